Context: an optimization exercise on an open-source flow, tuned for small area and a short achievable clock period. The choices shown serve that exercise and are no tape-out recipe. At most, simulation tests tie the RTL to the original design; equivalence was not proved. Runs are listed by start time; runs that overlapped did not see each other's results, and the first one shown may already differ from the original design. The series may have gaps, and a smaller design here may also do less where the tests do not look. Only the layout flow was run in runs 2 to 5, 8, 12, 13, 15 to 17 and 21 to 24; the RTL was not checked for function there. Power figures rest on the tool's default switching activity, not on a simulated workload.

===== flow/config.mk =====
export PLATFORM = sky130hd
export DESIGN_NAME = bmd_ep_mem
export DESIGN_NICKNAME = bmd_ep_mem
export VERILOG_FILES = /design/flow/design.v
export SDC_FILE = /design/flow/constraint.sdc
export NUM_CORES = 4
export LEC_CHECK = 0
export CAP_MARGIN = 20
export CORE_MARGIN = 2
export CORE_UTILIZATION = 40
export SLEW_MARGIN = 20

===== flow/constraint.sdc =====
create_clock -name core_clock -period 5.8 [get_ports {clk}]
set_input_delay 1.1600 -clock core_clock [delete_from_list [all_inputs] [get_ports {clk}]]
set_output_delay 1.1600 -clock core_clock [all_outputs]
set_load 0.01 [all_outputs]

===== flow/design.v =====
`timescale 1ns/10ps
`default_nettype none
package bmd_pkg;
   localparam int CSR_ADDR_W = 7;
   localparam logic [7:0] FPGA_FAMILY    = 8'h15;
   localparam logic [3:0] INTERFACE_TYPE = 4'h2;
   localparam logic [7:0] VERSION_NUMBER = 8'h16;
   localparam logic [7:0] WRR_CNT_RESET = 8'h04;
   typedef enum logic [CSR_ADDR_W-1:0] {
      REG_CTRL         = 7'd0,
      REG_DMA_CS       = 7'd1,
      REG_MWR_ADDR     = 7'd2,
      REG_MWR_LEN      = 7'd3,
      REG_MWR_COUNT    = 7'd4,
      REG_MWR_DATA     = 7'd5,
      REG_CPL_DATA     = 7'd6,
      REG_MRD_ADDR     = 7'd7,
      REG_MRD_LEN      = 7'd8,
      REG_MRD_COUNT    = 7'd9,
      REG_MWR_PERF     = 7'd10,
      REG_MRD_PERF     = 7'd11,
      REG_CPL_STATUS   = 7'd12,
      REG_CPLD_FOUND   = 7'd13,
      REG_CPLD_SIZE    = 7'd14,
      REG_LINK_WIDTH   = 7'd15,
      REG_LINK_PAYLOAD = 7'd16,
      REG_ARB_CTRL     = 7'd17
   } csr_idx_e;
   typedef struct packed {
      logic [31:0] addr;
      logic [15:0] len;              
      logic [15:0] count;            
      logic [2:0]  tc;               
      logic        en_64b;
      logic        phant_func_dis1;
      logic [7:0]  up_addr;          
      logic        relaxed;
      logic        nosnoop;
      logic        int_dis;
      logic        start;
   } dma_desc_t;
   typedef struct packed {
      logic [7:0]  ur_found;
      logic [7:0]  ur_tag;
      logic [31:0] found;
      logic [31:0] data_size;
      logic        malformed;
      logic        data_err;
   } cpl_status_t;
   typedef struct packed {
      logic [3:0] lnk_width;
      logic [1:0] max_payload;
      logic [2:0] max_rd_req;
   } link_cfg_t;
endpackage
`default_nettype wire
`timescale 1ns/10ps
`default_nettype none
import bmd_pkg::*;
module csr_regfile
(
   input  wire              clk,
   input  wire              rst_i,
   input  bmd_pkg::csr_idx_e     a_i,
   input  wire              wr_en_i,
   input  wire [31:0]       wr_d_i,
   output logic [31:0]      rd_d_o,
   input  wire              mwr_done_i,
   input  wire              mrd_done_i,
   input  bmd_pkg::cpl_status_t     cpl_status_i,
   input  bmd_pkg::link_cfg_t     link_cfg_i,
   input  wire [31:0]       mwr_perf_i,
   input  wire [31:0]       mrd_perf_i,
   output logic             init_rst_o,
   output bmd_pkg::dma_desc_t mwr_desc_o,
   output bmd_pkg::dma_desc_t mrd_desc_o,
   output logic [31:0]      mwr_data_o,
   output logic             mwr_zerolen_en_o,
   output logic [3:0]       trn_wait_count_o,
   output logic [31:0]      cpld_data_o,
   output logic             rd_metering_o,
   output logic [7:0]       mwr_wrr_cnt_o,
   output logic [7:0]       mrd_wrr_cnt_o,
   output logic             mwr_perf_ld_o,
   output logic             mrd_perf_ld_o
);
   logic [31:0] rd_word;
   always_ff @(posedge clk) begin
      if (rst_i) begin
         init_rst_o       <= 1'b1;
         mwr_desc_o       <= '0;
         mrd_desc_o       <= '0;
         mwr_data_o       <= '0;
         mwr_zerolen_en_o <= 1'b0;
         trn_wait_count_o <= '0;
         cpld_data_o      <= '0;
         rd_metering_o    <= 1'b0;
         mwr_wrr_cnt_o    <= WRR_CNT_RESET;
         mrd_wrr_cnt_o    <= WRR_CNT_RESET;
      end else begin
         if (wr_en_i) begin
            case (a_i)
               REG_CTRL: init_rst_o <= wr_d_i[0];
               REG_DMA_CS: begin
                  mwr_desc_o.start   <= wr_d_i[0];
                  mwr_desc_o.relaxed <= wr_d_i[5];
                  mwr_desc_o.nosnoop <= wr_d_i[6];
                  mwr_desc_o.int_dis <= wr_d_i[7];
                  mrd_desc_o.start   <= wr_d_i[16];
                  mrd_desc_o.relaxed <= wr_d_i[21];
                  mrd_desc_o.nosnoop <= wr_d_i[22];
                  mrd_desc_o.int_dis <= wr_d_i[23];
               end
               REG_MWR_ADDR: mwr_desc_o.addr <= wr_d_i;
               REG_MWR_LEN: begin
                  mwr_desc_o.len             <= wr_d_i[15:0];
                  mwr_desc_o.tc              <= wr_d_i[18:16];
                  mwr_desc_o.en_64b          <= wr_d_i[19];
                  mwr_desc_o.phant_func_dis1 <= wr_d_i[20];
                  mwr_zerolen_en_o           <= wr_d_i[21];
                  mwr_desc_o.up_addr         <= wr_d_i[31:24];
               end
               REG_MWR_COUNT: begin
                  mwr_desc_o.count <= wr_d_i[15:0];
                  trn_wait_count_o <= wr_d_i[19:16];
               end
               REG_MWR_DATA: mwr_data_o <= wr_d_i;
               REG_CPL_DATA: cpld_data_o <= wr_d_i;
               REG_MRD_ADDR: mrd_desc_o.addr <= wr_d_i;
               REG_MRD_LEN: begin
                  mrd_desc_o.len             <= wr_d_i[15:0];
                  mrd_desc_o.tc              <= wr_d_i[18:16];
                  mrd_desc_o.en_64b          <= wr_d_i[19];
                  mrd_desc_o.phant_func_dis1 <= wr_d_i[20];
                  mrd_desc_o.up_addr         <= wr_d_i[31:24];
               end
               REG_MRD_COUNT: mrd_desc_o.count <= wr_d_i[15:0];
               REG_ARB_CTRL: begin
                  rd_metering_o <= wr_d_i[1];
                  mwr_wrr_cnt_o <= wr_d_i[23:16];
                  mrd_wrr_cnt_o <= wr_d_i[31:24];
               end
               default: ;
            endcase
         end
         if (init_rst_o) begin
            mwr_desc_o.start <= 1'b0;
            mrd_desc_o.start <= 1'b0;
         end
      end
   end
   assign mwr_perf_ld_o = !rst_i && wr_en_i && (a_i == REG_MWR_PERF);
   assign mrd_perf_ld_o = !rst_i && wr_en_i && (a_i == REG_MRD_PERF);
   always_comb begin
      case (a_i)
         REG_CTRL:
            rd_word = {FPGA_FAMILY, 4'b0, INTERFACE_TYPE, VERSION_NUMBER, 7'b0, init_rst_o};
         REG_DMA_CS:
            rd_word = {cpl_status_i.data_err, 6'b0, mrd_done_i,
                       mrd_desc_o.int_dis, mrd_desc_o.nosnoop, mrd_desc_o.relaxed, 4'b0,
                       mrd_desc_o.start,
                       7'b0, mwr_done_i,
                       mwr_desc_o.int_dis, mwr_desc_o.nosnoop, mwr_desc_o.relaxed, 4'b0,
                       mwr_desc_o.start};
         REG_MWR_ADDR: rd_word = mwr_desc_o.addr;
         REG_MWR_LEN:
            rd_word = {mwr_desc_o.up_addr, 2'b0, mwr_zerolen_en_o,
                       mwr_desc_o.phant_func_dis1, mwr_desc_o.en_64b, mwr_desc_o.tc,
                       mwr_desc_o.len};
         REG_MWR_COUNT: rd_word = {12'b0, trn_wait_count_o, mwr_desc_o.count};
         REG_MWR_DATA:  rd_word = mwr_data_o;
         REG_CPL_DATA:  rd_word = cpld_data_o;
         REG_MRD_ADDR:  rd_word = mrd_desc_o.addr;
         REG_MRD_LEN:
            rd_word = {mrd_desc_o.up_addr, 3'b0, mrd_desc_o.phant_func_dis1,
                       mrd_desc_o.en_64b, mrd_desc_o.tc, mrd_desc_o.len};
         REG_MRD_COUNT: rd_word = {16'b0, mrd_desc_o.count};
         REG_MWR_PERF: rd_word = mwr_perf_i;
         REG_MRD_PERF: rd_word = mrd_perf_i;
         REG_CPL_STATUS:
            rd_word = {15'b0, cpl_status_i.malformed, cpl_status_i.ur_tag,
                       cpl_status_i.ur_found};
         REG_CPLD_FOUND: rd_word = cpl_status_i.found;
         REG_CPLD_SIZE:  rd_word = cpl_status_i.data_size;
         REG_LINK_WIDTH: rd_word = {26'b0, link_cfg_i.lnk_width, 2'b0};
         REG_LINK_PAYLOAD:
            rd_word = {17'b0, link_cfg_i.max_rd_req, 5'b0, link_cfg_i.max_payload, 5'b0};
         REG_ARB_CTRL:
            rd_word = {mrd_wrr_cnt_o, mwr_wrr_cnt_o, 14'b0, rd_metering_o, 1'b0};
         default: rd_word = '0;
      endcase
   end
   always_ff @(posedge clk) begin
      rd_d_o <= rd_word;
   end
endmodule
`default_nettype wire
`timescale 1ns/10ps
`default_nettype none
module dma_perf_monitor #(
   parameter int PERF_W = 32
) (
   input  wire         clk,
   input  wire         init_rst_i,
   input  wire         mwr_start_i,
   input  wire         mwr_done_i,
   input  wire         mrd_start_i,
   input  wire         mrd_done_i,
   input  wire         mwr_ld_i,
   input  wire         mrd_ld_i,
   input  wire [31:0]  ld_d_i,
   output logic [31:0] mwr_perf_o,
   output logic [31:0] mrd_perf_o
);
   logic [1:0]        start_v;
   logic [1:0]        done_v;
   logic [1:0]        ld_v;
   logic [PERF_W-1:0] cnt_q [2];
   assign start_v = {mrd_start_i, mwr_start_i};
   assign done_v  = {mrd_done_i, mwr_done_i};
   assign ld_v    = {mrd_ld_i, mwr_ld_i};
   always_ff @(posedge clk) begin
      for (int i = 0; i < 2; i++) begin
         if (init_rst_i) begin
            cnt_q[i] <= '0;
         end else if (ld_v[i]) begin
            cnt_q[i] <= ld_d_i[PERF_W-1:0];
         end else if (start_v[i] && !done_v[i]) begin
            cnt_q[i] <= cnt_q[i] + 1'b1;
         end
      end
   end
   assign mwr_perf_o = 32'(cnt_q[0]);
   assign mrd_perf_o = 32'(cnt_q[1]);
endmodule
`default_nettype wire
`timescale 1ns/10ps
`default_nettype none
import bmd_pkg::*;
module cpl_tracker
#(
   parameter int CPL_SIZE_W = 21
) (
   input  wire            clk,
   input  wire            init_rst_i,
   input  bmd_pkg::dma_desc_t     mrd_desc_i,
   input  wire [31:0]     cpld_data_size_i,
   input  wire            tags_all_back_i,
   output logic           mrd_done_o
);
   typedef enum logic [1:0] {
      TRK_IDLE,
      TRK_WAIT,
      TRK_DONE
   } trk_state_e;
   trk_state_e            state_q;
   trk_state_e            state_d;
   logic [31:0]           exp_prod;
   logic [CPL_SIZE_W-1:0] exp_size_q;
   logic [CPL_SIZE_W-1:0] rcv_size_q;
   logic                  size_match_q;
   logic                  all_back;
   assign exp_prod = 32'(mrd_desc_i.len) * 32'(mrd_desc_i.count);
   always_ff @(posedge clk) begin
      exp_size_q <= exp_prod[CPL_SIZE_W-1:0];
      rcv_size_q <= cpld_data_size_i[CPL_SIZE_W-1:0];
   end
   always_ff @(posedge clk) begin
      if (init_rst_i) begin
         size_match_q <= 1'b0;
      end else begin
         size_match_q <= (exp_size_q == rcv_size_q);
      end
   end
   assign all_back = size_match_q && tags_all_back_i;
   always_comb begin
      state_d = state_q;
      case (state_q)
         TRK_IDLE: begin
            if (mrd_desc_i.start) begin
               state_d = all_back ? TRK_DONE : TRK_WAIT;
            end
         end
         TRK_WAIT: begin
            if (!mrd_desc_i.start) begin
               state_d = TRK_IDLE;
            end else if (all_back) begin
               state_d = TRK_DONE;
            end
         end
         TRK_DONE: state_d = TRK_DONE;
         default:  state_d = TRK_IDLE;
      endcase
   end
   always_ff @(posedge clk) begin
      if (init_rst_i) begin
         state_q <= TRK_IDLE;
      end else begin
         state_q <= state_d;
      end
   end
   assign mrd_done_o = (state_q == TRK_DONE);
endmodule
`default_nettype wire
`timescale 1ns/10ps
`default_nettype none
import bmd_pkg::*;
module bmd_ep_mem
(
   input  wire              clk,
   input  wire              rst_i,
   input  wire [6:0]        a_i,
   input  wire              wr_en_i,
   input  wire [31:0]       wr_d_i,
   output logic [31:0]      rd_d_o,
   output logic             init_rst_o,
   output logic [80:0]      mwr_desc_o,
   output logic [80:0]      mrd_desc_o,
   output logic [31:0]      mwr_data_o,
   output logic             mwr_zerolen_en_o,
   output logic [3:0]       trn_wait_count_o,
   output logic [31:0]      cpld_data_o,
   output logic             rd_metering_o,
   output logic [7:0]       mwr_wrr_cnt_o,
   output logic [7:0]       mrd_wrr_cnt_o,
   output logic             mrd_done_o,
   input  wire              mwr_done_i,
   input  wire [81:0]       cpl_status_i,
   input  wire [8:0]        link_cfg_i,
   input  wire              tags_all_back_i
);
   localparam int CPL_SIZE_W = 21;
   localparam int PERF_W     = 32;
   bmd_pkg::csr_idx_e    a_idx;
   bmd_pkg::dma_desc_t   mwr_desc;
   bmd_pkg::dma_desc_t   mrd_desc;
   bmd_pkg::cpl_status_t cpl_status;
   bmd_pkg::link_cfg_t   link_cfg;
   assign a_idx      = bmd_pkg::csr_idx_e'(a_i);
   assign cpl_status = cpl_status_i;
   assign link_cfg   = link_cfg_i;
   assign mwr_desc_o = mwr_desc;
   assign mrd_desc_o = mrd_desc;
   logic [31:0] mwr_perf;
   logic [31:0] mrd_perf;
   logic        mwr_perf_ld;
   logic        mrd_perf_ld;
   csr_regfile u_csr_regfile (
      .clk              (clk),
      .rst_i            (rst_i),
      .a_i              (a_idx),
      .wr_en_i          (wr_en_i),
      .wr_d_i           (wr_d_i),
      .rd_d_o           (rd_d_o),
      .mwr_done_i       (mwr_done_i),
      .mrd_done_i       (mrd_done_o),
      .cpl_status_i     (cpl_status),
      .link_cfg_i       (link_cfg),
      .mwr_perf_i       (mwr_perf),
      .mrd_perf_i       (mrd_perf),
      .init_rst_o       (init_rst_o),
      .mwr_desc_o       (mwr_desc),
      .mrd_desc_o       (mrd_desc),
      .mwr_data_o       (mwr_data_o),
      .mwr_zerolen_en_o (mwr_zerolen_en_o),
      .trn_wait_count_o (trn_wait_count_o),
      .cpld_data_o      (cpld_data_o),
      .rd_metering_o    (rd_metering_o),
      .mwr_wrr_cnt_o    (mwr_wrr_cnt_o),
      .mrd_wrr_cnt_o    (mrd_wrr_cnt_o),
      .mwr_perf_ld_o    (mwr_perf_ld),
      .mrd_perf_ld_o    (mrd_perf_ld)
   );
   cpl_tracker #(
      .CPL_SIZE_W (CPL_SIZE_W)
   ) u_cpl_tracker (
      .clk              (clk),
      .init_rst_i       (init_rst_o),
      .mrd_desc_i       (mrd_desc),
      .cpld_data_size_i (cpl_status.data_size),
      .tags_all_back_i  (tags_all_back_i),
      .mrd_done_o       (mrd_done_o)
   );
   dma_perf_monitor #(
      .PERF_W (PERF_W)
   ) u_dma_perf_monitor (
      .clk         (clk),
      .init_rst_i  (init_rst_o),
      .mwr_start_i (mwr_desc.start),
      .mwr_done_i  (mwr_done_i),
      .mrd_start_i (mrd_desc.start),
      .mrd_done_i  (mrd_done_o),
      .mwr_ld_i    (mwr_perf_ld),
      .mrd_ld_i    (mrd_perf_ld),
      .ld_d_i      (wr_d_i),
      .mwr_perf_o  (mwr_perf),
      .mrd_perf_o  (mrd_perf)
   );
endmodule
`default_nettype wire

===== flow/run.sh =====
#!/bin/bash
# synth_recipe.tcl (not shown) runs the flow's synth.tcl, then flattens the netlist and writes it again
# the make line also repeats each setting of config.mk as NAME=value (left out here)
make -C /OpenROAD-flow-scripts/flow DESIGN_CONFIG=/design/flow/config.mk WORK_HOME=/design/flow/orfs CLKGATE_MAP_FILE= SYNTH_SCRIPT=/design/flow/synth_recipe.tcl finish

==> notes.md, run 1 <==
- Drt via density: 5.781
- Initial antenna violation count: 6
- Mean area per synthesized cell: between 8 and 9 um2
- Unrepaired setup endpoints after global routing: no
- Die area: between 50000 and 60000 um2
- Ports: ~420
- Die X: around 240 um
- Max Slew Vio Count: 0
- First-pass GRT wire length: 154.4 mm
- Clock transition at path regs: 0.06 ns
- Number of CTS-inserted buffers: 43
- Max rail drop VDD: 0.1817 mV
- CP required: 6.29 ns
- Final setup viols: 0
- Power Density: 197.0 nW/um2
- DRC Markers: 0
- Startpoint types: flop
- Routed Antenna Nets: 0
- Final period util: 95.77%
- Distinct cells, synth: 67
- CP max FO: 8
- H-tree level count: 2
- Die Ht: about 240 um
- Cells along the critical path: buf_4, nand2_1, fa_1, inv_1, fa_1, ha_1, inv_1, fa_1, fa_1, inv_1, fa_1, ha_1, o211ai_1, a21boi_0, nand4_1, or2_2, a31oi_1, xor2_1
- Top_reg_cell synth: dfxtp_1
- HP Class: reg -> reg
- Syn_nets: 3149
- Initial Util: between 40% and 50%
- Hpwl dp: 78.70 mm
- Slowest Stage Delay on Critical Path: 0.57 ns
- Layout area overhead: 27.60%
- Ys async rst share: 0%
- Filler cells: 5453
- Vias in the first global route: 22510
- Placer congestion estimate: 0.9789
- Post-synthesis sequential area ratio: 33.83%
- CTS Root Cell: clkbuf_16
- Setup TNS: 0 ns
- Fmax: between 150 and 200 MHz
- Flops & latches, synth: 390
- # clock sinks: 390
- WL final: 106.6 mm
- Leak: 10.99 nW
- Most common cell on crit path: fa_1
- Worst setup path class: reg -> reg
- Row count: 88
- Vias: 22780
- CTS tree: done
- 1st-pass router iterations: 7
- Max stage delay cell, worst path: dfxtp_1
- MaxCap Viol Count: 0
- Worst slew margin: 17.41%
- Arr. time, crit path: 6.04 ns
- Fraction of layout cells with a size suffix above 1: between 7 and 8%
- Outcome: complete, no violations
- Fin crit period: 5.554 ns
- Initial DRC count: 2577
- GRT Util Overall: 34.98%
- Synthesized cell area: 23080 um2
- GRT Residual Overflow: 0
- EDFF count, synth: 0
- Final Net Count: ~3500
- Area of the core: 57370 um2
- Endpoints failing hold: 0
- # Post-CTS Setup Buffers: 0
- Setup crit end kind: flop
- Pin count of the biggest net entering global routing: 207
- Yosys Warn Count: 4
- Post-Synthesis Cells: 2811
- Number of port buffers: 416
- Final core utilization: approximately half
- Routed length per instance: about 27 um
- Reg2reg path depth: 18
- Clock tree buffer depth: 3
- Hold Crit Depth: 1
- Worst-Margin Slew: around 1.2 ns
- Worst Clk Skew: roughly 0.024 ns
- Clk latency of the worst-skew pair: 0.59 ns
[power by group]
part	switching, mW	internal [mW]	total (mW)
clock network	1.19	1.52	2.71
logic	0.242	0.139	0.381
registers	0.0111	2.70	2.71
total	1.44	4.36	5.80
[synthesized netlist by cell type (all sizes together), types with 3 or more instances]
library cell,n,area [um2]
a211oi,66,495.5
a21o,5,37.54
a21oi,272,1361
a221o,4,40.04
a221oi,32,280.3
a222oi,17,170.2
a22o,11,96.34
a22oi,47,352.8
a311oi,3,26.28
a31oi,12,75.07
a32oi,8,70.07
and2,97,606.8
and3,25,156.4
and4,6,57.55
buf,51,257.8
clkbuf,178,668.1
dfxtp,390,7807
fa,142,2843
ha,61,763.2
inv,190,713.2
mux2,20,225.2
mux2i,32,320.3
mux4,12,270.3
nand2,678,2545
nand2b,6,37.54
nand3,63,320.3
nand3b,6,45.04
nand4,17,133.9
nor2,123,466.7
nor2b,7,43.79
nor3,17,100.1
nor4,10,83.83
o211ai,10,75.07
o21ai,36,180.2
o21bai,4,30.03
o221ai,3,26.28
o22ai,7,43.79
or3,3,18.77
xnor2,57,499.2
xor2,62,543.0
[final timing paths]
kind,slack [ns],startpoint,endpoint
setup / recovery,0.25,u_csr_regfile.mrd_desc_o[37]$_SDFFE_PP0P_,u_cpl_tracker.exp_size_q[19]$_DFF_P_
hold / removal,0.47,u_cpl_tracker.state_q[1]$_SDFFE_PP0P_,u_cpl_tracker.state_q[0]$_SDFFE_PP0P_
setup reg to reg,0.25,u_csr_regfile.mrd_desc_o[37]$_SDFFE_PP0P_,u_cpl_tracker.exp_size_q[19]$_DFF_P_
hold reg to reg,0.47,u_cpl_tracker.state_q[1]$_SDFFE_PP0P_,u_cpl_tracker.state_q[0]$_SDFFE_PP0P_
[cell families after synthesis]
group	synth area share, %
simple gates	20.20
compound gates	15.09
buf+inv	7.118
flops	33.83
fa+ha+maj	15.62
xor+xnor	4.613
mux	3.534
[final cells by class]
type                            count  area (um2)  area share, %
Timing Repair Buffer              513        4926          16.73
Tap cell                          765       957.2          3.250
Clock buffer                       63        1241          4.214
Multi-Input combinational cell   2001       13690          46.47
Clock inverter                     12       92.59         0.3144
Sequential cell                   390        7818          26.54
Antenna cell                        6       15.01        0.05098
Inverter                          191       716.9          2.434
[what timing repair did]
item,4_1_cts,5_1_grt
hold buffers,0,0
setup endpoints to repair,0,5
gates resized for setup,0,7
[registers in the layout, indices dropped and copies added, names as in the netlist]
name	cells
u_csr_regfile.cpld_data_o	32
u_csr_regfile.init_rst_o	1
u_csr_regfile.mwr_wrr_cnt_o	8
u_cpl_tracker.rcv_size_q	21
u_csr_regfile.mrd_desc_o	81
u_csr_regfile.mwr_data_o	32
u_csr_regfile.rd_metering_o	1
u_cpl_tracker.exp_size_q	21
u_csr_regfile.trn_wait_count_o	4
u_csr_regfile.mwr_zerolen_en_o	1
u_cpl_tracker.size_match_q	1
u_cpl_tracker.state_q	2
u_csr_regfile.mrd_wrr_cnt_o	8
u_csr_regfile.rd_d_o	32
u_dma_perf_monitor.cnt_q	64
u_csr_regfile.mwr_desc_o	81
[metrics by stage]
stage	worst slack (ns)	hold WS (ns)	power, mW	instances	cell area, um2
after CTS	0.1055	0.4665	5.801	3935	29420
after floorplan	0.2688	0.4175	2.906	2811	23080
after global routing	0.005066	0.4875	5.913	3937	29440
after detailed placement	0.1311	0.4549	3.133	3860	28080
after global placement	0.3044	0.4267	3.134	3860	28080
final	0.2455	0.4732	5.803	3941	29450
[cell usage in the layout (no fill, tap or decap), types with 10 or more instances in the layout]
cell             netlist  final
inv_1                190    190
a22o_1                11     11
clkdlybuf4s50_1        0    413
a21oi_1              272    272
dfxtp_1              390    382
a22oi_1               47     47
nor3_1                14     13
o211ai_1              10     10
nand4_1               14     14
clkbuf_16              0     43
mux4_2                12     12
a222oi_1              17     17
nand2_1              678    676
a211oi_1              66     66
and3_1                25     24
buf_4                  4     96
ha_1                  61     61
xnor2_1               57     57
fa_1                 142    142
mux2_2                20     20
clkbuf_1             178     11
a31oi_1               12     12
o21ai_0               36     36
nor2_1               121    116
xor2_1                62     62
a221oi_1              32     32
and2_1                97     97
nand3_1               62     62
mux2i_1               32     32
[routing by layer]
metal / vias up / part of all wire [%] / GRT usage [%]
met4: 4 / 5.6 / 17.75
li1: 9981 / - / -
met5: - / 0.019 / 0
met3: 278 / 10 / 8.088
met2: 1354 / 45 / 55.73
met1: 11170 / 39 / 44.39
[worst max-delay path: cells and delay by family (launching register included)]
family          cells  cell delay [ns]
fa+ha+maj           7             3.00
compound gates      3             0.70
simple gates        3             0.61
flops               1             0.57
buf+inv             4             0.37
xor+xnor            1             0.20
==> run 2: changes to the inputs <==
--- a/flow/design.v
+++ b/flow/design.v
@@ -250,45 +250,997 @@
 );
-   typedef enum logic [1:0] {
-      TRK_IDLE,
-      TRK_WAIT,
-      TRK_DONE
-   } trk_state_e;
-   trk_state_e            state_q;
-   trk_state_e            state_d;
-   logic [31:0]           exp_prod;
-   logic [CPL_SIZE_W-1:0] exp_size_q;
-   logic [CPL_SIZE_W-1:0] rcv_size_q;
-   logic                  size_match_q;
-   logic                  all_back;
-   assign exp_prod = 32'(mrd_desc_i.len) * 32'(mrd_desc_i.count);
-   always_ff @(posedge clk) begin
-      exp_size_q <= exp_prod[CPL_SIZE_W-1:0];
-      rcv_size_q <= cpld_data_size_i[CPL_SIZE_W-1:0];
+   logic [15:0] pp [16];
+   logic [20:0] nr;
+   logic [82:0] st1_d, st1_q;
+   logic [35:0] st2_d, st2_q;
+   logic clr_q;
+   logic match;
+   logic done_q;
+   logic s1;
+   logic c2;
+   logic s3;
+   logic c4;
+   logic s5;
+   logic c6;
+   logic s7;
+   logic c8;
+   logic s9;
+   logic c10;
+   logic s11;
+   logic c12;
+   logic s13;
+   logic c14;
+   logic s15;
+   logic c16;
+   logic s17;
+   logic c18;
+   logic s19;
+   logic c20;
+   logic s21;
+   logic c22;
+   logic s23;
+   logic c24;
+   logic s25;
+   logic c26;
+   logic s27;
+   logic c28;
+   logic s29;
+   logic c30;
+   logic s31;
+   logic c32;
+   logic s33;
+   logic c34;
+   logic s35;
+   logic c36;
+   logic s37;
+   logic c38;
+   logic s39;
+   logic c40;
+   logic s41;
+   logic c42;
+   logic s43;
+   logic c44;
+   logic s45;
+   logic c46;
+   logic s47;
+   logic c48;
+   logic s49;
+   logic c50;
+   logic s51;
+   logic c52;
+   logic s53;
+   logic c54;
+   logic s55;
+   logic c56;
+   logic s57;
+   logic c58;
+   logic s59;
+   logic c60;
+   logic s61;
+   logic c62;
+   logic s63;
+   logic c64;
+   logic s65;
+   logic c66;
+   logic s67;
+   logic c68;
+   logic s69;
+   logic c70;
+   logic s71;
+   logic c72;
+   logic s73;
+   logic c74;
+   logic s75;
+   logic c76;
+   logic s77;
+   logic c78;
+   logic s79;
+   logic c80;
+   logic s81;
+   logic c82;
+   logic s83;
+   logic c84;
+   logic s85;
+   logic c86;
+   logic s87;
+   logic c88;
+   logic s89;
+   logic c90;
+   logic s91;
+   logic c92;
+   logic s93;
+   logic c94;
+   logic s95;
+   logic c96;
+   logic s97;
+   logic c98;
+   logic s99;
+   logic c100;
+   logic s101;
+   logic c102;
+   logic s103;
+   logic c104;
+   logic s105;
+   logic c106;
+   logic s107;
+   logic c108;
+   logic s109;
+   logic c110;
+   logic s111;
+   logic c112;
+   logic s113;
+   logic c114;
+   logic s115;
+   logic c116;
+   logic s117;
+   logic c118;
+   logic s119;
+   logic c120;
+   logic s121;
+   logic c122;
+   logic s123;
+   logic c124;
+   logic s125;
+   logic c126;
+   logic s127;
+   logic c128;
+   logic s129;
+   logic c130;
+   logic s131;
+   logic c132;
+   logic s133;
+   logic c134;
+   logic s135;
+   logic c136;
+   logic s137;
+   logic c138;
+   logic s139;
+   logic c140;
+   logic s141;
+   logic c142;
+   logic s143;
+   logic c144;
+   logic s145;
+   logic c146;
+   logic s147;
+   logic c148;
+   logic s149;
+   logic c150;
+   logic s151;
+   logic c152;
+   logic s153;
+   logic c154;
+   logic s155;
+   logic c156;
+   logic s157;
+   logic c158;
+   logic s159;
+   logic c160;
+   logic s161;
+   logic c162;
+   logic s163;
+   logic c164;
+   logic s165;
+   logic c166;
+   logic s167;
+   logic c168;
+   logic s169;
+   logic c170;
+   logic s171;
+   logic c172;
+   logic s173;
+   logic c174;
+   logic s175;
+   logic c176;
+   logic s177;
+   logic c178;
+   logic s179;
+   logic c180;
+   logic s181;
+   logic c182;
+   logic s183;
+   logic c184;
+   logic s185;
+   logic c186;
+   logic s187;
+   logic c188;
+   logic s189;
+   logic c190;
+   logic s191;
+   logic c192;
+   logic s193;
+   logic c194;
+   logic s195;
+   logic c196;
+   logic s197;
+   logic c198;
+   logic s199;
+   logic c200;
+   logic s201;
+   logic c202;
+   logic s203;
+   logic c204;
+   logic s205;
+   logic c206;
+   logic s207;
+   logic c208;
+   logic s209;
+   logic c210;
+   logic s211;
+   logic c212;
+   logic s213;
+   logic c214;
+   logic s215;
+   logic c216;
+   logic s217;
+   logic c218;
+   logic s219;
+   logic c220;
+   logic s221;
+   logic c222;
+   logic s223;
+   logic c224;
+   logic s225;
+   logic c226;
+   logic s227;
+   logic c228;
+   logic s229;
+   logic c230;
+   logic s231;
+   logic c232;
+   logic s233;
+   logic c234;
+   logic s235;
+   logic c236;
+   logic s237;
+   logic c238;
+   logic s239;
+   logic c240;
+   logic s241;
+   logic c242;
+   logic s243;
+   logic c244;
+   logic s245;
+   logic c246;
+   logic s247;
+   logic c248;
+   logic s249;
+   logic c250;
+   logic s251;
+   logic c252;
+   logic s253;
+   logic c254;
+   logic s255;
+   logic c256;
+   logic s257;
+   logic c258;
+   logic s259;
+   logic c260;
+   logic s261;
+   logic c262;
+   logic k263;
+   logic ok264;
+   logic cy265;
+   logic s266;
+   logic c267;
+   logic s268;
+   logic c269;
+   logic s270;
+   logic c271;
+   logic s272;
+   logic c273;
+   logic s274;
+   logic c275;
+   logic s276;
+   logic c277;
+   logic s278;
+   logic c279;
+   logic s280;
+   logic c281;
+   logic s282;
+   logic c283;
+   logic s284;
+   logic c285;
+   logic s286;
+   logic c287;
+   logic s288;
+   logic c289;
+   logic s290;
+   logic c291;
+   logic s292;
+   logic c293;
+   logic s294;
+   logic c295;
+   logic s296;
+   logic c297;
+   logic s298;
+   logic c299;
+   logic s300;
+   logic c301;
+   logic s302;
+   logic c303;
+   logic s304;
+   logic c305;
+   logic s306;
+   logic c307;
+   logic s308;
+   logic c309;
+   logic s310;
+   logic c311;
+   logic s312;
+   logic c313;
+   logic s314;
+   logic c315;
+   logic s316;
+   logic c317;
+   logic s318;
+   logic c319;
+   logic s320;
+   logic c321;
+   logic s322;
+   logic c323;
+   logic s324;
+   logic c325;
+   logic s326;
+   logic c327;
+   logic s328;
+   logic c329;
+   logic s330;
+   logic c331;
+   logic s332;
+   logic c333;
+   logic s334;
+   logic c335;
+   logic s336;
+   logic c337;
+   logic s338;
+   logic c339;
+   logic s340;
+   logic c341;
+   logic s342;
+   logic c343;
+   logic s344;
+   logic c345;
+   logic k346;
+   logic ok347;
+   logic k348;
+   logic ok349;
+   logic k350;
+   logic ok351;
+   logic s352;
+   logic c353;
+   logic s354;
+   logic c355;
+   logic s356;
+   logic c357;
+   logic s358;
+   logic c359;
+   logic s360;
+   logic c361;
+   logic s362;
+   logic c363;
+   logic s364;
+   logic c365;
+   logic s366;
+   logic c367;
+   logic s368;
+   logic c369;
+   logic s370;
+   logic c371;
+   logic s372;
+   logic c373;
+   logic s374;
+   logic c375;
+   logic s376;
+   logic c377;
+   logic s378;
+   logic c379;
+   logic s380;
+   logic c381;
+   logic k382;
+   logic ok383;
+   logic k384;
+   logic ok385;
+   logic k386;
+   logic ok387;
+   logic cy388;
+   logic k389;
+   logic ok390;
+   logic cy391;
+   logic k392;
+   logic ok393;
+   logic cy394;
+   logic k395;
+   logic ok396;
+   logic cy397;
+   logic k398;
+   logic ok399;
+   logic cy400;
+   logic k401;
+   logic ok402;
+   logic cy403;
+   logic k404;
+   logic ok405;
+   logic cy406;
+   logic k407;
+   logic ok408;
+   logic cy409;
+   logic k410;
+   logic ok411;
+   logic cy412;
+   logic k413;
+   logic ok414;
+   logic cy415;
+   logic k416;
+   logic ok417;
+   logic cy418;
+   logic k419;
+   logic ok420;
+   logic cy421;
+   logic k422;
+   logic ok423;
+   logic cy424;
+   logic k425;
+   logic ok426;
+   logic cy427;
+   logic k428;
+   logic ok429;
+   always_comb begin
+      for (int i = 0; i < 16; i++)
+         for (int j = 0; j < 16; j++)
+            pp[i][j] = mrd_desc_i.len[i] & mrd_desc_i.count[j];
    end
+   assign nr = ~cpld_data_size_i[20:0];
+   assign s1 = pp[0][1] ^ pp[1][0] ^ nr[1];
+   assign c2 = (pp[0][1] & pp[1][0]) | (nr[1] & (pp[0][1] ^ pp[1][0]));
+   assign s3 = pp[0][2] ^ pp[1][1] ^ pp[2][0];
+   assign c4 = (pp[0][2] & pp[1][1]) | (pp[2][0] & (pp[0][2] ^ pp[1][1]));
+   assign s5 = pp[0][3] ^ pp[1][2] ^ pp[2][1];
+   assign c6 = (pp[0][3] & pp[1][2]) | (pp[2][1] & (pp[0][3] ^ pp[1][2]));
+   assign s7 = pp[3][0] ^ c4 ^ s5;
+   assign c8 = (pp[3][0] & c4) | (s5 & (pp[3][0] ^ c4));
+   assign s9 = pp[0][4] ^ pp[1][3] ^ pp[2][2];
+   assign c10 = (pp[0][4] & pp[1][3]) | (pp[2][2] & (pp[0][4] ^ pp[1][3]));
+   assign s11 = pp[3][1] ^ pp[4][0] ^ c6;
+   assign c12 = (pp[3][1] & pp[4][0]) | (c6 & (pp[3][1] ^ pp[4][0]));
+   assign s13 = s9 ^ nr[4] ^ c8;
+   assign c14 = (s9 & nr[4]) | (c8 & (s9 ^ nr[4]));
+   assign s15 = pp[0][5] ^ pp[1][4] ^ pp[2][3];
+   assign c16 = (pp[0][5] & pp[1][4]) | (pp[2][3] & (pp[0][5] ^ pp[1][4]));
+   assign s17 = pp[3][2] ^ pp[4][1] ^ pp[5][0];
+   assign c18 = (pp[3][2] & pp[4][1]) | (pp[5][0] & (pp[3][2] ^ pp[4][1]));
+   assign s19 = c10 ^ s15 ^ s17;
+   assign c20 = (c10 & s15) | (s17 & (c10 ^ s15));
+   assign s21 = nr[5] ^ c12 ^ s19;
+   assign c22 = (nr[5] & c12) | (s19 & (nr[5] ^ c12));
+   assign s23 = pp[0][6] ^ pp[1][5] ^ pp[2][4];
+   assign c24 = (pp[0][6] & pp[1][5]) | (pp[2][4] & (pp[0][6] ^ pp[1][5]));
+   assign s25 = pp[3][3] ^ pp[4][2] ^ pp[5][1];
+   assign c26 = (pp[3][3] & pp[4][2]) | (pp[5][1] & (pp[3][3] ^ pp[4][2]));
+   assign s27 = pp[6][0] ^ c16 ^ c18;
+   assign c28 = (pp[6][0] & c16) | (c18 & (pp[6][0] ^ c16));
+   assign s29 = s23 ^ s25 ^ nr[6];
+   assign c30 = (s23 & s25) | (nr[6] & (s23 ^ s25));
+   assign s31 = pp[0][7] ^ pp[1][6] ^ pp[2][5];
+   assign c32 = (pp[0][7] & pp[1][6]) | (pp[2][5] & (pp[0][7] ^ pp[1][6]));
+   assign s33 = pp[3][4] ^ pp[4][3] ^ pp[5][2];
+   assign c34 = (pp[3][4] & pp[4][3]) | (pp[5][2] & (pp[3][4] ^ pp[4][3]));
+   assign s35 = pp[6][1] ^ pp[7][0] ^ c24;
+   assign c36 = (pp[6][1] & pp[7][0]) | (c24 & (pp[6][1] ^ pp[7][0]));
+   assign s37 = c26 ^ s31 ^ s33;
+   assign c38 = (c26 & s31) | (s33 & (c26 ^ s31));
+   assign s39 = nr[7] ^ c28 ^ s35;
+   assign c40 = (nr[7] & c28) | (s35 & (nr[7] ^ c28));
+   assign s41 = pp[0][8] ^ pp[1][7] ^ pp[2][6];
+   assign c42 = (pp[0][8] & pp[1][7]) | (pp[2][6] & (pp[0][8] ^ pp[1][7]));
+   assign s43 = pp[3][5] ^ pp[4][4] ^ pp[5][3];
+   assign c44 = (pp[3][5] & pp[4][4]) | (pp[5][3] & (pp[3][5] ^ pp[4][4]));
+   assign s45 = pp[6][2] ^ pp[7][1] ^ pp[8][0];
+   assign c46 = (pp[6][2] & pp[7][1]) | (pp[8][0] & (pp[6][2] ^ pp[7][1]));
+   assign s47 = c32 ^ c34 ^ s41;
+   assign c48 = (c32 & c34) | (s41 & (c32 ^ c34));
+   assign s49 = s43 ^ s45 ^ nr[8];
+   assign c50 = (s43 & s45) | (nr[8] & (s43 ^ s45));
+   assign s51 = c36 ^ c38 ^ s47;
+   assign c52 = (c36 & c38) | (s47 & (c36 ^ c38));
+   assign s53 = pp[0][9] ^ pp[1][8] ^ pp[2][7];
+   assign c54 = (pp[0][9] & pp[1][8]) | (pp[2][7] & (pp[0][9] ^ pp[1][8]));
+   assign s55 = pp[3][6] ^ pp[4][5] ^ pp[5][4];
+   assign c56 = (pp[3][6] & pp[4][5]) | (pp[5][4] & (pp[3][6] ^ pp[4][5]));
+   assign s57 = pp[6][3] ^ pp[7][2] ^ pp[8][1];
+   assign c58 = (pp[6][3] & pp[7][2]) | (pp[8][1] & (pp[6][3] ^ pp[7][2]));
+   assign s59 = pp[9][0] ^ c42 ^ c44;
+   assign c60 = (pp[9][0] & c42) | (c44 & (pp[9][0] ^ c42));
+   assign s61 = c46 ^ s53 ^ s55;
+   assign c62 = (c46 & s53) | (s55 & (c46 ^ s53));
+   assign s63 = s57 ^ nr[9] ^ c48;
+   assign c64 = (s57 & nr[9]) | (c48 & (s57 ^ nr[9]));
+   assign s65 = pp[0][10] ^ pp[1][9] ^ pp[2][8];
+   assign c66 = (pp[0][10] & pp[1][9]) | (pp[2][8] & (pp[0][10] ^ pp[1][9]));
+   assign s67 = pp[3][7] ^ pp[4][6] ^ pp[5][5];
+   assign c68 = (pp[3][7] & pp[4][6]) | (pp[5][5] & (pp[3][7] ^ pp[4][6]));
+   assign s69 = pp[6][4] ^ pp[7][3] ^ pp[8][2];
+   assign c70 = (pp[6][4] & pp[7][3]) | (pp[8][2] & (pp[6][4] ^ pp[7][3]));
+   assign s71 = pp[9][1] ^ pp[10][0] ^ c54;
+   assign c72 = (pp[9][1] & pp[10][0]) | (c54 & (pp[9][1] ^ pp[10][0]));
+   assign s73 = c56 ^ c58 ^ s65;
+   assign c74 = (c56 & c58) | (s65 & (c56 ^ c58));
+   assign s75 = s67 ^ s69 ^ nr[10];
+   assign c76 = (s67 & s69) | (nr[10] & (s67 ^ s69));
+   assign s77 = c60 ^ c62 ^ s71;
+   assign c78 = (c60 & c62) | (s71 & (c60 ^ c62));
+   assign s79 = pp[0][11] ^ pp[1][10] ^ pp[2][9];
+   assign c80 = (pp[0][11] & pp[1][10]) | (pp[2][9] & (pp[0][11] ^ pp[1][10]));
+   assign s81 = pp[3][8] ^ pp[4][7] ^ pp[5][6];
+   assign c82 = (pp[3][8] & pp[4][7]) | (pp[5][6] & (pp[3][8] ^ pp[4][7]));
+   assign s83 = pp[6][5] ^ pp[7][4] ^ pp[8][3];
+   assign c84 = (pp[6][5] & pp[7][4]) | (pp[8][3] & (pp[6][5] ^ pp[7][4]));
+   assign s85 = pp[9][2] ^ pp[10][1] ^ pp[11][0];
+   assign c86 = (pp[9][2] & pp[10][1]) | (pp[11][0] & (pp[9][2] ^ pp[10][1]));
+   assign s87 = c66 ^ c68 ^ c70;
+   assign c88 = (c66 & c68) | (c70 & (c66 ^ c68));
+   assign s89 = s79 ^ s81 ^ s83;
+   assign c90 = (s79 & s81) | (s83 & (s79 ^ s81));
+   assign s91 = s85 ^ nr[11] ^ c72;
+   assign c92 = (s85 & nr[11]) | (c72 & (s85 ^ nr[11]));
+   assign s93 = c74 ^ s87 ^ s89;
+   assign c94 = (c74 & s87) | (s89 & (c74 ^ s87));
+   assign s95 = pp[0][12] ^ pp[1][11] ^ pp[2][10];
+   assign c96 = (pp[0][12] & pp[1][11]) | (pp[2][10] & (pp[0][12] ^ pp[1][11]));
+   assign s97 = pp[3][9] ^ pp[4][8] ^ pp[5][7];
+   assign c98 = (pp[3][9] & pp[4][8]) | (pp[5][7] & (pp[3][9] ^ pp[4][8]));
+   assign s99 = pp[6][6] ^ pp[7][5] ^ pp[8][4];
+   assign c100 = (pp[6][6] & pp[7][5]) | (pp[8][4] & (pp[6][6] ^ pp[7][5]));
+   assign s101 = pp[9][3] ^ pp[10][2] ^ pp[11][1];
+   assign c102 = (pp[9][3] & pp[10][2]) | (pp[11][1] & (pp[9][3] ^ pp[10][2]));
+   assign s103 = pp[12][0] ^ c80 ^ c82;
+   assign c104 = (pp[12][0] & c80) | (c82 & (pp[12][0] ^ c80));
+   assign s105 = c84 ^ c86 ^ s95;
+   assign c106 = (c84 & c86) | (s95 & (c84 ^ c86));
+   assign s107 = s97 ^ s99 ^ s101;
+   assign c108 = (s97 & s99) | (s101 & (s97 ^ s99));
+   assign s109 = nr[12] ^ c88 ^ c90;
+   assign c110 = (nr[12] & c88) | (c90 & (nr[12] ^ c88));
+   assign s111 = s103 ^ s105 ^ s107;
+   assign c112 = (s103 & s105) | (s107 & (s103 ^ s105));
+   assign s113 = pp[0][13] ^ pp[1][12] ^ pp[2][11];
+   assign c114 = (pp[0][13] & pp[1][12]) | (pp[2][11] & (pp[0][13] ^ pp[1][12]));
+   assign s115 = pp[3][10] ^ pp[4][9] ^ pp[5][8];
+   assign c116 = (pp[3][10] & pp[4][9]) | (pp[5][8] & (pp[3][10] ^ pp[4][9]));
+   assign s117 = pp[6][7] ^ pp[7][6] ^ pp[8][5];
+   assign c118 = (pp[6][7] & pp[7][6]) | (pp[8][5] & (pp[6][7] ^ pp[7][6]));
+   assign s119 = pp[9][4] ^ pp[10][3] ^ pp[11][2];
+   assign c120 = (pp[9][4] & pp[10][3]) | (pp[11][2] & (pp[9][4] ^ pp[10][3]));
+   assign s121 = pp[12][1] ^ pp[13][0] ^ c96;
+   assign c122 = (pp[12][1] & pp[13][0]) | (c96 & (pp[12][1] ^ pp[13][0]));
+   assign s123 = c98 ^ c100 ^ c102;
+   assign c124 = (c98 & c100) | (c102 & (c98 ^ c100));
+   assign s125 = s113 ^ s115 ^ s117;
+   assign c126 = (s113 & s115) | (s117 & (s113 ^ s115));
+   assign s127 = s119 ^ nr[13] ^ c104;
+   assign c128 = (s119 & nr[13]) | (c104 & (s119 ^ nr[13]));
+   assign s129 = c106 ^ c108 ^ s121;
+   assign c130 = (c106 & c108) | (s121 & (c106 ^ c108));
+   assign s131 = pp[0][14] ^ pp[1][13] ^ pp[2][12];
+   assign c132 = (pp[0][14] & pp[1][13]) | (pp[2][12] & (pp[0][14] ^ pp[1][13]));
+   assign s133 = pp[3][11] ^ pp[4][10] ^ pp[5][9];
+   assign c134 = (pp[3][11] & pp[4][10]) | (pp[5][9] & (pp[3][11] ^ pp[4][10]));
+   assign s135 = pp[6][8] ^ pp[7][7] ^ pp[8][6];
+   assign c136 = (pp[6][8] & pp[7][7]) | (pp[8][6] & (pp[6][8] ^ pp[7][7]));
+   assign s137 = pp[9][5] ^ pp[10][4] ^ pp[11][3];
+   assign c138 = (pp[9][5] & pp[10][4]) | (pp[11][3] & (pp[9][5] ^ pp[10][4]));
+   assign s139 = pp[12][2] ^ pp[13][1] ^ pp[14][0];
+   assign c140 = (pp[12][2] & pp[13][1]) | (pp[14][0] & (pp[12][2] ^ pp[13][1]));
+   assign s141 = c114 ^ c116 ^ c118;
+   assign c142 = (c114 & c116) | (c118 & (c114 ^ c116));
+   assign s143 = c120 ^ s131 ^ s133;
+   assign c144 = (c120 & s131) | (s133 & (c120 ^ s131));
+   assign s145 = s135 ^ s137 ^ s139;
+   assign c146 = (s135 & s137) | (s139 & (s135 ^ s137));
+   assign s147 = nr[14] ^ c122 ^ c124;
+   assign c148 = (nr[14] & c122) | (c124 & (nr[14] ^ c122));
+   assign s149 = c126 ^ s141 ^ s143;
+   assign c150 = (c126 & s141) | (s143 & (c126 ^ s141));
+   assign s151 = pp[0][15] ^ pp[1][14] ^ pp[2][13];
+   assign c152 = (pp[0][15] & pp[1][14]) | (pp[2][13] & (pp[0][15] ^ pp[1][14]));
+   assign s153 = pp[3][12] ^ pp[4][11] ^ pp[5][10];
+   assign c154 = (pp[3][12] & pp[4][11]) | (pp[5][10] & (pp[3][12] ^ pp[4][11]));
+   assign s155 = pp[6][9] ^ pp[7][8] ^ pp[8][7];
+   assign c156 = (pp[6][9] & pp[7][8]) | (pp[8][7] & (pp[6][9] ^ pp[7][8]));
+   assign s157 = pp[9][6] ^ pp[10][5] ^ pp[11][4];
+   assign c158 = (pp[9][6] & pp[10][5]) | (pp[11][4] & (pp[9][6] ^ pp[10][5]));
+   assign s159 = pp[12][3] ^ pp[13][2] ^ pp[14][1];
+   assign c160 = (pp[12][3] & pp[13][2]) | (pp[14][1] & (pp[12][3] ^ pp[13][2]));
+   assign s161 = pp[15][0] ^ c132 ^ c134;
+   assign c162 = (pp[15][0] & c132) | (c134 & (pp[15][0] ^ c132));
+   assign s163 = c136 ^ c138 ^ c140;
+   assign c164 = (c136 & c138) | (c140 & (c136 ^ c138));
+   assign s165 = s151 ^ s153 ^ s155;
+   assign c166 = (s151 & s153) | (s155 & (s151 ^ s153));
+   assign s167 = s157 ^ s159 ^ nr[15];
+   assign c168 = (s157 & s159) | (nr[15] & (s157 ^ s159));
+   assign s169 = c142 ^ c144 ^ c146;
+   assign c170 = (c142 & c144) | (c146 & (c142 ^ c144));
+   assign s171 = s161 ^ s163 ^ s165;
+   assign c172 = (s161 & s163) | (s165 & (s161 ^ s163));
+   assign s173 = pp[1][15] ^ pp[2][14] ^ pp[3][13];
+   assign c174 = (pp[1][15] & pp[2][14]) | (pp[3][13] & (pp[1][15] ^ pp[2][14]));
+   assign s175 = pp[4][12] ^ pp[5][11] ^ pp[6][10];
+   assign c176 = (pp[4][12] & pp[5][11]) | (pp[6][10] & (pp[4][12] ^ pp[5][11]));
+   assign s177 = pp[7][9] ^ pp[8][8] ^ pp[9][7];
+   assign c178 = (pp[7][9] & pp[8][8]) | (pp[9][7] & (pp[7][9] ^ pp[8][8]));
+   assign s179 = pp[10][6] ^ pp[11][5] ^ pp[12][4];
+   assign c180 = (pp[10][6] & pp[11][5]) | (pp[12][4] & (pp[10][6] ^ pp[11][5]));
+   assign s181 = pp[13][3] ^ pp[14][2] ^ pp[15][1];
+   assign c182 = (pp[13][3] & pp[14][2]) | (pp[15][1] & (pp[13][3] ^ pp[14][2]));
+   assign s183 = c152 ^ c154 ^ c156;
+   assign c184 = (c152 & c154) | (c156 & (c152 ^ c154));
+   assign s185 = c158 ^ c160 ^ s173;
+   assign c186 = (c158 & c160) | (s173 & (c158 ^ c160));
+   assign s187 = s175 ^ s177 ^ s179;
+   assign c188 = (s175 & s177) | (s179 & (s175 ^ s177));
+   assign s189 = s181 ^ nr[16] ^ c162;
+   assign c190 = (s181 & nr[16]) | (c162 & (s181 ^ nr[16]));
+   assign s191 = c164 ^ c166 ^ s183;
+   assign c192 = (c164 & c166) | (s183 & (c164 ^ c166));
+   assign s193 = pp[2][15] ^ pp[3][14] ^ pp[4][13];
+   assign c194 = (pp[2][15] & pp[3][14]) | (pp[4][13] & (pp[2][15] ^ pp[3][14]));
+   assign s195 = pp[5][12] ^ pp[6][11] ^ pp[7][10];
+   assign c196 = (pp[5][12] & pp[6][11]) | (pp[7][10] & (pp[5][12] ^ pp[6][11]));
+   assign s197 = pp[8][9] ^ pp[9][8] ^ pp[10][7];
+   assign c198 = (pp[8][9] & pp[9][8]) | (pp[10][7] & (pp[8][9] ^ pp[9][8]));
+   assign s199 = pp[11][6] ^ pp[12][5] ^ pp[13][4];
+   assign c200 = (pp[11][6] & pp[12][5]) | (pp[13][4] & (pp[11][6] ^ pp[12][5]));
+   assign s201 = pp[14][3] ^ pp[15][2] ^ c174;
+   assign c202 = (pp[14][3] & pp[15][2]) | (c174 & (pp[14][3] ^ pp[15][2]));
+   assign s203 = c176 ^ c178 ^ c180;
+   assign c204 = (c176 & c178) | (c180 & (c176 ^ c178));
+   assign s205 = c182 ^ s193 ^ s195;
+   assign c206 = (c182 & s193) | (s195 & (c182 ^ s193));
+   assign s207 = s197 ^ s199 ^ nr[17];
+   assign c208 = (s197 & s199) | (nr[17] & (s197 ^ s199));
+   assign s209 = c184 ^ c186 ^ c188;
+   assign c210 = (c184 & c186) | (c188 & (c184 ^ c186));
+   assign s211 = s201 ^ s203 ^ s205;
+   assign c212 = (s201 & s203) | (s205 & (s201 ^ s203));
+   assign s213 = pp[3][15] ^ pp[4][14] ^ pp[5][13];
+   assign c214 = (pp[3][15] & pp[4][14]) | (pp[5][13] & (pp[3][15] ^ pp[4][14]));
+   assign s215 = pp[6][12] ^ pp[7][11] ^ pp[8][10];
+   assign c216 = (pp[6][12] & pp[7][11]) | (pp[8][10] & (pp[6][12] ^ pp[7][11]));
+   assign s217 = pp[9][9] ^ pp[10][8] ^ pp[11][7];
+   assign c218 = (pp[9][9] & pp[10][8]) | (pp[11][7] & (pp[9][9] ^ pp[10][8]));
+   assign s219 = pp[12][6] ^ pp[13][5] ^ pp[14][4];
+   assign c220 = (pp[12][6] & pp[13][5]) | (pp[14][4] & (pp[12][6] ^ pp[13][5]));
+   assign s221 = pp[15][3] ^ c194 ^ c196;
+   assign c222 = (pp[15][3] & c194) | (c196 & (pp[15][3] ^ c194));
+   assign s223 = c198 ^ c200 ^ s213;
+   assign c224 = (c198 & c200) | (s213 & (c198 ^ c200));
+   assign s225 = s215 ^ s217 ^ s219;
+   assign c226 = (s215 & s217) | (s219 & (s215 ^ s217));
+   assign s227 = nr[18] ^ c202 ^ c204;
+   assign c228 = (nr[18] & c202) | (c204 & (nr[18] ^ c202));
+   assign s229 = c206 ^ s221 ^ s223;
+   assign c230 = (c206 & s221) | (s223 & (c206 ^ s221));
+   assign s231 = pp[4][15] ^ pp[5][14] ^ pp[6][13];
+   assign c232 = (pp[4][15] & pp[5][14]) | (pp[6][13] & (pp[4][15] ^ pp[5][14]));
+   assign s233 = pp[7][12] ^ pp[8][11] ^ pp[9][10];
+   assign c234 = (pp[7][12] & pp[8][11]) | (pp[9][10] & (pp[7][12] ^ pp[8][11]));
+   assign s235 = pp[10][9] ^ pp[11][8] ^ pp[12][7];
+   assign c236 = (pp[10][9] & pp[11][8]) | (pp[12][7] & (pp[10][9] ^ pp[11][8]));
+   assign s237 = pp[13][6] ^ pp[14][5] ^ pp[15][4];
+   assign c238 = (pp[13][6] & pp[14][5]) | (pp[15][4] & (pp[13][6] ^ pp[14][5]));
+   assign s239 = c214 ^ c216 ^ c218;
+   assign c240 = (c214 & c216) | (c218 & (c214 ^ c216));
+   assign s241 = c220 ^ s231 ^ s233;
+   assign c242 = (c220 & s231) | (s233 & (c220 ^ s231));
+   assign s243 = s235 ^ s237 ^ nr[19];
+   assign c244 = (s235 & s237) | (nr[19] & (s235 ^ s237));
+   assign s245 = c222 ^ c224 ^ c226;
+   assign c246 = (c222 & c224) | (c226 & (c222 ^ c224));
+   assign s247 = pp[5][15] ^ pp[6][14] ^ pp[7][13];
+   assign c248 = (pp[5][15] & pp[6][14]) | (pp[7][13] & (pp[5][15] ^ pp[6][14]));
+   assign s249 = pp[8][12] ^ pp[9][11] ^ pp[10][10];
+   assign c250 = (pp[8][12] & pp[9][11]) | (pp[10][10] & (pp[8][12] ^ pp[9][11]));
+   assign s251 = pp[11][9] ^ pp[12][8] ^ pp[13][7];
+   assign c252 = (pp[11][9] & pp[12][8]) | (pp[13][7] & (pp[11][9] ^ pp[12][8]));
+   assign s253 = pp[14][6] ^ pp[15][5] ^ c232;
+   assign c254 = (pp[14][6] & pp[15][5]) | (c232 & (pp[14][6] ^ pp[15][5]));
+   assign s255 = c234 ^ c236 ^ c238;
+   assign c256 = (c234 & c236) | (c238 & (c234 ^ c236));
+   assign s257 = s247 ^ s249 ^ s251;
+   assign c258 = (s247 & s249) | (s251 & (s247 ^ s249));
+   assign s259 = nr[20] ^ c240 ^ c242;
+   assign c260 = (nr[20] & c240) | (c242 & (nr[20] ^ c240));
+   assign s261 = s253 ^ s255 ^ s257;
+   assign c262 = (s253 & s255) | (s257 & (s253 ^ s255));
+   assign k263 = ~(pp[0][0] ^ nr[0]);
+   assign ok264 = ~k263;
+   assign cy265 = pp[0][0] & nr[0];
+   assign s266 = st1_q[1] ^ st1_q[2] ^ st1_q[3];
+   assign c267 = (st1_q[1] & st1_q[2]) | (st1_q[3] & (st1_q[1] ^ st1_q[2]));
+   assign s268 = st1_q[4] ^ st1_q[5] ^ c267;
+   assign c269 = (st1_q[4] & st1_q[5]) | (c267 & (st1_q[4] ^ st1_q[5]));
+   assign s270 = st1_q[6] ^ st1_q[7] ^ c269;
+   assign c271 = (st1_q[6] & st1_q[7]) | (c269 & (st1_q[6] ^ st1_q[7]));
+   assign s272 = st1_q[10] ^ st1_q[11] ^ st1_q[12];
+   assign c273 = (st1_q[10] & st1_q[11]) | (st1_q[12] & (st1_q[10] ^ st1_q[11]));
+   assign s274 = st1_q[14] ^ st1_q[15] ^ st1_q[16];
+   assign c275 = (st1_q[14] & st1_q[15]) | (st1_q[16] & (st1_q[14] ^ st1_q[15]));
+   assign s276 = st1_q[17] ^ st1_q[18] ^ st1_q[19];
+   assign c277 = (st1_q[17] & st1_q[18]) | (st1_q[19] & (st1_q[17] ^ st1_q[18]));
+   assign s278 = st1_q[20] ^ st1_q[21] ^ st1_q[22];
+   assign c279 = (st1_q[20] & st1_q[21]) | (st1_q[22] & (st1_q[20] ^ st1_q[21]));
+   assign s280 = st1_q[23] ^ st1_q[24] ^ c277;
+   assign c281 = (st1_q[23] & st1_q[24]) | (c277 & (st1_q[23] ^ st1_q[24]));
+   assign s282 = st1_q[25] ^ st1_q[26] ^ st1_q[27];
+   assign c283 = (st1_q[25] & st1_q[26]) | (st1_q[27] & (st1_q[25] ^ st1_q[26]));
+   assign s284 = st1_q[28] ^ c279 ^ s282;
+   assign c285 = (st1_q[28] & c279) | (s282 & (st1_q[28] ^ c279));
+   assign s286 = st1_q[29] ^ st1_q[30] ^ st1_q[31];
+   assign c287 = (st1_q[29] & st1_q[30]) | (st1_q[31] & (st1_q[29] ^ st1_q[30]));
+   assign s288 = st1_q[32] ^ c283 ^ s286;
+   assign c289 = (st1_q[32] & c283) | (s286 & (st1_q[32] ^ c283));
+   assign s290 = st1_q[33] ^ st1_q[34] ^ st1_q[35];
+   assign c291 = (st1_q[33] & st1_q[34]) | (st1_q[35] & (st1_q[33] ^ st1_q[34]));
+   assign s292 = st1_q[36] ^ c287 ^ s290;
+   assign c293 = (st1_q[36] & c287) | (s290 & (st1_q[36] ^ c287));
+   assign s294 = st1_q[37] ^ st1_q[38] ^ st1_q[39];
+   assign c295 = (st1_q[37] & st1_q[38]) | (st1_q[39] & (st1_q[37] ^ st1_q[38]));
+   assign s296 = st1_q[40] ^ st1_q[41] ^ st1_q[42];
+   assign c297 = (st1_q[40] & st1_q[41]) | (st1_q[42] & (st1_q[40] ^ st1_q[41]));
+   assign s298 = c291 ^ s294 ^ s296;
+   assign c299 = (c291 & s294) | (s296 & (c291 ^ s294));
+   assign s300 = st1_q[43] ^ st1_q[44] ^ st1_q[45];
+   assign c301 = (st1_q[43] & st1_q[44]) | (st1_q[45] & (st1_q[43] ^ st1_q[44]));
+   assign s302 = st1_q[46] ^ st1_q[47] ^ c295;
+   assign c303 = (st1_q[46] & st1_q[47]) | (c295 & (st1_q[46] ^ st1_q[47]));
+   assign s304 = c297 ^ s300 ^ c299;
+   assign c305 = (c297 & s300) | (c299 & (c297 ^ s300));
+   assign s306 = st1_q[48] ^ st1_q[49] ^ st1_q[50];
+   assign c307 = (st1_q[48] & st1_q[49]) | (st1_q[50] & (st1_q[48] ^ st1_q[49]));
+   assign s308 = st1_q[51] ^ st1_q[52] ^ c301;
+   assign c309 = (st1_q[51] & st1_q[52]) | (c301 & (st1_q[51] ^ st1_q[52]));
+   assign s310 = s306 ^ c303 ^ s308;
+   assign c311 = (s306 & c303) | (s308 & (s306 ^ c303));
+   assign s312 = st1_q[53] ^ st1_q[54] ^ st1_q[55];
+   assign c313 = (st1_q[53] & st1_q[54]) | (st1_q[55] & (st1_q[53] ^ st1_q[54]));
+   assign s314 = st1_q[56] ^ st1_q[57] ^ st1_q[58];
+   assign c315 = (st1_q[56] & st1_q[57]) | (st1_q[58] & (st1_q[56] ^ st1_q[57]));
+   assign s316 = st1_q[59] ^ c307 ^ s312;
+   assign c317 = (st1_q[59] & c307) | (s312 & (st1_q[59] ^ c307));
+   assign s318 = s314 ^ c309 ^ s316;
+   assign c319 = (s314 & c309) | (s316 & (s314 ^ c309));
+   assign s320 = st1_q[60] ^ st1_q[61] ^ st1_q[62];
+   assign c321 = (st1_q[60] & st1_q[61]) | (st1_q[62] & (st1_q[60] ^ st1_q[61]));
+   assign s322 = st1_q[63] ^ st1_q[64] ^ c313;
+   assign c323 = (st1_q[63] & st1_q[64]) | (c313 & (st1_q[63] ^ st1_q[64]));
+   assign s324 = c315 ^ s320 ^ c317;
+   assign c325 = (c315 & s320) | (c317 & (c315 ^ s320));
+   assign s326 = st1_q[65] ^ st1_q[66] ^ st1_q[67];
+   assign c327 = (st1_q[65] & st1_q[66]) | (st1_q[67] & (st1_q[65] ^ st1_q[66]));
+   assign s328 = st1_q[68] ^ st1_q[69] ^ st1_q[70];
+   assign c329 = (st1_q[68] & st1_q[69]) | (st1_q[70] & (st1_q[68] ^ st1_q[69]));
+   assign s330 = c321 ^ s326 ^ s328;
+   assign c331 = (c321 & s326) | (s328 & (c321 ^ s326));
+   assign s332 = st1_q[71] ^ st1_q[72] ^ st1_q[73];
+   assign c333 = (st1_q[71] & st1_q[72]) | (st1_q[73] & (st1_q[71] ^ st1_q[72]));
+   assign s334 = st1_q[74] ^ st1_q[75] ^ st1_q[76];
+   assign c335 = (st1_q[74] & st1_q[75]) | (st1_q[76] & (st1_q[74] ^ st1_q[75]));
+   assign s336 = c327 ^ c329 ^ s332;
+   assign c337 = (c327 & c329) | (s332 & (c327 ^ c329));
+   assign s338 = s334 ^ c331 ^ s336;
+   assign c339 = (s334 & c331) | (s336 & (s334 ^ c331));
+   assign s340 = st1_q[77] ^ st1_q[78] ^ st1_q[79];
+   assign c341 = (st1_q[77] & st1_q[78]) | (st1_q[79] & (st1_q[77] ^ st1_q[78]));
+   assign s342 = st1_q[80] ^ c333 ^ c335;
+   assign c343 = (st1_q[80] & c333) | (c335 & (st1_q[80] ^ c333));
+   assign s344 = s340 ^ c337 ^ s342;
+   assign c345 = (s340 & c337) | (s342 & (s340 ^ c337));
+   assign k346 = ~(st1_q[0] ^ st1_q[82]);
+   assign ok347 = st1_q[81] & ~k346;
+   assign k348 = ~(s266);
+   assign ok349 = ok347 & ~k348;
+   assign k350 = ~(s268);
+   assign ok351 = ok349 & ~k350;
+   assign s352 = st2_q[1] ^ st2_q[2] ^ st2_q[3];
+   assign c353 = (st2_q[1] & st2_q[2]) | (st2_q[3] & (st2_q[1] ^ st2_q[2]));
+   assign s354 = st2_q[4] ^ st2_q[5];
+   assign c355 = st2_q[4] & st2_q[5];
+   assign s356 = st2_q[6] ^ st2_q[7];
+   assign c357 = st2_q[6] & st2_q[7];
+   assign s358 = st2_q[8] ^ st2_q[9];
+   assign c359 = st2_q[8] & st2_q[9];
+   assign s360 = st2_q[10] ^ st2_q[11];
+   assign c361 = st2_q[10] & st2_q[11];
+   assign s362 = st2_q[12] ^ st2_q[13];
+   assign c363 = st2_q[12] & st2_q[13];
+   assign s364 = st2_q[14] ^ st2_q[15];
+   assign c365 = st2_q[14] & st2_q[15];
+   assign s366 = st2_q[16] ^ st2_q[17];
+   assign c367 = st2_q[16] & st2_q[17];
+   assign s368 = st2_q[18] ^ st2_q[19];
+   assign c369 = st2_q[18] & st2_q[19];
+   assign s370 = st2_q[20] ^ st2_q[21];
+   assign c371 = st2_q[20] & st2_q[21];
+   assign s372 = st2_q[22] ^ st2_q[23];
+   assign c373 = st2_q[22] & st2_q[23];
+   assign s374 = st2_q[24] ^ st2_q[25];
+   assign c375 = st2_q[24] & st2_q[25];
+   assign s376 = st2_q[26] ^ st2_q[27] ^ st2_q[28];
+   assign c377 = (st2_q[26] & st2_q[27]) | (st2_q[28] & (st2_q[26] ^ st2_q[27]));
+   assign s378 = st2_q[29] ^ st2_q[30] ^ st2_q[31];
+   assign c379 = (st2_q[29] & st2_q[30]) | (st2_q[31] & (st2_q[29] ^ st2_q[30]));
+   assign s380 = st2_q[33] ^ st2_q[34];
+   assign c381 = st2_q[33] & st2_q[34];
+   assign k382 = ~(st2_q[0]);
+   assign ok383 = st2_q[35] & ~k382;
+   assign k384 = ~(s352);
+   assign ok385 = ok383 & ~k384;
+   assign k386 = ~(c353 ^ s354);
+   assign ok387 = ok385 & ~k386;
+   assign cy388 = c353 & s354;
+   assign k389 = ~(c355 ^ s356 ^ cy388);
+   assign ok390 = ok387 & ~k389;
+   assign cy391 = c355 & s356;
+   assign k392 = ~(c357 ^ s358 ^ cy391);
+   assign ok393 = ok390 & ~k392;
+   assign cy394 = c357 & s358;
+   assign k395 = ~(c359 ^ s360 ^ cy394);
+   assign ok396 = ok393 & ~k395;
+   assign cy397 = c359 & s360;
+   assign k398 = ~(c361 ^ s362 ^ cy397);
+   assign ok399 = ok396 & ~k398;
+   assign cy400 = c361 & s362;
+   assign k401 = ~(c363 ^ s364 ^ cy400);
+   assign ok402 = ok399 & ~k401;
+   assign cy403 = c363 & s364;
+   assign k404 = ~(c365 ^ s366 ^ cy403);
+   assign ok405 = ok402 & ~k404;
+   assign cy406 = c365 & s366;
+   assign k407 = ~(c367 ^ s368 ^ cy406);
+   assign ok408 = ok405 & ~k407;
+   assign cy409 = c367 & s368;
+   assign k410 = ~(c369 ^ s370 ^ cy409);
+   assign ok411 = ok408 & ~k410;
+   assign cy412 = c369 & s370;
+   assign k413 = ~(c371 ^ s372 ^ cy412);
+   assign ok414 = ok411 & ~k413;
+   assign cy415 = c371 & s372;
+   assign k416 = ~(c373 ^ s374 ^ cy415);
+   assign ok417 = ok414 & ~k416;
+   assign cy418 = c373 & s374;
+   assign k419 = ~(c375 ^ s376 ^ cy418);
+   assign ok420 = ok417 & ~k419;
+   assign cy421 = c375 & s376;
+   assign k422 = ~(c377 ^ s378 ^ cy421);
+   assign ok423 = ok420 & ~k422;
+   assign cy424 = c377 & s378;
+   assign k425 = ~(c379 ^ st2_q[32] ^ cy424);
+   assign ok426 = ok423 & ~k425;
+   assign cy427 = c379 & st2_q[32];
+   assign k428 = ~(s380 ^ cy427);
+   assign ok429 = ok426 & ~k428;
+   assign st1_d[0] = s1;
+   assign st1_d[1] = s3;
+   assign st1_d[2] = nr[2];
+   assign st1_d[3] = c2;
+   assign st1_d[4] = nr[3];
+   assign st1_d[5] = s7;
+   assign st1_d[6] = s11;
+   assign st1_d[7] = s13;
+   assign st1_d[8] = c14;
+   assign st1_d[9] = s21;
+   assign st1_d[10] = c20;
+   assign st1_d[11] = s27;
+   assign st1_d[12] = s29;
+   assign st1_d[13] = c22;
+   assign st1_d[14] = s37;
+   assign st1_d[15] = c30;
+   assign st1_d[16] = s39;
+   assign st1_d[17] = s49;
+   assign st1_d[18] = c40;
+   assign st1_d[19] = s51;
+   assign st1_d[20] = s59;
+   assign st1_d[21] = s61;
+   assign st1_d[22] = c50;
+   assign st1_d[23] = c52;
+   assign st1_d[24] = s63;
+   assign st1_d[25] = s73;
+   assign st1_d[26] = s75;
+   assign st1_d[27] = c64;
+   assign st1_d[28] = s77;
+   assign st1_d[29] = c76;
+   assign st1_d[30] = c78;
+   assign st1_d[31] = s91;
+   assign st1_d[32] = s93;
+   assign st1_d[33] = c92;
+   assign st1_d[34] = c94;
+   assign st1_d[35] = s109;
+   assign st1_d[36] = s111;
+   assign st1_d[37] = s123;
+   assign st1_d[38] = s125;
+   assign st1_d[39] = c110;
+   assign st1_d[40] = c112;
+   assign st1_d[41] = s127;
+   assign st1_d[42] = s129;
+   assign st1_d[43] = s145;
+   assign st1_d[44] = c128;
+   assign st1_d[45] = c130;
+   assign st1_d[46] = s147;
+   assign st1_d[47] = s149;
+   assign st1_d[48] = s167;
+   assign st1_d[49] = c148;
+   assign st1_d[50] = c150;
+   assign st1_d[51] = s169;
+   assign st1_d[52] = s171;
+   assign st1_d[53] = s185;
+   assign st1_d[54] = s187;
+   assign st1_d[55] = c168;
+   assign st1_d[56] = c170;
+   assign st1_d[57] = c172;
+   assign st1_d[58] = s189;
+   assign st1_d[59] = s191;
+   assign st1_d[60] = s207;
+   assign st1_d[61] = c190;
+   assign st1_d[62] = c192;
+   assign st1_d[63] = s209;
+   assign st1_d[64] = s211;
+   assign st1_d[65] = s225;
+   assign st1_d[66] = c208;
+   assign st1_d[67] = c210;
+   assign st1_d[68] = c212;
+   assign st1_d[69] = s227;
+   assign st1_d[70] = s229;
+   assign st1_d[71] = s239;
+   assign st1_d[72] = s241;
+   assign st1_d[73] = s243;
+   assign st1_d[74] = c228;
+   assign st1_d[75] = c230;
+   assign st1_d[76] = s245;
+   assign st1_d[77] = c244;
+   assign st1_d[78] = c246;
+   assign st1_d[79] = s259;
+   assign st1_d[80] = s261;
+   assign st1_d[81] = ok264;
+   assign st1_d[82] = cy265;
+   assign st2_d[0] = s270;
+   assign st2_d[1] = st1_q[8];
+   assign st2_d[2] = st1_q[9];
+   assign st2_d[3] = c271;
+   assign st2_d[4] = st1_q[13];
+   assign st2_d[5] = s272;
+   assign st2_d[6] = c273;
+   assign st2_d[7] = s274;
+   assign st2_d[8] = c275;
+   assign st2_d[9] = s276;
+   assign st2_d[10] = s278;
+   assign st2_d[11] = s280;
+   assign st2_d[12] = c281;
+   assign st2_d[13] = s284;
+   assign st2_d[14] = c285;
+   assign st2_d[15] = s288;
+   assign st2_d[16] = c289;
+   assign st2_d[17] = s292;
+   assign st2_d[18] = c293;
+   assign st2_d[19] = s298;
+   assign st2_d[20] = s302;
+   assign st2_d[21] = s304;
+   assign st2_d[22] = c305;
+   assign st2_d[23] = s310;
+   assign st2_d[24] = c311;
+   assign st2_d[25] = s318;
+   assign st2_d[26] = s322;
+   assign st2_d[27] = c319;
+   assign st2_d[28] = s324;
+   assign st2_d[29] = c323;
+   assign st2_d[30] = s330;
+   assign st2_d[31] = c325;
+   assign st2_d[32] = s338;
+   assign st2_d[33] = c339;
+   assign st2_d[34] = s344;
+   assign st2_d[35] = ok351;
+   assign match = ok429;
    always_ff @(posedge clk) begin
-      if (init_rst_i) begin
-         size_match_q <= 1'b0;
-      end else begin
-         size_match_q <= (exp_size_q == rcv_size_q);
-      end
-   end
-   assign all_back = size_match_q && tags_all_back_i;
-   always_comb begin
-      state_d = state_q;
-      case (state_q)
-         TRK_IDLE: begin
-            if (mrd_desc_i.start) begin
-               state_d = all_back ? TRK_DONE : TRK_WAIT;
-            end
-         end
-         TRK_WAIT: begin
-            if (!mrd_desc_i.start) begin
-               state_d = TRK_IDLE;
-            end else if (all_back) begin
-               state_d = TRK_DONE;
-            end
-         end
-         TRK_DONE: state_d = TRK_DONE;
-         default:  state_d = TRK_IDLE;
-      endcase
+      st1_q <= st1_d;
+      st2_q <= st2_d;
+      clr_q <= init_rst_i;
    end
@@ -296,8 +1248,8 @@
       if (init_rst_i) begin
-         state_q <= TRK_IDLE;
-      end else begin
-         state_q <= state_d;
+         done_q <= 1'b0;
+      end else if (mrd_desc_i.start && !clr_q && match && tags_all_back_i) begin
+         done_q <= 1'b1;
       end
    end
-   assign mrd_done_o = (state_q == TRK_DONE);
+   assign mrd_done_o = done_q;
 endmodule
==> notes.md, run 2 <==
- Outcome: complete, no violations
- Hpwl dp: 82.02 mm
- Worst slew margin: 21.18%
- GRT Util Overall: a little over a third
- Worst Clk Skew: 0.03160 ns
- Syn_nets: 3166
- Startpoint types: input pin
- MaxCap Viol Count: 0
- Most common cell on crit path: buf_4
- Met3 Usage GRT: 9.609%
- Hold buffer count at cts: 0
- CP required: approximately 6.3 ns
- Commonest non-fill, non-tap cell in the layout: nand2_1
- Final core utilization: 50.57%
- Initial Util: approximately two fifths
- Final period util: between 60% and 70%
- Layout area overhead: 25.71%
- Post-synthesis sequential area ratio: 37.79%
- Max stage delay cell, worst path: nand3_1
- Initial antenna violation count: 7
- Area of the core: 61370 um2
- Number of port buffers: 416
- DRC Markers: 0
- GRT Residual Overflow: 0
- WL final: 113.5 mm
- Max FFs per register: 83
- Most flops, register: u_cpl_tracker.st1_q
- CP max FO: 17
- Synthesized cell area: 24690 um2
- Power Density: around 230 nW/um2
- Post-Synthesis Cells: 2840
- Met2 Resource Use GR: 52.85%
- Die Ht: about 250 um
- Post-synth top cells: nand2_1 (599), dfxtp_1 (466), a21oi_1 (262), inv_1 (187), fa_1 (163)
- Cell area after layout: 31030 um2
- Flops & latches, synth: 466
- Fraction of layout cells with a size suffix above 1: 5.962%
- Vias: 23240
- Register area: approximately 9300 um2
- Distinct cells, synth: 66
- Largest registers: u_cpl_tracker.st1_q x83, u_csr_regfile.mrd_desc_o x81, u_csr_regfile.mwr_desc_o x81
- Vias in the first global route: approximately 23000
- Ys async rst share: 0%
- # clock sinks: 466
- Row count: 91
- Fmax: 265.4 MHz
- Yosys Warn Count: 5
- Endpoints failing hold: 0
- CTS tree: done
- EDFF count, synth: 0
- Commonest non-fill, non-tap cells in the layout: nand2_1 (599), dfxtp_1 (465), clkdlybuf4s50_1 (411), a21oi_1 (262), inv_1 (187)
- Drt via density: 5.863
- HP Class: reg -> reg
- Filler cells: ~5700
- R2R Setup Slk: 2.91 ns
- CTS Root Cell: clkbuf_16
- Leak: 11.57 nW
- Placer congestion estimate: 0.9709
- Worst-Margin Slew: 1.180 ns
- Pin count of the biggest net entering global routing: 94
- Cells along the critical path: clkdlybuf4s50_1, or3_1, nor3_4, buf_4, nand3_1, buf_4, nand2_1, a21oi_1
- Most frequent cell after synthesis: nand2_1
- Yosys top cell area share: 37.79%
- Clock tree buffer depth: 3
- Mean area per synthesized cell: 8.693 um2
- Delay-heaviest family, CP: simple AND/OR/NAND/NOR gates
- First-pass GRT wire length: 162.0 mm
- 1st-pass router iterations: 7
- Die area: 63720 um2
- Number of CTS-inserted buffers: 51
- Final Net Count: 3454
- H-tree level count: 2
- Grt peak-use layer: met2
- Top_reg_cell synth: dfxtp_1
- Synth area leaders: dfxtp_1 (38%), fa_1 (13%), nand2_1 (9.1%), a21oi_1 (5.3%), and2_1 (3.8%)
- CP bufs+invs: 3
- Unrepaired setup endpoints after global routing: no
- Arr. time, crit path: 4.24 ns
- Max Slew Vio Count: 0
- Routed Antenna Nets: 0
- Routed length per instance: between 20 and 30 um
- Fin crit period: 3.768 ns
- Number of gates resized after cts: 0
- Multi-input combinational cell area: about 14000 um2
- Setup TNS: 0 ns
- Met1 GRT Util: 46.54%
- Final setup viols: 0
- Total power: 7.235 mW
- Initial DRC count: 3347
- Slowest Stage Delay on Critical Path: approximately 0.6 ns
- Placed cell area: 29230 um2
- # Post-CTS Setup Buffers: 0
- Worst setup path class: in -> reg
- Clock transition at path regs: 0.06 ns
- Ports: 417
- Clk latency of the worst-skew pair: between 0.6 and 0.7 ns
- Setup crit end kind: flop
- Max rail drop VDD: 0.2503 mV
- Die X: 252.4 um
- Synth area leader: dfxtp_1
-- run 2: cell types whose count changed in the layout (fill, tap and decap cells not counted), moves of 19 or more --
cell | previous run | this run
fa_1 | 142 | 163
mux2i_1 | 32 | 59
nand4_1 | 14 | 33
ha_1 | 61 | 28
a221oi_1 | 32 | 12
dfxtp_1 | 382 | 465
nand2_1 | 676 | 599
and2_1 | 97 | 148
buf_4 | 96 | 44
-- run 2: metal layers --
metal | part of all wire, % | vias to the layer above
met5 | 0.044 | -
met4 | 5.2 | 8
met3 | 12 | 302
met2 | 44 | 1581
met1 | 40 | 11390
li1 | - | 9953
-- run 2: cell type report --
class,instances,area share [%]
well taps,790,3.185
clock inverters,27,1.177
flip-flops and latches,466,30.06
clock buffers,68,4.612
inverters,187,2.262
multi-input cells,1962,44.18
repair buffers,460,14.49
diodes,3,0.02419
-- run 2: final timing paths --
kind,from,end,cells past startpoint
setup / recovery,a_i[6],u_csr_regfile.mwr_desc_o[65]$_SDFFE_PP0P_,8
hold / removal,u_cpl_tracker.st1_q[9]$_DFF_P_,u_cpl_tracker.st2_q[2]$_DFF_P_,0
setup reg to reg,u_csr_regfile.mrd_desc_o[20]$_SDFFE_PP0P_,u_cpl_tracker.st1_q[64]$_DFF_P_,5
hold reg to reg,u_cpl_tracker.st1_q[9]$_DFF_P_,u_cpl_tracker.st2_q[2]$_DFF_P_,0
-- run 2: cell families (layout without fill, tap and decap cells) --
family,count (synthesis),after routing,synth area share (%)
AOI/OAI and AO/OA,501,501,12.61
xor gates and xnor gates,99,99,3.512
adders and majority gates,191,191,14.64
buffers and inverters,412,742,6.761
DFF,466,466,37.79
muxes,97,97,4.810
other,0,3,0
and+or+nand+nor,1074,1074,19.88
-- run 2: per-stage QoR --
stage	hold WS, ns	setup slack, ns	std cells
after floorplan	0.3096	3.148	2840
after global placement	0.3117	1.645	3865
after detailed placement	0.3121	1.517	3865
after CTS	0.3254	2.170	3960
after global routing	0.3351	2.026	3960
final	0.3248	2.032	3963
-- run 2: power by group --
group | switching [mW] | internal [mW] | leakage [nW]
Clock | 1.44 | 2.10 | 0.882
Combinational | 0.307 | 0.157 | 6.92
Sequential | 0.0161 | 3.22 | 3.77
==> run 3: changes to the inputs <==
--- a/flow/config.mk
+++ b/flow/config.mk
@@ -10,2 +10,3 @@
 export CORE_UTILIZATION = 40
+export SETUP_SLACK_MARGIN = 3.0
 export SLEW_MARGIN = 20
==> notes.md, run 3 <==
- Layout area overhead: 29.62%
- Vias in the first global route: 23020
- Hold Crit Depth: 0
- # clock sinks: about 470
- Hold worst-path end: u_cpl_tracker.st2_q[2]$_DFF_P_
- Largest registers: u_cpl_tracker.st1_q x83, u_csr_regfile.mrd_desc_o x81, u_csr_regfile.mwr_desc_o x81
- Placer congestion estimate: 0.9709
- Synth area leaders: dfxtp_1 (38%), fa_1 (13%), nand2_1 (9.1%), a21oi_1 (5.3%), and2_1 (3.8%)
- Setup crit end kind: flop
- R2R Setup Slk: 3.21 ns
- Synth area leader: dfxtp_1
- Syn_nets: 3166
- Most frequent cell after synthesis: nand2_1
- CTS tree: done
- Leak: between 10 and 15 nW
- Max FFs per register: 83
- Initial antenna violation count: 5
- Max stage delay cell, worst path: buf_4
- Ys async rst share: 0%
- Fmax: 352.1 MHz
- Arr. time, crit path: 3.40 ns
- Area of the core: 61370 um2
- Delay-heaviest family, CP: compound AO/OA/AOI/OAI gates
- Reg2reg path depth: 7
- Routed length per instance: slightly below 30 um
- Mean area per synthesized cell: 8.693 um2
- Worst Clk Skew: 0.03620 ns
- Hold buffer count at cts: 0
- Yosys top cell area share: a little under two fifths
- Die Ht: about 250 um
- Number of CTS-inserted buffers: 51
- Top_reg_cell synth: dfxtp_1
- Yosys Warn Count: 5
- Initial Util: 40.23%
- Reg-to-reg startpoint: u_csr_regfile.mrd_desc_o[35]$_SDFFE_PP0P_
- Post-synth top cells: nand2_1 (599), dfxtp_1 (466), a21oi_1 (262), inv_1 (187), fa_1 (163)
- Die area: 63720 um2
- Fin crit period: 2.840 ns
- Distinct cells, synth: 66
- H-tree level count: 2
- Max Slew Vio Count: 0
- Ports: 417
- Drt via density: 5.869
- Max rail drop VDD: 0.2567 mV
- Flops & latches, synth: 466
- CP bufs+invs: 2
- 1st-pass router iterations: 8
- Fraction of layout cells with a size suffix above 1: ~11%
- Cells along the critical path: buf_6, nor2b_4, buf_4, a22oi_1, o32a_1, o21ai_0, a221o_1
- Die X: between 200 and 300 um
- Worst slew margin: 16.95%
- Outcome: complete, no violations
- WL final: approximately 120 mm
- Worst setup path class: in -> reg
- Most flops, register: u_cpl_tracker.st1_q
- Clk latency of the worst-skew pair: 0.62 ns
- HP Class: reg -> reg
- MaxCap Viol Count: 0
- Setup TNS: 0 ns
- DRC Markers: 0
- Final setup viols: 0
- Post-Synthesis Cells: 2840
- Post-synthesis sequential area ratio: a little under two fifths
- Worst hold start: u_cpl_tracker.st1_q[9]$_DFF_P_
- Vias: 23600
- Row count: 91
- Worst-Margin Slew: 1.240 ns
- Final Net Count: 3513
- Hpwl dp: 82.02 mm
- Slowest Stage Delay on Critical Path: 0.48 ns
- Startpoint types: input pin
- Endpoints failing hold: 0
- Total power: 7.251 mW
- CTS Root Cell: clkbuf_16
- Commonest non-fill, non-tap cell in the layout: nand2_1
- Commonest non-fill, non-tap cells in the layout: nand2_1 (596), dfxtp_1 (383), clkdlybuf4s50_1 (359), a21oi_1 (260), inv_1 (186)
- Reg2Reg Capture Point: u_cpl_tracker.st1_q[64]$_DFF_P_
- Clock transition at path regs: 0.06 ns
- GRT Residual Overflow: 0
- Final period util: 48.97%
- Synthesized cell area: 24690 um2
- CP max FO: 37
- GRT Util Overall: 35.87%
- Initial DRC count: 3175
- Routed Antenna Nets: 0
- Number of port buffers: 416
- Power Density: between 200 and 250 nW/um2
- Clock tree buffer depth: 3
- Pin count of the biggest net entering global routing: 94
- CP required: approximately 6.4 ns
- Unrepaired setup endpoints after global routing: yes
- EDFF count, synth: 0
- First-pass GRT wire length: 165.2 mm
[run 3: through the flow]
step           worst slack, ns  util [%]  instance area, um2  hold WS, ns  cells
5_1_grt                  2.896     52.14               32000       0.3351   4019
2_1_floorplan            3.148         -               24690       0.3096   2840
3_5_place_dp             1.517     47.63               29230       0.3121   3865
4_1_cts                  2.994     51.73               31750       0.3254   4008
6_report                 2.960     52.14               32000       0.3248   4021
3_3_place_gp             1.645     47.63               29230       0.3117   3865
[run 3: metal layers]
metal,global-route usage [%],wire [um],vias to the layer above
met3,10.19,14480,333
met1,47.52,45540,11550
met2,54.53,50540,1636
li1,-,-,10070
met4,15.69,6431,10
met5,0,71,-
[run 3: kinds of logic (layout without fill, tap and decap cells)]
logic type / count (synthesis) / after routing / share of synthesized area, %
simple gates: 1074 / 1076 / 19.88
buf+inv: 412 / 799 / 6.761
compound gates: 501 / 501 / 12.61
mux: 97 / 97 / 4.810
flops: 466 / 466 / 37.79
other cells: 0 / 2 / 0
fa+ha+maj: 191 / 191 / 14.64
xor+xnor: 99 / 99 / 3.512
[run 3: area by class of cell]
type | instances | area [um2]
Clock buffer | 68 | 1431
Antenna cell | 2 | 5.005
Tap cell | 790 | 988.4
Fill cell | 5675 | 29370
Sequential cell | 466 | 9520
Inverter | 187 | 705.7
Clock inverter | 27 | 365.4
Multi-Input combinational cell | 1964 | 13880
Timing Repair Buffer | 517 | 5102
[run 3: where the power goes]
part           internal (mW)  leakage, nW  total [mW]  switching, mW
combinational          0.171         7.74       0.494          0.322
sequential              3.21         3.82        3.22         0.0137
clock                   2.10        0.882        3.54           1.44
total                   5.47         12.4        7.25           1.78
[run 3: worst max path at each step]
stage / slack, ns / start / end / depth (start not counted)
3_3_place_gp: 1.64 / a_i[6] / u_csr_regfile.mwr_desc_o[73]$_SDFFE_PP0P_ / 8
6_report: 2.96 / a_i[1] / u_csr_regfile.rd_d_o[30]$_DFF_P_ / 7
2_1_floorplan: 3.15 / a_i[1] / u_csr_regfile.rd_d_o[7]$_DFF_P_ / 6
3_5_place_dp: 1.52 / a_i[6] / u_csr_regfile.mwr_desc_o[78]$_SDFFE_PP0P_ / 8
4_1_cts: 2.99 / a_i[5] / u_csr_regfile.rd_d_o[18]$_DFF_P_ / 9
5_1_grt: 2.90 / a_i[0] / u_csr_regfile.rd_d_o[17]$_DFF_P_ / 7
[run 3: repair_timing]
action | in CTS | in global routing
setup buffers | 47 | 7
resized for setup | 192 | 42
setup endpoints to repair | 465 | 187
endpoints found under the hold margin | 0 | 0
pin swaps | 5 | 1
cloned | 1 | 4
==> run 4: changes to the inputs <==
--- a/flow/design.v
+++ b/flow/design.v
@@ -153,40 +153,42 @@
    assign mrd_perf_ld_o = !rst_i && wr_en_i && (a_i == REG_MRD_PERF);
+   logic [17:0] sel;
    always_comb begin
-      case (a_i)
-         REG_CTRL:
-            rd_word = {FPGA_FAMILY, 4'b0, INTERFACE_TYPE, VERSION_NUMBER, 7'b0, init_rst_o};
-         REG_DMA_CS:
-            rd_word = {cpl_status_i.data_err, 6'b0, mrd_done_i,
-                       mrd_desc_o.int_dis, mrd_desc_o.nosnoop, mrd_desc_o.relaxed, 4'b0,
-                       mrd_desc_o.start,
-                       7'b0, mwr_done_i,
-                       mwr_desc_o.int_dis, mwr_desc_o.nosnoop, mwr_desc_o.relaxed, 4'b0,
-                       mwr_desc_o.start};
-         REG_MWR_ADDR: rd_word = mwr_desc_o.addr;
-         REG_MWR_LEN:
-            rd_word = {mwr_desc_o.up_addr, 2'b0, mwr_zerolen_en_o,
-                       mwr_desc_o.phant_func_dis1, mwr_desc_o.en_64b, mwr_desc_o.tc,
-                       mwr_desc_o.len};
-         REG_MWR_COUNT: rd_word = {12'b0, trn_wait_count_o, mwr_desc_o.count};
-         REG_MWR_DATA:  rd_word = mwr_data_o;
-         REG_CPL_DATA:  rd_word = cpld_data_o;
-         REG_MRD_ADDR:  rd_word = mrd_desc_o.addr;
-         REG_MRD_LEN:
-            rd_word = {mrd_desc_o.up_addr, 3'b0, mrd_desc_o.phant_func_dis1,
-                       mrd_desc_o.en_64b, mrd_desc_o.tc, mrd_desc_o.len};
-         REG_MRD_COUNT: rd_word = {16'b0, mrd_desc_o.count};
-         REG_MWR_PERF: rd_word = mwr_perf_i;
-         REG_MRD_PERF: rd_word = mrd_perf_i;
-         REG_CPL_STATUS:
-            rd_word = {15'b0, cpl_status_i.malformed, cpl_status_i.ur_tag,
-                       cpl_status_i.ur_found};
-         REG_CPLD_FOUND: rd_word = cpl_status_i.found;
-         REG_CPLD_SIZE:  rd_word = cpl_status_i.data_size;
-         REG_LINK_WIDTH: rd_word = {26'b0, link_cfg_i.lnk_width, 2'b0};
-         REG_LINK_PAYLOAD:
-            rd_word = {17'b0, link_cfg_i.max_rd_req, 5'b0, link_cfg_i.max_payload, 5'b0};
-         REG_ARB_CTRL:
-            rd_word = {mrd_wrr_cnt_o, mwr_wrr_cnt_o, 14'b0, rd_metering_o, 1'b0};
-         default: rd_word = '0;
-      endcase
+      for (int k = 0; k < 18; k++) begin
+         sel[k] = (a_i == 7'(k));
+      end
+   end
+   always_comb begin
+      rd_word = ({32{sel[REG_CTRL]}} &
+                 {FPGA_FAMILY, 4'b0, INTERFACE_TYPE, VERSION_NUMBER, 7'b0, init_rst_o})
+              | ({32{sel[REG_DMA_CS]}} &
+                 {cpl_status_i.data_err, 6'b0, mrd_done_i,
+                  mrd_desc_o.int_dis, mrd_desc_o.nosnoop, mrd_desc_o.relaxed, 4'b0,
+                  mrd_desc_o.start,
+                  7'b0, mwr_done_i,
+                  mwr_desc_o.int_dis, mwr_desc_o.nosnoop, mwr_desc_o.relaxed, 4'b0,
+                  mwr_desc_o.start})
+              | ({32{sel[REG_MWR_ADDR]}} & mwr_desc_o.addr)
+              | ({32{sel[REG_MWR_LEN]}} &
+                 {mwr_desc_o.up_addr, 2'b0, mwr_zerolen_en_o,
+                  mwr_desc_o.phant_func_dis1, mwr_desc_o.en_64b, mwr_desc_o.tc,
+                  mwr_desc_o.len})
+              | ({32{sel[REG_MWR_COUNT]}} & {12'b0, trn_wait_count_o, mwr_desc_o.count})
+              | ({32{sel[REG_MWR_DATA]}} & mwr_data_o)
+              | ({32{sel[REG_CPL_DATA]}} & cpld_data_o)
+              | ({32{sel[REG_MRD_ADDR]}} & mrd_desc_o.addr)
+              | ({32{sel[REG_MRD_LEN]}} &
+                 {mrd_desc_o.up_addr, 3'b0, mrd_desc_o.phant_func_dis1,
+                  mrd_desc_o.en_64b, mrd_desc_o.tc, mrd_desc_o.len})
+              | ({32{sel[REG_MRD_COUNT]}} & {16'b0, mrd_desc_o.count})
+              | ({32{sel[REG_MWR_PERF]}} & mwr_perf_i)
+              | ({32{sel[REG_MRD_PERF]}} & mrd_perf_i)
+              | ({32{sel[REG_CPL_STATUS]}} &
+                 {15'b0, cpl_status_i.malformed, cpl_status_i.ur_tag, cpl_status_i.ur_found})
+              | ({32{sel[REG_CPLD_FOUND]}} & cpl_status_i.found)
+              | ({32{sel[REG_CPLD_SIZE]}} & cpl_status_i.data_size)
+              | ({32{sel[REG_LINK_WIDTH]}} & {26'b0, link_cfg_i.lnk_width, 2'b0})
+              | ({32{sel[REG_LINK_PAYLOAD]}} &
+                 {17'b0, link_cfg_i.max_rd_req, 5'b0, link_cfg_i.max_payload, 5'b0})
+              | ({32{sel[REG_ARB_CTRL]}} &
+                 {mrd_wrr_cnt_o, mwr_wrr_cnt_o, 14'b0, rd_metering_o, 1'b0});
    end
==> flow/flow/run.sh (new file) <==
#!/bin/bash
# Standard layout, with the smallest plain buffer on every port instead of the
# default delay buffer; ORFS's resizer still upsizes any that timing needs.
set -uo pipefail
export BUFFER_PORTS_ARGS="-buffer_cell sky130_fd_sc_hd__buf_1"
bash standard.sh > standard.log 2>&1
==> flow/standard.sh (new file) <==
#!/bin/bash
# synth_recipe.tcl (not shown) runs the flow's synth.tcl, then flattens the netlist and writes it again
# the make line also repeats each setting of config.mk as NAME=value (left out here)
make -C /OpenROAD-flow-scripts/flow DESIGN_CONFIG=/design/flow/config.mk WORK_HOME=/design/flow/orfs CLKGATE_MAP_FILE= SYNTH_SCRIPT=/design/flow/synth_recipe.tcl "${@:-finish}"
--- a/flow/config.mk
+++ b/flow/config.mk
@@ -10,3 +10,3 @@
 export CORE_UTILIZATION = 40
-export SETUP_SLACK_MARGIN = 3.0
+export SETUP_SLACK_MARGIN = 3.2
 export SLEW_MARGIN = 20
removed: flow/run.sh
==> notes.md, run 4 <==
- Outcome: complete, no violations
- Mean area per synthesized cell: slightly below 9 um2
- Vias in the first global route: around 23000
- Drt via density: 5.941
- Distinct cells, synth: 77
- Die Ht: about 250 um
- Ports: approximately 420
- Routed length per instance: 28.32 um
- Post-Synthesis Cells: roughly 2800
- Dpl ws: 1.592 ns
- Post-synth top cells: nand2_1 (610), dfxtp_1 (466), a21oi_1 (274), inv_1 (181), clkbuf_1 (168)
- Area of the core: 61370 um2
- Worst-Margin Slew: ~1.1 ns
- Hold buffer count at cts: 0
- CTS tree: done
- Initial antenna violation count: 7
- Internal: 5.191 mW
- Worst setup path class: in -> reg
- Arr. time, crit path: roughly 3.2 ns
- Yosys Warn Count: 5
- GRT Util Overall: between 30 and 40%
- Worst slew margin: a little over a quarter
- Synth area leaders: dfxtp_1 (38%), fa_1 (13%), nand2_1 (9.3%), a21oi_1 (5.6%), and2_1 (3.7%)
- 1st-pass router iterations: 6
- Seq pwr share: ~46%
- Post-synthesis sequential area ratio: between 30% and 40%
- First-pass GRT wire length: 160.7 mm
- Commonest non-fill, non-tap cell in the layout: nand2_1
- Max rail drop VDD: 0.2300 mV
- Endpoints failing hold: 0
- Clock tree buffer depth: 3
- Vias: 23800
- GRT Residual Overflow: 0
- Die area: 63750 um2
- Unrepaired setup endpoints after global routing: yes
- H-tree level count: 2
- Startpoint types: input pin
- CP required: approximately 6.3 ns
- Final period util: 45.50%
- Register area: 9429 um2
- Clk latency of the worst-skew pair: 0.64 ns
- Switching Share: 25.45%
- CP max FO: 15
- Flops & latches, synth: 466
- Pin count of the biggest net entering global routing: 94
- Largest registers: u_cpl_tracker.st1_q x83, u_csr_regfile.mrd_desc_o x81, u_csr_regfile.mwr_desc_o x81
- Fraction of layout cells with a size suffix above 1: 9.844%
- Synth area leader: dfxtp_1
- Final Net Count: 3497
- Most frequent cell after synthesis: nand2_1
- Number of port buffers: 416
- Routed Antenna Nets: 0
- Fmax: 379.0 MHz
- Final core utilization: between 40% and 50%
- Clock group share of total power: 47.3%
- Max stage delay cell, worst path: nor2_1
- HP Class: reg -> reg
- Row count: 91
- # clock sinks: 466
- Ys async rst share: 0%
- Clock transition at path regs: 0.06 ns
- CTS Root Cell: clkbuf_16
- Initial Util: between 40% and 50%
- Combinational share of power: 6.4%
- Layout area overhead: 18.98%
- Max FFs per register: 83
- Initial DRC count: approximately 3000
- DRC Markers: 0
- Synthesized cell area: 24700 um2
- Fin crit period: 2.639 ns
- Switch Pwr: ~1.8 mW
- Worst Clk Skew: 0.03325 ns
- Filler cells: 5894
- MaxCap Viol Count: 0
- Setup crit end kind: flop
- WL final: 113.4 mm
- Setup WS post-layout: 3.161 ns
- Yosys top cell area share: 37.77%
- Delay-heaviest family, CP: simple AND/OR/NAND/NOR gates
- Worst Hold Margin: 0.3252 ns
- Slowest Stage Delay on Critical Path: 0.62 ns
- Placer congestion estimate: between 0.9 and 1
- CP bufs+invs: 2
- Most flops, register: u_cpl_tracker.st1_q
- Commonest non-fill, non-tap cells in the layout: nand2_1 (606), dfxtp_1 (432), buf_1 (407), a21oi_1 (273), inv_1 (181)
- Final setup viols: 0
- Setup TNS: 0 ns
- EDFF count, synth: 0
- Hpwl dp: 78.93 mm
- Multi-input combinational cell area: 14070 um2
- Power Density: 236.9 nW/um2
- Max Slew Vio Count: 0
- Die X: about 250 um
- Cells along the critical path: clkbuf_2, buf_4, nor2_1, nand2_1, o221a_2, o211ai_1
- Syn_nets: between 3000 and 4000
- Top_reg_cell synth: dfxtp_1
- Leak: roughly 11 nW
- Number of CTS-inserted buffers: 52
==> run 4: changes by cell type in the layout (fill, tap and decap cells not counted), sizes merged, moves of 11 or more <==
cell | previous run | this run
o21ai | 20 | 58
dlymetal6s2s | 14 | 0
dlygate4sd2 | 38 | 0
nor2 | 134 | 96
clkdlybuf4s50 | 359 | 0
clkbuf | 70 | 82
mux2i | 59 | 44
buf | 103 | 496
nand2 | 599 | 610
a21oi | 262 | 274
==> run 4: cell families (layout without fill, tap and decap cells) <==
logic type               after synthesis  count (layout)  share of synthesized area [%]
multiplexers                          87              87                          4.519
XOR/XNOR                              89              89                          3.156
adder cells (fa/ha/maj)              191             191                          14.63
AO/OA/AOI/OAI                        549             549                          13.60
other                                  0               5                              0
flip-flops                           466             466                          37.77
buffers and inverters                413             778                          6.656
AND/OR/NAND/NOR                     1044            1050                          19.67
==> run 4: layer usage <==
layer	global-route usage (%)	wire, um	vias to the layer above
met5	0	16	-
met3	11.93	14470	419
met4	20.20	8147	2
met1	41.52	40780	11590
li1	-	-	10130
met2	54.01	50030	1655
==> run 4: layout make-up <==
cell class | count | share of cell area (%)
Timing Repair Buffer | 503 | 8.639
Inverter | 182 | 2.325
Sequential cell | 466 | 32.09
Clock inverter | 16 | 0.3321
Multi-Input combinational cell | 1966 | 47.88
Antenna cell | 5 | 0.04258
Tap cell | 790 | 3.364
Clock buffer | 77 | 5.335
==> run 4: repair_timing <==
| action | CTS | global route |
|---|---|---|
| endpoints found under the setup margin | 406 | 202 |
| resized for setup | 116 | 25 |
| setup buffers | 18 | 20 |
| endpoints found under the hold margin | 0 | 0 |
| pin swaps | 8 | 5 |
| cloned | 7 | 2 |
==> run 4: path summary, 6_finish.rpt <==
| check | startpoint | end | slack (ns) | depth (start not counted) |
|---|---|---|---|---|
| worst min register to register | u_cpl_tracker.st1_q[8]$_DFF_P_ | u_cpl_tracker.st2_q[1]$_DFF_P_ | 0.33 | 0 |
| worst min-delay path | u_cpl_tracker.st1_q[8]$_DFF_P_ | u_cpl_tracker.st2_q[1]$_DFF_P_ | 0.33 | 0 |
| worst max-delay path | a_i[2] | u_csr_regfile.rd_d_o[10]$_DFF_P_ | 3.16 | 6 |
| worst max register to register | u_csr_regfile.mrd_desc_o[37]$_SDFFE_PP0P_ | u_cpl_tracker.st1_q[36]$_DFF_P_ | 3.38 | 5 |
==> run 4: per-stage QoR <==
step	cells	cell area (um2)	power (mW)
3_5_place_dp	3860	26750	3.693
5_1_grt	4000	29370	7.113
4_1_cts	3978	29030	6.957
6_report	4005	29390	6.963
2_1_floorplan	2839	24930	3.503
3_3_place_gp	3860	26750	3.689
==> run 4: power by group through the flow <==
stage	Sequential [mW]	Combinational [mW]	Clock [mW]
finish	3.23	0.443	3.29
global route	3.23	0.451	3.43
CTS	3.23	0.415	3.31
detailed placement	3.31	0.384	0
global placement	3.31	0.380	0
floorplan	3.31	0.196	0
==> run 5: changes to the inputs <==
--- a/flow/design.v
+++ b/flow/design.v
@@ -691,5 +691,5 @@
          for (int j = 0; j < 16; j++)
-            pp[i][j] = mrd_desc_i.len[i] & mrd_desc_i.count[j];
+            pp[i][j] = ~(mrd_desc_i.len[i] & mrd_desc_i.count[j]);
    end
-   assign nr = ~cpld_data_size_i[20:0];
+   assign nr = cpld_data_size_i[20:0];
    assign s1 = pp[0][1] ^ pp[1][0] ^ nr[1];
@@ -956,5 +956,5 @@
    assign c262 = (s253 & s255) | (s257 & (s253 ^ s255));
-   assign k263 = ~(pp[0][0] ^ nr[0]);
+   assign k263 = ~(~pp[0][0] ^ ~nr[0]);
    assign ok264 = ~k263;
-   assign cy265 = pp[0][0] & nr[0];
+   assign cy265 = ~pp[0][0] & ~nr[0];
    assign s266 = st1_q[1] ^ st1_q[2] ^ st1_q[3];
@@ -1039,7 +1039,7 @@
    assign c345 = (s340 & c337) | (s342 & (s340 ^ c337));
-   assign k346 = ~(st1_q[0] ^ st1_q[82]);
+   assign k346 = ~(~st1_q[0] ^ st1_q[82]);
    assign ok347 = st1_q[81] & ~k346;
-   assign k348 = ~(s266);
+   assign k348 = ~(~s266);
    assign ok349 = ok347 & ~k348;
-   assign k350 = ~(s268);
+   assign k350 = ~(~s268);
    assign ok351 = ok349 & ~k350;
@@ -1047,24 +1047,24 @@
    assign c353 = (st2_q[1] & st2_q[2]) | (st2_q[3] & (st2_q[1] ^ st2_q[2]));
-   assign s354 = st2_q[4] ^ st2_q[5];
-   assign c355 = st2_q[4] & st2_q[5];
-   assign s356 = st2_q[6] ^ st2_q[7];
-   assign c357 = st2_q[6] & st2_q[7];
-   assign s358 = st2_q[8] ^ st2_q[9];
-   assign c359 = st2_q[8] & st2_q[9];
-   assign s360 = st2_q[10] ^ st2_q[11];
-   assign c361 = st2_q[10] & st2_q[11];
-   assign s362 = st2_q[12] ^ st2_q[13];
-   assign c363 = st2_q[12] & st2_q[13];
-   assign s364 = st2_q[14] ^ st2_q[15];
-   assign c365 = st2_q[14] & st2_q[15];
-   assign s366 = st2_q[16] ^ st2_q[17];
-   assign c367 = st2_q[16] & st2_q[17];
-   assign s368 = st2_q[18] ^ st2_q[19];
-   assign c369 = st2_q[18] & st2_q[19];
-   assign s370 = st2_q[20] ^ st2_q[21];
-   assign c371 = st2_q[20] & st2_q[21];
-   assign s372 = st2_q[22] ^ st2_q[23];
-   assign c373 = st2_q[22] & st2_q[23];
-   assign s374 = st2_q[24] ^ st2_q[25];
-   assign c375 = st2_q[24] & st2_q[25];
+   assign s354 = ~(st2_q[4] ^ st2_q[5]);
+   assign c355 = st2_q[4] | st2_q[5];
+   assign s356 = ~(st2_q[6] ^ st2_q[7]);
+   assign c357 = st2_q[6] | st2_q[7];
+   assign s358 = ~(st2_q[8] ^ st2_q[9]);
+   assign c359 = st2_q[8] | st2_q[9];
+   assign s360 = ~(st2_q[10] ^ st2_q[11]);
+   assign c361 = st2_q[10] | st2_q[11];
+   assign s362 = ~(st2_q[12] ^ st2_q[13]);
+   assign c363 = st2_q[12] | st2_q[13];
+   assign s364 = ~(st2_q[14] ^ st2_q[15]);
+   assign c365 = st2_q[14] | st2_q[15];
+   assign s366 = ~(st2_q[16] ^ st2_q[17]);
+   assign c367 = st2_q[16] | st2_q[17];
+   assign s368 = ~(st2_q[18] ^ st2_q[19]);
+   assign c369 = st2_q[18] | st2_q[19];
+   assign s370 = ~(st2_q[20] ^ st2_q[21]);
+   assign c371 = st2_q[20] | st2_q[21];
+   assign s372 = ~(st2_q[22] ^ st2_q[23]);
+   assign c373 = st2_q[22] | st2_q[23];
+   assign s374 = ~(st2_q[24] ^ st2_q[25]);
+   assign c375 = st2_q[24] | st2_q[25];
    assign s376 = st2_q[26] ^ st2_q[27] ^ st2_q[28];
@@ -1073,51 +1073,51 @@
    assign c379 = (st2_q[29] & st2_q[30]) | (st2_q[31] & (st2_q[29] ^ st2_q[30]));
-   assign s380 = st2_q[33] ^ st2_q[34];
-   assign c381 = st2_q[33] & st2_q[34];
-   assign k382 = ~(st2_q[0]);
+   assign s380 = ~(st2_q[33] ^ st2_q[34]);
+   assign c381 = st2_q[33] | st2_q[34];
+   assign k382 = ~(~st2_q[0]);
    assign ok383 = st2_q[35] & ~k382;
-   assign k384 = ~(s352);
+   assign k384 = ~(~s352);
    assign ok385 = ok383 & ~k384;
-   assign k386 = ~(c353 ^ s354);
+   assign k386 = ~(~c353 ^ ~s354);
    assign ok387 = ok385 & ~k386;
-   assign cy388 = c353 & s354;
-   assign k389 = ~(c355 ^ s356 ^ cy388);
+   assign cy388 = ~c353 & ~s354;
+   assign k389 = ~(~c355 ^ ~s356 ^ cy388);
    assign ok390 = ok387 & ~k389;
-   assign cy391 = c355 & s356;
-   assign k392 = ~(c357 ^ s358 ^ cy391);
+   assign cy391 = ~c355 & ~s356;
+   assign k392 = ~(~c357 ^ ~s358 ^ cy391);
    assign ok393 = ok390 & ~k392;
-   assign cy394 = c357 & s358;
-   assign k395 = ~(c359 ^ s360 ^ cy394);
+   assign cy394 = ~c357 & ~s358;
+   assign k395 = ~(~c359 ^ ~s360 ^ cy394);
    assign ok396 = ok393 & ~k395;
-   assign cy397 = c359 & s360;
-   assign k398 = ~(c361 ^ s362 ^ cy397);
+   assign cy397 = ~c359 & ~s360;
+   assign k398 = ~(~c361 ^ ~s362 ^ cy397);
    assign ok399 = ok396 & ~k398;
-   assign cy400 = c361 & s362;
-   assign k401 = ~(c363 ^ s364 ^ cy400);
+   assign cy400 = ~c361 & ~s362;
+   assign k401 = ~(~c363 ^ ~s364 ^ cy400);
    assign ok402 = ok399 & ~k401;
-   assign cy403 = c363 & s364;
-   assign k404 = ~(c365 ^ s366 ^ cy403);
+   assign cy403 = ~c363 & ~s364;
+   assign k404 = ~(~c365 ^ ~s366 ^ cy403);
    assign ok405 = ok402 & ~k404;
-   assign cy406 = c365 & s366;
-   assign k407 = ~(c367 ^ s368 ^ cy406);
+   assign cy406 = ~c365 & ~s366;
+   assign k407 = ~(~c367 ^ ~s368 ^ cy406);
    assign ok408 = ok405 & ~k407;
-   assign cy409 = c367 & s368;
-   assign k410 = ~(c369 ^ s370 ^ cy409);
+   assign cy409 = ~c367 & ~s368;
+   assign k410 = ~(~c369 ^ ~s370 ^ cy409);
    assign ok411 = ok408 & ~k410;
-   assign cy412 = c369 & s370;
-   assign k413 = ~(c371 ^ s372 ^ cy412);
+   assign cy412 = ~c369 & ~s370;
+   assign k413 = ~(~c371 ^ ~s372 ^ cy412);
    assign ok414 = ok411 & ~k413;
-   assign cy415 = c371 & s372;
-   assign k416 = ~(c373 ^ s374 ^ cy415);
+   assign cy415 = ~c371 & ~s372;
+   assign k416 = ~(~c373 ^ ~s374 ^ cy415);
    assign ok417 = ok414 & ~k416;
-   assign cy418 = c373 & s374;
-   assign k419 = ~(c375 ^ s376 ^ cy418);
+   assign cy418 = ~c373 & ~s374;
+   assign k419 = ~(~c375 ^ ~s376 ^ cy418);
    assign ok420 = ok417 & ~k419;
-   assign cy421 = c375 & s376;
-   assign k422 = ~(c377 ^ s378 ^ cy421);
+   assign cy421 = ~c375 & ~s376;
+   assign k422 = ~(~c377 ^ ~s378 ^ cy421);
    assign ok423 = ok420 & ~k422;
-   assign cy424 = c377 & s378;
-   assign k425 = ~(c379 ^ st2_q[32] ^ cy424);
+   assign cy424 = ~c377 & ~s378;
+   assign k425 = ~(~c379 ^ ~st2_q[32] ^ cy424);
    assign ok426 = ok423 & ~k425;
-   assign cy427 = c379 & st2_q[32];
-   assign k428 = ~(s380 ^ cy427);
+   assign cy427 = ~c379 & ~st2_q[32];
+   assign k428 = ~(~s380 ^ cy427);
    assign ok429 = ok426 & ~k428;
==> flow/flow/run.sh (replaced) <==
#!/bin/bash
# Standard layout, with the smallest plain buffer on every port instead of the
# default delay buffer (the resizer still upsizes any that timing needs), and a
# clock tree of smaller buffers without dummy balancing loads.
set -uo pipefail
export BUFFER_PORTS_ARGS="-buffer_cell sky130_fd_sc_hd__buf_1"
export CTS_ARGS="-sink_clustering_enable -repair_clock_nets -dont_use_dummy_load -buf_list {sky130_fd_sc_hd__clkbuf_4 sky130_fd_sc_hd__clkbuf_8}"
bash standard.sh > standard.log 2>&1
--- a/flow/config.mk
+++ b/flow/config.mk
@@ -10,3 +10,3 @@
 export CORE_UTILIZATION = 40
-export SETUP_SLACK_MARGIN = 3.2
+export SETUP_SLACK_MARGIN = 3.3
 export SLEW_MARGIN = 20
==> notes.md, run 5 <==
- Outcome: complete, no violations
- Vias in the first global route: 23420
- H-tree level count: 3
- Worst setup path class: in -> reg
- Reg-to-reg startpoint: u_csr_regfile.mrd_desc_o[36]$_SDFFE_PP0P_
- Number of CTS-inserted buffers: 84
- Clock tree buffer depth: 3
- Top_reg_cell synth: dfxtp_1
- Post-synthesis sequential area ratio: 37.27%
- Vias: 24280
- GRT Util Overall: 35.44%
- Setup TNS: 0 ns
- Routed Antenna Nets: 0
- Placed cell area: 27210 um2
- Clock transition at path regs: 0.06 ns
- Ys async rst share: 0%
- Final setup viols: 0
- 1st-pass router iterations: 6
- R2R Setup Slk: 3.34 ns
- GRT Residual Overflow: 0
- Initial Util: 40.48%
- # clock sinks: 466
- Drt via density: just under 6
- Routed length per instance: 28.53 um
- Filler cells: 5955
- Yosys top cell area share: a little under two fifths
- Worst hold start: u_cpl_tracker.st1_q[13]$_DFF_P_
- Register area: 9465 um2
- Clk latency of the worst-skew pair: 0.69 ns
- Max rail drop VDD: 0.1971 mV
- Number of port buffers: 416
- Fraction of layout cells with a size suffix above 1: between 10% and 20%
- Layout area overhead: 19.35%
- Die X: 254.1 um
- Startpoint types: input pin
- EDFF count, synth: 0
- Pin count of the biggest net entering global routing: 183
- Post-synth top cells: nand2_1 (571), dfxtp_1 (466), a21oi_1 (247), inv_1 (205), fa_1 (163)
- Final core utilization: approximately 48%
- Arr. time, crit path: 3.03 ns
- Placer congestion estimate: 0.9781
- Cell area after layout: 29870 um2
- Most flops, register: u_cpl_tracker.st1_q
- Syn_nets: ~3200
- CP max FO: 10
- Multi-input combinational cell area: around 14000 um2
- Hpwl dp: around 80 mm
- Most frequent cell after synthesis: nand2_1
- HP Class: reg -> reg
- Synth area leaders: dfxtp_1 (37%), fa_1 (13%), nand2_1 (8.6%), a21oi_1 (4.9%), and2_1 (3.6%)
- Fmax: around 400 MHz
- Die Ht: roughly 250 um
- Initial DRC count: 2999
- Die area: roughly 65000 um2
- CTS Root Cell: clkbuf_8
- Critical Path Start: a_i[1]
- Area of the core: 61830 um2
- CTS tree: done
- Distinct cells, synth: 73
- Synthesized cell area: 25030 um2
- Row count: just over 90
- CP required: 6.33 ns
- Hold Crit Depth: 0
- Worst Clk Skew: 0.08843 ns
- Hold buffer count at cts: 0
- Unrepaired setup endpoints after global routing: yes
- Flops & latches, synth: 466
- Largest registers: u_cpl_tracker.st1_q x83, u_csr_regfile.mrd_desc_o x81, u_csr_regfile.mwr_desc_o x81
- Leak: 10.69 nW
- MaxCap Viol Count: 0
- Hold worst-path end: u_cpl_tracker.st2_q[4]$_DFF_P_
- Mean area per synthesized cell: 8.825 um2
- Max FFs per register: 83
- Setup crit end kind: flop
- Synth area leader: dfxtp_1
- Fin crit period: 2.507 ns
- Ports: 417
- WL final: 116.9 mm
- Yosys Warn Count: 5
- Worst-Margin Slew: 1.249 ns
- Endpoints failing hold: 0
- Commonest non-fill, non-tap cell in the layout: nand2_1
- Worst slew margin: 16.73%
- Power Density: 209.9 nW/um2
- Reg2Reg Capture Point: u_cpl_tracker.st1_q[9]$_DFF_P_
- Final period util: 43.23%
- First-pass GRT wire length: 164.8 mm
- Post-Synthesis Cells: 2836
- Reg2reg path depth: 7
- Max Slew Vio Count: 0
- Final Net Count: between 3000 and 4000
- DRC Markers: 0
- Commonest non-fill, non-tap cells in the layout: nand2_1 (568), dfxtp_1 (423), buf_1 (395), a21oi_1 (247), inv_1 (204)
- Initial antenna violation count: 6
==> run 5: cell types whose count changed after synthesis, sizes merged, moves of 16 or more <==
cell    previous run  this run
mux2i             44        65
clkbuf           168       146
inv              181       205
buf               63        82
xor2              51        27
xnor2             38        71
a21oi            274       247
o21ai             58        22
nor2              95       132
nand2            610       572
a221oi             7        23
==> run 5: per-stage QoR <==
step	setup slack (ns)	hold WS [ns]	power (mW)	cells
final	3.293	0.3282	6.269	4097
after global routing	3.299	0.3313	6.418	4096
after CTS	3.288	0.3279	6.253	4080
after detailed placement	1.545	0.3150	3.699	3896
after global placement	1.655	0.3147	3.695	3896
after floorplan	3.213	0.3096	3.510	2836
==> run 5: how the worst max path moves through the flow <==
| stage | slack [ns] | to | cells past startpoint |
|---|---|---|---|
| 5_1_grt | 3.30 | u_csr_regfile.cpld_data_o[15]$_SDFFE_PP0P_ | 8 |
| 3_3_place_gp | 1.65 | u_dma_perf_monitor.cnt_q[0][10]$_SDFFE_PP0P_ | 7 |
| 6_report | 3.29 | u_csr_regfile.rd_d_o[14]$_DFF_P_ | 7 |
| 3_5_place_dp | 1.55 | u_dma_perf_monitor.cnt_q[0][9]$_SDFFE_PP0P_ | 7 |
| 2_1_floorplan | 3.21 | u_csr_regfile.rd_d_o[5]$_DFF_P_ | 7 |
| 4_1_cts | 3.29 | u_csr_regfile.rd_d_o[18]$_DFF_P_ | 8 |
==> run 5: repair_timing <==
action | CTS | global route
setup buffers | 93 | 13
pin swaps | 11 | 3
setup endpoints to repair | 426 | 197
resized for setup | 115 | 36
cloned | 7 | 1
==> run 5: area by class of cell <==
class	count	share of cell area, %
inverter	205	2.589
sequential	466	31.69
antenna	3	0.02513
multi-input combinational	1939	48.02
timing repair buffer	563	10.30
clock buffer	84	3.870
tap	837	3.506
==> run 5: kinds of logic (layout without fill, tap and decap cells) <==
family	after synthesis	in the layout	share of synthesized area (%)
compound gates	495	495	13.19
xor+xnor	98	98	3.430
fa+ha+maj	191	191	14.44
buf+inv	433	852	7.164
flops	466	466	37.27
mux	103	103	4.849
other cells	0	3	0
simple gates	1050	1052	19.65
==> run 5: per-layer routing <==
metal | track usage [%] | vias up | share of wire [%]
met5 | 0 | - | 0.036
met3 | 10.39 | 448 | 13
met2 | 53.45 | 1763 | 43
met4 | 21.01 | 6 | 6.8
li1 | - | 10180 | -
met1 | 45.04 | 11880 | 37
==> run 5: critical path, stage by stage <==
cell,delay (ns)
buf_4,0.21
buf_16,0.17
buf_4,0.18
nand2b_1,0.45
o221ai_2,0.21
a22o_1,0.22
or4_1,0.42
==> run 5: report_power, final <==
part           leakage (nW)  total (mW)  switching, mW  internal (mW)
clock                 0.604        2.57           1.30           1.27
combinational          6.28       0.471          0.347          0.125
sequential             3.80        3.22         0.0131           3.21
total                  10.7        6.27           1.66           4.61
==> run 6: changes to the inputs <==
==> flow/design.v (replaced) <==
`timescale 1ns/10ps
`default_nettype none
package bmd_pkg;
   localparam int CSR_ADDR_W = 7;
   localparam logic [7:0] FPGA_FAMILY    = 8'h15;
   localparam logic [3:0] INTERFACE_TYPE = 4'h2;
   localparam logic [7:0] VERSION_NUMBER = 8'h16;
   localparam logic [7:0] WRR_CNT_RESET = 8'h04;
   typedef enum logic [CSR_ADDR_W-1:0] {
      REG_CTRL         = 7'd0,
      REG_DMA_CS       = 7'd1,
      REG_MWR_ADDR     = 7'd2,
      REG_MWR_LEN      = 7'd3,
      REG_MWR_COUNT    = 7'd4,
      REG_MWR_DATA     = 7'd5,
      REG_CPL_DATA     = 7'd6,
      REG_MRD_ADDR     = 7'd7,
      REG_MRD_LEN      = 7'd8,
      REG_MRD_COUNT    = 7'd9,
      REG_MWR_PERF     = 7'd10,
      REG_MRD_PERF     = 7'd11,
      REG_CPL_STATUS   = 7'd12,
      REG_CPLD_FOUND   = 7'd13,
      REG_CPLD_SIZE    = 7'd14,
      REG_LINK_WIDTH   = 7'd15,
      REG_LINK_PAYLOAD = 7'd16,
      REG_ARB_CTRL     = 7'd17
   } csr_idx_e;
   typedef struct packed {
      logic [31:0] addr;
      logic [15:0] len;              
      logic [15:0] count;            
      logic [2:0]  tc;               
      logic        en_64b;
      logic        phant_func_dis1;
      logic [7:0]  up_addr;          
      logic        relaxed;
      logic        nosnoop;
      logic        int_dis;
      logic        start;
   } dma_desc_t;
   typedef struct packed {
      logic [7:0]  ur_found;
      logic [7:0]  ur_tag;
      logic [31:0] found;
      logic [31:0] data_size;
      logic        malformed;
      logic        data_err;
   } cpl_status_t;
   typedef struct packed {
      logic [3:0] lnk_width;
      logic [1:0] max_payload;
      logic [2:0] max_rd_req;
   } link_cfg_t;
endpackage
`default_nettype wire
`timescale 1ns/10ps
`default_nettype none
import bmd_pkg::*;
module csr_regfile
(
   input  wire              clk,
   input  wire              rst_i,
   input  bmd_pkg::csr_idx_e     a_i,
   input  wire              wr_en_i,
   input  wire [31:0]       wr_d_i,
   output logic [31:0]      rd_d_o,
   input  wire              mwr_done_i,
   input  wire              mrd_done_i,
   input  bmd_pkg::cpl_status_t     cpl_status_i,
   input  bmd_pkg::link_cfg_t     link_cfg_i,
   input  wire [31:0]       mwr_perf_i,
   input  wire [31:0]       mrd_perf_i,
   output logic             init_rst_o,
   output bmd_pkg::dma_desc_t mwr_desc_o,
   output bmd_pkg::dma_desc_t mrd_desc_o,
   output logic [31:0]      mwr_data_o,
   output logic             mwr_zerolen_en_o,
   output logic [3:0]       trn_wait_count_o,
   output logic [31:0]      cpld_data_o,
   output logic             rd_metering_o,
   output logic [7:0]       mwr_wrr_cnt_o,
   output logic [7:0]       mrd_wrr_cnt_o,
   output logic             mwr_perf_ld_o,
   output logic             mrd_perf_ld_o
);
   logic [31:0] rd_word;
   logic [17:0] we;
   logic [17:0] hold;
   logic [17:0] sel;
   bmd_csr_dec u_dec (
      .a_i     (a_i),
      .wr_en_i (wr_en_i),
      .rst_i   (rst_i),
      .sel_o   (sel),
      .we_o    (we),
      .hold_o  (hold)
   );
   logic start_we;
   logic start_hold;
   assign start_we   = we[REG_DMA_CS] && !init_rst_o;
   assign start_hold = hold[REG_DMA_CS] && !init_rst_o;
   always_ff @(posedge clk) begin
      init_rst_o <= (we[REG_CTRL] & wr_d_i[0]) | (hold[REG_CTRL] & init_rst_o) | rst_i;
      mwr_desc_o.start   <= (start_we & wr_d_i[0]) | (start_hold & mwr_desc_o.start);
      mwr_desc_o.relaxed <= (we[REG_DMA_CS] & wr_d_i[5]) | (hold[REG_DMA_CS] & mwr_desc_o.relaxed);
      mwr_desc_o.nosnoop <= (we[REG_DMA_CS] & wr_d_i[6]) | (hold[REG_DMA_CS] & mwr_desc_o.nosnoop);
      mwr_desc_o.int_dis <= (we[REG_DMA_CS] & wr_d_i[7]) | (hold[REG_DMA_CS] & mwr_desc_o.int_dis);
      mrd_desc_o.start   <= (start_we & wr_d_i[16]) | (start_hold & mrd_desc_o.start);
      mrd_desc_o.relaxed <= (we[REG_DMA_CS] & wr_d_i[21]) | (hold[REG_DMA_CS] & mrd_desc_o.relaxed);
      mrd_desc_o.nosnoop <= (we[REG_DMA_CS] & wr_d_i[22]) | (hold[REG_DMA_CS] & mrd_desc_o.nosnoop);
      mrd_desc_o.int_dis <= (we[REG_DMA_CS] & wr_d_i[23]) | (hold[REG_DMA_CS] & mrd_desc_o.int_dis);
      mwr_desc_o.addr <= ({32{we[REG_MWR_ADDR]}} & wr_d_i) | ({32{hold[REG_MWR_ADDR]}} & mwr_desc_o.addr);
      mwr_desc_o.len             <= ({16{we[REG_MWR_LEN]}} & wr_d_i[15:0]) | ({16{hold[REG_MWR_LEN]}} & mwr_desc_o.len);
      mwr_desc_o.tc              <= ({3{we[REG_MWR_LEN]}} & wr_d_i[18:16]) | ({3{hold[REG_MWR_LEN]}} & mwr_desc_o.tc);
      mwr_desc_o.en_64b          <= (we[REG_MWR_LEN] & wr_d_i[19]) | (hold[REG_MWR_LEN] & mwr_desc_o.en_64b);
      mwr_desc_o.phant_func_dis1 <= (we[REG_MWR_LEN] & wr_d_i[20]) | (hold[REG_MWR_LEN] & mwr_desc_o.phant_func_dis1);
      mwr_zerolen_en_o           <= (we[REG_MWR_LEN] & wr_d_i[21]) | (hold[REG_MWR_LEN] & mwr_zerolen_en_o);
      mwr_desc_o.up_addr         <= ({8{we[REG_MWR_LEN]}} & wr_d_i[31:24]) | ({8{hold[REG_MWR_LEN]}} & mwr_desc_o.up_addr);
      mwr_desc_o.count <= ({16{we[REG_MWR_COUNT]}} & wr_d_i[15:0]) | ({16{hold[REG_MWR_COUNT]}} & mwr_desc_o.count);
      trn_wait_count_o <= ({4{we[REG_MWR_COUNT]}} & wr_d_i[19:16]) | ({4{hold[REG_MWR_COUNT]}} & trn_wait_count_o);
      mwr_data_o  <= ({32{we[REG_MWR_DATA]}} & wr_d_i) | ({32{hold[REG_MWR_DATA]}} & mwr_data_o);
      cpld_data_o <= ({32{we[REG_CPL_DATA]}} & wr_d_i) | ({32{hold[REG_CPL_DATA]}} & cpld_data_o);
      mrd_desc_o.addr <= ({32{we[REG_MRD_ADDR]}} & wr_d_i) | ({32{hold[REG_MRD_ADDR]}} & mrd_desc_o.addr);
      mrd_desc_o.len             <= ({16{we[REG_MRD_LEN]}} & wr_d_i[15:0]) | ({16{hold[REG_MRD_LEN]}} & mrd_desc_o.len);
      mrd_desc_o.tc              <= ({3{we[REG_MRD_LEN]}} & wr_d_i[18:16]) | ({3{hold[REG_MRD_LEN]}} & mrd_desc_o.tc);
      mrd_desc_o.en_64b          <= (we[REG_MRD_LEN] & wr_d_i[19]) | (hold[REG_MRD_LEN] & mrd_desc_o.en_64b);
      mrd_desc_o.phant_func_dis1 <= (we[REG_MRD_LEN] & wr_d_i[20]) | (hold[REG_MRD_LEN] & mrd_desc_o.phant_func_dis1);
      mrd_desc_o.up_addr         <= ({8{we[REG_MRD_LEN]}} & wr_d_i[31:24]) | ({8{hold[REG_MRD_LEN]}} & mrd_desc_o.up_addr);
      mrd_desc_o.count <= ({16{we[REG_MRD_COUNT]}} & wr_d_i[15:0]) | ({16{hold[REG_MRD_COUNT]}} & mrd_desc_o.count);
      rd_metering_o <= (we[REG_ARB_CTRL] & wr_d_i[1]) | (hold[REG_ARB_CTRL] & rd_metering_o);
      mwr_wrr_cnt_o <= ({8{we[REG_ARB_CTRL]}} & wr_d_i[23:16]) | ({8{hold[REG_ARB_CTRL]}} & mwr_wrr_cnt_o)
                     | ({8{rst_i}} & WRR_CNT_RESET);
      mrd_wrr_cnt_o <= ({8{we[REG_ARB_CTRL]}} & wr_d_i[31:24]) | ({8{hold[REG_ARB_CTRL]}} & mrd_wrr_cnt_o)
                     | ({8{rst_i}} & WRR_CNT_RESET);
   end
   assign mwr_perf_ld_o = we[REG_MWR_PERF];
   assign mrd_perf_ld_o = we[REG_MRD_PERF];
   always_comb begin
      rd_word = ({32{sel[REG_CTRL]}} &
                 {FPGA_FAMILY, 4'b0, INTERFACE_TYPE, VERSION_NUMBER, 7'b0, init_rst_o})
              | ({32{sel[REG_DMA_CS]}} &
                 {cpl_status_i.data_err, 6'b0, mrd_done_i,
                  mrd_desc_o.int_dis, mrd_desc_o.nosnoop, mrd_desc_o.relaxed, 4'b0,
                  mrd_desc_o.start,
                  7'b0, mwr_done_i,
                  mwr_desc_o.int_dis, mwr_desc_o.nosnoop, mwr_desc_o.relaxed, 4'b0,
                  mwr_desc_o.start})
              | ({32{sel[REG_MWR_ADDR]}} & mwr_desc_o.addr)
              | ({32{sel[REG_MWR_LEN]}} &
                 {mwr_desc_o.up_addr, 2'b0, mwr_zerolen_en_o,
                  mwr_desc_o.phant_func_dis1, mwr_desc_o.en_64b, mwr_desc_o.tc,
                  mwr_desc_o.len})
              | ({32{sel[REG_MWR_COUNT]}} & {12'b0, trn_wait_count_o, mwr_desc_o.count})
              | ({32{sel[REG_MWR_DATA]}} & mwr_data_o)
              | ({32{sel[REG_CPL_DATA]}} & cpld_data_o)
              | ({32{sel[REG_MRD_ADDR]}} & mrd_desc_o.addr)
              | ({32{sel[REG_MRD_LEN]}} &
                 {mrd_desc_o.up_addr, 3'b0, mrd_desc_o.phant_func_dis1,
                  mrd_desc_o.en_64b, mrd_desc_o.tc, mrd_desc_o.len})
              | ({32{sel[REG_MRD_COUNT]}} & {16'b0, mrd_desc_o.count})
              | ({32{sel[REG_MWR_PERF]}} & mwr_perf_i)
              | ({32{sel[REG_MRD_PERF]}} & mrd_perf_i)
              | ({32{sel[REG_CPL_STATUS]}} &
                 {15'b0, cpl_status_i.malformed, cpl_status_i.ur_tag, cpl_status_i.ur_found})
              | ({32{sel[REG_CPLD_FOUND]}} & cpl_status_i.found)
              | ({32{sel[REG_CPLD_SIZE]}} & cpl_status_i.data_size)
              | ({32{sel[REG_LINK_WIDTH]}} & {26'b0, link_cfg_i.lnk_width, 2'b0})
              | ({32{sel[REG_LINK_PAYLOAD]}} &
                 {17'b0, link_cfg_i.max_rd_req, 5'b0, link_cfg_i.max_payload, 5'b0})
              | ({32{sel[REG_ARB_CTRL]}} &
                 {mrd_wrr_cnt_o, mwr_wrr_cnt_o, 14'b0, rd_metering_o, 1'b0});
   end
   always_ff @(posedge clk) begin
      rd_d_o <= rd_word;
   end
endmodule
`default_nettype wire
`default_nettype none
module bmd_csr_dec (
   input  wire [6:0]   a_i,
   input  wire         wr_en_i,
   input  wire         rst_i,
   output logic [17:0] sel_o,
   output logic [17:0] we_o,
   output logic [17:0] hold_o
);
   always_comb begin
      for (int k = 0; k < 18; k++) begin
         sel_o[k]  = (a_i == 7'(k));
         we_o[k]   = wr_en_i && sel_o[k] && !rst_i;
         hold_o[k] = !(wr_en_i && sel_o[k]) && !rst_i;
      end
   end
endmodule
`default_nettype wire
`timescale 1ns/10ps
`default_nettype none
module dma_perf_monitor #(
   parameter int PERF_W = 32
) (
   input  wire         clk,
   input  wire         init_rst_i,
   input  wire         mwr_start_i,
   input  wire         mwr_done_i,
   input  wire         mrd_start_i,
   input  wire         mrd_done_i,
   input  wire         mwr_ld_i,
   input  wire         mrd_ld_i,
   input  wire [31:0]  ld_d_i,
   output logic [31:0] mwr_perf_o,
   output logic [31:0] mrd_perf_o
);
   logic [1:0]        start_v;
   logic [1:0]        done_v;
   logic [1:0]        ld_v;
   logic [PERF_W-1:0] cnt_q [2];
   assign start_v = {mrd_start_i, mwr_start_i};
   assign done_v  = {mrd_done_i, mwr_done_i};
   assign ld_v    = {mrd_ld_i, mwr_ld_i};
   for (genvar ch = 0; ch < 2; ch++) begin : g_ch
      logic [PERF_W-1:0] q;
      logic [PERF_W/4-1:0] grp;       
      logic [PERF_W/4-1:0] below;     
      logic [PERF_W-1:0] t;
      logic              en;
      logic              ld;
      logic              keep;
      assign q = cnt_q[ch];
      assign en = start_v[ch] && !done_v[ch];
      assign ld = ld_v[ch] && !init_rst_i;
      assign keep = !ld_v[ch] && !init_rst_i;
      always_comb begin
         for (int g = 0; g < PERF_W/4; g++) begin
            grp[g] = &q[4*g +: 4];
         end
         below[0] = 1'b1;
         for (int g = 1; g < PERF_W/4; g++) begin
            below[g] = below[g-1] & grp[g-1];
         end
         for (int g = 0; g < PERF_W/4; g++) begin
            t[4*g]   = en & below[g];
            t[4*g+1] = en & below[g] & q[4*g];
            t[4*g+2] = en & below[g] & q[4*g] & q[4*g+1];
            t[4*g+3] = en & below[g] & q[4*g] & q[4*g+1] & q[4*g+2];
         end
      end
      logic [PERF_W-1:0] d;
      for (genvar i = 0; i < PERF_W; i++) begin : g_bit
         bmd_ao22 u_ao (.a(ld), .b(ld_d_i[i]), .c(keep), .d(q[i] ^ t[i]), .y(d[i]));
      end
      always_ff @(posedge clk) begin
         cnt_q[ch] <= d;
      end
   end
   assign mwr_perf_o = 32'(cnt_q[0]);
   assign mrd_perf_o = 32'(cnt_q[1]);
endmodule
`default_nettype wire
`default_nettype none
module bmd_ao22 (
   input  wire  a,
   input  wire  b,
   input  wire  c,
   input  wire  d,
   output logic y
);
   assign y = (a & b) | (c & d);
endmodule
`default_nettype wire
`timescale 1ns/10ps
`default_nettype none
import bmd_pkg::*;
module cpl_tracker
#(
   parameter int CPL_SIZE_W = 21
) (
   input  wire            clk,
   input  wire            init_rst_i,
   input  bmd_pkg::dma_desc_t     mrd_desc_i,
   input  wire [31:0]     cpld_data_size_i,
   input  wire            tags_all_back_i,
   output logic           mrd_done_o
);
   logic [15:0] pp [16];
   logic [20:0] nr;
   logic [82:0] st1_d, st1_q;
   logic [35:0] st2_d, st2_q;
   logic clr_q;
   logic match;
   logic done_q;
   logic s1;
   logic c2;
   logic s3;
   logic c4;
   logic s5;
   logic c6;
   logic s7;
   logic c8;
   logic s9;
   logic c10;
   logic s11;
   logic c12;
   logic s13;
   logic c14;
   logic s15;
   logic c16;
   logic s17;
   logic c18;
   logic s19;
   logic c20;
   logic s21;
   logic c22;
   logic s23;
   logic c24;
   logic s25;
   logic c26;
   logic s27;
   logic c28;
   logic s29;
   logic c30;
   logic s31;
   logic c32;
   logic s33;
   logic c34;
   logic s35;
   logic c36;
   logic s37;
   logic c38;
   logic s39;
   logic c40;
   logic s41;
   logic c42;
   logic s43;
   logic c44;
   logic s45;
   logic c46;
   logic s47;
   logic c48;
   logic s49;
   logic c50;
   logic s51;
   logic c52;
   logic s53;
   logic c54;
   logic s55;
   logic c56;
   logic s57;
   logic c58;
   logic s59;
   logic c60;
   logic s61;
   logic c62;
   logic s63;
   logic c64;
   logic s65;
   logic c66;
   logic s67;
   logic c68;
   logic s69;
   logic c70;
   logic s71;
   logic c72;
   logic s73;
   logic c74;
   logic s75;
   logic c76;
   logic s77;
   logic c78;
   logic s79;
   logic c80;
   logic s81;
   logic c82;
   logic s83;
   logic c84;
   logic s85;
   logic c86;
   logic s87;
   logic c88;
   logic s89;
   logic c90;
   logic s91;
   logic c92;
   logic s93;
   logic c94;
   logic s95;
   logic c96;
   logic s97;
   logic c98;
   logic s99;
   logic c100;
   logic s101;
   logic c102;
   logic s103;
   logic c104;
   logic s105;
   logic c106;
   logic s107;
   logic c108;
   logic s109;
   logic c110;
   logic s111;
   logic c112;
   logic s113;
   logic c114;
   logic s115;
   logic c116;
   logic s117;
   logic c118;
   logic s119;
   logic c120;
   logic s121;
   logic c122;
   logic s123;
   logic c124;
   logic s125;
   logic c126;
   logic s127;
   logic c128;
   logic s129;
   logic c130;
   logic s131;
   logic c132;
   logic s133;
   logic c134;
   logic s135;
   logic c136;
   logic s137;
   logic c138;
   logic s139;
   logic c140;
   logic s141;
   logic c142;
   logic s143;
   logic c144;
   logic s145;
   logic c146;
   logic s147;
   logic c148;
   logic s149;
   logic c150;
   logic s151;
   logic c152;
   logic s153;
   logic c154;
   logic s155;
   logic c156;
   logic s157;
   logic c158;
   logic s159;
   logic c160;
   logic s161;
   logic c162;
   logic s163;
   logic c164;
   logic s165;
   logic c166;
   logic s167;
   logic c168;
   logic s169;
   logic c170;
   logic s171;
   logic c172;
   logic s173;
   logic c174;
   logic s175;
   logic c176;
   logic s177;
   logic c178;
   logic s179;
   logic c180;
   logic s181;
   logic c182;
   logic s183;
   logic c184;
   logic s185;
   logic c186;
   logic s187;
   logic c188;
   logic s189;
   logic c190;
   logic s191;
   logic c192;
   logic s193;
   logic c194;
   logic s195;
   logic c196;
   logic s197;
   logic c198;
   logic s199;
   logic c200;
   logic s201;
   logic c202;
   logic s203;
   logic c204;
   logic s205;
   logic c206;
   logic s207;
   logic c208;
   logic s209;
   logic c210;
   logic s211;
   logic c212;
   logic s213;
   logic c214;
   logic s215;
   logic c216;
   logic s217;
   logic c218;
   logic s219;
   logic c220;
   logic s221;
   logic c222;
   logic s223;
   logic c224;
   logic s225;
   logic c226;
   logic s227;
   logic c228;
   logic s229;
   logic c230;
   logic s231;
   logic c232;
   logic s233;
   logic c234;
   logic s235;
   logic c236;
   logic s237;
   logic c238;
   logic s239;
   logic c240;
   logic s241;
   logic c242;
   logic s243;
   logic c244;
   logic s245;
   logic c246;
   logic s247;
   logic c248;
   logic s249;
   logic c250;
   logic s251;
   logic c252;
   logic s253;
   logic c254;
   logic s255;
   logic c256;
   logic s257;
   logic c258;
   logic s259;
   logic c260;
   logic s261;
   logic c262;
   logic k263;
   logic ok264;
   logic cy265;
   logic s266;
   logic c267;
   logic s268;
   logic c269;
   logic s270;
   logic c271;
   logic s272;
   logic c273;
   logic s274;
   logic c275;
   logic s276;
   logic c277;
   logic s278;
   logic c279;
   logic s280;
   logic c281;
   logic s282;
   logic c283;
   logic s284;
   logic c285;
   logic s286;
   logic c287;
   logic s288;
   logic c289;
   logic s290;
   logic c291;
   logic s292;
   logic c293;
   logic s294;
   logic c295;
   logic s296;
   logic c297;
   logic s298;
   logic c299;
   logic s300;
   logic c301;
   logic s302;
   logic c303;
   logic s304;
   logic c305;
   logic s306;
   logic c307;
   logic s308;
   logic c309;
   logic s310;
   logic c311;
   logic s312;
   logic c313;
   logic s314;
   logic c315;
   logic s316;
   logic c317;
   logic s318;
   logic c319;
   logic s320;
   logic c321;
   logic s322;
   logic c323;
   logic s324;
   logic c325;
   logic s326;
   logic c327;
   logic s328;
   logic c329;
   logic s330;
   logic c331;
   logic s332;
   logic c333;
   logic s334;
   logic c335;
   logic s336;
   logic c337;
   logic s338;
   logic c339;
   logic s340;
   logic c341;
   logic s342;
   logic c343;
   logic s344;
   logic c345;
   logic k346;
   logic ok347;
   logic k348;
   logic ok349;
   logic k350;
   logic ok351;
   logic s352;
   logic c353;
   logic s354;
   logic c355;
   logic s356;
   logic c357;
   logic s358;
   logic c359;
   logic s360;
   logic c361;
   logic s362;
   logic c363;
   logic s364;
   logic c365;
   logic s366;
   logic c367;
   logic s368;
   logic c369;
   logic s370;
   logic c371;
   logic s372;
   logic c373;
   logic s374;
   logic c375;
   logic s376;
   logic c377;
   logic s378;
   logic c379;
   logic s380;
   logic c381;
   logic k382;
   logic ok383;
   logic k384;
   logic ok385;
   logic k386;
   logic ok387;
   logic cy388;
   logic k389;
   logic ok390;
   logic cy391;
   logic k392;
   logic ok393;
   logic cy394;
   logic k395;
   logic ok396;
   logic cy397;
   logic k398;
   logic ok399;
   logic cy400;
   logic k401;
   logic ok402;
   logic cy403;
   logic k404;
   logic ok405;
   logic cy406;
   logic k407;
   logic ok408;
   logic cy409;
   logic k410;
   logic ok411;
   logic cy412;
   logic k413;
   logic ok414;
   logic cy415;
   logic k416;
   logic ok417;
   logic cy418;
   logic k419;
   logic ok420;
   logic cy421;
   logic k422;
   logic ok423;
   logic cy424;
   logic k425;
   logic ok426;
   logic cy427;
   logic k428;
   logic ok429;
   always_comb begin
      for (int i = 0; i < 16; i++)
         for (int j = 0; j < 16; j++)
            pp[i][j] = ~(mrd_desc_i.len[i] & mrd_desc_i.count[j]);
   end
   assign nr = cpld_data_size_i[20:0];
   bmd_fa u_fa2 (.a(pp[0][1]), .b(pp[1][0]), .c(nr[1]), .s(s1), .co(c2));
   bmd_fa u_fa4 (.a(pp[0][2]), .b(pp[1][1]), .c(pp[2][0]), .s(s3), .co(c4));
   bmd_fa u_fa6 (.a(pp[0][3]), .b(pp[1][2]), .c(pp[2][1]), .s(s5), .co(c6));
   bmd_fa u_fa8 (.a(pp[3][0]), .b(c4), .c(s5), .s(s7), .co(c8));
   bmd_fa u_fa10 (.a(pp[0][4]), .b(pp[1][3]), .c(pp[2][2]), .s(s9), .co(c10));
   bmd_fa u_fa12 (.a(pp[3][1]), .b(pp[4][0]), .c(c6), .s(s11), .co(c12));
   bmd_fa u_fa14 (.a(s9), .b(nr[4]), .c(c8), .s(s13), .co(c14));
   bmd_fa u_fa16 (.a(pp[0][5]), .b(pp[1][4]), .c(pp[2][3]), .s(s15), .co(c16));
   bmd_fa u_fa18 (.a(pp[3][2]), .b(pp[4][1]), .c(pp[5][0]), .s(s17), .co(c18));
   bmd_fa u_fa20 (.a(c10), .b(s15), .c(s17), .s(s19), .co(c20));
   bmd_fa u_fa22 (.a(nr[5]), .b(c12), .c(s19), .s(s21), .co(c22));
   bmd_fa u_fa24 (.a(pp[0][6]), .b(pp[1][5]), .c(pp[2][4]), .s(s23), .co(c24));
   bmd_fa u_fa26 (.a(pp[3][3]), .b(pp[4][2]), .c(pp[5][1]), .s(s25), .co(c26));
   bmd_fa u_fa28 (.a(pp[6][0]), .b(c16), .c(c18), .s(s27), .co(c28));
   bmd_fa u_fa30 (.a(s23), .b(s25), .c(nr[6]), .s(s29), .co(c30));
   bmd_fa u_fa32 (.a(pp[0][7]), .b(pp[1][6]), .c(pp[2][5]), .s(s31), .co(c32));
   bmd_fa u_fa34 (.a(pp[3][4]), .b(pp[4][3]), .c(pp[5][2]), .s(s33), .co(c34));
   bmd_fa u_fa36 (.a(pp[6][1]), .b(pp[7][0]), .c(c24), .s(s35), .co(c36));
   bmd_fa u_fa38 (.a(c26), .b(s31), .c(s33), .s(s37), .co(c38));
   bmd_fa u_fa40 (.a(nr[7]), .b(c28), .c(s35), .s(s39), .co(c40));
   bmd_fa u_fa42 (.a(pp[0][8]), .b(pp[1][7]), .c(pp[2][6]), .s(s41), .co(c42));
   bmd_fa u_fa44 (.a(pp[3][5]), .b(pp[4][4]), .c(pp[5][3]), .s(s43), .co(c44));
   bmd_fa u_fa46 (.a(pp[6][2]), .b(pp[7][1]), .c(pp[8][0]), .s(s45), .co(c46));
   bmd_fa u_fa48 (.a(c32), .b(c34), .c(s41), .s(s47), .co(c48));
   bmd_fa u_fa50 (.a(s43), .b(s45), .c(nr[8]), .s(s49), .co(c50));
   bmd_fa u_fa52 (.a(c36), .b(c38), .c(s47), .s(s51), .co(c52));
   bmd_fa u_fa54 (.a(pp[0][9]), .b(pp[1][8]), .c(pp[2][7]), .s(s53), .co(c54));
   bmd_fa u_fa56 (.a(pp[3][6]), .b(pp[4][5]), .c(pp[5][4]), .s(s55), .co(c56));
   bmd_fa u_fa58 (.a(pp[6][3]), .b(pp[7][2]), .c(pp[8][1]), .s(s57), .co(c58));
   bmd_fa u_fa60 (.a(pp[9][0]), .b(c42), .c(c44), .s(s59), .co(c60));
   bmd_fa u_fa62 (.a(c46), .b(s53), .c(s55), .s(s61), .co(c62));
   bmd_fa u_fa64 (.a(s57), .b(nr[9]), .c(c48), .s(s63), .co(c64));
   bmd_fa u_fa66 (.a(pp[0][10]), .b(pp[1][9]), .c(pp[2][8]), .s(s65), .co(c66));
   bmd_fa u_fa68 (.a(pp[3][7]), .b(pp[4][6]), .c(pp[5][5]), .s(s67), .co(c68));
   bmd_fa u_fa70 (.a(pp[6][4]), .b(pp[7][3]), .c(pp[8][2]), .s(s69), .co(c70));
   bmd_fa u_fa72 (.a(pp[9][1]), .b(pp[10][0]), .c(c54), .s(s71), .co(c72));
   bmd_fa u_fa74 (.a(c56), .b(c58), .c(s65), .s(s73), .co(c74));
   bmd_fa u_fa76 (.a(s67), .b(s69), .c(nr[10]), .s(s75), .co(c76));
   bmd_fa u_fa78 (.a(c60), .b(c62), .c(s71), .s(s77), .co(c78));
   bmd_fa u_fa80 (.a(pp[0][11]), .b(pp[1][10]), .c(pp[2][9]), .s(s79), .co(c80));
   bmd_fa u_fa82 (.a(pp[3][8]), .b(pp[4][7]), .c(pp[5][6]), .s(s81), .co(c82));
   bmd_fa u_fa84 (.a(pp[6][5]), .b(pp[7][4]), .c(pp[8][3]), .s(s83), .co(c84));
   bmd_fa u_fa86 (.a(pp[9][2]), .b(pp[10][1]), .c(pp[11][0]), .s(s85), .co(c86));
   bmd_fa u_fa88 (.a(c66), .b(c68), .c(c70), .s(s87), .co(c88));
   bmd_fa u_fa90 (.a(s79), .b(s81), .c(s83), .s(s89), .co(c90));
   bmd_fa u_fa92 (.a(s85), .b(nr[11]), .c(c72), .s(s91), .co(c92));
   bmd_fa u_fa94 (.a(c74), .b(s87), .c(s89), .s(s93), .co(c94));
   bmd_fa u_fa96 (.a(pp[0][12]), .b(pp[1][11]), .c(pp[2][10]), .s(s95), .co(c96));
   bmd_fa u_fa98 (.a(pp[3][9]), .b(pp[4][8]), .c(pp[5][7]), .s(s97), .co(c98));
   bmd_fa u_fa100 (.a(pp[6][6]), .b(pp[7][5]), .c(pp[8][4]), .s(s99), .co(c100));
   bmd_fa u_fa102 (.a(pp[9][3]), .b(pp[10][2]), .c(pp[11][1]), .s(s101), .co(c102));
   bmd_fa u_fa104 (.a(pp[12][0]), .b(c80), .c(c82), .s(s103), .co(c104));
   bmd_fa u_fa106 (.a(c84), .b(c86), .c(s95), .s(s105), .co(c106));
   bmd_fa u_fa108 (.a(s97), .b(s99), .c(s101), .s(s107), .co(c108));
   bmd_fa u_fa110 (.a(nr[12]), .b(c88), .c(c90), .s(s109), .co(c110));
   bmd_fa u_fa112 (.a(s103), .b(s105), .c(s107), .s(s111), .co(c112));
   bmd_fa u_fa114 (.a(pp[0][13]), .b(pp[1][12]), .c(pp[2][11]), .s(s113), .co(c114));
   bmd_fa u_fa116 (.a(pp[3][10]), .b(pp[4][9]), .c(pp[5][8]), .s(s115), .co(c116));
   bmd_fa u_fa118 (.a(pp[6][7]), .b(pp[7][6]), .c(pp[8][5]), .s(s117), .co(c118));
   bmd_fa u_fa120 (.a(pp[9][4]), .b(pp[10][3]), .c(pp[11][2]), .s(s119), .co(c120));
   bmd_fa u_fa122 (.a(pp[12][1]), .b(pp[13][0]), .c(c96), .s(s121), .co(c122));
   bmd_fa u_fa124 (.a(c98), .b(c100), .c(c102), .s(s123), .co(c124));
   bmd_fa u_fa126 (.a(s113), .b(s115), .c(s117), .s(s125), .co(c126));
   bmd_fa u_fa128 (.a(s119), .b(nr[13]), .c(c104), .s(s127), .co(c128));
   bmd_fa u_fa130 (.a(c106), .b(c108), .c(s121), .s(s129), .co(c130));
   bmd_fa u_fa132 (.a(pp[0][14]), .b(pp[1][13]), .c(pp[2][12]), .s(s131), .co(c132));
   bmd_fa u_fa134 (.a(pp[3][11]), .b(pp[4][10]), .c(pp[5][9]), .s(s133), .co(c134));
   bmd_fa u_fa136 (.a(pp[6][8]), .b(pp[7][7]), .c(pp[8][6]), .s(s135), .co(c136));
   bmd_fa u_fa138 (.a(pp[9][5]), .b(pp[10][4]), .c(pp[11][3]), .s(s137), .co(c138));
   bmd_fa u_fa140 (.a(pp[12][2]), .b(pp[13][1]), .c(pp[14][0]), .s(s139), .co(c140));
   bmd_fa u_fa142 (.a(c114), .b(c116), .c(c118), .s(s141), .co(c142));
   bmd_fa u_fa144 (.a(c120), .b(s131), .c(s133), .s(s143), .co(c144));
   bmd_fa u_fa146 (.a(s135), .b(s137), .c(s139), .s(s145), .co(c146));
   bmd_fa u_fa148 (.a(nr[14]), .b(c122), .c(c124), .s(s147), .co(c148));
   bmd_fa u_fa150 (.a(c126), .b(s141), .c(s143), .s(s149), .co(c150));
   bmd_fa u_fa152 (.a(pp[0][15]), .b(pp[1][14]), .c(pp[2][13]), .s(s151), .co(c152));
   bmd_fa u_fa154 (.a(pp[3][12]), .b(pp[4][11]), .c(pp[5][10]), .s(s153), .co(c154));
   bmd_fa u_fa156 (.a(pp[6][9]), .b(pp[7][8]), .c(pp[8][7]), .s(s155), .co(c156));
   bmd_fa u_fa158 (.a(pp[9][6]), .b(pp[10][5]), .c(pp[11][4]), .s(s157), .co(c158));
   bmd_fa u_fa160 (.a(pp[12][3]), .b(pp[13][2]), .c(pp[14][1]), .s(s159), .co(c160));
   bmd_fa u_fa162 (.a(pp[15][0]), .b(c132), .c(c134), .s(s161), .co(c162));
   bmd_fa u_fa164 (.a(c136), .b(c138), .c(c140), .s(s163), .co(c164));
   bmd_fa u_fa166 (.a(s151), .b(s153), .c(s155), .s(s165), .co(c166));
   bmd_fa u_fa168 (.a(s157), .b(s159), .c(nr[15]), .s(s167), .co(c168));
   bmd_fa u_fa170 (.a(c142), .b(c144), .c(c146), .s(s169), .co(c170));
   bmd_fa u_fa172 (.a(s161), .b(s163), .c(s165), .s(s171), .co(c172));
   bmd_fa u_fa174 (.a(pp[1][15]), .b(pp[2][14]), .c(pp[3][13]), .s(s173), .co(c174));
   bmd_fa u_fa176 (.a(pp[4][12]), .b(pp[5][11]), .c(pp[6][10]), .s(s175), .co(c176));
   bmd_fa u_fa178 (.a(pp[7][9]), .b(pp[8][8]), .c(pp[9][7]), .s(s177), .co(c178));
   bmd_fa u_fa180 (.a(pp[10][6]), .b(pp[11][5]), .c(pp[12][4]), .s(s179), .co(c180));
   bmd_fa u_fa182 (.a(pp[13][3]), .b(pp[14][2]), .c(pp[15][1]), .s(s181), .co(c182));
   bmd_fa u_fa184 (.a(c152), .b(c154), .c(c156), .s(s183), .co(c184));
   bmd_fa u_fa186 (.a(c158), .b(c160), .c(s173), .s(s185), .co(c186));
   bmd_fa u_fa188 (.a(s175), .b(s177), .c(s179), .s(s187), .co(c188));
   bmd_fa u_fa190 (.a(s181), .b(nr[16]), .c(c162), .s(s189), .co(c190));
   bmd_fa u_fa192 (.a(c164), .b(c166), .c(s183), .s(s191), .co(c192));
   bmd_fa u_fa194 (.a(pp[2][15]), .b(pp[3][14]), .c(pp[4][13]), .s(s193), .co(c194));
   bmd_fa u_fa196 (.a(pp[5][12]), .b(pp[6][11]), .c(pp[7][10]), .s(s195), .co(c196));
   bmd_fa u_fa198 (.a(pp[8][9]), .b(pp[9][8]), .c(pp[10][7]), .s(s197), .co(c198));
   bmd_fa u_fa200 (.a(pp[11][6]), .b(pp[12][5]), .c(pp[13][4]), .s(s199), .co(c200));
   bmd_fa u_fa202 (.a(pp[14][3]), .b(pp[15][2]), .c(c174), .s(s201), .co(c202));
   bmd_fa u_fa204 (.a(c176), .b(c178), .c(c180), .s(s203), .co(c204));
   bmd_fa u_fa206 (.a(c182), .b(s193), .c(s195), .s(s205), .co(c206));
   bmd_fa u_fa208 (.a(s197), .b(s199), .c(nr[17]), .s(s207), .co(c208));
   bmd_fa u_fa210 (.a(c184), .b(c186), .c(c188), .s(s209), .co(c210));
   bmd_fa u_fa212 (.a(s201), .b(s203), .c(s205), .s(s211), .co(c212));
   bmd_fa u_fa214 (.a(pp[3][15]), .b(pp[4][14]), .c(pp[5][13]), .s(s213), .co(c214));
   bmd_fa u_fa216 (.a(pp[6][12]), .b(pp[7][11]), .c(pp[8][10]), .s(s215), .co(c216));
   bmd_fa u_fa218 (.a(pp[9][9]), .b(pp[10][8]), .c(pp[11][7]), .s(s217), .co(c218));
   bmd_fa u_fa220 (.a(pp[12][6]), .b(pp[13][5]), .c(pp[14][4]), .s(s219), .co(c220));
   bmd_fa u_fa222 (.a(pp[15][3]), .b(c194), .c(c196), .s(s221), .co(c222));
   bmd_fa u_fa224 (.a(c198), .b(c200), .c(s213), .s(s223), .co(c224));
   bmd_fa u_fa226 (.a(s215), .b(s217), .c(s219), .s(s225), .co(c226));
   bmd_fa u_fa228 (.a(nr[18]), .b(c202), .c(c204), .s(s227), .co(c228));
   bmd_fa u_fa230 (.a(c206), .b(s221), .c(s223), .s(s229), .co(c230));
   bmd_fa u_fa232 (.a(pp[4][15]), .b(pp[5][14]), .c(pp[6][13]), .s(s231), .co(c232));
   bmd_fa u_fa234 (.a(pp[7][12]), .b(pp[8][11]), .c(pp[9][10]), .s(s233), .co(c234));
   bmd_fa u_fa236 (.a(pp[10][9]), .b(pp[11][8]), .c(pp[12][7]), .s(s235), .co(c236));
   bmd_fa u_fa238 (.a(pp[13][6]), .b(pp[14][5]), .c(pp[15][4]), .s(s237), .co(c238));
   bmd_fa u_fa240 (.a(c214), .b(c216), .c(c218), .s(s239), .co(c240));
   bmd_fa u_fa242 (.a(c220), .b(s231), .c(s233), .s(s241), .co(c242));
   bmd_fa u_fa244 (.a(s235), .b(s237), .c(nr[19]), .s(s243), .co(c244));
   bmd_fa u_fa246 (.a(c222), .b(c224), .c(c226), .s(s245), .co(c246));
   bmd_fa u_fa248 (.a(pp[5][15]), .b(pp[6][14]), .c(pp[7][13]), .s(s247), .co(c248));
   bmd_fa u_fa250 (.a(pp[8][12]), .b(pp[9][11]), .c(pp[10][10]), .s(s249), .co(c250));
   bmd_fa u_fa252 (.a(pp[11][9]), .b(pp[12][8]), .c(pp[13][7]), .s(s251), .co(c252));
   bmd_fa u_fa254 (.a(pp[14][6]), .b(pp[15][5]), .c(c232), .s(s253), .co(c254));
   bmd_fa u_fa256 (.a(c234), .b(c236), .c(c238), .s(s255), .co(c256));
   bmd_fa u_fa258 (.a(s247), .b(s249), .c(s251), .s(s257), .co(c258));
   bmd_fa u_fa260 (.a(nr[20]), .b(c240), .c(c242), .s(s259), .co(c260));
   bmd_fa u_fa262 (.a(s253), .b(s255), .c(s257), .s(s261), .co(c262));
   assign k263 = ~(~pp[0][0] ^ ~nr[0]);
   assign ok264 = ~k263;
   assign cy265 = ~pp[0][0] & ~nr[0];
   bmd_fa u_fa267 (.a(st1_q[1]), .b(st1_q[2]), .c(st1_q[3]), .s(s266), .co(c267));
   bmd_fa u_fa269 (.a(st1_q[4]), .b(st1_q[5]), .c(c267), .s(s268), .co(c269));
   bmd_fa u_fa271 (.a(st1_q[6]), .b(st1_q[7]), .c(c269), .s(s270), .co(c271));
   bmd_fa u_fa273 (.a(st1_q[10]), .b(st1_q[11]), .c(st1_q[12]), .s(s272), .co(c273));
   bmd_fa u_fa275 (.a(st1_q[14]), .b(st1_q[15]), .c(st1_q[16]), .s(s274), .co(c275));
   bmd_fa u_fa277 (.a(st1_q[17]), .b(st1_q[18]), .c(st1_q[19]), .s(s276), .co(c277));
   bmd_fa u_fa279 (.a(st1_q[20]), .b(st1_q[21]), .c(st1_q[22]), .s(s278), .co(c279));
   bmd_fa u_fa281 (.a(st1_q[23]), .b(st1_q[24]), .c(c277), .s(s280), .co(c281));
   bmd_fa u_fa283 (.a(st1_q[25]), .b(st1_q[26]), .c(st1_q[27]), .s(s282), .co(c283));
   bmd_fa u_fa285 (.a(st1_q[28]), .b(c279), .c(s282), .s(s284), .co(c285));
   bmd_fa u_fa287 (.a(st1_q[29]), .b(st1_q[30]), .c(st1_q[31]), .s(s286), .co(c287));
   bmd_fa u_fa289 (.a(st1_q[32]), .b(c283), .c(s286), .s(s288), .co(c289));
   bmd_fa u_fa291 (.a(st1_q[33]), .b(st1_q[34]), .c(st1_q[35]), .s(s290), .co(c291));
   bmd_fa u_fa293 (.a(st1_q[36]), .b(c287), .c(s290), .s(s292), .co(c293));
   bmd_fa u_fa295 (.a(st1_q[37]), .b(st1_q[38]), .c(st1_q[39]), .s(s294), .co(c295));
   bmd_fa u_fa297 (.a(st1_q[40]), .b(st1_q[41]), .c(st1_q[42]), .s(s296), .co(c297));
   bmd_fa u_fa299 (.a(c291), .b(s294), .c(s296), .s(s298), .co(c299));
   bmd_fa u_fa301 (.a(st1_q[43]), .b(st1_q[44]), .c(st1_q[45]), .s(s300), .co(c301));
   bmd_fa u_fa303 (.a(st1_q[46]), .b(st1_q[47]), .c(c295), .s(s302), .co(c303));
   bmd_fa u_fa305 (.a(c297), .b(s300), .c(c299), .s(s304), .co(c305));
   bmd_fa u_fa307 (.a(st1_q[48]), .b(st1_q[49]), .c(st1_q[50]), .s(s306), .co(c307));
   bmd_fa u_fa309 (.a(st1_q[51]), .b(st1_q[52]), .c(c301), .s(s308), .co(c309));
   bmd_fa u_fa311 (.a(s306), .b(c303), .c(s308), .s(s310), .co(c311));
   bmd_fa u_fa313 (.a(st1_q[53]), .b(st1_q[54]), .c(st1_q[55]), .s(s312), .co(c313));
   bmd_fa u_fa315 (.a(st1_q[56]), .b(st1_q[57]), .c(st1_q[58]), .s(s314), .co(c315));
   bmd_fa u_fa317 (.a(st1_q[59]), .b(c307), .c(s312), .s(s316), .co(c317));
   bmd_fa u_fa319 (.a(s314), .b(c309), .c(s316), .s(s318), .co(c319));
   bmd_fa u_fa321 (.a(st1_q[60]), .b(st1_q[61]), .c(st1_q[62]), .s(s320), .co(c321));
   bmd_fa u_fa323 (.a(st1_q[63]), .b(st1_q[64]), .c(c313), .s(s322), .co(c323));
   bmd_fa u_fa325 (.a(c315), .b(s320), .c(c317), .s(s324), .co(c325));
   bmd_fa u_fa327 (.a(st1_q[65]), .b(st1_q[66]), .c(st1_q[67]), .s(s326), .co(c327));
   bmd_fa u_fa329 (.a(st1_q[68]), .b(st1_q[69]), .c(st1_q[70]), .s(s328), .co(c329));
   bmd_fa u_fa331 (.a(c321), .b(s326), .c(s328), .s(s330), .co(c331));
   bmd_fa u_fa333 (.a(st1_q[71]), .b(st1_q[72]), .c(st1_q[73]), .s(s332), .co(c333));
   bmd_fa u_fa335 (.a(st1_q[74]), .b(st1_q[75]), .c(st1_q[76]), .s(s334), .co(c335));
   bmd_fa u_fa337 (.a(c327), .b(c329), .c(s332), .s(s336), .co(c337));
   bmd_fa u_fa339 (.a(s334), .b(c331), .c(s336), .s(s338), .co(c339));
   bmd_fa u_fa341 (.a(st1_q[77]), .b(st1_q[78]), .c(st1_q[79]), .s(s340), .co(c341));
   bmd_fa u_fa343 (.a(st1_q[80]), .b(c333), .c(c335), .s(s342), .co(c343));
   bmd_fa u_fa345 (.a(s340), .b(c337), .c(s342), .s(s344), .co(c345));
   assign k346 = ~(~st1_q[0] ^ st1_q[82]);
   assign ok347 = st1_q[81] & ~k346;
   assign k348 = ~(~s266);
   assign ok349 = ok347 & ~k348;
   assign k350 = ~(~s268);
   assign ok351 = ok349 & ~k350;
   bmd_fa u_fa353 (.a(st2_q[1]), .b(st2_q[2]), .c(st2_q[3]), .s(s352), .co(c353));
   assign s354 = ~(st2_q[4] ^ st2_q[5]);
   assign c355 = st2_q[4] | st2_q[5];
   assign s356 = ~(st2_q[6] ^ st2_q[7]);
   assign c357 = st2_q[6] | st2_q[7];
   assign s358 = ~(st2_q[8] ^ st2_q[9]);
   assign c359 = st2_q[8] | st2_q[9];
   assign s360 = ~(st2_q[10] ^ st2_q[11]);
   assign c361 = st2_q[10] | st2_q[11];
   assign s362 = ~(st2_q[12] ^ st2_q[13]);
   assign c363 = st2_q[12] | st2_q[13];
   assign s364 = ~(st2_q[14] ^ st2_q[15]);
   assign c365 = st2_q[14] | st2_q[15];
   assign s366 = ~(st2_q[16] ^ st2_q[17]);
   assign c367 = st2_q[16] | st2_q[17];
   assign s368 = ~(st2_q[18] ^ st2_q[19]);
   assign c369 = st2_q[18] | st2_q[19];
   assign s370 = ~(st2_q[20] ^ st2_q[21]);
   assign c371 = st2_q[20] | st2_q[21];
   assign s372 = ~(st2_q[22] ^ st2_q[23]);
   assign c373 = st2_q[22] | st2_q[23];
   assign s374 = ~(st2_q[24] ^ st2_q[25]);
   assign c375 = st2_q[24] | st2_q[25];
   bmd_fa u_fa377 (.a(st2_q[26]), .b(st2_q[27]), .c(st2_q[28]), .s(s376), .co(c377));
   bmd_fa u_fa379 (.a(st2_q[29]), .b(st2_q[30]), .c(st2_q[31]), .s(s378), .co(c379));
   assign s380 = ~(st2_q[33] ^ st2_q[34]);
   assign c381 = st2_q[33] | st2_q[34];
   assign k382 = ~(~st2_q[0]);
   assign ok383 = st2_q[35] & ~k382;
   assign k384 = ~(~s352);
   assign ok385 = ok383 & ~k384;
   assign k386 = ~(~c353 ^ ~s354);
   assign ok387 = ok385 & ~k386;
   assign cy388 = ~c353 & ~s354;
   assign k389 = ~(~c355 ^ ~s356 ^ cy388);
   assign ok390 = ok387 & ~k389;
   assign cy391 = ~c355 & ~s356;
   assign k392 = ~(~c357 ^ ~s358 ^ cy391);
   assign ok393 = ok390 & ~k392;
   assign cy394 = ~c357 & ~s358;
   assign k395 = ~(~c359 ^ ~s360 ^ cy394);
   assign ok396 = ok393 & ~k395;
   assign cy397 = ~c359 & ~s360;
   assign k398 = ~(~c361 ^ ~s362 ^ cy397);
   assign ok399 = ok396 & ~k398;
   assign cy400 = ~c361 & ~s362;
   assign k401 = ~(~c363 ^ ~s364 ^ cy400);
   assign ok402 = ok399 & ~k401;
   assign cy403 = ~c363 & ~s364;
   assign k404 = ~(~c365 ^ ~s366 ^ cy403);
   assign ok405 = ok402 & ~k404;
   assign cy406 = ~c365 & ~s366;
   assign k407 = ~(~c367 ^ ~s368 ^ cy406);
   assign ok408 = ok405 & ~k407;
   assign cy409 = ~c367 & ~s368;
   assign k410 = ~(~c369 ^ ~s370 ^ cy409);
   assign ok411 = ok408 & ~k410;
   assign cy412 = ~c369 & ~s370;
   assign k413 = ~(~c371 ^ ~s372 ^ cy412);
   assign ok414 = ok411 & ~k413;
   assign cy415 = ~c371 & ~s372;
   assign k416 = ~(~c373 ^ ~s374 ^ cy415);
   assign ok417 = ok414 & ~k416;
   assign cy418 = ~c373 & ~s374;
   assign k419 = ~(~c375 ^ ~s376 ^ cy418);
   assign ok420 = ok417 & ~k419;
   assign cy421 = ~c375 & ~s376;
   assign k422 = ~(~c377 ^ ~s378 ^ cy421);
   assign ok423 = ok420 & ~k422;
   assign cy424 = ~c377 & ~s378;
   assign k425 = ~(~c379 ^ ~st2_q[32] ^ cy424);
   assign ok426 = ok423 & ~k425;
   assign cy427 = ~c379 & ~st2_q[32];
   assign k428 = ~(~s380 ^ cy427);
   assign ok429 = ok426 & ~k428;
   assign st1_d[0] = s1;
   assign st1_d[1] = s3;
   assign st1_d[2] = nr[2];
   assign st1_d[3] = c2;
   assign st1_d[4] = nr[3];
   assign st1_d[5] = s7;
   assign st1_d[6] = s11;
   assign st1_d[7] = s13;
   assign st1_d[8] = c14;
   assign st1_d[9] = s21;
   assign st1_d[10] = c20;
   assign st1_d[11] = s27;
   assign st1_d[12] = s29;
   assign st1_d[13] = c22;
   assign st1_d[14] = s37;
   assign st1_d[15] = c30;
   assign st1_d[16] = s39;
   assign st1_d[17] = s49;
   assign st1_d[18] = c40;
   assign st1_d[19] = s51;
   assign st1_d[20] = s59;
   assign st1_d[21] = s61;
   assign st1_d[22] = c50;
   assign st1_d[23] = c52;
   assign st1_d[24] = s63;
   assign st1_d[25] = s73;
   assign st1_d[26] = s75;
   assign st1_d[27] = c64;
   assign st1_d[28] = s77;
   assign st1_d[29] = c76;
   assign st1_d[30] = c78;
   assign st1_d[31] = s91;
   assign st1_d[32] = s93;
   assign st1_d[33] = c92;
   assign st1_d[34] = c94;
   assign st1_d[35] = s109;
   assign st1_d[36] = s111;
   assign st1_d[37] = s123;
   assign st1_d[38] = s125;
   assign st1_d[39] = c110;
   assign st1_d[40] = c112;
   assign st1_d[41] = s127;
   assign st1_d[42] = s129;
   assign st1_d[43] = s145;
   assign st1_d[44] = c128;
   assign st1_d[45] = c130;
   assign st1_d[46] = s147;
   assign st1_d[47] = s149;
   assign st1_d[48] = s167;
   assign st1_d[49] = c148;
   assign st1_d[50] = c150;
   assign st1_d[51] = s169;
   assign st1_d[52] = s171;
   assign st1_d[53] = s185;
   assign st1_d[54] = s187;
   assign st1_d[55] = c168;
   assign st1_d[56] = c170;
   assign st1_d[57] = c172;
   assign st1_d[58] = s189;
   assign st1_d[59] = s191;
   assign st1_d[60] = s207;
   assign st1_d[61] = c190;
   assign st1_d[62] = c192;
   assign st1_d[63] = s209;
   assign st1_d[64] = s211;
   assign st1_d[65] = s225;
   assign st1_d[66] = c208;
   assign st1_d[67] = c210;
   assign st1_d[68] = c212;
   assign st1_d[69] = s227;
   assign st1_d[70] = s229;
   assign st1_d[71] = s239;
   assign st1_d[72] = s241;
   assign st1_d[73] = s243;
   assign st1_d[74] = c228;
   assign st1_d[75] = c230;
   assign st1_d[76] = s245;
   assign st1_d[77] = c244;
   assign st1_d[78] = c246;
   assign st1_d[79] = s259;
   assign st1_d[80] = s261;
   assign st1_d[81] = ok264;
   assign st1_d[82] = cy265;
   assign st2_d[0] = s270;
   assign st2_d[1] = st1_q[8];
   assign st2_d[2] = st1_q[9];
   assign st2_d[3] = c271;
   assign st2_d[4] = st1_q[13];
   assign st2_d[5] = s272;
   assign st2_d[6] = c273;
   assign st2_d[7] = s274;
   assign st2_d[8] = c275;
   assign st2_d[9] = s276;
   assign st2_d[10] = s278;
   assign st2_d[11] = s280;
   assign st2_d[12] = c281;
   assign st2_d[13] = s284;
   assign st2_d[14] = c285;
   assign st2_d[15] = s288;
   assign st2_d[16] = c289;
   assign st2_d[17] = s292;
   assign st2_d[18] = c293;
   assign st2_d[19] = s298;
   assign st2_d[20] = s302;
   assign st2_d[21] = s304;
   assign st2_d[22] = c305;
   assign st2_d[23] = s310;
   assign st2_d[24] = c311;
   assign st2_d[25] = s318;
   assign st2_d[26] = s322;
   assign st2_d[27] = c319;
   assign st2_d[28] = s324;
   assign st2_d[29] = c323;
   assign st2_d[30] = s330;
   assign st2_d[31] = c325;
   assign st2_d[32] = s338;
   assign st2_d[33] = c339;
   assign st2_d[34] = s344;
   assign st2_d[35] = ok351;
   assign match = ok429;
   always_ff @(posedge clk) begin
      st1_q <= st1_d;
      st2_q <= st2_d;
      clr_q <= init_rst_i;
   end
   always_ff @(posedge clk) begin
      if (init_rst_i) begin
         done_q <= 1'b0;
      end else if (mrd_desc_i.start && !clr_q && match && tags_all_back_i) begin
         done_q <= 1'b1;
      end
   end
   assign mrd_done_o = done_q;
endmodule
`default_nettype wire
`default_nettype none
module bmd_fa (
   input  wire  a,
   input  wire  b,
   input  wire  c,
   output logic s,
   output logic co
);
   assign s  = a ^ b ^ c;
   assign co = (a & b) | (c & (a ^ b));
endmodule
`default_nettype wire
`timescale 1ns/10ps
`default_nettype none
import bmd_pkg::*;
module bmd_ep_mem
(
   input  wire              clk,
   input  wire              rst_i,
   input  wire [6:0]        a_i,
   input  wire              wr_en_i,
   input  wire [31:0]       wr_d_i,
   output logic [31:0]      rd_d_o,
   output logic             init_rst_o,
   output logic [80:0]      mwr_desc_o,
   output logic [80:0]      mrd_desc_o,
   output logic [31:0]      mwr_data_o,
   output logic             mwr_zerolen_en_o,
   output logic [3:0]       trn_wait_count_o,
   output logic [31:0]      cpld_data_o,
   output logic             rd_metering_o,
   output logic [7:0]       mwr_wrr_cnt_o,
   output logic [7:0]       mrd_wrr_cnt_o,
   output logic             mrd_done_o,
   input  wire              mwr_done_i,
   input  wire [81:0]       cpl_status_i,
   input  wire [8:0]        link_cfg_i,
   input  wire              tags_all_back_i
);
   localparam int CPL_SIZE_W = 21;
   localparam int PERF_W     = 32;
   bmd_pkg::csr_idx_e    a_idx;
   bmd_pkg::dma_desc_t   mwr_desc;
   bmd_pkg::dma_desc_t   mrd_desc;
   bmd_pkg::cpl_status_t cpl_status;
   bmd_pkg::link_cfg_t   link_cfg;
   assign a_idx      = bmd_pkg::csr_idx_e'(a_i);
   assign cpl_status = cpl_status_i;
   assign link_cfg   = link_cfg_i;
   assign mwr_desc_o = mwr_desc;
   assign mrd_desc_o = mrd_desc;
   logic [31:0] mwr_perf;
   logic [31:0] mrd_perf;
   logic        mwr_perf_ld;
   logic        mrd_perf_ld;
   csr_regfile u_csr_regfile (
      .clk              (clk),
      .rst_i            (rst_i),
      .a_i              (a_idx),
      .wr_en_i          (wr_en_i),
      .wr_d_i           (wr_d_i),
      .rd_d_o           (rd_d_o),
      .mwr_done_i       (mwr_done_i),
      .mrd_done_i       (mrd_done_o),
      .cpl_status_i     (cpl_status),
      .link_cfg_i       (link_cfg),
      .mwr_perf_i       (mwr_perf),
      .mrd_perf_i       (mrd_perf),
      .init_rst_o       (init_rst_o),
      .mwr_desc_o       (mwr_desc),
      .mrd_desc_o       (mrd_desc),
      .mwr_data_o       (mwr_data_o),
      .mwr_zerolen_en_o (mwr_zerolen_en_o),
      .trn_wait_count_o (trn_wait_count_o),
      .cpld_data_o      (cpld_data_o),
      .rd_metering_o    (rd_metering_o),
      .mwr_wrr_cnt_o    (mwr_wrr_cnt_o),
      .mrd_wrr_cnt_o    (mrd_wrr_cnt_o),
      .mwr_perf_ld_o    (mwr_perf_ld),
      .mrd_perf_ld_o    (mrd_perf_ld)
   );
   cpl_tracker #(
      .CPL_SIZE_W (CPL_SIZE_W)
   ) u_cpl_tracker (
      .clk              (clk),
      .init_rst_i       (init_rst_o),
      .mrd_desc_i       (mrd_desc),
      .cpld_data_size_i (cpl_status.data_size),
      .tags_all_back_i  (tags_all_back_i),
      .mrd_done_o       (mrd_done_o)
   );
   dma_perf_monitor #(
      .PERF_W (PERF_W)
   ) u_dma_perf_monitor (
      .clk         (clk),
      .init_rst_i  (init_rst_o),
      .mwr_start_i (mwr_desc.start),
      .mwr_done_i  (mwr_done_i),
      .mrd_start_i (mrd_desc.start),
      .mrd_done_i  (mrd_done_o),
      .mwr_ld_i    (mwr_perf_ld),
      .mrd_ld_i    (mrd_perf_ld),
      .ld_d_i      (wr_d_i),
      .mwr_perf_o  (mwr_perf),
      .mrd_perf_o  (mrd_perf)
   );
endmodule
`default_nettype wire
--- a/flow/config.mk
+++ b/flow/config.mk
@@ -12 +12,2 @@
 export SLEW_MARGIN = 20
+export SYNTH_HIERARCHICAL = 1
==> notes.md, run 6 <==
- Filler cells: 4791
- Syn_nets: 2202
- HP Class: reg -> reg
- DRC Markers: 0
- Routed Antenna Nets: 0
- Drt via density: 6.278
- Worst Clk Skew: approximately 0.11 ns
- Placed cell area: 23690 um2
- Number of CTS-inserted buffers: 80
- Clock transition at path regs: 0.06 ns
- Commonest non-fill, non-tap cell in the layout: dfxtp_1
- Most flops, register: u_cpl_tracker.st1_q
- Layout area overhead: 22.80%
- Setup crit end kind: primary output
- Multi-input combinational cell area: about 12000 um2
- GRT Residual Overflow: 0
- Mean area per synthesized cell: roughly 12 um2
- Cells along the critical path: buf_1
- MaxCap Viol Count: 0
- Vias: 18830
- Die area: 55290 um2
- Outcome: complete, no violations
- Register area: 9458 um2
- Slowest Stage Delay on Critical Path: 0.36 ns
- Max FFs per register: 83
- Fraction of layout cells with a size suffix above 1: 17.69%
- Unrepaired setup endpoints after global routing: yes
- Final period util: ~43%
- Area of the core: ~53000 um2
- GRT Util Overall: approximately 32%
- Number of port buffers: roughly 420
- Largest registers: u_cpl_tracker.st1_q x83, u_csr_regfile.mrd_desc_o x81, u_csr_regfile.mwr_desc_o x81
- Commonest non-fill, non-tap cells in the layout: dfxtp_1 (429), buf_1 (370), a22o_1 (350), nand2_1 (202), fa_1 (174)
- Pin count of the biggest net entering global routing: 33
- Setup TNS: 0 ns
- Placer congestion estimate: 0.9213
- Leak: 9.461 nW
- # clock sinks: 466
- Vias in the first global route: roughly 19000
- Power Density: between 200 and 250 nW/um2
- Cell area after layout: 26240 um2
- Worst-Margin Slew: 1.043 ns
- Max rail drop VDD: about 0.15 mV
- First-pass GRT wire length: 131.1 mm
- Final Net Count: 2692
- Placed Cells: ~2800
- Initial DRC count: 2054
- CP required: 4.64 ns
- Clk latency of the worst-skew pair: 0.70 ns
- Initial Util: 40.59%
- Hpwl dp: 62.88 mm
- Non-Filler Instances: 3000
- Final core utilization: 49.84%
- Routed length per instance: 30.75 um
- Die Ht: 235.1 um
- Startpoint types: flop
- Die X: between 200 and 250 um
- Max stage delay cell, worst path: buf_1
- Ports: 417
- Delay-heaviest family, CP: buffers and inverters
- Fin crit period: ~2.5 ns
- Post-Synthesis Cells: 1819
- Endpoints failing hold: 0
- Arr. time, crit path: between 1 and 1.5 ns
- CP bufs+invs: 1
- WL final: 92.26 mm
- CTS Root Cell: clkbuf_8
- Yosys Warn Count: 13
- CTS tree: done
- CP max FO: 3
- 1st-pass router iterations: 6
- Max Slew Vio Count: 0
- Worst slew margin: a little under a third
- Worst setup path class: reg -> out
- Clock tree buffer depth: 3
- Setup WS post-layout: 3.292 ns
- H-tree level count: 3
- Initial antenna violation count: 9
- Fmax: 398.8 MHz
- Row count: 84
- Synthesized cell area: 21370 um2
- Final setup viols: 0
- Dpl ws: 1.570 ns
[run 6: timing repair]
action                     CTS  global route
gates cloned                 3             2
gates resized for setup    137            36
setup buffers               84            19
setup endpoints to repair  393           113
pin swaps                   19            14
hold buffers                 0             0
[run 6: cell type report]
cell class                 count  area share (%)
clock buffer                  80           4.195
antenna                        5         0.04768
multi-input combinational   1161           44.02
sequential                   466           36.04
tap                          688           3.280
inverter                      35          0.5149
timing repair buffer         565           11.90
[run 6: metrics by stage]
step | hold WS, ns | power [mW]
3_5_place_dp | 0.3147 | 3.586
3_3_place_gp | 0.3152 | 3.584
6_report | 0.3286 | 5.979
2_1_floorplan | 0.3096 | 3.424
5_1_grt | 0.3309 | 6.144
4_1_cts | 0.3274 | 5.980
[run 6: worst paths after layout]
kind	start	endpoint	slack (ns)	cells after the start
setup / recovery	u_csr_regfile.mwr_desc_o[44]$_DFF_P_	mwr_desc_o[44]	3.29	1
hold / removal	u_cpl_tracker.st1_q[13]$_DFF_P_	u_cpl_tracker.st2_q[4]$_DFF_P_	0.33	0
setup reg to reg	u_csr_regfile.mrd_desc_o[38]$_DFF_P_	u_cpl_tracker.st1_q[80]$_DFF_P_	3.35	5
hold reg to reg	u_cpl_tracker.st1_q[13]$_DFF_P_	u_cpl_tracker.st2_q[4]$_DFF_P_	0.33	0
[run 6: power by group]
part           internal, mW  switching, mW  leakage (nW)
registers              3.21         0.0145          3.80
logic                0.0783          0.229          5.08
clock network          1.21           1.23         0.575
total                  4.50           1.48          9.46
[run 6: worst register-to-register path: stages, from the launching register on]
cell and delay (ns):
dfxtp_1 0.41, buf_6 0.23, nand2_1 0.12, fa_1 0.52
fa_1 0.59, fa_1 0.45
[run 6: routing by layer]
layer,part of all wire (%),routed length (um),up-vias,global-route usage (%)
li1,-,-,7674,-
met1,36,33520,9448,38.27
met2,46,42280,1372,51.94
met3,12,11390,328,10.99
met4,5.4,4992,12,15.23
met5,0.089,82,-,0
==> run 7: changes to the inputs <==
--- a/flow/flow/run.sh
+++ b/flow/flow/run.sh
@@ -6,3 +6,3 @@
 export BUFFER_PORTS_ARGS="-buffer_cell sky130_fd_sc_hd__buf_1"
-export CTS_ARGS="-sink_clustering_enable -repair_clock_nets -dont_use_dummy_load -buf_list {sky130_fd_sc_hd__clkbuf_4 sky130_fd_sc_hd__clkbuf_8}"
+export CTS_ARGS="-sink_clustering_enable -repair_clock_nets -dont_use_dummy_load -sink_clustering_size 16 -sink_clustering_max_diameter 50 -buf_list {sky130_fd_sc_hd__clkbuf_4 sky130_fd_sc_hd__clkbuf_8}"
 bash standard.sh > standard.log 2>&1
==> notes.md, run 7 <==
- DRC Markers: 0
- Mean area per synthesized cell: around 12 um2
- Die area: 55290 um2
- First-pass GRT wire length: 130.3 mm
- Final Net Count: 2658
- Worst Hold Margin: 0.2994 ns
- GRT Util Overall: around a third
- Hpwl dp: roughly 63 mm
- Initial antenna violation count: 10
- Dpl ws: approximately 1.6 ns
- Commonest non-fill, non-tap cells in the layout: dfxtp_1 (422), buf_1 (373), a22o_1 (350), nand2_1 (202), fa_1 (174)
- # clock sinks: 466
- Max FFs per register: 83
- Drt via density: 6.266
- Arr. time, crit path: 3.14 ns
- Worst setup path class: in -> reg
- Synthesized cell area: 21370 um2
- Layout area overhead: 20.77%
- Largest registers: u_cpl_tracker.st1_q x83, u_csr_regfile.mrd_desc_o x81, u_csr_regfile.mwr_desc_o x81
- Initial DRC count: 1968
- 1st-pass router iterations: 8
- Unrepaired setup endpoints after global routing: yes
- Syn_nets: 2202
- Worst-Margin Slew: 1.039 ns
- Yosys Warn Count: 13
- Fin crit period: ~2.5 ns
- Post-Synthesis Cells: around 1800
- Die X: 235.1 um
- Routed Antenna Nets: 0
- Endpoints failing hold: 0
- Row count: 84
- Ports: between 400 and 500
- Area of the core: 52660 um2
- Number of port buffers: between 400 and 500
- H-tree level count: 2
- Die Ht: about 240 um
- Leak: 9.242 nW
- Max Slew Vio Count: 0
- Fmax: 393.5 MHz
- WL final: slightly above 90 mm
- HP Class: reg -> reg
- CP max FO: 16
- CTS Root Cell: clkbuf_8
- Startpoint types: input pin
- MaxCap Viol Count: 0
- Routed length per instance: approximately 30 um
- Final period util: roughly 44%
- CTS tree: done
- Vias: 18570
- Power Density: 206.7 nW/um2
- Initial Util: 40.59%
- Filler cells: 4827
- Clk latency of the worst-skew pair: between 0.6 and 0.7 ns
- Commonest non-fill, non-tap cell in the layout: dfxtp_1
- CP required: 6.40 ns
- Outcome: complete, no violations
- Worst Clk Skew: 0.1322 ns
- Fraction of layout cells with a size suffix above 1: 16.89%
- Setup TNS: 0 ns
- Worst slew margin: between 30 and 40%
- Clock transition at path regs: ~0.080 ns
- Placer congestion estimate: about 0.92
- GRT Residual Overflow: 0
- Setup crit end kind: flop
- Number of CTS-inserted buffers: 47
- Most flops, register: u_cpl_tracker.st1_q
- Pin count of the biggest net entering global routing: 33
- Final setup viols: 0
- Vias in the first global route: 18720
- Max rail drop VDD: 0.1568 mV
- Setup WS post-layout: ~3.3 ns
- R2R Setup Slk: 3.34 ns
- Clock tree buffer depth: 3
- Final core utilization: 49.02%
[run 7: worst paths after layout]
kind                                                      startpoint                                to  cells after the start
worst max-delay path                                          a_i[5]  u_csr_regfile.rd_d_o[24]$_DFF_P_                      7
worst min-delay path                  u_cpl_tracker.st1_q[8]$_DFF_P_    u_cpl_tracker.st2_q[1]$_DFF_P_                      0
worst max register to register  u_csr_regfile.mrd_desc_o[38]$_DFF_P_   u_cpl_tracker.st1_q[80]$_DFF_P_                      5
worst min register to register        u_cpl_tracker.st1_q[8]$_DFF_P_    u_cpl_tracker.st2_q[1]$_DFF_P_                      0
[run 7: per-layer routing]
layer / vias to the layer above / routed length [um] / global-route usage (%) / part of all wire, %
met2: 1253 / 43030 / 52.47 / 47
met4: 14 / 4230 / 13.50 / 4.6
met3: 283 / 10600 / 10.39 / 12
met5: - / 95 / 0 / 0.10
met1: 9415 / 33460 / 38.21 / 37
li1: 7606 / - / - / -
[run 7: report_power, final]
group          internal, mW  leakage (nW)  switching [mW]
combinational        0.0775          5.10           0.228
sequential             3.21          3.80          0.0146
clock                 0.718         0.338            1.09
total                  4.00          9.24            1.33
[run 7: area by class of cell]
type                            count  area (um2)  area share, %
Antenna cell                        3       7.507        0.02909
Clock buffer                       47       646.9          2.506
Inverter                           35       135.1         0.5235
Multi-Input combinational cell   1160       11610          44.98
Sequential cell                   466        9464          36.67
Tap cell                          688       860.8          3.335
Timing Repair Buffer              565        3088          11.96
[run 7: metrics by stage]
step / cell area [um2] / total power, mW / instances
after floorplan: 21770 / 3.424 / 1819
after global placement: 23660 / 3.584 / 2805
after detailed placement: 23690 / 3.586 / 2807
after CTS: 25440 / 5.343 / 2948
after global routing: 25800 / 5.478 / 2961
final: 25810 / 5.335 / 2964
[run 7: what timing repair did]
action	4_1_cts	5_1_grt
gates resized for setup	131	55
setup endpoints to repair	401	131
cloned	2	1
endpoints found under the hold margin	0	0
hold buffers	0	0
pin swaps	17	10
setup buffers	92	12
[run 7: worst max-delay path, stage by stage]
cell      delay (ns)
buf_1           0.15
or4b_2          0.84
nor3_4          0.27
buf_8           0.25
a222oi_1        0.19
and3_1          0.20
nand4_1         0.07
==> run 8: changes to the inputs <==
--- a/flow/design.v
+++ b/flow/design.v
@@ -179,2 +179,16 @@
 `default_nettype none
+module bmd_csr_dec1 #(
+   parameter int K = 0
+) (
+   input  wire [6:0] a_i,
+   input  wire       wr_en_i,
+   input  wire       rst_i,
+   output logic      sel_o,
+   output logic      we_o,
+   output logic      hold_o
+);
+   assign sel_o  = (a_i == 7'(K));
+   assign we_o   = wr_en_i && sel_o && !rst_i;
+   assign hold_o = !(wr_en_i && sel_o) && !rst_i;
+endmodule
 module bmd_csr_dec (
@@ -187,8 +201,11 @@
 );
-   always_comb begin
-      for (int k = 0; k < 18; k++) begin
-         sel_o[k]  = (a_i == 7'(k));
-         we_o[k]   = wr_en_i && sel_o[k] && !rst_i;
-         hold_o[k] = !(wr_en_i && sel_o[k]) && !rst_i;
-      end
+   for (genvar k = 0; k < 18; k++) begin : g_idx
+      bmd_csr_dec1 #(.K(k)) u_dec1 (
+         .a_i     (a_i),
+         .wr_en_i (wr_en_i),
+         .rst_i   (rst_i),
+         .sel_o   (sel_o[k]),
+         .we_o    (we_o[k]),
+         .hold_o  (hold_o[k])
+      );
    end
==> flow/flow/run.sh (replaced) <==
#!/bin/bash
# Standard layout, with the smallest plain buffer on every port instead of the
# default delay buffer (the resizer still upsizes any that timing needs), and a
# clock tree of smaller buffers without dummy balancing loads.
set -uo pipefail
export BUFFER_PORTS_ARGS="-buffer_cell sky130_fd_sc_hd__buf_1"
export CTS_ARGS="-sink_clustering_enable -repair_clock_nets -dont_use_dummy_load -buf_list {sky130_fd_sc_hd__clkbuf_4 sky130_fd_sc_hd__clkbuf_8}"
bash standard.sh > standard.log 2>&1
==> notes.md, run 8 <==
- Mean area per synthesized cell: ~12 um2
- Commonest non-fill, non-tap cells in the layout: dfxtp_1 (429), buf_1 (375), a22o_1 (350), nand2_1 (204), fa_1 (174)
- Number of port buffers: 416
- Die Ht: 236.4 um
- Drt via density: 6.254
- Non-Filler Instances: 2988
- Yosys Warn Count: 12
- Worst Hold Margin: about 0.33 ns
- Clk latency of the worst-skew pair: 0.68 ns
- Initial DRC count: 1929
- Number of CTS-inserted buffers: 80
- Row count: 85
- WL final: 91.69 mm
- Max Slew Vio Count: 0
- Hpwl dp: between 60 and 70 mm
- Worst Clk Skew: 0.06525 ns
- Syn_nets: approximately 2200
- Max rail drop VDD: between 0.1 and 0.15 mV
- CTS tree: done
- Hold buffer count at cts: 0
- Ports: 417
- Filler cells: 4960
- Unrepaired setup endpoints after global routing: yes
- CP max FO: 18
- HP Class: reg -> reg
- Setup crit end kind: flop
- Placed Cells: between 2000 and 3000
- Vias in the first global route: 19070
- DRC Markers: 0
- Final setup viols: 0
- R2R Setup Slk: about 3.4 ns
- Worst slew margin: 31.08%
- Clock transition at path regs: 0.06 ns
- Worst-Margin Slew: 1.034 ns
- Setup TNS: 0 ns
- Final period util: 43.83%
- Leak: 9.327 nW
- GRT Residual Overflow: 0
- Clock tree buffer depth: 3
- Outcome: complete, no violations
- Routed length per instance: 30.69 um
- Power Density: 227.7 nW/um2
- Layout area overhead: 21.40%
- Fraction of layout cells with a size suffix above 1: 16.94%
- Worst setup path class: in -> reg
- Commonest non-fill, non-tap cell in the layout: dfxtp_1
- CTS Root Cell: clkbuf_8
- Placer congestion estimate: ~0.9
- H-tree level count: 3
- # clock sinks: 466
- Area of the core: 53600 um2
- Initial Util: 40.29%
- Final Net Count: between 2000 and 3000
- Post-Synthesis Cells: 1818
- First-pass GRT wire length: 130.1 mm
- Die X: approximately 240 um
- Total power: 5.970 mW
- Endpoints failing hold: 0
- Vias: between 15000 and 20000
- Die area: between 50000 and 60000 um2
- Fin crit period: ~2.5 ns
- MaxCap Viol Count: 0
- Most flops, register: u_cpl_tracker.st1_q
- Initial antenna violation count: 7
- Largest registers: u_cpl_tracker.st1_q x83, u_csr_regfile.mrd_desc_o x81, u_csr_regfile.mwr_desc_o x81
- CP required: 6.41 ns
- Fmax: 393.3 MHz
- Max FFs per register: slightly above 80
- GRT Util Overall: 31.90%
- 1st-pass router iterations: 7
- Routed Antenna Nets: 0
- Startpoint types: input pin
- Synthesized cell area: 21600 um2
- Pin count of the biggest net entering global routing: 33
- Arr. time, crit path: 3.15 ns
-- run 8: timing repair --
action	4_1_cts	5_1_grt
resized for setup	134	23
cloned	1	3
endpoints found under the setup margin	419	85
pin swaps	13	5
setup buffers	66	8
-- run 8: layout make-up --
cell class / instances / area [um2] / area share, %
repair buffers: 539 / 2851 / 10.88
multi-input cells: 1171 / 11810 / 45.03
clock buffers: 80 / 1101 / 4.199
well taps: 696 / 870.8 / 3.321
diodes: 2 / 5.005 / 0.01909
flip-flops and latches: 466 / 9455 / 36.06
inverters: 34 / 127.6 / 0.4868
-- run 8: worst max-delay path: stages --
cell	delay, ns
buf_2	0.21
or4b_4	0.60
nor4b_4	0.37
buf_4	0.20
buf_6	0.26
a221oi_1	0.19
nand3_1	0.15
-- run 8: routing by layer --
metal / vias to the layer above / track usage (%) / wire [um]
met1: 9480 / 38.26 / 33750
met2: 1231 / 51.61 / 42730
met5: - / 0 / 52
met4: 8 / 14.94 / 4513
li1: 7699 / - / -
met3: 270 / 10.75 / 10650
-- run 8: path summary, 6_finish.rpt --
check,from,end,cells after the start
max,a_i[4],u_csr_regfile.rd_d_o[18]$_DFF_P_,7
min,u_cpl_tracker.st1_q[13]$_DFF_P_,u_cpl_tracker.st2_q[4]$_DFF_P_,0
max reg2reg,u_csr_regfile.mrd_desc_o[33]$_DFF_P_,u_cpl_tracker.st1_q[52]$_DFF_P_,5
min reg2reg,u_cpl_tracker.st1_q[13]$_DFF_P_,u_cpl_tracker.st2_q[4]$_DFF_P_,0
-- run 8: power by group --
group | internal [mW] | switching [mW]
Sequential | 3.21 | 0.0151
Clock | 1.21 | 1.22
Combinational | 0.0842 | 0.223
-- run 8: stage by stage --
stage	util (%)	area [um2]	worst slack, ns
floorplan	-	21840	3.101
global placement	44.72	23970	1.701
detailed placement	44.81	24020	1.774
CTS	48.53	26010	3.257
global route	48.91	26210	3.254
finish	48.91	26220	3.258
==> run 9: changes to the inputs <==
--- a/flow/design.v
+++ b/flow/design.v
@@ -179,16 +179,2 @@
 `default_nettype none
-module bmd_csr_dec1 #(
-   parameter int K = 0
-) (
-   input  wire [6:0] a_i,
-   input  wire       wr_en_i,
-   input  wire       rst_i,
-   output logic      sel_o,
-   output logic      we_o,
-   output logic      hold_o
-);
-   assign sel_o  = (a_i == 7'(K));
-   assign we_o   = wr_en_i && sel_o && !rst_i;
-   assign hold_o = !(wr_en_i && sel_o) && !rst_i;
-endmodule
 module bmd_csr_dec (
@@ -201,11 +187,8 @@
 );
-   for (genvar k = 0; k < 18; k++) begin : g_idx
-      bmd_csr_dec1 #(.K(k)) u_dec1 (
-         .a_i     (a_i),
-         .wr_en_i (wr_en_i),
-         .rst_i   (rst_i),
-         .sel_o   (sel_o[k]),
-         .we_o    (we_o[k]),
-         .hold_o  (hold_o[k])
-      );
+   always_comb begin
+      for (int k = 0; k < 18; k++) begin
+         sel_o[k]  = (a_i == 7'(k));
+         we_o[k]   = wr_en_i && sel_o[k] && !rst_i;
+         hold_o[k] = !(wr_en_i && sel_o[k]) && !rst_i;
+      end
    end
--- a/flow/flow/run.sh
+++ b/flow/flow/run.sh
@@ -6,3 +6,3 @@
 export BUFFER_PORTS_ARGS="-buffer_cell sky130_fd_sc_hd__buf_1"
-export CTS_ARGS="-sink_clustering_enable -repair_clock_nets -dont_use_dummy_load -buf_list {sky130_fd_sc_hd__clkbuf_4 sky130_fd_sc_hd__clkbuf_8}"
+export CTS_ARGS="-sink_clustering_enable -repair_clock_nets -dont_use_dummy_load -sink_clustering_size 16 -sink_clustering_max_diameter 50 -buf_list {sky130_fd_sc_hd__clkbuf_4 sky130_fd_sc_hd__clkbuf_8}"
 bash standard.sh > standard.log 2>&1
--- a/flow/config.mk
+++ b/flow/config.mk
@@ -10,3 +10,3 @@
 export CORE_UTILIZATION = 40
-export SETUP_SLACK_MARGIN = 3.3
+export SETUP_SLACK_MARGIN = 3.4
 export SLEW_MARGIN = 20
==> notes.md, run 9 <==
- Outcome: complete, no violations
- Critical Path Start: a_i[3]
- Number of CTS-inserted buffers: 47
- CP required: 6.36 ns
- Setup TNS: 0 ns
- Die Ht: 235.1 um
- DRC Markers: 0
- Initial DRC count: roughly 2200
- Placed cell area: 23700 um2
- Clk latency of the worst-skew pair: just under 0.7 ns
- Drt via density: ~6.4
- Max stage delay cell, worst path: or4_4
- Setup crit end kind: flop
- Die area: 55290 um2
- Initial antenna violation count: 8
- Placer congestion estimate: 0.9397
- Clock tree buffer depth: 3
- Largest registers: u_cpl_tracker.st1_q x83, u_csr_regfile.mrd_desc_o x81, u_csr_regfile.mwr_desc_o x81
- Unrepaired setup endpoints after global routing: yes
- Row count: 84
- Max rail drop VDD: 0.1744 mV
- Clock transition at path regs: about 0.1 ns
- Worst setup path class: in -> reg
- Endpoints failing hold: 0
- Commonest non-fill, non-tap cells in the layout: a22o_1 (350), dfxtp_1 (258), buf_4 (224), buf_1 (218), nand2_1 (202)
- CP bufs+invs: 6
- Mean area per synthesized cell: 11.75 um2
- R2R Setup Slk: 3.40 ns
- Final period util: 44.01%
- Most flops, register: u_cpl_tracker.st1_q
- Worst slew margin: 43.99%
- Most common cell on crit path: buf_6
- Startpoint types: input pin
- Cells along the critical path: buf_8, or4_4, buf_12, buf_6, buf_6, nor3_4, buf_6, buf_8, a22oi_1, and3_1, nand3_1
- Synthesized cell area: around 21000 um2
- Final Net Count: between 2000 and 3000
- Routed Antenna Nets: 0
- Filler cells: 4402
- HP Class: reg -> reg
- Ports: 417
- Cell area after layout: 28510 um2
- Fin crit period: around 2.6 ns
- Number of port buffers: 416
- Worst setup endpoint: u_csr_regfile.rd_d_o[15]$_DFF_P_
- CP max FO: 6
- WL final: a little under 100 mm
- GRT Util Overall: 34.06%
- Hold buffer count at cts: 0
- Max Slew Vio Count: 0
- Reg2reg path depth: 10
- MaxCap Viol Count: 0
- GRT Residual Overflow: 0
- Layout area overhead: 33.38%
- Arr. time, crit path: a little over 3 ns
- Commonest non-fill, non-tap cell in the layout: a22o_1
- Multi-input combinational cell area: 11870 um2
- Routed length per instance: 31.84 um
- Area of the core: around 53000 um2
- CTS Root Cell: clkbuf_8
- Reg2Reg Capture Point: u_dma_perf_monitor.cnt_q[1][19]$_DFF_P_
- Fmax: 391.7 MHz
- 1st-pass router iterations: 8
- First-pass GRT wire length: 138.1 mm
- Vias: 19770
- Post-Synthesis Cells: 1819
- Leak: around 11 nW
- Vias in the first global route: 19460
- Worst Clk Skew: about 0.08 ns
- Fraction of layout cells with a size suffix above 1: 36.81%
- Die X: 235.1 um
- Hpwl dp: 63.05 mm
- Reg-to-reg startpoint: u_csr_regfile.mrd_desc_o[0]$_DFF_P_
- Worst-Margin Slew: 0.8401 ns
- Yosys Warn Count: 13
- Power Density: 189.9 nW/um2
- Delay-heaviest family, CP: simple AND/OR/NAND/NOR gates
- H-tree level count: 2
- Max FFs per register: 83
- CP Depth: 11
- Pin count of the biggest net entering global routing: 31
- Slowest Stage Delay on Critical Path: ~0.56 ns
- Final setup viols: 0
- Syn_nets: 2202
- Register area: ~9700 um2
- # clock sinks: 466
- CTS tree: done
- Initial Util: between 40% and 50%
==> run 9: repair_timing <==
action | CTS | global route
resized for setup | 559 | 174
gates cloned | 14 | 1
setup endpoints to repair | 562 | 236
hold endpoints to repair | 0 | 0
setup buffers | 185 | 56
pin swaps | 64 | 39
==> run 9: per-layer routing <==
layer	share of wire, %	vias to the layer above	GRT usage (%)
met3	13	419	13.10
li1	-	7919	-
met1	34	9868	39.10
met4	7.3	6	21.29
met5	0.047	-	0
met2	45	1562	53.47
==> run 9: where the power goes <==
group	switching [mW]	leakage, nW	internal [mW]
logic	0.251	6.75	0.112
registers	0.0148	3.89	3.20
clock network	1.12	0.338	0.719
==> run 9: final cells by class <==
type,count,share of cell area (%)
tap,688,3.020
clock buffer,47,2.269
inverter,35,0.4740
multi-input combinational,1161,41.65
antenna,7,0.06145
sequential,466,34.13
timing repair buffer,709,18.40
==> run 9: worst min-delay path by stage <==
| stage | start | end | slack [ns] | cells after the start |
|---|---|---|---|---|
| final | u_cpl_tracker.st1_q[8]$_DFF_P_ | u_cpl_tracker.st2_q[1]$_DFF_P_ | 0.28 | 0 |
| after global routing | u_cpl_tracker.st1_q[8]$_DFF_P_ | u_cpl_tracker.st2_q[1]$_DFF_P_ | 0.29 | 0 |
| after CTS | u_cpl_tracker.st1_q[8]$_DFF_P_ | u_cpl_tracker.st2_q[1]$_DFF_P_ | 0.29 | 0 |
| after detailed placement | u_cpl_tracker.st1_q[8]$_DFF_P_ | u_cpl_tracker.st2_q[1]$_DFF_P_ | 0.32 | 0 |
| after global placement | u_cpl_tracker.st1_q[9]$_DFF_P_ | u_cpl_tracker.st2_q[2]$_DFF_P_ | 0.31 | 0 |
| after floorplan | u_cpl_tracker.st1_q[8]$_DFF_P_ | u_cpl_tracker.st2_q[1]$_DFF_P_ | 0.31 | 0 |
==> run 9: stage by stage <==
| step | power (mW) | setup WS, ns | cells | hold slack (ns) | util [%] |
|---|---|---|---|---|---|
| 5_1_grt | 5.559 | 3.254 | 3109 | 0.2856 | 54.12 |
| 6_report | 5.414 | 3.247 | 3113 | 0.2812 | 54.14 |
| 4_1_cts | 5.395 | 3.189 | 3049 | 0.2871 | 52.28 |
| 2_1_floorplan | 3.426 | 3.069 | 1819 | 0.3096 | - |
| 3_3_place_gp | 3.586 | 2.032 | 2803 | 0.3145 | 45.01 |
| 3_5_place_dp | 3.591 | 2.041 | 2803 | 0.3189 | 45.01 |
==> run 9: worst register-to-register path, stage by stage, from the launching register on <==
cell	delay [ns]
dfxtp_4	0.43
buf_4	0.16
nand2b_4	0.07
or4_4	0.60
buf_4	0.18
nor2_2	0.10
ha_2	0.19
ha_1	0.15
ha_1	0.16
xor2_1	0.23
a22o_1	0.16
==> run 10: changes to the inputs <==
--- a/flow/config.mk
+++ b/flow/config.mk
@@ -9,4 +9,4 @@
 export CORE_MARGIN = 2
-export CORE_UTILIZATION = 40
-export SETUP_SLACK_MARGIN = 3.4
+export CORE_UTILIZATION = 55
+export SETUP_SLACK_MARGIN = 3.3
 export SLEW_MARGIN = 20
==> notes.md, run 10 <==
- Max rail drop VDD: 0.1996 mV
- Routed Antenna Nets: 0
- Worst slew margin: 39.89%
- Final period util: 43.21%
- GRT Residual Overflow: 0
- Row count: 72
- Internal: slightly below 4 mW
- Met2 Resource Use GR: 65.29%
- Initial DRC count: 2260
- CTS tree: done
- Post-Synthesis Cells: 1819
- Initial Util: 55.56%
- Clk latency of the worst-skew pair: between 0.6 and 0.7 ns
- Max stage delay cell, worst path: dfxtp_1
- Critical Path Start: u_csr_regfile.mrd_desc_o[64]$_DFF_P_
- # clock sinks: 466
- Clock tree buffer depth: 3
- Vias: 18560
- Largest registers: u_cpl_tracker.st1_q x83, u_csr_regfile.mrd_desc_o x81, u_csr_regfile.mwr_desc_o x81
- GRT Util Overall: 41.10%
- WL final: about 85 mm
- Most flops, register: u_cpl_tracker.st1_q
- Outcome: complete, no violations
- Final Net Count: 2669
- Pin count of the biggest net entering global routing: 33
- Mean area per synthesized cell: 11.75 um2
- Met1 GRT Util: 51.40%
- Setup crit end kind: primary output
- Arr. time, crit path: 1.35 ns
- Met3 Usage GRT: 10.88%
- MaxCap Viol Count: 0
- CP bufs+invs: 1
- Fraction of layout cells with a size suffix above 1: 16.20%
- Power Density: 204.6 nW/um2
- H-tree level count: 2
- Worst Clk Skew: 0.09546 ns
- Slowest Stage Delay on Critical Path: 0.45 ns
- CP Depth: 1
- Final core utilization: about two thirds
- Worst hold start: u_cpl_tracker.st1_q[9]$_DFF_P_
- Routed length per instance: 30.44 um
- Hold Crit Depth: 0
- Seq pwr share: 61.3%
- Die X: between 200 and 250 um
- Switch Pwr: 1.310 mW
- Yosys Warn Count: 13
- Die Ht: 201.1 um
- Ports: 417
- Leak: 9.192 nW
- 1st-pass router iterations: 6
- Worst setup path class: reg -> out
- CTS Root Cell: clkbuf_8
- Fmax: roughly 400 MHz
- Max Slew Vio Count: 0
- Synthesized cell area: 21370 um2
- Cells along the critical path: buf_2
- CP required: 4.64 ns
- Startpoint types: flop
- Fin crit period: 2.506 ns
- First-pass GRT wire length: 122.3 mm
- Clock transition at path regs: 0.10 ns
- Number of port buffers: 416
- HP Class: reg -> reg
- Syn_nets: 2202
- Reg2Reg Capture Point: u_cpl_tracker.st1_q[80]$_DFF_P_
- Drt via density: 6.613
- Layout area overhead: 20.25%
- Endpoints failing hold: 0
- Grt peak-use layer: met2
- Setup TNS: 0 ns
- Max FFs per register: 83
- Commonest non-fill, non-tap cell in the layout: dfxtp_1
- R2R Setup Slk: around 3.4 ns
- DRC Markers: 0
- Placer congestion estimate: 0.9344
- Cell area after layout: 25700 um2
- Die area: 40450 um2
- Reg-to-reg startpoint: u_csr_regfile.mrd_desc_o[38]$_DFF_P_
- Combinational share of power: 5.7%
- Reg2reg path depth: 5
- Hold worst-path end: u_cpl_tracker.st2_q[2]$_DFF_P_
- Switching Share: 24.91%
- Hpwl dp: 58.00 mm
- Delay-heaviest family, CP: flip-flops
- Placed cell area: 23500 um2
- Number of CTS-inserted buffers: 43
- Initial antenna violation count: 5
- Clock group share of total power: 33.0%
- Unrepaired setup endpoints after global routing: no
- Area of the core: 38470 um2
- Worst-Margin Slew: 0.9016 ns
- CP max FO: 3
- Final setup viols: 0
- Worst Hold Margin: about 0.33 ns
- Commonest non-fill, non-tap cells in the layout: dfxtp_1 (428), buf_1 (391), a22o_1 (349), nand2_1 (202), fa_1 (174)
- Vias in the first global route: about 18000
==> run 10: cell types whose count changed in the layout (fill, tap and decap cells not counted), moves of 12 or more <==
cell,change
buf_6,-39
a22oi_1,+18
buf_8,-12
dfxtp_1,+170
clkbuf_2,-12
buf_1,+173
a22oi_2,-18
dfxtp_2,-144
buf_2,-104
dfxtp_4,-26
buf_4,-113
==> run 10: stage by stage <==
| stage | power, mW | cells | setup WS (ns) |
|---|---|---|---|
| floorplan | 3.424 | 1819 | 3.069 |
| global placement | 3.576 | 2634 | 2.089 |
| detailed placement | 3.582 | 2636 | 2.026 |
| CTS | 5.254 | 2777 | 3.158 |
| global route | 5.402 | 2805 | 3.301 |
| finish | 5.257 | 2806 | 3.294 |
==> run 10: cell type report <==
type	instances	area, um2
diodes	4	10.01
clock buffers	43	591.8
fillers	3091	12770
inverters	35	135.1
multi-input cells	1161	11560
flip-flops and latches	466	9452
well taps	518	648.1
repair buffers	579	3306
==> run 10: power by group through the flow <==
stage | combinational, mW | clock, mW | sequential, mW
4_1_cts | 0.287 | 1.74 | 3.22
2_1_floorplan | 0.114 | 0 | 3.31
6_report | 0.301 | 1.73 | 3.22
3_3_place_gp | 0.264 | 0 | 3.31
3_5_place_dp | 0.271 | 0 | 3.31
5_1_grt | 0.310 | 1.87 | 3.22
==> run 10: worst max-delay path by stage <==
stage                                                          to
after floorplan           u_dma_perf_monitor.cnt_q[0][30]$_DFF_P_
after global placement           u_csr_regfile.rd_d_o[14]$_DFF_P_
after CTS                                          mrd_desc_o[23]
final                                              mrd_desc_o[64]
after detailed placement         u_csr_regfile.rd_d_o[14]$_DFF_P_
after global routing      u_dma_perf_monitor.cnt_q[0][22]$_DFF_P_
==> run 10: routing by layer <==
metal	share of wire (%)	vias up
li1	-	7631
met1	36	9232
met2	46	1372
met3	12	320
met4	6.3	2
met5	0.019	-
==> run 10: repair_timing <==
action	CTS	global route
hold buffers	0	0
gates cloned	3	1
pin swaps	24	10
setup endpoints to repair	345	192
setup buffers	95	24
resized for setup	122	37
==> run 11: changes to the inputs <==
--- a/flow/config.mk
+++ b/flow/config.mk
@@ -9,3 +9,3 @@
 export CORE_MARGIN = 2
-export CORE_UTILIZATION = 55
+export CORE_UTILIZATION = 65
 export SETUP_SLACK_MARGIN = 3.3
==> notes.md, run 11 <==
- Initial Util: 65.85%
- Pin count of the biggest net entering global routing: 33
- Worst-Margin Slew: ~1.2 ns
- Worst setup path class: in -> reg
- H-tree level count: 2
- Setup TNS: 0 ns
- Arr. time, crit path: 3.12 ns
- Layout area overhead: 19.69%
- Row count: between 60 and 70
- Commonest non-fill, non-tap cell in the layout: dfxtp_1
- Initial antenna violation count: 8
- Hpwl dp: 56.04 mm
- Max FFs per register: between 80 and 90
- HP Class: reg -> reg
- Startpoint types: input pin
- Post-Synthesis Cells: 1819
- Reg2Reg Capture Point: u_cpl_tracker.st1_q[52]$_DFF_P_
- Final period util: about 45%
- Max Slew Vio Count: 0
- Met2 Resource Use GR: 75.21%
- Largest registers: u_cpl_tracker.st1_q x83, u_csr_regfile.mrd_desc_o x81, u_csr_regfile.mwr_desc_o x81
- R2R Setup Slk: 3.37 ns
- Synthesized cell area: 21370 um2
- Most flops, register: u_cpl_tracker.st1_q
- CTS tree: done
- First-pass GRT wire length: around 120 mm
- Mean area per synthesized cell: 11.75 um2
- CTS Root Cell: clkbuf_8
- Final setup viols: 0
- Worst Clk Skew: 0.07430 ns
- Die X: 185.3 um
- Met3 Usage GRT: between 10% and 20%
- Hold buffer count at cts: 0
- Grt peak-use layer: met2
- Vias: 19760
- 1st-pass router iterations: 10
- DRC Markers: 0
- Hold Crit Depth: 0
- Leak: 9.067 nW
- Routed length per instance: between 30 and 40 um
- Max rail drop VDD: between 0.15 and 0.2 mV
- Vias in the first global route: 19390
- Fraction of layout cells with a size suffix above 1: 15.01%
- Final Net Count: 2650
- CP required: 6.34 ns
- Clock transition at path regs: 0.09 ns
- Fin crit period: 2.586 ns
- Fmax: ~390 MHz
- Endpoints failing hold: 0
- Die area: between 30000 and 40000 um2
- Drt via density: 7.285
- Hold worst-path end: u_cpl_tracker.st2_q[1]$_DFF_P_
- Area of the core: 32450 um2
- Worst Hold Margin: 0.3011 ns
- GRT Util Overall: 48.63%
- Worst hold start: u_cpl_tracker.st1_q[8]$_DFF_P_
- Unrepaired setup endpoints after global routing: yes
- MaxCap Viol Count: 0
- Ports: 417
- # clock sinks: 466
- Syn_nets: 2202
- Number of CTS-inserted buffers: 42
- Worst slew margin: approximately 18%
- Reg-to-reg startpoint: u_csr_regfile.mrd_desc_o[39]$_DFF_P_
- Routed Antenna Nets: 0
- Clk latency of the worst-skew pair: 0.61 ns
- CP max FO: 8
- Setup crit end kind: flop
- Clock tree buffer depth: 3
- Power Density: between 200 and 250 nW/um2
- Initial DRC count: 2972
- Commonest non-fill, non-tap cells in the layout: dfxtp_1 (430), buf_1 (407), a22o_1 (350), nand2_1 (202), fa_1 (174)
- GRT Residual Overflow: 0
- WL final: ~88 mm
- Yosys Warn Count: 13
- Placer congestion estimate: 0.9607
- Outcome: complete, no violations
- Met1 GRT Util: 57.21%
- Die Ht: 185.3 um
- Reg2reg path depth: 5
- Number of port buffers: 416
run 11: worst max-delay path by stage:
stage	endpoint	startpoint	slack, ns
4_1_cts	u_dma_perf_monitor.cnt_q[1][8]$_DFF_P_	rst_i	3.24
6_report	u_csr_regfile.rd_d_o[0]$_DFF_P_	a_i[3]	3.21
5_1_grt	u_csr_regfile.rd_d_o[0]$_DFF_P_	a_i[3]	3.23
3_3_place_gp	u_csr_regfile.rd_d_o[10]$_DFF_P_	a_i[5]	2.11
3_5_place_dp	u_csr_regfile.rd_d_o[2]$_DFF_P_	a_i[5]	2.07
2_1_floorplan	u_dma_perf_monitor.cnt_q[0][30]$_DFF_P_	mwr_done_i	3.07
run 11: timing repair:
item                       in CTS  in global routing
setup endpoints to repair     357                217
pin swaps                      27                 12
gates cloned                    5                  6
gates resized for setup       119                 44
setup buffers                  61                 39
run 11: metrics by stage:
stage | area, um2 | total power [mW] | cells | utilization, % | setup WS (ns)
final | 25580 | 5.253 | 2712 | 78.82 | 3.214
after global placement | 23320 | 3.569 | 2554 | 71.86 | 2.106
after detailed placement | 23330 | 3.574 | 2554 | 71.88 | 2.074
after floorplan | 21770 | 3.424 | 1819 | - | 3.069
after CTS | 24860 | 5.192 | 2662 | 76.59 | 3.243
after global routing | 25570 | 5.354 | 2710 | 78.80 | 3.235
run 11: layout make-up:
class / instances / area [um2]
Clock buffer: 42 / 578.1
Multi-Input combinational cell: 1162 / 11650
Sequential cell: 466 / 9444
Timing Repair Buffer: 560 / 3209
Inverter: 35 / 135.1
Antenna cell: 5 / 12.51
Tap cell: 442 / 553.0
Fill cell: 2058 / 6874
run 11: power by group:
| part | internal (mW) | switching (mW) |
|---|---|---|
| Clock | 0.648 | 1.06 |
| Sequential | 3.21 | 0.0177 |
| Combinational | 0.0837 | 0.233 |
| Total | 3.94 | 1.31 |
run 11: metal layers:
layer / wire length (um) / share of wire [%]
met5: 38 / 0.043
met3: 13380 / 15
met1: 27970 / 32
met4: 8318 / 9.4
met2: 38770 / 44
run 11: critical path, cell delays in order:
cell and delay, ns:
buf_2 0.16, or4b_4 0.60, buf_6 0.18, buf_4 0.14
nor3_4 0.19, buf_4 0.20, clkbuf_16 0.18, a22oi_1 0.16
nand4_1 0.13
==> run 12: changes to the inputs <==
--- a/flow/design.v
+++ b/flow/design.v
@@ -87,6 +87,9 @@
    logic [31:0] rd_word;
-   logic [17:0] we;
-   logic [17:0] hold;
-   logic [17:0] sel;
-   bmd_csr_dec u_dec (
+   logic [17:0] we_lo, we_hi;
+   logic [17:0] hold_lo, hold_hi;
+   logic [17:0] sel_lo, sel_hi;
+   logic [17:0][31:0] we32;
+   logic [17:0][31:0] hold32;
+   logic [17:0][31:0] sel32;
+   bmd_csr_dec u_dec_lo (
       .a_i     (a_i),
@@ -94,50 +97,69 @@
       .rst_i   (rst_i),
-      .sel_o   (sel),
-      .we_o    (we),
-      .hold_o  (hold)
+      .sel_o   (sel_lo),
+      .we_o    (we_lo),
+      .hold_o  (hold_lo)
    );
+   bmd_csr_dec u_dec_hi (
+      .a_i     (a_i),
+      .wr_en_i (wr_en_i),
+      .rst_i   (rst_i),
+      .sel_o   (sel_hi),
+      .we_o    (we_hi),
+      .hold_o  (hold_hi)
+   );
+   always_comb begin
+      for (int k = 0; k < 18; k++) begin
+         we32[k]   = {{16{we_hi[k]}}, {16{we_lo[k]}}};
+         hold32[k] = {{16{hold_hi[k]}}, {16{hold_lo[k]}}};
+         sel32[k]  = {{16{sel_hi[k]}}, {16{sel_lo[k]}}};
+      end
+   end
    logic start_we;
    logic start_hold;
-   assign start_we   = we[REG_DMA_CS] && !init_rst_o;
-   assign start_hold = hold[REG_DMA_CS] && !init_rst_o;
+   logic start_we_hi;
+   logic start_hold_hi;
+   assign start_we      = we_lo[REG_DMA_CS] && !init_rst_o;
+   assign start_hold    = hold_lo[REG_DMA_CS] && !init_rst_o;
+   assign start_we_hi   = we_hi[REG_DMA_CS] && !init_rst_o;
+   assign start_hold_hi = hold_hi[REG_DMA_CS] && !init_rst_o;
    always_ff @(posedge clk) begin
-      init_rst_o <= (we[REG_CTRL] & wr_d_i[0]) | (hold[REG_CTRL] & init_rst_o) | rst_i;
+      init_rst_o <= (we32[REG_CTRL][0] & wr_d_i[0]) | (hold32[REG_CTRL][0] & init_rst_o) | rst_i;
       mwr_desc_o.start   <= (start_we & wr_d_i[0]) | (start_hold & mwr_desc_o.start);
-      mwr_desc_o.relaxed <= (we[REG_DMA_CS] & wr_d_i[5]) | (hold[REG_DMA_CS] & mwr_desc_o.relaxed);
-      mwr_desc_o.nosnoop <= (we[REG_DMA_CS] & wr_d_i[6]) | (hold[REG_DMA_CS] & mwr_desc_o.nosnoop);
-      mwr_desc_o.int_dis <= (we[REG_DMA_CS] & wr_d_i[7]) | (hold[REG_DMA_CS] & mwr_desc_o.int_dis);
-      mrd_desc_o.start   <= (start_we & wr_d_i[16]) | (start_hold & mrd_desc_o.start);
-      mrd_desc_o.relaxed <= (we[REG_DMA_CS] & wr_d_i[21]) | (hold[REG_DMA_CS] & mrd_desc_o.relaxed);
-      mrd_desc_o.nosnoop <= (we[REG_DMA_CS] & wr_d_i[22]) | (hold[REG_DMA_CS] & mrd_desc_o.nosnoop);
-      mrd_desc_o.int_dis <= (we[REG_DMA_CS] & wr_d_i[23]) | (hold[REG_DMA_CS] & mrd_desc_o.int_dis);
-      mwr_desc_o.addr <= ({32{we[REG_MWR_ADDR]}} & wr_d_i) | ({32{hold[REG_MWR_ADDR]}} & mwr_desc_o.addr);
-      mwr_desc_o.len             <= ({16{we[REG_MWR_LEN]}} & wr_d_i[15:0]) | ({16{hold[REG_MWR_LEN]}} & mwr_desc_o.len);
-      mwr_desc_o.tc              <= ({3{we[REG_MWR_LEN]}} & wr_d_i[18:16]) | ({3{hold[REG_MWR_LEN]}} & mwr_desc_o.tc);
-      mwr_desc_o.en_64b          <= (we[REG_MWR_LEN] & wr_d_i[19]) | (hold[REG_MWR_LEN] & mwr_desc_o.en_64b);
-      mwr_desc_o.phant_func_dis1 <= (we[REG_MWR_LEN] & wr_d_i[20]) | (hold[REG_MWR_LEN] & mwr_desc_o.phant_func_dis1);
-      mwr_zerolen_en_o           <= (we[REG_MWR_LEN] & wr_d_i[21]) | (hold[REG_MWR_LEN] & mwr_zerolen_en_o);
-      mwr_desc_o.up_addr         <= ({8{we[REG_MWR_LEN]}} & wr_d_i[31:24]) | ({8{hold[REG_MWR_LEN]}} & mwr_desc_o.up_addr);
-      mwr_desc_o.count <= ({16{we[REG_MWR_COUNT]}} & wr_d_i[15:0]) | ({16{hold[REG_MWR_COUNT]}} & mwr_desc_o.count);
-      trn_wait_count_o <= ({4{we[REG_MWR_COUNT]}} & wr_d_i[19:16]) | ({4{hold[REG_MWR_COUNT]}} & trn_wait_count_o);
-      mwr_data_o  <= ({32{we[REG_MWR_DATA]}} & wr_d_i) | ({32{hold[REG_MWR_DATA]}} & mwr_data_o);
-      cpld_data_o <= ({32{we[REG_CPL_DATA]}} & wr_d_i) | ({32{hold[REG_CPL_DATA]}} & cpld_data_o);
-      mrd_desc_o.addr <= ({32{we[REG_MRD_ADDR]}} & wr_d_i) | ({32{hold[REG_MRD_ADDR]}} & mrd_desc_o.addr);
-      mrd_desc_o.len             <= ({16{we[REG_MRD_LEN]}} & wr_d_i[15:0]) | ({16{hold[REG_MRD_LEN]}} & mrd_desc_o.len);
-      mrd_desc_o.tc              <= ({3{we[REG_MRD_LEN]}} & wr_d_i[18:16]) | ({3{hold[REG_MRD_LEN]}} & mrd_desc_o.tc);
-      mrd_desc_o.en_64b          <= (we[REG_MRD_LEN] & wr_d_i[19]) | (hold[REG_MRD_LEN] & mrd_desc_o.en_64b);
-      mrd_desc_o.phant_func_dis1 <= (we[REG_MRD_LEN] & wr_d_i[20]) | (hold[REG_MRD_LEN] & mrd_desc_o.phant_func_dis1);
-      mrd_desc_o.up_addr         <= ({8{we[REG_MRD_LEN]}} & wr_d_i[31:24]) | ({8{hold[REG_MRD_LEN]}} & mrd_desc_o.up_addr);
-      mrd_desc_o.count <= ({16{we[REG_MRD_COUNT]}} & wr_d_i[15:0]) | ({16{hold[REG_MRD_COUNT]}} & mrd_desc_o.count);
-      rd_metering_o <= (we[REG_ARB_CTRL] & wr_d_i[1]) | (hold[REG_ARB_CTRL] & rd_metering_o);
-      mwr_wrr_cnt_o <= ({8{we[REG_ARB_CTRL]}} & wr_d_i[23:16]) | ({8{hold[REG_ARB_CTRL]}} & mwr_wrr_cnt_o)
+      mwr_desc_o.relaxed <= (we32[REG_DMA_CS][5] & wr_d_i[5]) | (hold32[REG_DMA_CS][5] & mwr_desc_o.relaxed);
+      mwr_desc_o.nosnoop <= (we32[REG_DMA_CS][6] & wr_d_i[6]) | (hold32[REG_DMA_CS][6] & mwr_desc_o.nosnoop);
+      mwr_desc_o.int_dis <= (we32[REG_DMA_CS][7] & wr_d_i[7]) | (hold32[REG_DMA_CS][7] & mwr_desc_o.int_dis);
+      mrd_desc_o.start   <= (start_we_hi & wr_d_i[16]) | (start_hold_hi & mrd_desc_o.start);
+      mrd_desc_o.relaxed <= (we32[REG_DMA_CS][21] & wr_d_i[21]) | (hold32[REG_DMA_CS][21] & mrd_desc_o.relaxed);
+      mrd_desc_o.nosnoop <= (we32[REG_DMA_CS][22] & wr_d_i[22]) | (hold32[REG_DMA_CS][22] & mrd_desc_o.nosnoop);
+      mrd_desc_o.int_dis <= (we32[REG_DMA_CS][23] & wr_d_i[23]) | (hold32[REG_DMA_CS][23] & mrd_desc_o.int_dis);
+      mwr_desc_o.addr <= (we32[REG_MWR_ADDR] & wr_d_i) | (hold32[REG_MWR_ADDR] & mwr_desc_o.addr);
+      mwr_desc_o.len             <= (we32[REG_MWR_LEN][15:0] & wr_d_i[15:0]) | (hold32[REG_MWR_LEN][15:0] & mwr_desc_o.len);
+      mwr_desc_o.tc              <= (we32[REG_MWR_LEN][18:16] & wr_d_i[18:16]) | (hold32[REG_MWR_LEN][18:16] & mwr_desc_o.tc);
+      mwr_desc_o.en_64b          <= (we32[REG_MWR_LEN][19] & wr_d_i[19]) | (hold32[REG_MWR_LEN][19] & mwr_desc_o.en_64b);
+      mwr_desc_o.phant_func_dis1 <= (we32[REG_MWR_LEN][20] & wr_d_i[20]) | (hold32[REG_MWR_LEN][20] & mwr_desc_o.phant_func_dis1);
+      mwr_zerolen_en_o           <= (we32[REG_MWR_LEN][21] & wr_d_i[21]) | (hold32[REG_MWR_LEN][21] & mwr_zerolen_en_o);
+      mwr_desc_o.up_addr         <= (we32[REG_MWR_LEN][31:24] & wr_d_i[31:24]) | (hold32[REG_MWR_LEN][31:24] & mwr_desc_o.up_addr);
+      mwr_desc_o.count <= (we32[REG_MWR_COUNT][15:0] & wr_d_i[15:0]) | (hold32[REG_MWR_COUNT][15:0] & mwr_desc_o.count);
+      trn_wait_count_o <= (we32[REG_MWR_COUNT][19:16] & wr_d_i[19:16]) | (hold32[REG_MWR_COUNT][19:16] & trn_wait_count_o);
+      mwr_data_o  <= (we32[REG_MWR_DATA] & wr_d_i) | (hold32[REG_MWR_DATA] & mwr_data_o);
+      cpld_data_o <= (we32[REG_CPL_DATA] & wr_d_i) | (hold32[REG_CPL_DATA] & cpld_data_o);
+      mrd_desc_o.addr <= (we32[REG_MRD_ADDR] & wr_d_i) | (hold32[REG_MRD_ADDR] & mrd_desc_o.addr);
+      mrd_desc_o.len             <= (we32[REG_MRD_LEN][15:0] & wr_d_i[15:0]) | (hold32[REG_MRD_LEN][15:0] & mrd_desc_o.len);
+      mrd_desc_o.tc              <= (we32[REG_MRD_LEN][18:16] & wr_d_i[18:16]) | (hold32[REG_MRD_LEN][18:16] & mrd_desc_o.tc);
+      mrd_desc_o.en_64b          <= (we32[REG_MRD_LEN][19] & wr_d_i[19]) | (hold32[REG_MRD_LEN][19] & mrd_desc_o.en_64b);
+      mrd_desc_o.phant_func_dis1 <= (we32[REG_MRD_LEN][20] & wr_d_i[20]) | (hold32[REG_MRD_LEN][20] & mrd_desc_o.phant_func_dis1);
+      mrd_desc_o.up_addr         <= (we32[REG_MRD_LEN][31:24] & wr_d_i[31:24]) | (hold32[REG_MRD_LEN][31:24] & mrd_desc_o.up_addr);
+      mrd_desc_o.count <= (we32[REG_MRD_COUNT][15:0] & wr_d_i[15:0]) | (hold32[REG_MRD_COUNT][15:0] & mrd_desc_o.count);
+      rd_metering_o <= (we32[REG_ARB_CTRL][1] & wr_d_i[1]) | (hold32[REG_ARB_CTRL][1] & rd_metering_o);
+      mwr_wrr_cnt_o <= (we32[REG_ARB_CTRL][23:16] & wr_d_i[23:16]) | (hold32[REG_ARB_CTRL][23:16] & mwr_wrr_cnt_o)
                      | ({8{rst_i}} & WRR_CNT_RESET);
-      mrd_wrr_cnt_o <= ({8{we[REG_ARB_CTRL]}} & wr_d_i[31:24]) | ({8{hold[REG_ARB_CTRL]}} & mrd_wrr_cnt_o)
+      mrd_wrr_cnt_o <= (we32[REG_ARB_CTRL][31:24] & wr_d_i[31:24]) | (hold32[REG_ARB_CTRL][31:24] & mrd_wrr_cnt_o)
                      | ({8{rst_i}} & WRR_CNT_RESET);
    end
-   assign mwr_perf_ld_o = we[REG_MWR_PERF];
-   assign mrd_perf_ld_o = we[REG_MRD_PERF];
+   assign mwr_perf_ld_o = we_lo[REG_MWR_PERF];
+   assign mrd_perf_ld_o = we_hi[REG_MRD_PERF];
    always_comb begin
-      rd_word = ({32{sel[REG_CTRL]}} &
+      rd_word = (sel32[REG_CTRL] &
                  {FPGA_FAMILY, 4'b0, INTERFACE_TYPE, VERSION_NUMBER, 7'b0, init_rst_o})
-              | ({32{sel[REG_DMA_CS]}} &
+              | (sel32[REG_DMA_CS] &
                  {cpl_status_i.data_err, 6'b0, mrd_done_i,
@@ -148,4 +170,4 @@
                   mwr_desc_o.start})
-              | ({32{sel[REG_MWR_ADDR]}} & mwr_desc_o.addr)
-              | ({32{sel[REG_MWR_LEN]}} &
+              | (sel32[REG_MWR_ADDR] & mwr_desc_o.addr)
+              | (sel32[REG_MWR_LEN] &
                  {mwr_desc_o.up_addr, 2'b0, mwr_zerolen_en_o,
@@ -153,20 +175,20 @@
                   mwr_desc_o.len})
-              | ({32{sel[REG_MWR_COUNT]}} & {12'b0, trn_wait_count_o, mwr_desc_o.count})
-              | ({32{sel[REG_MWR_DATA]}} & mwr_data_o)
-              | ({32{sel[REG_CPL_DATA]}} & cpld_data_o)
-              | ({32{sel[REG_MRD_ADDR]}} & mrd_desc_o.addr)
-              | ({32{sel[REG_MRD_LEN]}} &
+              | (sel32[REG_MWR_COUNT] & {12'b0, trn_wait_count_o, mwr_desc_o.count})
+              | (sel32[REG_MWR_DATA] & mwr_data_o)
+              | (sel32[REG_CPL_DATA] & cpld_data_o)
+              | (sel32[REG_MRD_ADDR] & mrd_desc_o.addr)
+              | (sel32[REG_MRD_LEN] &
                  {mrd_desc_o.up_addr, 3'b0, mrd_desc_o.phant_func_dis1,
                   mrd_desc_o.en_64b, mrd_desc_o.tc, mrd_desc_o.len})
-              | ({32{sel[REG_MRD_COUNT]}} & {16'b0, mrd_desc_o.count})
-              | ({32{sel[REG_MWR_PERF]}} & mwr_perf_i)
-              | ({32{sel[REG_MRD_PERF]}} & mrd_perf_i)
-              | ({32{sel[REG_CPL_STATUS]}} &
+              | (sel32[REG_MRD_COUNT] & {16'b0, mrd_desc_o.count})
+              | (sel32[REG_MWR_PERF] & mwr_perf_i)
+              | (sel32[REG_MRD_PERF] & mrd_perf_i)
+              | (sel32[REG_CPL_STATUS] &
                  {15'b0, cpl_status_i.malformed, cpl_status_i.ur_tag, cpl_status_i.ur_found})
-              | ({32{sel[REG_CPLD_FOUND]}} & cpl_status_i.found)
-              | ({32{sel[REG_CPLD_SIZE]}} & cpl_status_i.data_size)
-              | ({32{sel[REG_LINK_WIDTH]}} & {26'b0, link_cfg_i.lnk_width, 2'b0})
-              | ({32{sel[REG_LINK_PAYLOAD]}} &
+              | (sel32[REG_CPLD_FOUND] & cpl_status_i.found)
+              | (sel32[REG_CPLD_SIZE] & cpl_status_i.data_size)
+              | (sel32[REG_LINK_WIDTH] & {26'b0, link_cfg_i.lnk_width, 2'b0})
+              | (sel32[REG_LINK_PAYLOAD] &
                  {17'b0, link_cfg_i.max_rd_req, 5'b0, link_cfg_i.max_payload, 5'b0})
-              | ({32{sel[REG_ARB_CTRL]}} &
+              | (sel32[REG_ARB_CTRL] &
                  {mrd_wrr_cnt_o, mwr_wrr_cnt_o, 14'b0, rd_metering_o, 1'b0});
--- a/flow/config.mk
+++ b/flow/config.mk
@@ -9,3 +9,3 @@
 export CORE_MARGIN = 2
-export CORE_UTILIZATION = 65
+export CORE_UTILIZATION = 55
 export SETUP_SLACK_MARGIN = 3.3
==> notes.md, run 12 <==
- Setup WS post-layout: about 3.3 ns
- Vias: approximately 19000
- Seq pwr share: 60.5%
- Max stage delay cell, worst path: a22oi_1
- Number of CTS-inserted buffers: 45
- Vias in the first global route: 18550
- Dpl ws: 1.977 ns
- Post-Synthesis Cells: about 1900
- Placer congestion estimate: between 0.9 and 1
- Initial Util: a little under three fifths
- HP Class: reg -> reg
- Placed Cells: 2710
- Routed length per instance: 28.84 um
- Die X: 204.3 um
- Final period util: 43.57%
- Syn_nets: 2287
- Routed wl met3: 9.492 mm
- Commonest non-fill, non-tap cell in the layout: dfxtp_1
- Leak: 9.162 nW
- Fin crit period: 2.527 ns
- Final Net Count: 2710
- Endpoints failing hold: 0
- Synthesized cell area: 22060 um2
- CTS tree: done
- Worst Hold Margin: between 0.3 and 0.4 ns
- Max rail drop VDD: between 0.1 and 0.15 mV
- Worst hold start: u_cpl_tracker.st1_q[9]$_DFF_P_
- First-pass GRT wire length: roughly 120 mm
- Clk latency of the worst-skew pair: 0.67 ns
- Slowest Stage Delay on Critical Path: roughly 0.39 ns
- Arr. time, crit path: ~3.1 ns
- Clock tree buffer depth: 3
- Internal: 3.984 mW
- Filler cells: 3244
- Drt via density: 6.583
- Clock group share of total power: approximately a third
- Max FFs per register: 83
- Met1 Wirelength: 31.54 mm
- Placed cell area: 23970 um2
- Switch Pwr: roughly 1.3 mW
- GRT Residual Overflow: 0
- Worst setup path class: in -> reg
- Power Density: roughly 210 nW/um2
- Reg-to-reg startpoint: u_csr_regfile.mrd_desc_o[37]$_DFF_P_
- Die area: 41730 um2
- Area of the core: 39640 um2
- Yosys Warn Count: 13
- Max Slew Vio Count: 0
- Switching Share: approximately 25%
- Uppermost layer routed: met5
- DRC Markers: 0
- WL final: 82.35 mm
- Outcome: complete, no violations
- Met2 WL: roughly 38 mm
- Number of port buffers: about 420
- # clock sinks: 466
- Pin count of the biggest net entering global routing: 33
- Die Ht: 204.3 um
- Ports: ~420
- Cells along the critical path: buf_2, nand2b_2, nor3_2, buf_4, a22oi_1, nand2_1, a221oi_2, nand4_1
- Routed Antenna Nets: 0
- Critical Path Start: a_i[1]
- Final core utilization: 65.17%
- Initial antenna violation count: 3
- CTS Root Cell: clkbuf_8
- CP required: between 6 and 7 ns
- Total power: 5.322 mW
- Final setup viols: 0
- Largest registers: u_cpl_tracker.st1_q x83, u_csr_regfile.mrd_desc_o x81, u_csr_regfile.mwr_desc_o x81
- Hpwl dp: approximately 57 mm
- GRT Util Overall: 38.74%
- Clock transition at path regs: roughly 0.090 ns
- R2R Setup Slk: about 3.3 ns
- Mean area per synthesized cell: 11.59 um2
- Startpoint types: input pin
- Row count: 73
- MaxCap Viol Count: 0
- Worst Clk Skew: 0.07279 ns
- Setup TNS: 0 ns
- Initial DRC count: 1941
- H-tree level count: 2
- Fmax: approximately 400 MHz
- Worst slew margin: 38.12%
- Worst-Margin Slew: 0.9282 ns
- Unrepaired setup endpoints after global routing: yes
- Non-Filler Instances: 2855
- Commonest non-fill, non-tap cells in the layout: dfxtp_1 (430), buf_1 (404), a22o_1 (344), nand2_1 (223), fa_1 (174)
- Layout area overhead: 17.11%
- Delay-heaviest family, CP: simple AND/OR/NAND/NOR gates
- Fraction of layout cells with a size suffix above 1: between 15 and 20%
- CP max FO: 28
- Setup crit end kind: flop
- Cell area after layout: 25830 um2
- 1st-pass router iterations: 6
- Most flops, register: u_cpl_tracker.st1_q
- Combinational share of power: around 6%
- CP bufs+invs: 2
-- run 12: area by class of cell --
cell class / instances / area [um2] / share of cell area, %
antenna: 5 / 12.51 / 0.04843
clock buffer: 45 / 619.3 / 2.397
inverter: 36 / 142.6 / 0.5521
multi-input combinational: 1221 / 12030 / 46.55
sequential: 466 / 9439 / 36.54
tap: 525 / 656.9 / 2.543
timing repair buffer: 557 / 2939 / 11.38
-- run 12: worst paths after layout --
path                                                        end  cells after the start
worst max-delay path            u_csr_regfile.rd_d_o[1]$_DFF_P_                      8
worst min-delay path             u_cpl_tracker.st2_q[2]$_DFF_P_                      0
worst max register to register  u_cpl_tracker.st1_q[64]$_DFF_P_                      5
worst min register to register   u_cpl_tracker.st2_q[2]$_DFF_P_                      0
-- run 12: power groups by stage --
| stage | Sequential, mW | Combinational (mW) | Clock (mW) |
|---|---|---|---|
| 3_5_place_dp | 3.31 | 0.289 | 0 |
| 3_3_place_gp | 3.31 | 0.284 | 0 |
| 2_1_floorplan | 3.31 | 0.134 | 0 |
| 6_report | 3.22 | 0.321 | 1.78 |
| 5_1_grt | 3.22 | 0.334 | 1.90 |
| 4_1_cts | 3.22 | 0.306 | 1.79 |
-- run 12: timing repair --
item	in CTS	in global routing
hold buffers	0	0
setup endpoints to repair	335	132
gates resized for setup	102	12
setup buffers	81	11
pin swaps	20	4
cloned	3	0
-- run 12: routing by layer --
| layer | GRT usage, % | vias up |
|---|---|---|
| met1 | 52.40 | 9377 |
| li1 | - | 7816 |
| met3 | 9.327 | 256 |
| met2 | 60.07 | 1343 |
| met4 | 15.37 | 2 |
| met5 | 0 | - |
==> run 13: changes to the inputs <==
--- a/flow/config.mk
+++ b/flow/config.mk
@@ -10,3 +10,3 @@
 export CORE_UTILIZATION = 55
-export SETUP_SLACK_MARGIN = 3.3
+export SETUP_SLACK_MARGIN = 3.38
 export SLEW_MARGIN = 20
==> notes.md, run 13 <==
- Worst Hold Margin: 0.3423 ns
- CP Depth: 9
- Routed Antenna Nets: 0
- Setup crit end kind: flop
- Number of port buffers: 416
- Reg2reg path depth: 5
- Number of CTS-inserted buffers: between 40 and 50
- MaxCap Viol Count: 0
- Fmax: 410.8 MHz
- Arr. time, crit path: 3.05 ns
- Vias: 19020
- Final core utilization: between 60 and 70%
- CTS tree: done
- Hold Crit Depth: 0
- GRT Residual Overflow: 0
- Mean area per synthesized cell: 11.59 um2
- Die X: between 200 and 250 um
- Multi-input combinational cell area: 12120 um2
- Clk latency of the worst-skew pair: about 0.67 ns
- Max Slew Vio Count: 0
- Commonest non-fill, non-tap cell in the layout: dfxtp_1
- Critical Path Start: a_i[4]
- Total power: 5.304 mW
- Setup TNS: 0 ns
- GRT Util Overall: 40.29%
- Placer congestion estimate: 0.9520
- Startpoint types: input pin
- # clock sinks: 466
- Fin crit period: 2.434 ns
- Clock tree buffer depth: 3
- CP bufs+invs: 4
- Area of the core: approximately 40000 um2
- Worst Clk Skew: 0.06615 ns
- H-tree level count: 2
- Final period util: 41.97%
- Pin count of the biggest net entering global routing: 33
- Commonest non-fill, non-tap cells in the layout: dfxtp_1 (364), a22o_1 (344), buf_1 (327), nand2_1 (223), fa_1 (173)
- Largest registers: u_cpl_tracker.st1_q x83, u_csr_regfile.mrd_desc_o x81, u_csr_regfile.mwr_desc_o x81
- Die area: around 42000 um2
- Power Density: 198.9 nW/um2
- Reg-to-reg startpoint: u_csr_regfile.mrd_desc_o[42]$_DFF_P_
- Routed length per instance: 29.71 um
- Worst hold start: u_cpl_tracker.st1_q[13]$_DFF_P_
- CTS Root Cell: clkbuf_8
- Clock transition at path regs: 0.10 ns
- Cells along the critical path: clkbuf_4, or4b_4, buf_12, nor3_4, clkbuf_16, buf_4, a22o_2, a221oi_2, nand3_1
- HP Class: reg -> reg
- Final setup viols: 0
- Most flops, register: u_cpl_tracker.st1_q
- Placed Cells: 2703
- Synthesized cell area: 22060 um2
- CP required: 6.41 ns
- Worst-Margin Slew: 0.7487 ns
- Initial DRC count: roughly 2300
- Final Net Count: 2745
- Vias in the first global route: ~19000
- WL final: 85.80 mm
- Leak: approximately 10 nW
- Register area: 9544 um2
- Delay-heaviest family, CP: simple AND/OR/NAND/NOR gates
- Initial Util: 55.65%
- DRC Markers: 0
- Yosys Warn Count: 13
- Filler cells: 3100
- Initial antenna violation count: 6
- Max FFs per register: 83
- Fraction of layout cells with a size suffix above 1: between 20% and 30%
- 1st-pass router iterations: 6
- Post-Synthesis Cells: approximately 1900
- Ports: 417
- Unrepaired setup endpoints after global routing: yes
- Slowest Stage Delay on Critical Path: 0.58 ns
- Syn_nets: 2287
- Non-Filler Instances: 2888
- Outcome: complete, no violations
- Row count: 73
- Max stage delay cell, worst path: or4b_4
- Endpoints failing hold: 0
- Worst setup path class: in -> reg
- First-pass GRT wire length: 123.3 mm
- Hpwl dp: 57.81 mm
- CP max FO: 14
- Die Ht: 204.3 um
- Worst slew margin: 50.09%
- Layout area overhead: 20.88%
- Drt via density: 6.585
- Max rail drop VDD: 0.1945 mV
==> run 13: power by group <==
part	switching (mW)	internal, mW
combinational	0.240	0.0899
sequential	0.0144	3.20
clock	1.09	0.662
total	1.35	3.96
==> run 13: final cells by class <==
cell class	instances	area share, %
tap	525	2.463
sequential	466	35.79
multi-input combinational	1222	45.43
clock buffer	43	2.219
timing repair buffer	593	13.53
antenna	3	0.02815
inverter	36	0.5349
==> run 13: per-layer routing <==
layer	GRT usage [%]	wire (um)	vias up	share of wire (%)
met5	0	23	-	0.027
met2	64.37	40290	1296	47
li1	-	-	7907	-
met3	9.965	9557	330	11
met1	50.65	30920	9481	36
met4	21.04	5012	4	5.8
==> run 13: through the flow <==
stage	area [um2]	worst slack, ns
finish	26670	3.366
global route	26660	3.303
CTS	26030	3.367
detailed placement	23960	1.910
global placement	23960	1.999
floorplan	22600	3.096
==> run 13: repair_timing <==
action,4_1_cts,5_1_grt
endpoints found under the setup margin,499,214
resized for setup,195,114
gates cloned,2,3
setup buffers,102,32
pin swaps,20,20
hold buffers,0,0
==> run 13: path summary, 6_finish.rpt <==
path | end | slack (ns)
worst min register to register | u_cpl_tracker.st2_q[4]$_DFF_P_ | 0.34
worst min-delay path | u_cpl_tracker.st2_q[4]$_DFF_P_ | 0.34
worst max register to register | u_cpl_tracker.st1_q[80]$_DFF_P_ | 3.39
worst max-delay path | u_csr_regfile.rd_d_o[31]$_DFF_P_ | 3.37
==> run 13: worst reg2reg max path, delay by kind of cell, from the launching register on <==
kind | cells | cell delay, ns
buf+inv | 1 | 0.24
simple gates | 1 | 0.12
flops | 1 | 0.38
fa+ha+maj | 3 | 1.51
==> run 14: changes to the inputs <==
--- a/flow/design.v
+++ b/flow/design.v
@@ -209,10 +209,54 @@
 );
-   always_comb begin
-      for (int k = 0; k < 18; k++) begin
-         sel_o[k]  = (a_i == 7'(k));
-         we_o[k]   = wr_en_i && sel_o[k] && !rst_i;
-         hold_o[k] = !(wr_en_i && sel_o[k]) && !rst_i;
+   logic [2:0] na;
+   logic [7:0] lo;
+   logic [2:0] hz;
+   logic [2:0] hzw;
+   logic [2:0] hzr;
+   logic       wv;
+   for (genvar i = 0; i < 3; i++) begin : g_inv
+      bmd_g_inv u_inv (.a(a_i[i]), .y(na[i]));
+   end
+   for (genvar j = 0; j < 8; j++) begin : g_lo
+      bmd_g_nor3 u_lo (.a(j[0] ? na[0] : a_i[0]), .b(j[1] ? na[1] : a_i[1]),
+                       .c(j[2] ? na[2] : a_i[2]), .y(lo[j]));
+   end
+   for (genvar m = 0; m < 3; m++) begin : g_hz
+      if (m == 0) begin : g_m0
+         bmd_g_nor4 u_hz (.a(a_i[6]), .b(a_i[5]), .c(a_i[4]), .d(a_i[3]), .y(hz[m]));
+      end else if (m == 1) begin : g_m1
+         bmd_g_nor4b u_hz (.a(a_i[6]), .b(a_i[5]), .c(a_i[4]), .dn(a_i[3]), .y(hz[m]));
+      end else begin : g_m2
+         bmd_g_nor4b u_hz (.a(a_i[6]), .b(a_i[5]), .c(a_i[3]), .dn(a_i[4]), .y(hz[m]));
       end
+      bmd_g_and2 u_hzw (.a(hz[m]), .b(wv), .y(hzw[m]));
+      bmd_g_and2 u_hzr (.a(hz[m]), .b(wr_en_i), .y(hzr[m]));
+   end
+   bmd_g_nor2b u_wv (.a(rst_i), .bn(wr_en_i), .y(wv));
+   for (genvar k = 0; k < 18; k++) begin : g_out
+      bmd_g_and2  u_sel  (.a(lo[k % 8]), .b(hz[k / 8]), .y(sel_o[k]));
+      bmd_g_and2  u_we   (.a(lo[k % 8]), .b(hzw[k / 8]), .y(we_o[k]));
+      bmd_g_a21oi u_hold (.a1(lo[k % 8]), .a2(hzr[k / 8]), .b1(rst_i), .y(hold_o[k]));
    end
 endmodule
+module bmd_g_inv (input wire a, output logic y);
+   assign y = ~a;
+endmodule
+module bmd_g_and2 (input wire a, input wire b, output logic y);
+   assign y = a & b;
+endmodule
+module bmd_g_nor2b (input wire a, input wire bn, output logic y);
+   assign y = ~a & bn;
+endmodule
+module bmd_g_nor3 (input wire a, input wire b, input wire c, output logic y);
+   assign y = ~(a | b | c);
+endmodule
+module bmd_g_nor4 (input wire a, input wire b, input wire c, input wire d, output logic y);
+   assign y = ~(a | b | c | d);
+endmodule
+module bmd_g_nor4b (input wire a, input wire b, input wire c, input wire dn, output logic y);
+   assign y = ~(a | b | c) & dn;
+endmodule
+module bmd_g_a21oi (input wire a1, input wire a2, input wire b1, output logic y);
+   assign y = ~((a1 & a2) | b1);
+endmodule
 `default_nettype wire
--- a/flow/config.mk
+++ b/flow/config.mk
@@ -10,3 +10,3 @@
 export CORE_UTILIZATION = 55
-export SETUP_SLACK_MARGIN = 3.38
+export SETUP_SLACK_MARGIN = 3.3
 export SLEW_MARGIN = 20
==> notes.md, run 14 <==
- Outcome: complete, no violations
- Max rail drop VDD: between 0.15 and 0.2 mV
- Worst hold start: u_cpl_tracker.st1_q[8]$_DFF_P_
- R2R Setup Slk: 3.32 ns
- Setup TNS: 0 ns
- MaxCap Viol Count: 0
- Ports: approximately 420
- Fraction of layout cells with a size suffix above 1: 13.83%
- Initial Util: 56.10%
- Vias: 18340
- Initial antenna violation count: 5
- CP required: roughly 6.3 ns
- CP max FO: 16
- Pin count of the biggest net entering global routing: 26
- CTS tree: done
- Synthesized cell area: between 20000 and 25000 um2
- Hold worst-path end: u_cpl_tracker.st2_q[1]$_DFF_P_
- # clock sinks: 466
- Die X: 203.2 um
- Placer congestion estimate: 0.9598
- Total power: 5.289 mW
- Max Slew Vio Count: 0
- Reg2reg path depth: 5
- Vias in the first global route: between 15000 and 20000
- Most flops, register: u_cpl_tracker.st1_q
- Reg2Reg Capture Point: u_cpl_tracker.st1_q[36]$_DFF_P_
- Endpoints failing hold: 0
- Arr. time, crit path: 2.98 ns
- Max FFs per register: 83
- Routed length per instance: 30.01 um
- Diode count: 0
- Setup crit end kind: flop
- Final setup viols: 0
- Hold Crit Depth: 0
- Number of CTS-inserted buffers: 45
- Number of port buffers: 416
- Die area: 41300 um2
- Power Density: 212.0 nW/um2
- Final Net Count: 2633
- CTS Root Cell: clkbuf_8
- HP Class: reg -> reg
- Drt via density: ~6.6
- GRT Residual Overflow: 0
- Clk latency of the worst-skew pair: ~0.67 ns
- Row count: approximately 70
- 1st-pass router iterations: 6
- Clock tree buffer depth: 3
- Setup WS post-layout: between 3 and 4 ns
- Post-Synthesis Cells: 1877
- Fmax: 403.4 MHz
- Worst slew margin: 22.51%
- Largest registers: u_cpl_tracker.st1_q x83, u_csr_regfile.mrd_desc_o x81, u_csr_regfile.mwr_desc_o x81
- Worst Clk Skew: 0.06926 ns
- Clock transition at path regs: 0.09 ns
- Worst-Margin Slew: 1.162 ns
- Fin crit period: 2.479 ns
- Initial DRC count: 2099
- Syn_nets: approximately 2300
- Die Ht: 203.2 um
- WL final: around 83 mm
- Hold buffer count at cts: 0
- Commonest non-fill, non-tap cell in the layout: dfxtp_1
- Final period util: between 40% and 50%
- Mean area per synthesized cell: 11.63 um2
- Dpl ws: 1.918 ns
- Yosys Warn Count: 12
- GRT Util Overall: about two fifths
- Startpoint types: flop
- DRC Markers: 0
- Unrepaired setup endpoints after global routing: yes
- Routed Antenna Nets: 0
- H-tree level count: 2
- Hpwl dp: 57.66 mm
- Commonest non-fill, non-tap cells in the layout: dfxtp_1 (424), buf_1 (403), a22o_1 (344), nand2_1 (222), fa_1 (174)
- First-pass GRT wire length: 120.1 mm
- Leak: 8.828 nW
- Reg-to-reg startpoint: u_csr_regfile.mrd_desc_o[37]$_DFF_P_
- Area of the core: 38920 um2
- Worst setup path class: reg -> reg
- Layout area overhead: 14.29%
-- run 14: how the worst max path moves through the flow --
stage                                    startpoint                                       to  slack (ns)  cells past startpoint
2_1_floorplan                            mwr_done_i  u_dma_perf_monitor.cnt_q[0][30]$_DFF_P_        3.07                      7
3_3_place_gp                                 a_i[0]          u_csr_regfile.rd_d_o[1]$_DFF_P_        1.97                      8
3_5_place_dp                                 a_i[0]          u_csr_regfile.rd_d_o[1]$_DFF_P_        1.92                      8
4_1_cts        u_csr_regfile.mrd_desc_o[22]$_DFF_P_                           mrd_desc_o[22]        3.30                      1
5_1_grt                                  mwr_done_i  u_dma_perf_monitor.cnt_q[0][31]$_DFF_P_        3.28                      9
6_report       u_csr_regfile.mrd_desc_o[37]$_DFF_P_          u_cpl_tracker.st1_q[36]$_DFF_P_        3.32                      5
-- run 14: repair_timing --
item	4_1_cts	5_1_grt
gates cloned	2	0
resized for setup	147	24
setup buffers	50	10
hold endpoints to repair	0	0
pin swaps	0	2
endpoints found under the setup margin	406	165
-- run 14: power by group --
part           switching, mW  internal (mW)  leakage [nW]
Combinational          0.215         0.0699          4.70
Clock                   1.09          0.691         0.324
Sequential            0.0142           3.21          3.80
Total                   1.32           3.97          8.83
-- run 14: final cells by class --
| cell class | count | area, um2 |
|---|---|---|
| Sequential cell | 466 | 9462 |
| Tap cell | 518 | 648.1 |
| Timing Repair Buffer | 484 | 2248 |
| Fill cell | 3261 | 13960 |
| Inverter | 40 | 150.1 |
| Multi-Input combinational cell | 1213 | 11830 |
| Clock buffer | 45 | 619.3 |
-- run 14: critical path: stages, from the launching register on --
cell,delay [ns]
dfxtp_2,0.48
buf_6,0.26
nand2_1,0.11
fa_1,0.51
fa_1,0.58
fa_1,0.42
-- run 14: through the flow --
step                utilization, %  instance area (um2)  hold WS [ns]  cells
detailed placement           60.02                23360        0.3121   2659
global placement             60.02                23360        0.3137   2659
CTS                          63.70                24790        0.3250   2756
finish                       64.12                24950        0.3266   2766
floorplan                        -                21940        0.3096   1877
global route                 64.12                24950        0.3313   2766
-- run 14: metal layers --
metal  track usage, %  vias up  wire length [um]
li1                 -     7565                 -
met1            50.83     9168             31220
met2            62.74     1315             38510
met3            9.044      285              8903
met4            20.15        6              4331
met5                0        -                44
==> run 15: changes to the inputs <==
--- a/flow/design.v
+++ b/flow/design.v
@@ -209,31 +209,32 @@
 );
-   logic [2:0] na;
-   logic [7:0] lo;
-   logic [2:0] hz;
-   logic [2:0] hzw;
-   logic [2:0] hzr;
+   logic [4:0] na;
+   logic [7:0] lo_n;
+   logic [2:0] hz_n;
+   logic [2:0] hzw_n;
+   logic [2:0] hzr_n;
+   logic       z;
    logic       wv;
-   for (genvar i = 0; i < 3; i++) begin : g_inv
+   logic       rst_n;
+   for (genvar i = 0; i < 5; i++) begin : g_inv
       bmd_g_inv u_inv (.a(a_i[i]), .y(na[i]));
    end
+   bmd_g_inv   u_rst_n (.a(rst_i), .y(rst_n));
+   bmd_g_nor2  u_z     (.a(a_i[6]), .b(a_i[5]), .y(z));
+   bmd_g_nor2b u_wv    (.a(rst_i), .bn(wr_en_i), .y(wv));
    for (genvar j = 0; j < 8; j++) begin : g_lo
-      bmd_g_nor3 u_lo (.a(j[0] ? na[0] : a_i[0]), .b(j[1] ? na[1] : a_i[1]),
-                       .c(j[2] ? na[2] : a_i[2]), .y(lo[j]));
+      bmd_g_nand3 u_lo (.a(j[0] ? a_i[0] : na[0]), .b(j[1] ? a_i[1] : na[1]),
+                        .c(j[2] ? a_i[2] : na[2]), .y(lo_n[j]));
    end
    for (genvar m = 0; m < 3; m++) begin : g_hz
-      if (m == 0) begin : g_m0
-         bmd_g_nor4 u_hz (.a(a_i[6]), .b(a_i[5]), .c(a_i[4]), .d(a_i[3]), .y(hz[m]));
-      end else if (m == 1) begin : g_m1
-         bmd_g_nor4b u_hz (.a(a_i[6]), .b(a_i[5]), .c(a_i[4]), .dn(a_i[3]), .y(hz[m]));
-      end else begin : g_m2
-         bmd_g_nor4b u_hz (.a(a_i[6]), .b(a_i[5]), .c(a_i[3]), .dn(a_i[4]), .y(hz[m]));
-      end
-      bmd_g_and2 u_hzw (.a(hz[m]), .b(wv), .y(hzw[m]));
-      bmd_g_and2 u_hzr (.a(hz[m]), .b(wr_en_i), .y(hzr[m]));
+      bmd_g_nand3 u_hz  (.a(z), .b(m[1] ? a_i[4] : na[4]), .c(m[0] ? a_i[3] : na[3]),
+                         .y(hz_n[m]));
+      bmd_g_nand4 u_hzw (.a(z), .b(m[1] ? a_i[4] : na[4]), .c(m[0] ? a_i[3] : na[3]),
+                         .d(wv), .y(hzw_n[m]));
+      bmd_g_nand4 u_hzr (.a(z), .b(m[1] ? a_i[4] : na[4]), .c(m[0] ? a_i[3] : na[3]),
+                         .d(wr_en_i), .y(hzr_n[m]));
    end
-   bmd_g_nor2b u_wv (.a(rst_i), .bn(wr_en_i), .y(wv));
    for (genvar k = 0; k < 18; k++) begin : g_out
-      bmd_g_and2  u_sel  (.a(lo[k % 8]), .b(hz[k / 8]), .y(sel_o[k]));
-      bmd_g_and2  u_we   (.a(lo[k % 8]), .b(hzw[k / 8]), .y(we_o[k]));
-      bmd_g_a21oi u_hold (.a1(lo[k % 8]), .a2(hzr[k / 8]), .b1(rst_i), .y(hold_o[k]));
+      bmd_g_nor2 u_sel  (.a(lo_n[k % 8]), .b(hz_n[k / 8]), .y(sel_o[k]));
+      bmd_g_nor2 u_we   (.a(lo_n[k % 8]), .b(hzw_n[k / 8]), .y(we_o[k]));
+      bmd_g_o21a u_hold (.a1(lo_n[k % 8]), .a2(hzr_n[k / 8]), .b1(rst_n), .y(hold_o[k]));
    end
@@ -243,4 +244,4 @@
 endmodule
-module bmd_g_and2 (input wire a, input wire b, output logic y);
-   assign y = a & b;
+module bmd_g_nor2 (input wire a, input wire b, output logic y);
+   assign y = ~(a | b);
 endmodule
@@ -249,13 +250,10 @@
 endmodule
-module bmd_g_nor3 (input wire a, input wire b, input wire c, output logic y);
-   assign y = ~(a | b | c);
+module bmd_g_nand3 (input wire a, input wire b, input wire c, output logic y);
+   assign y = ~(a & b & c);
 endmodule
-module bmd_g_nor4 (input wire a, input wire b, input wire c, input wire d, output logic y);
-   assign y = ~(a | b | c | d);
+module bmd_g_nand4 (input wire a, input wire b, input wire c, input wire d, output logic y);
+   assign y = ~(a & b & c & d);
 endmodule
-module bmd_g_nor4b (input wire a, input wire b, input wire c, input wire dn, output logic y);
-   assign y = ~(a | b | c) & dn;
-endmodule
-module bmd_g_a21oi (input wire a1, input wire a2, input wire b1, output logic y);
-   assign y = ~((a1 & a2) | b1);
+module bmd_g_o21a (input wire a1, input wire a2, input wire b1, output logic y);
+   assign y = (a1 | a2) & b1;
 endmodule
==> notes.md, run 15 <==
- Outcome: complete, no violations
- Hold Crit Depth: 0
- 1st-pass router iterations: 6
- Max rail drop VDD: 0.1742 mV
- Clock transition at path regs: 0.09 ns
- Initial antenna violation count: 3
- Max FFs per register: 83
- Arr. time, crit path: 3.02 ns
- Row count: around 70
- Worst hold start: u_cpl_tracker.st1_q[9]$_DFF_P_
- CTS tree: done
- Endpoints failing hold: 0
- Worst Clk Skew: 0.07409 ns
- Routed Antenna Nets: 0
- # clock sinks: 466
- Setup TNS: 0 ns
- Final setup viols: 0
- Routed length per instance: 29.99 um
- First-pass GRT wire length: around 120 mm
- Clk latency of the worst-skew pair: 0.66 ns
- Reg2Reg Capture Point: u_cpl_tracker.st1_q[70]$_DFF_P_
- Most flops, register: u_cpl_tracker.st1_q
- Placed cell area: 23280 um2
- Initial Util: between 50% and 60%
- Synthesized cell area: 21560 um2
- Cell area after layout: about 25000 um2
- Leak: 8.717 nW
- Placer congestion estimate: about 0.97
- Die Ht: about 200 um
- CP max FO: 16
- CP required: 6.30 ns
- Worst slew margin: between 20% and 30%
- Syn_nets: 2268
- Post-Synthesis Cells: 1885
- CTS Root Cell: clkbuf_8
- Ports: 417
- Vias in the first global route: 18460
- Fmax: just under 400 MHz
- Setup crit end kind: flop
- Die area: 40810 um2
- Die X: about 200 um
- Hold buffer count at cts: 0
- Number of port buffers: 416
- GRT Util Overall: between 40 and 50%
- Reg-to-reg startpoint: u_csr_regfile.mrd_desc_o[21]$_DFF_P_
- R2R Setup Slk: roughly 3.4 ns
- Filler cells: 3197
- Hold worst-path end: u_cpl_tracker.st2_q[2]$_DFF_P_
- HP Class: reg -> reg
- Drt via density: 6.617
- WL final: 83.78 mm
- Pin count of the biggest net entering global routing: 33
- Hpwl dp: 59.15 mm
- Power Density: 213.7 nW/um2
- Mean area per synthesized cell: 11.44 um2
- Final Net Count: 2660
- Commonest non-fill, non-tap cells in the layout: dfxtp_1 (427), buf_1 (405), a22o_1 (344), nand2_1 (222), fa_1 (174)
- Reg2reg path depth: 6
- MaxCap Viol Count: 0
- Unrepaired setup endpoints after global routing: yes
- Layout area overhead: 14.59%
- Area of the core: 38650 um2
- Worst setup path class: in -> reg
- Startpoint types: input pin
- Number of CTS-inserted buffers: between 40 and 50
- Worst-Margin Slew: between 1 and 1.5 ns
- Initial DRC count: about 2100
- Final period util: around 43%
- Max Slew Vio Count: 0
- GRT Residual Overflow: 0
- Clock tree buffer depth: 3
- H-tree level count: 2
- Commonest non-fill, non-tap cell in the layout: dfxtp_1
- Yosys Warn Count: 12
- Largest registers: u_cpl_tracker.st1_q x83, u_csr_regfile.mrd_desc_o x81, u_csr_regfile.mwr_desc_o x81
- Vias: 18490
- Fin crit period: 2.521 ns
- DRC Markers: 0
- Fraction of layout cells with a size suffix above 1: between 10% and 20%
run 15: layout make-up:
class                           instances  area (um2)  share of cell area, %
Timing Repair Buffer                  503        2356                  9.534
Clock buffer                           45       619.3                  2.506
Sequential cell                       466        9460                  38.28
Tap cell                              518       648.1                  2.623
Antenna cell                            1       2.502                0.01013
Multi-Input combinational cell       1215       11450                  46.34
Inverter                               46       172.7                 0.6987
run 15: repair_timing:
item	4_1_cts	5_1_grt
setup endpoints to repair	202	179
gates resized for setup	83	36
pin swaps	0	1
gates cloned	1	1
hold endpoints to repair	0	0
setup buffers	44	8
run 15: how the worst max path moves through the flow:
stage / startpoint / end / slack [ns]
3_5_place_dp: a_i[5] / u_csr_regfile.rd_d_o[6]$_DFF_P_ / 2.41
5_1_grt: a_i[5] / u_csr_regfile.mwr_data_o[10]$_DFF_P_ / 3.25
3_3_place_gp: a_i[5] / u_csr_regfile.rd_d_o[25]$_DFF_P_ / 2.28
6_report: a_i[5] / u_csr_regfile.mwr_data_o[3]$_DFF_P_ / 3.28
4_1_cts: u_csr_regfile.mrd_desc_o[21]$_DFF_P_ / mrd_desc_o[21] / 3.10
2_1_floorplan: mwr_done_i / u_dma_perf_monitor.cnt_q[0][30]$_DFF_P_ / 3.07
run 15: metrics by stage:
stage | hold slack (ns) | cells | util, % | setup WS (ns) | total power, mW
floorplan | 0.3096 | 1885 | - | 3.069 | 3.419
global placement | 0.3145 | 2694 | 60.21 | 2.282 | 3.566
detailed placement | 0.3150 | 2694 | 60.24 | 2.406 | 3.569
CTS | 0.3190 | 2784 | 63.37 | 3.095 | 5.273
global route | 0.3237 | 2793 | 63.93 | 3.254 | 5.407
finish | 0.3161 | 2794 | 63.94 | 3.279 | 5.280
run 15: critical path: stages:
cell and delay, ns:
buf_1 0.11, nor2_2 0.34, nand4_1 0.44, o21a_1 0.65, a22o_1 0.32
run 15: layer usage:
layer,track usage (%),part of all wire (%)
met1,53.17,38
met2,65.12,46
met3,8.417,11
met4,16.96,4.7
met5,0,0.031
run 15: where the power goes:
part	total (mW)	internal, mW	switching [mW]
Sequential	3.22	3.21	0.0163
Clock	1.78	0.691	1.09
Combinational	0.280	0.0653	0.214
Total	5.28	3.96	1.32
==> run 16: changes to the inputs <==
--- a/flow/config.mk
+++ b/flow/config.mk
@@ -10,3 +10,3 @@
 export CORE_UTILIZATION = 55
-export SETUP_SLACK_MARGIN = 3.3
+export SETUP_SLACK_MARGIN = 3.45
 export SLEW_MARGIN = 20
==> notes.md, run 16 <==
- Outcome: complete, no violations
- Drt via density: 6.572
- Area of the core: 38650 um2
- Die area: between 40000 and 50000 um2
- Max rail drop VDD: ~0.14 mV
- Routed length per instance: roughly 30 um
- Hpwl dp: about 57 mm
- Number of port buffers: ~420
- Row count: 72
- Worst hold start: u_cpl_tracker.st1_q[13]$_DFF_P_
- Switch Pwr: 1.300 mW
- Setup crit end kind: flop
- Clock transition at path regs: ~0.1 ns
- Layout area overhead: 22.29%
- Vias in the first global route: 18180
- Max FFs per register: 83
- Hold Crit Depth: 0
- Worst slew margin: 34.90%
- Power Density: 198.4 nW/um2
- Max Slew Vio Count: 0
- Pin count of the biggest net entering global routing: 33
- Fraction of layout cells with a size suffix above 1: 32.82%
- Fmax: 409.3 MHz
- Number of CTS-inserted buffers: 43
- Cells along the critical path: buf_1, nor2b_4, nand4_1, nor2_1, a22oi_1, nor2_1
- Fin crit period: 2.443 ns
- Reg2Reg Capture Point: u_cpl_tracker.st1_q[36]$_DFF_P_
- Diode count: 0
- Setup TNS: 0 ns
- GRT Residual Overflow: 0
- Yosys Warn Count: 12
- R2R Setup Slk: around 3.4 ns
- Commonest non-fill, non-tap cells in the layout: a22o_1 (344), dfxtp_1 (242), nand2_1 (222), dfxtp_2 (174), buf_1 (167)
- Final setup viols: 0
- Seq pwr share: between 60% and 70%
- MaxCap Viol Count: 0
- GRT Util Overall: 40.09%
- Max stage delay cell, worst path: nor2_1
- Die X: between 200 and 250 um
- 1st-pass router iterations: 6
- # clock sinks: 466
- Vias: 18700
- Commonest non-fill, non-tap cell in the layout: a22o_1
- Final Net Count: 2713
- Ports: 417
- Combinational share of power: 5.5%
- Hold worst-path end: u_cpl_tracker.st2_q[4]$_DFF_P_
- Clock tree buffer depth: 3
- Die Ht: 202.0 um
- Clk latency of the worst-skew pair: 0.65 ns
- CP required: 6.39 ns
- Most flops, register: u_cpl_tracker.st1_q
- Initial Util: between 50% and 60%
- Worst setup path class: in -> reg
- WL final: 84.55 mm
- CP max FO: 8
- Routed Antenna Nets: 0
- Leak: slightly above 10 nW
- Placer congestion estimate: approximately 0.96
- CTS tree: done
- Internal: 3.933 mW
- Endpoints failing hold: 0
- Most common cell on crit path: nor2_1
- Unrepaired setup endpoints after global routing: yes
- Worst-Margin Slew: 0.9755 ns
- Initial antenna violation count: 0
- Startpoint types: input pin
- Synthesized cell area: 21560 um2
- Mean area per synthesized cell: around 11 um2
- CTS Root Cell: clkbuf_8
- HP Class: reg -> reg
- Worst Clk Skew: 0.06176 ns
- Post-Synthesis Cells: 1885
- Initial DRC count: roughly 2100
- Syn_nets: around 2300
- Reg-to-reg startpoint: u_csr_regfile.mrd_desc_o[36]$_DFF_P_
- Switching Share: between 20% and 30%
- Final core utilization: roughly 70%
- Reg2reg path depth: 5
- Total power: 5.233 mW
- Largest registers: u_cpl_tracker.st1_q x83, u_csr_regfile.mrd_desc_o x81, u_csr_regfile.mwr_desc_o x81
- DRC Markers: 0
- Arr. time, crit path: 3.04 ns
- H-tree level count: 2
- Final period util: 42.13%
- First-pass GRT wire length: 120.5 mm
- Clock group share of total power: 33.1%
- Slowest Stage Delay on Critical Path: 0.58 ns
[run 16: worst max-delay path by stage]
stage,end,startpoint,depth (start not counted),slack [ns]
after global placement,u_csr_regfile.mwr_desc_o[59]$_DFF_P_,wr_en_i,5,2.59
after CTS,u_csr_regfile.mwr_data_o[19]$_DFF_P_,wr_en_i,5,3.29
after global routing,u_csr_regfile.mrd_desc_o[0]$_DFF_P_,wr_en_i,6,3.33
final,u_csr_regfile.mrd_desc_o[0]$_DFF_P_,wr_en_i,6,3.36
after floorplan,u_dma_perf_monitor.cnt_q[0][30]$_DFF_P_,mwr_done_i,7,3.07
after detailed placement,u_csr_regfile.mwr_desc_o[59]$_DFF_P_,wr_en_i,5,2.52
[run 16: timing repair]
action	in CTS	in global routing
pin swaps	1	19
hold endpoints to repair	0	0
hold buffers	0	0
gates resized for setup	463	209
setup buffers	70	41
setup endpoints to repair	513	398
gates cloned	2	2
[run 16: per-stage QoR]
stage,hold slack (ns),instance area (um2),worst slack [ns],std cells
6_report,0.3348,26370,3.357,2846
5_1_grt,0.3411,26370,3.331,2846
4_1_cts,0.3371,25390,3.285,2803
3_5_place_dp,0.3151,23280,2.523,2688
3_3_place_gp,0.3141,23280,2.593,2688
2_1_floorplan,0.3096,21850,3.069,1885
[run 16: critical path, delay by kind of cell]
kind | cells | cell delay (ns)
and+or+nand+nor | 4 | 1.43
buffers and inverters | 1 | 0.28
AOI/OAI and AO/OA | 1 | 0.17
[run 16: final cells by class]
class | instances | area [um2]
flip-flops and latches | 466 | 9734
multi-input cells | 1215 | 11540
clock buffers | 43 | 591.8
fillers | 2969 | 12280
repair buffers | 558 | 3687
inverters | 46 | 172.7
well taps | 518 | 648.1
[run 16: metal layers]
metal / share of wire [%] / track usage [%] / up-vias
li1: - / - / 7731
met3: 11 / 8.707 / 285
met4: 5.5 / 19.17 / 0
met5: 0 / 0 / -
met1: 37 / 52.89 / 9330
met2: 46 / 63.03 / 1358
[run 16: power by group through the flow]
stage	clock, mW	combinational, mW	sequential [mW]
floorplan	0	0.120	3.31
global placement	0	0.249	3.31
detailed placement	0	0.253	3.31
CTS	1.74	0.271	3.21
global route	1.88	0.298	3.21
finish	1.73	0.288	3.21
==> run 17: changes to the inputs <==
--- a/flow/design.v
+++ b/flow/design.v
@@ -288,10 +288,10 @@
       logic [PERF_W/4-1:0] below;     
-      logic [PERF_W-1:0] t;
+      logic [PERF_W-1:0] c;           
+      logic [PERF_W-1:0] q1;
       logic              en;
       logic              ld;
+      logic              inc;
       logic              keep;
+      logic [PERF_W-1:0] d;
       assign q = cnt_q[ch];
-      assign en = start_v[ch] && !done_v[ch];
-      assign ld = ld_v[ch] && !init_rst_i;
-      assign keep = !ld_v[ch] && !init_rst_i;
       always_comb begin
@@ -305,11 +305,16 @@
          for (int g = 0; g < PERF_W/4; g++) begin
-            t[4*g]   = en & below[g];
-            t[4*g+1] = en & below[g] & q[4*g];
-            t[4*g+2] = en & below[g] & q[4*g] & q[4*g+1];
-            t[4*g+3] = en & below[g] & q[4*g] & q[4*g+1] & q[4*g+2];
+            c[4*g]   = below[g];
+            c[4*g+1] = below[g] & q[4*g];
+            c[4*g+2] = below[g] & q[4*g] & q[4*g+1];
+            c[4*g+3] = below[g] & q[4*g] & q[4*g+1] & q[4*g+2];
          end
       end
-      logic [PERF_W-1:0] d;
+      assign q1 = q ^ c;
+      assign en   = start_v[ch] && !done_v[ch];
+      assign ld   = ld_v[ch] && !init_rst_i;
+      assign inc  = !ld_v[ch] && !init_rst_i && en;
+      assign keep = !ld_v[ch] && !init_rst_i && !en;
       for (genvar i = 0; i < PERF_W; i++) begin : g_bit
-         bmd_ao22 u_ao (.a(ld), .b(ld_d_i[i]), .c(keep), .d(q[i] ^ t[i]), .y(d[i]));
+         bmd_ao222 u_ao (.a1(ld), .a2(ld_d_i[i]), .b1(inc), .b2(q1[i]), .c1(keep), .c2(q[i]),
+                         .y(d[i]));
       end
@@ -324,10 +329,12 @@
 `default_nettype none
-module bmd_ao22 (
-   input  wire  a,
-   input  wire  b,
-   input  wire  c,
-   input  wire  d,
+module bmd_ao222 (
+   input  wire  a1,
+   input  wire  a2,
+   input  wire  b1,
+   input  wire  b2,
+   input  wire  c1,
+   input  wire  c2,
    output logic y
 );
-   assign y = (a & b) | (c & d);
+   assign y = (a1 & a2) | (b1 & b2) | (c1 & c2);
 endmodule
--- a/flow/config.mk
+++ b/flow/config.mk
@@ -10,3 +10,3 @@
 export CORE_UTILIZATION = 55
-export SETUP_SLACK_MARGIN = 3.45
+export SETUP_SLACK_MARGIN = 3.38
 export SLEW_MARGIN = 20
==> notes.md, run 17 <==
- Drt via density: 6.647
- Routed length per instance: 29.99 um
- Met2 WL: 39.70 mm
- CP max FO: 4
- Fmax: 402.8 MHz
- Mean area per synthesized cell: 11.24 um2
- Synthesized cell area: ~22000 um2
- Area of the core: a little under 40000 um2
- GRT Residual Overflow: 0
- Pin count of the biggest net entering global routing: 33
- Max rail drop VDD: around 0.2 mV
- Filler cells: 3222
- Final Net Count: around 2800
- Die X: 203.4 um
- DRC Markers: 0
- GRT Util Overall: slightly above 40%
- Most flops, register: u_cpl_tracker.st1_q
- Die area: 41370 um2
- Max Slew Vio Count: 0
- Initial antenna violation count: 6
- Endpoints failing hold: 0
- Clock group share of total power: approximately 34%
- 1st-pass router iterations: 6
- CP required: between 6 and 7 ns
- CTS tree: done
- Combinational share of power: 5.5%
- Power Density: 203.8 nW/um2
- Fin crit period: 2.483 ns
- Die Ht: 203.4 um
- Placer congestion estimate: 1.009
- Fraction of layout cells with a size suffix above 1: 19.73%
- Met1 Wirelength: 31.68 mm
- Number of CTS-inserted buffers: 45
- Multi-input combinational cell area: 11830 um2
- Number of port buffers: 416
- Seq pwr share: 61.0%
- Arr. time, crit path: 3.04 ns
- Vias in the first global route: 18630
- Syn_nets: 2327
- Placed cell area: 23660 um2
- Setup WS post-layout: 3.317 ns
- Setup TNS: 0 ns
- Switch Pwr: 1.312 mW
- Routed Antenna Nets: 0
- Worst setup path class: reg -> reg
- Most common cell on crit path: ha_4
- WL final: around 87 mm
- Startpoint types: flop
- HP Class: reg -> reg
- Worst-Margin Slew: 0.9989 ns
- Worst Hold Margin: 0.3328 ns
- Vias: 19290
- CTS Root Cell: clkbuf_8
- Max FFs per register: 83
- First-pass GRT wire length: 123.9 mm
- Initial Util: 55.42%
- Leak: just under 10 nW
- Clk latency of the worst-skew pair: around 0.66 ns
- MaxCap Viol Count: 0
- Commonest non-fill, non-tap cells in the layout: buf_1 (350), dfxtp_1 (346), a22o_1 (280), nand2_1 (221), fa_1 (174)
- Row count: 73
- Commonest non-fill, non-tap cell in the layout: buf_1
- # clock sinks: 466
- H-tree level count: 2
- Largest registers: u_cpl_tracker.st1_q x83, u_csr_regfile.mrd_desc_o x81, u_csr_regfile.mwr_desc_o x81
- Hpwl dp: 59.56 mm
- Clock tree buffer depth: 3
- Setup crit end kind: flop
- Clock transition at path regs: ~0.1 ns
- Initial DRC count: between 2000 and 3000
- Routed wl met3: 10.91 mm
- Ports: about 420
- Switching Share: 24.88%
- Max stage delay cell, worst path: or4_4
- Final setup viols: 0
- Worst Clk Skew: 0.05722 ns
- Layout area overhead: 18.37%
- Uppermost layer routed: met5
- Register area: 9579 um2
- Final period util: 42.80%
- Outcome: complete, no violations
- Cell area after layout: 25880 um2
- Yosys Warn Count: 12
- Worst slew margin: 33.41%
- Post-Synthesis Cells: 1946
- Cells along the critical path: ha_4, nand3_4, or4_4, buf_6, buf_4, nor2_4, ha_4, ha_4, ha_4, xor2_1, a222oi_1, inv_1
- Internal: 3.962 mW
- Unrepaired setup endpoints after global routing: yes
- Dpl ws: ~2.5 ns
- Final core utilization: about 66%
- Slowest Stage Delay on Critical Path: 0.56 ns
[run 17: worst paths after layout]
kind | to | cells after the start | slack, ns | start
worst max-delay path | u_dma_perf_monitor.cnt_q[0][23]$_DFF_P_ | 12 | 3.32 | u_dma_perf_monitor.cnt_q[0][0]$_DFF_P_
worst min-delay path | u_cpl_tracker.st2_q[4]$_DFF_P_ | 0 | 0.33 | u_cpl_tracker.st1_q[13]$_DFF_P_
worst max register to register | u_dma_perf_monitor.cnt_q[0][23]$_DFF_P_ | 12 | 3.32 | u_dma_perf_monitor.cnt_q[0][0]$_DFF_P_
worst min register to register | u_cpl_tracker.st2_q[4]$_DFF_P_ | 0 | 0.33 | u_cpl_tracker.st1_q[13]$_DFF_P_
[run 17: stage by stage]
stage	instances	power, mW
floorplan	1946	3.421
global placement	2768	3.570
detailed placement	2768	3.573
CTS	2881	5.274
global route	2900	5.425
finish	2902	5.274
[run 17: cell type report]
type,instances,share of cell area [%]
multi-input cells,1210,45.70
flip-flops and latches,466,37.01
repair buffers,539,10.69
well taps,525,2.538
clock buffers,45,2.393
inverters,112,1.624
diodes,5,0.04834
[run 17: power groups by stage]
stage	sequential, mW	clock [mW]	combinational, mW
floorplan	3.31	0	0.111
global placement	3.31	0	0.257
detailed placement	3.31	0	0.259
CTS	3.22	1.78	0.273
global route	3.22	1.91	0.299
finish	3.22	1.77	0.292
[run 17: timing repair]
action                                 4_1_cts  5_1_grt
setup endpoints to repair                  321      277
hold buffers                                 0        0
setup buffers                               66       16
endpoints found under the hold margin        0        0
gates cloned                                 2        0
pin swaps                                    9       17
resized for setup                          163      162
[run 17: critical path, delay by kind of cell (launching register included)]
kind | cells | cell delay [ns]
DFF | 1 | 0.38
buffers and inverters | 3 | 0.37
xor gates and xnor gates | 1 | 0.07
adders and majority gates | 4 | 0.55
AOI/OAI and AO/OA | 1 | 0.27
and+or+nand+nor | 3 | 0.73
[run 17: routing by layer]
| metal | global-route usage (%) | vias up |
|---|---|---|
| met5 | 0 | - |
| met4 | 19.99 | 2 |
| met3 | 10.04 | 298 |
| met2 | 63.94 | 1518 |
| met1 | 53.57 | 9513 |
| li1 | - | 7958 |
==> run 18: changes to the inputs <==
==> flow/design.v: back to that of run 14 <==
==> notes.md, run 18 <==
- Outcome: complete, no violations
- Row count: 72
- Setup TNS: 0 ns
- Placed Cells: 2659
- Number of port buffers: 416
- CTS Root Cell: clkbuf_8
- Syn_nets: 2260
- GRT Util Overall: 39.73%
- Synthesized cell area: 21830 um2
- WL final: around 84 mm
- Post-Synthesis Cells: 1877
- Cells along the critical path: buf_2, inv_1, nor3_2, and2_2, a22o_1
- Arr. time, crit path: about 3.0 ns
- Fin crit period: 2.447 ns
- Fmax: 408.6 MHz
- CTS tree: done
- Final setup viols: 0
- DRC Markers: 0
- Final Net Count: 2643
- Layout area overhead: 15.74%
- Switch Pwr: 1.287 mW
- Setup WS post-layout: 3.353 ns
- Fraction of layout cells with a size suffix above 1: 17.71%
- Number of CTS-inserted buffers: between 40 and 50
- Total power: 5.196 mW
- Mean area per synthesized cell: 11.63 um2
- Ports: approximately 420
- Worst setup path class: in -> reg
- Most flops, register: u_cpl_tracker.st1_q
- Cell area after layout: 25270 um2
- Max FFs per register: a little over 80
- Initial antenna violation count: 3
- Clock tree buffer depth: 3
- 1st-pass router iterations: 7
- Non-Filler Instances: 2777
- Clock group share of total power: 32.5%
- Seq pwr share: roughly 62%
- MaxCap Viol Count: 0
- Worst Clk Skew: 0.04026 ns
- Hold Crit Depth: 0
- Dpl ws: 1.917 ns
- Unrepaired setup endpoints after global routing: yes
- Die area: 41300 um2
- Hpwl dp: a little under 60 mm
- GRT Residual Overflow: 0
- Area of the core: around 40000 um2
- Reg2reg path depth: 5
- Yosys Warn Count: 12
- Largest registers: u_cpl_tracker.st1_q x83, u_csr_regfile.mrd_desc_o x81, u_csr_regfile.mwr_desc_o x81
- Worst slew margin: 38.65%
- Commonest non-fill, non-tap cell in the layout: dfxtp_1
- Initial DRC count: 2079
- Vias in the first global route: roughly 18000
- Endpoints failing hold: 0
- Vias: 18480
- Slowest Stage Delay on Critical Path: 0.65 ns
- Final period util: a little over two fifths
- Clk latency of the worst-skew pair: 0.65 ns
- Combinational share of power: 5.6%
- Die Ht: 203.2 um
- Commonest non-fill, non-tap cells in the layout: dfxtp_1 (388), buf_1 (374), a22o_1 (344), nand2_1 (222), fa_1 (173)
- Pin count of the biggest net entering global routing: 26
- Initial Util: 56.10%
- First-pass GRT wire length: approximately 120 mm
- Placer congestion estimate: 0.9563
- # clock sinks: 466
- CP required: 6.35 ns
- Max rail drop VDD: 0.1954 mV
- Worst-Margin Slew: between 0.9 and 1 ns
- Switching Share: 24.77%
- Leak: 9.039 nW
- Routed Antenna Nets: 0
- Die X: 203.2 um
- Max Slew Vio Count: 0
- Setup crit end kind: flop
- HP Class: reg -> reg
- Clock transition at path regs: 0.09 ns
- Drt via density: 6.654
- Startpoint types: input pin
- R2R Setup Slk: 3.40 ns
- Internal: 3.909 mW
- Reg2Reg Capture Point: u_cpl_tracker.st1_q[32]$_DFF_P_
- Placed cell area: 23360 um2
- Hold worst-path end: u_cpl_tracker.st2_q[1]$_DFF_P_
- H-tree level count: 2
- Power Density: between 200 and 250 nW/um2
- Reg-to-reg startpoint: u_csr_regfile.mrd_desc_o[25]$_DFF_P_
- Max stage delay cell, worst path: and2_2
- CP max FO: 16
- Worst hold start: u_cpl_tracker.st1_q[8]$_DFF_P_
- Routed length per instance: 30.23 um
[run 18: cell type report]
class,instances,area (um2)
fill,3117,13650
multi-input combinational,1213,11980
sequential,466,9512
timing repair buffer,498,2415
tap,518,648.1
clock buffer,41,564.3
inverter,40,150.1
antenna,1,2.502
[run 18: worst max-delay path by stage]
| stage | start | to | cells after the start |
|---|---|---|---|
| finish | a_i[1] | u_csr_regfile.mrd_desc_o[53]$_DFF_P_ | 5 |
| global route | mwr_done_i | u_dma_perf_monitor.cnt_q[0][27]$_DFF_P_ | 9 |
| CTS | a_i[4] | u_csr_regfile.rd_d_o[21]$_DFF_P_ | 7 |
| detailed placement | a_i[0] | u_csr_regfile.rd_d_o[1]$_DFF_P_ | 8 |
| global placement | a_i[0] | u_csr_regfile.rd_d_o[1]$_DFF_P_ | 8 |
| floorplan | mwr_done_i | u_dma_perf_monitor.cnt_q[0][30]$_DFF_P_ | 7 |
[run 18: stage by stage]
step / util, % / hold WS (ns)
after floorplan: - / 0.3096
after global placement: 60.04 / 0.3150
after global routing: 64.92 / 0.3472
final: 64.93 / 0.3362
after detailed placement: 60.04 / 0.3147
after CTS: 63.82 / 0.3361
[run 18: worst max-delay path, delay by kind of cell]
family	cells	cell delay [ns]
AOI/OAI and AO/OA	1	0.25
buffers and inverters	2	0.53
and+or+nand+nor	2	1.04
[run 18: per-layer routing]
layer | track usage (%) | wire length [um] | up-vias
met2 | 62.81 | 38940 | 1400
met3 | 6.663 | 8725 | 296
met4 | 21.53 | 4740 | 6
met5 | 0 | 35 | -
li1 | - | - | 7589
met1 | 52.37 | 31500 | 9186
[run 18: what timing repair did]
item | in CTS | in global routing
pin swaps | 0 | 5
setup endpoints to repair | 464 | 325
gates cloned | 2 | 0
resized for setup | 203 | 81
setup buffers | 56 | 18
hold buffers | 0 | 0
[run 18: power groups by stage]
stage,registers [mW],clock network [mW],logic [mW]
final,3.22,1.69,0.291
after global routing,3.22,1.82,0.302
after CTS,3.22,1.71,0.276
after detailed placement,3.31,0,0.262
after global placement,3.31,0,0.259
after floorplan,3.31,0,0.119
==> run 19: changes to the inputs <==
==> flow/flow/run.sh (replaced) <==
#!/bin/bash
# Standard layout, with the smallest plain buffer on every port instead of the
# default delay buffer (the resizer still upsizes any that timing needs), and a
# clock tree of smaller buffers without dummy balancing loads.
set -uo pipefail
export BUFFER_PORTS_ARGS="-buffer_cell sky130_fd_sc_hd__buf_1"
export CTS_ARGS="-sink_clustering_enable -repair_clock_nets -dont_use_dummy_load -sink_clustering_size 12 -sink_clustering_max_diameter 40 -buf_list {sky130_fd_sc_hd__clkbuf_4 sky130_fd_sc_hd__clkbuf_8}"
bash standard.sh > standard.log 2>&1
==> notes.md, run 19 <==
- Yosys Warn Count: 12
- Final setup viols: 0
- Worst Clk Skew: 0.06536 ns
- Fin crit period: ~2.5 ns
- Clock tree buffer depth: 3
- Worst setup path class: reg -> out
- HP Class: reg -> reg
- Clock transition at path regs: 0.08 ns
- Commonest non-fill, non-tap cell in the layout: dfxtp_1
- Switching Share: 24.52%
- Most flops, register: u_cpl_tracker.st1_q
- DRC Markers: 0
- Setup TNS: 0 ns
- Hold buffer count at cts: 0
- Power Density: about 220 nW/um2
- Seq pwr share: between 50% and 60%
- Row count: 72
- Commonest non-fill, non-tap cells in the layout: dfxtp_1 (351), a22o_1 (344), buf_1 (277), nand2_1 (222), fa_1 (170)
- Setup WS post-layout: 3.344 ns
- GRT Residual Overflow: 0
- First-pass GRT wire length: 122.0 mm
- Switch Pwr: 1.360 mW
- Largest registers: u_cpl_tracker.st1_q x83, u_csr_regfile.mrd_desc_o x81, u_csr_regfile.mwr_desc_o x81
- Hpwl dp: 58.23 mm
- Ports: 417
- Die Ht: 203.2 um
- Placer congestion estimate: 0.9563
- Dpl ws: 1.917 ns
- Leak: 9.584 nW
- Startpoint types: flop
- Initial antenna violation count: 4
- Placed cell area: roughly 23000 um2
- Vias in the first global route: 18660
- Drt via density: 6.615
- Mean area per synthesized cell: 11.63 um2
- Max rail drop VDD: 0.2007 mV
- MaxCap Viol Count: 0
- Max FFs per register: 83
- CP max FO: 2
- Syn_nets: 2260
- # clock sinks: approximately 470
- 1st-pass router iterations: 6
- Cell area after layout: 25760 um2
- Worst slew margin: 38.88%
- Fraction of layout cells with a size suffix above 1: about a quarter
- Outcome: complete, no violations
- Vias: ~18000
- Synthesized cell area: 21830 um2
- Fmax: approximately 410 MHz
- Reg-to-reg startpoint: u_csr_regfile.mrd_desc_o[20]$_DFF_P_
- Critical Path Start: u_csr_regfile.mrd_desc_o[17]$_DFF_P_
- Unrepaired setup endpoints after global routing: yes
- Routed length per instance: 30.25 um
- WL final: 84.58 mm
- Clk latency of the worst-skew pair: between 0.6 and 0.7 ns
- Layout area overhead: 18.00%
- CTS tree: done
- Number of port buffers: 416
- H-tree level count: 2
- Filler cells: 3067
- Arr. time, crit path: 1.30 ns
- Die area: 41300 um2
- Worst-Margin Slew: 0.9168 ns
- Final Net Count: 2663
- CP required: ~4.6 ns
- Final period util: between 40% and 50%
- Initial DRC count: 2052
- GRT Util Overall: 40.26%
- CTS Root Cell: clkbuf_8
- Post-Synthesis Cells: between 1500 and 2000
- Die X: 203.2 um
- Routed Antenna Nets: 0
- Area of the core: 38920 um2
- Clock group share of total power: 36.7%
- Endpoints failing hold: 0
- Setup crit end kind: primary output
- Max Slew Vio Count: 0
- Diode count: 0
- Initial Util: 56.10%
- Pin count of the biggest net entering global routing: 26
- Worst hold start: u_cpl_tracker.st1_q[13]$_DFF_P_
- Internal: 4.185 mW
- Combinational share of power: 5.2%
- Number of CTS-inserted buffers: 60
## run 19: cell count changes in the layout (fill, tap and decap cells not counted), sizes merged
cell and change:
buf -65, clkbuf +85, diode -1
## run 19: worst paths after layout
kind | to | slack (ns) | depth (start not counted)
min | u_cpl_tracker.st2_q[4]$_DFF_P_ | 0.34 | 0
max reg2reg | u_cpl_tracker.st1_q[9]$_DFF_P_ | 3.38 | 7
max | mrd_desc_o[17] | 3.34 | 2
min reg2reg | u_cpl_tracker.st2_q[4]$_DFF_P_ | 0.34 | 0
## run 19: power by group through the flow
stage / Combinational [mW] / Clock [mW] / Sequential (mW)
2_1_floorplan: 0.119 / 0 / 3.31
3_3_place_gp: 0.259 / 0 / 3.31
3_5_place_dp: 0.262 / 0 / 3.31
4_1_cts: 0.277 / 2.05 / 3.22
5_1_grt: 0.301 / 2.18 / 3.22
6_report: 0.291 / 2.03 / 3.22
## run 19: metal layers
layer / track usage (%) / wire length, um / vias to the layer above
met5: 0 / 55 / -
met4: 20.20 / 4401 / 8
met3: 9.124 / 8990 / 280
met2: 63.76 / 39230 / 1302
met1: 52.06 / 31910 / 9267
li1: - / - / 7638
## run 19: per-stage QoR
| step | hold WS [ns] | util, % | cells | total power, mW |
|---|---|---|---|---|
| 6_report | 0.3367 | 66.19 | 2796 | 5.544 |
| 3_5_place_dp | 0.3147 | 60.04 | 2659 | 3.573 |
| 2_1_floorplan | 0.3096 | - | 1877 | 3.429 |
| 4_1_cts | 0.3359 | 65.01 | 2785 | 5.551 |
| 5_1_grt | 0.3364 | 66.19 | 2796 | 5.705 |
| 3_3_place_gp | 0.3150 | 60.04 | 2659 | 3.570 |
## run 19: area by class of cell
class | count | area (um2) | share of cell area, %
multi-input cells | 1213 | 11950 | 46.40
flip-flops and latches | 466 | 9565 | 37.13
repair buffers | 499 | 2618 | 10.16
clock buffers | 60 | 825.8 | 3.206
well taps | 518 | 648.1 | 2.516
inverters | 40 | 150.1 | 0.5828
## run 19: repair_timing
item,4_1_cts,5_1_grt
pin swaps,2,11
cloned,2,0
resized for setup,248,178
setup buffers,64,11
setup endpoints to repair,494,295
## run 19: critical path, stage by stage, from the launching register on
cell and delay [ns]:
dfxtp_4 0.37, buf_12 0.13, buf_6 0.11
==> run 20: changes to the inputs <==
==> flow/flow/run.sh (replaced) <==
#!/bin/bash
# Standard layout, with the smallest plain buffer on every port instead of the
# default delay buffer (the resizer still upsizes any that timing needs), and a
# clock tree of smaller buffers without dummy balancing loads.
set -uo pipefail
export BUFFER_PORTS_ARGS="-buffer_cell sky130_fd_sc_hd__buf_1"
export CTS_ARGS="-sink_clustering_enable -repair_clock_nets -dont_use_dummy_load -sink_clustering_size 16 -sink_clustering_max_diameter 50 -buf_list {sky130_fd_sc_hd__clkbuf_4 sky130_fd_sc_hd__clkbuf_8}"
bash standard.sh > standard.log 2>&1
--- a/flow/config.mk
+++ b/flow/config.mk
@@ -10,2 +10,3 @@
 export CORE_UTILIZATION = 55
+export PLACE_DENSITY = 0.72
 export SETUP_SLACK_MARGIN = 3.38
==> notes.md, run 20 <==
- Arr. time, crit path: 2.97 ns
- Max Slew Vio Count: 0
- Final Net Count: roughly 2600
- Largest registers: u_cpl_tracker.st1_q x83, u_csr_regfile.mrd_desc_o x81, u_csr_regfile.mwr_desc_o x81
- Switch Pwr: 1.278 mW
- Commonest non-fill, non-tap cell in the layout: dfxtp_1
- Mean area per synthesized cell: 11.63 um2
- Seq pwr share: 61.8%
- Met3 Usage GRT: 10.82%
- Cells along the critical path: buf_2, nor4_4, buf_4, and2_4, a21oi_2, a22o_1
- Yosys Warn Count: 12
- Outcome: complete, no violations
- Number of port buffers: 416
- Total power: 5.213 mW
- Grt peak-use layer: met2
- Area of the core: 38920 um2
- Final period util: 42.64%
- Routed length per instance: around 29 um
- Hold buffer count at cts: 0
- 1st-pass router iterations: 8
- Slowest Stage Delay on Critical Path: 0.88 ns
- GRT Residual Overflow: 0
- GRT Util Overall: 38.67%
- Worst-Margin Slew: 1.295 ns
- Worst slew margin: roughly 14%
- Delay-heaviest family, CP: compound AO/OA/AOI/OAI gates
- Worst Clk Skew: 0.1103 ns
- Combinational share of power: 5.4%
- CP max FO: 16
- Clock tree buffer depth: 3
- CP required: 6.30 ns
- Setup TNS: 0 ns
- Initial antenna violation count: 6
- Layout area overhead: 15.41%
- Internal: 3.935 mW
- DRC Markers: 0
- Vias: 18590
- MaxCap Viol Count: 0
- Switching Share: 24.52%
- Met2 Resource Use GR: between 50% and 60%
- Die X: 203.2 um
- Fraction of layout cells with a size suffix above 1: 19.33%
- Initial DRC count: 2556
- Vias in the first global route: roughly 19000
- Unrepaired setup endpoints after global routing: yes
- H-tree level count: 2
- Met1 GRT Util: 49.04%
- Drt via density: 6.686
- Setup crit end kind: flop
- Pin count of the biggest net entering global routing: 26
- WL final: 81.50 mm
- Die area: 41300 um2
- Endpoints failing hold: 0
- HP Class: reg -> reg
- Die Ht: 203.2 um
- Startpoint types: input pin
- Row count: 72
- Final setup viols: 0
- Post-Synthesis Cells: about 1900
- Routed Antenna Nets: 0
- Fmax: 404.4 MHz
- Number of CTS-inserted buffers: 43
- Placer congestion estimate: 0.9896
- Power Density: 206.9 nW/um2
- Ports: 417
- Leak: a little over 9 nW
- Max rail drop VDD: 0.1718 mV
- # clock sinks: ~470
- Most flops, register: u_cpl_tracker.st1_q
- Max stage delay cell, worst path: a21oi_2
- Worst setup path class: in -> reg
- CTS tree: done
- First-pass GRT wire length: 118.2 mm
- R2R Setup Slk: 3.41 ns
- Clock group share of total power: approximately a third
- Hpwl dp: 55.15 mm
- Max FFs per register: 83
- Synthesized cell area: 21830 um2
- Commonest non-fill, non-tap cells in the layout: dfxtp_1 (385), a22o_1 (344), buf_1 (335), nand2_1 (222), fa_1 (173)
- Syn_nets: 2260
- CP bufs+invs: 2
- Initial Util: 56.10%
- Clk latency of the worst-skew pair: approximately 0.67 ns
- CTS Root Cell: clkbuf_8
- Clock transition at path regs: roughly 0.080 ns
- Fin crit period: 2.473 ns
-- run 20: changes by cell type in the layout (fill, tap and decap cells not counted), moves of 13 or more --
cell      change
a21oi_2      +13
a21oi_4      -13
buf_1        +58
buf_2        -22
clkbuf_2     -35
clkbuf_8     -17
dfxtp_1      +34
dfxtp_2      -32
-- run 20: per-layer routing --
metal | wire length (um) | vias up | share of wire (%)
met2 | 36520 | 1558 | 45
met4 | 5372 | 8 | 6.6
li1 | - | 7589 | -
met3 | 10390 | 374 | 13
met1 | 29170 | 9065 | 36
met5 | 51 | - | 0.063
-- run 20: power by group through the flow --
stage                     Sequential, mW  Combinational, mW  Clock [mW]
after floorplan                     3.31              0.119           0
after global placement              3.31              0.250           0
after detailed placement            3.31              0.253           0
after CTS                           3.22              0.267        1.72
after global routing                3.22              0.290        1.84
final                               3.22              0.281        1.71
-- run 20: path summary, 6_finish.rpt --
path | to | cells after the start | from
setup / recovery | u_csr_regfile.mwr_data_o[16]$_DFF_P_ | 6 | a_i[6]
hold / removal | u_cpl_tracker.st2_q[4]$_DFF_P_ | 0 | u_cpl_tracker.st1_q[13]$_DFF_P_
setup reg to reg | u_cpl_tracker.st1_q[64]$_DFF_P_ | 5 | u_csr_regfile.mrd_desc_o[35]$_DFF_P_
hold reg to reg | u_cpl_tracker.st2_q[4]$_DFF_P_ | 0 | u_cpl_tracker.st1_q[13]$_DFF_P_
-- run 20: final cells by class --
type | instances | area, um2
multi-input cells | 1213 | 11780
diodes | 2 | 5.005
flip-flops and latches | 466 | 9518
inverters | 40 | 150.1
clock buffers | 43 | 591.8
well taps | 518 | 648.1
repair buffers | 499 | 2500
fillers | 3168 | 13720
-- run 20: through the flow --
| stage | cell area (um2) | utilization [%] | hold slack (ns) | setup WS, ns | instances |
|---|---|---|---|---|---|
| after floorplan | 22130 | - | 0.3096 | 3.069 | 1877 |
| after global placement | 23320 | 59.92 | 0.3120 | 2.068 | 2653 |
| after detailed placement | 23320 | 59.92 | 0.3121 | 1.985 | 2653 |
| after CTS | 24790 | 63.71 | 0.3315 | 3.376 | 2763 |
| after global routing | 25190 | 64.73 | 0.3447 | 3.326 | 2779 |
| final | 25200 | 64.74 | 0.3314 | 3.327 | 2781 |
-- run 20: what timing repair did --
action	4_1_cts	5_1_grt
setup buffers	65	16
pin swaps	0	10
endpoints found under the hold margin	0	0
cloned	2	0
resized for setup	175	119
setup endpoints to repair	475	167
==> run 21: changes to the inputs <==
--- a/flow/design.v
+++ b/flow/design.v
@@ -87,5 +87,7 @@
    logic [31:0] rd_word;
+   logic [3:0][17:0] we_b;
+   logic [3:0][17:0] hold_b;
+   logic [3:0][17:0] sel_b;
    logic [17:0] we_lo, we_hi;
    logic [17:0] hold_lo, hold_hi;
-   logic [17:0] sel_lo, sel_hi;
    logic [17:0][31:0] we32;
@@ -93,23 +95,23 @@
    logic [17:0][31:0] sel32;
-   bmd_csr_dec u_dec_lo (
-      .a_i     (a_i),
-      .wr_en_i (wr_en_i),
-      .rst_i   (rst_i),
-      .sel_o   (sel_lo),
-      .we_o    (we_lo),
-      .hold_o  (hold_lo)
-   );
-   bmd_csr_dec u_dec_hi (
-      .a_i     (a_i),
-      .wr_en_i (wr_en_i),
-      .rst_i   (rst_i),
-      .sel_o   (sel_hi),
-      .we_o    (we_hi),
-      .hold_o  (hold_hi)
-   );
+   for (genvar g = 0; g < 4; g++) begin : g_dec
+      bmd_csr_dec u_dec (
+         .a_i     (a_i),
+         .wr_en_i (wr_en_i),
+         .rst_i   (rst_i),
+         .sel_o   (sel_b[g]),
+         .we_o    (we_b[g]),
+         .hold_o  (hold_b[g])
+      );
+   end
+   assign we_lo   = we_b[0];
+   assign hold_lo = hold_b[0];
+   assign we_hi   = we_b[2];
+   assign hold_hi = hold_b[2];
    always_comb begin
       for (int k = 0; k < 18; k++) begin
-         we32[k]   = {{16{we_hi[k]}}, {16{we_lo[k]}}};
-         hold32[k] = {{16{hold_hi[k]}}, {16{hold_lo[k]}}};
-         sel32[k]  = {{16{sel_hi[k]}}, {16{sel_lo[k]}}};
+         for (int g = 0; g < 4; g++) begin
+            we32[k][8*g +: 8]   = {8{we_b[g][k]}};
+            hold32[k][8*g +: 8] = {8{hold_b[g][k]}};
+            sel32[k][8*g +: 8]  = {8{sel_b[g][k]}};
+         end
       end
@@ -158,4 +160,4 @@
    end
-   assign mwr_perf_ld_o = we_lo[REG_MWR_PERF];
-   assign mrd_perf_ld_o = we_hi[REG_MRD_PERF];
+   assign mwr_perf_ld_o = we_b[1][REG_MWR_PERF];
+   assign mrd_perf_ld_o = we_b[3][REG_MRD_PERF];
    always_comb begin
--- a/flow/config.mk
+++ b/flow/config.mk
@@ -10,3 +10,2 @@
 export CORE_UTILIZATION = 55
-export PLACE_DENSITY = 0.72
 export SETUP_SLACK_MARGIN = 3.38
==> notes.md, run 21 <==
- Setup TNS: 0 ns
- Fin crit period: 2.465 ns
- CTS tree: done
- Fraction of layout cells with a size suffix above 1: 18.19%
- Initial Util: ~56%
- # clock sinks: 466
- H-tree level count: 2
- Arr. time, crit path: roughly 3 ns
- Outcome: complete, no violations
- First-pass GRT wire length: 116.0 mm
- Post-Synthesis Cells: 1975
- Number of CTS-inserted buffers: 47
- GRT Residual Overflow: 0
- Drt via density: between 6 and 7
- Most flops, register: u_cpl_tracker.st1_q
- Filler cells: 3307
- Final Net Count: 2749
- WL final: 79.15 mm
- Layout area overhead: 16.00%
- Die X: 205.2 um
- Setup crit end kind: flop
- Cell area after layout: 25820 um2
- Syn_nets: 2358
- Placed cell area: 24020 um2
- Mean area per synthesized cell: 11.27 um2
- Row count: 73
- Hold buffer count at cts: 0
- GRT Util Overall: 37.24%
- Worst-Margin Slew: 0.9355 ns
- Largest registers: u_cpl_tracker.st1_q x83, u_csr_regfile.mrd_desc_o x81, u_csr_regfile.mwr_desc_o x81
- HP Class: reg -> reg
- Number of port buffers: 416
- Pin count of the biggest net entering global routing: 33
- Commonest non-fill, non-tap cell in the layout: dfxtp_1
- MaxCap Viol Count: 0
- Max rail drop VDD: 0.1935 mV
- Hpwl dp: 55.56 mm
- Unrepaired setup endpoints after global routing: yes
- CP max FO: 10
- Max Slew Vio Count: 0
- CP required: 6.31 ns
- Multi-input combinational cell area: 12380 um2
- Worst setup path class: in -> reg
- Final setup viols: 0
- Area of the core: between 30000 and 40000 um2
- DRC Markers: 0
- Clock transition at path regs: 0.09 ns
- Yosys Warn Count: 12
- Fmax: 405.7 MHz
- Final period util: a little over two fifths
- Placer congestion estimate: about 0.94
- Routed length per instance: 27.38 um
- Final core utilization: 64.83%
- Leak: 9.320 nW
- Ports: roughly 420
- Vias: 18730
- Clock tree buffer depth: 3
- Routed Antenna Nets: 0
- Synthesized cell area: 22260 um2
- Register area: around 9500 um2
- Clk latency of the worst-skew pair: 0.67 ns
- Initial antenna violation count: 8
- CTS Root Cell: clkbuf_8
- Worst slew margin: 37.63%
- Power Density: 206.8 nW/um2
- Die area: 42090 um2
- Vias in the first global route: 18530
- Max FFs per register: 83
- Worst Clk Skew: 0.05564 ns
- 1st-pass router iterations: 6
- Commonest non-fill, non-tap cells in the layout: dfxtp_1 (373), buf_1 (362), a22o_1 (348), nand2_1 (222), fa_1 (174)
- Initial DRC count: 1933
- Die Ht: 205.2 um
- Endpoints failing hold: 0
- Startpoint types: input pin
## run 21: through the flow
step	hold slack, ns	power [mW]	worst slack (ns)	instances
global route	0.3392	5.504	3.331	2890
CTS	0.3361	5.342	3.195	2886
floorplan	0.3096	3.433	3.069	1975
detailed placement	0.3143	3.600	2.090	2765
global placement	0.3106	3.596	2.143	2765
finish	0.3355	5.338	3.335	2891
## run 21: repair_timing
action | in CTS | in global routing
cloned | 2 | 0
setup buffers | 72 | 3
endpoints found under the setup margin | 442 | 106
pin swaps | 5 | 1
gates resized for setup | 138 | 119
## run 21: area by class of cell
| class | count | share of cell area, % |
|---|---|---|
| multi-input cells | 1305 | 47.96 |
| inverters | 46 | 0.6833 |
| clock buffers | 47 | 2.506 |
| repair buffers | 500 | 9.363 |
| flip-flops and latches | 466 | 36.92 |
| diodes | 2 | 0.01939 |
| well taps | 525 | 2.544 |
## run 21: final timing paths
kind	startpoint	end	slack, ns	cells past startpoint
hold reg to reg	u_cpl_tracker.st1_q[13]$_DFF_P_	u_cpl_tracker.st2_q[4]$_DFF_P_	0.34	0
setup / recovery	a_i[0]	u_csr_regfile.rd_d_o[12]$_DFF_P_	3.34	8
hold / removal	u_cpl_tracker.st1_q[13]$_DFF_P_	u_cpl_tracker.st2_q[4]$_DFF_P_	0.34	0
setup reg to reg	u_csr_regfile.mrd_desc_o[33]$_DFF_P_	u_cpl_tracker.st1_q[52]$_DFF_P_	3.42	5
## run 21: routing by layer
layer	track usage [%]	part of all wire [%]	wire length, um
met1	47.34	38	29910
met2	61.97	48	38190
met3	7.159	9.2	7317
met4	16.08	4.6	3653
met5	0	0.099	78
## run 21: worst max-delay path, cell delays in order
cell and delay [ns]:
buf_2 0.20, buf_4 0.23, inv_1 0.17, nor3_2 0.09, and2_2 0.29, a22oi_1 0.38
nand4_1 0.21, nand4b_1 0.22
## run 21: report_power, final
group / internal [mW] / total, mW / switching (mW)
Sequential: 3.20 / 3.22 / 0.0149
Combinational: 0.0813 / 0.311 / 0.230
Clock: 0.721 / 1.81 / 1.09
==> run 22: changes to the inputs <==
--- a/flow/design.v
+++ b/flow/design.v
@@ -211,31 +211,32 @@
 );
-   logic [2:0] na;
-   logic [7:0] lo;
-   logic [2:0] hz;
-   logic [2:0] hzw;
-   logic [2:0] hzr;
+   logic [4:0] na;
+   logic [7:0] lo_n;
+   logic [2:0] hz_n;
+   logic [2:0] hzw_n;
+   logic [2:0] hzr_n;
+   logic       z;
    logic       wv;
-   for (genvar i = 0; i < 3; i++) begin : g_inv
+   logic       rst_n;
+   for (genvar i = 0; i < 5; i++) begin : g_inv
       bmd_g_inv u_inv (.a(a_i[i]), .y(na[i]));
    end
+   bmd_g_inv   u_rst_n (.a(rst_i), .y(rst_n));
+   bmd_g_nor2  u_z     (.a(a_i[6]), .b(a_i[5]), .y(z));
+   bmd_g_nor2b u_wv    (.a(rst_i), .bn(wr_en_i), .y(wv));
    for (genvar j = 0; j < 8; j++) begin : g_lo
-      bmd_g_nor3 u_lo (.a(j[0] ? na[0] : a_i[0]), .b(j[1] ? na[1] : a_i[1]),
-                       .c(j[2] ? na[2] : a_i[2]), .y(lo[j]));
+      bmd_g_nand3 u_lo (.a(j[0] ? a_i[0] : na[0]), .b(j[1] ? a_i[1] : na[1]),
+                        .c(j[2] ? a_i[2] : na[2]), .y(lo_n[j]));
    end
    for (genvar m = 0; m < 3; m++) begin : g_hz
-      if (m == 0) begin : g_m0
-         bmd_g_nor4 u_hz (.a(a_i[6]), .b(a_i[5]), .c(a_i[4]), .d(a_i[3]), .y(hz[m]));
-      end else if (m == 1) begin : g_m1
-         bmd_g_nor4b u_hz (.a(a_i[6]), .b(a_i[5]), .c(a_i[4]), .dn(a_i[3]), .y(hz[m]));
-      end else begin : g_m2
-         bmd_g_nor4b u_hz (.a(a_i[6]), .b(a_i[5]), .c(a_i[3]), .dn(a_i[4]), .y(hz[m]));
-      end
-      bmd_g_and2 u_hzw (.a(hz[m]), .b(wv), .y(hzw[m]));
-      bmd_g_and2 u_hzr (.a(hz[m]), .b(wr_en_i), .y(hzr[m]));
+      bmd_g_nand3 u_hz  (.a(z), .b(m[1] ? a_i[4] : na[4]), .c(m[0] ? a_i[3] : na[3]),
+                         .y(hz_n[m]));
+      bmd_g_nand4 u_hzw (.a(z), .b(m[1] ? a_i[4] : na[4]), .c(m[0] ? a_i[3] : na[3]),
+                         .d(wv), .y(hzw_n[m]));
+      bmd_g_nand4 u_hzr (.a(z), .b(m[1] ? a_i[4] : na[4]), .c(m[0] ? a_i[3] : na[3]),
+                         .d(wr_en_i), .y(hzr_n[m]));
    end
-   bmd_g_nor2b u_wv (.a(rst_i), .bn(wr_en_i), .y(wv));
    for (genvar k = 0; k < 18; k++) begin : g_out
-      bmd_g_and2  u_sel  (.a(lo[k % 8]), .b(hz[k / 8]), .y(sel_o[k]));
-      bmd_g_and2  u_we   (.a(lo[k % 8]), .b(hzw[k / 8]), .y(we_o[k]));
-      bmd_g_a21oi u_hold (.a1(lo[k % 8]), .a2(hzr[k / 8]), .b1(rst_i), .y(hold_o[k]));
+      bmd_g_nor2 u_sel  (.a(lo_n[k % 8]), .b(hz_n[k / 8]), .y(sel_o[k]));
+      bmd_g_nor2 u_we   (.a(lo_n[k % 8]), .b(hzw_n[k / 8]), .y(we_o[k]));
+      bmd_g_o21a u_hold (.a1(lo_n[k % 8]), .a2(hzr_n[k / 8]), .b1(rst_n), .y(hold_o[k]));
    end
@@ -245,4 +246,4 @@
 endmodule
-module bmd_g_and2 (input wire a, input wire b, output logic y);
-   assign y = a & b;
+module bmd_g_nor2 (input wire a, input wire b, output logic y);
+   assign y = ~(a | b);
 endmodule
@@ -251,13 +252,10 @@
 endmodule
-module bmd_g_nor3 (input wire a, input wire b, input wire c, output logic y);
-   assign y = ~(a | b | c);
+module bmd_g_nand3 (input wire a, input wire b, input wire c, output logic y);
+   assign y = ~(a & b & c);
 endmodule
-module bmd_g_nor4 (input wire a, input wire b, input wire c, input wire d, output logic y);
-   assign y = ~(a | b | c | d);
+module bmd_g_nand4 (input wire a, input wire b, input wire c, input wire d, output logic y);
+   assign y = ~(a & b & c & d);
 endmodule
-module bmd_g_nor4b (input wire a, input wire b, input wire c, input wire dn, output logic y);
-   assign y = ~(a | b | c) & dn;
-endmodule
-module bmd_g_a21oi (input wire a1, input wire a2, input wire b1, output logic y);
-   assign y = ~((a1 & a2) | b1);
+module bmd_g_o21a (input wire a1, input wire a2, input wire b1, output logic y);
+   assign y = (a1 | a2) & b1;
 endmodule
==> notes.md, run 22 <==
- Outcome: complete, no violations
- Fin crit period: 2.517 ns
- H-tree level count: 2
- Drt via density: roughly 6.5
- CTS tree: done
- Layout area overhead: 16.89%
- Fraction of layout cells with a size suffix above 1: 13.91%
- Arr. time, crit path: 3.10 ns
- Post-Synthesis Cells: 1991
- # clock sinks: 466
- Pin count of the biggest net entering global routing: 33
- Uppermost layer routed: met5
- Cell area after layout: 25430 um2
- HP Class: reg -> reg
- Routed length per instance: 27.60 um
- Clock transition at path regs: 0.08 ns
- Yosys Warn Count: 12
- First-pass GRT wire length: 117.3 mm
- Power Density: 207.2 nW/um2
- GRT Residual Overflow: 0
- Final period util: 43.40%
- Met1 Wirelength: ~30 mm
- CTS Root Cell: clkbuf_8
- Worst-Margin Slew: between 0.8 and 0.9 ns
- Worst slew margin: 40.17%
- WL final: 79.90 mm
- Vias: roughly 19000
- Clk latency of the worst-skew pair: 0.67 ns
- GRT Util Overall: 38.09%
- Commonest non-fill, non-tap cells in the layout: dfxtp_1 (396), buf_1 (390), a22o_1 (348), nand2_1 (222), fa_1 (174)
- DRC Markers: 0
- Number of port buffers: 416
- Leak: between 8 and 9 nW
- Non-Filler Instances: 2895
- Placed cell area: approximately 23000 um2
- Unrepaired setup endpoints after global routing: yes
- Synthesized cell area: 21760 um2
- Syn_nets: 2374
- Hpwl dp: roughly 56 mm
- Clock tree buffer depth: 3
- Number of CTS-inserted buffers: 44
- Hold buffer count at cts: 0
- Max Slew Vio Count: 0
- Max FFs per register: 83
- Row count: 72
- Initial DRC count: 1982
- Total power: 5.270 mW
- Die area: 41170 um2
- Initial Util: 56.04%
- Fmax: 397.3 MHz
- Max rail drop VDD: 0.1545 mV
- Met2 WL: 37.74 mm
- Final setup viols: 0
- CP max FO: 11
- Worst Clk Skew: around 0.066 ns
- Largest registers: u_cpl_tracker.st1_q x83, u_csr_regfile.mrd_desc_o x81, u_csr_regfile.mwr_desc_o x81
- Die Ht: ~200 um
- Final Net Count: roughly 2800
- Placed Cells: about 2800
- Startpoint types: input pin
- Setup crit end kind: flop
- Mean area per synthesized cell: ~11 um2
- Initial antenna violation count: 9
- Most flops, register: u_cpl_tracker.st1_q
- Ports: 417
- MaxCap Viol Count: 0
- Routed Antenna Nets: 0
- Die X: 202.9 um
- Worst setup path class: in -> reg
- CP required: around 6.4 ns
- 1st-pass router iterations: 7
- Endpoints failing hold: 0
- Area of the core: 38830 um2
- Routed wl met3: a little under 8 mm
- Vias in the first global route: approximately 19000
- Commonest non-fill, non-tap cell in the layout: dfxtp_1
- Setup TNS: 0 ns
- Placer congestion estimate: 0.9724
run 22: worst paths after layout:
kind | cells after the start | start | slack (ns) | end
worst min register to register | 0 | u_cpl_tracker.st1_q[9]$_DFF_P_ | 0.33 | u_cpl_tracker.st2_q[2]$_DFF_P_
worst max-delay path | 5 | rst_i | 3.28 | u_csr_regfile.mwr_desc_o[69]$_DFF_P_
worst max register to register | 5 | u_csr_regfile.mrd_desc_o[28]$_DFF_P_ | 3.41 | u_cpl_tracker.st1_q[32]$_DFF_P_
worst min-delay path | 0 | u_cpl_tracker.st1_q[9]$_DFF_P_ | 0.33 | u_cpl_tracker.st2_q[2]$_DFF_P_
run 22: cell type report:
| class | instances | area, um2 |
|---|---|---|
| well taps | 518 | 648.1 |
| flip-flops and latches | 466 | 9504 |
| repair buffers | 494 | 2401 |
| clock buffers | 44 | 605.6 |
| inverters | 58 | 217.7 |
| diodes | 5 | 12.51 |
| multi-input cells | 1310 | 12050 |
| fillers | 3224 | 13390 |
run 22: critical path, cell delays in order:
cell and delay [ns]:
clkdlybuf4s15_2 0.39, nor2b_4 0.22, nand4_1 0.34, nor2_1 0.73, a22o_1 0.26
run 22: report_power, final:
part | internal, mW | total [mW] | switching, mW
logic | 0.0745 | 0.307 | 0.232
clock network | 0.677 | 1.74 | 1.07
registers | 3.20 | 3.22 | 0.0146
run 22: what timing repair did:
action                     4_1_cts  5_1_grt
pin swaps                        0        6
gates resized for setup        186       82
cloned                           2        1
setup buffers                   65        9
setup endpoints to repair      415      248
run 22: metrics by stage:
stage	worst slack [ns]	hold slack [ns]	utilization [%]
3_3_place_gp	2.212	0.3108	60.32
3_5_place_dp	2.152	0.3121	60.33
2_1_floorplan	3.069	0.3096	-
6_report	3.283	0.3318	65.51
4_1_cts	3.173	0.3298	64.54
5_1_grt	3.266	0.3527	65.48
run 22: per-layer routing:
metal  vias to the layer above  global-route usage (%)
met5                         -                       0
met3                       274                   8.299
li1                       7997                       -
met1                      9353                   46.88
met4                         6                   21.79
met2                      1180                   62.08
==> run 23: changes to the inputs <==
--- a/flow/design.v
+++ b/flow/design.v
@@ -90,2 +90,4 @@
    logic [3:0][17:0] sel_b;
+   logic [3:0][7:0]  lo_n_b;
+   logic [3:0][2:0]  hz_n_b;
    logic [17:0] we_lo, we_hi;
@@ -102,3 +104,5 @@
          .we_o    (we_b[g]),
-         .hold_o  (hold_b[g])
+         .hold_o  (hold_b[g]),
+         .lo_n_o  (lo_n_b[g]),
+         .hz_n_o  (hz_n_b[g])
       );
@@ -162,36 +166,38 @@
    assign mrd_perf_ld_o = we_b[3][REG_MRD_PERF];
+   logic [23:0][31:0] rw;
+   logic [2:0][31:0]  grp_word;
+   assign rw[0] = {FPGA_FAMILY, 4'b0, INTERFACE_TYPE, VERSION_NUMBER, 7'b0, init_rst_o};
+   assign rw[1] = {cpl_status_i.data_err, 6'b0, mrd_done_i, mrd_desc_o.int_dis, mrd_desc_o.nosnoop, mrd_desc_o.relaxed, 4'b0, mrd_desc_o.start, 7'b0, mwr_done_i, mwr_desc_o.int_dis, mwr_desc_o.nosnoop, mwr_desc_o.relaxed, 4'b0, mwr_desc_o.start};
+   assign rw[2] = mwr_desc_o.addr;
+   assign rw[3] = {mwr_desc_o.up_addr, 2'b0, mwr_zerolen_en_o, mwr_desc_o.phant_func_dis1, mwr_desc_o.en_64b, mwr_desc_o.tc, mwr_desc_o.len};
+   assign rw[4] = {12'b0, trn_wait_count_o, mwr_desc_o.count};
+   assign rw[5] = mwr_data_o;
+   assign rw[6] = cpld_data_o;
+   assign rw[7] = mrd_desc_o.addr;
+   assign rw[8] = {mrd_desc_o.up_addr, 3'b0, mrd_desc_o.phant_func_dis1, mrd_desc_o.en_64b, mrd_desc_o.tc, mrd_desc_o.len};
+   assign rw[9] = {16'b0, mrd_desc_o.count};
+   assign rw[10] = mwr_perf_i;
+   assign rw[11] = mrd_perf_i;
+   assign rw[12] = {15'b0, cpl_status_i.malformed, cpl_status_i.ur_tag, cpl_status_i.ur_found};
+   assign rw[13] = cpl_status_i.found;
+   assign rw[14] = cpl_status_i.data_size;
+   assign rw[15] = {26'b0, link_cfg_i.lnk_width, 2'b0};
+   assign rw[16] = {17'b0, link_cfg_i.max_rd_req, 5'b0, link_cfg_i.max_payload, 5'b0};
+   assign rw[17] = {mrd_wrr_cnt_o, mwr_wrr_cnt_o, 14'b0, rd_metering_o, 1'b0};
+   assign rw[23:18] = '0;
    always_comb begin
-      rd_word = (sel32[REG_CTRL] &
-                 {FPGA_FAMILY, 4'b0, INTERFACE_TYPE, VERSION_NUMBER, 7'b0, init_rst_o})
-              | (sel32[REG_DMA_CS] &
-                 {cpl_status_i.data_err, 6'b0, mrd_done_i,
-                  mrd_desc_o.int_dis, mrd_desc_o.nosnoop, mrd_desc_o.relaxed, 4'b0,
-                  mrd_desc_o.start,
-                  7'b0, mwr_done_i,
-                  mwr_desc_o.int_dis, mwr_desc_o.nosnoop, mwr_desc_o.relaxed, 4'b0,
-                  mwr_desc_o.start})
-              | (sel32[REG_MWR_ADDR] & mwr_desc_o.addr)
-              | (sel32[REG_MWR_LEN] &
-                 {mwr_desc_o.up_addr, 2'b0, mwr_zerolen_en_o,
-                  mwr_desc_o.phant_func_dis1, mwr_desc_o.en_64b, mwr_desc_o.tc,
-                  mwr_desc_o.len})
-              | (sel32[REG_MWR_COUNT] & {12'b0, trn_wait_count_o, mwr_desc_o.count})
-              | (sel32[REG_MWR_DATA] & mwr_data_o)
-              | (sel32[REG_CPL_DATA] & cpld_data_o)
-              | (sel32[REG_MRD_ADDR] & mrd_desc_o.addr)
-              | (sel32[REG_MRD_LEN] &
-                 {mrd_desc_o.up_addr, 3'b0, mrd_desc_o.phant_func_dis1,
-                  mrd_desc_o.en_64b, mrd_desc_o.tc, mrd_desc_o.len})
-              | (sel32[REG_MRD_COUNT] & {16'b0, mrd_desc_o.count})
-              | (sel32[REG_MWR_PERF] & mwr_perf_i)
-              | (sel32[REG_MRD_PERF] & mrd_perf_i)
-              | (sel32[REG_CPL_STATUS] &
-                 {15'b0, cpl_status_i.malformed, cpl_status_i.ur_tag, cpl_status_i.ur_found})
-              | (sel32[REG_CPLD_FOUND] & cpl_status_i.found)
-              | (sel32[REG_CPLD_SIZE] & cpl_status_i.data_size)
-              | (sel32[REG_LINK_WIDTH] & {26'b0, link_cfg_i.lnk_width, 2'b0})
-              | (sel32[REG_LINK_PAYLOAD] &
-                 {17'b0, link_cfg_i.max_rd_req, 5'b0, link_cfg_i.max_payload, 5'b0})
-              | (sel32[REG_ARB_CTRL] &
-                 {mrd_wrr_cnt_o, mwr_wrr_cnt_o, 14'b0, rd_metering_o, 1'b0});
+      for (int m = 0; m < 3; m++) begin
+         for (int g = 0; g < 4; g++) begin
+            grp_word[m][8*g +: 8] = '0;
+            for (int j = 0; j < 8; j++) begin
+               grp_word[m][8*g +: 8] |= {8{!lo_n_b[g][j]}} & rw[8*m+j][8*g +: 8];
+            end
+         end
+      end
+      for (int g = 0; g < 4; g++) begin
+         rd_word[8*g +: 8] = '0;
+         for (int m = 0; m < 3; m++) begin
+            rd_word[8*g +: 8] |= {8{!hz_n_b[g][m]}} & grp_word[m][8*g +: 8];
+         end
+      end
    end
@@ -209,3 +215,5 @@
    output logic [17:0] we_o,
-   output logic [17:0] hold_o
+   output logic [17:0] hold_o,
+   output logic [7:0]  lo_n_o,
+   output logic [2:0]  hz_n_o
 );
@@ -237,2 +245,4 @@
    end
+   assign lo_n_o = lo_n;
+   assign hz_n_o = hz_n;
    for (genvar k = 0; k < 18; k++) begin : g_out
==> notes.md, run 23 <==
- Outcome: complete, no violations
- Total power: 5.352 mW
- GRT Util Overall: 37.50%
- Syn_nets: 2348
- CTS tree: done
- Clock transition at path regs: 0.09 ns
- Hpwl dp: 54.69 mm
- Dpl ws: 2.178 ns
- Final Net Count: around 2800
- Routed length per instance: 27.08 um
- Setup WS post-layout: 3.269 ns
- WL final: about 79 mm
- H-tree level count: 2
- CP max FO: 15
- HP Class: reg -> reg
- Worst setup path class: in -> reg
- Endpoints failing hold: 0
- Routed Antenna Nets: 0
- Reg2reg path depth: 5
- Largest registers: u_cpl_tracker.st1_q x83, u_csr_regfile.mrd_desc_o x81, u_csr_regfile.mwr_desc_o x81
- Worst slew margin: between 30 and 40%
- Clk latency of the worst-skew pair: 0.66 ns
- Unrepaired setup endpoints after global routing: yes
- Reg-to-reg startpoint: u_csr_regfile.mrd_desc_o[27]$_DFF_P_
- Leak: 9.210 nW
- Commonest non-fill, non-tap cell in the layout: buf_1
- 1st-pass router iterations: 8
- Max rail drop VDD: 0.2151 mV
- Final core utilization: 66.19%
- First-pass GRT wire length: 116.0 mm
- Worst Hold Margin: between 0.3 and 0.4 ns
- CP required: 6.39 ns
- Fmax: 395.1 MHz
- Startpoint types: input pin
- # clock sinks: around 470
- Setup TNS: 0 ns
- Die Ht: between 200 and 250 um
- Number of port buffers: 416
- Post-Synthesis Cells: 1965
- Final period util: a little over two fifths
- Die X: 202.6 um
- CTS Root Cell: clkbuf_8
- Pin count of the biggest net entering global routing: 33
- Vias in the first global route: around 19000
- Worst-Margin Slew: 1.048 ns
- Row count: between 70 and 80
- Vias: roughly 19000
- Mean area per synthesized cell: approximately 11 um2
- Yosys Warn Count: 12
- Placer congestion estimate: ~0.99
- Reg2Reg Capture Point: u_cpl_tracker.st1_q[32]$_DFF_P_
- Arr. time, crit path: about 3.1 ns
- Commonest non-fill, non-tap cells in the layout: buf_1 (371), dfxtp_1 (350), a22o_1 (312), nand2_1 (211), fa_1 (174)
- Most flops, register: u_cpl_tracker.st1_q
- DRC Markers: 0
- MaxCap Viol Count: 0
- Initial DRC count: 2238
- Worst Clk Skew: about 0.065 ns
- Fin crit period: 2.531 ns
- Clock tree buffer depth: 3
- Max Slew Vio Count: 0
- GRT Residual Overflow: 0
- Die area: 41030 um2
- Hold worst-path end: u_cpl_tracker.st2_q[2]$_DFF_P_
- Final setup viols: 0
- Number of CTS-inserted buffers: 45
- Power Density: 208.7 nW/um2
- Worst hold start: u_cpl_tracker.st1_q[9]$_DFF_P_
- Ports: 417
- Initial antenna violation count: 1
- Critical Path Start: wr_en_i
- Initial Util: a little under three fifths
- Layout area overhead: 18.25%
- Setup crit end kind: flop
- Hold buffer count at cts: 0
- Drt via density: 6.531
- Synthesized cell area: roughly 22000 um2
- Hold Crit Depth: 0
- R2R Setup Slk: 3.41 ns
- Max FFs per register: 83
- Area of the core: 38740 um2
- Fraction of layout cells with a size suffix above 1: approximately 17%
## run 23: how the worst max path moves through the flow
stage / endpoint / slack, ns / cells after the start
after floorplan: u_dma_perf_monitor.cnt_q[0][30]$_DFF_P_ / 3.07 / 7
after global placement: u_dma_perf_monitor.cnt_q[1][21]$_DFF_P_ / 2.29 / 6
after global routing: u_csr_regfile.rd_d_o[12]$_DFF_P_ / 3.32 / 10
final: u_csr_regfile.mwr_data_o[31]$_DFF_P_ / 3.27 / 5
after CTS: mrd_desc_o[17] / 3.35 / 2
after detailed placement: u_csr_regfile.rd_d_o[15]$_DFF_P_ / 2.18 / 7
## run 23: report_power, final
group / internal, mW / leakage [nW] / total, mW / switching [mW]
sequential: 3.20 / 3.84 / 3.22 / 0.0141
clock: 0.691 / 0.324 / 1.76 / 1.07
combinational: 0.0991 / 5.05 / 0.370 / 0.271
total: 3.99 / 9.21 / 5.35 / 1.36
## run 23: what timing repair did
action	CTS	global route
gates resized for setup	153	126
endpoints found under the setup margin	377	179
pin swaps	3	7
setup buffers	87	24
hold endpoints to repair	0	0
cloned	2	0
## run 23: per-layer routing
metal / share of wire (%) / vias to the layer above / track usage, %
li1: - / 8069 / -
met1: 39 / 9462 / 48.98
met2: 46 / 1340 / 59.72
met3: 11 / 246 / 8.587
met4: 4.9 / 0 / 16.89
met5: 0 / - / 0
## run 23: layout make-up
type	count	area (um2)
antenna	1	2.502
fill	3172	13100
inverter	92	384.1
clock buffer	45	619.3
multi-input combinational	1270	11720
tap	518	648.1
timing repair buffer	535	2705
sequential	466	9559
## run 23: critical path, stage by stage
cell and delay, ns:
clkdlybuf4s15_2 0.45, nor2b_4 0.24, nand4_1 0.31, nor2_1 0.70, a22o_1 0.25
## run 23: through the flow
step	cell area, um2	instances
5_1_grt	25640	2926
6_report	25640	2927
4_1_cts	25170	2902
2_1_floorplan	21780	1965
3_3_place_gp	23440	2768
3_5_place_dp	23440	2768
==> run 24: changes to the inputs <==
--- a/flow/design.v
+++ b/flow/design.v
@@ -90,4 +90,4 @@
    logic [3:0][17:0] sel_b;
-   logic [3:0][7:0]  lo_n_b;
-   logic [3:0][2:0]  hz_n_b;
+   logic [3:0][7:0]  lo_b;
+   logic [3:0][2:0]  hz_b;
    logic [17:0] we_lo, we_hi;
@@ -105,4 +105,4 @@
          .hold_o  (hold_b[g]),
-         .lo_n_o  (lo_n_b[g]),
-         .hz_n_o  (hz_n_b[g])
+         .lo_o    (lo_b[g]),
+         .hz_o    (hz_b[g])
       );
@@ -192,3 +192,3 @@
             for (int j = 0; j < 8; j++) begin
-               grp_word[m][8*g +: 8] |= {8{!lo_n_b[g][j]}} & rw[8*m+j][8*g +: 8];
+               grp_word[m][8*g +: 8] |= {8{lo_b[g][j]}} & rw[8*m+j][8*g +: 8];
             end
@@ -199,3 +199,3 @@
          for (int m = 0; m < 3; m++) begin
-            rd_word[8*g +: 8] |= {8{!hz_n_b[g][m]}} & grp_word[m][8*g +: 8];
+            rd_word[8*g +: 8] |= {8{hz_b[g][m]}} & grp_word[m][8*g +: 8];
          end
@@ -216,37 +216,36 @@
    output logic [17:0] hold_o,
-   output logic [7:0]  lo_n_o,
-   output logic [2:0]  hz_n_o
+   output logic [7:0]  lo_o,
+   output logic [2:0]  hz_o
 );
-   logic [4:0] na;
-   logic [7:0] lo_n;
-   logic [2:0] hz_n;
-   logic [2:0] hzw_n;
-   logic [2:0] hzr_n;
-   logic       z;
+   logic [2:0] na;
+   logic [7:0] lo;
+   logic [2:0] hz;
+   logic [2:0] hzw;
+   logic [2:0] hzr;
    logic       wv;
-   logic       rst_n;
-   for (genvar i = 0; i < 5; i++) begin : g_inv
+   for (genvar i = 0; i < 3; i++) begin : g_inv
       bmd_g_inv u_inv (.a(a_i[i]), .y(na[i]));
    end
-   bmd_g_inv   u_rst_n (.a(rst_i), .y(rst_n));
-   bmd_g_nor2  u_z     (.a(a_i[6]), .b(a_i[5]), .y(z));
-   bmd_g_nor2b u_wv    (.a(rst_i), .bn(wr_en_i), .y(wv));
    for (genvar j = 0; j < 8; j++) begin : g_lo
-      bmd_g_nand3 u_lo (.a(j[0] ? a_i[0] : na[0]), .b(j[1] ? a_i[1] : na[1]),
-                        .c(j[2] ? a_i[2] : na[2]), .y(lo_n[j]));
+      bmd_g_nor3 u_lo (.a(j[0] ? na[0] : a_i[0]), .b(j[1] ? na[1] : a_i[1]),
+                       .c(j[2] ? na[2] : a_i[2]), .y(lo[j]));
    end
    for (genvar m = 0; m < 3; m++) begin : g_hz
-      bmd_g_nand3 u_hz  (.a(z), .b(m[1] ? a_i[4] : na[4]), .c(m[0] ? a_i[3] : na[3]),
-                         .y(hz_n[m]));
-      bmd_g_nand4 u_hzw (.a(z), .b(m[1] ? a_i[4] : na[4]), .c(m[0] ? a_i[3] : na[3]),
-                         .d(wv), .y(hzw_n[m]));
-      bmd_g_nand4 u_hzr (.a(z), .b(m[1] ? a_i[4] : na[4]), .c(m[0] ? a_i[3] : na[3]),
-                         .d(wr_en_i), .y(hzr_n[m]));
+      if (m == 0) begin : g_m0
+         bmd_g_nor4 u_hz (.a(a_i[6]), .b(a_i[5]), .c(a_i[4]), .d(a_i[3]), .y(hz[m]));
+      end else if (m == 1) begin : g_m1
+         bmd_g_nor4b u_hz (.a(a_i[6]), .b(a_i[5]), .c(a_i[4]), .dn(a_i[3]), .y(hz[m]));
+      end else begin : g_m2
+         bmd_g_nor4b u_hz (.a(a_i[6]), .b(a_i[5]), .c(a_i[3]), .dn(a_i[4]), .y(hz[m]));
+      end
+      bmd_g_and2 u_hzw (.a(hz[m]), .b(wv), .y(hzw[m]));
+      bmd_g_and2 u_hzr (.a(hz[m]), .b(wr_en_i), .y(hzr[m]));
    end
-   assign lo_n_o = lo_n;
-   assign hz_n_o = hz_n;
+   bmd_g_nor2b u_wv (.a(rst_i), .bn(wr_en_i), .y(wv));
+   assign lo_o = lo;
+   assign hz_o = hz;
    for (genvar k = 0; k < 18; k++) begin : g_out
-      bmd_g_nor2 u_sel  (.a(lo_n[k % 8]), .b(hz_n[k / 8]), .y(sel_o[k]));
-      bmd_g_nor2 u_we   (.a(lo_n[k % 8]), .b(hzw_n[k / 8]), .y(we_o[k]));
-      bmd_g_o21a u_hold (.a1(lo_n[k % 8]), .a2(hzr_n[k / 8]), .b1(rst_n), .y(hold_o[k]));
+      bmd_g_and2  u_sel  (.a(lo[k % 8]), .b(hz[k / 8]), .y(sel_o[k]));
+      bmd_g_and2  u_we   (.a(lo[k % 8]), .b(hzw[k / 8]), .y(we_o[k]));
+      bmd_g_a21oi u_hold (.a1(lo[k % 8]), .a2(hzr[k / 8]), .b1(rst_i), .y(hold_o[k]));
    end
@@ -256,4 +255,4 @@
 endmodule
-module bmd_g_nor2 (input wire a, input wire b, output logic y);
-   assign y = ~(a | b);
+module bmd_g_and2 (input wire a, input wire b, output logic y);
+   assign y = a & b;
 endmodule
@@ -262,10 +261,13 @@
 endmodule
-module bmd_g_nand3 (input wire a, input wire b, input wire c, output logic y);
-   assign y = ~(a & b & c);
+module bmd_g_nor3 (input wire a, input wire b, input wire c, output logic y);
+   assign y = ~(a | b | c);
+endmodule
+module bmd_g_nor4 (input wire a, input wire b, input wire c, input wire d, output logic y);
+   assign y = ~(a | b | c | d);
 endmodule
-module bmd_g_nand4 (input wire a, input wire b, input wire c, input wire d, output logic y);
-   assign y = ~(a & b & c & d);
+module bmd_g_nor4b (input wire a, input wire b, input wire c, input wire dn, output logic y);
+   assign y = ~(a | b | c) & dn;
 endmodule
-module bmd_g_o21a (input wire a1, input wire a2, input wire b1, output logic y);
-   assign y = (a1 | a2) & b1;
+module bmd_g_a21oi (input wire a1, input wire a2, input wire b1, output logic y);
+   assign y = ~((a1 & a2) | b1);
 endmodule
==> notes.md, run 24 <==
- Outcome: complete, no violations
- Setup TNS: 0 ns
- Post-Synthesis Cells: just under 2000
- Initial Util: 55.57%
- Slowest Stage Delay on Critical Path: between 0.5 and 0.6 ns
- Cells along the critical path: clkbuf_4, inv_1, nor3_2, buf_4, a222oi_1, nand3_1, a22o_1
- Pin count of the biggest net entering global routing: 33
- Commonest non-fill, non-tap cells in the layout: dfxtp_1 (339), buf_1 (335), a22o_1 (319), nand2_1 (209), fa_1 (174)
- Seq pwr share: between 50% and 60%
- Total power: 5.388 mW
- Worst Hold Margin: around 0.33 ns
- Met2 Resource Use GR: between 50 and 60%
- Fmax: roughly 410 MHz
- # clock sinks: 466
- Met1 GRT Util: about half
- Initial antenna violation count: 2
- DRC Markers: 0
- Non-Filler Instances: 2913
- Worst Clk Skew: 0.07615 ns
- Reg2Reg Capture Point: u_cpl_tracker.st1_q[64]$_DFF_P_
- Hold Crit Depth: 0
- Hold worst-path end: u_cpl_tracker.st2_q[1]$_DFF_P_
- MaxCap Viol Count: 0
- Worst setup path class: in -> reg
- Placer congestion estimate: 0.9404
- Endpoints failing hold: 0
- Row count: 73
- Vias in the first global route: 18660
- HP Class: reg -> reg
- R2R Setup Slk: 3.42 ns
- Yosys Warn Count: 12
- Ports: 417
- Arr. time, crit path: approximately 3.0 ns
- Fraction of layout cells with a size suffix above 1: 21.83%
- Number of port buffers: 416
- Clk latency of the worst-skew pair: roughly 0.67 ns
- Routed Antenna Nets: 0
- Grt peak-use layer: met2
- Placed Cells: approximately 2700
- 1st-pass router iterations: 8
- Dpl ws: 2.063 ns
- GRT Residual Overflow: 0
- Worst-Margin Slew: approximately 1 ns
- First-pass GRT wire length: around 120 mm
- Clock group share of total power: between 30% and 40%
- Final setup viols: 0
- Switch Pwr: 1.375 mW
- Delay-heaviest family, CP: compound AO/OA/AOI/OAI gates
- Max FFs per register: 83
- Area of the core: 39640 um2
- Die area: 41670 um2
- Max rail drop VDD: between 0.2 and 0.25 mV
- Syn_nets: 2322
- Max stage delay cell, worst path: a222oi_1
- Combinational share of power: 7.5%
- Worst slew margin: 31.41%
- Layout area overhead: 19.32%
- Most flops, register: u_cpl_tracker.st1_q
- Synthesized cell area: 22030 um2
- Clock transition at path regs: approximately 0.08 ns
- CTS Root Cell: clkbuf_8
- Internal: 4.013 mW
- Reg-to-reg startpoint: u_csr_regfile.mrd_desc_o[29]$_DFF_P_
- CP bufs+invs: 3
- Power Density: around 200 nW/um2
- Max Slew Vio Count: 0
- Commonest non-fill, non-tap cell in the layout: dfxtp_1
- Largest registers: u_cpl_tracker.st1_q x83, u_csr_regfile.mrd_desc_o x81, u_csr_regfile.mwr_desc_o x81
- Final period util: 41.82%
- Die Ht: approximately 200 um
- Hold buffer count at cts: 0
- Initial DRC count: 2110
- Vias: 18700
- Clock tree buffer depth: 3
- Routed length per instance: ~27 um
- Drt via density: 6.420
- Setup WS post-layout: between 3 and 4 ns
- Fin crit period: 2.425 ns
- Mean area per synthesized cell: 11.36 um2
- Setup crit end kind: flop
- Startpoint types: input pin
- Unrepaired setup endpoints after global routing: yes
- WL final: 79.02 mm
- Number of CTS-inserted buffers: 45
- H-tree level count: 2
- Worst hold start: u_cpl_tracker.st1_q[8]$_DFF_P_
- Met3 Usage GRT: 9.662%
- Hpwl dp: 53.91 mm
- Leak: ~9.6 nW
- CP max FO: 18
- Final Net Count: 2772
- Reg2reg path depth: 5
- CTS tree: done
- CP required: 6.33 ns
- Die X: about 200 um
- GRT Util Overall: 37.27%
- Switching Share: 25.52%
[run 24: through the flow]
| stage | instance area (um2) | utilization (%) |
|---|---|---|
| after floorplan | 22150 | - |
| final | 26290 | 66.31 |
| after global routing | 26290 | 66.31 |
| after detailed placement | 23850 | 60.17 |
| after CTS | 25890 | 65.32 |
| after global placement | 23810 | 60.08 |
[run 24: power by group through the flow]
stage                     Combinational [mW]  Clock, mW  Sequential, mW
final                                  0.406       1.77            3.22
after global routing                   0.425       1.89            3.22
after CTS                              0.384       1.79            3.22
after detailed placement               0.343          0            3.31
after global placement                 0.336          0            3.31
after floorplan                        0.164          0            3.31
[run 24: final cells by class]
| cell class | count | area, um2 |
|---|---|---|
| antenna | 1 | 2.502 |
| clock buffer | 45 | 619.3 |
| fill | 3164 | 13360 |
| inverter | 50 | 206.4 |
| multi-input combinational | 1265 | 12180 |
| sequential | 466 | 9580 |
| tap | 525 | 656.9 |
| timing repair buffer | 561 | 3037 |
[run 24: timing repair]
action / in CTS / in global routing
gates resized for setup: 187 / 123
endpoints found under the setup margin: 460 / 333
pin swaps: 17 / 15
setup buffers: 111 / 14
cloned: 2 / 1
[run 24: worst max path at each step]
stage | start | end | slack (ns) | depth (start not counted)
floorplan | mwr_done_i | u_dma_perf_monitor.cnt_q[0][30]$_DFF_P_ | 3.07 | 7
global placement | a_i[1] | u_csr_regfile.rd_d_o[15]$_DFF_P_ | 2.15 | 6
detailed placement | a_i[4] | u_dma_perf_monitor.cnt_q[0][22]$_DFF_P_ | 2.06 | 6
CTS | a_i[0] | u_csr_regfile.mrd_wrr_cnt_o[2]$_DFF_P_ | 3.24 | 6
global route | a_i[4] | u_csr_regfile.mrd_wrr_cnt_o[2]$_DFF_P_ | 3.32 | 5
finish | a_i[1] | u_csr_regfile.rd_d_o[10]$_DFF_P_ | 3.37 | 7
[run 24: routing by layer]
layer	vias up	routed length, um
li1	8010	-
met1	9217	31030
met2	1252	35780
met3	220	8595
met4	2	3610
met5	-	13

-- port drivers added, routing unchanged --
The results above use ideal ports. As a check the final layouts listed here were re-extracted and re-timed, cells and wires unchanged. Step 1: set_driving_cell puts a clkbuf_16 on clk and a buf_2 on each other input, an assumption about the parent block. Step 2 times the ports against the registers' clock, not the clock port: input delays grow and output delays shrink by t, the midpoint of the rising clock arrivals with the driver on. Three values: no drivers, after step 1, after step 2; two values: the first two.
run | t, ns | setup slack, ns | hold WS [ns] | clock arrival spread, ns | pins driven straight from the clock port
run 1 | 0.647 | 0.246 / 0.246 / 0.246 | 0.473 / 0.473 / 0.473 | 0.029 / 0.029 | 1
run 2 | 0.671 | 2.032 / 2.062 / 1.391 | 0.325 / 0.325 / 0.325 | 0.036 / 0.036 | 1
run 3 | 0.669 | 2.960 / 2.938 / 2.315 | 0.325 / 0.325 / 0.325 | 0.036 / 0.036 | 1
run 4 | 0.681 | 3.161 / 3.058 / 2.377 | 0.325 / 0.325 / 0.325 | 0.040 / 0.040 | 1
run 5 | 0.705 | 3.293 / 3.226 / 2.521 | 0.328 / 0.328 / 0.328 | 0.088 / 0.088 | 1
run 6 | 0.704 | 3.292 / 3.236 / 2.606 | 0.329 / 0.329 / 0.329 | 0.111 / 0.111 | 1
run 7 | 0.672 | 3.259 / 3.266 / 2.607 | 0.299 / 0.299 / 0.299 | 0.132 / 0.132 | 1
run 8 | 0.696 | 3.258 / 3.274 / 2.594 | 0.327 / 0.327 / 0.327 | 0.074 / 0.074 | 1
run 9 | 0.700 | 3.247 / 3.261 / 2.562 | 0.281 / 0.281 / 0.281 | 0.095 / 0.095 | 1
run 10 | 0.693 | 3.294 / 3.236 / 2.637 | 0.331 / 0.331 / 0.331 | 0.096 / 0.096 | 1
run 11 | 0.633 | 3.214 / 3.238 / 2.605 | 0.301 / 0.301 / 0.301 | 0.076 / 0.076 | 1
run 12 | 0.685 | 3.273 / 3.256 / 2.618 | 0.333 / 0.333 / 0.333 | 0.075 / 0.076 | 1
run 13 | 0.698 | 3.366 / 3.317 / 2.700 | 0.342 / 0.342 / 0.342 | 0.070 / 0.070 | 1
run 14 | 0.691 | 3.321 / 3.270 / 2.654 | 0.327 / 0.327 / 0.327 | 0.075 / 0.075 | 1
run 15 | 0.682 | 3.279 / 3.245 / 2.627 | 0.316 / 0.316 / 0.316 | 0.075 / 0.075 | 1
run 16 | 0.683 | 3.357 / 3.318 / 2.707 | 0.335 / 0.335 / 0.335 | 0.070 / 0.070 | 1
run 17 | 0.688 | 3.317 / 3.317 / 2.688 | 0.333 / 0.333 / 0.333 | 0.070 / 0.069 | 1
run 18 | 0.682 | 3.353 / 3.320 / 2.689 | 0.336 / 0.336 / 0.336 | 0.044 / 0.045 | 1
run 19 | 0.708 | 3.344 / 3.289 / 2.709 | 0.337 / 0.337 / 0.337 | 0.066 / 0.066 | 1
run 20 | 0.673 | 3.327 / 3.297 / 2.688 | 0.331 / 0.331 / 0.331 | 0.117 / 0.117 | 1
run 21 | 0.689 | 3.335 / 3.316 / 2.669 | 0.335 / 0.335 / 0.335 | 0.066 / 0.065 | 1
run 22 | 0.685 | 3.283 / 3.312 / 2.627 | 0.332 / 0.332 / 0.332 | 0.071 / 0.071 | 1
run 23 | 0.685 | 3.269 / 3.264 / 2.578 | 0.307 / 0.307 / 0.307 | 0.075 / 0.075 | 1
run 24 | 0.689 | 3.375 / 3.342 / 2.681 | 0.335 / 0.335 / 0.335 | 0.086 / 0.085 | 1
After both steps setup and hold are still met in every run listed. The setup slack of run 4, which loses most, moves by -0.103 ns with the drivers and by -0.784 ns with both steps.
